What follows belongs to an exercise in optimizing a design on an open flow for small area, a short achievable clock period and few clock cycles per item; a production flow would make more cautious choices. RTL that was checked went through simulation tests only; none was proved equivalent to the original. Order is by start time. A run may have started before the one above it ended, and the first run may already hold edits. Not every run is shown, and edits may drop behaviour that the tests do not exercise. No functional check of the RTL was part of runs 2 to 12, 16 to 21, 24, 34 and 35. No activity file was given, so power comes from the tool's default toggle rates.

<file path="flow/config.mk">
export PLATFORM = sky130hd
export DESIGN_NAME = proportional_glyph_tile_packer_core
export DESIGN_NICKNAME = proportional_glyph_tile_packer_core
export VERILOG_FILES = /design/flow/design.v
export SDC_FILE = /design/flow/constraint.sdc
export NUM_CORES = 4
export LEC_CHECK = 0
export CAP_MARGIN = 20
export CORE_MARGIN = 2
export CORE_UTILIZATION = 40
export SLEW_MARGIN = 20
</file>
<file path="flow/constraint.sdc">
create_clock -name core_clock -period 5.0 [get_ports {clk}]
set_input_delay 1.0000 -clock core_clock [delete_from_list [all_inputs] [get_ports {clk}]]
set_output_delay 1.0000 -clock core_clock [all_outputs]
set_load 0.01 [all_outputs]
</file>
<file path="flow/design.v">
`default_nettype none
package pgtp_pkg;
  localparam int unsigned PIX_W  = 4;
  localparam int unsigned ROW_W  = 32;
  localparam int unsigned COLS   = 8;
  localparam int unsigned SLOT_OUT_W = 5;
  localparam logic CMD_GLYPH = 1'b0;
  localparam logic CMD_PAD   = 1'b1;
  localparam logic [2:0] LAST_ROW = 3'd7;
  typedef struct packed {
    logic        command;
    logic [3:0]  glyph_width;
    logic [2:0]  row_number;
    logic [31:0] upper_glyph_row;
    logic [31:0] lower_glyph_row;
  } glyph_item_t;
  typedef struct packed {
    logic       wr_en;
    logic       fill_en;
    logic [2:0] fill_next;
    logic       slot_inc;
    logic       slot_clr;
    logic       emit;
    logic       done;
  } store_ctl_t;
endpackage
`default_nettype wire
`default_nettype none
import pgtp_pkg::*;
module pgtp_merge (
  input  pgtp_pkg::glyph_item_t item,
  input  logic [2:0]            fill,
  input  logic [31:0]           buf_upper,
  input  logic [31:0]           buf_lower,
  output pgtp_pkg::store_ctl_t  ctl,
  output logic [31:0]           wr_upper,
  output logic [31:0]           wr_lower,
  output logic [31:0]           res_upper,
  output logic [31:0]           res_lower
);
  logic [3:0]  w_eff;
  logic [31:0] mask;
  logic [31:0] mu, ml;
  logic [4:0]  sh;
  logic [4:0]  rs;
  logic [2:0]  inv_fill;
  logic [3:0]  total;
  logic [3:0]  ovf;
  logic [31:0] base_u, base_l;
  logic [31:0] merged_u, merged_l;
  logic        last;
  always_comb begin
    w_eff = (item.glyph_width > 4'd8) ? 4'd8 : item.glyph_width;
    for (int i = 0; i < COLS; i++) begin
      mask[PIX_W*i +: PIX_W] = {PIX_W{(4'(i) < w_eff)}};
    end
  end
  assign mu       = item.upper_glyph_row & mask;
  assign ml       = item.lower_glyph_row & mask;
  assign sh       = {fill, 2'b00};
  assign inv_fill = 3'd0 - fill;           
  assign rs       = {inv_fill, 2'b00};
  assign total    = {1'b0, fill} + w_eff;
  assign ovf      = total - 4'd8;
  assign last     = (item.row_number == LAST_ROW);
  assign base_u = (fill == 3'd0) ? '0 : buf_upper;
  assign base_l = (fill == 3'd0) ? '0 : buf_lower;
  always_comb begin
    ctl       = '0;
    merged_u  = '0;
    merged_l  = '0;
    wr_upper  = '0;
    wr_lower  = '0;
    unique case (item.command)
      CMD_PAD: begin
        merged_u = buf_upper | (item.upper_glyph_row << sh);
        merged_l = buf_lower | (item.lower_glyph_row << sh);
        wr_upper = merged_u;
        wr_lower = merged_l;
        if (fill != 3'd0) begin
          ctl.wr_en = 1'b1;
          ctl.emit  = 1'b1;
          ctl.done  = last;
        end
        if (last) begin
          ctl.fill_en   = 1'b1;
          ctl.fill_next = 3'd0;
          ctl.slot_clr  = 1'b1;
        end
      end
      CMD_GLYPH: begin
        merged_u  = base_u | (mu << sh);
        merged_l  = base_l | (ml << sh);
        ctl.wr_en = 1'b1;
        if (total[3]) begin
          ctl.emit = 1'b1;
          wr_upper = (ovf[2:0] != 3'd0) ? (mu >> rs) : '0;
          wr_lower = (ovf[2:0] != 3'd0) ? (ml >> rs) : '0;
          if (last) begin
            ctl.fill_en   = 1'b1;
            ctl.fill_next = ovf[2:0];
            ctl.slot_inc  = 1'b1;
          end
        end else begin
          wr_upper = merged_u;
          wr_lower = merged_l;
          if (last) begin
            ctl.fill_en   = 1'b1;
            ctl.fill_next = total[2:0];
          end
        end
      end
      default: begin
        ctl = '0;
      end
    endcase
  end
  assign res_upper = merged_u;
  assign res_lower = merged_l;
endmodule
`default_nettype wire
`default_nettype none
import pgtp_pkg::*;
module pgtp_row_store #(
  parameter int unsigned MAX_TILES = 32,
  localparam int unsigned SLOT_W = (MAX_TILES > 1) ? $clog2(MAX_TILES) : 1
) (
  input  logic                 clk,
  input  logic                 rst,
  input  logic                 step,
  input  logic [2:0]           row,
  input  pgtp_pkg::store_ctl_t ctl,
  input  logic [31:0]          wr_upper,
  input  logic [31:0]          wr_lower,
  output logic [31:0]          rd_upper,
  output logic [31:0]          rd_lower,
  output logic [2:0]           fill,
  output logic [SLOT_W-1:0]    slot
);
  localparam logic [SLOT_W-1:0] SLOT_LAST = SLOT_W'(MAX_TILES - 1);
  logic [31:0] upper_buf [COLS];
  logic [31:0] lower_buf [COLS];
  always_ff @(posedge clk) begin
    if (step && ctl.wr_en) begin
      upper_buf[row] <= wr_upper;
      lower_buf[row] <= wr_lower;
    end
  end
  assign rd_upper = upper_buf[row];
  assign rd_lower = lower_buf[row];
  always_ff @(posedge clk) begin
    if (rst) begin
      fill <= 3'd0;
      slot <= '0;
    end else if (step) begin
      if (ctl.fill_en) begin
        fill <= ctl.fill_next;
      end
      if (ctl.slot_clr) begin
        slot <= '0;
      end else if (ctl.slot_inc) begin
        slot <= (slot == SLOT_LAST) ? '0 : slot + 1'b1;
      end
    end
  end
endmodule
`default_nettype wire
`default_nettype none
import pgtp_pkg::*;
module proportional_glyph_tile_packer_core #(
  parameter int unsigned MAX_TILES = 32
) (
  input  logic        clk,
  input  logic        rst,
  input  logic        glyph_valid,
  output logic        glyph_ready,
  input  logic        glyph_command,
  input  logic [3:0]  glyph_glyph_width,
  input  logic [2:0]  glyph_row_number,
  input  logic [31:0] glyph_upper_glyph_row,
  input  logic [31:0] glyph_lower_glyph_row,
  output logic        tile_valid,
  input  logic        tile_ready,
  output logic [4:0]  tile_tile_slot,
  output logic [2:0]  tile_out_row_number,
  output logic [31:0] tile_upper_tile_row,
  output logic [31:0] tile_lower_tile_row,
  output logic        tile_string_done
);
  localparam int unsigned SLOT_W = (MAX_TILES > 1) ? $clog2(MAX_TILES) : 1;
  logic                in_valid;
  pgtp_pkg::glyph_item_t item;
  logic                step;
  pgtp_pkg::store_ctl_t  ctl;
  logic [31:0]         wr_upper, wr_lower;
  logic [31:0]         rd_upper, rd_lower;
  logic [31:0]         res_upper, res_lower;
  logic [2:0]          fill;
  logic [SLOT_W-1:0]   slot;
  logic [SLOT_W+4:0]   slot_ext;
  logic                out_valid;
  logic [4:0]          out_slot;
  logic [2:0]          out_row;
  logic [31:0]         out_upper, out_lower;
  logic                out_done;
  assign step        = in_valid && (!out_valid || tile_ready);
  assign glyph_ready = !in_valid || step;
  always_ff @(posedge clk) begin
    if (rst) begin
      in_valid <= 1'b0;
    end else if (glyph_ready) begin
      in_valid <= glyph_valid;
    end
  end
  always_ff @(posedge clk) begin
    if (glyph_ready && glyph_valid) begin
      item.command         <= glyph_command;
      item.glyph_width     <= glyph_glyph_width;
      item.row_number      <= glyph_row_number;
      item.upper_glyph_row <= glyph_upper_glyph_row;
      item.lower_glyph_row <= glyph_lower_glyph_row;
    end
  end
  pgtp_merge u_merge (
    .item      (item),
    .fill      (fill),
    .buf_upper (rd_upper),
    .buf_lower (rd_lower),
    .ctl       (ctl),
    .wr_upper  (wr_upper),
    .wr_lower  (wr_lower),
    .res_upper (res_upper),
    .res_lower (res_lower)
  );
  pgtp_row_store #(
    .MAX_TILES (MAX_TILES)
  ) u_store (
    .clk      (clk),
    .rst      (rst),
    .step     (step),
    .row      (item.row_number),
    .ctl      (ctl),
    .wr_upper (wr_upper),
    .wr_lower (wr_lower),
    .rd_upper (rd_upper),
    .rd_lower (rd_lower),
    .fill     (fill),
    .slot     (slot)
  );
  assign slot_ext = {5'd0, slot};
  always_ff @(posedge clk) begin
    if (rst) begin
      out_valid <= 1'b0;
    end else if (step && ctl.emit) begin
      out_valid <= 1'b1;
    end else if (tile_ready) begin
      out_valid <= 1'b0;
    end
  end
  always_ff @(posedge clk) begin
    if (step && ctl.emit) begin
      out_slot  <= slot_ext[4:0];
      out_row   <= item.row_number;
      out_upper <= res_upper;
      out_lower <= res_lower;
      out_done  <= ctl.done;
    end
  end
  assign tile_valid          = out_valid;
  assign tile_tile_slot      = out_slot;
  assign tile_out_row_number = out_row;
  assign tile_upper_tile_row = out_upper;
  assign tile_lower_tile_row = out_lower;
  assign tile_string_done    = out_done;
endmodule
`default_nettype wire
</file>
<file path="flow/run.sh">
#!/bin/bash
# synth_recipe.tcl (not shown) runs the flow's synth.tcl, then flattens the netlist and writes it again
# the make line also repeats each setting of config.mk as NAME=value (left out here)
make -C /OpenROAD-flow-scripts/flow DESIGN_CONFIG=/design/flow/config.mk WORK_HOME=/design/flow/orfs CLKGATE_MAP_FILE= SYNTH_SCRIPT=/design/flow/synth_recipe.tcl finish
</file>
==> results of run 1 <==
## per-layer routing
layer / vias to the layer above / global-route usage (%) / share of wire [%]
met2: 1117 / 40.4 / 46
met5: - / 0 / 0
met4: 0 / 9.59 / 3.7
met3: 227 / 4.70 / 7.4
li1: 8938 / - / -
met1: 10942 / 37.5 / 43
## worst paths after layout
check	start	cells after the start	slack (ns)	to
max	item[69]	6	1.10	u_store.upper_buf[5][21]
min reg2reg	u_store.slot[4]	0	0.47	out_slot[4]
max reg2reg	item[69]	6	1.10	u_store.upper_buf[5][21]
min	u_store.slot[4]	0	0.47	out_slot[4]
## area by class of cell
type | count | area, um^2
antenna | 1 | 2.50
clock buffer | 85 | 1890
sequential | 670 | 20000
tap | 1040 | 1300
inverter | 19 | 73.8
clock inverter | 51 | 697
fill | 6630 | 40700
timing repair buffer | 234 | 2340
multi-input combinational | 1290 | 10700
## worst max-delay path, delay by kind of cell (launching register included)
family          cells  cell delay, ns
compound gates      4            2.36
simple gates        2            0.32
flops               1            0.89
## state kept, by name, indices dropped and copies added (netlist names), named ones only
| name | cells |
|---|---|
| out_lower | 32 |
| out_valid | 1 |
| out_slot | 5 |
| item | 72 |
| u_store.slot | 5 |
| out_upper | 32 |
| out_done | 1 |
| out_row | 3 |
| u_store.lower_buf | 256 |
| u_store.fill | 3 |
| in_valid | 1 |
| u_store.upper_buf | 256 |
## kinds of logic after synthesis
| kind of cell | count (synthesis) | synth area share [%] |
|---|---|---|
| buf+inv | 170 | 2.61 |
| compound gates | 516 | 12.0 |
| fa+ha+maj | 7 | 0.302 |
| xor+xnor | 2 | 0.0557 |
| mux | 290 | 14.8 |
| simple gates | 475 | 6.69 |
| flops | 670 | 63.5 |
## stage by stage
| step | hold WS [ns] | std cells | setup slack [ns] | cell area, um^2 | power [uW] |
|---|---|---|---|---|---|
| after floorplan | 0.430 | 2130 | -0.0654 | 31500 | 7370 |
| after global placement | 0.458 | 3253 | 1.41 | 34500 | 7940 |
| after detailed placement | 0.469 | 3253 | 1.27 | 34500 | 7960 |
| after CTS | 0.467 | 3389 | 1.28 | 37100 | 13700 |
| after global routing | 0.509 | 3389 | 0.955 | 37100 | 14000 |
| final | 0.468 | 3390 | 1.10 | 37100 | 13600 |
## where the power goes
| part | switching [uW] | total (uW) | internal [uW] |
|---|---|---|---|
| logic | 826 | 1350 | 522 |
| clock network | 2350 | 5710 | 3360 |
| registers | 152 | 6520 | 6370 |
| total | 3330 | 13600 | 10300 |
## placed cells by master (no fill, tap or decap), types with 8 or more instances in the layout
cell type	n
o22a_1	12
o311a_1	11
o22ai_1	30
and2_1	9
buf_4	67
clkbuf_16	74
a21o_1	14
inv_1	11
buf_12	17
a21boi_0	8
o221ai_1	31
a22o_1	12
nand2b_1	17
edfxtp_1	657
clkinv_1	12
o211ai_1	26
and3_1	13
mux2_2	37
a211o_1	18
a22oi_1	36
o21ai_0	79
clkdlybuf4s50_1	150
nor2_1	124
mux2i_1	116
a21oi_1	77
nor3_1	12
nand3_1	31
nand2_1	215
a211oi_1	9
a2bb2oi_1	9
bufinv_16	11
clkbuf_1	11
nor2b_1	19
a31oi_1	15
mux4_2	137
clkinv_2	13
o2bb2ai_1	23
a221oi_1	25
==> results.py, run 1 <==
metrics = {
    "timing": {
        "fin_crit_sh_pct": 78.0,
        "worstMarginPinSlew_ns": 1.06,
        "fmaxAchievable_ghz": 0.256,
        "period_minus_slack_ns": 3.90,
        "finalSetupViolations": 0,
        "drv_slew": 0,
        "setup_tns_ns": 0,
        "hold_viol_final": 0,
        "slew_headroom_pct": 27.6,
        "rsz0062_at_grt": "no",
        "fin_worst_skew_ns": 0.0370,
    },
    "critical_path": {
        "required_ns": 5.33,
        "critical_path.max_stage_delay_ns": 0.89,
        "crit_path_end_kind": "register",
        "start_kind": "register",
        "cp_slowest_cell": "edfxtp_1",
        "cp_cell_sequence": "o21ai_1 > a21oi_2 > nand2_1 > a221oi_1 > nor2_1 > o21ai_0",
        "crit_fanout": 20,
        "crit_type": "reg2reg",
        "arrival_ns": 4.24,
    },
    "synth": {
        "synth.most_common_cell": "edfxtp_1",
        "synth_area_leader_cell": "edfxtp_1",
        "synth_edf_count": 657,
        "synth_top_cells_by_count": "edfxtp_1 (657), nand2_1 (215), mux4_2 (137)",
        "ys_async_sr_fraction_pct": 0,
        "synth_cells": 2130,
        "synth_fp_nets": 2213,
        "yosys_warnings": 3,
        "synthesis.area_um2": 31500,
        "yosysUniqueCellTypes": 83,
        "yosysTopAreaCellShare_pct": 62.7,
        "synth_flop_cell": "edfxtp_1",
        "synth-seq-cells": 670,
        "avgSynthCellArea_um2": 14.8,
        "synthTopCellsByArea": "edfxtp_1 (63%), mux4_2 (9.8%), mux2i_1 (3.7%)",
        "yosysSeqAreaShare_pct": 63.5,
    },
    "floorplan": {
        "io_pins": 151,
        "initial_core_util_pct": 40.5,
        "core_area_um2": 77700,
        "dieArea_um2": 80900,
        "die_w_um": 284,
        "rows": 102,
        "die_h_um": 284,
    },
    "status": {
        "outcome": "complete, no violations",
    },
    "clock_network": {
        "cts_root_buf": "clkbuf_16",
        "post-cts-setup-buffers": 0,
        "cts.reportedPaths.clkPinSlew_ns": 0.06,
        "cts.htree.levels": 3,
        "cts_tree": "built",
        "hold_buffers": 0,
        "clockBufferDepth": 3,
        "cts.sinks": 670,
        "cts_resized": 0,
        "worst_skew_pair.late_latency_ns": 0.66,
        "cts_buffers": 74,
    },
    "placed_design": {
        "port_buffers": 150,
        "place_congestion": 0.969,
        "hpwl_um": 70900,
    },
    "grt": {
        "grt_max_degree": 74,
        "grt_pass1_vias": 20919,
        "antenna_found_initial": 2,
        "grt_first_pass_wirelength_um": 154000,
        "overflow": 0,
        "grt.total_usage_pct": 26.3,
    },
    "detailed_routing": {
        "wl_um": 107000,
        "route.detailed.drc": 0,
        "first_pass_iters": 6,
        "vias_per_cell": 6.26,
        "ant_nets": 0,
        "drt_iter0_markers": 2625,
        "post_drt_wl_per_cell_um": 31.5,
        "via_count": 21224,
    },
    "power_and_ir_drop": {
        "p_leak_uw": 0.0122,
        "power_density_nw_per_um2": 366,
        "ir_drop_v": 0.000294,
    },
    "cells_and_area": {
        "final_layout_size_suffix_gt1_share_pct": 18.1,
        "final_util_pct": 47.7,
        "area_growth_pct": 17.8,
        "final_nets": 2372,
    },
    "flow_run": {
        "maxCapViolations": 0,
    },
    "min_path": {
        "hp-class": "reg2reg",
    },
}
Testbench counts, summed over its fixed seeds: cycles 13,048, rows 13,032.
==> inputs of run 2 (changes only) <==
==> flow/design.v (replaced) <==
`default_nettype none
package pgtp_pkg;
  localparam int unsigned PIX_W  = 4;
  localparam int unsigned ROW_W  = 32;
  localparam int unsigned COLS   = 8;
  localparam int unsigned SLOT_OUT_W = 5;
  localparam logic CMD_GLYPH = 1'b0;
  localparam logic CMD_PAD   = 1'b1;
  localparam logic [2:0] LAST_ROW = 3'd7;
  typedef struct packed {
    logic        command;
    logic [3:0]  glyph_width;
    logic [2:0]  row_number;
    logic [31:0] upper_glyph_row;
    logic [31:0] lower_glyph_row;
  } glyph_item_t;
  typedef struct packed {
    logic       wr_en;
    logic       fill_en;
    logic [2:0] fill_next;
    logic       slot_inc;
    logic       slot_clr;
    logic       emit;
    logic       done;
  } store_ctl_t;
endpackage
`default_nettype wire
`default_nettype none
import pgtp_pkg::*;
module pgtp_merge (
  input  logic [2:0]  fill,
  input  logic [31:0] row_upper,
  input  logic [31:0] row_lower,
  input  logic [31:0] buf_upper,
  input  logic [31:0] buf_lower,
  input  logic [7:0]  keep_wb,     
  input  logic [7:0]  take_wb,     
  input  logic [7:0]  keep_out,    
  input  logic [7:0]  take_out,    
  output logic [31:0] wb_upper,
  output logic [31:0] wb_lower,
  output logic [31:0] res_upper,
  output logic [31:0] res_lower
);
  logic [31:0] rot_u, rot_l;
  assign rot_u = ({row_upper, row_upper} << {fill, 2'b00}) >> 32;
  assign rot_l = ({row_lower, row_lower} << {fill, 2'b00}) >> 32;
  always_comb begin
    for (int c = 0; c < COLS; c++) begin
      wb_upper [PIX_W*c +: PIX_W] = (buf_upper[PIX_W*c +: PIX_W] & {PIX_W{keep_wb[c]}})
                                  | (rot_u[PIX_W*c +: PIX_W]     & {PIX_W{take_wb[c]}});
      wb_lower [PIX_W*c +: PIX_W] = (buf_lower[PIX_W*c +: PIX_W] & {PIX_W{keep_wb[c]}})
                                  | (rot_l[PIX_W*c +: PIX_W]     & {PIX_W{take_wb[c]}});
      res_upper[PIX_W*c +: PIX_W] = (buf_upper[PIX_W*c +: PIX_W] & {PIX_W{keep_out[c]}})
                                  | (rot_u[PIX_W*c +: PIX_W]     & {PIX_W{take_out[c]}});
      res_lower[PIX_W*c +: PIX_W] = (buf_lower[PIX_W*c +: PIX_W] & {PIX_W{keep_out[c]}})
                                  | (rot_l[PIX_W*c +: PIX_W]     & {PIX_W{take_out[c]}});
    end
  end
endmodule
`default_nettype wire
`default_nettype none
import pgtp_pkg::*;
module pgtp_row_store (
  input  logic        clk,
  input  logic [31:0] wb_upper,
  input  logic [31:0] wb_lower,
  output logic [31:0] head_upper,
  output logic [31:0] head_lower
);
  logic [31:0] ring_u [COLS];
  logic [31:0] ring_l [COLS];
  always_ff @(posedge clk) begin
    for (int k = 0; k < COLS - 1; k++) begin
      ring_u[k] <= ring_u[k+1];
      ring_l[k] <= ring_l[k+1];
    end
    ring_u[COLS-1] <= wb_upper;
    ring_l[COLS-1] <= wb_lower;
  end
  assign head_upper = ring_u[0];
  assign head_lower = ring_l[0];
endmodule
`default_nettype wire
`default_nettype none
import pgtp_pkg::*;
module proportional_glyph_tile_packer_core #(
  parameter int unsigned MAX_TILES = 32
) (
  input  logic        clk,
  input  logic        rst,
  input  logic        glyph_valid,
  output logic        glyph_ready,
  input  logic        glyph_command,
  input  logic [3:0]  glyph_glyph_width,
  input  logic [2:0]  glyph_row_number,
  input  logic [31:0] glyph_upper_glyph_row,
  input  logic [31:0] glyph_lower_glyph_row,
  output logic        tile_valid,
  input  logic        tile_ready,
  output logic [4:0]  tile_tile_slot,
  output logic [2:0]  tile_out_row_number,
  output logic [31:0] tile_upper_tile_row,
  output logic [31:0] tile_lower_tile_row,
  output logic        tile_string_done
);
  localparam int unsigned SLOT_W = (MAX_TILES > 1) ? $clog2(MAX_TILES) : 1;
  localparam logic [SLOT_W-1:0] SLOT_LAST = SLOT_W'(MAX_TILES - 1);
  logic        in_valid;
  logic        in_cmd;
  logic [3:0]  in_w;
  logic [2:0]  in_row;
  logic [31:0] in_u, in_l;
  logic [2:0]        phase;      
  logic [2:0]        fill;
  logic [SLOT_W-1:0] slot;
  logic        out_valid;
  logic [4:0]  out_slot;
  logic [2:0]  out_row;
  logic [31:0] out_upper, out_lower;
  logic        out_done;
  logic [31:0] head_u, head_l, wb_u, wb_l, res_u, res_l;
  logic [3:0] w_eff;
  logic [3:0] total;
  logic       last;
  logic       at_head;
  logic       emit, wr, step, commit;
  logic [7:0] keep_out, take_out, keep_wb, take_wb, take_carry;
  logic       fill_en;
  logic [2:0] fill_next;
  assign w_eff   = (in_w > 4'd8) ? 4'd8 : in_w;
  assign total   = {1'b0, fill} + w_eff;
  assign last    = (in_row == LAST_ROW);
  assign at_head = in_valid && (in_row == phase);
  always_comb begin
    for (int c = 0; c < COLS; c++) begin
      take_out[c]   = (4'(c) >= {1'b0, fill}) && (in_cmd == CMD_PAD || 4'(c) < total);
      take_carry[c] = (4'(c + 8) < total);
    end
  end
  assign keep_out = {COLS{fill != 3'd0}};
  assign emit     = (in_cmd == CMD_PAD) ? (fill != 3'd0) : total[3];
  assign wr       = (in_cmd == CMD_PAD) ? (fill != 3'd0) : 1'b1;
  assign step        = at_head && (!emit || !out_valid || tile_ready);
  assign commit      = step && wr;
  assign glyph_ready = !in_valid || step;
  always_comb begin
    if (!commit) begin
      keep_wb = '1;
      take_wb = '0;
    end else if (in_cmd == CMD_GLYPH && total[3]) begin
      keep_wb = '0;
      take_wb = take_carry;
    end else begin
      keep_wb = keep_out;
      take_wb = take_out;
    end
  end
  always_comb begin
    fill_en   = step && last;
    fill_next = (in_cmd == CMD_PAD) ? 3'd0 : total[2:0];
  end
  pgtp_merge u_merge (
    .fill      (fill),
    .row_upper (in_u),
    .row_lower (in_l),
    .buf_upper (head_u),
    .buf_lower (head_l),
    .keep_wb   (keep_wb),
    .take_wb   (take_wb),
    .keep_out  (keep_out),
    .take_out  (take_out),
    .wb_upper  (wb_u),
    .wb_lower  (wb_l),
    .res_upper (res_u),
    .res_lower (res_l)
  );
  pgtp_row_store u_store (
    .clk        (clk),
    .wb_upper   (wb_u),
    .wb_lower   (wb_l),
    .head_upper (head_u),
    .head_lower (head_l)
  );
  always_ff @(posedge clk) begin
    if (rst) begin
      in_valid <= 1'b0;
    end else if (glyph_ready) begin
      in_valid <= glyph_valid;
    end
  end
  always_ff @(posedge clk) begin
    if (glyph_ready && glyph_valid) begin
      in_cmd <= glyph_command;
      in_w   <= glyph_glyph_width;
      in_row <= glyph_row_number;
      in_u   <= glyph_upper_glyph_row;
      in_l   <= glyph_lower_glyph_row;
    end
  end
  always_ff @(posedge clk) begin
    if (rst) begin
      phase <= 3'd0;
      fill  <= 3'd0;
      slot  <= '0;
    end else begin
      phase <= phase + 3'd1;
      if (fill_en) begin
        fill <= fill_next;
        if (in_cmd == CMD_PAD) begin
          slot <= '0;
        end else if (total[3]) begin
          slot <= (slot == SLOT_LAST) ? '0 : slot + 1'b1;
        end
      end
    end
  end
  always_ff @(posedge clk) begin
    if (rst) begin
      out_valid <= 1'b0;
    end else if (step && emit) begin
      out_valid <= 1'b1;
    end else if (tile_ready) begin
      out_valid <= 1'b0;
    end
  end
  always_ff @(posedge clk) begin
    if (step && emit) begin
      out_slot  <= 5'(slot);
      out_row   <= in_row;
      out_upper <= res_u;
      out_lower <= res_l;
      out_done  <= (in_cmd == CMD_PAD) && last;
    end
  end
  assign tile_valid          = out_valid;
  assign tile_tile_slot      = out_slot;
  assign tile_out_row_number = out_row;
  assign tile_upper_tile_row = out_upper;
  assign tile_lower_tile_row = out_lower;
  assign tile_string_done    = out_done;
endmodule
`default_nettype wire
==> results.py, run 2 <==
metrics = {
    "grt": {
        "grt_first_pass_wirelength_um": 62500,
        "grt.total_usage_pct": 16.7,
        "met1_usage_pct": 23.3,
        "grtUsageMet3_pct": 2.81,
        "grt_pass1_vias": 10060,
        "grt_max_degree": 73,
        "grt_most_used_layer": "met2",
        "globalRouteMet2Util_pct": 26.6,
        "overflow": 0,
        "antenna_found_initial": 0,
    },
    "floorplan": {
        "rows": 80,
        "dieArea_um2": 49900,
        "core_area_um2": 47600,
        "io_pins": 151,
        "die_w_um": 223,
        "initial_core_util_pct": 40.4,
        "die_h_um": 223,
    },
    "critical_path": {
        "required_ns": 4.00,
        "crit_type": "reg2out",
        "crit_path_end_kind": "output port",
        "crit_fanout": 10,
        "start_kind": "register",
        "r2r_slack_ns": 1.41,
        "arrival_ns": 3.35,
    },
    "timing": {
        "fin_crit_sh_pct": 87.0,
        "worstMarginPinSlew_ns": 1.14,
        "slew_headroom_pct": 23.7,
        "period_minus_slack_ns": 4.35,
        "fin_worst_skew_ns": 0.0217,
        "finalSetupViolations": 0,
        "setup_tns_ns": 0,
        "fmaxAchievable_ghz": 0.230,
        "hold_viol_final": 0,
        "drv_slew": 0,
        "rsz0062_at_grt": "no",
    },
    "synth": {
        "synth_flop_cell": "dfxtp_1",
        "synth_edf_count": 145,
        "synth_compound_area_share_pct": 6.39,
        "yosysUniqueCellTypes": 53,
        "yosysSeqAreaShare_pct": 77.2,
        "synthAdderAreaFrac_pct": 0.494,
        "synth_comb_area_leader": "multiplexers",
        "synth-seq-cells": 670,
        "yosys_warnings": 5,
        "synth_top_cells_by_count": "dfxtp_1 (525), edfxtp_1 (145), mux4_2 (64)",
        "synthesis.area_um2": 19300,
        "synthSimpleGateAreaFrac_pct": 2.93,
        "synth_area_leader_cell": "dfxtp_1",
        "synth.most_common_cell": "dfxtp_1",
        "avgSynthCellArea_um2": 16.6,
        "synth_cells": 1162,
        "synth_xor_xnor_area_share_pct": 0.227,
        "synth_fp_nets": 1245,
        "ys_async_sr_fraction_pct": 0,
        "synthTopCellsByArea": "dfxtp_1 (55%), edfxtp_1 (23%), mux4_2 (7.5%)",
        "yosysTopAreaCellShare_pct": 54.6,
        "synthMuxAreaShare_pct": 11.5,
    },
    "clock_network": {
        "post-cts-setup-buffers": 0,
        "cts_tree": "built",
        "cts_buffers": 61,
        "cts.htree.levels": 2,
        "cts_root_buf": "clkbuf_16",
        "cts_resized": 0,
        "clockBufferDepth": 3,
        "cts.sinks": 670,
        "worst_skew_pair.late_latency_ns": 0.61,
        "hold_buffers": 0,
        "cts.reportedPaths.clkPinSlew_ns": 0.07,
    },
    "cells_and_area": {
        "nFillCells": 4001,
        "final_nets": 1423,
        "final_layout_size_suffix_gt1_share_pct": 15.4,
        "final_util_pct": 49.5,
        "final_cell_mix": "dfxtp_1 (522), clkdlybuf4s50_1 (150), edfxtp_1 (145)",
        "diodes": 0,
        "final_common_cell": "dfxtp_1",
        "reg_top3": "u_store.ring_l (256), u_store.ring_u (256)",
        "area_growth_pct": 22.4,
    },
    "placed_design": {
        "hpwl_um": 26800,
        "port_buffers": 150,
        "place_congestion": 0.818,
    },
    "detailed_routing": {
        "wl_um": 41400,
        "route.detailed.drc": 0,
        "via_count": 9962,
        "vias_per_cell": 4.96,
        "drt_iter0_markers": 730,
        "ant_nets": 0,
        "first_pass_iters": 5,
        "post_drt_wl_per_cell_um": 20.6,
    },
    "power_and_ir_drop": {
        "p_sw_share_pct": 20.4,
        "p_seq_share_pct": 53.6,
        "power_density_nw_per_um2": 466,
        "p_switching_uw": 2240,
        "pwr-share-comb_pct": 3.2,
        "intPower_uw": 8740,
        "ir_drop_v": 0.000291,
        "clockPowerShare_pct": 43.3,
        "p_leak_uw": 0.00869,
    },
    "flow_run": {
        "maxCapViolations": 0,
    },
    "min_path": {
        "hp-class": "reg2reg",
    },
    "status": {
        "outcome": "complete, no violations",
    },
}
-- run 2: area by class of cell --
class | instances | area [um^2] | share of cell area [%]
clock buffers | 87 | 1850 | 7.85
clock inverters | 28 | 263 | 1.11
inverters | 8 | 31.3 | 0.133
multi-input cells | 436 | 4170 | 17.7
flip-flops and latches | 670 | 14900 | 63.1
well taps | 615 | 769 | 3.26
repair buffers | 163 | 1620 | 6.89
-- run 2: path summary, 6_finish.rpt --
kind,start,to,cells after the start
min reg2reg,u_store.ring_l[2][26],u_store.ring_l[1][26],0
max,in_w[3],glyph_ready,8
max reg2reg,in_w[3],out_upper[15],9
min,u_store.ring_l[2][26],u_store.ring_l[1][26],0
-- run 2: per-layer routing --
layer / vias to the layer above / share of wire, %
met2: 290 / 46
met4: 0 / 2.4
met5: - / 0
met3: 66 / 4.6
li1: 4619 / -
met1: 4987 / 47
-- run 2: power groups by stage --
stage | clock network [uW] | logic, uW | registers [uW]
floorplan | 0 | 182 | 5950
global placement | 0 | 346 | 5990
detailed placement | 0 | 350 | 6000
CTS | 4850 | 353 | 5880
global route | 5080 | 372 | 5900
finish | 4750 | 348 | 5880
-- run 2: worst max-delay path, cell delays in order (launching register included) --
cell,delay (ns)
edfxtp_1,0.52
nand2b_1,0.21
inv_1,0.06
ha_1,0.29
a211o_1,0.38
a211oi_1,0.25
nor3_1,0.09
o21ai_0,0.34
clkdlybuf4s50_1,0.61
-- run 2: logic make-up after synthesis --
family,after synthesis
flops,670
compound gates,165
mux,139
simple gates,120
buf+inv,56
fa+ha+maj,7
xor+xnor,5
-- run 2: metrics by stage --
stage | total power, uW | cells | setup slack (ns) | cell area (um^2) | hold slack [ns]
floorplan | 6130 | 1162 | 0.747 | 19300 | 0.310
global placement | 6340 | 1892 | 1.29 | 21500 | 0.310
detailed placement | 6340 | 1892 | 1.15 | 21500 | 0.312
CTS | 11100 | 2007 | 0.610 | 23600 | 0.307
global route | 11400 | 2007 | 0.446 | 23600 | 0.303
finish | 11000 | 2007 | 0.652 | 23600 | 0.311
==> inputs of run 3 (changes only) <==
--- a/flow/design.v
+++ b/flow/design.v
@@ -145,3 +145,4 @@
   assign commit      = step && wr;
-  assign glyph_ready = !in_valid || step;
+  logic rdy_free, rdy_head;
+  assign glyph_ready = rdy_free || (rdy_head && tile_ready);
   always_comb begin
@@ -184,2 +185,27 @@
   );
+  logic       nx_in_valid, nx_cmd, nx_out_valid, nx_emit, nx_head;
+  logic [3:0] nx_w, nx_total;
+  logic [2:0] nx_row, nx_fill;
+  logic       load;
+  assign load = glyph_ready && glyph_valid;
+  always_comb begin
+    nx_in_valid  = glyph_ready ? glyph_valid : in_valid;
+    nx_cmd       = load ? glyph_command     : in_cmd;
+    nx_w         = load ? glyph_glyph_width : in_w;
+    nx_row       = load ? glyph_row_number  : in_row;
+    nx_fill      = fill_en ? fill_next : fill;
+    nx_out_valid = (step && emit) || (out_valid && !tile_ready);
+    nx_total     = {1'b0, nx_fill} + ((nx_w > 4'd8) ? 4'd8 : nx_w);
+    nx_emit      = (nx_cmd == CMD_PAD) ? (nx_fill != 3'd0) : nx_total[3];
+    nx_head      = nx_in_valid && (nx_row == phase + 3'd1);
+  end
+  always_ff @(posedge clk) begin
+    if (rst) begin
+      rdy_free <= 1'b1;
+      rdy_head <= 1'b0;
+    end else begin
+      rdy_free <= !nx_in_valid || (nx_head && (!nx_emit || !nx_out_valid));
+      rdy_head <= nx_head;
+    end
+  end
   always_ff @(posedge clk) begin
--- a/flow/config.mk
+++ b/flow/config.mk
@@ -7,2 +7,3 @@
 export LEC_CHECK = 0
+export ABC_CLOCK_PERIOD_IN_PS = 2400
 export CAP_MARGIN = 20
@@ -10,2 +11,3 @@
 export CORE_UTILIZATION = 40
+export SETUP_SLACK_MARGIN = 2.6
 export SLEW_MARGIN = 20
==> results.py, run 3 <==
metrics = {
    "synth": {
        "synth.most_common_cell": "dfxtp_1",
        "synthTopCellsByArea": "dfxtp_1 (55%), edfxtp_1 (21%), mux4_2 (7.4%)",
        "avgSynthCellArea_um2": 15.4,
        "ys_async_sr_fraction_pct": 0,
        "synth_top_cells_by_count": "dfxtp_1 (535), nand2_1 (140), edfxtp_1 (137)",
        "synth_area_leader_cell": "dfxtp_1",
        "synth_fp_nets": 1346,
        "synth_flop_cell": "dfxtp_1",
        "yosysSeqAreaShare_pct": 76.1,
        "synth_edf_count": 137,
        "synthesis.area_um2": 19500,
        "yosysTopAreaCellShare_pct": 55.0,
        "yosys_warnings": 5,
        "synth-seq-cells": 672,
        "yosysUniqueCellTypes": 64,
        "synth_cells": 1261,
    },
    "critical_path": {
        "required_ns": 5.54,
        "r2r_end": "rdy_free",
        "crit_path_end_kind": "register",
        "crit_type": "reg2reg",
        "start_kind": "register",
        "r2r_slack_ns": 2.00,
        "timing.rr.start": "in_w[3]",
        "crit_fanout": 5,
        "ff2ff_path_depth": 16,
        "arrival_ns": 3.54,
    },
    "clock_network": {
        "worst_skew_pair.late_latency_ns": 0.61,
        "cts_tree": "built",
        "hold_buffers": 0,
        "cts_root_buf": "clkbuf_16",
        "cts.reportedPaths.clkPinSlew_ns": 0.07,
        "cts.sinks": 672,
        "cts.htree.levels": 2,
        "clockBufferDepth": 3,
        "cts_buffers": 61,
    },
    "grt": {
        "grt.total_usage_pct": 17.4,
        "antenna_found_initial": 1,
        "grt_max_degree": 73,
        "grt_first_pass_wirelength_um": 64800,
        "overflow": 0,
        "grt_pass1_vias": 10448,
    },
    "cells_and_area": {
        "reg_top3": "u_store.ring_l (256), u_store.ring_u (256)",
        "final_util_pct": 53.8,
        "layoutNonFillerInstCount": 2201,
        "area_growth_pct": 32.2,
        "final_common_cell": "dfxtp_1",
        "final_nets": 1617,
        "final_layout_size_suffix_gt1_share_pct": 26.2,
        "final_cell_mix": "dfxtp_1 (529), edfxtp_1 (137), nand2_1 (118)",
    },
    "floorplan": {
        "core_area_um2": 47800,
        "die_h_um": 225,
        "initial_core_util_pct": 40.7,
        "rows": 80,
        "dieArea_um2": 50500,
        "die_w_um": 225,
        "io_pins": 151,
    },
    "detailed_routing": {
        "wl_um": 48600,
        "vias_per_cell": 4.95,
        "post_drt_wl_per_cell_um": 22.1,
        "first_pass_iters": 5,
        "ant_nets": 0,
        "drt_iter0_markers": 843,
        "via_count": 10894,
        "route.detailed.drc": 0,
    },
    "flow_run": {
        "maxCapViolations": 0,
    },
    "timing": {
        "fin_crit_sh_pct": 60.1,
        "finalSetupViolations": 0,
        "rsz0062_at_grt": "yes",
        "slew_headroom_pct": 46.9,
        "setup_tns_ns": 0,
        "hold_viol_final": 0,
        "worstMarginPinSlew_ns": 0.797,
        "fin_worst_skew_ns": 0.0150,
        "drv_slew": 0,
        "period_minus_slack_ns": 3.00,
        "fmaxAchievable_ghz": 0.333,
    },
    "power_and_ir_drop": {
        "power_density_nw_per_um2": 452,
        "p_leak_uw": 0.00970,
        "ir_drop_v": 0.000262,
    },
    "placed_design": {
        "dp.cells": 1990,
        "hpwl_um": 26800,
        "port_buffers": 150,
        "place_congestion": 0.765,
    },
    "min_path": {
        "whs_path_depth": 0,
        "hp-class": "reg2reg",
        "min-delay-start": "u_store.ring_l[6][15]",
        "min_to": "u_store.ring_l[5][15]",
    },
    "status": {
        "outcome": "complete, no violations",
    },
}
## run 3: logic make-up after synthesis
| logic type | after synthesis | share of synthesized area (%) |
|---|---|---|
| flops | 672 | 76.1 |
| compound gates | 180 | 5.81 |
| xor+xnor | 11 | 0.495 |
| buf+inv | 53 | 1.24 |
| fa+ha+maj | 9 | 0.617 |
| simple gates | 199 | 4.49 |
| mux | 137 | 11.2 |
## run 3: final cells by class
class,instances,area (um^2)
antenna,1,2.50
clock inverter,34,334
fill,3857,22100
timing repair inverter,1,5.00
sequential,672,14800
tap,615,769
timing repair buffer,246,2760
inverter,8,36.3
clock buffer,82,1780
multi-input combinational,542,5210
## run 3: power breakdown
group | switching [uW] | total (uW) | internal, uW
sequential | 145 | 6020 | 5880
combinational | 432 | 823 | 391
clock | 2010 | 4780 | 2770
total | 2590 | 11600 | 9040
## run 3: how the worst max path moves through the flow
stage / from / end / depth (start not counted)
2_1_floorplan: tile_ready / rdy_free / 15
3_3_place_gp: tile_ready / rdy_free / 15
3_5_place_dp: tile_ready / rdy_free / 15
4_1_cts: in_w[3] / rdy_free / 16
5_1_grt: in_w[3] / rdy_free / 16
6_report: in_w[3] / rdy_free / 16
## run 3: layer usage
layer | global-route usage [%] | up-vias | share of wire [%]
met2 | 27.9 | 335 | 48
met3 | 2.91 | 94 | 5.3
met5 | 0 | - | 0
met4 | 6.94 | 0 | 3.4
li1 | - | 5039 | -
met1 | 23.7 | 5426 | 43
## run 3: critical path, stage by stage (launching register included)
cell	delay, ns
dfxtp_4	0.36
buf_4	0.14
nor2b_4	0.15
ha_4	0.18
a211o_1	0.22
nand2_4	0.09
a21o_4	0.23
a31oi_4	0.19
buf_6	0.13
mux2_4	0.31
ha_4	0.17
a21oi_4	0.17
xor2_1	0.16
nand2_1	0.08
o32ai_2	0.12
o31ai_1	0.10
a22oi_1	0.14
## run 3: through the flow
stage | hold slack (ns) | power (uW) | cell area, um^2 | worst slack (ns)
3_5_place_dp | 0.312 | 6670 | 21700 | 0.891
3_3_place_gp | 0.310 | 6660 | 21700 | 0.990
2_1_floorplan | 0.310 | 6390 | 19600 | 1.28
6_report | 0.314 | 11600 | 25700 | 2.00
4_1_cts | 0.322 | 11500 | 24400 | 1.96
5_1_grt | 0.325 | 12000 | 25700 | 1.89
## run 3: repair_timing
item,CTS,global route
setup endpoints to repair,324,211
cloned,7,18
setup buffers,28,41
resized for setup,145,198
pin swaps,18,54
==> inputs of run 4 (changes only) <==
--- a/flow/config.mk
+++ b/flow/config.mk
@@ -7,3 +7,2 @@
 export LEC_CHECK = 0
-export ABC_CLOCK_PERIOD_IN_PS = 2400
 export CAP_MARGIN = 20
@@ -11,3 +10,2 @@
 export CORE_UTILIZATION = 40
-export SETUP_SLACK_MARGIN = 2.6
 export SLEW_MARGIN = 20
==> results.py, run 4 <==
metrics = {
    "detailed_routing": {
        "vias_per_cell": 4.81,
        "m1WireLength_um": 19700,
        "post_drt_wl_per_cell_um": 20.0,
        "route.detailed.drc": 0,
        "met2_length_um": 19400,
        "highest_layer": "met5",
        "wl_um": 42300,
        "via_count": 10193,
        "wl_met3_um": 2440,
        "ant_nets": 0,
        "drt_iter0_markers": 757,
        "first_pass_iters": 5,
    },
    "critical_path": {
        "critical_path.max_stage_delay_ns": 0.70,
        "cp_slowest_cell": "dfxtp_4",
        "cp_cell_sequence": "buf_4 > inv_1 > fa_1 > xor2_1 > nor2_1 > mux2_2 > ha_1 > a21oi_1 > xor2_1 > nand2_1 > o32ai_1 > o31ai_1 > a22oi_1",
        "crit_buf_inv": 2,
        "crit_path_end_kind": "register",
        "crit_family": "adder cells",
        "crit_fanout": 42,
        "required_ns": 5.50,
        "crit_type": "reg2reg",
        "arrival_ns": 4.41,
        "start_kind": "register",
        "r2r_slack_ns": 1.09,
        "cp_common_cell": "xor2_1",
    },
    "min_path": {
        "hp-class": "reg2reg",
    },
    "grt": {
        "overflow": 0,
        "grt_pass1_vias": 10283,
        "grt_max_degree": 74,
        "grt.total_usage_pct": 16.9,
        "antenna_found_initial": 2,
        "grt_first_pass_wirelength_um": 63200,
    },
    "timing": {
        "slew_headroom_pct": 38.1,
        "rsz0062_at_grt": "no",
        "period_minus_slack_ns": 3.91,
        "fin_crit_sh_pct": 78.3,
        "fin_worst_skew_ns": 0.0142,
        "worstMarginPinSlew_ns": 0.929,
        "setup_tns_ns": 0,
        "fmaxAchievable_ghz": 0.255,
        "hold_viol_final": 0,
        "finalSetupViolations": 0,
        "drv_slew": 0,
    },
    "synth": {
        "avgSynthCellArea_um2": 15.4,
        "yosysSeqAreaShare_pct": 76.1,
        "synthTopCellsByArea": "dfxtp_1 (55%), edfxtp_1 (21%), mux4_2 (7.4%)",
        "synth_edf_count": 137,
        "synth_fp_nets": 1346,
        "synth_flop_cell": "dfxtp_1",
        "yosysUniqueCellTypes": 64,
        "yosysTopAreaCellShare_pct": 55.0,
        "yosys_warnings": 5,
        "synth.most_common_cell": "dfxtp_1",
        "synth_top_cells_by_count": "dfxtp_1 (535), nand2_1 (140), edfxtp_1 (137)",
        "synth_cells": 1261,
        "synth-seq-cells": 672,
        "ys_async_sr_fraction_pct": 0,
        "synthesis.area_um2": 19500,
        "synth_area_leader_cell": "dfxtp_1",
    },
    "cells_and_area": {
        "layoutNonFillerInstCount": 2119,
        "final_nets": 1533,
        "nFillCells": 4035,
        "multiInputGateArea_um2": 4420,
        "reg_top3": "u_store.ring_l (256), u_store.ring_u (256)",
        "final_layout_size_suffix_gt1_share_pct": 14.2,
        "area_growth_pct": 22.2,
        "final_common_cell": "dfxtp_1",
        "final_cell_mix": "dfxtp_1 (532), clkdlybuf4s50_1 (150), nand2_1 (140)",
        "seq_area_um2": 14800,
    },
    "power_and_ir_drop": {
        "power.total_uw": 11300,
        "p_leak_uw": 0.00876,
        "power_density_nw_per_um2": 475,
        "ir_drop_v": 0.000228,
    },
    "flow_run": {
        "maxCapViolations": 0,
    },
    "floorplan": {
        "rows": 80,
        "core_area_um2": 47800,
        "initial_core_util_pct": 40.7,
        "io_pins": 151,
        "die_h_um": 225,
        "dieArea_um2": 50500,
        "die_w_um": 225,
    },
    "clock_network": {
        "cts_resized": 0,
        "cts_tree": "built",
        "cts_buffers": 66,
        "hold_buffers": 0,
        "cts.htree.levels": 3,
        "worst_skew_pair.late_latency_ns": 0.58,
        "cts.sinks": 672,
        "cts.reportedPaths.clkPinSlew_ns": 0.06,
        "cts_root_buf": "clkbuf_16",
        "post-cts-setup-buffers": 0,
        "clockBufferDepth": 3,
    },
    "status": {
        "outcome": "complete, no violations",
    },
    "placed_design": {
        "port_buffers": 150,
        "place_congestion": 0.804,
        "dp.cells": 1994,
        "hpwl_um": 28000,
    },
}
==> run 4: changes by cell type in the layout (fill, tap and decap cells not counted), moves of 20 or more <==
cell and change:
buf_6 -28, nand2_1 +22, o21ai_0 +48, o21ai_2 -31, dlygate4sd2_1 -67, clkdlybuf4s50_1 +76, buf_4 -20
==> run 4: through the flow <==
stage	instance area, um^2	hold slack, ns	util, %	setup slack, ns
after floorplan	19500	0.310	-	0.674
after global placement	21700	0.310	45.3	1.02
after detailed placement	21700	0.312	45.3	0.997
after CTS	23800	0.319	49.7	1.06
after global routing	23800	0.322	49.7	0.730
final	23800	0.320	49.7	1.09
==> run 4: cell type report <==
| cell class | instances | share of cell area (%) |
|---|---|---|
| well taps | 615 | 3.23 |
| inverters | 8 | 0.126 |
| clock buffers | 93 | 7.63 |
| diodes | 2 | 0.0210 |
| flip-flops and latches | 672 | 62.3 |
| multi-input cells | 536 | 18.6 |
| repair buffers | 164 | 6.89 |
| clock inverters | 29 | 1.21 |
==> run 4: cells by family after synthesis <==
group                    count (synthesis)  share of synthesized area (%)
AO/OA/AOI/OAI                          180                           5.81
XOR/XNOR                                11                          0.495
adder cells (fa/ha/maj)                  9                          0.617
buffers and inverters                   53                           1.24
flip-flops                             672                           76.1
multiplexers                           137                           11.2
AND/OR/NAND/NOR                        199                           4.49
==> run 4: metal layers <==
metal,vias up,global-route usage [%]
li1,4856,-
met1,4998,23.6
met2,279,26.4
met3,58,3.80
met4,2,5.11
met5,-,0
==> run 4: path summary, 6_finish.rpt <==
kind              cells after the start              endpoint                 start
hold / removal                        0  u_store.ring_l[3][0]  u_store.ring_l[4][0]
hold reg to reg                       0  u_store.ring_l[3][0]  u_store.ring_l[4][0]
setup reg to reg                     13              rdy_free               fill[1]
setup / recovery                     13              rdy_free               fill[1]
==> run 4: worst register-to-register path: stages (launching register included) <==
cell	delay [ns]
dfxtp_4	0.70
buf_4	0.51
inv_1	0.13
fa_1	0.45
xor2_1	0.48
nor2_1	0.07
mux2_2	0.30
ha_1	0.31
a21oi_1	0.25
xor2_1	0.16
nand2_1	0.06
o32ai_1	0.15
o31ai_1	0.13
a22oi_1	0.14
==> run 4: power breakdown <==
part           total (uW)  internal, uW  leakage, uW  switching [uW]
registers            6020          5880      0.00561             142
logic                 535           229      0.00212             306
clock network        4760          2770      0.00104            1980
==> inputs of run 5 (changes only) <==
--- a/flow/design.v
+++ b/flow/design.v
@@ -125,3 +125,2 @@
   logic       last;
-  logic       at_head;
   logic       emit, wr, step, commit;
@@ -133,3 +132,3 @@
   assign last    = (in_row == LAST_ROW);
-  assign at_head = in_valid && (in_row == phase);
+  logic  at_head;    
   always_comb begin
@@ -143,6 +142,6 @@
   assign wr       = (in_cmd == CMD_PAD) ? (fill != 3'd0) : 1'b1;
-  assign step        = at_head && (!emit || !out_valid || tile_ready);
+  logic rdy_free;    
+  assign step        = at_head && (!out_valid || tile_ready);
   assign commit      = step && wr;
-  logic rdy_free, rdy_head;
-  assign glyph_ready = rdy_free || (rdy_head && tile_ready);
+  assign glyph_ready = rdy_free || (at_head && tile_ready);
   always_comb begin
@@ -185,16 +184,8 @@
   );
-  logic       nx_in_valid, nx_cmd, nx_out_valid, nx_emit, nx_head;
-  logic [3:0] nx_w, nx_total;
-  logic [2:0] nx_row, nx_fill;
-  logic       load;
-  assign load = glyph_ready && glyph_valid;
+  logic       nx_in_valid, nx_out_valid, nx_head;
+  logic [2:0] nx_row;
   always_comb begin
     nx_in_valid  = glyph_ready ? glyph_valid : in_valid;
-    nx_cmd       = load ? glyph_command     : in_cmd;
-    nx_w         = load ? glyph_glyph_width : in_w;
-    nx_row       = load ? glyph_row_number  : in_row;
-    nx_fill      = fill_en ? fill_next : fill;
+    nx_row       = (glyph_ready && glyph_valid) ? glyph_row_number : in_row;
     nx_out_valid = (step && emit) || (out_valid && !tile_ready);
-    nx_total     = {1'b0, nx_fill} + ((nx_w > 4'd8) ? 4'd8 : nx_w);
-    nx_emit      = (nx_cmd == CMD_PAD) ? (nx_fill != 3'd0) : nx_total[3];
     nx_head      = nx_in_valid && (nx_row == phase + 3'd1);
@@ -204,6 +195,6 @@
       rdy_free <= 1'b1;
-      rdy_head <= 1'b0;
+      at_head  <= 1'b0;
     end else begin
-      rdy_free <= !nx_in_valid || (nx_head && (!nx_emit || !nx_out_valid));
-      rdy_head <= nx_head;
+      rdy_free <= !nx_in_valid || (nx_head && !nx_out_valid);
+      at_head  <= nx_head;
     end
--- a/flow/config.mk
+++ b/flow/config.mk
@@ -7,2 +7,3 @@
 export LEC_CHECK = 0
+export ABC_CLOCK_PERIOD_IN_PS = 2400
 export CAP_MARGIN = 20
@@ -10,2 +11,3 @@
 export CORE_UTILIZATION = 40
+export SETUP_SLACK_MARGIN = 2.6
 export SLEW_MARGIN = 20
==> results.py, run 5 <==
metrics = {
    "synth": {
        "synth.most_common_cell": "dfxtp_1",
        "synth_comb_area_leader": "multiplexers",
        "yosysSeqAreaShare_pct": 77.5,
        "yosysTopAreaCellShare_pct": 55.3,
        "yosys_warnings": 5,
        "synthesis.area_um2": 19200,
        "synthMuxAreaShare_pct": 9.95,
        "yosysUniqueCellTypes": 58,
        "synthTopCellsByArea": "dfxtp_1 (55%), edfxtp_1 (22%), mux2i_1 (6.7%)",
        "synthSimpleGateAreaFrac_pct": 3.08,
        "synthAdderAreaFrac_pct": 0.495,
        "synth_top_cells_by_count": "dfxtp_1 (530), edfxtp_1 (142), mux2i_1 (129)",
        "synth_area_leader_cell": "dfxtp_1",
        "synth_flop_cell": "dfxtp_1",
        "avgSynthCellArea_um2": 15.8,
        "synth_xor_xnor_area_share_pct": 0.456,
        "synth_edf_count": 142,
        "ys_async_sr_fraction_pct": 0,
        "synth-seq-cells": 672,
        "synth_cells": 1218,
        "synth_compound_area_share_pct": 7.10,
        "synth_fp_nets": 1301,
    },
    "timing": {
        "hold_viol_final": 0,
        "fmaxAchievable_ghz": 0.375,
        "rsz0062_at_grt": "yes",
        "worstMarginPinSlew_ns": 0.964,
        "slew_headroom_pct": 35.7,
        "setup_tns_ns": 0,
        "fin_worst_skew_ns": 0.0239,
        "fin_crit_sh_pct": 53.3,
        "finalSetupViolations": 0,
        "period_minus_slack_ns": 2.67,
        "drv_slew": 0,
    },
    "grt": {
        "antenna_found_initial": 0,
        "overflow": 0,
        "grt_pass1_vias": 10662,
        "grt_first_pass_wirelength_um": 68400,
        "grt.total_usage_pct": 18.7,
        "grt_max_degree": 62,
    },
    "detailed_routing": {
        "wl_um": 48100,
        "drt_iter0_markers": 729,
        "ant_nets": 0,
        "vias_per_cell": 4.94,
        "first_pass_iters": 5,
        "via_count": 10697,
        "route.detailed.drc": 0,
        "post_drt_wl_per_cell_um": 22.2,
    },
    "clock_network": {
        "clockBufferDepth": 3,
        "cts.htree.levels": 2,
        "cts_root_buf": "clkbuf_16",
        "cts_tree": "built",
        "cts.reportedPaths.clkPinSlew_ns": 0.07,
        "cts.sinks": 672,
        "cts_buffers": 61,
        "hold_buffers": 0,
        "worst_skew_pair.late_latency_ns": 0.62,
    },
    "critical_path": {
        "setup.worst_path.start": "in_w[3]",
        "arrival_ns": 3.03,
        "crit_type": "reg2reg",
        "crit_fanout": 8,
        "crit_path_end_kind": "register",
        "cp_slowest_cell": "edfxtp_1",
        "required_ns": 5.37,
        "cp_cell_sequence": "buf_6 > nand2b_4 > inv_2 > ha_4 > a21o_4 > a211oi_4 > nor2_4 > buf_6 > o31ai_4 > buf_6 > o21ai_2",
        "r2r_end": "out_upper[0]",
        "r2r_slack_ns": 2.33,
        "ff2ff_path_depth": 11,
        "cp_common_cell": "buf_6",
        "crit_buf_inv": 4,
        "timing.rr.start": "in_w[3]",
        "critical_path.max_stage_delay_ns": 0.44,
        "crit_family": "compound AO/OA/AOI/OAI gates",
        "start_kind": "register",
    },
    "floorplan": {
        "die_w_um": 223,
        "dieArea_um2": 49800,
        "core_area_um2": 47500,
        "initial_core_util_pct": 40.4,
        "die_h_um": 223,
        "io_pins": 151,
        "rows": 80,
    },
    "status": {
        "outcome": "complete, no violations",
    },
    "cells_and_area": {
        "final_common_cell": "dfxtp_1",
        "area_growth_pct": 34.0,
        "final_cell_mix": "dfxtp_1 (526), edfxtp_1 (142), mux2i_1 (128)",
        "nFillCells": 3713,
        "seq_area_um2": 14900,
        "diodes": 0,
        "final_util_pct": 54.1,
        "final_nets": 1582,
        "multiInputGateArea_um2": 5180,
        "final_layout_size_suffix_gt1_share_pct": 26.7,
        "reg_top3": "u_store.ring_l (256), u_store.ring_u (256)",
    },
    "min_path": {
        "whs_path_depth": 0,
        "min-delay-start": "u_store.ring_u[2][22]",
        "min_to": "u_store.ring_u[1][22]",
        "hp-class": "reg2reg",
    },
    "placed_design": {
        "port_buffers": 150,
        "place_congestion": 0.783,
        "hpwl_um": 27900,
    },
    "flow_run": {
        "maxCapViolations": 0,
    },
    "power_and_ir_drop": {
        "ir_drop_v": 0.000283,
        "p_leak_uw": 0.00945,
        "power_density_nw_per_um2": 428,
    },
}
run 5: cell type report:
| cell class | instances | area share (%) |
|---|---|---|
| inverters | 7 | 0.126 |
| repair buffers | 256 | 10.9 |
| multi-input cells | 500 | 20.2 |
| repair inverters | 1 | 0.0292 |
| clock buffers | 92 | 7.23 |
| flip-flops and latches | 672 | 57.9 |
| well taps | 615 | 2.99 |
| clock inverters | 23 | 0.720 |
run 5: report_power, final:
part	switching, uW	internal (uW)	total (uW)
sequential	84.2	5740	5820
combinational	276	255	531
clock	1980	2680	4660
total	2340	8670	11000
run 5: layer usage:
layer | GRT usage [%] | share of wire [%] | vias up
met5 | 0 | 0 | -
met4 | 6.84 | 3.0 | 0
met3 | 3.07 | 4.4 | 90
met2 | 29.9 | 47 | 316
met1 | 25.8 | 45 | 5361
li1 | - | - | 4930
run 5: cells by family (layout without fill, tap and decap cells):
logic type	Yosys count	after routing
and+or+nand+nor	130	130
xor gates and xnor gates	10	10
adders and majority gates	7	7
DFF	672	672
AOI/OAI and AO/OA	188	193
muxes	160	160
buffers and inverters	51	379
run 5: stage by stage:
step           setup WS, ns  instance area [um^2]  hold slack (ns)  power [uW]  std cells
2_1_floorplan          2.34                 19300            0.310        6100       1218
3_3_place_gp           1.46                 21400            0.310        6280       1950
3_5_place_dp           1.41                 21400            0.312        6290       1950
4_1_cts                2.40                 25000            0.321       11000       2144
5_1_grt                2.27                 25700            0.318       11400       2166
6_report               2.33                 25700            0.318       11000       2166
run 5: worst max path at each step:
stage / slack (ns) / endpoint / depth (start not counted)
global route: 2.27 / out_upper[0] / 11
global placement: 1.46 / out_upper[14] / 5
detailed placement: 1.41 / out_upper[15] / 5
floorplan: 2.34 / in_cmd / 4
finish: 2.33 / out_upper[0] / 11
CTS: 2.40 / glyph_ready / 4
run 5: worst register-to-register path: cells and delay by family (launching register included):
| kind | cells | cell delay (ns) |
|---|---|---|
| buf+inv | 4 | 0.57 |
| simple gates | 2 | 0.29 |
| flops | 1 | 0.44 |
| fa+ha+maj | 1 | 0.20 |
| compound gates | 4 | 0.93 |
run 5: repair_timing:
item	CTS	global route
setup endpoints to repair	348	209
gates cloned	13	2
pin swaps	36	45
setup buffers	66	20
resized for setup	272	112
==> inputs of run 6 (changes only) <==
--- a/flow/config.mk
+++ b/flow/config.mk
@@ -7,3 +7,3 @@
 export LEC_CHECK = 0
-export ABC_CLOCK_PERIOD_IN_PS = 2400
+export ABC_CLOCK_PERIOD_IN_PS = 2000
 export CAP_MARGIN = 20
@@ -11,3 +11,3 @@
 export CORE_UTILIZATION = 40
-export SETUP_SLACK_MARGIN = 2.6
+export SETUP_SLACK_MARGIN = 2.9
 export SLEW_MARGIN = 20
==> results.py, run 6 <==
metrics = {
    "status": {
        "outcome": "complete, no violations",
    },
    "timing": {
        "fmaxAchievable_ghz": 0.385,
        "whs_ns": 0.311,
        "setup_tns_ns": 0,
        "fin_worst_skew_ns": 0.0179,
        "rsz0062_at_grt": "yes",
        "worstMarginPinSlew_ns": 0.769,
        "slew_headroom_pct": 48.6,
        "finalSetupViolations": 0,
        "hold_viol_final": 0,
        "period_minus_slack_ns": 2.60,
        "drv_slew": 0,
        "fin_crit_sh_pct": 51.9,
    },
    "power_and_ir_drop": {
        "power_density_nw_per_um2": 431,
        "ir_drop_v": 0.000252,
        "p_leak_uw": 0.00974,
    },
    "detailed_routing": {
        "wl_met3_um": 2570,
        "wl_um": 49100,
        "vias_per_cell": 5.05,
        "ant_nets": 0,
        "via_count": 11089,
        "first_pass_iters": 5,
        "highest_layer": "met4",
        "post_drt_wl_per_cell_um": 22.4,
        "m1WireLength_um": 21700,
        "met2_length_um": 22900,
        "drt_iter0_markers": 662,
        "route.detailed.drc": 0,
    },
    "floorplan": {
        "rows": 80,
        "initial_core_util_pct": 40.4,
        "die_h_um": 223,
        "dieArea_um2": 49800,
        "io_pins": 151,
        "core_area_um2": 47500,
        "die_w_um": 223,
    },
    "clock_network": {
        "cts_tree": "built",
        "cts_buffers": 67,
        "worst_skew_pair.late_latency_ns": 0.59,
        "cts.reportedPaths.clkPinSlew_ns": 0.07,
        "cts.sinks": 672,
        "cts.htree.levels": 3,
        "clockBufferDepth": 3,
        "cts_root_buf": "clkbuf_16",
    },
    "grt": {
        "grt_pass1_vias": 11370,
        "grt_first_pass_wirelength_um": 71200,
        "grt_max_degree": 48,
        "antenna_found_initial": 0,
        "overflow": 0,
        "grt.total_usage_pct": 19.4,
    },
    "critical_path": {
        "crit_family": "simple AND/OR/NAND/NOR gates",
        "arrival_ns": 3.09,
        "cp_slowest_cell": "nand2_1",
        "required_ns": 5.50,
        "crit_type": "reg2reg",
        "start_kind": "register",
        "cp_cell_sequence": "buf_8 > nor3_4 > nor2_4 > nand2_1 > o2bb2ai_2",
        "crit_fanout": 36,
        "crit_buf_inv": 1,
        "critical_path.max_stage_delay_ns": 0.57,
        "crit_path_end_kind": "register",
    },
    "synth": {
        "synth_flop_cell": "dfxtp_1",
        "synth_top_cells_by_count": "dfxtp_1 (530), edfxtp_1 (142), mux2i_1 (129)",
        "synthTopCellsByArea": "dfxtp_1 (55%), edfxtp_1 (22%), mux2i_1 (6.7%)",
        "synthesis.area_um2": 19200,
        "yosysSeqAreaShare_pct": 77.5,
        "synth_cells": 1218,
        "yosysTopAreaCellShare_pct": 55.3,
        "avgSynthCellArea_um2": 15.8,
        "synth-seq-cells": 672,
        "synth_edf_count": 142,
        "synth_fp_nets": 1301,
        "synth.most_common_cell": "dfxtp_1",
        "ys_async_sr_fraction_pct": 0,
        "yosys_warnings": 5,
        "yosysUniqueCellTypes": 58,
        "synth_area_leader_cell": "dfxtp_1",
    },
    "cells_and_area": {
        "seq_area_um2": 14900,
        "diodes": 0,
        "final_common_cell": "dfxtp_1",
        "layoutNonFillerInstCount": 2196,
        "final_layout_size_suffix_gt1_share_pct": 35.1,
        "nFillCells": 3607,
        "final_nets": 1611,
        "reg_top3": "u_store.ring_l (256), u_store.ring_u (256)",
        "final_util_pct": 55.5,
        "final_area_um2": 26400,
        "multiInputGateArea_um2": 5600,
        "area_growth_pct": 37.6,
        "final_cell_mix": "dfxtp_1 (525), edfxtp_1 (142), mux2i_1 (125)",
    },
    "placed_design": {
        "hpwl_um": 27000,
        "port_buffers": 150,
        "placed_cell_area_um2": 21500,
        "dp.cells": 1948,
        "place_congestion": 0.812,
    },
    "flow_run": {
        "maxCapViolations": 0,
    },
    "min_path": {
        "hp-class": "reg2reg",
    },
}
[run 6: cell counts after synthesis]
No cell type changed its count.
[run 6: cell type report]
cell class | count | area share, %
clock buffers | 92 | 7.64
flip-flops and latches | 672 | 56.4
repair inverters | 3 | 0.0853
multi-input cells | 502 | 21.2
inverters | 7 | 0.133
well taps | 615 | 2.91
repair buffers | 275 | 10.8
clock inverters | 30 | 0.815
[run 6: routing by layer]
layer	up-vias	GRT usage [%]
met2	375	30.5
met1	5573	26.3
met4	0	8.62
met5	-	0
li1	5014	-
met3	127	3.69
[run 6: cells by family (layout without fill, tap and decap cells)]
| group | after synthesis | in the layout | synth area share, % |
|---|---|---|---|
| flip-flops | 672 | 672 | 77.5 |
| AO/OA/AOI/OAI | 188 | 194 | 7.10 |
| multiplexers | 160 | 160 | 9.95 |
| AND/OR/NAND/NOR | 130 | 131 | 3.08 |
| buffers and inverters | 51 | 407 | 1.41 |
| XOR/XNOR | 10 | 10 | 0.456 |
| adder cells (fa/ha/maj) | 7 | 7 | 0.495 |
[run 6: what timing repair did]
action / in CTS / in global routing
setup buffers: 91 / 14
pin swaps: 55 / 29
gates cloned: 21 / 0
gates resized for setup: 556 / 52
setup endpoints to repair: 354 / 296
hold buffers: 0 / 0
[run 6: report_power, final]
| group | switching [uW] | leakage [uW] | internal [uW] |
|---|---|---|---|
| clock network | 2080 | 0.00112 | 2900 |
| registers | 86.9 | 0.00560 | 5740 |
| logic | 301 | 0.00302 | 286 |
| total | 2460 | 0.00974 | 8930 |
[run 6: worst register-to-register path: cells and delay by family (launching register included)]
kind / cells / cell delay, ns
AND/OR/NAND/NOR: 3 / 1.22
flip-flops: 1 / 0.53
buffers and inverters: 1 / 0.41
AO/OA/AOI/OAI: 1 / 0.35
[run 6: path summary, 6_finish.rpt]
| kind | from | endpoint | slack, ns | cells after the start |
|---|---|---|---|---|
| hold reg to reg | u_store.ring_l[1][29] | u_store.ring_l[0][29] | 0.31 | 0 |
| setup / recovery | fill[2] | u_store.ring_l[7][29] | 2.40 | 5 |
| setup reg to reg | fill[2] | u_store.ring_l[7][29] | 2.40 | 5 |
| hold / removal | u_store.ring_l[1][29] | u_store.ring_l[0][29] | 0.31 | 0 |
[run 6: per-stage QoR]
stage          total power (uW)  setup slack [ns]
3_3_place_gp               6300              1.43
6_report                  11400              2.40
2_1_floorplan              6110              2.34
3_5_place_dp               6310              1.35
5_1_grt                   11700              2.32
4_1_cts                   11400              2.43
==> inputs of run 7 (changes only) <==
--- a/flow/design.v
+++ b/flow/design.v
@@ -30,3 +30,7 @@
 module pgtp_merge (
+  input  logic        pad,         
+  input  logic        commit,      
   input  logic [2:0]  fill,
+  input  logic [7:0]  fill_ge,     
+  input  logic [7:0]  mask,        
   input  logic [31:0] row_upper,
@@ -35,6 +39,6 @@
   input  logic [31:0] buf_lower,
-  input  logic [7:0]  keep_wb,     
-  input  logic [7:0]  take_wb,     
-  input  logic [7:0]  keep_out,    
-  input  logic [7:0]  take_out,    
+  output logic        emit,        
+  output logic        wr,          
+  output logic [2:0]  fill_next,   
+  output logic [7:0]  fill_ge_next,
   output logic [31:0] wb_upper,
@@ -45,4 +49,39 @@
   logic [31:0] rot_u, rot_l;
+  logic [7:0]  rmask, take_out, carry, keep_wb, take_wb, covered, therm;
+  logic        keep_out, carry_mode;
   assign rot_u = ({row_upper, row_upper} << {fill, 2'b00}) >> 32;
   assign rot_l = ({row_lower, row_lower} << {fill, 2'b00}) >> 32;
+  assign rmask = ({mask, mask} << fill) >> 8;
+  assign take_out   = pad ? fill_ge : (rmask & fill_ge);
+  assign carry      = pad ? 8'd0    : (rmask & ~fill_ge);
+  assign keep_out   = !fill_ge[0];                   
+  assign emit       = pad ? keep_out : rmask[7];     
+  assign wr         = pad ? keep_out : 1'b1;
+  assign carry_mode = !pad && rmask[7];
+  always_comb begin
+    if (!commit) begin
+      keep_wb = '1;
+      take_wb = '0;
+    end else if (carry_mode) begin
+      keep_wb = '0;
+      take_wb = carry;
+    end else begin
+      keep_wb = {COLS{keep_out}};
+      take_wb = take_out;
+    end
+  end
+  assign covered = ~fill_ge | take_out;
+  assign therm   = carry_mode ? carry : covered;
+  always_comb begin
+    if (pad) begin
+      fill_next    = 3'd0;
+      fill_ge_next = '1;
+    end else begin
+      fill_next[2] = therm[3];
+      fill_next[1] = (therm[1] & !therm[3]) | therm[5];
+      fill_next[0] = (therm[0] & !therm[1]) | (therm[2] & !therm[3])
+                   | (therm[4] & !therm[5]) | (therm[6] & !therm[7]);
+      fill_ge_next = ~therm;
+    end
+  end
   always_comb begin
@@ -53,5 +92,5 @@
                                   | (rot_l[PIX_W*c +: PIX_W]     & {PIX_W{take_wb[c]}});
-      res_upper[PIX_W*c +: PIX_W] = (buf_upper[PIX_W*c +: PIX_W] & {PIX_W{keep_out[c]}})
+      res_upper[PIX_W*c +: PIX_W] = (buf_upper[PIX_W*c +: PIX_W] & {PIX_W{keep_out}})
                                   | (rot_u[PIX_W*c +: PIX_W]     & {PIX_W{take_out[c]}});
-      res_lower[PIX_W*c +: PIX_W] = (buf_lower[PIX_W*c +: PIX_W] & {PIX_W{keep_out[c]}})
+      res_lower[PIX_W*c +: PIX_W] = (buf_lower[PIX_W*c +: PIX_W] & {PIX_W{keep_out}})
                                   | (rot_l[PIX_W*c +: PIX_W]     & {PIX_W{take_out[c]}});
@@ -110,3 +149,3 @@
   logic        in_cmd;
-  logic [3:0]  in_w;
+  logic [7:0]  in_mask;
   logic [2:0]  in_row;
@@ -115,2 +154,3 @@
   logic [2:0]        fill;
+  logic [7:0]        fill_ge;    
   logic [SLOT_W-1:0] slot;
@@ -122,22 +162,10 @@
   logic [31:0] head_u, head_l, wb_u, wb_l, res_u, res_l;
-  logic [3:0] w_eff;
-  logic [3:0] total;
-  logic       last;
-  logic       emit, wr, step, commit;
-  logic [7:0] keep_out, take_out, keep_wb, take_wb, take_carry;
-  logic       fill_en;
-  logic [2:0] fill_next;
-  assign w_eff   = (in_w > 4'd8) ? 4'd8 : in_w;
-  assign total   = {1'b0, fill} + w_eff;
-  assign last    = (in_row == LAST_ROW);
-  logic  at_head;    
-  always_comb begin
-    for (int c = 0; c < COLS; c++) begin
-      take_out[c]   = (4'(c) >= {1'b0, fill}) && (in_cmd == CMD_PAD || 4'(c) < total);
-      take_carry[c] = (4'(c + 8) < total);
-    end
-  end
-  assign keep_out = {COLS{fill != 3'd0}};
-  assign emit     = (in_cmd == CMD_PAD) ? (fill != 3'd0) : total[3];
-  assign wr       = (in_cmd == CMD_PAD) ? (fill != 3'd0) : 1'b1;
+  logic        emit, wr, step, commit, last, pad;
+  logic [2:0]  fill_next;
+  logic [7:0]  fill_ge_next;
+  logic [3:0]  w_eff;
+  logic [7:0]  mask_in;
+  assign last = (in_row == LAST_ROW);
+  assign pad  = (in_cmd == CMD_PAD);
+  logic at_head;     
   logic rdy_free;    
@@ -146,32 +174,37 @@
   assign glyph_ready = rdy_free || (at_head && tile_ready);
-  always_comb begin
-    if (!commit) begin
-      keep_wb = '1;
-      take_wb = '0;
-    end else if (in_cmd == CMD_GLYPH && total[3]) begin
-      keep_wb = '0;
-      take_wb = take_carry;
-    end else begin
-      keep_wb = keep_out;
-      take_wb = take_out;
-    end
-  end
-  always_comb begin
-    fill_en   = step && last;
-    fill_next = (in_cmd == CMD_PAD) ? 3'd0 : total[2:0];
+  logic       nx_in_valid, nx_out_valid, nx_head;
+  logic [2:0] nx_row;
+  always_comb begin
+    nx_in_valid  = glyph_ready ? glyph_valid : in_valid;
+    nx_row       = (glyph_ready && glyph_valid) ? glyph_row_number : in_row;
+    nx_out_valid = (step && emit) || (out_valid && !tile_ready);
+    nx_head      = nx_in_valid && (nx_row == phase + 3'd1);
+  end
+  always_ff @(posedge clk) begin
+    if (rst) begin
+      rdy_free <= 1'b1;
+      at_head  <= 1'b0;
+    end else begin
+      rdy_free <= !nx_in_valid || (nx_head && !nx_out_valid);
+      at_head  <= nx_head;
+    end
   end
   pgtp_merge u_merge (
-    .fill      (fill),
-    .row_upper (in_u),
-    .row_lower (in_l),
-    .buf_upper (head_u),
-    .buf_lower (head_l),
-    .keep_wb   (keep_wb),
-    .take_wb   (take_wb),
-    .keep_out  (keep_out),
-    .take_out  (take_out),
-    .wb_upper  (wb_u),
-    .wb_lower  (wb_l),
-    .res_upper (res_u),
-    .res_lower (res_l)
+    .pad          (pad),
+    .commit       (commit),
+    .fill         (fill),
+    .fill_ge      (fill_ge),
+    .mask         (in_mask),
+    .row_upper    (in_u),
+    .row_lower    (in_l),
+    .buf_upper    (head_u),
+    .buf_lower    (head_l),
+    .emit         (emit),
+    .wr           (wr),
+    .fill_next    (fill_next),
+    .fill_ge_next (fill_ge_next),
+    .wb_upper     (wb_u),
+    .wb_lower     (wb_l),
+    .res_upper    (res_u),
+    .res_lower    (res_l)
   );
@@ -184,18 +217,5 @@
   );
-  logic       nx_in_valid, nx_out_valid, nx_head;
-  logic [2:0] nx_row;
-  always_comb begin
-    nx_in_valid  = glyph_ready ? glyph_valid : in_valid;
-    nx_row       = (glyph_ready && glyph_valid) ? glyph_row_number : in_row;
-    nx_out_valid = (step && emit) || (out_valid && !tile_ready);
-    nx_head      = nx_in_valid && (nx_row == phase + 3'd1);
-  end
-  always_ff @(posedge clk) begin
-    if (rst) begin
-      rdy_free <= 1'b1;
-      at_head  <= 1'b0;
-    end else begin
-      rdy_free <= !nx_in_valid || (nx_head && !nx_out_valid);
-      at_head  <= nx_head;
-    end
+  assign w_eff = (glyph_glyph_width > 4'd8) ? 4'd8 : glyph_glyph_width;
+  always_comb begin
+    for (int c = 0; c < COLS; c++) mask_in[c] = (4'(c) < w_eff);
   end
@@ -210,21 +230,23 @@
     if (glyph_ready && glyph_valid) begin
-      in_cmd <= glyph_command;
-      in_w   <= glyph_glyph_width;
-      in_row <= glyph_row_number;
-      in_u   <= glyph_upper_glyph_row;
-      in_l   <= glyph_lower_glyph_row;
-    end
-  end
-  always_ff @(posedge clk) begin
-    if (rst) begin
-      phase <= 3'd0;
-      fill  <= 3'd0;
-      slot  <= '0;
+      in_cmd  <= glyph_command;
+      in_mask <= mask_in;
+      in_row  <= glyph_row_number;
+      in_u    <= glyph_upper_glyph_row;
+      in_l    <= glyph_lower_glyph_row;
+    end
+  end
+  always_ff @(posedge clk) begin
+    if (rst) begin
+      phase   <= 3'd0;
+      fill    <= 3'd0;
+      fill_ge <= '1;
+      slot    <= '0;
     end else begin
       phase <= phase + 3'd1;
-      if (fill_en) begin
-        fill <= fill_next;
-        if (in_cmd == CMD_PAD) begin
+      if (step && last) begin
+        fill    <= fill_next;
+        fill_ge <= fill_ge_next;
+        if (pad) begin
           slot <= '0;
-        end else if (total[3]) begin
+        end else if (emit) begin
           slot <= (slot == SLOT_LAST) ? '0 : slot + 1'b1;
@@ -249,3 +271,3 @@
       out_lower <= res_l;
-      out_done  <= (in_cmd == CMD_PAD) && last;
+      out_done  <= pad && last;
     end
--- a/flow/config.mk
+++ b/flow/config.mk
@@ -7,3 +7,3 @@
 export LEC_CHECK = 0
-export ABC_CLOCK_PERIOD_IN_PS = 2000
+export ABC_CLOCK_PERIOD_IN_PS = 2200
 export CAP_MARGIN = 20
@@ -11,3 +11,3 @@
 export CORE_UTILIZATION = 40
-export SETUP_SLACK_MARGIN = 2.9
+export SETUP_SLACK_MARGIN = 2.7
 export SLEW_MARGIN = 20
==> results.py, run 7 <==
metrics = {
    "synth": {
        "synth_cells": 1304,
        "synthesis.area_um2": 20000,
        "synth_top_cells_by_count": "dfxtp_1 (538), edfxtp_1 (146), nand2_1 (73)",
        "ys_async_sr_fraction_pct": 0,
        "synth_area_leader_cell": "dfxtp_1",
        "yosys_warnings": 5,
        "yosysUniqueCellTypes": 50,
        "synth_edf_count": 146,
        "yosysSeqAreaShare_pct": 75.8,
        "synthTopCellsByArea": "dfxtp_1 (54%), edfxtp_1 (22%), mux4_2 (8.1%)",
        "synth.most_common_cell": "dfxtp_1",
        "synth_fp_nets": 1383,
        "avgSynthCellArea_um2": 15.3,
        "yosysTopAreaCellShare_pct": 53.9,
        "synth-seq-cells": 684,
        "synth_flop_cell": "dfxtp_1",
    },
    "floorplan": {
        "die_h_um": 228,
        "dieArea_um2": 51800,
        "initial_core_util_pct": 40.7,
        "core_area_um2": 49200,
        "die_w_um": 228,
        "io_pins": 151,
        "rows": 81,
    },
    "clock_network": {
        "worst_skew_pair.late_latency_ns": 0.60,
        "cts_root_buf": "clkbuf_16",
        "clockBufferDepth": 3,
        "cts.htree.levels": 3,
        "hold_buffers": 0,
        "cts_tree": "built",
        "cts.sinks": 684,
        "cts_buffers": 68,
        "cts.reportedPaths.clkPinSlew_ns": 0.06,
    },
    "detailed_routing": {
        "post_drt_wl_per_cell_um": 21.1,
        "first_pass_iters": 5,
        "vias_per_cell": 4.96,
        "via_count": 11342,
        "drt_iter0_markers": 1010,
        "route.detailed.drc": 0,
        "ant_nets": 0,
        "wl_um": 48300,
    },
    "critical_path": {
        "cp_slowest_cell": "a21oi_4",
        "critical_path.max_stage_delay_ns": 0.12,
        "crit_family": "buffers and inverters",
        "start_kind": "primary input",
        "arrival_ns": 1.39,
        "crit_type": "in2out",
        "crit_buf_inv": 3,
        "cp_cell_sequence": "buf_8 > a21oi_4 > inv_2 > buf_6",
        "crit_fanout": 2,
        "crit_path_end_kind": "output port",
        "required_ns": 4.00,
    },
    "timing": {
        "period_minus_slack_ns": 2.39,
        "setup_tns_ns": 0,
        "fin_crit_sh_pct": 47.8,
        "drv_slew": 0,
        "hold_viol_final": 0,
        "fmaxAchievable_ghz": 0.418,
        "rsz0062_at_grt": "yes",
        "fin_worst_skew_ns": 0.0215,
        "finalSetupViolations": 0,
        "worstMarginPinSlew_ns": 0.775,
        "slew_headroom_pct": 48.3,
    },
    "grt": {
        "grt_pass1_vias": 11056,
        "grt.total_usage_pct": 18.5,
        "antenna_found_initial": 0,
        "grt_first_pass_wirelength_um": 69400,
        "grt_max_degree": 73,
        "overflow": 0,
    },
    "power_and_ir_drop": {
        "power_density_nw_per_um2": 445,
        "ir_drop_v": 0.000224,
        "p_leak_uw": 0.00959,
    },
    "cells_and_area": {
        "final_layout_size_suffix_gt1_share_pct": 29.2,
        "final_cell_mix": "dfxtp_1 (533), edfxtp_1 (146), clkbuf_16 (79)",
        "final_common_cell": "dfxtp_1",
        "reg_top3": "u_store.ring_l (256), u_store.ring_u (256)",
        "nFillCells": 3921,
        "diodes": 0,
        "final_area_um2": 26500,
        "area_growth_pct": 32.7,
        "final_nets": 1650,
    },
    "placed_design": {
        "placed_cell_area_um2": 22300,
        "port_buffers": 150,
        "hpwl_um": 28000,
        "place_congestion": 0.831,
    },
    "flow_run": {
        "maxCapViolations": 0,
    },
    "min_path": {
        "hp-class": "reg2reg",
    },
    "status": {
        "outcome": "complete, no violations",
    },
}
run 7: final cells by class:
type                            instances  area [um^2]  share of cell area (%)
Sequential cell                       684        15200                    57.2
Multi-Input combinational cell        498         5190                    19.6
Timing Repair Buffer                  248         2760                    10.4
Clock buffer                          106         2120                    8.01
Tap cell                              664          831                    3.13
Inverter                               71          269                    1.01
Clock inverter                         18          181                   0.684
run 7: path summary, 6_finish.rpt:
kind | startpoint | endpoint | slack (ns) | cells after the start
hold reg to reg | u_store.ring_u[7][6] | u_store.ring_u[6][6] | 0.31 | 0
setup reg to reg | fill[1] | out_upper[4] | 2.61 | 9
hold / removal | u_store.ring_u[7][6] | u_store.ring_u[6][6] | 0.31 | 0
setup / recovery | tile_ready | glyph_ready | 2.61 | 4
run 7: stage by stage:
step           hold WS, ns  total power, uW  util, %  worst slack [ns]  instances
2_1_floorplan        0.310             6400        -              2.14       1304
3_3_place_gp         0.310             6630     45.3              1.54       2083
6_report             0.312            11800     54.0              2.61       2289
4_1_cts              0.310            11800     52.5              2.58       2273
3_5_place_dp         0.312             6650     45.3              1.52       2083
5_1_grt              0.319            12200     54.0              2.55       2289
run 7: power by group:
part,internal (uW),switching (uW)
sequential,5960,129
clock,3050,2080
combinational,289,311
total,9300,2520
run 7: logic make-up (layout without fill, tap and decap cells):
kind of cell	after synthesis	in the layout	synth area share (%)
AND/OR/NAND/NOR	140	141	3.12
buffers and inverters	123	443	2.53
AO/OA/AOI/OAI	199	199	5.94
XOR/XNOR	5	5	0.219
flip-flops	684	684	75.8
adder cells (fa/ha/maj)	3	3	0.188
multiplexers	150	150	12.2
run 7: timing repair:
action | in CTS | in global routing
resized for setup | 246 | 171
setup buffers | 54 | 12
gates cloned | 12 | 4
pin swaps | 21 | 64
setup endpoints to repair | 366 | 254
run 7: routing by layer:
layer  GRT usage [%]  vias to the layer above  routed length [um]
li1                -                     5181                   -
met4            6.54                        0                1410
met5               0                        -                   0
met2            28.4                      407               22300
met1            25.8                     5663               21600
met3            4.22                       91                3050
run 7: worst register-to-register path: cells and delay by family, from the launching register on:
kind / cells / cell delay (ns)
mux: 2 / 0.89
buf+inv: 5 / 0.65
flops: 1 / 0.36
compound gates: 2 / 0.22
==> inputs of run 8 (changes only) <==
--- a/flow/config.mk
+++ b/flow/config.mk
@@ -11,2 +11,4 @@
 export CORE_UTILIZATION = 40
+export CTS_BUF_LIST = sky130_fd_sc_hd__clkbuf_8
+export CTS_CLUSTER_SIZE = 40
 export SETUP_SLACK_MARGIN = 2.7
==> results.py, run 8 <==
metrics = {
    "grt": {
        "grt_pass1_vias": 11066,
        "grt_max_degree": 73,
        "overflow": 0,
        "grt_first_pass_wirelength_um": 67500,
        "grt.total_usage_pct": 17.9,
        "antenna_found_initial": 1,
    },
    "min_path": {
        "hp-class": "reg2reg",
        "whs_path_depth": 0,
    },
    "placed_design": {
        "place_congestion": 0.831,
        "dp.cells": 2083,
        "hpwl_um": 28000,
        "port_buffers": 150,
    },
    "cells_and_area": {
        "final_common_cell": "dfxtp_1",
        "reg_top3": "u_store.ring_l (256), u_store.ring_u (256)",
        "final_nets": 1678,
        "nFillCells": 4037,
        "final_cell_mix": "dfxtp_1 (532), edfxtp_1 (146), clkbuf_8 (113)",
        "area_growth_pct": 28.4,
        "diodes": 0,
        "final_layout_size_suffix_gt1_share_pct": 31.2,
        "layoutNonFillerInstCount": 2350,
    },
    "power_and_ir_drop": {
        "clockPowerShare_pct": 40.6,
        "ir_drop_v": 0.000248,
        "p_switching_uw": 2510,
        "power_density_nw_per_um2": 437,
        "p_leak_uw": 0.00951,
        "p_seq_share_pct": 54.3,
        "intPower_uw": 8690,
        "pwr-share-comb_pct": 5.1,
        "p_sw_share_pct": 22.4,
    },
    "synth": {
        "yosysSeqAreaShare_pct": 75.8,
        "ys_async_sr_fraction_pct": 0,
        "yosys_warnings": 5,
        "yosysTopAreaCellShare_pct": 53.9,
        "synth_fp_nets": 1383,
        "synth_edf_count": 146,
        "avgSynthCellArea_um2": 15.3,
        "synthesis.area_um2": 20000,
        "synth-seq-cells": 684,
        "synthTopCellsByArea": "dfxtp_1 (54%), edfxtp_1 (22%), mux4_2 (8.1%)",
        "synth_cells": 1304,
        "synth_area_leader_cell": "dfxtp_1",
        "yosysUniqueCellTypes": 50,
        "synth_flop_cell": "dfxtp_1",
        "synth_top_cells_by_count": "dfxtp_1 (538), edfxtp_1 (146), nand2_1 (73)",
        "synth.most_common_cell": "dfxtp_1",
    },
    "floorplan": {
        "rows": 81,
        "io_pins": 151,
        "die_w_um": 228,
        "die_h_um": 228,
        "core_area_um2": 49200,
        "initial_core_util_pct": 40.7,
        "dieArea_um2": 51800,
    },
    "detailed_routing": {
        "first_pass_iters": 7,
        "via_count": 11479,
        "drt_iter0_markers": 1046,
        "wl_um": 48100,
        "vias_per_cell": 4.88,
        "route.detailed.drc": 0,
        "ant_nets": 0,
        "post_drt_wl_per_cell_um": 20.5,
    },
    "timing": {
        "setup_tns_ns": 0,
        "fmaxAchievable_ghz": 0.414,
        "drv_slew": 0,
        "period_minus_slack_ns": 2.42,
        "fin_worst_skew_ns": 0.0263,
        "whs_ns": 0.309,
        "rsz0062_at_grt": "yes",
        "finalSetupViolations": 0,
        "worstMarginPinSlew_ns": 1.00,
        "fin_crit_sh_pct": 48.3,
        "slew_headroom_pct": 33.2,
        "hold_viol_final": 0,
    },
    "clock_network": {
        "cts.reportedPaths.clkPinSlew_ns": 0.06,
        "cts_buffers": 101,
        "worst_skew_pair.late_latency_ns": 0.68,
        "cts.sinks": 684,
        "cts.htree.levels": 3,
        "cts_root_buf": "clkbuf_8",
        "cts_tree": "built",
        "clockBufferDepth": 3,
    },
    "critical_path": {
        "path_depth": 9,
        "ff2ff_path_depth": 9,
        "crit_type": "reg2reg",
        "crit_path_end_kind": "register",
        "arrival_ns": 3.01,
        "r2r_slack_ns": 2.58,
        "cp_common_cell": "a21oi_1",
        "critical_path.max_stage_delay_ns": 0.54,
        "start_kind": "register",
        "crit_family": "multiplexers",
        "cp_slowest_cell": "mux4_2",
        "crit_buf_inv": 2,
        "required_ns": 5.59,
        "crit_fanout": 4,
        "cp_cell_sequence": "mux4_2 > buf_4 > mux2_4 > buf_4 > a21oi_1 > o211ai_1 > o2111ai_1 > a21oi_1 > a21oi_1",
    },
    "flow_run": {
        "maxCapViolations": 0,
    },
    "status": {
        "outcome": "complete, no violations",
    },
}
==> run 8: cell counts after synthesis <==
Identical to the previous run, type by type.
==> run 8: final cells by class <==
cell class,count,area [um^2],share of cell area [%]
Clock buffer,113,1560,6.06
Inverter,71,267,1.04
Clock inverter,77,543,2.12
Sequential cell,684,15200,59.1
Timing Repair Buffer,242,2300,8.97
Multi-Input combinational cell,499,4990,19.5
Tap cell,664,831,3.24
==> run 8: cells by family (layout without fill, tap and decap cells) <==
family / count (synthesis) / in the layout / share of synthesized area, %
buf+inv: 123 / 503 / 2.53
mux: 150 / 151 / 12.2
compound gates: 199 / 199 / 5.94
xor+xnor: 5 / 5 / 0.219
fa+ha+maj: 3 / 3 / 0.188
flops: 684 / 684 / 75.8
simple gates: 140 / 141 / 3.12
==> run 8: per-layer routing <==
metal | GRT usage (%) | vias to the layer above | wire [um]
li1 | - | 5263 | -
met1 | 24.7 | 5685 | 21400
met2 | 27.2 | 437 | 21900
met3 | 4.38 | 94 | 3010
met4 | 7.19 | 0 | 1770
met5 | 0 | - | 0
==> run 8: power groups by stage <==
stage               sequential, uW  clock (uW)  combinational, uW
floorplan                     6150           0                256
global placement              6190           0                444
detailed placement            6200           0                448
CTS                           6080        4660                495
global route                  6110        4920                601
finish                        6090        4550                568
==> run 8: what timing repair did <==
item | 4_1_cts | 5_1_grt
setup buffers | 32 | 32
hold buffers | 0 | 0
cloned | 5 | 8
endpoints found under the setup margin | 329 | 185
gates resized for setup | 380 | 99
pin swaps | 17 | 39
==> run 8: stage by stage <==
step	worst slack (ns)	instance area [um^2]	utilization, %	power, uW
2_1_floorplan	2.14	20000	-	6400
3_3_place_gp	1.54	22300	45.3	6630
3_5_place_dp	1.52	22300	45.3	6650
4_1_cts	2.60	24800	50.4	11200
5_1_grt	2.54	25700	52.2	11600
6_report	2.58	25700	52.2	11200
==> run 8: path summary, 6_finish.rpt <==
| check | to | from |
|---|---|---|
| worst max-delay path | fill[0] | in_mask[1] |
| worst min register to register | u_store.ring_u[3][6] | u_store.ring_u[4][6] |
| worst min-delay path | u_store.ring_u[3][6] | u_store.ring_u[4][6] |
| worst max register to register | fill[0] | in_mask[1] |
==> run 8: worst register-to-register path, stage by stage, from the launching register on <==
cell,delay [ns]
edfxtp_1,0.44
mux4_2,0.54
buf_4,0.16
mux2_4,0.31
buf_4,0.17
a21oi_1,0.23
o211ai_1,0.18
o2111ai_1,0.12
a21oi_1,0.06
a21oi_1,0.12
==> inputs of run 9 (changes only) <==
--- a/flow/design.v
+++ b/flow/design.v
@@ -170,13 +170,19 @@
   logic at_head;     
-  logic rdy_free;    
-  assign step        = at_head && (!out_valid || tile_ready);
+  logic rdy;         
+  logic skid_valid;
+  assign step        = at_head && !skid_valid;
   assign commit      = step && wr;
-  assign glyph_ready = rdy_free || (at_head && tile_ready);
-  logic       nx_in_valid, nx_out_valid, nx_head;
+  assign glyph_ready = rdy;
+  logic       nx_in_valid, nx_skid_valid, nx_head;
   logic [2:0] nx_row;
-  always_comb begin
-    nx_in_valid  = glyph_ready ? glyph_valid : in_valid;
-    nx_row       = (glyph_ready && glyph_valid) ? glyph_row_number : in_row;
-    nx_out_valid = (step && emit) || (out_valid && !tile_ready);
-    nx_head      = nx_in_valid && (nx_row == phase + 3'd1);
+  logic       push, pop, out_load, skid_load;
+  assign push      = step && emit;
+  assign pop       = out_valid && tile_ready;
+  assign out_load  = (!out_valid || pop) && (skid_valid || push);
+  assign skid_load = push && out_valid && !pop;
+  always_comb begin
+    nx_in_valid   = glyph_ready ? glyph_valid : in_valid;
+    nx_row        = (glyph_ready && glyph_valid) ? glyph_row_number : in_row;
+    nx_skid_valid = skid_valid ? !pop : skid_load;
+    nx_head       = nx_in_valid && (nx_row == phase + 3'd1);
   end
@@ -184,7 +190,7 @@
     if (rst) begin
-      rdy_free <= 1'b1;
-      at_head  <= 1'b0;
-    end else begin
-      rdy_free <= !nx_in_valid || (nx_head && !nx_out_valid);
-      at_head  <= nx_head;
+      rdy     <= 1'b1;
+      at_head <= 1'b0;
+    end else begin
+      rdy     <= !nx_in_valid || (nx_head && !nx_skid_valid);
+      at_head <= nx_head;
     end
@@ -256,18 +262,37 @@
   end
+  logic [4:0]  skid_slot;
+  logic [2:0]  skid_row;
+  logic [31:0] skid_upper, skid_lower;
+  logic        skid_done;
   always_ff @(posedge clk) begin
     if (rst) begin
-      out_valid <= 1'b0;
-    end else if (step && emit) begin
-      out_valid <= 1'b1;
-    end else if (tile_ready) begin
-      out_valid <= 1'b0;
-    end
-  end
-  always_ff @(posedge clk) begin
-    if (step && emit) begin
-      out_slot  <= 5'(slot);
-      out_row   <= in_row;
-      out_upper <= res_u;
-      out_lower <= res_l;
-      out_done  <= pad && last;
+      out_valid  <= 1'b0;
+      skid_valid <= 1'b0;
+    end else begin
+      if (!out_valid || pop) out_valid <= skid_valid || push;
+      skid_valid <= nx_skid_valid;
+    end
+  end
+  always_ff @(posedge clk) begin
+    if (out_load) begin
+      if (skid_valid) begin
+        out_slot  <= skid_slot;
+        out_row   <= skid_row;
+        out_upper <= skid_upper;
+        out_lower <= skid_lower;
+        out_done  <= skid_done;
+      end else begin
+        out_slot  <= 5'(slot);
+        out_row   <= in_row;
+        out_upper <= res_u;
+        out_lower <= res_l;
+        out_done  <= pad && last;
+      end
+    end
+    if (skid_load) begin
+      skid_slot  <= 5'(slot);
+      skid_row   <= in_row;
+      skid_upper <= res_u;
+      skid_lower <= res_l;
+      skid_done  <= pad && last;
     end
--- a/flow/config.mk
+++ b/flow/config.mk
@@ -7,3 +7,3 @@
 export LEC_CHECK = 0
-export ABC_CLOCK_PERIOD_IN_PS = 2200
+export ABC_CLOCK_PERIOD_IN_PS = 1900
 export CAP_MARGIN = 20
@@ -11,5 +11,3 @@
 export CORE_UTILIZATION = 40
-export CTS_BUF_LIST = sky130_fd_sc_hd__clkbuf_8
-export CTS_CLUSTER_SIZE = 40
-export SETUP_SLACK_MARGIN = 2.7
+export SETUP_SLACK_MARGIN = 3.0
 export SLEW_MARGIN = 20
==> results.py, run 9 <==
metrics = {
    "status": {
        "outcome": "complete, no violations",
    },
    "detailed_routing": {
        "via_count": 13488,
        "vias_per_cell": 5.15,
        "route.detailed.drc": 0,
        "ant_nets": 0,
        "post_drt_wl_per_cell_um": 23.5,
        "drt_iter0_markers": 1191,
        "first_pass_iters": 6,
        "wl_um": 61600,
    },
    "synth": {
        "avgSynthCellArea_um2": 15.8,
        "synth.most_common_cell": "dfxtp_1",
        "yosys_warnings": 5,
        "synth_fp_nets": 1535,
        "synth_cells": 1456,
        "synth-seq-cells": 758,
        "yosysUniqueCellTypes": 56,
        "ys_async_sr_fraction_pct": 0,
        "yosysSeqAreaShare_pct": 75.3,
        "synthTopCellsByArea": "dfxtp_1 (47%), edfxtp_1 (29%), mux4_2 (6.8%)",
        "yosysTopAreaCellShare_pct": 46.8,
        "synth_area_leader_cell": "dfxtp_1",
        "synth_flop_cell": "dfxtp_1",
        "synthesis.area_um2": 23000,
        "synth_top_cells_by_count": "dfxtp_1 (539), edfxtp_1 (219), mux2_2 (80)",
        "synth_edf_count": 219,
    },
    "grt": {
        "grt_max_degree": 72,
        "overflow": 0,
        "grt_pass1_vias": 13649,
        "grt.total_usage_pct": 20.0,
        "antenna_found_initial": 4,
        "grt_first_pass_wirelength_um": 88000,
    },
    "clock_network": {
        "cts.reportedPaths.clkPinSlew_ns": 0.06,
        "hold_buffers": 0,
        "cts_tree": "built",
        "worst_skew_pair.late_latency_ns": 0.60,
        "cts.htree.levels": 3,
        "clockBufferDepth": 3,
        "cts_buffers": 75,
        "cts.sinks": 758,
        "cts_root_buf": "clkbuf_16",
    },
    "timing": {
        "fin_worst_skew_ns": 0.0154,
        "finalSetupViolations": 0,
        "layout_setup_ws_ns": 2.51,
        "whs_ns": 0.315,
        "rsz0062_at_grt": "yes",
        "drv_slew": 0,
        "setup_tns_ns": 0,
        "worstMarginPinSlew_ns": 0.872,
        "slew_headroom_pct": 41.9,
        "hold_viol_final": 0,
        "period_minus_slack_ns": 2.49,
        "fmaxAchievable_ghz": 0.402,
        "fin_crit_sh_pct": 49.8,
    },
    "critical_path": {
        "required_ns": 5.34,
        "crit_path_end_kind": "register",
        "cp_cell_sequence": "buf_6 > mux4_2 > mux2_4 > o21ai_4 > buf_6 > o22ai_1 > mux2_4",
        "critical_path.max_stage_delay_ns": 0.53,
        "r2r_slack_ns": 2.51,
        "crit_buf_inv": 2,
        "arrival_ns": 2.83,
        "crit_fanout": 7,
        "cp_slowest_cell": "mux4_2",
        "start_kind": "register",
        "crit_family": "multiplexers",
        "crit_type": "reg2reg",
    },
    "power_and_ir_drop": {
        "ir_drop_v": 0.000280,
        "power.total_uw": 13100,
        "power_density_nw_per_um2": 413,
        "p_leak_uw": 0.0113,
    },
    "cells_and_area": {
        "final_util_pct": 55.8,
        "final_nets": 1880,
        "final_layout_size_suffix_gt1_share_pct": 40.6,
        "reg_top3": "u_store.ring_l (256), u_store.ring_u (256)",
        "final_common_cell": "dfxtp_1",
        "final_cell_mix": "dfxtp_1 (532), edfxtp_1 (219), clkbuf_16 (82)",
        "area_growth_pct": 37.2,
    },
    "floorplan": {
        "dieArea_um2": 59600,
        "core_area_um2": 56700,
        "rows": 87,
        "initial_core_util_pct": 40.6,
        "die_h_um": 244,
        "die_w_um": 244,
        "io_pins": 151,
    },
    "placed_design": {
        "hpwl_um": 31000,
        "port_buffers": 150,
        "place_ws_ns": 1.56,
        "place_congestion": 0.781,
    },
    "min_path": {
        "hp-class": "reg2reg",
    },
    "flow_run": {
        "maxCapViolations": 0,
    },
}
==> run 9: changes by cell type in the layout (fill, tap and decap cells not counted), moves of 35 or more <==
cell	before	now
clkbuf_8	113	13
buf_6	15	50
clkbuf_16	5	82
mux2_2	10	45
edfxtp_1	146	219
o22ai_1	55	18
==> run 9: power breakdown <==
group          internal [uW]  switching [uW]
Clock                   3200            2300
Sequential              6630             129
Combinational            406             391
==> run 9: cell families after synthesis <==
group	Yosys count	share of synthesized area [%]
multiplexers	222	14.1
AO/OA/AOI/OAI	202	5.22
AND/OR/NAND/NOR	132	2.45
buffers and inverters	130	2.32
XOR/XNOR	6	0.228
adder cells (fa/ha/maj)	6	0.304
flip-flops	758	75.3
==> run 9: cell type report <==
cell class / instances / area (um^2)
clock inverter: 25 / 188
inverter: 71 / 270
timing repair inverter: 1 / 7.51
timing repair buffer: 321 / 3670
tap: 756 / 946
sequential: 758 / 17400
clock buffer: 112 / 2260
antenna: 2 / 5.00
fill: 4234 / 25100
multi-input combinational: 573 / 6880
==> run 9: layer usage <==
layer  track usage, %  up-vias  part of all wire (%)
li1                 -     5985                     -
met1             26.6     6759                    42
met2             31.9      572                    47
met3             4.07      168                   6.4
met4             8.30        4                   4.2
met5                0        -                 0.044
==> run 9: path summary, 6_finish.rpt <==
kind	endpoint	start	depth (start not counted)
worst min-delay path	u_store.ring_u[0][5]	u_store.ring_u[1][5]	0
worst max register to register	out_lower[4]	fill[1]	7
worst min register to register	u_store.ring_u[0][5]	u_store.ring_u[1][5]	0
worst max-delay path	out_lower[4]	fill[1]	7
==> run 9: what timing repair did <==
action	4_1_cts	5_1_grt
pin swaps	60	34
setup buffers	99	33
cloned	28	2
gates resized for setup	598	201
setup endpoints to repair	511	431
==> run 9: stage by stage <==
stage,instances,area [um^2]
finish,2619,31600
global route,2618,31600
CTS,2581,30300
detailed placement,2317,25400
global placement,2317,25400
floorplan,1456,23100
==> run 9: worst register-to-register path, stage by stage (launching register included) <==
cell and delay [ns]:
dfxtp_4 0.42, buf_6 0.15, mux4_2 0.53, mux2_4 0.32, o21ai_4 0.20, buf_6 0.16
o22ai_1 0.11, mux2_4 0.33
==> inputs of run 10 (changes only) <==
==> flow/design.v: back to that of run 7 <==
--- a/flow/config.mk
+++ b/flow/config.mk
@@ -7,7 +7,10 @@
 export LEC_CHECK = 0
-export ABC_CLOCK_PERIOD_IN_PS = 1900
+export ABC_CLOCK_PERIOD_IN_PS = 2200
 export CAP_MARGIN = 20
 export CORE_MARGIN = 2
-export CORE_UTILIZATION = 40
-export SETUP_SLACK_MARGIN = 3.0
+export CORE_UTILIZATION = 65
+export CTS_BUF_LIST = sky130_fd_sc_hd__clkbuf_16
+export CTS_CLUSTER_DIAMETER = 120
+export CTS_CLUSTER_SIZE = 30
+export SETUP_SLACK_MARGIN = 2.7
 export SLEW_MARGIN = 20
==> results.py, run 10 <==
metrics = {
    "critical_path": {
        "endpoint": "fill[0]",
        "ff2ff_path_depth": 9,
        "arrival_ns": 3.00,
        "crit_family": "multiplexers",
        "timing.rr.start": "fill[1]",
        "required_ns": 5.51,
        "setup.worst_path.start": "fill[1]",
        "critical_path.max_stage_delay_ns": 0.54,
        "crit_path_end_kind": "register",
        "start_kind": "register",
        "r2r_end": "fill[0]",
        "crit_buf_inv": 2,
        "path_depth": 9,
        "crit_fanout": 7,
        "crit_type": "reg2reg",
        "r2r_slack_ns": 2.51,
        "cp_slowest_cell": "mux4_2",
        "cp_cell_sequence": "buf_12 > buf_4 > mux4_2 > mux2_4 > nor3_1 > nor3_1 > o2111ai_1 > a21oi_1 > a21oi_1",
    },
    "synth": {
        "synth_compound_area_share_pct": 5.94,
        "synthSimpleGateAreaFrac_pct": 3.12,
        "synth_area_leader_cell": "dfxtp_1",
        "synth_xor_xnor_area_share_pct": 0.219,
        "synth_edf_count": 146,
        "synthMuxAreaShare_pct": 12.2,
        "yosysTopAreaCellShare_pct": 53.9,
        "yosysUniqueCellTypes": 50,
        "synth_top_cells_by_count": "dfxtp_1 (538), edfxtp_1 (146), nand2_1 (73)",
        "yosys_warnings": 5,
        "yosysSeqAreaShare_pct": 75.8,
        "synthAdderAreaFrac_pct": 0.188,
        "avgSynthCellArea_um2": 15.3,
        "synth_flop_cell": "dfxtp_1",
        "synthesis.area_um2": 20000,
        "synth-seq-cells": 684,
        "synth_cells": 1304,
        "synthTopCellsByArea": "dfxtp_1 (54%), edfxtp_1 (22%), mux4_2 (8.1%)",
        "ys_async_sr_fraction_pct": 0,
        "synth.most_common_cell": "dfxtp_1",
        "synth_fp_nets": 1383,
        "synth_comb_area_leader": "multiplexers",
    },
    "power_and_ir_drop": {
        "p_leak_uw": 0.00873,
        "power_density_nw_per_um2": 381,
        "ir_drop_v": 0.000348,
        "power.total_uw": 9220,
    },
    "floorplan": {
        "io_pins": 151,
        "core_area_um2": 30400,
        "die_h_um": 179,
        "initial_core_util_pct": 65.7,
        "dieArea_um2": 32200,
        "die_w_um": 179,
        "rows": 64,
    },
    "timing": {
        "fin_worst_skew_ns": 0.0222,
        "drv_slew": 0,
        "fmaxAchievable_ghz": 0.402,
        "hold_viol_final": 0,
        "finalSetupViolations": 0,
        "fin_crit_sh_pct": 49.8,
        "period_minus_slack_ns": 2.49,
        "slew_headroom_pct": 32.0,
        "worstMarginPinSlew_ns": 1.02,
        "setup_tns_ns": 0,
        "rsz0062_at_grt": "yes",
    },
    "detailed_routing": {
        "route.detailed.drc": 0,
        "wl_um": 45300,
        "vias_per_cell": 5.78,
        "ant_nets": 0,
        "drt_iter0_markers": 1040,
        "via_count": 11174,
        "first_pass_iters": 5,
        "post_drt_wl_per_cell_um": 23.4,
    },
    "placed_design": {
        "placed_cell_area_um2": 21900,
        "hpwl_um": 26000,
        "place_congestion": 0.798,
        "port_buffers": 150,
    },
    "cells_and_area": {
        "nFillCells": 1712,
        "final_nets": 1595,
        "diodes": 0,
        "area_growth_pct": 21.0,
        "final_layout_size_suffix_gt1_share_pct": 21.6,
        "final_cell_mix": "dfxtp_1 (533), edfxtp_1 (146), inv_1 (88)",
        "seq_area_um2": 15200,
        "final_area_um2": 24200,
        "reg_top3": "u_store.ring_l (256), u_store.ring_u (256)",
        "final_common_cell": "dfxtp_1",
        "multiInputGateArea_um2": 4970,
    },
    "grt": {
        "grt_pass1_vias": 10423,
        "grt_max_degree": 75,
        "grt.total_usage_pct": 26.2,
        "antenna_found_initial": 0,
        "overflow": 0,
        "grt_first_pass_wirelength_um": 61700,
    },
    "min_path": {
        "hp-class": "reg2reg",
    },
    "clock_network": {
        "clockBufferDepth": 3,
        "worst_skew_pair.late_latency_ns": 0.59,
        "cts.sinks": 684,
        "hold_buffers": 0,
        "cts_buffers": 26,
        "cts_root_buf": "clkbuf_16",
        "cts.reportedPaths.clkPinSlew_ns": 0.12,
        "cts.htree.levels": 1,
        "cts_tree": "built",
    },
    "flow_run": {
        "maxCapViolations": 0,
    },
    "status": {
        "outcome": "complete, no violations",
    },
}
==> run 10: changes by cell type in the layout (fill, tap and decap cells not counted), moves of 26 or more <==
cell           previous run  this run
dlygate4sd2_1             0        37
buf_6                    50        23
o22ai_4                  26         0
mux2_4                   37         7
mux2_2                   45         9
o22ai_1                  18        57
nand2_1                  26        61
clkbuf_16                82        33
mux2i_1                  21        48
buf_2                    70         8
edfxtp_1                219       146
==> run 10: worst min path at each step <==
stage / start / to / slack (ns) / cells past startpoint
after floorplan: u_store.ring_l[1][0] / u_store.ring_l[0][0] / 0.31 / 0
after global placement: u_store.ring_u[3][31] / u_store.ring_u[2][31] / 0.31 / 0
after detailed placement: u_store.ring_l[5][27] / u_store.ring_l[4][27] / 0.31 / 0
after CTS: u_store.ring_l[5][6] / u_store.ring_l[4][6] / 0.33 / 0
after global routing: u_store.ring_l[6][4] / u_store.ring_l[5][4] / 0.33 / 0
final: u_store.ring_l[6][4] / u_store.ring_l[5][4] / 0.32 / 0
==> run 10: worst register-to-register path, stage by stage (launching register included) <==
cell and delay (ns):
dfxtp_4 0.38, buf_12 0.10, buf_4 0.13, mux4_2 0.54, mux2_4 0.35, nor3_1 0.33
nor3_1 0.12, o2111ai_1 0.21, a21oi_1 0.06, a21oi_1 0.19
==> run 10: report_power, final <==
group | leakage, uW | internal [uW] | switching [uW]
clock | 0.000443 | 996 | 1550
sequential | 0.00572 | 5950 | 128
combinational | 0.00257 | 285 | 304
total | 0.00873 | 7230 | 1990
==> run 10: timing repair <==
item | 4_1_cts | 5_1_grt
gates cloned | 3 | 6
setup endpoints to repair | 360 | 180
setup buffers | 41 | 22
resized for setup | 211 | 118
pin swaps | 27 | 36
==> run 10: kinds of logic after synthesis <==
family / count (synthesis)
xor gates and xnor gates: 5
AOI/OAI and AO/OA: 199
adders and majority gates: 3
buffers and inverters: 123
DFF: 684
muxes: 150
and+or+nand+nor: 140
==> run 10: area by class of cell <==
cell class | count | share of cell area (%)
well taps | 396 | 2.05
clock buffers | 27 | 2.79
flip-flops and latches | 684 | 62.7
repair buffers | 234 | 10.4
inverters | 71 | 1.10
clock inverters | 21 | 0.347
multi-input cells | 499 | 20.5
==> run 10: per-layer routing <==
layer | track usage, % | share of wire, %
met5 | 0 | 0
met3 | 3.63 | 6.3
met2 | 42.4 | 49
met1 | 37.3 | 42
met4 | 8.60 | 3.3
==> run 10: per-stage QoR <==
stage / hold WS [ns] / instances / setup slack (ns) / util (%)
after detailed placement: 0.312 / 1812 / 1.40 / 71.9
after floorplan: 0.310 / 1304 / 2.14 / -
final: 0.323 / 1932 / 2.51 / 79.5
after global placement: 0.310 / 1811 / 1.57 / 71.9
after CTS: 0.326 / 1904 / 2.56 / 77.0
after global routing: 0.331 / 1932 / 2.43 / 79.5
==> inputs of run 11 (changes only) <==
--- a/flow/design.v
+++ b/flow/design.v
@@ -29,8 +29,41 @@
 import pgtp_pkg::*;
+module pgtp_merge_ctl (
+  input  logic       pad,
+  input  logic [3:0] width,
+  input  logic [2:0] fill,
+  output logic [7:0] take_out,    
+  output logic [7:0] take_wb,     
+  output logic       keep_out,    
+  output logic       keep_wb,     
+  output logic       emit,        
+  output logic       wr,          
+  output logic [2:0] fill_next    
+);
+  logic [3:0] w_eff;
+  logic [4:0] total;
+  logic       over;
+  assign w_eff = (width > 4'd8) ? 4'd8 : width;
+  assign total = {2'b00, fill} + {1'b0, w_eff};
+  assign over  = total[3];
+  always_comb begin
+    for (int c = 0; c < COLS; c++) begin
+      take_out[c] = (5'(c) >= {2'b00, fill}) && (pad || 5'(c) < total);
+      take_wb[c]  = pad ? (5'(c) >= {2'b00, fill})
+                  : over ? (5'(c + 8) < total)
+                  : ((5'(c) >= {2'b00, fill}) && (5'(c) < total));
+    end
+  end
+  assign keep_out  = (fill != 3'd0);
+  assign keep_wb   = pad ? 1'b1 : (!over && keep_out);
+  assign emit      = pad ? keep_out : over;
+  assign wr        = pad ? keep_out : 1'b1;
+  assign fill_next = pad ? 3'd0 : total[2:0];
+endmodule
 module pgtp_merge (
-  input  logic        pad,         
   input  logic        commit,      
   input  logic [2:0]  fill,
-  input  logic [7:0]  fill_ge,     
-  input  logic [7:0]  mask,        
+  input  logic [7:0]  take_out,
+  input  logic [7:0]  take_wb,
+  input  logic        keep_out,
+  input  logic        keep_wb,
   input  logic [31:0] row_upper,
@@ -39,6 +72,2 @@
   input  logic [31:0] buf_lower,
-  output logic        emit,        
-  output logic        wr,          
-  output logic [2:0]  fill_next,   
-  output logic [7:0]  fill_ge_next,
   output logic [31:0] wb_upper,
@@ -49,45 +78,14 @@
   logic [31:0] rot_u, rot_l;
-  logic [7:0]  rmask, take_out, carry, keep_wb, take_wb, covered, therm;
-  logic        keep_out, carry_mode;
+  logic [7:0]  tw;
+  logic        kw;
   assign rot_u = ({row_upper, row_upper} << {fill, 2'b00}) >> 32;
   assign rot_l = ({row_lower, row_lower} << {fill, 2'b00}) >> 32;
-  assign rmask = ({mask, mask} << fill) >> 8;
-  assign take_out   = pad ? fill_ge : (rmask & fill_ge);
-  assign carry      = pad ? 8'd0    : (rmask & ~fill_ge);
-  assign keep_out   = !fill_ge[0];                   
-  assign emit       = pad ? keep_out : rmask[7];     
-  assign wr         = pad ? keep_out : 1'b1;
-  assign carry_mode = !pad && rmask[7];
-  always_comb begin
-    if (!commit) begin
-      keep_wb = '1;
-      take_wb = '0;
-    end else if (carry_mode) begin
-      keep_wb = '0;
-      take_wb = carry;
-    end else begin
-      keep_wb = {COLS{keep_out}};
-      take_wb = take_out;
-    end
-  end
-  assign covered = ~fill_ge | take_out;
-  assign therm   = carry_mode ? carry : covered;
-  always_comb begin
-    if (pad) begin
-      fill_next    = 3'd0;
-      fill_ge_next = '1;
-    end else begin
-      fill_next[2] = therm[3];
-      fill_next[1] = (therm[1] & !therm[3]) | therm[5];
-      fill_next[0] = (therm[0] & !therm[1]) | (therm[2] & !therm[3])
-                   | (therm[4] & !therm[5]) | (therm[6] & !therm[7]);
-      fill_ge_next = ~therm;
-    end
-  end
+  assign kw = keep_wb || !commit;
+  assign tw = take_wb & {COLS{commit}};
   always_comb begin
     for (int c = 0; c < COLS; c++) begin
-      wb_upper [PIX_W*c +: PIX_W] = (buf_upper[PIX_W*c +: PIX_W] & {PIX_W{keep_wb[c]}})
-                                  | (rot_u[PIX_W*c +: PIX_W]     & {PIX_W{take_wb[c]}});
-      wb_lower [PIX_W*c +: PIX_W] = (buf_lower[PIX_W*c +: PIX_W] & {PIX_W{keep_wb[c]}})
-                                  | (rot_l[PIX_W*c +: PIX_W]     & {PIX_W{take_wb[c]}});
+      wb_upper [PIX_W*c +: PIX_W] = (buf_upper[PIX_W*c +: PIX_W] & {PIX_W{kw}})
+                                  | (rot_u[PIX_W*c +: PIX_W]     & {PIX_W{tw[c]}});
+      wb_lower [PIX_W*c +: PIX_W] = (buf_lower[PIX_W*c +: PIX_W] & {PIX_W{kw}})
+                                  | (rot_l[PIX_W*c +: PIX_W]     & {PIX_W{tw[c]}});
       res_upper[PIX_W*c +: PIX_W] = (buf_upper[PIX_W*c +: PIX_W] & {PIX_W{keep_out}})
@@ -149,8 +147,9 @@
   logic        in_cmd;
-  logic [7:0]  in_mask;
   logic [2:0]  in_row;
   logic [31:0] in_u, in_l;
+  logic [7:0]  in_take_out, in_take_wb;
+  logic        in_keep_out, in_keep_wb, in_emit, in_wr;
+  logic [2:0]  in_fill_next;
   logic [2:0]        phase;      
   logic [2:0]        fill;
-  logic [7:0]        fill_ge;    
   logic [SLOT_W-1:0] slot;
@@ -162,7 +161,3 @@
   logic [31:0] head_u, head_l, wb_u, wb_l, res_u, res_l;
-  logic        emit, wr, step, commit, last, pad;
-  logic [2:0]  fill_next;
-  logic [7:0]  fill_ge_next;
-  logic [3:0]  w_eff;
-  logic [7:0]  mask_in;
+  logic        emit, step, commit, last, pad;
   assign last = (in_row == LAST_ROW);
@@ -172,3 +167,4 @@
   assign step        = at_head && (!out_valid || tile_ready);
-  assign commit      = step && wr;
+  assign commit      = step && in_wr;
+  assign emit        = in_emit;
   assign glyph_ready = rdy_free || (at_head && tile_ready);
@@ -192,19 +188,16 @@
   pgtp_merge u_merge (
-    .pad          (pad),
-    .commit       (commit),
-    .fill         (fill),
-    .fill_ge      (fill_ge),
-    .mask         (in_mask),
-    .row_upper    (in_u),
-    .row_lower    (in_l),
-    .buf_upper    (head_u),
-    .buf_lower    (head_l),
-    .emit         (emit),
-    .wr           (wr),
-    .fill_next    (fill_next),
-    .fill_ge_next (fill_ge_next),
-    .wb_upper     (wb_u),
-    .wb_lower     (wb_l),
-    .res_upper    (res_u),
-    .res_lower    (res_l)
+    .commit    (commit),
+    .fill      (fill),
+    .take_out  (in_take_out),
+    .take_wb   (in_take_wb),
+    .keep_out  (in_keep_out),
+    .keep_wb   (in_keep_wb),
+    .row_upper (in_u),
+    .row_lower (in_l),
+    .buf_upper (head_u),
+    .buf_lower (head_l),
+    .wb_upper  (wb_u),
+    .wb_lower  (wb_l),
+    .res_upper (res_u),
+    .res_lower (res_l)
   );
@@ -217,6 +210,19 @@
   );
-  assign w_eff = (glyph_glyph_width > 4'd8) ? 4'd8 : glyph_glyph_width;
-  always_comb begin
-    for (int c = 0; c < COLS; c++) mask_in[c] = (4'(c) < w_eff);
-  end
+  logic [2:0] ld_fill;
+  logic [7:0] ld_take_out, ld_take_wb;
+  logic       ld_keep_out, ld_keep_wb, ld_emit, ld_wr;
+  logic [2:0] ld_fill_next;
+  assign ld_fill = (step && last) ? in_fill_next : fill;
+  pgtp_merge_ctl u_ctl (
+    .pad       (glyph_command == CMD_PAD),
+    .width     (glyph_glyph_width),
+    .fill      (ld_fill),
+    .take_out  (ld_take_out),
+    .take_wb   (ld_take_wb),
+    .keep_out  (ld_keep_out),
+    .keep_wb   (ld_keep_wb),
+    .emit      (ld_emit),
+    .wr        (ld_wr),
+    .fill_next (ld_fill_next)
+  );
   always_ff @(posedge clk) begin
@@ -230,7 +236,13 @@
     if (glyph_ready && glyph_valid) begin
-      in_cmd  <= glyph_command;
-      in_mask <= mask_in;
-      in_row  <= glyph_row_number;
-      in_u    <= glyph_upper_glyph_row;
-      in_l    <= glyph_lower_glyph_row;
+      in_cmd       <= glyph_command;
+      in_row       <= glyph_row_number;
+      in_u         <= glyph_upper_glyph_row;
+      in_l         <= glyph_lower_glyph_row;
+      in_take_out  <= ld_take_out;
+      in_take_wb   <= ld_take_wb;
+      in_keep_out  <= ld_keep_out;
+      in_keep_wb   <= ld_keep_wb;
+      in_emit      <= ld_emit;
+      in_wr        <= ld_wr;
+      in_fill_next <= ld_fill_next;
     end
@@ -241,3 +253,2 @@
       fill    <= 3'd0;
-      fill_ge <= '1;
       slot    <= '0;
@@ -246,4 +257,3 @@
       if (step && last) begin
-        fill    <= fill_next;
-        fill_ge <= fill_ge_next;
+        fill <= in_fill_next;
         if (pad) begin
--- a/flow/config.mk
+++ b/flow/config.mk
@@ -12,5 +12,5 @@
 export CTS_BUF_LIST = sky130_fd_sc_hd__clkbuf_16
-export CTS_CLUSTER_DIAMETER = 120
-export CTS_CLUSTER_SIZE = 30
-export SETUP_SLACK_MARGIN = 2.7
+export CTS_CLUSTER_DIAMETER = 100
+export CTS_CLUSTER_SIZE = 25
+export SETUP_SLACK_MARGIN = 2.65
 export SLEW_MARGIN = 20
==> results.py, run 11 <==
metrics = {
    "status": {
        "outcome": "complete, no violations",
    },
    "synth": {
        "synth_xor_xnor_area_share_pct": 0.346,
        "yosysTopAreaCellShare_pct": 53.3,
        "synth.most_common_cell": "dfxtp_1",
        "synth_comb_area_leader": "multiplexers",
        "synth-seq-cells": 691,
        "synthSimpleGateAreaFrac_pct": 4.56,
        "synthMuxAreaShare_pct": 10.9,
        "synth_area_leader_cell": "dfxtp_1",
        "yosysSeqAreaShare_pct": 77.6,
        "yosysUniqueCellTypes": 53,
        "synth_flop_cell": "dfxtp_1",
        "synthAdderAreaFrac_pct": 0.377,
        "synth_compound_area_share_pct": 4.79,
        "ys_async_sr_fraction_pct": 0,
        "avgSynthCellArea_um2": 15.7,
        "yosys_warnings": 6,
        "synth_top_cells_by_count": "dfxtp_1 (530), edfxtp_1 (161), nand2_1 (141)",
        "synth_fp_nets": 1351,
        "synthesis.area_um2": 19900,
        "synth_edf_count": 161,
        "synthTopCellsByArea": "dfxtp_1 (53%), edfxtp_1 (24%), mux4_2 (7.2%)",
        "synth_cells": 1269,
    },
    "placed_design": {
        "place_congestion": 0.823,
        "port_buffers": 150,
        "hpwl_um": 24500,
        "place_ws_ns": 1.09,
        "dp.cells": 1776,
        "placed_cell_area_um2": 21800,
    },
    "critical_path": {
        "crit_fanout": 4,
        "arrival_ns": 3.09,
        "crit_type": "in2reg",
        "required_ns": 5.33,
        "start_kind": "primary input",
        "ff2ff_path_depth": 9,
        "crit_path_end_kind": "register",
    },
    "cells_and_area": {
        "reg_top3": "u_store.ring_l (256), u_store.ring_u (256)",
        "final_common_cell": "dfxtp_1",
        "final_cell_mix": "dfxtp_1 (523), edfxtp_1 (161), nand2_1 (139)",
        "area_growth_pct": 16.2,
        "final_util_pct": 76.3,
        "final_area_um2": 23100,
        "final_layout_size_suffix_gt1_share_pct": 13.7,
        "final_nets": 1530,
        "layoutNonFillerInstCount": 1869,
    },
    "min_path": {
        "hp-class": "reg2reg",
        "whs_path_depth": 0,
    },
    "timing": {
        "rsz0062_at_grt": "yes",
        "period_minus_slack_ns": 2.76,
        "fmaxAchievable_ghz": 0.362,
        "fin_worst_skew_ns": 0.0109,
        "fin_crit_sh_pct": 55.2,
        "layout_setup_ws_ns": 2.24,
        "worstMarginPinSlew_ns": 0.861,
        "setup_tns_ns": 0,
        "finalSetupViolations": 0,
        "hold_viol_final": 0,
        "drv_slew": 0,
        "slew_headroom_pct": 42.6,
    },
    "detailed_routing": {
        "drt_iter0_markers": 891,
        "wl_um": 41800,
        "vias_per_cell": 5.58,
        "ant_nets": 0,
        "first_pass_iters": 5,
        "post_drt_wl_per_cell_um": 22.4,
        "route.detailed.drc": 0,
        "via_count": 10420,
    },
    "grt": {
        "antenna_found_initial": 1,
        "grt_first_pass_wirelength_um": 59900,
        "grt_pass1_vias": 10152,
        "grt.total_usage_pct": 25.6,
        "grt_max_degree": 74,
        "overflow": 0,
    },
    "floorplan": {
        "die_w_um": 179,
        "initial_core_util_pct": 65.6,
        "io_pins": 151,
        "rows": 64,
        "core_area_um2": 30300,
        "dieArea_um2": 32000,
        "die_h_um": 179,
    },
    "clock_network": {
        "cts_buffers": 31,
        "hold_buffers": 0,
        "cts.htree.levels": 1,
        "cts_root_buf": "clkbuf_16",
        "cts.reportedPaths.clkPinSlew_ns": 0.10,
        "clockBufferDepth": 3,
        "cts.sinks": 691,
        "cts_tree": "built",
        "worst_skew_pair.late_latency_ns": 0.59,
    },
    "flow_run": {
        "maxCapViolations": 0,
    },
    "power_and_ir_drop": {
        "power_density_nw_per_um2": 406,
        "p_leak_uw": 0.00846,
        "ir_drop_v": 0.000332,
    },
}
run 11: changes by cell type after synthesis, sizes merged, moves of 8 or more:
cell | before | now
mux2 | 15 | 6
a21oi | 27 | 18
nand2 | 73 | 141
nand2b | 15 | 3
dfxtp | 538 | 530
mux4 | 72 | 64
o22ai | 60 | 0
inv | 71 | 15
nor2 | 25 | 16
o21ai | 84 | 130
edfxtp | 146 | 161
run 11: cell type report:
cell class | count | area [um^2]
Timing Repair Buffer | 190 | 1820
Sequential cell | 691 | 15500
Inverter | 15 | 60.1
Multi-Input combinational cell | 519 | 4410
Tap cell | 396 | 495
Fill cell | 1821 | 7210
Antenna cell | 1 | 2.50
Clock inverter | 26 | 110
Clock buffer | 31 | 776
run 11: worst paths after layout:
kind | from | slack [ns] | to
setup / recovery | glyph_glyph_width[2] | 2.24 | in_take_out[4]
hold / removal | u_store.ring_l[3][27] | 0.33 | u_store.ring_l[2][27]
setup reg to reg | in_row[1] | 2.31 | in_take_out[4]
hold reg to reg | u_store.ring_l[3][27] | 0.33 | u_store.ring_l[2][27]
run 11: power breakdown:
| part | total [uW] | internal, uW | switching, uW |
|---|---|---|---|
| clock | 2750 | 1140 | 1610 |
| combinational | 452 | 206 | 246 |
| sequential | 6180 | 6040 | 138 |
run 11: critical path, cell delays in order:
cell and delay (ns):
clkdlybuf4s50_1 0.50, and2b_1 0.19, ha_4 0.23, buf_6 0.12
and3_1 0.16, or4_4 0.53, a21oi_4 0.25, a21oi_2 0.09
run 11: what timing repair did:
action | CTS | global route
resized for setup | 115 | 27
cloned | 1 | 0
endpoints found under the setup margin | 282 | 78
setup buffers | 20 | 13
pin swaps | 12 | 13
run 11: metrics by stage:
stage	hold WS, ns	power [uW]
floorplan	0.310	6490
global placement	0.310	6700
detailed placement	0.312	6720
CTS	0.328	9410
global route	0.332	9690
finish	0.328	9390
run 11: per-layer routing:
layer | up-vias | global-route usage, % | part of all wire, %
met5 | - | 0 | 0
met4 | 0 | 7.89 | 2.8
met3 | 82 | 3.69 | 6.1
met2 | 371 | 42.0 | 48
met1 | 5146 | 35.9 | 43
li1 | 4821 | - | -
run 11: kinds of logic after synthesis:
logic type,count (synthesis)
AOI/OAI and AO/OA,170
xor gates and xnor gates,7
adders and majority gates,6
buffers and inverters,60
DFF,691
muxes,136
and+or+nand+nor,199
==> inputs of run 12 (changes only) <==
--- a/flow/config.mk
+++ b/flow/config.mk
@@ -7,3 +7,3 @@
 export LEC_CHECK = 0
-export ABC_CLOCK_PERIOD_IN_PS = 2200
+export ABC_CLOCK_PERIOD_IN_PS = 2400
 export CAP_MARGIN = 20
@@ -14,3 +14,3 @@
 export CTS_CLUSTER_SIZE = 25
-export SETUP_SLACK_MARGIN = 2.65
+export SETUP_SLACK_MARGIN = 2.5
 export SLEW_MARGIN = 20
==> results.py, run 12 <==
metrics = {
    "synth": {
        "synthTopCellsByArea": "dfxtp_1 (53%), edfxtp_1 (24%), mux4_2 (7.2%)",
        "synth_edf_count": 161,
        "synth_top_cells_by_count": "dfxtp_1 (530), edfxtp_1 (161), nand2_1 (141)",
        "synth_area_leader_cell": "dfxtp_1",
        "ys_async_sr_fraction_pct": 0,
        "yosys_warnings": 6,
        "synth.most_common_cell": "dfxtp_1",
        "yosysTopAreaCellShare_pct": 53.3,
        "avgSynthCellArea_um2": 15.7,
        "yosysSeqAreaShare_pct": 77.6,
        "synth_cells": 1269,
        "synth-seq-cells": 691,
        "yosysUniqueCellTypes": 53,
        "synthesis.area_um2": 19900,
        "synth_flop_cell": "dfxtp_1",
        "synth_fp_nets": 1351,
    },
    "floorplan": {
        "initial_core_util_pct": 65.6,
        "dieArea_um2": 32000,
        "die_w_um": 179,
        "rows": 64,
        "io_pins": 151,
        "core_area_um2": 30300,
        "die_h_um": 179,
    },
    "grt": {
        "grt_pass1_vias": 9921,
        "grt_first_pass_wirelength_um": 57500,
        "overflow": 0,
        "grt_max_degree": 74,
        "antenna_found_initial": 2,
        "grt.total_usage_pct": 24.4,
    },
    "cells_and_area": {
        "reg_top3": "u_store.ring_l (256), u_store.ring_u (256)",
        "final_layout_size_suffix_gt1_share_pct": 11.9,
        "final_nets": 1512,
        "seq_area_um2": 15500,
        "diodes": 0,
        "final_cell_mix": "dfxtp_1 (522), edfxtp_1 (161), nand2_1 (139)",
        "nFillCells": 1869,
        "multiInputGateArea_um2": 4320,
        "final_common_cell": "dfxtp_1",
        "area_growth_pct": 15.6,
    },
    "clock_network": {
        "cts_buffers": 31,
        "cts_tree": "built",
        "worst_skew_pair.late_latency_ns": 0.59,
        "cts.reportedPaths.clkPinSlew_ns": 0.10,
        "cts.htree.levels": 1,
        "cts_root_buf": "clkbuf_16",
        "cts.sinks": 691,
        "hold_buffers": 0,
        "clockBufferDepth": 3,
    },
    "timing": {
        "setup_tns_ns": 0,
        "finalSetupViolations": 0,
        "fmaxAchievable_ghz": 0.371,
        "slew_headroom_pct": 35.9,
        "fin_crit_sh_pct": 53.8,
        "rsz0062_at_grt": "yes",
        "drv_slew": 0,
        "period_minus_slack_ns": 2.69,
        "worstMarginPinSlew_ns": 0.961,
        "hold_viol_final": 0,
        "whs_ns": 0.324,
        "fin_worst_skew_ns": 0.0200,
    },
    "critical_path": {
        "crit_fanout": 4,
        "crit_type": "in2reg",
        "arrival_ns": 3.02,
        "required_ns": 5.32,
        "start_kind": "primary input",
        "crit_path_end_kind": "register",
    },
    "detailed_routing": {
        "wl_um": 40000,
        "drt_iter0_markers": 912,
        "route.detailed.drc": 0,
        "post_drt_wl_per_cell_um": 21.6,
        "ant_nets": 0,
        "first_pass_iters": 5,
        "via_count": 10211,
        "vias_per_cell": 5.53,
    },
    "placed_design": {
        "port_buffers": 150,
        "place_congestion": 0.834,
        "hpwl_um": 24100,
    },
    "flow_run": {
        "maxCapViolations": 0,
    },
    "min_path": {
        "hp-class": "reg2reg",
    },
    "power_and_ir_drop": {
        "p_leak_uw": 0.00856,
        "power_density_nw_per_um2": 406,
        "ir_drop_v": 0.000339,
    },
    "status": {
        "outcome": "complete, no violations",
    },
}
[run 12: final timing paths]
kind                         from              endpoint  slack (ns)  cells past startpoint
min reg2reg  u_store.ring_l[4][6]  u_store.ring_l[3][6]        0.32                      0
max                    tile_ready        in_take_out[5]        2.31                     10
min          u_store.ring_l[4][6]  u_store.ring_l[3][6]        0.32                      0
max reg2reg             in_row[0]        in_take_out[5]        2.37                      9
[run 12: kinds of logic (layout without fill, tap and decap cells)]
| family | after synthesis | in the layout | share of synthesized area, % |
|---|---|---|---|
| mux | 136 | 136 | 10.9 |
| simple gates | 199 | 200 | 4.56 |
| fa+ha+maj | 6 | 6 | 0.377 |
| buf+inv | 60 | 240 | 1.46 |
| xor+xnor | 7 | 7 | 0.346 |
| flops | 691 | 691 | 77.6 |
| compound gates | 170 | 170 | 4.79 |
[run 12: critical path: stages]
cell	delay, ns
buf_8	0.09
nand2b_4	0.14
nand3_4	0.10
mux2_4	0.32
ha_4	0.24
o221ai_2	0.20
mux2i_1	0.14
or4_4	0.48
a21oi_4	0.22
a21oi_2	0.09
[run 12: power breakdown]
part / leakage (uW) / internal, uW / switching [uW]
clock network: 0.000499 / 1140 / 1600
logic: 0.00225 / 199 / 238
registers: 0.00580 / 6040 / 129
[run 12: per-stage QoR]
stage / worst slack [ns] / area (um^2) / total power [uW] / util, % / instances
2_1_floorplan: 1.82 / 20000 / 6490 / - / 1269
3_3_place_gp: 1.15 / 21800 / 6700 / 71.9 / 1774
3_5_place_dp: 1.11 / 21800 / 6720 / 71.9 / 1774
4_1_cts: 2.30 / 22800 / 9380 / 75.1 / 1838
5_1_grt: 2.25 / 23000 / 9640 / 75.8 / 1846
6_report: 2.31 / 23000 / 9350 / 75.8 / 1846
[run 12: routing by layer]
layer	GRT usage [%]	vias to the layer above	routed length [um]
li1	-	4789	-
met1	35.4	5053	18000
met2	39.6	309	19000
met3	3.35	60	2040
met4	5.76	0	916
met5	0	-	0
[run 12: timing repair]
action                     4_1_cts  5_1_grt
gates cloned                     0        1
gates resized for setup         40       50
setup buffers                   11        6
setup endpoints to repair      133       76
pin swaps                        9        9
[run 12: area by class of cell]
cell class | instances | share of cell area (%)
multi-input cells | 519 | 18.8
flip-flops and latches | 691 | 67.2
inverters | 15 | 0.261
well taps | 396 | 2.15
clock buffers | 31 | 3.37
clock inverters | 22 | 0.413
repair buffers | 172 | 7.85
==> inputs of run 13 (changes only) <==
--- a/flow/design.v
+++ b/flow/design.v
@@ -210,19 +210,36 @@
   );
-  logic [2:0] ld_fill;
-  logic [7:0] ld_take_out, ld_take_wb;
+  logic [7:0] ld_take_out, ld_take_wb, c0_take_out, c0_take_wb, c1_take_out, c1_take_wb;
   logic       ld_keep_out, ld_keep_wb, ld_emit, ld_wr;
-  logic [2:0] ld_fill_next;
-  assign ld_fill = (step && last) ? in_fill_next : fill;
-  pgtp_merge_ctl u_ctl (
+  logic       c0_keep_out, c0_keep_wb, c0_emit, c0_wr;
+  logic       c1_keep_out, c1_keep_wb, c1_emit, c1_wr;
+  logic [2:0] ld_fill_next, c0_fill_next, c1_fill_next;
+  logic       new_fill;
+  pgtp_merge_ctl u_ctl0 (
     .pad       (glyph_command == CMD_PAD),
     .width     (glyph_glyph_width),
-    .fill      (ld_fill),
-    .take_out  (ld_take_out),
-    .take_wb   (ld_take_wb),
-    .keep_out  (ld_keep_out),
-    .keep_wb   (ld_keep_wb),
-    .emit      (ld_emit),
-    .wr        (ld_wr),
-    .fill_next (ld_fill_next)
+    .fill      (fill),
+    .take_out  (c0_take_out),
+    .take_wb   (c0_take_wb),
+    .keep_out  (c0_keep_out),
+    .keep_wb   (c0_keep_wb),
+    .emit      (c0_emit),
+    .wr        (c0_wr),
+    .fill_next (c0_fill_next)
   );
+  pgtp_merge_ctl u_ctl1 (
+    .pad       (glyph_command == CMD_PAD),
+    .width     (glyph_glyph_width),
+    .fill      (in_fill_next),
+    .take_out  (c1_take_out),
+    .take_wb   (c1_take_wb),
+    .keep_out  (c1_keep_out),
+    .keep_wb   (c1_keep_wb),
+    .emit      (c1_emit),
+    .wr        (c1_wr),
+    .fill_next (c1_fill_next)
+  );
+  assign new_fill = step && last;
+  assign {ld_take_out, ld_take_wb, ld_keep_out, ld_keep_wb, ld_emit, ld_wr, ld_fill_next} = new_fill
+       ? {c1_take_out, c1_take_wb, c1_keep_out, c1_keep_wb, c1_emit, c1_wr, c1_fill_next}
+       : {c0_take_out, c0_take_wb, c0_keep_out, c0_keep_wb, c0_emit, c0_wr, c0_fill_next};
   always_ff @(posedge clk) begin
--- a/flow/config.mk
+++ b/flow/config.mk
@@ -7,3 +7,3 @@
 export LEC_CHECK = 0
-export ABC_CLOCK_PERIOD_IN_PS = 2400
+export ABC_CLOCK_PERIOD_IN_PS = 2000
 export CAP_MARGIN = 20
@@ -14,3 +14,3 @@
 export CTS_CLUSTER_SIZE = 25
-export SETUP_SLACK_MARGIN = 2.5
+export SETUP_SLACK_MARGIN = 2.7
 export SLEW_MARGIN = 20
==> results.py, run 13 <==
metrics = {
    "synth": {
        "yosysTopAreaCellShare_pct": 51.6,
        "synth_compound_area_share_pct": 6.36,
        "synth-seq-cells": 691,
        "synthAdderAreaFrac_pct": 0.742,
        "avgSynthCellArea_um2": 15.2,
        "synth_cells": 1357,
        "synth_xor_xnor_area_share_pct": 0.468,
        "synth_area_leader_cell": "dfxtp_1",
        "synth_comb_area_leader": "multiplexers",
        "ys_async_sr_fraction_pct": 0,
        "yosysUniqueCellTypes": 53,
        "synthSimpleGateAreaFrac_pct": 4.65,
        "yosysSeqAreaShare_pct": 75.1,
        "yosys_warnings": 6,
        "synth_edf_count": 161,
        "synthesis.area_um2": 20600,
        "synthMuxAreaShare_pct": 10.9,
        "synth.most_common_cell": "dfxtp_1",
        "synth_top_cells_by_count": "dfxtp_1 (530), nand2_1 (169), edfxtp_1 (161)",
        "synth_fp_nets": 1444,
        "synth_flop_cell": "dfxtp_1",
        "synthTopCellsByArea": "dfxtp_1 (52%), edfxtp_1 (24%), mux4_2 (6.3%)",
    },
    "cells_and_area": {
        "reg_top3": "u_store.ring_l (256), u_store.ring_u (256)",
        "layoutNonFillerInstCount": 1963,
        "diodes": 0,
        "final_cell_mix": "dfxtp_1 (526), nand2_1 (168), edfxtp_1 (161)",
        "final_nets": 1625,
        "area_growth_pct": 16.7,
        "final_layout_size_suffix_gt1_share_pct": 16.5,
        "final_common_cell": "dfxtp_1",
    },
    "timing": {
        "worstMarginPinSlew_ns": 0.757,
        "fin_crit_sh_pct": 48.6,
        "slew_headroom_pct": 49.5,
        "period_minus_slack_ns": 2.43,
        "fin_worst_skew_ns": 0.0118,
        "setup_tns_ns": 0,
        "fmaxAchievable_ghz": 0.411,
        "hold_viol_final": 0,
        "finalSetupViolations": 0,
        "rsz0062_at_grt": "yes",
        "drv_slew": 0,
    },
    "placed_design": {
        "place_congestion": 0.837,
        "dp.cells": 1866,
        "port_buffers": 150,
        "hpwl_um": 27300,
    },
    "clock_network": {
        "worst_skew_pair.late_latency_ns": 0.60,
        "clockBufferDepth": 3,
        "cts.sinks": 691,
        "cts_root_buf": "clkbuf_16",
        "cts_tree": "built",
        "cts.htree.levels": 1,
        "cts_buffers": 31,
        "cts.reportedPaths.clkPinSlew_ns": 0.10,
    },
    "floorplan": {
        "dieArea_um2": 33100,
        "initial_core_util_pct": 65.5,
        "io_pins": 151,
        "rows": 65,
        "die_w_um": 182,
        "core_area_um2": 31400,
        "die_h_um": 182,
    },
    "grt": {
        "grt_pass1_vias": 10927,
        "grt_max_degree": 70,
        "grt.total_usage_pct": 26.6,
        "overflow": 0,
        "grt_first_pass_wirelength_um": 65400,
        "antenna_found_initial": 0,
    },
    "status": {
        "outcome": "complete, no violations",
    },
    "critical_path": {
        "arrival_ns": 1.43,
        "crit_fanout": 3,
        "critical_path.max_stage_delay_ns": 0.13,
        "crit_path_end_kind": "output port",
        "required_ns": 4.00,
        "cp_common_cell": "buf_2",
        "crit_family": "buffers and inverters",
        "crit_type": "in2out",
        "cp_slowest_cell": "buf_2",
        "start_kind": "primary input",
        "cp_cell_sequence": "buf_2 > a21oi_4 > inv_1 > buf_2",
        "crit_buf_inv": 3,
    },
    "detailed_routing": {
        "route.detailed.drc": 0,
        "vias_per_cell": 5.63,
        "post_drt_wl_per_cell_um": 22.3,
        "via_count": 11061,
        "drt_iter0_markers": 914,
        "ant_nets": 0,
        "wl_um": 43800,
        "first_pass_iters": 5,
    },
    "power_and_ir_drop": {
        "ir_drop_v": 0.000396,
        "power_density_nw_per_um2": 398,
        "p_leak_uw": 0.00877,
    },
    "min_path": {
        "hp-class": "reg2reg",
    },
    "flow_run": {
        "maxCapViolations": 0,
    },
}
run 13: cell count changes after synthesis, moves of 7 or more:
cell     before  now
a21oi_1      17   27
buf_2        13   23
mux2i_1      66   52
mux2i_4       0   10
nand2_1     141  169
o21ai_0     129   72
o21ai_1       1   51
o21ai_2       0   16
o22ai_1       0    7
run 13: metal layers:
metal | global-route usage, % | part of all wire, %
met5 | 0 | 0
met4 | 8.65 | 3.5
met3 | 3.73 | 5.3
met2 | 43.1 | 48
met1 | 37.7 | 44
run 13: worst reg2reg max path: cells and delay by family (launching register included):
family,cells,cell delay [ns]
DFF,1,0.44
adders and majority gates,2,0.62
AOI/OAI and AO/OA,4,0.97
run 13: what timing repair did:
| action | CTS | global route |
|---|---|---|
| setup endpoints to repair | 322 | 92 |
| gates cloned | 3 | 0 |
| pin swaps | 16 | 19 |
| setup buffers | 24 | 14 |
| hold buffers | 0 | 0 |
| gates resized for setup | 185 | 77 |
run 13: report_power, final:
group / total [uW] / switching [uW] / internal, uW
logic: 575 / 315 / 260
registers: 6210 / 145 / 6060
clock network: 2760 / 1620 / 1140
total: 9550 / 2080 / 7470
run 13: cell type report:
type	count	area (um^2)
clock buffers	31	776
clock inverters	25	118
fillers	1903	7390
inverters	13	48.8
multi-input cells	602	5190
flip-flops and latches	691	15500
well taps	402	503
repair buffers	199	1910
run 13: final timing paths:
check	start	end	slack [ns]	depth (start not counted)
min reg2reg	u_store.ring_l[3][7]	u_store.ring_l[2][7]	0.33	0
min	u_store.ring_l[3][7]	u_store.ring_l[2][7]	0.33	0
max reg2reg	in_fill_next[0]	in_take_out[1]	2.73	6
max	tile_ready	glyph_ready	2.57	4
run 13: logic make-up (layout without fill, tap and decap cells):
logic type | after synthesis | after routing
AOI/OAI and AO/OA | 218 | 218
muxes | 129 | 129
DFF | 691 | 691
buffers and inverters | 67 | 268
adders and majority gates | 11 | 11
and+or+nand+nor | 230 | 232
xor gates and xnor gates | 11 | 12
run 13: through the flow:
stage          cell area, um^2  hold WS (ns)  power, uW  utilization, %  setup WS [ns]
2_1_floorplan            20700         0.310       6590               -           2.06
3_3_place_gp             22500         0.310       6820            71.7           1.20
3_5_place_dp             22500         0.312       6850            71.7           1.17
4_1_cts                  23700         0.324       9550            75.6           2.53
5_1_grt                  24000         0.330       9860            76.4           2.54
6_report                 24000         0.325       9550            76.4           2.57
Testbench counts for the RTL of run 13, summed over its fixed seeds: cycles 13,096, rows 13,032.
==> inputs of run 14 (changes only) <==
--- a/flow/config.mk
+++ b/flow/config.mk
@@ -7,3 +7,3 @@
 export LEC_CHECK = 0
-export ABC_CLOCK_PERIOD_IN_PS = 2000
+export ABC_CLOCK_PERIOD_IN_PS = 2400
 export CAP_MARGIN = 20
@@ -14,3 +14,3 @@
 export CTS_CLUSTER_SIZE = 25
-export SETUP_SLACK_MARGIN = 2.7
+export SETUP_SLACK_MARGIN = 2.6
 export SLEW_MARGIN = 20
==> results.py, run 14 <==
metrics = {
    "cells_and_area": {
        "final_nets": 1617,
        "final_util_pct": 76.0,
        "final_layout_size_suffix_gt1_share_pct": 14.4,
        "final_cell_mix": "dfxtp_1 (526), nand2_1 (168), edfxtp_1 (161)",
        "reg_top3": "u_store.ring_l (256), u_store.ring_u (256)",
        "final_common_cell": "dfxtp_1",
        "area_growth_pct": 15.9,
        "final_area_um2": 23800,
    },
    "critical_path": {
        "arrival_ns": 1.40,
        "required_ns": 4.00,
        "start_kind": "primary input",
        "crit_type": "in2out",
        "cp_cell_sequence": "buf_8 > a21oi_4 > inv_1 > buf_2",
        "crit_fanout": 3,
        "crit_path_end_kind": "output port",
        "cp_slowest_cell": "buf_2",
        "critical_path.max_stage_delay_ns": 0.13,
    },
    "detailed_routing": {
        "wl_um": 43600,
        "wl_met3_um": 2210,
        "ant_nets": 0,
        "post_drt_wl_per_cell_um": 22.3,
        "vias_per_cell": 5.63,
        "met2_length_um": 20800,
        "route.detailed.drc": 0,
        "via_count": 11015,
        "first_pass_iters": 6,
        "highest_layer": "met4",
        "drt_iter0_markers": 910,
        "m1WireLength_um": 19100,
    },
    "power_and_ir_drop": {
        "p_sw_share_pct": 21.8,
        "power.total_uw": 9530,
        "intPower_uw": 7460,
        "power_density_nw_per_um2": 400,
        "p_seq_share_pct": 65.2,
        "p_leak_uw": 0.00875,
        "p_switching_uw": 2070,
        "ir_drop_v": 0.000396,
        "clockPowerShare_pct": 29.0,
        "pwr-share-comb_pct": 5.8,
    },
    "synth": {
        "synthTopCellsByArea": "dfxtp_1 (52%), edfxtp_1 (24%), mux4_2 (6.3%)",
        "yosysUniqueCellTypes": 53,
        "synth_area_leader_cell": "dfxtp_1",
        "synth_edf_count": 161,
        "synthMuxAreaShare_pct": 10.9,
        "synth_compound_area_share_pct": 6.36,
        "synth-seq-cells": 691,
        "synth_comb_area_leader": "multiplexers",
        "synth_xor_xnor_area_share_pct": 0.468,
        "synth_top_cells_by_count": "dfxtp_1 (530), nand2_1 (169), edfxtp_1 (161)",
        "ys_async_sr_fraction_pct": 0,
        "synth.most_common_cell": "dfxtp_1",
        "yosys_warnings": 6,
        "synth_flop_cell": "dfxtp_1",
        "synth_cells": 1357,
        "synthSimpleGateAreaFrac_pct": 4.65,
        "synthesis.area_um2": 20600,
        "avgSynthCellArea_um2": 15.2,
        "yosysSeqAreaShare_pct": 75.1,
        "synthAdderAreaFrac_pct": 0.742,
        "synth_fp_nets": 1444,
        "yosysTopAreaCellShare_pct": 51.6,
    },
    "grt": {
        "grt_max_degree": 70,
        "grt.total_usage_pct": 26.3,
        "grt_first_pass_wirelength_um": 64900,
        "grt_pass1_vias": 10872,
        "overflow": 0,
        "antenna_found_initial": 1,
    },
    "timing": {
        "rsz0062_at_grt": "yes",
        "fin_worst_skew_ns": 0.0134,
        "fmaxAchievable_ghz": 0.417,
        "fin_crit_sh_pct": 48.0,
        "drv_slew": 0,
        "worstMarginPinSlew_ns": 0.764,
        "finalSetupViolations": 0,
        "hold_viol_final": 0,
        "period_minus_slack_ns": 2.40,
        "slew_headroom_pct": 49.1,
        "setup_tns_ns": 0,
    },
    "floorplan": {
        "die_h_um": 182,
        "io_pins": 151,
        "rows": 65,
        "die_w_um": 182,
        "dieArea_um2": 33100,
        "core_area_um2": 31400,
        "initial_core_util_pct": 65.5,
    },
    "placed_design": {
        "hpwl_um": 27300,
        "place_congestion": 0.837,
        "port_buffers": 150,
        "placed_cell_area_um2": 22500,
    },
    "clock_network": {
        "cts.htree.levels": 1,
        "worst_skew_pair.late_latency_ns": 0.61,
        "cts.sinks": 691,
        "cts.reportedPaths.clkPinSlew_ns": 0.10,
        "clockBufferDepth": 3,
        "cts_root_buf": "clkbuf_16",
        "cts_buffers": 31,
        "hold_buffers": 0,
        "cts_tree": "built",
    },
    "status": {
        "outcome": "complete, no violations",
    },
    "flow_run": {
        "maxCapViolations": 0,
    },
    "min_path": {
        "hp-class": "reg2reg",
    },
}
## run 14: metal layers
| layer | vias to the layer above | global-route usage (%) |
|---|---|---|
| li1 | 5142 | - |
| met1 | 5459 | 37.5 |
| met2 | 334 | 42.8 |
| met3 | 80 | 3.63 |
| met4 | 0 | 8.06 |
| met5 | - | 0 |
## run 14: power by group through the flow
stage	Combinational (uW)	Sequential (uW)	Clock, uW
6_report	553	6210	2770
5_1_grt	593	6240	3000
4_1_cts	537	6210	2800
3_5_place_dp	513	6340	0
3_3_place_gp	504	6320	0
2_1_floorplan	313	6270	0
## run 14: final timing paths
check | startpoint | cells after the start | endpoint | slack, ns
min reg2reg | u_store.ring_l[5][5] | 0 | u_store.ring_l[4][5] | 0.32
min | u_store.ring_l[5][5] | 0 | u_store.ring_l[4][5] | 0.32
max reg2reg | fill[2] | 6 | in_take_out[0] | 2.64
max | tile_ready | 4 | glyph_ready | 2.60
## run 14: cell type report
type | count | area, um^2
diodes | 1 | 2.50
clock buffers | 31 | 776
clock inverters | 25 | 118
fillers | 1917 | 7550
inverters | 13 | 48.8
multi-input cells | 602 | 5120
flip-flops and latches | 691 | 15500
well taps | 402 | 503
repair buffers | 191 | 1820
## run 14: logic make-up (layout without fill, tap and decap cells)
kind of cell,Yosys count,after routing
AO/OA/AOI/OAI,218,218
AND/OR/NAND/NOR,230,232
multiplexers,129,129
adder cells (fa/ha/maj),11,11
flip-flops,691,691
buffers and inverters,67,260
XOR/XNOR,11,12
other,0,1
## run 14: critical path, delay by kind of cell
kind | cells | cell delay [ns]
AO/OA/AOI/OAI | 1 | 0.12
buffers and inverters | 3 | 0.28
## run 14: metrics by stage
step | setup slack (ns) | hold slack (ns) | std cells
CTS | 2.45 | 0.324 | 1941
global route | 2.57 | 0.330 | 1955
finish | 2.60 | 0.323 | 1956
global placement | 1.20 | 0.310 | 1866
detailed placement | 1.17 | 0.312 | 1866
floorplan | 2.06 | 0.310 | 1357
## run 14: repair_timing
item | CTS | global route
cloned | 3 | 0
pin swaps | 17 | 15
resized for setup | 127 | 27
endpoints found under the setup margin | 296 | 40
setup buffers | 16 | 14
==> inputs of run 15 (changes only) <==
==> flow/flow/run.sh (new file) <==
#!/bin/bash
cp standard.sh standard_sh.log
export BUFFER_PORTS_ARGS="-buffer_cell sky130_fd_sc_hd__buf_1"
bash standard.sh > standard.log 2>&1
==> flow/standard.sh (new file) <==
#!/bin/bash
# synth_recipe.tcl (not shown) runs the flow's synth.tcl, then flattens the netlist and writes it again
# the make line also repeats each setting of config.mk as NAME=value (left out here)
make -C /OpenROAD-flow-scripts/flow DESIGN_CONFIG=/design/flow/config.mk WORK_HOME=/design/flow/orfs CLKGATE_MAP_FILE= SYNTH_SCRIPT=/design/flow/synth_recipe.tcl "${@:-finish}"
removed: flow/run.sh
==> results.py, run 15 <==
metrics = {
    "clock_network": {
        "cts.reportedPaths.clkPinSlew_ns": 0.10,
        "cts.htree.levels": 1,
        "cts.sinks": 691,
        "worst_skew_pair.late_latency_ns": 0.60,
        "cts_root_buf": "clkbuf_16",
        "cts_tree": "built",
        "cts_buffers": 31,
        "clockBufferDepth": 3,
        "hold_buffers": 0,
    },
    "critical_path": {
        "arrival_ns": 2.78,
        "crit_type": "in2reg",
        "r2r_slack_ns": 2.61,
        "required_ns": 5.35,
        "crit_path_end_kind": "register",
        "start_kind": "primary input",
        "cp_cell_sequence": "buf_16 > nor2b_4 > ha_2 > fa_2 > xor2_1 > a2111oi_4 > a21oi_1 > a31o_2",
        "crit_family": "compound AO/OA/AOI/OAI gates",
        "ff2ff_path_depth": 6,
        "crit_buf_inv": 1,
        "critical_path.max_stage_delay_ns": 0.41,
        "path_depth": 8,
        "cp_slowest_cell": "a2111oi_4",
        "crit_fanout": 18,
    },
    "floorplan": {
        "dieArea_um2": 33100,
        "core_area_um2": 31400,
        "initial_core_util_pct": 65.5,
        "die_w_um": 182,
        "io_pins": 151,
        "die_h_um": 182,
        "rows": 65,
    },
    "placed_design": {
        "port_buffers": 150,
        "place_congestion": 0.833,
        "placed_cell_area_um2": 21600,
        "hpwl_um": 26600,
        "dp.cells": 1866,
    },
    "synth": {
        "synth_cells": 1357,
        "synth_top_cells_by_count": "dfxtp_1 (530), nand2_1 (169), edfxtp_1 (161)",
        "synth_flop_cell": "dfxtp_1",
        "synth_edf_count": 161,
        "synth_fp_nets": 1444,
        "yosysTopAreaCellShare_pct": 51.6,
        "yosysSeqAreaShare_pct": 75.1,
        "synthesis.area_um2": 20600,
        "ys_async_sr_fraction_pct": 0,
        "yosysUniqueCellTypes": 53,
        "synth_area_leader_cell": "dfxtp_1",
        "avgSynthCellArea_um2": 15.2,
        "synth-seq-cells": 691,
        "yosys_warnings": 6,
        "synthTopCellsByArea": "dfxtp_1 (52%), edfxtp_1 (24%), mux4_2 (6.3%)",
        "synth.most_common_cell": "dfxtp_1",
    },
    "cells_and_area": {
        "final_area_um2": 22900,
        "area_growth_pct": 11.1,
        "final_cell_mix": "dfxtp_1 (527), nand2_1 (169), edfxtp_1 (161)",
        "reg_top3": "u_store.ring_l (256), u_store.ring_u (256)",
        "multiInputGateArea_um2": 4980,
        "layoutNonFillerInstCount": 1948,
        "nFillCells": 2068,
        "final_common_cell": "dfxtp_1",
        "diodes": 0,
        "final_nets": 1609,
        "final_util_pct": 72.8,
        "final_layout_size_suffix_gt1_share_pct": 13.1,
        "seq_area_um2": 15500,
    },
    "timing": {
        "fin_worst_skew_ns": 0.0213,
        "slew_headroom_pct": 36.1,
        "finalSetupViolations": 0,
        "drv_slew": 0,
        "worstMarginPinSlew_ns": 0.955,
        "hold_viol_final": 0,
        "fmaxAchievable_ghz": 0.411,
        "fin_crit_sh_pct": 48.6,
        "rsz0062_at_grt": "yes",
        "period_minus_slack_ns": 2.43,
        "setup_tns_ns": 0,
    },
    "detailed_routing": {
        "drt_iter0_markers": 894,
        "via_count": 10916,
        "ant_nets": 0,
        "post_drt_wl_per_cell_um": 22.0,
        "vias_per_cell": 5.60,
        "wl_um": 42800,
        "route.detailed.drc": 0,
        "first_pass_iters": 7,
    },
    "power_and_ir_drop": {
        "power_density_nw_per_um2": 413,
        "ir_drop_v": 0.000299,
        "p_leak_uw": 0.00819,
        "power.total_uw": 9430,
    },
    "min_path": {
        "hp-class": "reg2reg",
        "whs_path_depth": 0,
    },
    "status": {
        "outcome": "complete, no violations",
    },
    "grt": {
        "overflow": 0,
        "grt_pass1_vias": 10952,
        "antenna_found_initial": 1,
        "grt_first_pass_wirelength_um": 64500,
        "grt_max_degree": 65,
        "grt.total_usage_pct": 26.0,
    },
    "flow_run": {
        "maxCapViolations": 0,
    },
}
==> run 15: power breakdown <==
group / switching, uW / internal (uW)
clock network: 1600 / 1140
registers: 139 / 6060
logic: 300 / 192
total: 2040 / 7390
==> run 15: cells by family after synthesis <==
| kind of cell | count (synthesis) | synth area share (%) |
|---|---|---|
| xor gates and xnor gates | 11 | 0.468 |
| muxes | 129 | 10.9 |
| adders and majority gates | 11 | 0.742 |
| and+or+nand+nor | 230 | 4.65 |
| buffers and inverters | 67 | 1.79 |
| DFF | 691 | 75.1 |
| AOI/OAI and AO/OA | 218 | 6.36 |
==> run 15: per-stage QoR <==
stage                     setup slack, ns  hold slack, ns
after floorplan                      2.06           0.310
after global placement               1.28           0.310
after detailed placement             1.18           0.312
after CTS                            2.57           0.323
after global routing                 2.57           0.335
final                                2.57           0.319
==> run 15: final timing paths <==
path,startpoint,endpoint
setup / recovery,glyph_glyph_width[3],in_take_out[1]
hold / removal,u_store.ring_l[5][1],u_store.ring_l[4][1]
setup reg to reg,in_fill_next[0],in_take_out[1]
hold reg to reg,u_store.ring_l[5][1],u_store.ring_l[4][1]
==> run 15: final cells by class <==
type / instances / share of cell area [%]
Timing Repair Buffer: 185 / 4.30
Multi-Input combinational cell: 600 / 21.8
Clock buffer: 31 / 3.39
Tap cell: 402 / 2.20
Clock inverter: 26 / 0.471
Sequential cell: 691 / 67.6
Inverter: 13 / 0.214
==> run 15: worst register-to-register path: stages, from the launching register on <==
cell and delay [ns]:
edfxtp_1 0.52, ha_2 0.26, fa_2 0.40, xor2_1 0.21, a2111oi_4 0.41, a21oi_1 0.13, a31o_2 0.23
==> run 15: repair_timing <==
action / in CTS / in global routing
cloned: 0 / 1
setup buffers: 8 / 16
hold endpoints to repair: 0 / 0
setup endpoints to repair: 94 / 44
pin swaps: 4 / 6
resized for setup: 18 / 16
==> run 15: metal layers <==
layer	vias up	track usage (%)	share of wire, %
met4	0	6.58	2.6
li1	5125	-	-
met1	5355	36.8	44
met5	-	0	0
met3	68	4.51	5.9
met2	368	42.6	47
==> inputs of run 16 (changes only) <==
--- a/flow/design.v
+++ b/flow/design.v
@@ -41,21 +41,19 @@
 );
-  logic [3:0] w_eff;
-  logic [4:0] total;
-  logic       over;
-  assign w_eff = (width > 4'd8) ? 4'd8 : width;
-  assign total = {2'b00, fill} + {1'b0, w_eff};
-  assign over  = total[3];
+  logic [7:0] fill_ge;    
+  logic [7:0] rmask;      
+  logic       over;       
   always_comb begin
     for (int c = 0; c < COLS; c++) begin
-      take_out[c] = (5'(c) >= {2'b00, fill}) && (pad || 5'(c) < total);
-      take_wb[c]  = pad ? (5'(c) >= {2'b00, fill})
-                  : over ? (5'(c + 8) < total)
-                  : ((5'(c) >= {2'b00, fill}) && (5'(c) < total));
+      fill_ge[c] = (3'(c) >= fill);
+      rmask[c]   = width[3] || (width[2:0] > 3'(3'(c) - fill));
     end
   end
+  assign over = rmask[7];
+  assign take_out  = pad ? fill_ge : (rmask & fill_ge);
+  assign take_wb   = pad ? fill_ge : (rmask & (~fill_ge | {COLS{!over}}));
   assign keep_out  = (fill != 3'd0);
-  assign keep_wb   = pad ? 1'b1 : (!over && keep_out);
+  assign keep_wb   = pad || (!over && keep_out);
   assign emit      = pad ? keep_out : over;
   assign wr        = pad ? keep_out : 1'b1;
-  assign fill_next = pad ? 3'd0 : total[2:0];
+  assign fill_next = pad ? 3'd0 : width[3] ? fill : (fill + width[2:0]);
 endmodule
==> flow/run.sh (new file) <==
#!/bin/bash
# synth_recipe.tcl (not shown) runs the flow's synth.tcl, then flattens the netlist and writes it again
# the make line also repeats each setting of config.mk as NAME=value (left out here)
make -C /OpenROAD-flow-scripts/flow DESIGN_CONFIG=/design/flow/config.mk WORK_HOME=/design/flow/orfs CLKGATE_MAP_FILE= SYNTH_SCRIPT=/design/flow/synth_recipe.tcl finish
removed: flow/flow/run.sh
removed: flow/standard.sh
==> results.py, run 16 <==
metrics = {
    "cells_and_area": {
        "final_util_pct": 76.0,
        "final_common_cell": "dfxtp_1",
        "nFillCells": 1975,
        "final_nets": 1729,
        "reg_top3": "u_store.ring_l (256), u_store.ring_u (256)",
        "diodes": 0,
        "seq_area_um2": 15400,
        "layoutNonFillerInstCount": 2055,
        "final_cell_mix": "dfxtp_1 (527), nand2_1 (167), edfxtp_1 (160)",
        "multiInputGateArea_um2": 5430,
        "final_layout_size_suffix_gt1_share_pct": 11.0,
        "area_growth_pct": 14.5,
    },
    "floorplan": {
        "core_area_um2": 31800,
        "rows": 65,
        "die_h_um": 184,
        "io_pins": 151,
        "initial_core_util_pct": 66.4,
        "dieArea_um2": 33900,
        "die_w_um": 184,
    },
    "power_and_ir_drop": {
        "pwr-share-comb_pct": 6.2,
        "p_seq_share_pct": 64.8,
        "clockPowerShare_pct": 29.0,
        "power_density_nw_per_um2": 395,
        "intPower_uw": 7440,
        "power.total_uw": 9540,
        "p_leak_uw": 0.00922,
        "ir_drop_v": 0.000302,
        "p_sw_share_pct": 22.0,
        "p_switching_uw": 2100,
    },
    "timing": {
        "fin_worst_skew_ns": 0.0147,
        "hold_viol_final": 0,
        "drv_slew": 0,
        "fmaxAchievable_ghz": 0.415,
        "slew_headroom_pct": 30.3,
        "fin_crit_sh_pct": 48.1,
        "setup_tns_ns": 0,
        "rsz0062_at_grt": "yes",
        "finalSetupViolations": 0,
        "period_minus_slack_ns": 2.41,
        "worstMarginPinSlew_ns": 1.04,
        "layout_setup_ws_ns": 2.59,
    },
    "grt": {
        "antenna_found_initial": 0,
        "grt_first_pass_wirelength_um": 67400,
        "overflow": 0,
        "grt.total_usage_pct": 26.7,
        "grt_max_degree": 72,
        "grt_pass1_vias": 11510,
    },
    "synth": {
        "synth_flop_cell": "dfxtp_1",
        "yosysTopAreaCellShare_pct": 50.3,
        "yosysUniqueCellTypes": 59,
        "ys_async_sr_fraction_pct": 0,
        "synth_area_leader_cell": "dfxtp_1",
        "synth-seq-cells": 690,
        "synth_top_cells_by_count": "dfxtp_1 (530), nand2_1 (168), edfxtp_1 (160)",
        "synthTopCellsByArea": "dfxtp_1 (50%), edfxtp_1 (23%), mux4_2 (6.8%)",
        "synth_cells": 1436,
        "synth.most_common_cell": "dfxtp_1",
        "synthesis.area_um2": 21100,
        "synth_edf_count": 160,
        "yosysSeqAreaShare_pct": 73.0,
        "synth_fp_nets": 1568,
        "avgSynthCellArea_um2": 14.7,
        "yosys_warnings": 6,
    },
    "flow_run": {
        "maxCapViolations": 0,
    },
    "detailed_routing": {
        "first_pass_iters": 5,
        "ant_nets": 0,
        "wl_um": 45000,
        "drt_iter0_markers": 1224,
        "via_count": 11667,
        "post_drt_wl_per_cell_um": 21.9,
        "route.detailed.drc": 0,
        "vias_per_cell": 5.68,
    },
    "critical_path": {
        "cp_slowest_cell": "a21oi_4",
        "path_depth": 4,
        "critical_path.max_stage_delay_ns": 0.14,
        "arrival_ns": 1.41,
        "start_kind": "primary input",
        "crit_family": "buffers and inverters",
        "r2r_slack_ns": 2.70,
        "crit_fanout": 3,
        "crit_path_end_kind": "output port",
        "r2r_end": "out_lower[10]",
        "cp_cell_sequence": "buf_8 > a21oi_4 > inv_2 > buf_6",
        "timing.rr.start": "fill[0]",
        "crit_buf_inv": 3,
        "ff2ff_path_depth": 5,
        "crit_type": "in2out",
        "required_ns": 4.00,
    },
    "placed_design": {
        "port_buffers": 150,
        "place_ws_ns": 1.51,
        "dp.cells": 1982,
        "place_congestion": 0.895,
        "hpwl_um": 28600,
    },
    "clock_network": {
        "worst_skew_pair.late_latency_ns": 0.61,
        "cts.sinks": 690,
        "cts_root_buf": "clkbuf_16",
        "clockBufferDepth": 3,
        "hold_buffers": 0,
        "cts_buffers": 31,
        "cts.reportedPaths.clkPinSlew_ns": 0.10,
        "cts_tree": "built",
        "cts.htree.levels": 1,
    },
    "status": {
        "outcome": "complete, no violations",
    },
    "min_path": {
        "whs_path_depth": 0,
        "hp-class": "reg2reg",
        "min-delay-start": "u_store.ring_l[3][11]",
        "min_to": "u_store.ring_l[2][11]",
    },
}
run 16: cell types whose count changed in the layout (fill, tap and decap cells not counted), sizes merged, moves of 4 or more:
| cell | previous run | this run |
|---|---|---|
| buf | 185 | 29 |
| dlygate4sd2 | 0 | 74 |
| clkdlybuf4s50 | 0 | 70 |
| ha | 9 | 54 |
| inv | 39 | 62 |
| o221ai | 0 | 9 |
| o21ai | 139 | 132 |
| o21bai | 1 | 7 |
| mux2i | 62 | 66 |
| nand4b | 0 | 4 |
| o22ai | 7 | 3 |
run 16: power by group through the flow:
stage	clock network (uW)	logic, uW	registers, uW
after floorplan	0	325	6250
after global placement	0	544	6290
after detailed placement	0	555	6310
after CTS	2810	571	6180
after global routing	3020	643	6210
final	2770	593	6180
run 16: worst max-delay path by stage:
stage	to	slack, ns	from
after floorplan	in_cmd	2.06	tile_ready
after global placement	u_store.ring_u[7][0]	1.54	tile_ready
after detailed placement	slot[3]	1.51	tile_ready
after CTS	glyph_ready	2.44	tile_ready
after global routing	in_take_out[2]	2.55	in_fill_next[0]
final	glyph_ready	2.59	tile_ready
run 16: cell families after synthesis:
logic type               count (synthesis)  share of synthesized area [%]
buffers and inverters                   90                           2.00
AO/OA/AOI/OAI                          227                           6.44
AND/OR/NAND/NOR                        232                           4.71
flip-flops                             690                           73.0
adder cells (fa/ha/maj)                 56                           3.39
XOR/XNOR                                10                          0.415
multiplexers                           131                           10.0
run 16: timing repair:
item,in CTS,in global routing
pin swaps,3,4
setup buffers,12,3
endpoints found under the setup margin,280,101
cloned,1,1
gates resized for setup,105,35
run 16: cell type report:
type                       instances  share of cell area (%)
sequential                       690                    63.8
timing repair buffer             177                    7.12
multi-input combinational        657                    22.5
inverter                          40                   0.673
tap                              435                    2.25
clock inverter                    25                   0.481
clock buffer                      31                    3.21
run 16: layer usage:
metal  up-vias  wire length [um]  global-route usage [%]  share of wire [%]
met4         0              1640                    9.47                3.6
met1      5789             19700                    38.0                 44
met2       438             20900                    42.4                 46
li1       5373                 -                       -                  -
met5         -                 0                       0                  0
met3        67              2730                    3.81                6.1
run 16: metrics by stage:
step                area [um^2]  hold slack [ns]
finish                    24200            0.323
global route              24200            0.330
CTS                       24000            0.326
detailed placement        23000            0.312
global placement          23000            0.310
floorplan                 21200            0.310
==> inputs of run 17 (changes only) <==
==> flow/flow/run.sh (new file) <==
#!/bin/bash
cp standard.sh standard_sh.log
export BUFFER_PORTS_ARGS="-buffer_cell sky130_fd_sc_hd__buf_1"
bash standard.sh > standard.log 2>&1
==> flow/standard.sh (new file) <==
#!/bin/bash
# synth_recipe.tcl (not shown) runs the flow's synth.tcl, then flattens the netlist and writes it again
# the make line also repeats each setting of config.mk as NAME=value (left out here)
make -C /OpenROAD-flow-scripts/flow DESIGN_CONFIG=/design/flow/config.mk WORK_HOME=/design/flow/orfs CLKGATE_MAP_FILE= SYNTH_SCRIPT=/design/flow/synth_recipe.tcl "${@:-finish}"
removed: flow/run.sh
==> results.py, run 17 <==
metrics = {
    "status": {
        "outcome": "complete, no violations",
    },
    "grt": {
        "overflow": 0,
        "grt_pass1_vias": 11220,
        "grt.total_usage_pct": 26.0,
        "grt_max_degree": 67,
        "grt_first_pass_wirelength_um": 65700,
        "antenna_found_initial": 0,
    },
    "synth": {
        "synth_top_cells_by_count": "dfxtp_1 (530), nand2_1 (168), edfxtp_1 (160)",
        "avgSynthCellArea_um2": 14.7,
        "synth.most_common_cell": "dfxtp_1",
        "ys_async_sr_fraction_pct": 0,
        "synth_area_leader_cell": "dfxtp_1",
        "synth-seq-cells": 690,
        "yosysSeqAreaShare_pct": 73.0,
        "yosys_warnings": 6,
        "synthesis.area_um2": 21100,
        "synthTopCellsByArea": "dfxtp_1 (50%), edfxtp_1 (23%), mux4_2 (6.8%)",
        "synth_flop_cell": "dfxtp_1",
        "synth_fp_nets": 1568,
        "yosysUniqueCellTypes": 59,
        "yosysTopAreaCellShare_pct": 50.3,
        "synth_cells": 1436,
        "synth_edf_count": 160,
    },
    "min_path": {
        "min_to": "u_store.ring_l[0][3]",
        "min-delay-start": "u_store.ring_l[1][3]",
        "whs_path_depth": 0,
        "hp-class": "reg2reg",
    },
    "floorplan": {
        "dieArea_um2": 33900,
        "die_w_um": 184,
        "die_h_um": 184,
        "io_pins": 151,
        "rows": 65,
        "core_area_um2": 31800,
        "initial_core_util_pct": 66.4,
    },
    "clock_network": {
        "cts_tree": "built",
        "cts.reportedPaths.clkPinSlew_ns": 0.10,
        "cts.sinks": 690,
        "cts_buffers": 31,
        "cts.htree.levels": 1,
        "clockBufferDepth": 3,
        "worst_skew_pair.late_latency_ns": 0.61,
        "hold_buffers": 0,
        "cts_root_buf": "clkbuf_16",
    },
    "timing": {
        "fmaxAchievable_ghz": 0.414,
        "rsz0062_at_grt": "yes",
        "worstMarginPinSlew_ns": 1.09,
        "fin_worst_skew_ns": 0.0136,
        "hold_viol_final": 0,
        "finalSetupViolations": 0,
        "period_minus_slack_ns": 2.41,
        "whs_ns": 0.322,
        "drv_slew": 0,
        "fin_crit_sh_pct": 48.3,
        "slew_headroom_pct": 27.5,
        "setup_tns_ns": 0,
    },
    "detailed_routing": {
        "first_pass_iters": 5,
        "route.detailed.drc": 0,
        "drt_iter0_markers": 1062,
        "vias_per_cell": 5.58,
        "wl_um": 43800,
        "post_drt_wl_per_cell_um": 21.3,
        "ant_nets": 0,
        "via_count": 11482,
    },
    "placed_design": {
        "dp.cells": 1983,
        "place_congestion": 0.892,
        "port_buffers": 150,
        "hpwl_um": 28100,
    },
    "critical_path": {
        "crit_path_end_kind": "output port",
        "required_ns": 4.00,
        "r2r_end": "out_upper[17]",
        "timing.rr.start": "fill[1]",
        "crit_type": "in2out",
        "r2r_slack_ns": 2.65,
        "ff2ff_path_depth": 4,
        "arrival_ns": 1.41,
        "crit_fanout": 3,
        "start_kind": "primary input",
    },
    "cells_and_area": {
        "reg_top3": "u_store.ring_l (256), u_store.ring_u (256)",
        "final_common_cell": "dfxtp_1",
        "seq_area_um2": 15400,
        "multiInputGateArea_um2": 5440,
        "diodes": 0,
        "final_layout_size_suffix_gt1_share_pct": 11.3,
        "area_growth_pct": 10.6,
        "final_nets": 1732,
        "layoutNonFillerInstCount": 2058,
        "final_cell_mix": "dfxtp_1 (526), nand2_1 (167), edfxtp_1 (160)",
        "nFillCells": 2061,
    },
    "power_and_ir_drop": {
        "p_leak_uw": 0.00873,
        "ir_drop_v": 0.000368,
        "power_density_nw_per_um2": 407,
    },
    "flow_run": {
        "maxCapViolations": 0,
    },
}
-- run 17: cell counts after synthesis --
Identical to the previous run, type by type.
-- run 17: per-layer routing --
layer	vias up	GRT usage (%)	share of wire, %
met2	401	39.8	45
met5	-	0	0
met4	0	10.6	4.4
met1	5622	38.3	45
met3	85	3.26	5.3
li1	5374	-	-
-- run 17: timing repair --
action,in CTS,in global routing
pin swaps,1,4
cloned,1,0
setup endpoints to repair,150,23
setup buffers,13,5
resized for setup,17,31
-- run 17: area by class of cell --
class | instances | share of cell area (%)
Sequential cell | 690 | 66.1
Multi-Input combinational cell | 656 | 23.3
Timing Repair Buffer | 180 | 3.68
Clock buffer | 31 | 3.32
Tap cell | 435 | 2.33
Inverter | 40 | 0.729
Clock inverter | 25 | 0.493
Timing Repair inverter | 1 | 0.0322
-- run 17: critical path, cell delays in order --
cell     delay [ns]
buf_8          0.10
a21oi_4        0.13
inv_2          0.06
buf_6          0.12
-- run 17: through the flow --
step	setup WS [ns]	total power (uW)	utilization, %	area (um^2)
final	2.59	9500	73.4	23300
after global routing	2.56	9840	73.4	23300
after global placement	1.70	6790	69.5	22100
after detailed placement	1.64	6810	69.5	22100
after floorplan	2.06	6580	-	21200
after CTS	2.57	9540	72.9	23200
-- run 17: kinds of logic after synthesis --
kind of cell,count (synthesis),synth area share (%)
buffers and inverters,90,2.00
AOI/OAI and AO/OA,227,6.44
adders and majority gates,56,3.39
xor gates and xnor gates,10,0.415
and+or+nand+nor,232,4.71
muxes,131,10.0
DFF,690,73.0
-- run 17: how the worst max path moves through the flow --
stage	startpoint	to	slack [ns]	cells past startpoint
global placement	tile_ready	in_u[12]	1.70	6
finish	tile_ready	glyph_ready	2.59	4
CTS	tile_ready	glyph_ready	2.57	4
detailed placement	tile_ready	in_u[0]	1.64	6
floorplan	tile_ready	in_cmd	2.06	4
global route	tile_ready	glyph_ready	2.56	4
-- run 17: power by group --
part	leakage, uW	internal [uW]	switching, uW	total [uW]
Clock	0.000518	1140	1630	2770
Combinational	0.00243	213	333	547
Sequential	0.00578	6050	138	6180
Total	0.00873	7400	2100	9500
==> inputs of run 18 (changes only) <==
--- a/flow/design.v
+++ b/flow/design.v
@@ -29,3 +29,3 @@
 import pgtp_pkg::*;
-module pgtp_merge_ctl (
+module pgtp_merge_mask (
   input  logic       pad,
@@ -33,26 +33,10 @@
   input  logic [2:0] fill,
-  output logic [7:0] take_out,    
-  output logic [7:0] take_wb,     
-  output logic       keep_out,    
-  output logic       keep_wb,     
-  output logic       emit,        
-  output logic       wr,          
+  output logic [7:0] rmask,       
   output logic [2:0] fill_next    
 );
-  logic [7:0] fill_ge;    
-  logic [7:0] rmask;      
-  logic       over;       
   always_comb begin
     for (int c = 0; c < COLS; c++) begin
-      fill_ge[c] = (3'(c) >= fill);
-      rmask[c]   = width[3] || (width[2:0] > 3'(3'(c) - fill));
-    end
-  end
-  assign over = rmask[7];
-  assign take_out  = pad ? fill_ge : (rmask & fill_ge);
-  assign take_wb   = pad ? fill_ge : (rmask & (~fill_ge | {COLS{!over}}));
-  assign keep_out  = (fill != 3'd0);
-  assign keep_wb   = pad || (!over && keep_out);
-  assign emit      = pad ? keep_out : over;
-  assign wr        = pad ? keep_out : 1'b1;
+      rmask[c] = width[3] || (width[2:0] > 3'(3'(c) - fill));
+    end
+  end
   assign fill_next = pad ? 3'd0 : width[3] ? fill : (fill + width[2:0]);
@@ -60,8 +44,6 @@
 module pgtp_merge (
-  input  logic        commit,      
+  input  logic        pad,         
+  input  logic        step,        
   input  logic [2:0]  fill,
-  input  logic [7:0]  take_out,
-  input  logic [7:0]  take_wb,
-  input  logic        keep_out,
-  input  logic        keep_wb,
+  input  logic [7:0]  rmask,
   input  logic [31:0] row_upper,
@@ -70,2 +52,3 @@
   input  logic [31:0] buf_lower,
+  output logic        emit,        
   output logic [31:0] wb_upper,
@@ -76,8 +59,18 @@
   logic [31:0] rot_u, rot_l;
-  logic [7:0]  tw;
-  logic        kw;
+  logic [7:0]  fill_ge, take_out, take_wb, tw;
+  logic        over, keep_out, keep_wb, wr, kw;
+  always_comb begin
+    for (int c = 0; c < COLS; c++) fill_ge[c] = (3'(c) >= fill);
+  end
+  assign over     = !pad && rmask[7];
+  assign keep_out = (fill != 3'd0);
+  assign take_out = pad ? fill_ge : (rmask & fill_ge);
+  assign take_wb  = pad ? fill_ge : (rmask & (~fill_ge | {COLS{!over}}));
+  assign keep_wb  = pad || (!over && keep_out);
+  assign emit     = pad ? keep_out : over;
+  assign wr       = pad ? keep_out : 1'b1;
   assign rot_u = ({row_upper, row_upper} << {fill, 2'b00}) >> 32;
   assign rot_l = ({row_lower, row_lower} << {fill, 2'b00}) >> 32;
-  assign kw = keep_wb || !commit;
-  assign tw = take_wb & {COLS{commit}};
+  assign kw = keep_wb || !(step && wr);
+  assign tw = take_wb & {COLS{step && wr}};
   always_comb begin
@@ -147,4 +140,3 @@
   logic [31:0] in_u, in_l;
-  logic [7:0]  in_take_out, in_take_wb;
-  logic        in_keep_out, in_keep_wb, in_emit, in_wr;
+  logic [7:0]  in_rmask;
   logic [2:0]  in_fill_next;
@@ -159,3 +151,3 @@
   logic [31:0] head_u, head_l, wb_u, wb_l, res_u, res_l;
-  logic        emit, step, commit, last, pad;
+  logic        emit, step, last, pad;
   assign last = (in_row == LAST_ROW);
@@ -165,4 +157,2 @@
   assign step        = at_head && (!out_valid || tile_ready);
-  assign commit      = step && in_wr;
-  assign emit        = in_emit;
   assign glyph_ready = rdy_free || (at_head && tile_ready);
@@ -186,8 +176,6 @@
   pgtp_merge u_merge (
-    .commit    (commit),
+    .pad       (pad),
+    .step      (step),
     .fill      (fill),
-    .take_out  (in_take_out),
-    .take_wb   (in_take_wb),
-    .keep_out  (in_keep_out),
-    .keep_wb   (in_keep_wb),
+    .rmask     (in_rmask),
     .row_upper (in_u),
@@ -196,2 +184,3 @@
     .buf_lower (head_l),
+    .emit      (emit),
     .wb_upper  (wb_u),
@@ -208,9 +197,5 @@
   );
-  logic [7:0] ld_take_out, ld_take_wb, c0_take_out, c0_take_wb, c1_take_out, c1_take_wb;
-  logic       ld_keep_out, ld_keep_wb, ld_emit, ld_wr;
-  logic       c0_keep_out, c0_keep_wb, c0_emit, c0_wr;
-  logic       c1_keep_out, c1_keep_wb, c1_emit, c1_wr;
+  logic [7:0] ld_rmask, c0_rmask, c1_rmask;
   logic [2:0] ld_fill_next, c0_fill_next, c1_fill_next;
-  logic       new_fill;
-  pgtp_merge_ctl u_ctl0 (
+  pgtp_merge_mask u_mask0 (
     .pad       (glyph_command == CMD_PAD),
@@ -218,11 +203,6 @@
     .fill      (fill),
-    .take_out  (c0_take_out),
-    .take_wb   (c0_take_wb),
-    .keep_out  (c0_keep_out),
-    .keep_wb   (c0_keep_wb),
-    .emit      (c0_emit),
-    .wr        (c0_wr),
+    .rmask     (c0_rmask),
     .fill_next (c0_fill_next)
   );
-  pgtp_merge_ctl u_ctl1 (
+  pgtp_merge_mask u_mask1 (
     .pad       (glyph_command == CMD_PAD),
@@ -230,14 +210,7 @@
     .fill      (in_fill_next),
-    .take_out  (c1_take_out),
-    .take_wb   (c1_take_wb),
-    .keep_out  (c1_keep_out),
-    .keep_wb   (c1_keep_wb),
-    .emit      (c1_emit),
-    .wr        (c1_wr),
+    .rmask     (c1_rmask),
     .fill_next (c1_fill_next)
   );
-  assign new_fill = step && last;
-  assign {ld_take_out, ld_take_wb, ld_keep_out, ld_keep_wb, ld_emit, ld_wr, ld_fill_next} = new_fill
-       ? {c1_take_out, c1_take_wb, c1_keep_out, c1_keep_wb, c1_emit, c1_wr, c1_fill_next}
-       : {c0_take_out, c0_take_wb, c0_keep_out, c0_keep_wb, c0_emit, c0_wr, c0_fill_next};
+  assign {ld_rmask, ld_fill_next} = (step && last) ? {c1_rmask, c1_fill_next}
+                                                   : {c0_rmask, c0_fill_next};
   always_ff @(posedge clk) begin
@@ -255,8 +228,3 @@
       in_l         <= glyph_lower_glyph_row;
-      in_take_out  <= ld_take_out;
-      in_take_wb   <= ld_take_wb;
-      in_keep_out  <= ld_keep_out;
-      in_keep_wb   <= ld_keep_wb;
-      in_emit      <= ld_emit;
-      in_wr        <= ld_wr;
+      in_rmask     <= ld_rmask;
       in_fill_next <= ld_fill_next;
==> results.py, run 18 <==
metrics = {
    "clock_network": {
        "cts.sinks": 679,
        "clockBufferDepth": 3,
        "cts_buffers": 31,
        "cts.reportedPaths.clkPinSlew_ns": 0.09,
        "worst_skew_pair.late_latency_ns": 0.60,
        "cts_root_buf": "clkbuf_16",
        "cts_tree": "built",
        "cts.htree.levels": 1,
    },
    "power_and_ir_drop": {
        "p_leak_uw": 0.00860,
        "power_density_nw_per_um2": 400,
        "ir_drop_v": 0.000397,
    },
    "critical_path": {
        "crit_path_end_kind": "output port",
        "critical_path.max_stage_delay_ns": 0.13,
        "cp_slowest_cell": "a21oi_4",
        "crit_type": "in2out",
        "cp_cell_sequence": "buf_8 > a21oi_4 > inv_2 > buf_6",
        "start_kind": "primary input",
        "crit_fanout": 3,
        "arrival_ns": 1.41,
        "required_ns": 4.00,
    },
    "detailed_routing": {
        "ant_nets": 0,
        "via_count": 11235,
        "post_drt_wl_per_cell_um": 22.1,
        "m1WireLength_um": 19600,
        "met2_length_um": 20800,
        "vias_per_cell": 5.71,
        "highest_layer": "met4",
        "wl_um": 43500,
        "route.detailed.drc": 0,
        "wl_met3_um": 2200,
        "first_pass_iters": 5,
        "drt_iter0_markers": 996,
    },
    "timing": {
        "setup_tns_ns": 0,
        "fin_crit_sh_pct": 48.2,
        "fmaxAchievable_ghz": 0.415,
        "finalSetupViolations": 0,
        "worstMarginPinSlew_ns": 0.913,
        "drv_slew": 0,
        "slew_headroom_pct": 38.9,
        "period_minus_slack_ns": 2.41,
        "fin_worst_skew_ns": 0.0180,
        "hold_viol_final": 0,
        "rsz0062_at_grt": "yes",
    },
    "synth": {
        "synth_cells": 1362,
        "synthesis.area_um2": 20600,
        "synthTopCellsByArea": "dfxtp_1 (51%), edfxtp_1 (22%), mux4_2 (5.8%)",
        "yosys_warnings": 6,
        "yosysTopAreaCellShare_pct": 51.5,
        "synth_edf_count": 149,
        "synth-seq-cells": 679,
        "yosysSeqAreaShare_pct": 73.2,
        "synth_top_cells_by_count": "dfxtp_1 (530), edfxtp_1 (149), nand2_1 (141)",
        "synth_area_leader_cell": "dfxtp_1",
        "avgSynthCellArea_um2": 15.1,
        "synth.most_common_cell": "dfxtp_1",
        "synth_fp_nets": 1484,
        "yosysUniqueCellTypes": 61,
        "ys_async_sr_fraction_pct": 0,
        "synth_flop_cell": "dfxtp_1",
    },
    "grt": {
        "overflow": 0,
        "antenna_found_initial": 0,
        "grt_first_pass_wirelength_um": 64700,
        "grt_max_degree": 66,
        "grt.total_usage_pct": 26.0,
        "grt_pass1_vias": 10759,
    },
    "floorplan": {
        "die_h_um": 182,
        "initial_core_util_pct": 65.7,
        "dieArea_um2": 33200,
        "rows": 65,
        "core_area_um2": 31400,
        "die_w_um": 182,
        "io_pins": 151,
    },
    "flow_run": {
        "maxCapViolations": 0,
    },
    "cells_and_area": {
        "final_common_cell": "dfxtp_1",
        "final_layout_size_suffix_gt1_share_pct": 10.8,
        "final_nets": 1663,
        "area_growth_pct": 11.3,
        "final_cell_mix": "dfxtp_1 (526), edfxtp_1 (149), buf_1 (146)",
        "reg_top3": "u_store.ring_l (256), u_store.ring_u (256)",
        "diodes": 0,
        "layoutNonFillerInstCount": 1967,
    },
    "placed_design": {
        "hpwl_um": 27700,
        "port_buffers": 150,
        "place_congestion": 0.822,
        "dp.cells": 1874,
    },
    "status": {
        "outcome": "complete, no violations",
    },
    "min_path": {
        "hp-class": "reg2reg",
    },
}
[run 18: cell types whose count changed after synthesis, moves of 10 or more]
cell      previous run  this run
a22o_1               3        24
edfxtp_1           160       149
ha_1                54        44
inv_1               39        26
mux4_1               0        11
mux4_2              64        53
nand2_1            168       141
o21ai_0            117        71
o31ai_1              2        36
[run 18: path summary, 6_finish.rpt]
path | depth (start not counted) | start | endpoint | slack, ns
hold reg to reg | 0 | u_store.ring_u[3][5] | u_store.ring_u[2][5] | 0.33
setup / recovery | 4 | tile_ready | glyph_ready | 2.59
hold / removal | 0 | u_store.ring_u[3][5] | u_store.ring_u[2][5] | 0.33
setup reg to reg | 6 | fill[2] | u_store.ring_u[7][20] | 2.69
[run 18: kinds of logic after synthesis]
logic type	synth area share [%]
compound gates	7.19
fa+ha+maj	2.87
xor+xnor	0.510
simple gates	4.18
mux	10.1
flops	73.2
buf+inv	2.00
[run 18: critical path: cells and delay by family]
family | cells | cell delay, ns
AO/OA/AOI/OAI | 1 | 0.13
buffers and inverters | 3 | 0.27
[run 18: repair_timing]
item                       in CTS  in global routing
setup buffers                  15                 17
cloned                          4                  0
hold buffers                    0                  0
setup endpoints to repair     289                 78
pin swaps                       5                  3
resized for setup              33                  9
[run 18: area by class of cell]
type,instances,area (um^2)
Clock inverter,26,120
Inverter,28,114
Timing Repair inverter,2,12.5
Tap cell,402,503
Clock buffer,31,776
Fill cell,2031,8460
Multi-Input combinational cell,604,5240
Timing Repair Buffer,195,1060
Sequential cell,679,15100
[run 18: metrics by stage]
step                power, uW  util, %  setup WS (ns)  cell area (um^2)  hold slack [ns]
floorplan                6330        -           1.88             20700            0.310
global placement         6510     68.6           1.63             21500            0.309
detailed placement       6520     68.6           1.58             21500            0.312
CTS                      9200     72.5           2.54             22800            0.328
global route             9480     73.0           2.57             22900            0.334
finish                   9180     73.0           2.59             22900            0.329
[run 18: metal layers]
layer  vias up  GRT usage (%)
li1       5234              -
met1      5591           37.8
met2       360           43.0
met3        50           2.83
met4         0           5.45
met5         -              0
[run 18: report_power, final]
group	total, uW	internal (uW)	leakage, uW	switching, uW
logic	458	187	0.00241	271
registers	5980	5860	0.00567	117
clock network	2740	1140	0.000523	1600
total	9180	7200	0.00860	1990
==> inputs of run 19 (changes only) <==
--- a/flow/config.mk
+++ b/flow/config.mk
@@ -10,3 +10,3 @@
 export CORE_MARGIN = 2
-export CORE_UTILIZATION = 65
+export CORE_UTILIZATION = 80
 export CTS_BUF_LIST = sky130_fd_sc_hd__clkbuf_16
==> results.py, run 19 <==
metrics = {
    "floorplan": {
        "dieArea_um2": 27100,
        "io_pins": 151,
        "die_h_um": 165,
        "core_area_um2": 25300,
        "initial_core_util_pct": 81.6,
        "rows": 58,
        "die_w_um": 165,
    },
    "critical_path": {
        "setup.worst_path.start": "tile_ready",
        "start_kind": "primary input",
        "path_depth": 4,
        "critical_path.max_stage_delay_ns": 0.13,
        "crit_path_end_kind": "output port",
        "r2r_end": "u_store.ring_l[7][23]",
        "cp_slowest_cell": "a21oi_4",
        "crit_fanout": 3,
        "crit_type": "in2out",
        "crit_family": "buffers and inverters",
        "ff2ff_path_depth": 6,
        "timing.rr.start": "fill[2]",
        "cp_cell_sequence": "buf_8 > a21oi_4 > inv_2 > buf_6",
        "required_ns": 4.00,
        "crit_buf_inv": 3,
        "endpoint": "glyph_ready",
        "r2r_slack_ns": 2.63,
        "arrival_ns": 1.41,
    },
    "grt": {
        "grt_max_degree": 74,
        "antenna_found_initial": 1,
        "grt_first_pass_wirelength_um": 73300,
        "grt_pass1_vias": 12072,
        "overflow": 0,
        "grt.total_usage_pct": 37.0,
    },
    "clock_network": {
        "worst_skew_pair.late_latency_ns": 0.62,
        "cts.htree.levels": 1,
        "cts_buffers": 31,
        "cts_root_buf": "clkbuf_16",
        "clockBufferDepth": 3,
        "cts.sinks": 679,
        "cts_tree": "built",
        "hold_buffers": 0,
        "cts.reportedPaths.clkPinSlew_ns": 0.11,
    },
    "detailed_routing": {
        "wl_met3_um": 5080,
        "via_count": 12340,
        "m1WireLength_um": 18800,
        "post_drt_wl_per_cell_um": 27.4,
        "route.detailed.drc": 0,
        "highest_layer": "met4",
        "ant_nets": 0,
        "wl_um": 51600,
        "first_pass_iters": 7,
        "vias_per_cell": 6.56,
        "drt_iter0_markers": 1843,
        "met2_length_um": 25600,
    },
    "power_and_ir_drop": {
        "pwr-share-comb_pct": 5.3,
        "p_switching_uw": 2130,
        "p_seq_share_pct": 64.4,
        "power_density_nw_per_um2": 411,
        "p_sw_share_pct": 22.8,
        "ir_drop_v": 0.000489,
        "intPower_uw": 7200,
        "power.total_uw": 9330,
        "clockPowerShare_pct": 30.4,
        "p_leak_uw": 0.00852,
    },
    "synth": {
        "synth_edf_count": 149,
        "synth_flop_cell": "dfxtp_1",
        "synth-seq-cells": 679,
        "synth_top_cells_by_count": "dfxtp_1 (530), edfxtp_1 (149), nand2_1 (141)",
        "synthesis.area_um2": 20600,
        "synth.most_common_cell": "dfxtp_1",
        "yosysSeqAreaShare_pct": 73.2,
        "avgSynthCellArea_um2": 15.1,
        "yosysUniqueCellTypes": 61,
        "ys_async_sr_fraction_pct": 0,
        "synth_cells": 1362,
        "synth_fp_nets": 1484,
        "synthTopCellsByArea": "dfxtp_1 (51%), edfxtp_1 (22%), mux4_2 (5.8%)",
        "synth_area_leader_cell": "dfxtp_1",
        "yosys_warnings": 6,
        "yosysTopAreaCellShare_pct": 51.5,
    },
    "timing": {
        "worstMarginPinSlew_ns": 1.03,
        "fmaxAchievable_ghz": 0.415,
        "period_minus_slack_ns": 2.41,
        "fin_crit_sh_pct": 48.2,
        "hold_viol_final": 0,
        "drv_slew": 0,
        "finalSetupViolations": 0,
        "whs_ns": 0.318,
        "rsz0062_at_grt": "yes",
        "setup_tns_ns": 0,
        "slew_headroom_pct": 31.1,
        "fin_worst_skew_ns": 0.0338,
    },
    "cells_and_area": {
        "nFillCells": 864,
        "area_growth_pct": 10.2,
        "final_common_cell": "dfxtp_1",
        "final_layout_size_suffix_gt1_share_pct": 10.3,
        "final_nets": 1652,
        "reg_top3": "u_store.ring_l (256), u_store.ring_u (256)",
        "final_cell_mix": "dfxtp_1 (526), edfxtp_1 (149), buf_1 (147)",
    },
    "placed_design": {
        "hpwl_um": 30200,
        "place_congestion": 0.868,
        "port_buffers": 150,
    },
    "flow_run": {
        "maxCapViolations": 0,
    },
    "min_path": {
        "hp-class": "reg2reg",
    },
    "status": {
        "outcome": "complete, no violations",
    },
}
-- run 19: cell families (layout without fill, tap and decap cells) --
kind of cell             count (synthesis)  count (layout)  share of synthesized area (%)
other                                    0               2                              0
AND/OR/NAND/NOR                        199             199                           4.18
buffers and inverters                   81             269                           2.00
XOR/XNOR                                12              12                          0.510
AO/OA/AOI/OAI                          222             222                           7.19
flip-flops                             679             679                           73.2
adder cells (fa/ha/maj)                 46              46                           2.87
multiplexers                           123             123                           10.1
-- run 19: routing by layer --
layer,track usage (%),vias to the layer above
met5,0,-
met4,13.0,0
met3,5.50,180
met2,63.1,918
met1,49.1,6045
li1,-,5197
-- run 19: what timing repair did --
action | CTS | global route
setup buffers | 10 | 13
endpoints found under the setup margin | 256 | 138
gates resized for setup | 31 | 15
pin swaps | 4 | 2
cloned | 0 | 2
-- run 19: per-stage QoR --
| step | setup slack, ns | std cells | util (%) | cell area (um^2) |
|---|---|---|---|---|
| global route | 2.57 | 1880 | 89.9 | 22700 |
| floorplan | 1.88 | 1362 | - | 20700 |
| CTS | 2.55 | 1865 | 89.3 | 22500 |
| detailed placement | 1.83 | 1802 | 84.8 | 21400 |
| global placement | 1.92 | 1802 | 84.8 | 21400 |
| finish | 2.59 | 1882 | 90.0 | 22700 |
-- run 19: final cells by class --
cell class                 count  area, um^2  area share [%]
sequential                   679       15100            66.5
multi-input combinational    602        5230            23.0
timing repair buffer         187         961            4.23
clock buffer                  31         776            3.41
tap                          330         413            1.82
clock inverter                22         125           0.551
inverter                      28         109           0.479
timing repair inverter         1        5.00          0.0220
antenna                        2        5.00          0.0220
-- run 19: worst min path at each step --
| stage | from | to | cells past startpoint |
|---|---|---|---|
| final | u_store.ring_l[4][22] | u_store.ring_l[3][22] | 0 |
| after global routing | u_store.ring_l[4][22] | u_store.ring_l[3][22] | 0 |
| after CTS | u_store.ring_l[4][22] | u_store.ring_l[3][22] | 0 |
| after detailed placement | u_store.ring_l[3][15] | u_store.ring_l[2][15] | 0 |
| after global placement | u_store.ring_u[5][23] | u_store.ring_u[4][23] | 0 |
| after floorplan | u_store.ring_l[1][0] | u_store.ring_l[0][0] | 0 |
-- run 19: worst reg2reg max path, stage by stage (launching register included) --
cell	delay, ns
dfxtp_2	0.39
buf_8	0.43
ha_1	0.35
a21bo_1	0.25
a211o_1	0.31
a21o_4	0.29
o21ai_1	0.25
-- run 19: power by group through the flow --
stage / sequential [uW] / combinational [uW] / clock [uW]
after floorplan: 6050 / 273 / 0
after global placement: 6090 / 399 / 0
after detailed placement: 6110 / 425 / 0
after CTS: 6000 / 455 / 2810
after global routing: 6020 / 512 / 2990
final: 6000 / 490 / 2840
==> inputs of run 20 (changes only) <==
--- a/flow/design.v
+++ b/flow/design.v
@@ -136,8 +136,2 @@
   localparam logic [SLOT_W-1:0] SLOT_LAST = SLOT_W'(MAX_TILES - 1);
-  logic        in_valid;
-  logic        in_cmd;
-  logic [2:0]  in_row;
-  logic [31:0] in_u, in_l;
-  logic [7:0]  in_rmask;
-  logic [2:0]  in_fill_next;
   logic [2:0]        phase;      
@@ -151,26 +145,16 @@
   logic [31:0] head_u, head_l, wb_u, wb_l, res_u, res_l;
+  logic [7:0]  rmask;
+  logic [2:0]  fill_next;
   logic        emit, step, last, pad;
-  assign last = (in_row == LAST_ROW);
-  assign pad  = (in_cmd == CMD_PAD);
-  logic at_head;     
-  logic rdy_free;    
-  assign step        = at_head && (!out_valid || tile_ready);
-  assign glyph_ready = rdy_free || (at_head && tile_ready);
-  logic       nx_in_valid, nx_out_valid, nx_head;
-  logic [2:0] nx_row;
-  always_comb begin
-    nx_in_valid  = glyph_ready ? glyph_valid : in_valid;
-    nx_row       = (glyph_ready && glyph_valid) ? glyph_row_number : in_row;
-    nx_out_valid = (step && emit) || (out_valid && !tile_ready);
-    nx_head      = nx_in_valid && (nx_row == phase + 3'd1);
-  end
-  always_ff @(posedge clk) begin
-    if (rst) begin
-      rdy_free <= 1'b1;
-      at_head  <= 1'b0;
-    end else begin
-      rdy_free <= !nx_in_valid || (nx_head && !nx_out_valid);
-      at_head  <= nx_head;
-    end
-  end
+  assign last = (glyph_row_number == LAST_ROW);
+  assign pad  = (glyph_command == CMD_PAD);
+  assign glyph_ready = (glyph_row_number == phase) && (!out_valid || tile_ready);
+  assign step        = glyph_valid && glyph_ready;
+  pgtp_merge_mask u_mask (
+    .pad       (pad),
+    .width     (glyph_glyph_width),
+    .fill      (fill),
+    .rmask     (rmask),
+    .fill_next (fill_next)
+  );
   pgtp_merge u_merge (
@@ -179,5 +163,5 @@
     .fill      (fill),
-    .rmask     (in_rmask),
-    .row_upper (in_u),
-    .row_lower (in_l),
+    .rmask     (rmask),
+    .row_upper (glyph_upper_glyph_row),
+    .row_lower (glyph_lower_glyph_row),
     .buf_upper (head_u),
@@ -197,42 +181,7 @@
   );
-  logic [7:0] ld_rmask, c0_rmask, c1_rmask;
-  logic [2:0] ld_fill_next, c0_fill_next, c1_fill_next;
-  pgtp_merge_mask u_mask0 (
-    .pad       (glyph_command == CMD_PAD),
-    .width     (glyph_glyph_width),
-    .fill      (fill),
-    .rmask     (c0_rmask),
-    .fill_next (c0_fill_next)
-  );
-  pgtp_merge_mask u_mask1 (
-    .pad       (glyph_command == CMD_PAD),
-    .width     (glyph_glyph_width),
-    .fill      (in_fill_next),
-    .rmask     (c1_rmask),
-    .fill_next (c1_fill_next)
-  );
-  assign {ld_rmask, ld_fill_next} = (step && last) ? {c1_rmask, c1_fill_next}
-                                                   : {c0_rmask, c0_fill_next};
   always_ff @(posedge clk) begin
     if (rst) begin
-      in_valid <= 1'b0;
-    end else if (glyph_ready) begin
-      in_valid <= glyph_valid;
-    end
-  end
-  always_ff @(posedge clk) begin
-    if (glyph_ready && glyph_valid) begin
-      in_cmd       <= glyph_command;
-      in_row       <= glyph_row_number;
-      in_u         <= glyph_upper_glyph_row;
-      in_l         <= glyph_lower_glyph_row;
-      in_rmask     <= ld_rmask;
-      in_fill_next <= ld_fill_next;
-    end
-  end
-  always_ff @(posedge clk) begin
-    if (rst) begin
-      phase   <= 3'd0;
-      fill    <= 3'd0;
-      slot    <= '0;
+      phase <= 3'd0;
+      fill  <= 3'd0;
+      slot  <= '0;
     end else begin
@@ -240,3 +189,3 @@
       if (step && last) begin
-        fill <= in_fill_next;
+        fill <= fill_next;
         if (pad) begin
@@ -261,3 +210,3 @@
       out_slot  <= 5'(slot);
-      out_row   <= in_row;
+      out_row   <= glyph_row_number;
       out_upper <= res_u;
--- a/flow/config.mk
+++ b/flow/config.mk
@@ -7,6 +7,6 @@
 export LEC_CHECK = 0
-export ABC_CLOCK_PERIOD_IN_PS = 2400
+export ABC_CLOCK_PERIOD_IN_PS = 2500
 export CAP_MARGIN = 20
 export CORE_MARGIN = 2
-export CORE_UTILIZATION = 80
+export CORE_UTILIZATION = 45
 export CTS_BUF_LIST = sky130_fd_sc_hd__clkbuf_16
@@ -14,3 +14,3 @@
 export CTS_CLUSTER_SIZE = 25
-export SETUP_SLACK_MARGIN = 2.6
+export SETUP_SLACK_MARGIN = 2.45
 export SLEW_MARGIN = 20
==> results.py, run 20 <==
metrics = {
    "critical_path": {
        "crit_fanout": 3,
        "required_ns": 4.00,
        "start_kind": "primary input",
        "crit_type": "in2out",
        "cp_cell_sequence": "buf_8 > xor2_4 > nor4_4 > buf_2",
        "ff2ff_path_depth": 10,
        "cp_slowest_cell": "nor4_4",
        "crit_path_end_kind": "output port",
        "arrival_ns": 1.68,
        "critical_path.max_stage_delay_ns": 0.26,
        "crit_buf_inv": 2,
        "crit_family": "buffers and inverters",
        "path_depth": 4,
    },
    "synth": {
        "synth_area_leader_cell": "dfxtp_1",
        "yosysSeqAreaShare_pct": 73.2,
        "synth_flop_cell": "dfxtp_1",
        "synth_top_cells_by_count": "dfxtp_1 (524), nand2_1 (86), o21ai_0 (85)",
        "yosysUniqueCellTypes": 46,
        "yosys_warnings": 6,
        "synth_edf_count": 73,
        "synth.most_common_cell": "dfxtp_1",
        "synth_fp_nets": 1293,
        "synthesis.area_um2": 17300,
        "ys_async_sr_fraction_pct": 0,
        "synth-seq-cells": 597,
        "synth_cells": 1189,
        "synthTopCellsByArea": "dfxtp_1 (61%), edfxtp_1 (13%), mux4_2 (8.3%)",
        "yosysTopAreaCellShare_pct": 60.5,
        "avgSynthCellArea_um2": 14.6,
    },
    "grt": {
        "grt_most_used_layer": "met2",
        "grt.total_usage_pct": 18.1,
        "globalRouteMet2Util_pct": 27.2,
        "grtUsageMet3_pct": 3.27,
        "overflow": 0,
        "grt_first_pass_wirelength_um": 55200,
        "antenna_found_initial": 4,
        "met1_usage_pct": 27.1,
        "grt_pass1_vias": 8874,
        "grt_max_degree": 67,
    },
    "detailed_routing": {
        "via_count": 9322,
        "drt_iter0_markers": 604,
        "ant_nets": 0,
        "first_pass_iters": 4,
        "post_drt_wl_per_cell_um": 19.8,
        "vias_per_cell": 4.92,
        "wl_um": 37500,
        "route.detailed.drc": 0,
    },
    "timing": {
        "whs_ns": 0.323,
        "fin_worst_skew_ns": 0.0263,
        "slew_headroom_pct": 62.8,
        "period_minus_slack_ns": 2.68,
        "drv_slew": 0,
        "setup_tns_ns": 0,
        "fin_crit_sh_pct": 53.7,
        "layout_setup_ws_ns": 2.32,
        "finalSetupViolations": 0,
        "fmaxAchievable_ghz": 0.373,
        "rsz0062_at_grt": "yes",
        "worstMarginPinSlew_ns": 0.557,
        "hold_viol_final": 0,
    },
    "cells_and_area": {
        "area_growth_pct": 14.9,
        "final_area_um2": 19900,
        "multiInputGateArea_um2": 4530,
        "nFillCells": 3217,
        "final_common_cell": "dfxtp_1",
        "final_nets": 1465,
        "final_layout_size_suffix_gt1_share_pct": 13.9,
        "seq_area_um2": 12700,
        "final_cell_mix": "dfxtp_1 (521), buf_1 (144), inv_1 (92)",
        "reg_top3": "u_store.ring_l (256), u_store.ring_u (256)",
    },
    "clock_network": {
        "cts_root_buf": "clkbuf_16",
        "cts_buffers": 27,
        "cts.sinks": 597,
        "cts_tree": "built",
        "hold_buffers": 0,
        "clockBufferDepth": 3,
        "cts.reportedPaths.clkPinSlew_ns": 0.10,
        "cts.htree.levels": 1,
        "worst_skew_pair.late_latency_ns": 0.57,
    },
    "flow_run": {
        "maxCapViolations": 0,
    },
    "power_and_ir_drop": {
        "ir_drop_v": 0.000242,
        "p_leak_uw": 0.00732,
        "power_density_nw_per_um2": 400,
    },
    "floorplan": {
        "initial_core_util_pct": 45.9,
        "core_area_um2": 37800,
        "die_w_um": 200,
        "die_h_um": 200,
        "dieArea_um2": 40100,
        "io_pins": 151,
        "rows": 71,
    },
    "status": {
        "outcome": "complete, no violations",
    },
    "placed_design": {
        "placed_cell_area_um2": 18500,
        "place_congestion": 0.781,
        "place_ws_ns": 1.20,
        "hpwl_um": 24600,
        "port_buffers": 150,
    },
    "min_path": {
        "hp-class": "reg2reg",
        "whs_path_depth": 0,
    },
}
run 20: cell types whose count changed after synthesis, moves of 17 or more:
cell,delta
edfxtp_1,-76
nand2_1,-55
o22ai_1,+52
inv_1,+50
o31ai_1,-36
a22o_1,-24
ha_1,-17
run 20: repair_timing:
action,CTS,global route
pin swaps,4,13
setup buffers,13,11
endpoints found under the setup margin,208,179
resized for setup,49,63
cloned,0,1
run 20: worst paths after layout:
kind	start	end	slack, ns
min	u_store.ring_u[6][20]	u_store.ring_u[5][20]	0.32
min reg2reg	u_store.ring_u[6][20]	u_store.ring_u[5][20]	0.32
max	glyph_row_number[1]	glyph_ready	2.32
max reg2reg	fill[0]	u_store.ring_u[7][4]	2.46
run 20: final cells by class:
class                           instances  area share (%)
Antenna cell                            3          0.0377
Clock buffer                           27            3.39
Clock inverter                         20           0.383
Inverter                               77            1.49
Multi-Input combinational cell        472            22.7
Sequential cell                       597            63.7
Tap cell                              511            3.21
Timing Repair Buffer                  186            5.00
run 20: metrics by stage:
| stage | cells | power (uW) | util [%] |
|---|---|---|---|
| floorplan | 1189 | 5510 | - |
| global placement | 1818 | 5660 | 49.1 |
| detailed placement | 1818 | 5670 | 49.1 |
| CTS | 1878 | 8010 | 52.0 |
| global route | 1891 | 8270 | 52.7 |
| finish | 1893 | 7960 | 52.7 |
run 20: kinds of logic (layout without fill, tap and decap cells):
kind of cell	after synthesis	in the layout	synth area share (%)
DFF	597	597	73.2
and+or+nand+nor	136	136	3.65
other	0	3	0
buffers and inverters	120	310	2.72
adders and majority gates	28	28	2.07
AOI/OAI and AO/OA	174	174	6.05
muxes	128	128	12.0
xor gates and xnor gates	6	6	0.303
run 20: routing by layer:
layer / vias up / wire, um
li1: 4484 / -
met4: 6 / 718
met1: 4552 / 18000
met3: 44 / 2000
met2: 236 / 16700
met5: - / 42
run 20: power breakdown:
part	switching (uW)	total, uW	internal [uW]	leakage, uW
Clock	1380	2360	987	0.000438
Sequential	87.9	5250	5160	0.00493
Combinational	212	353	140	0.00195
Total	1680	7960	6290	0.00732
==> inputs of run 21 (changes only) <==
--- a/flow/config.mk
+++ b/flow/config.mk
@@ -10,3 +10,3 @@
 export CORE_MARGIN = 2
-export CORE_UTILIZATION = 45
+export CORE_UTILIZATION = 55
 export CTS_BUF_LIST = sky130_fd_sc_hd__clkbuf_16
@@ -14,2 +14,3 @@
 export CTS_CLUSTER_SIZE = 25
+export GPL_ROUTABILITY_DRIVEN = 1
 export SETUP_SLACK_MARGIN = 2.45
==> results.py, run 21 <==
metrics = {
    "status": {
        "outcome": "complete, no violations",
    },
    "synth": {
        "synth.most_common_cell": "dfxtp_1",
        "synthTopCellsByArea": "dfxtp_1 (61%), edfxtp_1 (13%), mux4_2 (8.3%)",
        "yosys_warnings": 6,
        "synth_flop_cell": "dfxtp_1",
        "synth_top_cells_by_count": "dfxtp_1 (524), nand2_1 (86), o21ai_0 (85)",
        "synth_cells": 1189,
        "synth_area_leader_cell": "dfxtp_1",
        "synth_edf_count": 73,
        "synthesis.area_um2": 17300,
        "yosysUniqueCellTypes": 46,
        "yosysSeqAreaShare_pct": 73.2,
        "avgSynthCellArea_um2": 14.6,
        "yosysTopAreaCellShare_pct": 60.5,
        "ys_async_sr_fraction_pct": 0,
        "synth_fp_nets": 1293,
        "synth-seq-cells": 597,
    },
    "critical_path": {
        "crit_path_end_kind": "output port",
        "crit_buf_inv": 2,
        "endpoint": "glyph_ready",
        "r2r_end": "u_store.ring_u[7][20]",
        "crit_fanout": 2,
        "critical_path.max_stage_delay_ns": 0.28,
        "arrival_ns": 1.72,
        "cp_cell_sequence": "buf_8 > xor2_4 > nor4_4 > buf_2",
        "start_kind": "primary input",
        "timing.rr.start": "fill[2]",
        "crit_family": "buffers and inverters",
        "crit_type": "in2out",
        "r2r_slack_ns": 2.51,
        "ff2ff_path_depth": 8,
        "setup.worst_path.start": "glyph_row_number[2]",
        "cp_slowest_cell": "nor4_4",
        "required_ns": 4.00,
        "path_depth": 4,
    },
    "floorplan": {
        "die_h_um": 181,
        "initial_core_util_pct": 56.2,
        "io_pins": 151,
        "core_area_um2": 30800,
        "rows": 64,
        "die_w_um": 181,
        "dieArea_um2": 32900,
    },
    "clock_network": {
        "cts.reportedPaths.clkPinSlew_ns": 0.11,
        "hold_buffers": 0,
        "cts.sinks": 597,
        "cts_tree": "built",
        "cts.htree.levels": 1,
        "cts_buffers": 27,
        "cts_root_buf": "clkbuf_16",
        "worst_skew_pair.late_latency_ns": 0.58,
        "clockBufferDepth": 3,
    },
    "timing": {
        "setup_tns_ns": 0,
        "slew_headroom_pct": 42.6,
        "rsz0062_at_grt": "yes",
        "period_minus_slack_ns": 2.72,
        "drv_slew": 0,
        "fin_worst_skew_ns": 0.0159,
        "hold_viol_final": 0,
        "worstMarginPinSlew_ns": 0.858,
        "fin_crit_sh_pct": 54.4,
        "fmaxAchievable_ghz": 0.368,
        "finalSetupViolations": 0,
    },
    "cells_and_area": {
        "final_nets": 1465,
        "final_layout_size_suffix_gt1_share_pct": 13.0,
        "final_common_cell": "dfxtp_1",
        "final_area_um2": 19700,
        "final_cell_mix": "dfxtp_1 (521), buf_1 (144), inv_1 (93)",
        "area_growth_pct": 13.7,
        "reg_top3": "u_store.ring_l (256), u_store.ring_u (256)",
        "diodes": 0,
    },
    "detailed_routing": {
        "highest_layer": "met4",
        "met2_length_um": 16000,
        "vias_per_cell": 5.31,
        "route.detailed.drc": 0,
        "first_pass_iters": 5,
        "drt_iter0_markers": 621,
        "wl_met3_um": 1750,
        "wl_um": 36500,
        "m1WireLength_um": 17400,
        "ant_nets": 0,
        "via_count": 9436,
        "post_drt_wl_per_cell_um": 20.6,
    },
    "grt": {
        "grt.total_usage_pct": 21.4,
        "overflow": 0,
        "antenna_found_initial": 0,
        "grt_max_degree": 52,
        "grt_first_pass_wirelength_um": 53400,
        "grt_pass1_vias": 8984,
    },
    "power_and_ir_drop": {
        "p_leak_uw": 0.00730,
        "ir_drop_v": 0.000407,
        "power_density_nw_per_um2": 404,
    },
    "placed_design": {
        "placed_cell_area_um2": 18400,
        "place_congestion": 0.850,
        "hpwl_um": 24000,
        "port_buffers": 150,
    },
    "min_path": {
        "hp-class": "reg2reg",
        "whs_path_depth": 0,
    },
    "flow_run": {
        "maxCapViolations": 0,
    },
}
run 21: layout make-up:
cell class                 count  area, um^2
timing repair buffer         185         946
timing repair inverter         1        8.76
multi-input combinational    472        4480
tap                          396         495
inverter                      77         305
sequential                   597       12700
clock buffer                  27         676
clock inverter                21        85.1
fill                        2336       11100
run 21: where the power goes:
part / internal (uW) / leakage (uW) / switching (uW)
logic: 138 / 0.00193 / 204
registers: 5160 / 0.00493 / 92.8
clock network: 989 / 0.000442 / 1370
run 21: timing repair:
item                       CTS  global route
pin swaps                    5             9
setup endpoints to repair  208           159
cloned                       0             3
setup buffers               17             5
resized for setup           38            33
run 21: cells by family after synthesis:
kind of cell / count (synthesis) / share of synthesized area (%)
DFF: 597 / 73.2
muxes: 128 / 12.0
AOI/OAI and AO/OA: 174 / 6.05
adders and majority gates: 28 / 2.07
buffers and inverters: 120 / 2.72
xor gates and xnor gates: 6 / 0.303
and+or+nand+nor: 136 / 3.65
run 21: how the worst min path moves through the flow:
stage	from	slack, ns	end
floorplan	u_store.ring_l[1][0]	0.31	u_store.ring_l[0][0]
global placement	u_store.ring_l[6][21]	0.31	u_store.ring_l[5][21]
detailed placement	u_store.ring_l[1][8]	0.31	u_store.ring_l[0][8]
CTS	u_store.ring_l[1][30]	0.33	u_store.ring_l[0][30]
global route	u_store.ring_u[4][8]	0.33	u_store.ring_u[3][8]
finish	u_store.ring_u[5][2]	0.32	u_store.ring_u[4][2]
run 21: stage by stage:
step                std cells  total power (uW)  hold WS, ns  setup slack, ns  util, %
CTS                      1768              8020        0.327             2.29     63.2
finish                   1776              7960        0.321             2.28     63.9
floorplan                1189              5510        0.310             1.50        -
global route             1776              8250        0.332             2.25     63.9
global placement         1703              5660        0.310             1.44     59.8
detailed placement       1703              5670        0.312             1.34     59.8
run 21: per-layer routing:
| metal | track usage, % | vias up |
|---|---|---|
| li1 | - | 4484 |
| met1 | 31.9 | 4654 |
| met2 | 32.1 | 238 |
| met3 | 3.41 | 60 |
| met4 | 7.28 | 0 |
| met5 | 0 | - |
==> inputs of run 22 (changes only) <==
--- a/flow/design.v
+++ b/flow/design.v
@@ -36,5 +36,10 @@
 );
+  logic [2:0] k [COLS];
   always_comb begin
     for (int c = 0; c < COLS; c++) begin
-      rmask[c] = width[3] || (width[2:0] > 3'(3'(c) - fill));
+      k[c]     = 3'(3'(c) - fill);
+      rmask[c] = width[3]
+               | (width[2] & !k[c][2])
+               | (!(width[2] ^ k[c][2]) & ((width[1] & !k[c][1])
+                                          | (!(width[1] ^ k[c][1]) & width[0] & !k[c][0])));
     end
--- a/flow/config.mk
+++ b/flow/config.mk
@@ -10,3 +10,3 @@
 export CORE_MARGIN = 2
-export CORE_UTILIZATION = 55
+export CORE_UTILIZATION = 45
 export CTS_BUF_LIST = sky130_fd_sc_hd__clkbuf_16
@@ -14,4 +14,3 @@
 export CTS_CLUSTER_SIZE = 25
-export GPL_ROUTABILITY_DRIVEN = 1
-export SETUP_SLACK_MARGIN = 2.45
+export SETUP_SLACK_MARGIN = 2.55
 export SLEW_MARGIN = 20
==> results.py, run 22 <==
metrics = {
    "status": {
        "outcome": "complete, no violations",
    },
    "floorplan": {
        "initial_core_util_pct": 45.3,
        "rows": 72,
        "io_pins": 151,
        "die_w_um": 201,
        "die_h_um": 201,
        "core_area_um2": 38500,
        "dieArea_um2": 40300,
    },
    "detailed_routing": {
        "via_count": 10209,
        "wl_um": 41600,
        "first_pass_iters": 7,
        "drt_iter0_markers": 812,
        "route.detailed.drc": 0,
        "ant_nets": 0,
        "vias_per_cell": 5.27,
        "post_drt_wl_per_cell_um": 21.4,
    },
    "cells_and_area": {
        "reg_top3": "u_store.ring_l (256), u_store.ring_u (256)",
        "final_layout_size_suffix_gt1_share_pct": 14.0,
        "final_common_cell": "dfxtp_1",
        "final_util_pct": 52.6,
        "final_cell_mix": "dfxtp_1 (521), buf_1 (144), inv_1 (103)",
        "nFillCells": 3215,
        "area_growth_pct": 16.2,
        "final_nets": 1506,
        "diodes": 0,
    },
    "timing": {
        "setup_tns_ns": 0,
        "fin_worst_skew_ns": 0.0376,
        "fmaxAchievable_ghz": 0.384,
        "finalSetupViolations": 0,
        "slew_headroom_pct": 45.9,
        "hold_viol_final": 0,
        "drv_slew": 0,
        "rsz0062_at_grt": "yes",
        "fin_crit_sh_pct": 52.0,
        "worstMarginPinSlew_ns": 0.811,
        "period_minus_slack_ns": 2.60,
    },
    "synth": {
        "synth_top_cells_by_count": "dfxtp_1 (524), inv_1 (89), o22ai_1 (86)",
        "synth_fp_nets": 1323,
        "synthesis.area_um2": 17400,
        "avgSynthCellArea_um2": 14.3,
        "synth_flop_cell": "dfxtp_1",
        "synth.most_common_cell": "dfxtp_1",
        "synth_edf_count": 73,
        "yosys_warnings": 7,
        "yosysSeqAreaShare_pct": 72.8,
        "synth_area_leader_cell": "dfxtp_1",
        "synthTopCellsByArea": "dfxtp_1 (60%), edfxtp_1 (13%), mux2i_1 (4.6%)",
        "synth-seq-cells": 597,
        "yosysTopAreaCellShare_pct": 60.2,
        "synth_cells": 1221,
        "yosysUniqueCellTypes": 56,
        "ys_async_sr_fraction_pct": 0,
    },
    "clock_network": {
        "cts_buffers": 27,
        "cts_tree": "built",
        "cts.htree.levels": 1,
        "cts.reportedPaths.clkPinSlew_ns": 0.11,
        "clockBufferDepth": 3,
        "cts_root_buf": "clkbuf_16",
        "worst_skew_pair.late_latency_ns": 0.59,
        "cts.sinks": 597,
    },
    "placed_design": {
        "place_congestion": 0.856,
        "port_buffers": 150,
        "hpwl_um": 27400,
    },
    "power_and_ir_drop": {
        "p_sw_share_pct": 21.7,
        "p_seq_share_pct": 66.5,
        "intPower_uw": 6730,
        "pwr-share-comb_pct": 5.8,
        "ir_drop_v": 0.000213,
        "clockPowerShare_pct": 27.7,
        "p_switching_uw": 1870,
        "p_leak_uw": 0.00811,
        "power_density_nw_per_um2": 425,
    },
    "grt": {
        "grt_pass1_vias": 9534,
        "antenna_found_initial": 4,
        "overflow": 0,
        "grt_max_degree": 38,
        "grt_first_pass_wirelength_um": 59500,
        "grt.total_usage_pct": 19.6,
    },
    "critical_path": {
        "crit_type": "in2out",
        "arrival_ns": 1.60,
        "crit_fanout": 3,
        "required_ns": 4.00,
        "start_kind": "primary input",
        "crit_path_end_kind": "output port",
        "r2r_slack_ns": 2.57,
    },
    "flow_run": {
        "maxCapViolations": 0,
    },
    "min_path": {
        "hp-class": "reg2reg",
    },
}
## run 22: stage by stage
step / cells / setup slack [ns] / instance area (um^2) / power [uW] / hold slack (ns)
global placement: 1850 / 0.975 / 18600 / 6230 / 0.309
floorplan: 1221 / 1.59 / 17600 / 6020 / 0.310
global route: 1938 / 2.38 / 20200 / 8920 / 0.311
finish: 1938 / 2.40 / 20200 / 8590 / 0.295
detailed placement: 1850 / 0.838 / 18600 / 6260 / 0.312
CTS: 1918 / 2.40 / 19800 / 8630 / 0.295
## run 22: cell type report
cell class / count / area [um^2] / area share, %
Timing Repair inverter: 1 / 7.51 / 0.0371
Inverter: 92 / 353 / 1.74
Tap cell: 518 / 648 / 3.20
Multi-Input combinational cell: 478 / 4380 / 21.6
Clock buffer: 27 / 676 / 3.34
Timing Repair Buffer: 207 / 1410 / 6.97
Clock inverter: 18 / 73.8 / 0.365
Sequential cell: 597 / 12700 / 62.7
## run 22: routing by layer
metal  track usage, %  routed length, um  up-vias
met5                0                 52        -
met4             6.06               1420        8
met3             2.97               2480       83
met2             30.8              18500      379
met1             28.0              19100     4968
li1                 -                  -     4771
## run 22: path summary, 6_finish.rpt
check,from,end,cells past startpoint
worst max-delay path,glyph_row_number[1],glyph_ready,5
worst min-delay path,u_store.ring_l[4][4],u_store.ring_l[3][4],0
worst max register to register,phase[1],out_upper[0],14
worst min register to register,u_store.ring_l[4][4],u_store.ring_l[3][4],0
## run 22: kinds of logic (layout without fill, tap and decap cells)
logic type,Yosys count,in the layout,synth area share (%)
flip-flops,597,597,72.8
AO/OA/AOI/OAI,228,228,10.1
buffers and inverters,146,345,3.60
multiplexers,130,130,8.41
AND/OR/NAND/NOR,87,87,2.86
adder cells (fa/ha/maj),26,26,1.91
XOR/XNOR,7,7,0.352
## run 22: power groups by stage
| stage | combinational (uW) | sequential [uW] | clock, uW |
|---|---|---|---|
| after floorplan | 261 | 5760 | 0 |
| after global placement | 421 | 5810 | 0 |
| after detailed placement | 433 | 5820 | 0 |
| after CTS | 465 | 5720 | 2450 |
| after global routing | 534 | 5780 | 2600 |
| final | 500 | 5710 | 2380 |
## run 22: what timing repair did
item / 4_1_cts / 5_1_grt
setup buffers: 19 / 13
hold buffers: 0 / 0
endpoints found under the hold margin: 0 / 0
endpoints found under the setup margin: 208 / 178
cloned: 4 / 7
gates resized for setup: 54 / 34
pin swaps: 4 / 4
## run 22: critical path, cell delays in order
cell and delay (ns):
buf_8 0.10, xnor2_2 0.12, nand4_1 0.15, clkinv_2 0.10
buf_6 0.13
Testbench counts for the RTL of run 22, summed over its fixed seeds: cycles 13,096, rows 13,032.
==> inputs of run 23 (changes only) <==
--- a/flow/config.mk
+++ b/flow/config.mk
@@ -7,3 +7,3 @@
 export LEC_CHECK = 0
-export ABC_CLOCK_PERIOD_IN_PS = 2500
+export ABC_CLOCK_PERIOD_IN_PS = 2300
 export CAP_MARGIN = 20
@@ -14,3 +14,3 @@
 export CTS_CLUSTER_SIZE = 25
-export SETUP_SLACK_MARGIN = 2.55
+export SETUP_SLACK_MARGIN = 2.65
 export SLEW_MARGIN = 20
==> results.py, run 23 <==
metrics = {
    "min_path": {
        "hp-class": "reg2reg",
        "whs_path_depth": 0,
    },
    "clock_network": {
        "cts_root_buf": "clkbuf_16",
        "cts.reportedPaths.clkPinSlew_ns": 0.10,
        "cts_buffers": 27,
        "clockBufferDepth": 3,
        "cts.sinks": 597,
        "worst_skew_pair.late_latency_ns": 0.59,
        "cts_tree": "built",
        "cts.htree.levels": 1,
    },
    "synth": {
        "synth_top_cells_by_count": "dfxtp_1 (524), inv_1 (89), o22ai_1 (86)",
        "yosysTopAreaCellShare_pct": 60.2,
        "yosysSeqAreaShare_pct": 72.8,
        "yosysUniqueCellTypes": 56,
        "synth.most_common_cell": "dfxtp_1",
        "synthTopCellsByArea": "dfxtp_1 (60%), edfxtp_1 (13%), mux2i_1 (4.6%)",
        "ys_async_sr_fraction_pct": 0,
        "yosys_warnings": 7,
        "synth_area_leader_cell": "dfxtp_1",
        "synth_fp_nets": 1323,
        "synth_flop_cell": "dfxtp_1",
        "avgSynthCellArea_um2": 14.3,
        "synth-seq-cells": 597,
        "synth_cells": 1221,
        "synthesis.area_um2": 17400,
        "synth_edf_count": 73,
    },
    "power_and_ir_drop": {
        "p_sw_share_pct": 22.2,
        "intPower_uw": 6800,
        "p_switching_uw": 1940,
        "power_density_nw_per_um2": 404,
        "pwr-share-comb_pct": 7.3,
        "ir_drop_v": 0.000297,
        "clockPowerShare_pct": 27.3,
        "p_leak_uw": 0.00858,
        "p_seq_share_pct": 65.4,
        "power.total_uw": 8740,
    },
    "cells_and_area": {
        "nFillCells": 3150,
        "final_layout_size_suffix_gt1_share_pct": 20.6,
        "final_nets": 1543,
        "multiInputGateArea_um2": 5020,
        "final_cell_mix": "dfxtp_1 (521), buf_1 (143), inv_1 (104)",
        "seq_area_um2": 12700,
        "final_area_um2": 21600,
        "diodes": 0,
        "area_growth_pct": 24.2,
        "final_common_cell": "dfxtp_1",
        "reg_top3": "u_store.ring_l (256), u_store.ring_u (256)",
    },
    "detailed_routing": {
        "first_pass_iters": 8,
        "ant_nets": 0,
        "wl_um": 45200,
        "drt_iter0_markers": 759,
        "vias_per_cell": 5.38,
        "via_count": 10627,
        "post_drt_wl_per_cell_um": 22.9,
        "route.detailed.drc": 0,
    },
    "floorplan": {
        "io_pins": 151,
        "die_h_um": 201,
        "dieArea_um2": 40300,
        "rows": 72,
        "die_w_um": 201,
        "initial_core_util_pct": 45.3,
        "core_area_um2": 38500,
    },
    "timing": {
        "fin_worst_skew_ns": 0.0240,
        "fin_crit_sh_pct": 53.7,
        "hold_viol_final": 0,
        "setup_tns_ns": 0,
        "period_minus_slack_ns": 2.68,
        "finalSetupViolations": 0,
        "drv_slew": 0,
        "slew_headroom_pct": 42.6,
        "fmaxAchievable_ghz": 0.373,
        "worstMarginPinSlew_ns": 0.861,
        "rsz0062_at_grt": "yes",
    },
    "placed_design": {
        "port_buffers": 150,
        "place_congestion": 0.810,
        "placed_cell_area_um2": 18600,
        "hpwl_um": 27200,
    },
    "critical_path": {
        "arrival_ns": 3.03,
        "required_ns": 5.34,
        "crit_path_end_kind": "register",
        "ff2ff_path_depth": 14,
        "start_kind": "primary input",
        "crit_fanout": 7,
        "crit_type": "in2reg",
    },
    "grt": {
        "grt_max_degree": 46,
        "grt.total_usage_pct": 20.6,
        "antenna_found_initial": 0,
        "grt_pass1_vias": 9871,
        "grt_first_pass_wirelength_um": 62400,
        "overflow": 0,
    },
    "flow_run": {
        "maxCapViolations": 0,
    },
    "status": {
        "outcome": "complete, no violations",
    },
}
[run 23: cell counts after synthesis]
No cell type changed its count.
[run 23: stage by stage]
stage	std cells	util (%)	setup slack, ns	hold WS, ns
floorplan	1221	-	1.59	0.310
detailed placement	1850	48.3	1.44	0.312
global route	1976	56.2	2.29	0.324
global placement	1850	48.3	1.57	0.309
CTS	1941	53.4	2.33	0.310
finish	1976	56.2	2.32	0.318
[run 23: power by group through the flow]
stage          Combinational, uW  Sequential (uW)  Clock, uW
3_3_place_gp                 424             5800          0
4_1_cts                      525             5720       2440
6_report                     636             5720       2390
3_5_place_dp                 433             5820          0
2_1_floorplan                261             5760          0
5_1_grt                      670             5780       2600
[run 23: layer usage]
layer  wire length (um)  share of wire, %  GRT usage (%)  up-vias
met5                  0                 0              0        -
met4               1930               4.3           7.62        0
met3               2280               5.0           2.48      110
met2              21200                47           33.6      379
met1              19800                44           28.3     5277
li1                   -                 -              -     4861
[run 23: final cells by class]
class	count	share of cell area [%]
clock buffer	27	3.12
clock inverter	19	0.359
inverter	92	1.69
multi-input combinational	478	23.2
sequential	597	58.7
tap	518	3.00
timing repair buffer	244	9.87
timing repair inverter	1	0.0405
[run 23: cell families (layout without fill, tap and decap cells)]
group	count (synthesis)	after routing	synth area share, %
flip-flops	597	597	72.8
AO/OA/AOI/OAI	228	228	10.1
buffers and inverters	146	383	3.60
multiplexers	130	130	8.41
AND/OR/NAND/NOR	87	87	2.86
adder cells (fa/ha/maj)	26	26	1.91
XOR/XNOR	7	7	0.352
[run 23: what timing repair did]
item,CTS,global route
hold buffers,0,0
endpoints found under the hold margin,0,0
gates cloned,14,13
pin swaps,29,37
setup buffers,31,22
gates resized for setup,103,99
setup endpoints to repair,208,181
[run 23: worst paths after layout]
path	endpoint	slack, ns	start
min	u_store.ring_u[0][17]	0.32	u_store.ring_u[1][17]
min reg2reg	u_store.ring_u[0][17]	0.32	u_store.ring_u[1][17]
max	out_lower[18]	2.32	glyph_row_number[0]
max reg2reg	out_lower[18]	2.47	phase[2]
[run 23: critical path, cell delays in order]
cell and delay [ns]:
buf_8 0.10, xnor2_2 0.11, nand4_1 0.18, clkinv_2 0.12, buf_6 0.13, buf_6 0.10
buf_6 0.10, buf_6 0.10, buf_6 0.10, buf_6 0.11, nand4b_1 0.17, clkinvlp_4 0.19
buf_6 0.17, buf_12 0.15, buf_16 0.16
==> inputs of run 24 (changes only) <==
--- a/flow/design.v
+++ b/flow/design.v
@@ -33,13 +33,13 @@
   input  logic [2:0] fill,
+  input  logic [7:0] fill_hot,    
   output logic [7:0] rmask,       
-  output logic [2:0] fill_next    
-);
-  logic [2:0] k [COLS];
-  always_comb begin
+  output logic [2:0] fill_next,   
+  output logic [7:0] fill_hot_next
+);
+  logic [7:0] wt;    
+  always_comb begin
+    for (int j = 0; j < COLS; j++) wt[j] = (width > 4'(j));
     for (int c = 0; c < COLS; c++) begin
-      k[c]     = 3'(3'(c) - fill);
-      rmask[c] = width[3]
-               | (width[2] & !k[c][2])
-               | (!(width[2] ^ k[c][2]) & ((width[1] & !k[c][1])
-                                          | (!(width[1] ^ k[c][1]) & width[0] & !k[c][0])));
+      rmask[c] = 1'b0;
+      for (int f = 0; f < COLS; f++) rmask[c] = rmask[c] | (fill_hot[f] & wt[(c - f) & 7]);
     end
@@ -47,2 +47,5 @@
   assign fill_next = pad ? 3'd0 : width[3] ? fill : (fill + width[2:0]);
+  always_comb begin
+    for (int f = 0; f < COLS; f++) fill_hot_next[f] = (fill_next == 3'(f));
+  end
 endmodule
@@ -52,2 +55,3 @@
   input  logic [2:0]  fill,
+  input  logic [7:0]  fill_hot,    
   input  logic [7:0]  rmask,
@@ -67,6 +71,9 @@
   always_comb begin
-    for (int c = 0; c < COLS; c++) fill_ge[c] = (3'(c) >= fill);
+    for (int c = 0; c < COLS; c++) begin
+      fill_ge[c] = 1'b0;
+      for (int f = 0; f <= c; f++) fill_ge[c] = fill_ge[c] | fill_hot[f];
+    end
   end
   assign over     = !pad && rmask[7];
-  assign keep_out = (fill != 3'd0);
+  assign keep_out = !fill_hot[0];
   assign take_out = pad ? fill_ge : (rmask & fill_ge);
@@ -143,2 +150,3 @@
   logic [2:0]        fill;
+  logic [7:0]        fill_hot;   
   logic [SLOT_W-1:0] slot;
@@ -152,2 +160,3 @@
   logic [2:0]  fill_next;
+  logic [7:0]  fill_hot_next;
   logic        emit, step, last, pad;
@@ -160,5 +169,7 @@
     .width     (glyph_glyph_width),
-    .fill      (fill),
-    .rmask     (rmask),
-    .fill_next (fill_next)
+    .fill          (fill),
+    .fill_hot      (fill_hot),
+    .rmask         (rmask),
+    .fill_next     (fill_next),
+    .fill_hot_next (fill_hot_next)
   );
@@ -168,2 +179,3 @@
     .fill      (fill),
+    .fill_hot  (fill_hot),
     .rmask     (rmask),
@@ -189,4 +201,5 @@
       phase <= 3'd0;
-      fill  <= 3'd0;
-      slot  <= '0;
+      fill     <= 3'd0;
+      fill_hot <= 8'd1;
+      slot     <= '0;
     end else begin
@@ -194,3 +207,4 @@
       if (step && last) begin
-        fill <= fill_next;
+        fill     <= fill_next;
+        fill_hot <= fill_hot_next;
         if (pad) begin
--- a/flow/config.mk
+++ b/flow/config.mk
@@ -7,3 +7,3 @@
 export LEC_CHECK = 0
-export ABC_CLOCK_PERIOD_IN_PS = 2300
+export ABC_CLOCK_PERIOD_IN_PS = 2500
 export CAP_MARGIN = 20
@@ -14,3 +14,3 @@
 export CTS_CLUSTER_SIZE = 25
-export SETUP_SLACK_MARGIN = 2.65
+export SETUP_SLACK_MARGIN = 2.45
 export SLEW_MARGIN = 20
==> results.py, run 24 <==
metrics = {
    "detailed_routing": {
        "vias_per_cell": 5.44,
        "post_drt_wl_per_cell_um": 21.5,
        "drt_iter0_markers": 992,
        "route.detailed.drc": 0,
        "wl_um": 43100,
        "ant_nets": 0,
        "via_count": 10920,
        "first_pass_iters": 5,
    },
    "critical_path": {
        "crit_buf_inv": 7,
        "cp_common_cell": "buf_12",
        "critical_path.max_stage_delay_ns": 0.50,
        "cp_cell_sequence": "buf_12 > buf_8 > or4_4 > and3_4 > or4_4 > nand2_4 > clkinvlp_4 > buf_12 > buf_12 > buf_12 > clkbuf_16",
        "required_ns": 5.35,
        "r2r_end": "out_lower[1]",
        "cp_slowest_cell": "or4_4",
        "ff2ff_path_depth": 10,
        "r2r_slack_ns": 2.36,
        "crit_fanout": 7,
        "arrival_ns": 3.08,
        "crit_family": "simple AND/OR/NAND/NOR gates",
        "start_kind": "primary input",
        "crit_path_end_kind": "register",
        "crit_type": "in2reg",
        "timing.rr.start": "fill_hot[3]",
    },
    "timing": {
        "drv_slew": 0,
        "setup_tns_ns": 0,
        "hold_viol_final": 0,
        "worstMarginPinSlew_ns": 1.28,
        "period_minus_slack_ns": 2.73,
        "finalSetupViolations": 0,
        "rsz0062_at_grt": "yes",
        "fmaxAchievable_ghz": 0.366,
        "fin_crit_sh_pct": 54.6,
        "slew_headroom_pct": 14.0,
        "fin_worst_skew_ns": 0.0202,
        "layout_setup_ws_ns": 2.27,
    },
    "grt": {
        "antenna_found_initial": 0,
        "overflow": 0,
        "grt_pass1_vias": 10212,
        "grt_max_degree": 53,
        "grt.total_usage_pct": 20.4,
        "grt_first_pass_wirelength_um": 63500,
    },
    "min_path": {
        "hp-class": "reg2reg",
        "min_to": "u_store.ring_l[3][2]",
        "whs_path_depth": 0,
        "min-delay-start": "u_store.ring_l[4][2]",
    },
    "power_and_ir_drop": {
        "ir_drop_v": 0.000245,
        "clockPowerShare_pct": 30.0,
        "p_seq_share_pct": 65.0,
        "intPower_uw": 6550,
        "p_leak_uw": 0.00748,
        "p_switching_uw": 1800,
        "pwr-share-comb_pct": 5.1,
        "p_sw_share_pct": 21.6,
        "power_density_nw_per_um2": 406,
    },
    "synth": {
        "synthAdderAreaFrac_pct": 0.396,
        "synth_cells": 1307,
        "synthesis.area_um2": 17700,
        "synth.most_common_cell": "dfxtp_1",
        "synth_compound_area_share_pct": 14.9,
        "synthSimpleGateAreaFrac_pct": 4.83,
        "yosysTopAreaCellShare_pct": 60.2,
        "synth_fp_nets": 1388,
        "synth_flop_cell": "dfxtp_1",
        "avgSynthCellArea_um2": 13.5,
        "synthTopCellsByArea": "dfxtp_1 (60%), edfxtp_1 (12%), o2bb2ai_1 (5.0%)",
        "synth_comb_area_leader": "compound AO/OA/AOI/OAI gates",
        "synth_top_cells_by_count": "dfxtp_1 (532), o2bb2ai_1 (101), edfxtp_1 (73)",
        "synth_edf_count": 73,
        "yosys_warnings": 6,
        "ys_async_sr_fraction_pct": 0,
        "yosysUniqueCellTypes": 59,
        "yosysSeqAreaShare_pct": 72.6,
        "synthMuxAreaShare_pct": 4.64,
        "synth_xor_xnor_area_share_pct": 0.297,
        "synth-seq-cells": 605,
        "synth_area_leader_cell": "dfxtp_1",
    },
    "cells_and_area": {
        "nFillCells": 3319,
        "reg_top3": "u_store.ring_l (256), u_store.ring_u (256)",
        "final_nets": 1551,
        "final_layout_size_suffix_gt1_share_pct": 13.0,
        "final_cell_mix": "dfxtp_1 (530), buf_1 (142), o2bb2ai_1 (100)",
        "area_growth_pct": 16.0,
        "multiInputGateArea_um2": 4670,
        "seq_area_um2": 12800,
        "final_util_pct": 53.0,
        "diodes": 0,
        "final_area_um2": 20500,
        "final_common_cell": "dfxtp_1",
    },
    "placed_design": {
        "hpwl_um": 27500,
        "place_ws_ns": 1.10,
        "placed_cell_area_um2": 18800,
        "port_buffers": 150,
        "place_congestion": 0.843,
    },
    "clock_network": {
        "worst_skew_pair.late_latency_ns": 0.59,
        "cts.reportedPaths.clkPinSlew_ns": 0.09,
        "cts_root_buf": "clkbuf_16",
        "clockBufferDepth": 3,
        "cts_tree": "built",
        "cts_buffers": 28,
        "cts.sinks": 605,
        "hold_buffers": 0,
        "cts.htree.levels": 1,
    },
    "floorplan": {
        "core_area_um2": 38700,
        "die_w_um": 202,
        "die_h_um": 202,
        "dieArea_um2": 40900,
        "initial_core_util_pct": 45.7,
        "rows": 72,
        "io_pins": 151,
    },
    "status": {
        "outcome": "complete, no violations",
    },
    "flow_run": {
        "maxCapViolations": 0,
    },
}
## run 24: final cells by class
| cell class | instances | area share, % |
|---|---|---|
| Sequential cell | 605 | 62.6 |
| Multi-Input combinational cell | 599 | 22.8 |
| Timing Repair Buffer | 214 | 7.13 |
| Clock buffer | 29 | 3.53 |
| Tap cell | 518 | 3.16 |
| Clock inverter | 19 | 0.433 |
| Inverter | 22 | 0.420 |
## run 24: how the worst max path moves through the flow
stage	end	from	cells after the start	slack, ns
final	out_lower[1]	glyph_glyph_width[3]	11	2.27
after floorplan	out_done	glyph_glyph_width[1]	7	1.11
after global routing	out_lower[4]	glyph_glyph_width[3]	11	2.26
after CTS	out_upper[5]	glyph_glyph_width[3]	11	2.29
after global placement	u_store.ring_l[7][15]	glyph_glyph_width[2]	7	1.16
after detailed placement	u_store.ring_l[7][8]	glyph_glyph_width[2]	7	1.10
## run 24: power by group through the flow
stage / Combinational (uW) / Sequential, uW / Clock [uW]
floorplan: 222 / 5490 / 0
global placement: 355 / 5530 / 0
detailed placement: 361 / 5530 / 0
CTS: 412 / 5430 / 2550
global route: 456 / 5460 / 2740
finish: 424 / 5420 / 2500
## run 24: logic make-up (layout without fill, tap and decap cells)
group                      after synthesis  in the layout
and+or+nand+nor                        169            171
adders and majority gates                5              5
DFF                                    605            605
xor gates and xnor gates                 6              6
buffers and inverters                  105            284
AOI/OAI and AO/OA                      339            339
muxes                                   78             78
## run 24: timing repair
action | 4_1_cts | 5_1_grt
setup endpoints to repair | 198 | 159
setup buffers | 34 | 7
gates resized for setup | 63 | 11
pin swaps | 9 | 4
gates cloned | 8 | 3
## run 24: layer usage
layer | part of all wire [%] | vias to the layer above | global-route usage, % | wire length [um]
met2 | 45 | 393 | 32.4 | 19600
met5 | 0 | - | 0 | 0
li1 | - | 5133 | - | -
met1 | 46 | 5334 | 29.3 | 19900
met4 | 2.5 | 0 | 4.69 | 1070
met3 | 6.0 | 60 | 3.24 | 2570
## run 24: per-stage QoR
step           total power [uW]  hold WS, ns  instances
6_report                   8350        0.317       2006
5_1_grt                    8660        0.323       2006
4_1_cts                    8390        0.321       1996
3_5_place_dp               5890        0.312       1906
3_3_place_gp               5880        0.310       1906
2_1_floorplan              5710        0.310       1307
==> inputs of run 25 (changes only) <==
==> flow/design.v: back to that of run 22 <==
==> results.py, run 25 <==
metrics = {
    "status": {
        "outcome": "complete, no violations",
    },
    "grt": {
        "overflow": 0,
        "grt_pass1_vias": 9609,
        "grt_max_degree": 43,
        "grt.total_usage_pct": 19.6,
        "grt_first_pass_wirelength_um": 60000,
        "antenna_found_initial": 1,
    },
    "critical_path": {
        "r2r_slack_ns": 2.51,
        "arrival_ns": 1.60,
        "crit_path_end_kind": "output port",
        "ff2ff_path_depth": 8,
        "cp_slowest_cell": "nand4_1",
        "required_ns": 4.00,
        "critical_path.max_stage_delay_ns": 0.17,
        "timing.rr.start": "fill[0]",
        "crit_fanout": 2,
        "crit_type": "in2out",
        "cp_cell_sequence": "buf_8 > xnor2_2 > nand4_1 > clkinv_2 > buf_6",
        "r2r_end": "out_upper[3]",
        "start_kind": "primary input",
    },
    "cells_and_area": {
        "final_cell_mix": "dfxtp_1 (521), buf_1 (144), inv_1 (107)",
        "final_nets": 1498,
        "nFillCells": 3269,
        "final_area_um2": 20000,
        "diodes": 0,
        "final_layout_size_suffix_gt1_share_pct": 12.4,
        "final_util_pct": 52.1,
        "area_growth_pct": 15.0,
        "reg_top3": "u_store.ring_l (256), u_store.ring_u (256)",
        "final_common_cell": "dfxtp_1",
    },
    "detailed_routing": {
        "wl_um": 41500,
        "post_drt_wl_per_cell_um": 21.5,
        "via_count": 10240,
        "first_pass_iters": 5,
        "route.detailed.drc": 0,
        "ant_nets": 0,
        "vias_per_cell": 5.30,
        "drt_iter0_markers": 818,
    },
    "power_and_ir_drop": {
        "p_sw_share_pct": 21.8,
        "p_switching_uw": 1870,
        "p_seq_share_pct": 66.6,
        "clockPowerShare_pct": 27.8,
        "intPower_uw": 6710,
        "pwr-share-comb_pct": 5.5,
        "ir_drop_v": 0.000293,
        "power_density_nw_per_um2": 429,
        "p_leak_uw": 0.00803,
    },
    "synth": {
        "ys_async_sr_fraction_pct": 0,
        "yosysTopAreaCellShare_pct": 60.2,
        "synth_flop_cell": "dfxtp_1",
        "yosysSeqAreaShare_pct": 72.8,
        "synthesis.area_um2": 17400,
        "synthTopCellsByArea": "dfxtp_1 (60%), edfxtp_1 (13%), mux2i_1 (4.6%)",
        "yosys_warnings": 7,
        "synth_top_cells_by_count": "dfxtp_1 (524), inv_1 (89), o22ai_1 (86)",
        "synth-seq-cells": 597,
        "synth.most_common_cell": "dfxtp_1",
        "avgSynthCellArea_um2": 14.3,
        "synth_area_leader_cell": "dfxtp_1",
        "synth_fp_nets": 1323,
        "yosysUniqueCellTypes": 56,
        "synth_cells": 1221,
        "synth_edf_count": 73,
    },
    "clock_network": {
        "worst_skew_pair.late_latency_ns": 0.58,
        "cts_buffers": 27,
        "cts.htree.levels": 1,
        "cts_tree": "built",
        "cts.sinks": 597,
        "cts_root_buf": "clkbuf_16",
        "cts.reportedPaths.clkPinSlew_ns": 0.10,
        "clockBufferDepth": 3,
        "hold_buffers": 0,
    },
    "timing": {
        "worstMarginPinSlew_ns": 1.08,
        "finalSetupViolations": 0,
        "drv_slew": 0,
        "period_minus_slack_ns": 2.60,
        "fin_worst_skew_ns": 0.0196,
        "hold_viol_final": 0,
        "fmaxAchievable_ghz": 0.385,
        "fin_crit_sh_pct": 52.0,
        "rsz0062_at_grt": "yes",
        "slew_headroom_pct": 27.6,
        "setup_tns_ns": 0,
    },
    "placed_design": {
        "place_congestion": 0.853,
        "port_buffers": 150,
        "hpwl_um": 27400,
        "placed_cell_area_um2": 18600,
    },
    "flow_run": {
        "maxCapViolations": 0,
    },
    "min_path": {
        "min-delay-start": "u_store.ring_u[3][22]",
        "min_to": "u_store.ring_u[2][22]",
        "whs_path_depth": 0,
        "hp-class": "reg2reg",
    },
    "floorplan": {
        "die_w_um": 201,
        "core_area_um2": 38500,
        "initial_core_util_pct": 45.3,
        "rows": 72,
        "die_h_um": 201,
        "io_pins": 151,
        "dieArea_um2": 40300,
    },
}
[run 25: cell families (layout without fill, tap and decap cells)]
| logic type | count (synthesis) | after routing | share of synthesized area [%] |
|---|---|---|---|
| AOI/OAI and AO/OA | 228 | 228 | 10.1 |
| xor gates and xnor gates | 7 | 7 | 0.352 |
| adders and majority gates | 26 | 26 | 1.91 |
| buffers and inverters | 146 | 340 | 3.60 |
| DFF | 597 | 597 | 72.8 |
| muxes | 130 | 130 | 8.41 |
| and+or+nand+nor | 87 | 87 | 2.86 |
[run 25: cell type report]
cell class                 instances  area (um^2)  share of cell area [%]
clock buffer                      27          676                    3.37
clock inverter                    21         80.1                   0.400
inverter                          92          363                    1.81
multi-input combinational        478         4310                    21.5
sequential                       597        12700                    63.4
tap                              518          648                    3.24
timing repair buffer             199         1250                    6.25
timing repair inverter             1         7.51                  0.0375
[run 25: worst max-delay path: cells and delay by family]
kind | cells | cell delay, ns
XOR/XNOR | 1 | 0.12
AND/OR/NAND/NOR | 1 | 0.17
buffers and inverters | 3 | 0.29
[run 25: per-stage QoR]
stage	total power, uW	worst slack (ns)	hold WS (ns)	std cells
after detailed placement	6250	1.44	0.312	1849
after global routing	8930	2.34	0.336	1933
after CTS	8630	2.37	0.328	1914
after floorplan	6020	1.59	0.310	1221
final	8580	2.40	0.323	1933
after global placement	6230	1.52	0.310	1849
[run 25: what timing repair did]
action / 4_1_cts / 5_1_grt
pin swaps: 3 / 7
setup endpoints to repair: 207 / 175
gates resized for setup: 44 / 25
setup buffers: 14 / 14
cloned: 3 / 5
hold endpoints to repair: 0 / 0
[run 25: how the worst max path moves through the flow]
stage,startpoint,endpoint,slack [ns],cells past startpoint
after floorplan,glyph_command,out_done,1.59,5
after global placement,glyph_glyph_width[2],out_lower[26],1.52,7
after detailed placement,glyph_glyph_width[2],out_lower[26],1.44,7
after CTS,glyph_row_number[2],glyph_ready,2.37,5
after global routing,glyph_row_number[2],glyph_ready,2.34,5
final,glyph_row_number[1],glyph_ready,2.40,5
[run 25: power groups by stage]
stage | logic (uW) | clock network, uW | registers (uW)
3_5_place_dp | 424 | 0 | 5830
2_1_floorplan | 260 | 0 | 5760
3_3_place_gp | 413 | 0 | 5810
4_1_cts | 450 | 2450 | 5730
6_report | 474 | 2390 | 5720
5_1_grt | 508 | 2630 | 5790
[run 25: routing by layer]
metal	up-vias	wire length, um	track usage [%]
li1	4756	-	-
met1	5042	18800	27.9
met2	376	18900	31.5
met3	64	2580	3.10
met4	2	1220	4.97
met5	-	11	0
Testbench counts for the RTL of run 25, summed over its fixed seeds: cycles 13,096, rows 13,032.
==> inputs of run 26 (changes only) <==
--- a/flow/config.mk
+++ b/flow/config.mk
@@ -10,3 +10,3 @@
 export CORE_MARGIN = 2
-export CORE_UTILIZATION = 45
+export CORE_UTILIZATION = 40
 export CTS_BUF_LIST = sky130_fd_sc_hd__clkbuf_16
==> results.py, run 26 <==
metrics = {
    "power_and_ir_drop": {
        "p_leak_uw": 0.00787,
        "ir_drop_v": 0.000246,
        "p_seq_share_pct": 66.8,
        "clockPowerShare_pct": 27.9,
        "power_density_nw_per_um2": 432,
        "pwr-share-comb_pct": 5.3,
        "intPower_uw": 6700,
        "p_switching_uw": 1860,
        "p_sw_share_pct": 21.7,
    },
    "floorplan": {
        "core_area_um2": 43000,
        "io_pins": 151,
        "dieArea_um2": 45200,
        "die_h_um": 213,
        "die_w_um": 213,
        "rows": 76,
        "initial_core_util_pct": 40.5,
    },
    "timing": {
        "drv_slew": 0,
        "fmaxAchievable_ghz": 0.377,
        "slew_headroom_pct": 28.9,
        "hold_viol_final": 0,
        "rsz0062_at_grt": "yes",
        "fin_worst_skew_ns": 0.0179,
        "worstMarginPinSlew_ns": 1.06,
        "period_minus_slack_ns": 2.66,
        "setup_tns_ns": 0,
        "finalSetupViolations": 0,
        "fin_crit_sh_pct": 53.1,
    },
    "clock_network": {
        "cts.reportedPaths.clkPinSlew_ns": 0.11,
        "cts_tree": "built",
        "cts_root_buf": "clkbuf_16",
        "cts_buffers": 27,
        "clockBufferDepth": 3,
        "worst_skew_pair.late_latency_ns": 0.59,
        "cts.htree.levels": 1,
        "cts.sinks": 597,
    },
    "critical_path": {
        "cp_slowest_cell": "nand4_1",
        "ff2ff_path_depth": 7,
        "crit_fanout": 3,
        "crit_type": "in2out",
        "arrival_ns": 1.66,
        "crit_family": "buffers and inverters",
        "crit_buf_inv": 3,
        "cp_cell_sequence": "buf_8 > xnor2_2 > nand4_1 > clkinv_4 > buf_6",
        "crit_path_end_kind": "output port",
        "start_kind": "primary input",
        "required_ns": 4.00,
        "critical_path.max_stage_delay_ns": 0.22,
        "path_depth": 5,
    },
    "synth": {
        "yosysUniqueCellTypes": 56,
        "synth.most_common_cell": "dfxtp_1",
        "synth_top_cells_by_count": "dfxtp_1 (524), inv_1 (89), o22ai_1 (86)",
        "yosysTopAreaCellShare_pct": 60.2,
        "synthSimpleGateAreaFrac_pct": 2.86,
        "synth-seq-cells": 597,
        "avgSynthCellArea_um2": 14.3,
        "synth_comb_area_leader": "compound AO/OA/AOI/OAI gates",
        "synthAdderAreaFrac_pct": 1.91,
        "synthesis.area_um2": 17400,
        "synth_compound_area_share_pct": 10.1,
        "ys_async_sr_fraction_pct": 0,
        "synthMuxAreaShare_pct": 8.41,
        "synth_xor_xnor_area_share_pct": 0.352,
        "synth_edf_count": 73,
        "synth_cells": 1221,
        "yosys_warnings": 7,
        "synth_flop_cell": "dfxtp_1",
        "yosysSeqAreaShare_pct": 72.8,
        "synth_fp_nets": 1323,
        "synth_area_leader_cell": "dfxtp_1",
        "synthTopCellsByArea": "dfxtp_1 (60%), edfxtp_1 (13%), mux2i_1 (4.6%)",
    },
    "cells_and_area": {
        "reg_top3": "u_store.ring_l (256), u_store.ring_u (256)",
        "final_nets": 1478,
        "diodes": 0,
        "final_common_cell": "dfxtp_1",
        "final_util_pct": 46.1,
        "final_layout_size_suffix_gt1_share_pct": 11.1,
        "final_area_um2": 19800,
        "multiInputGateArea_um2": 4270,
        "area_growth_pct": 13.7,
        "final_cell_mix": "dfxtp_1 (521), buf_1 (143), inv_1 (103)",
        "layoutNonFillerInstCount": 1977,
        "seq_area_um2": 12700,
        "nFillCells": 3840,
    },
    "detailed_routing": {
        "route.detailed.drc": 0,
        "post_drt_wl_per_cell_um": 20.7,
        "drt_iter0_markers": 859,
        "wl_um": 40900,
        "via_count": 9961,
        "ant_nets": 0,
        "vias_per_cell": 5.04,
        "first_pass_iters": 5,
    },
    "min_path": {
        "whs_path_depth": 0,
        "hp-class": "reg2reg",
    },
    "placed_design": {
        "hpwl_um": 27800,
        "dp.cells": 1916,
        "port_buffers": 150,
        "placed_cell_area_um2": 18600,
        "place_congestion": 0.842,
    },
    "grt": {
        "grt_pass1_vias": 9599,
        "overflow": 0,
        "grt_first_pass_wirelength_um": 58600,
        "grt.total_usage_pct": 17.5,
        "antenna_found_initial": 1,
        "grt_max_degree": 55,
    },
    "flow_run": {
        "maxCapViolations": 0,
    },
    "status": {
        "outcome": "complete, no violations",
    },
}
==> run 26: cell count changes in the layout (fill, tap and decap cells not counted), sizes merged <==
cell,change
buf,-17
clkbuf,-3
inv,-3
==> run 26: final timing paths <==
path | end | slack, ns | from
max reg2reg | out_lower[23] | 2.50 | fill[1]
min reg2reg | u_store.ring_l[1][20] | 0.32 | u_store.ring_l[2][20]
max | glyph_ready | 2.34 | glyph_row_number[1]
min | u_store.ring_l[1][20] | 0.32 | u_store.ring_l[2][20]
==> run 26: logic make-up after synthesis <==
logic type | after synthesis
DFF | 597
adders and majority gates | 26
and+or+nand+nor | 87
buffers and inverters | 146
xor gates and xnor gates | 7
AOI/OAI and AO/OA | 228
muxes | 130
==> run 26: layout make-up <==
class                      count  area share [%]
timing repair inverter         1          0.0379
clock buffer                  27            3.41
tap                          585            3.70
inverter                      92            1.85
multi-input combinational    478            21.5
clock inverter                18           0.373
timing repair buffer         179            5.03
sequential                   597            64.1
==> run 26: power by group through the flow <==
stage | clock network, uW | registers [uW] | logic (uW)
after floorplan | 0 | 5760 | 260
after global placement | 0 | 5810 | 418
after detailed placement | 0 | 5830 | 427
after CTS | 2450 | 5730 | 445
after global routing | 2620 | 5790 | 491
final | 2390 | 5720 | 456
==> run 26: worst reg2reg max path, delay by kind of cell (launching register included) <==
family | cells | cell delay (ns)
adders and majority gates | 2 | 0.59
AOI/OAI and AO/OA | 2 | 0.51
and+or+nand+nor | 1 | 0.34
DFF | 1 | 0.46
buffers and inverters | 2 | 0.34
==> run 26: timing repair <==
| item | CTS | global route |
|---|---|---|
| hold buffers | 0 | 0 |
| setup buffers | 3 | 7 |
| cloned | 3 | 3 |
| endpoints found under the setup margin | 203 | 149 |
| resized for setup | 43 | 15 |
| pin swaps | 3 | 5 |
==> run 26: stage by stage <==
| stage | setup WS [ns] | total power (uW) | hold slack, ns |
|---|---|---|---|
| after floorplan | 1.59 | 6020 | 0.310 |
| after global placement | 1.51 | 6230 | 0.310 |
| after detailed placement | 1.44 | 6250 | 0.312 |
| after CTS | 2.34 | 8620 | 0.318 |
| after global routing | 2.31 | 8900 | 0.326 |
| final | 2.34 | 8560 | 0.320 |
==> run 26: layer usage <==
layer  vias to the layer above  track usage [%]  wire length [um]
li1                       4705                -                 -
met1                      4862             24.9             19100
met2                       324             27.4             18300
met3                        68             2.66              2290
met4                         2             5.96              1220
met5                         -                0                13
==> inputs of run 27 (changes only) <==
--- a/flow/config.mk
+++ b/flow/config.mk
@@ -10,6 +10,6 @@
 export CORE_MARGIN = 2
-export CORE_UTILIZATION = 40
+export CORE_UTILIZATION = 45
 export CTS_BUF_LIST = sky130_fd_sc_hd__clkbuf_16
-export CTS_CLUSTER_DIAMETER = 100
-export CTS_CLUSTER_SIZE = 25
+export CTS_CLUSTER_DIAMETER = 110
+export CTS_CLUSTER_SIZE = 30
 export SETUP_SLACK_MARGIN = 2.45
==> results.py, run 27 <==
metrics = {
    "detailed_routing": {
        "vias_per_cell": 5.27,
        "post_drt_wl_per_cell_um": 21.3,
        "drt_iter0_markers": 726,
        "route.detailed.drc": 0,
        "ant_nets": 0,
        "via_count": 10145,
        "first_pass_iters": 5,
        "wl_um": 41100,
    },
    "power_and_ir_drop": {
        "ir_drop_v": 0.000289,
        "p_sw_share_pct": 21.7,
        "p_switching_uw": 1820,
        "p_seq_share_pct": 68.1,
        "pwr-share-comb_pct": 5.7,
        "power.total_uw": 8400,
        "intPower_uw": 6580,
        "clockPowerShare_pct": 26.3,
        "p_leak_uw": 0.00795,
        "power_density_nw_per_um2": 423,
    },
    "timing": {
        "finalSetupViolations": 0,
        "whs_ns": 0.318,
        "fmaxAchievable_ghz": 0.383,
        "period_minus_slack_ns": 2.61,
        "slew_headroom_pct": 25.5,
        "worstMarginPinSlew_ns": 1.11,
        "rsz0062_at_grt": "yes",
        "fin_crit_sh_pct": 52.3,
        "fin_worst_skew_ns": 0.0261,
        "drv_slew": 0,
        "setup_tns_ns": 0,
        "hold_viol_final": 0,
        "layout_setup_ws_ns": 2.39,
    },
    "critical_path": {
        "setup.worst_path.start": "glyph_row_number[1]",
        "path_depth": 5,
        "crit_path_end_kind": "output port",
        "arrival_ns": 1.61,
        "critical_path.max_stage_delay_ns": 0.18,
        "timing.rr.start": "fill[0]",
        "cp_cell_sequence": "buf_8 > xnor2_2 > nand4_1 > clkinv_2 > buf_6",
        "cp_slowest_cell": "nand4_1",
        "start_kind": "primary input",
        "r2r_slack_ns": 2.50,
        "crit_type": "in2out",
        "ff2ff_path_depth": 8,
        "crit_family": "buffers and inverters",
        "crit_fanout": 2,
        "crit_buf_inv": 3,
        "required_ns": 4.00,
    },
    "synth": {
        "synth_edf_count": 73,
        "synth_cells": 1221,
        "synth_top_cells_by_count": "dfxtp_1 (524), inv_1 (89), o22ai_1 (86)",
        "yosysSeqAreaShare_pct": 72.8,
        "synth-seq-cells": 597,
        "synth_fp_nets": 1323,
        "synthesis.area_um2": 17400,
        "synth_flop_cell": "dfxtp_1",
        "yosysTopAreaCellShare_pct": 60.2,
        "ys_async_sr_fraction_pct": 0,
        "synthTopCellsByArea": "dfxtp_1 (60%), edfxtp_1 (13%), mux2i_1 (4.6%)",
        "avgSynthCellArea_um2": 14.3,
        "yosysUniqueCellTypes": 56,
        "synth_area_leader_cell": "dfxtp_1",
        "yosys_warnings": 7,
        "synth.most_common_cell": "dfxtp_1",
    },
    "clock_network": {
        "cts_buffers": 23,
        "clockBufferDepth": 3,
        "cts.reportedPaths.clkPinSlew_ns": 0.12,
        "worst_skew_pair.late_latency_ns": 0.57,
        "cts.htree.levels": 1,
        "hold_buffers": 0,
        "cts_tree": "built",
        "cts.sinks": 597,
        "cts_root_buf": "clkbuf_16",
    },
    "placed_design": {
        "hpwl_um": 27400,
        "port_buffers": 150,
        "dp.cells": 1849,
        "place_ws_ns": 1.44,
        "place_congestion": 0.853,
    },
    "floorplan": {
        "dieArea_um2": 40300,
        "initial_core_util_pct": 45.3,
        "io_pins": 151,
        "core_area_um2": 38500,
        "die_w_um": 201,
        "rows": 72,
        "die_h_um": 201,
    },
    "min_path": {
        "min-delay-start": "u_store.ring_u[1][18]",
        "hp-class": "reg2reg",
        "whs_path_depth": 0,
    },
    "grt": {
        "grt_max_degree": 43,
        "grt_first_pass_wirelength_um": 59800,
        "grt_pass1_vias": 9650,
        "overflow": 0,
        "antenna_found_initial": 2,
        "grt.total_usage_pct": 19.5,
    },
    "flow_run": {
        "maxCapViolations": 0,
    },
    "cells_and_area": {
        "diodes": 0,
        "final_cell_mix": "dfxtp_1 (521), buf_1 (143), inv_1 (101)",
        "area_growth_pct": 14.1,
        "layoutNonFillerInstCount": 1926,
        "reg_top3": "u_store.ring_l (256), u_store.ring_u (256)",
        "nFillCells": 3268,
        "final_layout_size_suffix_gt1_share_pct": 12.4,
        "final_common_cell": "dfxtp_1",
        "final_nets": 1497,
    },
    "status": {
        "outcome": "complete, no violations",
    },
}
-- run 27: cell counts after synthesis --
No cell type changed its count.
-- run 27: path summary, 6_finish.rpt --
kind / end
worst max register to register: out_upper[3]
worst min-delay path: u_store.ring_u[0][18]
worst max-delay path: glyph_ready
worst min register to register: u_store.ring_u[0][18]
-- run 27: kinds of logic after synthesis --
kind of cell             count (synthesis)  synth area share (%)
AND/OR/NAND/NOR                         87                  2.86
adder cells (fa/ha/maj)                 26                  1.91
AO/OA/AOI/OAI                          228                  10.1
buffers and inverters                  146                  3.60
multiplexers                           130                  8.41
XOR/XNOR                                 7                 0.352
flip-flops                             597                  72.8
-- run 27: area by class of cell --
class	instances	area [um^2]	share of cell area, %
multi-input combinational	478	4300	21.6
timing repair inverter	2	16.3	0.0819
sequential	597	12700	63.9
tap	518	648	3.26
timing repair buffer	201	1210	6.11
inverter	92	368	1.85
clock inverter	15	57.6	0.290
clock buffer	23	576	2.90
-- run 27: what timing repair did --
action	in CTS	in global routing
setup endpoints to repair	207	163
cloned	3	4
setup buffers	18	14
gates resized for setup	42	26
pin swaps	3	7
endpoints found under the hold margin	0	0
-- run 27: metrics by stage --
| step | util (%) | area, um^2 |
|---|---|---|
| after floorplan | - | 17500 |
| after global placement | 48.2 | 18600 |
| after detailed placement | 48.2 | 18600 |
| after CTS | 50.9 | 19600 |
| after global routing | 51.7 | 19900 |
| final | 51.7 | 19900 |
-- run 27: routing by layer --
| layer | GRT usage (%) | wire length, um | vias up |
|---|---|---|---|
| met5 | 0 | 24 | - |
| met4 | 3.76 | 631 | 4 |
| met3 | 2.61 | 2130 | 52 |
| met2 | 31.8 | 19200 | 346 |
| met1 | 27.9 | 19000 | 5002 |
| li1 | - | - | 4741 |
-- run 27: power by group through the flow --
| stage | Combinational, uW | Sequential [uW] | Clock [uW] |
|---|---|---|---|
| after floorplan | 260 | 5760 | 0 |
| after global placement | 413 | 5810 | 0 |
| after detailed placement | 424 | 5830 | 0 |
| after CTS | 449 | 5730 | 2260 |
| after global routing | 510 | 5790 | 2440 |
| final | 475 | 5720 | 2210 |
==> inputs of run 28 (changes only) <==
--- a/flow/config.mk
+++ b/flow/config.mk
@@ -7,2 +7,3 @@
 export LEC_CHECK = 0
+export ABC_AREA = 1
 export ABC_CLOCK_PERIOD_IN_PS = 2500
@@ -12,4 +13,4 @@
 export CTS_BUF_LIST = sky130_fd_sc_hd__clkbuf_16
-export CTS_CLUSTER_DIAMETER = 110
-export CTS_CLUSTER_SIZE = 30
+export CTS_CLUSTER_DIAMETER = 100
+export CTS_CLUSTER_SIZE = 25
 export SETUP_SLACK_MARGIN = 2.45
==> results.py, run 28 <==
metrics = {
    "cells_and_area": {
        "area_growth_pct": 13.7,
        "layoutNonFillerInstCount": 2317,
        "multiInputGateArea_um2": 4700,
        "nFillCells": 3406,
        "reg_top3": "u_store.ring_l (256), u_store.ring_u (256)",
        "final_cell_mix": "dfxtp_1 (521), nand2_1 (413), nand3_1 (219)",
        "seq_area_um2": 12700,
        "final_nets": 1879,
        "final_common_cell": "dfxtp_1",
        "final_layout_size_suffix_gt1_share_pct": 7.91,
        "final_area_um2": 20200,
        "final_util_pct": 52.1,
    },
    "synth": {
        "synth_top_cells_by_count": "dfxtp_1 (524), nand2_1 (419), nand3_1 (221)",
        "avgSynthCellArea_um2": 11.1,
        "synth.most_common_cell": "dfxtp_1",
        "yosysUniqueCellTypes": 39,
        "synthesis.area_um2": 17800,
        "synth_edf_count": 73,
        "synth_area_leader_cell": "dfxtp_1",
        "yosysSeqAreaShare_pct": 71.3,
        "ys_async_sr_fraction_pct": 0,
        "synth_fp_nets": 1707,
        "synth_cells": 1605,
        "synthTopCellsByArea": "dfxtp_1 (59%), edfxtp_1 (12%), nand2_1 (8.8%)",
        "yosysTopAreaCellShare_pct": 59.0,
        "yosys_warnings": 7,
        "synth-seq-cells": 597,
        "synth_flop_cell": "dfxtp_1",
    },
    "timing": {
        "setup_tns_ns": 0,
        "worstMarginPinSlew_ns": 0.831,
        "hold_viol_final": 0,
        "drv_slew": 0,
        "layout_setup_ws_ns": 2.40,
        "fmaxAchievable_ghz": 0.385,
        "finalSetupViolations": 0,
        "rsz0062_at_grt": "yes",
        "slew_headroom_pct": 44.6,
        "fin_worst_skew_ns": 0.0242,
        "fin_crit_sh_pct": 51.9,
        "period_minus_slack_ns": 2.60,
    },
    "grt": {
        "grt_max_degree": 80,
        "grt_pass1_vias": 10960,
        "antenna_found_initial": 3,
        "overflow": 0,
        "grt.total_usage_pct": 20.6,
        "grt_first_pass_wirelength_um": 64300,
    },
    "detailed_routing": {
        "drt_iter0_markers": 865,
        "ant_nets": 0,
        "first_pass_iters": 5,
        "via_count": 11810,
        "vias_per_cell": 5.10,
        "post_drt_wl_per_cell_um": 18.9,
        "route.detailed.drc": 0,
        "wl_um": 43700,
    },
    "power_and_ir_drop": {
        "pwr-share-comb_pct": 5.7,
        "p_seq_share_pct": 64.9,
        "clockPowerShare_pct": 29.3,
        "ir_drop_v": 0.000336,
        "p_switching_uw": 1810,
        "p_leak_uw": 0.00854,
        "intPower_uw": 6370,
        "p_sw_share_pct": 22.1,
        "power_density_nw_per_um2": 404,
    },
    "floorplan": {
        "rows": 72,
        "die_h_um": 203,
        "io_pins": 151,
        "core_area_um2": 38800,
        "die_w_um": 203,
        "dieArea_um2": 41100,
        "initial_core_util_pct": 45.8,
    },
    "placed_design": {
        "placed_cell_area_um2": 18800,
        "hpwl_um": 29300,
        "place_ws_ns": 1.69,
        "place_congestion": 0.888,
        "dp.cells": 2216,
        "port_buffers": 150,
    },
    "critical_path": {
        "start_kind": "primary input",
        "critical_path.max_stage_delay_ns": 0.17,
        "required_ns": 4.00,
        "cp_slowest_cell": "nor2_2",
        "r2r_end": "out_lower[17]",
        "crit_fanout": 4,
        "cp_cell_sequence": "buf_4 > nor2_2 > nor2_4 > nand2_2 > inv_2 > buf_6",
        "crit_family": "simple AND/OR/NAND/NOR gates",
        "crit_type": "in2out",
        "crit_path_end_kind": "output port",
        "arrival_ns": 1.60,
        "timing.rr.start": "fill[0]",
        "crit_buf_inv": 3,
        "ff2ff_path_depth": 9,
        "r2r_slack_ns": 2.46,
    },
    "min_path": {
        "whs_path_depth": 0,
        "min-delay-start": "u_store.ring_u[1][21]",
        "hp-class": "reg2reg",
        "min_to": "u_store.ring_u[0][21]",
    },
    "clock_network": {
        "clockBufferDepth": 3,
        "cts_buffers": 27,
        "cts.reportedPaths.clkPinSlew_ns": 0.10,
        "cts.htree.levels": 1,
        "hold_buffers": 0,
        "worst_skew_pair.late_latency_ns": 0.59,
        "cts.sinks": 597,
        "cts_tree": "built",
        "cts_root_buf": "clkbuf_16",
    },
    "status": {
        "outcome": "complete, no violations",
    },
    "flow_run": {
        "maxCapViolations": 0,
    },
}
-- run 28: cell count changes in the layout (fill, tap and decap cells not counted), moves of 13 or more --
cell / change
a22oi_1: -16
o211ai_1: +31
nand2_1: +398
o22ai_1: -85
o32ai_1: -62
o21ai_0: +13
o221ai_1: -16
a22o_1: +48
inv_1: -45
mux2_2: -41
mux2i_1: -80
nand4_1: +45
nand3_1: +214
-- run 28: how the worst max path moves through the flow --
stage                                     from             to  slack (ns)  cells after the start
after floorplan           glyph_glyph_width[1]       out_done        1.78                      9
after global placement    glyph_glyph_width[2]  out_lower[27]        1.78                      8
after detailed placement         glyph_command  out_lower[27]        1.69                      6
after CTS                           tile_ready    glyph_ready        2.42                      8
after global routing                   fill[0]  out_lower[17]        2.35                      9
final                      glyph_row_number[0]    glyph_ready        2.40                      6
-- run 28: final cells by class --
class / count / area share [%]
inverter: 48 / 0.972
multi-input combinational: 892 / 23.2
clock buffer: 27 / 3.34
tap: 518 / 3.21
antenna: 3 / 0.0371
timing repair buffer: 210 / 6.00
timing repair inverter: 1 / 0.0248
sequential: 597 / 62.8
clock inverter: 21 / 0.421
-- run 28: per-stage QoR --
stage	power, uW	hold WS [ns]
floorplan	5620	0.310
global placement	5800	0.310
detailed placement	5820	0.312
CTS	8210	0.321
finish	8170	0.320
global route	8490	0.335
-- run 28: worst register-to-register path, cell delays in order, from the launching register on --
cell and delay [ns]:
dfxtp_4 0.51, inv_4 0.18, ha_1 0.35, inv_1 0.05, ha_1 0.26, nand2_1 0.05
o21bai_1 0.19, nand2_1 0.13, a21boi_2 0.46, a22o_1 0.23
-- run 28: layer usage --
layer	track usage (%)	vias to the layer above	share of wire [%]
li1	-	5725	-
met1	29.6	5626	46
met2	31.4	370	43
met3	3.45	87	6.0
met4	7.69	2	4.2
met5	0	-	0.016
-- run 28: power groups by stage --
stage	clock [uW]	combinational, uW	sequential (uW)
4_1_cts	2460	436	5310
2_1_floorplan	0	244	5380
3_5_place_dp	0	400	5420
3_3_place_gp	0	395	5410
5_1_grt	2640	511	5340
6_report	2400	467	5310
-- run 28: cells by family (layout without fill, tap and decap cells) --
family | count (synthesis) | in the layout | share of synthesized area, %
simple gates | 738 | 738 | 18.2
flops | 597 | 597 | 71.3
compound gates | 125 | 125 | 5.64
buf+inv | 116 | 307 | 2.84
fa+ha+maj | 26 | 26 | 1.87
xor+xnor | 3 | 3 | 0.148
other cells | 0 | 3 | 0
-- run 28: repair_timing --
action / 4_1_cts / 5_1_grt
pin swaps: 6 / 10
gates cloned: 1 / 4
endpoints found under the setup margin: 187 / 166
setup buffers: 24 / 21
resized for setup: 30 / 15
==> inputs of run 29 (changes only) <==
--- a/flow/config.mk
+++ b/flow/config.mk
@@ -7,3 +7,2 @@
 export LEC_CHECK = 0
-export ABC_AREA = 1
 export ABC_CLOCK_PERIOD_IN_PS = 2500
@@ -17 +16,2 @@
 export SLEW_MARGIN = 20
+export TNS_END_PERCENT = 5
==> results.py, run 29 <==
metrics = {
    "status": {
        "outcome": "complete, no violations",
    },
    "timing": {
        "period_minus_slack_ns": 2.69,
        "hold_viol_final": 0,
        "whs_ns": 0.315,
        "fmaxAchievable_ghz": 0.372,
        "worstMarginPinSlew_ns": 1.13,
        "slew_headroom_pct": 24.2,
        "fin_worst_skew_ns": 0.0455,
        "finalSetupViolations": 0,
        "drv_slew": 0,
        "fin_crit_sh_pct": 53.8,
        "setup_tns_ns": 0,
        "rsz0062_at_grt": "yes",
    },
    "clock_network": {
        "worst_skew_pair.late_latency_ns": 0.61,
        "hold_buffers": 0,
        "cts_buffers": 27,
        "cts.sinks": 597,
        "cts_root_buf": "clkbuf_16",
        "cts.reportedPaths.clkPinSlew_ns": 0.11,
        "cts_tree": "built",
        "cts.htree.levels": 1,
        "clockBufferDepth": 3,
    },
    "grt": {
        "met1_usage_pct": 27.7,
        "antenna_found_initial": 1,
        "grt_max_degree": 75,
        "grt.total_usage_pct": 19.2,
        "overflow": 0,
        "grt_first_pass_wirelength_um": 58500,
        "globalRouteMet2Util_pct": 30.2,
        "grt_pass1_vias": 9518,
        "grtUsageMet3_pct": 2.76,
        "grt_most_used_layer": "met2",
    },
    "power_and_ir_drop": {
        "p_switching_uw": 1860,
        "pwr-share-comb_pct": 5.4,
        "intPower_uw": 6710,
        "clockPowerShare_pct": 27.9,
        "power_density_nw_per_um2": 433,
        "power.total_uw": 8570,
        "p_seq_share_pct": 66.7,
        "p_sw_share_pct": 21.7,
        "p_leak_uw": 0.00793,
        "ir_drop_v": 0.000240,
    },
    "synth": {
        "synth_area_leader_cell": "dfxtp_1",
        "synth_cells": 1221,
        "synth.most_common_cell": "dfxtp_1",
        "yosysSeqAreaShare_pct": 72.8,
        "synth_top_cells_by_count": "dfxtp_1 (524), inv_1 (89), o22ai_1 (86)",
        "ys_async_sr_fraction_pct": 0,
        "yosys_warnings": 7,
        "synth_edf_count": 73,
        "synth-seq-cells": 597,
        "avgSynthCellArea_um2": 14.3,
        "synth_flop_cell": "dfxtp_1",
        "synthTopCellsByArea": "dfxtp_1 (60%), edfxtp_1 (13%), mux2i_1 (4.6%)",
        "yosysUniqueCellTypes": 56,
        "yosysTopAreaCellShare_pct": 60.2,
        "synthesis.area_um2": 17400,
        "synth_fp_nets": 1323,
    },
    "placed_design": {
        "hpwl_um": 27000,
        "port_buffers": 150,
        "placed_cell_area_um2": 18500,
        "place_congestion": 0.857,
    },
    "cells_and_area": {
        "final_area_um2": 19800,
        "diodes": 0,
        "final_layout_size_suffix_gt1_share_pct": 11.1,
        "reg_top3": "u_store.ring_l (256), u_store.ring_u (256)",
        "final_common_cell": "dfxtp_1",
        "final_nets": 1486,
        "final_cell_mix": "dfxtp_1 (521), buf_1 (143), inv_1 (104)",
        "area_growth_pct": 13.5,
    },
    "critical_path": {
        "crit_type": "in2reg",
        "r2r_slack_ns": 2.36,
        "crit_fanout": 7,
        "r2r_end": "out_upper[9]",
        "ff2ff_path_depth": 9,
        "start_kind": "primary input",
        "arrival_ns": 3.02,
        "crit_path_end_kind": "register",
        "required_ns": 5.33,
        "timing.rr.start": "fill[2]",
    },
    "min_path": {
        "min-delay-start": "u_store.ring_l[1][17]",
        "hp-class": "reg2reg",
        "whs_path_depth": 0,
        "min_to": "u_store.ring_l[0][17]",
    },
    "detailed_routing": {
        "first_pass_iters": 5,
        "via_count": 10042,
        "route.detailed.drc": 0,
        "ant_nets": 0,
        "vias_per_cell": 5.24,
        "wl_um": 40700,
        "drt_iter0_markers": 815,
        "post_drt_wl_per_cell_um": 21.2,
    },
    "floorplan": {
        "rows": 72,
        "core_area_um2": 38500,
        "die_h_um": 201,
        "die_w_um": 201,
        "dieArea_um2": 40300,
        "initial_core_util_pct": 45.3,
        "io_pins": 151,
    },
    "flow_run": {
        "maxCapViolations": 0,
    },
}
[run 29: cell count changes after synthesis, sizes merged, moves of 32 or more]
cell    previous run  this run
a22o              48         0
mux2               0        41
o22ai              0        86
o211ai            33         1
nand3            221         6
inv               47        90
nand4             48         3
o32ai              0        63
nand2            422        17
mux2i              0        80
[run 29: per-layer routing]
layer,vias to the layer above,routed length [um]
met1,4946,18700
li1,4722,-
met4,2,932
met3,51,2300
met5,-,13
met2,321,18700
[run 29: power groups by stage]
stage | logic (uW) | clock network [uW] | registers, uW
after floorplan | 257 | 0 | 5760
after detailed placement | 417 | 0 | 5820
after global placement | 408 | 0 | 5810
after CTS | 437 | 2460 | 5730
after global routing | 499 | 2630 | 5780
final | 462 | 2390 | 5720
[run 29: logic make-up (layout without fill, tap and decap cells)]
group	after synthesis	in the layout	synth area share (%)
mux	130	130	8.41
buf+inv	146	325	3.60
fa+ha+maj	26	26	1.91
flops	597	597	72.8
simple gates	87	87	2.86
compound gates	228	228	10.1
xor+xnor	7	7	0.352
[run 29: worst max path at each step]
stage | from | to | depth (start not counted)
final | glyph_row_number[0] | out_upper[17] | 15
after global routing | fill[2] | out_upper[8] | 9
after CTS | glyph_row_number[2] | glyph_ready | 5
after detailed placement | glyph_glyph_width[2] | out_lower[27] | 8
after global placement | glyph_glyph_width[2] | out_lower[25] | 8
after floorplan | glyph_command | out_done | 5
[run 29: final cells by class]
cell class / count / area (um^2)
clock buffers: 27 / 676
clock inverters: 18 / 73.8
fillers: 3289 / 18700
inverters: 92 / 352
multi-input cells: 478 / 4200
flip-flops and latches: 597 / 12700
well taps: 518 / 648
repair buffers: 188 / 1130
[run 29: worst max-delay path, cell delays in order]
cell and delay [ns]:
buf_6 0.10, xnor2_2 0.12, nand4_1 0.16, clkinv_2 0.11
buf_6 0.12, buf_4 0.12, buf_4 0.12, buf_4 0.12
buf_6 0.10, buf_6 0.10, buf_8 0.12, nand4b_1 0.17
clkinvlp_4 0.19, buf_12 0.19, clkbuf_16 0.17
[run 29: repair_timing]
action,CTS,global route
gates cloned,1,6
setup buffers,11,6
gates resized for setup,26,28
setup endpoints to repair,206,181
pin swaps,2,6
[run 29: stage by stage]
stage | worst slack [ns] | util [%] | cells
floorplan | 1.59 | - | 1221
global placement | 1.37 | 48.1 | 1849
detailed placement | 1.27 | 48.1 | 1849
CTS | 2.32 | 50.7 | 1906
global route | 2.29 | 51.4 | 1918
finish | 2.31 | 51.4 | 1918
==> inputs of run 30 (changes only) <==
--- a/flow/config.mk
+++ b/flow/config.mk
@@ -8,3 +8,3 @@
 export ABC_CLOCK_PERIOD_IN_PS = 2500
-export CAP_MARGIN = 20
+export CAP_MARGIN = 5
 export CORE_MARGIN = 2
@@ -15,3 +15,2 @@
 export SETUP_SLACK_MARGIN = 2.45
-export SLEW_MARGIN = 20
-export TNS_END_PERCENT = 5
+export SLEW_MARGIN = 5
==> results.py, run 30 <==
metrics = {
    "cells_and_area": {
        "final_util_pct": 52.1,
        "final_layout_size_suffix_gt1_share_pct": 12.4,
        "final_common_cell": "dfxtp_1",
        "reg_top3": "u_store.ring_l (256), u_store.ring_u (256)",
        "final_area_um2": 20000,
        "area_growth_pct": 15.0,
        "nFillCells": 3269,
        "diodes": 0,
        "final_cell_mix": "dfxtp_1 (521), buf_1 (144), inv_1 (107)",
        "final_nets": 1498,
        "layoutNonFillerInstCount": 1933,
    },
    "timing": {
        "fin_crit_sh_pct": 52.0,
        "fmaxAchievable_ghz": 0.385,
        "setup_tns_ns": 0,
        "finalSetupViolations": 0,
        "whs_ns": 0.323,
        "drv_slew": 0,
        "fin_worst_skew_ns": 0.0196,
        "rsz0062_at_grt": "yes",
        "worstMarginPinSlew_ns": 1.08,
        "hold_viol_final": 0,
        "period_minus_slack_ns": 2.60,
        "slew_headroom_pct": 27.6,
    },
    "synth": {
        "synth_fp_nets": 1323,
        "synth.most_common_cell": "dfxtp_1",
        "yosysUniqueCellTypes": 56,
        "yosysTopAreaCellShare_pct": 60.2,
        "synth_edf_count": 73,
        "ys_async_sr_fraction_pct": 0,
        "synthTopCellsByArea": "dfxtp_1 (60%), edfxtp_1 (13%), mux2i_1 (4.6%)",
        "avgSynthCellArea_um2": 14.3,
        "yosysSeqAreaShare_pct": 72.8,
        "synth-seq-cells": 597,
        "synth_area_leader_cell": "dfxtp_1",
        "synth_cells": 1221,
        "synthesis.area_um2": 17400,
        "synth_top_cells_by_count": "dfxtp_1 (524), inv_1 (89), o22ai_1 (86)",
        "yosys_warnings": 7,
        "synth_flop_cell": "dfxtp_1",
    },
    "critical_path": {
        "crit_fanout": 2,
        "crit_type": "in2out",
        "crit_path_end_kind": "output port",
        "cp_slowest_cell": "nand4_1",
        "start_kind": "primary input",
        "critical_path.max_stage_delay_ns": 0.17,
        "required_ns": 4.00,
        "crit_family": "buffers and inverters",
        "cp_cell_sequence": "buf_8 > xnor2_2 > nand4_1 > clkinv_2 > buf_6",
        "crit_buf_inv": 3,
        "arrival_ns": 1.60,
    },
    "clock_network": {
        "hold_buffers": 0,
        "worst_skew_pair.late_latency_ns": 0.58,
        "cts.htree.levels": 1,
        "clockBufferDepth": 3,
        "cts_root_buf": "clkbuf_16",
        "cts.reportedPaths.clkPinSlew_ns": 0.10,
        "cts_buffers": 27,
        "cts_tree": "built",
        "cts.sinks": 597,
    },
    "placed_design": {
        "placed_cell_area_um2": 18600,
        "port_buffers": 150,
        "place_congestion": 0.853,
        "dp.cells": 1849,
        "hpwl_um": 27400,
    },
    "detailed_routing": {
        "post_drt_wl_per_cell_um": 21.5,
        "route.detailed.drc": 0,
        "ant_nets": 0,
        "first_pass_iters": 5,
        "vias_per_cell": 5.30,
        "via_count": 10240,
        "wl_um": 41500,
        "drt_iter0_markers": 818,
    },
    "power_and_ir_drop": {
        "p_leak_uw": 0.00803,
        "power_density_nw_per_um2": 429,
        "ir_drop_v": 0.000293,
    },
    "floorplan": {
        "core_area_um2": 38500,
        "dieArea_um2": 40300,
        "io_pins": 151,
        "initial_core_util_pct": 45.3,
        "rows": 72,
        "die_h_um": 201,
        "die_w_um": 201,
    },
    "grt": {
        "grt_first_pass_wirelength_um": 60000,
        "overflow": 0,
        "grt_max_degree": 43,
        "antenna_found_initial": 1,
        "grt_pass1_vias": 9609,
        "grt.total_usage_pct": 19.6,
    },
    "flow_run": {
        "maxCapViolations": 0,
    },
    "min_path": {
        "hp-class": "reg2reg",
    },
    "status": {
        "outcome": "complete, no violations",
    },
}
## run 30: cell types whose count changed in the layout (fill, tap and decap cells not counted), sizes merged
cell / before / now
buf: 182 / 191
clkinvlp: 1 / 3
inv: 106 / 108
bufbuf: 1 / 2
clkbuf: 32 / 33
## run 30: cells by family (layout without fill, tap and decap cells)
group / Yosys count / in the layout / share of synthesized area, %
adders and majority gates: 26 / 26 / 1.91
and+or+nand+nor: 87 / 87 / 2.86
buffers and inverters: 146 / 340 / 3.60
DFF: 597 / 597 / 72.8
AOI/OAI and AO/OA: 228 / 228 / 10.1
muxes: 130 / 130 / 8.41
xor gates and xnor gates: 7 / 7 / 0.352
## run 30: repair_timing
action                                  CTS  global route
gates resized for setup                  44            25
pin swaps                                 3             7
cloned                                    3             5
setup buffers                            14            14
endpoints found under the setup margin  207           175
## run 30: report_power, final
part / switching (uW) / internal [uW] / leakage (uW) / total, uW
Clock: 1400 / 989 / 0.000443 / 2390
Sequential: 172 / 5550 / 0.00501 / 5720
Combinational: 297 / 177 / 0.00258 / 474
## run 30: worst paths after layout
check                        start                     to  slack (ns)  cells after the start
max            glyph_row_number[1]            glyph_ready        2.40                      5
min          u_store.ring_u[3][22]  u_store.ring_u[2][22]        0.32                      0
max reg2reg                fill[0]           out_upper[3]        2.51                      8
min reg2reg  u_store.ring_u[3][22]  u_store.ring_u[2][22]        0.32                      0
## run 30: stage by stage
stage | worst slack (ns) | power [uW]
global placement | 1.52 | 6230
global route | 2.34 | 8930
finish | 2.40 | 8580
CTS | 2.37 | 8630
detailed placement | 1.44 | 6250
floorplan | 1.59 | 6020
## run 30: worst register-to-register path, stage by stage (launching register included)
cell,delay [ns]
dfxtp_4,0.43
inv_8,0.11
ha_1,0.26
ha_2,0.35
inv_1,0.05
ha_1,0.16
or3_1,0.39
o22ai_4,0.31
o22ai_1,0.17
## run 30: layer usage
metal	track usage (%)	share of wire, %	vias up
met3	3.10	6.2	64
met5	0	0.027	-
met1	27.9	45	5042
met4	4.97	2.9	2
met2	31.5	46	376
li1	-	-	4756
## run 30: cell type report
cell class	instances	area, um^2	area share (%)
well taps	518	648	3.24
clock inverters	21	80.1	0.400
clock buffers	27	676	3.37
flip-flops and latches	597	12700	63.4
repair inverters	1	7.51	0.0375
inverters	92	363	1.81
multi-input cells	478	4310	21.5
repair buffers	199	1250	6.25
==> inputs of run 31 (changes only) <==
==> flow/flow/run.sh (replaced) <==
#!/bin/bash
export BUFFER_PORTS_ARGS="-buffer_cell sky130_fd_sc_hd__buf_1"
bash standard.sh > standard.log 2>&1
--- a/flow/config.mk
+++ b/flow/config.mk
@@ -8,3 +8,3 @@
 export ABC_CLOCK_PERIOD_IN_PS = 2500
-export CAP_MARGIN = 5
+export CAP_MARGIN = 20
 export CORE_MARGIN = 2
@@ -14,3 +14,3 @@
 export CTS_CLUSTER_SIZE = 25
-export SETUP_SLACK_MARGIN = 2.45
-export SLEW_MARGIN = 5
+export SETUP_SLACK_MARGIN = 2.3
+export SLEW_MARGIN = 20
==> results.py, run 31 <==
metrics = {
    "detailed_routing": {
        "via_count": 9852,
        "vias_per_cell": 5.17,
        "post_drt_wl_per_cell_um": 20.7,
        "wl_um": 39400,
        "ant_nets": 0,
        "first_pass_iters": 5,
        "route.detailed.drc": 0,
        "drt_iter0_markers": 875,
    },
    "grt": {
        "grt.total_usage_pct": 18.8,
        "grt_first_pass_wirelength_um": 57500,
        "grt_pass1_vias": 9261,
        "overflow": 0,
        "grt_max_degree": 57,
        "antenna_found_initial": 1,
    },
    "cells_and_area": {
        "reg_top3": "u_store.ring_l (256), u_store.ring_u (256)",
        "final_nets": 1475,
        "final_cell_mix": "dfxtp_1 (521), buf_1 (144), inv_1 (104)",
        "seq_area_um2": 12700,
        "final_layout_size_suffix_gt1_share_pct": 10.5,
        "nFillCells": 3362,
        "multiInputGateArea_um2": 4280,
        "diodes": 0,
        "area_growth_pct": 12.5,
        "final_util_pct": 50.9,
        "final_common_cell": "dfxtp_1",
        "final_area_um2": 19600,
    },
    "critical_path": {
        "crit_type": "in2out",
        "crit_fanout": 3,
        "start_kind": "primary input",
        "required_ns": 4.00,
        "crit_path_end_kind": "output port",
        "ff2ff_path_depth": 6,
        "arrival_ns": 1.70,
    },
    "synth": {
        "synthMuxAreaShare_pct": 8.41,
        "synth_flop_cell": "dfxtp_1",
        "ys_async_sr_fraction_pct": 0,
        "yosysSeqAreaShare_pct": 72.8,
        "synthTopCellsByArea": "dfxtp_1 (60%), edfxtp_1 (13%), mux2i_1 (4.6%)",
        "synth_xor_xnor_area_share_pct": 0.352,
        "synth_fp_nets": 1323,
        "avgSynthCellArea_um2": 14.3,
        "synth-seq-cells": 597,
        "synth_top_cells_by_count": "dfxtp_1 (524), inv_1 (89), o22ai_1 (86)",
        "yosysUniqueCellTypes": 56,
        "synth_edf_count": 73,
        "synth.most_common_cell": "dfxtp_1",
        "synth_area_leader_cell": "dfxtp_1",
        "synthSimpleGateAreaFrac_pct": 2.86,
        "synth_cells": 1221,
        "synthesis.area_um2": 17400,
        "synthAdderAreaFrac_pct": 1.91,
        "synth_comb_area_leader": "compound AO/OA/AOI/OAI gates",
        "yosysTopAreaCellShare_pct": 60.2,
        "yosys_warnings": 7,
        "synth_compound_area_share_pct": 10.1,
    },
    "floorplan": {
        "die_w_um": 201,
        "dieArea_um2": 40300,
        "die_h_um": 201,
        "core_area_um2": 38500,
        "initial_core_util_pct": 45.3,
        "io_pins": 151,
        "rows": 72,
    },
    "power_and_ir_drop": {
        "p_leak_uw": 0.00782,
        "power_density_nw_per_um2": 435,
        "ir_drop_v": 0.000244,
    },
    "clock_network": {
        "cts_root_buf": "clkbuf_16",
        "cts_buffers": 27,
        "cts.reportedPaths.clkPinSlew_ns": 0.11,
        "clockBufferDepth": 3,
        "cts.sinks": 597,
        "cts_tree": "built",
        "hold_buffers": 0,
        "worst_skew_pair.late_latency_ns": 0.58,
        "cts.htree.levels": 1,
    },
    "timing": {
        "setup_tns_ns": 0,
        "rsz0062_at_grt": "yes",
        "slew_headroom_pct": 29.8,
        "fin_crit_sh_pct": 54.1,
        "fin_worst_skew_ns": 0.0299,
        "whs_ns": 0.316,
        "drv_slew": 0,
        "finalSetupViolations": 0,
        "period_minus_slack_ns": 2.70,
        "hold_viol_final": 0,
        "fmaxAchievable_ghz": 0.370,
        "worstMarginPinSlew_ns": 1.05,
    },
    "min_path": {
        "hp-class": "reg2reg",
        "whs_path_depth": 0,
    },
    "flow_run": {
        "maxCapViolations": 0,
    },
    "placed_design": {
        "place_congestion": 0.858,
        "port_buffers": 150,
        "placed_cell_area_um2": 18500,
        "hpwl_um": 27200,
    },
    "status": {
        "outcome": "complete, no violations",
    },
}
==> run 31: cell counts after synthesis <==
Identical to the previous run, type by type.
==> run 31: cell type report <==
type / count / area share [%]
clock inverter: 17 / 0.326
sequential: 597 / 64.8
tap: 518 / 3.31
clock buffer: 27 / 3.45
multi-input combinational: 478 / 21.9
inverter: 92 / 1.79
timing repair buffer: 177 / 4.50
==> run 31: per-stage QoR <==
step                      total power [uW]  instances  setup WS (ns)
after detailed placement              6250       1851           1.23
after global placement                6220       1851           1.36
final                                 8530       1906           2.30
after CTS                             8600       1901           2.17
after global routing                  8880       1906           2.24
after floorplan                       6010       1221           1.59
==> run 31: worst max-delay path, cell delays in order <==
cell	delay, ns
buf_8	0.10
xnor2_2	0.11
nand4_1	0.17
clkinv_2	0.09
buf_6	0.12
buf_6	0.11
==> run 31: power by group <==
part / internal, uW / switching [uW]
clock: 982 / 1380
combinational: 164 / 291
sequential: 5550 / 165
==> run 31: cell families after synthesis <==
family          count (synthesis)
simple gates                   87
buf+inv                       146
mux                           130
fa+ha+maj                      26
flops                         597
xor+xnor                        7
compound gates                228
==> run 31: metal layers <==
layer  GRT usage (%)  wire (um)
met1            27.6      18900
met2            29.3      17300
met3            2.61       2090
met4            5.03       1180
met5               0          8
==> run 31: repair_timing <==
action	in CTS	in global routing
setup buffers	6	4
endpoints found under the setup margin	190	151
cloned	0	1
gates resized for setup	23	17
pin swaps	4	2
==> run 31: path summary, 6_finish.rpt <==
| path | start | endpoint | slack, ns |
|---|---|---|---|
| worst max register to register | fill[2] | u_store.ring_l[7][11] | 2.35 |
| worst max-delay path | glyph_row_number[2] | glyph_ready | 2.30 |
| worst min register to register | u_store.ring_u[1][20] | u_store.ring_u[0][20] | 0.32 |
| worst min-delay path | u_store.ring_u[1][20] | u_store.ring_u[0][20] | 0.32 |
==> inputs of run 32 (changes only) <==
--- a/flow/config.mk
+++ b/flow/config.mk
@@ -7,3 +7,3 @@
 export LEC_CHECK = 0
-export ABC_CLOCK_PERIOD_IN_PS = 2500
+export ABC_CLOCK_PERIOD_IN_PS = 3500
 export CAP_MARGIN = 20
@@ -14,3 +14,3 @@
 export CTS_CLUSTER_SIZE = 25
-export SETUP_SLACK_MARGIN = 2.3
+export SETUP_SLACK_MARGIN = 2.45
 export SLEW_MARGIN = 20
==> results.py, run 32 <==
metrics = {
    "synth": {
        "yosysUniqueCellTypes": 56,
        "synth_flop_cell": "dfxtp_1",
        "synth.most_common_cell": "dfxtp_1",
        "yosysSeqAreaShare_pct": 72.8,
        "ys_async_sr_fraction_pct": 0,
        "avgSynthCellArea_um2": 14.3,
        "synth_area_leader_cell": "dfxtp_1",
        "synth_fp_nets": 1323,
        "synthTopCellsByArea": "dfxtp_1 (60%), edfxtp_1 (13%), mux2i_1 (4.6%)",
        "synth_cells": 1221,
        "synth-seq-cells": 597,
        "synth_edf_count": 73,
        "yosysTopAreaCellShare_pct": 60.2,
        "yosys_warnings": 7,
        "synthesis.area_um2": 17400,
        "synth_top_cells_by_count": "dfxtp_1 (524), inv_1 (89), o22ai_1 (86)",
    },
    "grt": {
        "overflow": 0,
        "antenna_found_initial": 1,
        "grt_first_pass_wirelength_um": 60000,
        "grt_pass1_vias": 9609,
        "grt_max_degree": 43,
        "grt.total_usage_pct": 19.6,
    },
    "floorplan": {
        "dieArea_um2": 40300,
        "rows": 72,
        "io_pins": 151,
        "die_w_um": 201,
        "initial_core_util_pct": 45.3,
        "core_area_um2": 38500,
        "die_h_um": 201,
    },
    "detailed_routing": {
        "route.detailed.drc": 0,
        "drt_iter0_markers": 818,
        "ant_nets": 0,
        "via_count": 10240,
        "first_pass_iters": 5,
        "wl_um": 41500,
        "post_drt_wl_per_cell_um": 21.5,
        "vias_per_cell": 5.30,
    },
    "cells_and_area": {
        "diodes": 0,
        "final_common_cell": "dfxtp_1",
        "final_nets": 1498,
        "area_growth_pct": 15.0,
        "final_util_pct": 52.1,
        "reg_top3": "u_store.ring_l (256), u_store.ring_u (256)",
        "final_layout_size_suffix_gt1_share_pct": 12.4,
        "final_cell_mix": "dfxtp_1 (521), buf_1 (144), inv_1 (107)",
        "final_area_um2": 20000,
    },
    "placed_design": {
        "port_buffers": 150,
        "placed_cell_area_um2": 18600,
        "place_congestion": 0.853,
        "hpwl_um": 27400,
    },
    "timing": {
        "finalSetupViolations": 0,
        "slew_headroom_pct": 27.6,
        "rsz0062_at_grt": "yes",
        "hold_viol_final": 0,
        "worstMarginPinSlew_ns": 1.08,
        "fin_worst_skew_ns": 0.0196,
        "setup_tns_ns": 0,
        "drv_slew": 0,
        "fmaxAchievable_ghz": 0.385,
        "fin_crit_sh_pct": 52.0,
        "period_minus_slack_ns": 2.60,
    },
    "power_and_ir_drop": {
        "ir_drop_v": 0.000293,
        "power_density_nw_per_um2": 429,
        "p_leak_uw": 0.00803,
    },
    "critical_path": {
        "cp_cell_sequence": "buf_8 > xnor2_2 > nand4_1 > clkinv_2 > buf_6",
        "setup.worst_path.start": "glyph_row_number[1]",
        "cp_slowest_cell": "nand4_1",
        "crit_fanout": 2,
        "arrival_ns": 1.60,
        "ff2ff_path_depth": 8,
        "endpoint": "glyph_ready",
        "r2r_slack_ns": 2.51,
        "critical_path.max_stage_delay_ns": 0.17,
        "required_ns": 4.00,
        "timing.rr.start": "fill[0]",
        "crit_type": "in2out",
        "crit_path_end_kind": "output port",
        "start_kind": "primary input",
        "r2r_end": "out_upper[3]",
    },
    "flow_run": {
        "maxCapViolations": 0,
    },
    "clock_network": {
        "cts_root_buf": "clkbuf_16",
        "cts.reportedPaths.clkPinSlew_ns": 0.10,
        "worst_skew_pair.late_latency_ns": 0.58,
        "cts.sinks": 597,
        "cts.htree.levels": 1,
        "cts_tree": "built",
        "cts_buffers": 27,
        "hold_buffers": 0,
        "clockBufferDepth": 3,
    },
    "min_path": {
        "hp-class": "reg2reg",
        "min-delay-start": "u_store.ring_u[3][22]",
    },
    "status": {
        "outcome": "complete, no violations",
    },
}
run 32: what timing repair did:
item,4_1_cts,5_1_grt
setup endpoints to repair,207,175
setup buffers,14,14
resized for setup,44,25
cloned,3,5
pin swaps,3,7
run 32: logic make-up after synthesis:
group                    after synthesis  synth area share (%)
AND/OR/NAND/NOR                       87                  2.86
adder cells (fa/ha/maj)               26                  1.91
AO/OA/AOI/OAI                        228                  10.1
flip-flops                           597                  72.8
buffers and inverters                146                  3.60
multiplexers                         130                  8.41
XOR/XNOR                               7                 0.352
run 32: final cells by class:
class / count / area, um^2
Clock inverter: 21 / 80.1
Clock buffer: 27 / 676
Fill cell: 3269 / 18400
Timing Repair inverter: 1 / 7.51
Inverter: 92 / 363
Timing Repair Buffer: 199 / 1250
Sequential cell: 597 / 12700
Multi-Input combinational cell: 478 / 4310
Tap cell: 518 / 648
run 32: metrics by stage:
step                hold slack (ns)  total power [uW]  instances  worst slack [ns]
floorplan                     0.310              6020       1221              1.59
global placement              0.310              6230       1849              1.52
detailed placement            0.312              6250       1849              1.44
CTS                           0.328              8630       1914              2.37
global route                  0.336              8930       1933              2.34
finish                        0.323              8580       1933              2.40
run 32: per-layer routing:
| metal | vias to the layer above | wire length (um) | GRT usage [%] | share of wire (%) |
|---|---|---|---|---|
| met2 | 376 | 18900 | 31.5 | 46 |
| met5 | - | 11 | 0 | 0.027 |
| li1 | 4756 | - | - | - |
| met3 | 64 | 2580 | 3.10 | 6.2 |
| met1 | 5042 | 18800 | 27.9 | 45 |
| met4 | 2 | 1220 | 4.97 | 2.9 |
run 32: critical path: cells and delay by family:
family                 cells  cell delay, ns
AND/OR/NAND/NOR            1            0.17
XOR/XNOR                   1            0.12
buffers and inverters      3            0.29
run 32: worst min-delay path by stage:
stage | to | slack, ns | depth (start not counted)
5_1_grt | u_store.ring_l[0][0] | 0.34 | 0
2_1_floorplan | u_store.ring_l[0][0] | 0.31 | 0
4_1_cts | u_store.ring_u[2][22] | 0.33 | 0
6_report | u_store.ring_u[2][22] | 0.32 | 0
3_5_place_dp | u_store.ring_l[5][0] | 0.31 | 0
3_3_place_gp | u_store.ring_u[2][10] | 0.31 | 0
run 32: power breakdown:
group | internal, uW | total, uW | switching, uW
registers | 5550 | 5720 | 172
clock network | 989 | 2390 | 1400
logic | 177 | 474 | 297
total | 6710 | 8580 | 1870
==> inputs of run 33 (changes only) <==
--- a/flow/config.mk
+++ b/flow/config.mk
@@ -7,3 +7,3 @@
 export LEC_CHECK = 0
-export ABC_CLOCK_PERIOD_IN_PS = 3500
+export ABC_CLOCK_PERIOD_IN_PS = 2500
 export CAP_MARGIN = 20
==> results.py, run 33 <==
metrics = {
    "status": {
        "outcome": "complete, no violations",
    },
    "timing": {
        "drv_slew": 0,
        "worstMarginPinSlew_ns": 1.08,
        "fin_worst_skew_ns": 0.0196,
        "fmaxAchievable_ghz": 0.385,
        "whs_ns": 0.323,
        "fin_crit_sh_pct": 52.0,
        "rsz0062_at_grt": "yes",
        "hold_viol_final": 0,
        "period_minus_slack_ns": 2.60,
        "slew_headroom_pct": 27.6,
        "finalSetupViolations": 0,
        "setup_tns_ns": 0,
    },
    "power_and_ir_drop": {
        "p_leak_uw": 0.00803,
        "intPower_uw": 6710,
        "p_seq_share_pct": 66.6,
        "p_switching_uw": 1870,
        "power.total_uw": 8580,
        "power_density_nw_per_um2": 429,
        "ir_drop_v": 0.000293,
        "clockPowerShare_pct": 27.8,
        "p_sw_share_pct": 21.8,
        "pwr-share-comb_pct": 5.5,
    },
    "synth": {
        "yosysSeqAreaShare_pct": 72.8,
        "synth-seq-cells": 597,
        "yosysTopAreaCellShare_pct": 60.2,
        "avgSynthCellArea_um2": 14.3,
        "synth_top_cells_by_count": "dfxtp_1 (524), inv_1 (89), o22ai_1 (86)",
        "synth_fp_nets": 1323,
        "synth_area_leader_cell": "dfxtp_1",
        "yosysUniqueCellTypes": 56,
        "synth_flop_cell": "dfxtp_1",
        "synth_cells": 1221,
        "ys_async_sr_fraction_pct": 0,
        "synth_edf_count": 73,
        "synth.most_common_cell": "dfxtp_1",
        "yosys_warnings": 7,
        "synthTopCellsByArea": "dfxtp_1 (60%), edfxtp_1 (13%), mux2i_1 (4.6%)",
        "synthesis.area_um2": 17400,
    },
    "clock_network": {
        "hold_buffers": 0,
        "cts_buffers": 27,
        "cts.htree.levels": 1,
        "cts.reportedPaths.clkPinSlew_ns": 0.10,
        "clockBufferDepth": 3,
        "cts_tree": "built",
        "cts_root_buf": "clkbuf_16",
        "worst_skew_pair.late_latency_ns": 0.58,
        "cts.sinks": 597,
    },
    "cells_and_area": {
        "area_growth_pct": 15.0,
        "reg_top3": "u_store.ring_l (256), u_store.ring_u (256)",
        "final_layout_size_suffix_gt1_share_pct": 12.4,
        "final_nets": 1498,
        "diodes": 0,
        "final_cell_mix": "dfxtp_1 (521), buf_1 (144), inv_1 (107)",
        "final_common_cell": "dfxtp_1",
    },
    "detailed_routing": {
        "via_count": 10240,
        "route.detailed.drc": 0,
        "ant_nets": 0,
        "first_pass_iters": 5,
        "drt_iter0_markers": 818,
        "post_drt_wl_per_cell_um": 21.5,
        "vias_per_cell": 5.30,
        "wl_um": 41500,
    },
    "critical_path": {
        "r2r_slack_ns": 2.51,
        "endpoint": "glyph_ready",
        "crit_type": "in2out",
        "timing.rr.start": "fill[0]",
        "crit_path_end_kind": "output port",
        "ff2ff_path_depth": 8,
        "start_kind": "primary input",
        "required_ns": 4.00,
        "r2r_end": "out_upper[3]",
        "setup.worst_path.start": "glyph_row_number[1]",
        "arrival_ns": 1.60,
        "crit_fanout": 2,
    },
    "floorplan": {
        "initial_core_util_pct": 45.3,
        "rows": 72,
        "die_w_um": 201,
        "dieArea_um2": 40300,
        "core_area_um2": 38500,
        "io_pins": 151,
        "die_h_um": 201,
    },
    "grt": {
        "grt_first_pass_wirelength_um": 60000,
        "grt.total_usage_pct": 19.6,
        "overflow": 0,
        "grt_max_degree": 43,
        "grt_pass1_vias": 9609,
        "antenna_found_initial": 1,
    },
    "flow_run": {
        "maxCapViolations": 0,
    },
    "min_path": {
        "hp-class": "reg2reg",
    },
    "placed_design": {
        "hpwl_um": 27400,
        "port_buffers": 150,
        "place_congestion": 0.853,
    },
}
run 33: cell counts in the layout (fill, tap and decap cells not counted):
No cell type changed its count.
run 33: what timing repair did:
item	CTS	global route
gates cloned	3	5
hold endpoints to repair	0	0
setup buffers	14	14
resized for setup	44	25
endpoints found under the setup margin	207	175
pin swaps	3	7
run 33: area by class of cell:
cell class | instances | area (um^2)
clock inverters | 21 | 80.1
well taps | 518 | 648
clock buffers | 27 | 676
repair buffers | 199 | 1250
multi-input cells | 478 | 4310
fillers | 3269 | 18400
inverters | 92 | 363
flip-flops and latches | 597 | 12700
repair inverters | 1 | 7.51
run 33: stage by stage:
step | util (%) | setup slack, ns | cells | area, um^2
after global routing | 52.1 | 2.34 | 1933 | 20000
after floorplan | - | 1.59 | 1221 | 17500
after global placement | 48.2 | 1.52 | 1849 | 18600
after detailed placement | 48.2 | 1.44 | 1849 | 18600
final | 52.1 | 2.40 | 1933 | 20000
after CTS | 51.2 | 2.37 | 1914 | 19700
run 33: worst min path at each step:
stage	from	cells after the start	to	slack, ns
after detailed placement	u_store.ring_l[6][0]	0	u_store.ring_l[5][0]	0.31
after global placement	u_store.ring_u[3][10]	0	u_store.ring_u[2][10]	0.31
after global routing	u_store.ring_l[1][0]	0	u_store.ring_l[0][0]	0.34
after floorplan	u_store.ring_l[1][0]	0	u_store.ring_l[0][0]	0.31
after CTS	u_store.ring_u[3][22]	0	u_store.ring_u[2][22]	0.33
final	u_store.ring_u[3][22]	0	u_store.ring_u[2][22]	0.32
run 33: power groups by stage:
stage                     combinational [uW]  clock, uW  sequential [uW]
after CTS                                450       2450             5730
after detailed placement                 424          0             5830
final                                    474       2390             5720
after floorplan                          260          0             5760
after global routing                     508       2630             5790
after global placement                   413          0             5810
run 33: worst max-delay path, cell delays in order:
cell and delay (ns):
buf_8 0.10, xnor2_2 0.12, nand4_1 0.17, clkinv_2 0.09, buf_6 0.10
run 33: cells by family after synthesis:
kind of cell	Yosys count	synth area share (%)
xor+xnor	7	0.352
flops	597	72.8
mux	130	8.41
buf+inv	146	3.60
simple gates	87	2.86
compound gates	228	10.1
fa+ha+maj	26	1.91
run 33: per-layer routing:
layer  share of wire (%)  up-vias  global-route usage, %
li1                    -     4756                      -
met1                  45     5042                   27.9
met2                  46      376                   31.5
met3                 6.2       64                   3.10
met4                 2.9        2                   4.97
met5               0.027        -                      0
==> inputs of run 34 (changes only) <==
--- a/flow/design.v
+++ b/flow/design.v
@@ -149,2 +149,11 @@
   logic        out_done;
+  logic        in_valid;
+  logic        in_cmd;
+  logic [3:0]  in_w;
+  logic [2:0]  in_row;
+  logic [31:0] in_u, in_l;
+  logic        cur_valid, cur_cmd;
+  logic [3:0]  cur_w;
+  logic [2:0]  cur_row;
+  logic [31:0] cur_u, cur_l;
   logic [31:0] head_u, head_l, wb_u, wb_l, res_u, res_l;
@@ -153,9 +162,15 @@
   logic        emit, step, last, pad;
-  assign last = (glyph_row_number == LAST_ROW);
-  assign pad  = (glyph_command == CMD_PAD);
-  assign glyph_ready = (glyph_row_number == phase) && (!out_valid || tile_ready);
-  assign step        = glyph_valid && glyph_ready;
+  assign cur_valid = in_valid || glyph_valid;
+  assign cur_cmd   = in_valid ? in_cmd : glyph_command;
+  assign cur_w     = in_valid ? in_w   : glyph_glyph_width;
+  assign cur_row   = in_valid ? in_row : glyph_row_number;
+  assign cur_u     = in_valid ? in_u   : glyph_upper_glyph_row;
+  assign cur_l     = in_valid ? in_l   : glyph_lower_glyph_row;
+  assign last = (cur_row == LAST_ROW);
+  assign pad  = (cur_cmd == CMD_PAD);
+  assign glyph_ready = !in_valid;
+  assign step        = cur_valid && (cur_row == phase) && (!out_valid || tile_ready);
   pgtp_merge_mask u_mask (
     .pad       (pad),
-    .width     (glyph_glyph_width),
+    .width     (cur_w),
     .fill      (fill),
@@ -169,4 +184,4 @@
     .rmask     (rmask),
-    .row_upper (glyph_upper_glyph_row),
-    .row_lower (glyph_lower_glyph_row),
+    .row_upper (cur_u),
+    .row_lower (cur_l),
     .buf_upper (head_u),
@@ -205,2 +220,18 @@
     if (rst) begin
+      in_valid <= 1'b0;
+    end else begin
+      in_valid <= cur_valid && !step;
+    end
+  end
+  always_ff @(posedge clk) begin
+    if (!in_valid) begin
+      in_cmd <= glyph_command;
+      in_w   <= glyph_glyph_width;
+      in_row <= glyph_row_number;
+      in_u   <= glyph_upper_glyph_row;
+      in_l   <= glyph_lower_glyph_row;
+    end
+  end
+  always_ff @(posedge clk) begin
+    if (rst) begin
       out_valid <= 1'b0;
@@ -215,3 +246,3 @@
       out_slot  <= 5'(slot);
-      out_row   <= glyph_row_number;
+      out_row   <= cur_row;
       out_upper <= res_u;
--- a/flow/config.mk
+++ b/flow/config.mk
@@ -7,3 +7,3 @@
 export LEC_CHECK = 0
-export ABC_CLOCK_PERIOD_IN_PS = 2500
+export ABC_CLOCK_PERIOD_IN_PS = 2200
 export CAP_MARGIN = 20
@@ -14,3 +14,3 @@
 export CTS_CLUSTER_SIZE = 25
-export SETUP_SLACK_MARGIN = 2.45
+export SETUP_SLACK_MARGIN = 2.8
 export SLEW_MARGIN = 20
==> results.py, run 34 <==
metrics = {
    "status": {
        "outcome": "complete, no violations",
    },
    "detailed_routing": {
        "via_count": 11658,
        "vias_per_cell": 5.21,
        "drt_iter0_markers": 788,
        "route.detailed.drc": 0,
        "ant_nets": 0,
        "first_pass_iters": 7,
        "post_drt_wl_per_cell_um": 23.6,
        "wl_um": 52900,
    },
    "synth": {
        "ys_async_sr_fraction_pct": 0,
        "synthTopCellsByArea": "dfxtp_1 (61%), edfxtp_1 (11%), mux4_2 (5.5%)",
        "yosys_warnings": 7,
        "synthesis.area_um2": 19700,
        "yosysSeqAreaShare_pct": 71.8,
        "synthSimpleGateAreaFrac_pct": 1.73,
        "synth_fp_nets": 1430,
        "synth_compound_area_share_pct": 7.92,
        "synth_edf_count": 73,
        "synth_top_cells_by_count": "dfxtp_1 (597), mux2i_1 (81), inv_1 (76)",
        "synthMuxAreaShare_pct": 13.7,
        "synth_comb_area_leader": "multiplexers",
        "synth_flop_cell": "dfxtp_1",
        "synth_area_leader_cell": "dfxtp_1",
        "synthAdderAreaFrac_pct": 1.75,
        "yosysUniqueCellTypes": 53,
        "synth-seq-cells": 670,
        "synth.most_common_cell": "dfxtp_1",
        "yosysTopAreaCellShare_pct": 60.6,
        "synth_xor_xnor_area_share_pct": 0.311,
        "synth_cells": 1327,
        "avgSynthCellArea_um2": 14.9,
    },
    "floorplan": {
        "die_h_um": 213,
        "core_area_um2": 43200,
        "io_pins": 151,
        "rows": 76,
        "die_w_um": 213,
        "dieArea_um2": 45500,
        "initial_core_util_pct": 45.7,
    },
    "timing": {
        "setup_tns_ns": 0,
        "slew_headroom_pct": 54.0,
        "fin_crit_sh_pct": 52.6,
        "whs_ns": 0.321,
        "drv_slew": 0,
        "hold_viol_final": 0,
        "finalSetupViolations": 0,
        "period_minus_slack_ns": 2.63,
        "fin_worst_skew_ns": 0.0235,
        "worstMarginPinSlew_ns": 0.691,
        "rsz0062_at_grt": "yes",
        "fmaxAchievable_ghz": 0.380,
    },
    "grt": {
        "antenna_found_initial": 3,
        "grt.total_usage_pct": 22.5,
        "grt_pass1_vias": 11362,
        "grt_first_pass_wirelength_um": 74200,
        "grt_max_degree": 48,
        "overflow": 0,
    },
    "min_path": {
        "min_to": "u_store.ring_l[1][20]",
        "min-delay-start": "u_store.ring_l[2][20]",
        "hp-class": "reg2reg",
        "whs_path_depth": 0,
    },
    "power_and_ir_drop": {
        "p_seq_share_pct": 59.5,
        "ir_drop_v": 0.000266,
        "intPower_uw": 8070,
        "p_sw_share_pct": 24.6,
        "power.total_uw": 10700,
        "power_density_nw_per_um2": 409,
        "p_leak_uw": 0.00975,
        "clockPowerShare_pct": 25.7,
        "p_switching_uw": 2630,
        "pwr-share-comb_pct": 14.8,
    },
    "critical_path": {
        "arrival_ns": 3.00,
        "crit_fanout": 18,
        "setup.worst_path.start": "glyph_glyph_width[2]",
        "ff2ff_path_depth": 10,
        "crit_path_end_kind": "register",
        "crit_type": "in2reg",
        "cp_slowest_cell": "mux2_4",
        "critical_path.max_stage_delay_ns": 0.32,
        "start_kind": "primary input",
        "timing.rr.start": "in_valid",
        "r2r_slack_ns": 2.38,
        "r2r_end": "out_lower[4]",
        "cp_cell_sequence": "buf_1 > mux2_4 > ha_4 > a21o_1 > a41o_4 > nor2_4 > nand3b_1 > clkinvlp_4 > buf_6 > buf_12 > buf_16",
        "required_ns": 5.36,
    },
    "clock_network": {
        "worst_skew_pair.late_latency_ns": 0.62,
        "cts.htree.levels": 1,
        "hold_buffers": 0,
        "cts_tree": "built",
        "clockBufferDepth": 3,
        "cts.sinks": 670,
        "cts_buffers": 30,
        "cts_root_buf": "clkbuf_16",
        "cts.reportedPaths.clkPinSlew_ns": 0.10,
    },
    "placed_design": {
        "hpwl_um": 28200,
        "place_congestion": 0.795,
        "port_buffers": 150,
    },
    "cells_and_area": {
        "reg_top3": "u_store.ring_l (256), u_store.ring_u (256)",
        "nFillCells": 3241,
        "multiInputGateArea_um2": 7190,
        "final_layout_size_suffix_gt1_share_pct": 35.5,
        "area_growth_pct": 32.9,
        "final_common_cell": "dfxtp_1",
        "final_nets": 1736,
        "diodes": 0,
        "seq_area_um2": 14200,
        "final_cell_mix": "dfxtp_1 (593), buf_1 (131), buf_4 (103)",
    },
    "flow_run": {
        "maxCapViolations": 0,
    },
}
[run 34: worst max-delay path, delay by kind of cell]
| family | cells | cell delay [ns] |
|---|---|---|
| multiplexers | 1 | 0.32 |
| AO/OA/AOI/OAI | 2 | 0.46 |
| buffers and inverters | 5 | 0.65 |
| AND/OR/NAND/NOR | 2 | 0.31 |
| adder cells (fa/ha/maj) | 1 | 0.24 |
[run 34: per-stage QoR]
step / cells / area [um^2] / worst slack [ns] / utilization [%]
floorplan: 1327 / 19800 / 1.29 / -
global placement: 2017 / 21000 / 1.32 / 48.5
detailed placement: 2017 / 21000 / 1.26 / 48.5
CTS: 2183 / 25100 / 2.47 / 58.1
global route: 2238 / 26200 / 2.32 / 60.7
finish: 2238 / 26200 / 2.37 / 60.7
[run 34: cells by family (layout without fill, tap and decap cells)]
group           Yosys count  after routing
fa+ha+maj                27             27
xor+xnor                  7              7
compound gates          212            212
simple gates             73             73
mux                     200            200
flops                   670            670
buf+inv                 138            464
[run 34: how the worst max path moves through the flow]
stage | slack, ns | depth (start not counted) | endpoint
floorplan | 1.29 | 7 | out_done
global placement | 1.32 | 9 | out_lower[0]
detailed placement | 1.26 | 9 | out_lower[0]
global route | 2.32 | 10 | out_lower[4]
finish | 2.37 | 11 | out_lower[4]
CTS | 2.47 | 7 | out_lower[28]
[run 34: cell type report]
| class | instances | share of cell area (%) |
|---|---|---|
| Sequential cell | 670 | 54.1 |
| Multi-Input combinational cell | 519 | 27.4 |
| Timing Repair Buffer | 332 | 11.2 |
| Clock buffer | 31 | 2.96 |
| Tap cell | 585 | 2.79 |
| Inverter | 79 | 1.24 |
| Clock inverter | 21 | 0.311 |
| Timing Repair inverter | 1 | 0.0334 |
[run 34: metal layers]
| metal | routed length [um] | global-route usage [%] | share of wire, % | up-vias |
|---|---|---|---|---|
| met1 | 23300 | 30.9 | 44 | 5888 |
| met5 | 20 | 0 | 0.038 | - |
| met4 | 1630 | 6.70 | 3.1 | 4 |
| met2 | 25200 | 37.1 | 48 | 332 |
| li1 | - | - | - | 5343 |
| met3 | 2660 | 3.21 | 5.0 | 91 |
[run 34: timing repair]
item                                    in CTS  in global routing
endpoints found under the setup margin     224                230
pin swaps                                   52                 27
gates cloned                                18                  4
setup buffers                               96                 51
gates resized for setup                    338                119
[run 34: power groups by stage]
stage / Sequential [uW] / Clock [uW] / Combinational [uW]
2_1_floorplan: 6390 / 0 / 572
4_1_cts: 6360 / 2790 / 1380
5_1_grt: 6440 / 2990 / 1660
6_report: 6370 / 2750 / 1590
3_5_place_dp: 6480 / 0 / 823
3_3_place_gp: 6470 / 0 / 802
==> inputs of run 35 (changes only) <==
--- a/flow/config.mk
+++ b/flow/config.mk
@@ -7,3 +7,3 @@
 export LEC_CHECK = 0
-export ABC_CLOCK_PERIOD_IN_PS = 2200
+export ABC_CLOCK_PERIOD_IN_PS = 2400
 export CAP_MARGIN = 20
@@ -14,3 +14,3 @@
 export CTS_CLUSTER_SIZE = 25
-export SETUP_SLACK_MARGIN = 2.8
+export SETUP_SLACK_MARGIN = 2.65
 export SLEW_MARGIN = 20
==> results.py, run 35 <==
metrics = {
    "status": {
        "outcome": "complete, no violations",
    },
    "clock_network": {
        "cts_root_buf": "clkbuf_16",
        "cts_buffers": 30,
        "hold_buffers": 0,
        "cts.sinks": 670,
        "worst_skew_pair.late_latency_ns": 0.63,
        "cts.reportedPaths.clkPinSlew_ns": 0.11,
        "clockBufferDepth": 3,
        "cts.htree.levels": 1,
        "cts_tree": "built",
    },
    "timing": {
        "layout_setup_ws_ns": 2.38,
        "setup_tns_ns": 0,
        "hold_viol_final": 0,
        "rsz0062_at_grt": "yes",
        "fin_worst_skew_ns": 0.0295,
        "drv_slew": 0,
        "fmaxAchievable_ghz": 0.382,
        "fin_crit_sh_pct": 52.4,
        "worstMarginPinSlew_ns": 0.672,
        "period_minus_slack_ns": 2.62,
        "finalSetupViolations": 0,
        "slew_headroom_pct": 54.8,
    },
    "floorplan": {
        "core_area_um2": 43200,
        "initial_core_util_pct": 45.7,
        "die_w_um": 213,
        "die_h_um": 213,
        "io_pins": 151,
        "rows": 76,
        "dieArea_um2": 45500,
    },
    "critical_path": {
        "start_kind": "primary input",
        "ff2ff_path_depth": 10,
        "timing.rr.start": "in_valid",
        "r2r_slack_ns": 2.41,
        "required_ns": 5.39,
        "crit_fanout": 5,
        "r2r_end": "out_lower[11]",
        "crit_type": "in2reg",
        "arrival_ns": 3.01,
        "crit_path_end_kind": "register",
    },
    "synth": {
        "synthTopCellsByArea": "dfxtp_1 (61%), edfxtp_1 (11%), mux4_2 (5.5%)",
        "synth_top_cells_by_count": "dfxtp_1 (597), mux2i_1 (81), inv_1 (76)",
        "yosysTopAreaCellShare_pct": 60.6,
        "synth_edf_count": 73,
        "synth_flop_cell": "dfxtp_1",
        "synthesis.area_um2": 19700,
        "yosys_warnings": 7,
        "yosysSeqAreaShare_pct": 71.8,
        "synth_area_leader_cell": "dfxtp_1",
        "synth-seq-cells": 670,
        "yosysUniqueCellTypes": 53,
        "avgSynthCellArea_um2": 14.9,
        "ys_async_sr_fraction_pct": 0,
        "synth.most_common_cell": "dfxtp_1",
        "synth_fp_nets": 1430,
        "synth_cells": 1327,
    },
    "detailed_routing": {
        "vias_per_cell": 5.26,
        "via_count": 11626,
        "wl_um": 53200,
        "ant_nets": 0,
        "route.detailed.drc": 0,
        "post_drt_wl_per_cell_um": 24.1,
        "first_pass_iters": 5,
        "drt_iter0_markers": 931,
    },
    "power_and_ir_drop": {
        "ir_drop_v": 0.000309,
        "power.total_uw": 10500,
        "power_density_nw_per_um2": 412,
        "p_leak_uw": 0.00958,
    },
    "grt": {
        "globalRouteMet2Util_pct": 35.6,
        "grt_first_pass_wirelength_um": 73100,
        "overflow": 0,
        "grtUsageMet3_pct": 2.75,
        "grt_pass1_vias": 11026,
        "grt_max_degree": 34,
        "grt.total_usage_pct": 22.3,
        "grt_most_used_layer": "met2",
        "antenna_found_initial": 0,
        "met1_usage_pct": 32.2,
    },
    "placed_design": {
        "place_ws_ns": 1.19,
        "place_congestion": 0.743,
        "port_buffers": 150,
        "hpwl_um": 28800,
    },
    "cells_and_area": {
        "diodes": 0,
        "final_layout_size_suffix_gt1_share_pct": 31.1,
        "final_common_cell": "dfxtp_1",
        "area_growth_pct": 29.7,
        "final_nets": 1708,
        "final_util_pct": 59.2,
        "reg_top3": "u_store.ring_l (256), u_store.ring_u (256)",
        "final_cell_mix": "dfxtp_1 (593), buf_1 (148), inv_1 (93)",
    },
    "min_path": {
        "min-delay-start": "u_store.ring_l[2][8]",
        "min_to": "u_store.ring_l[1][8]",
        "whs_path_depth": 0,
        "hp-class": "reg2reg",
    },
    "flow_run": {
        "maxCapViolations": 0,
    },
}
-- run 35: cell counts after synthesis --
No cell type changed its count.
-- run 35: area by class of cell --
type,instances,area (um^2)
well taps,585,732
flip-flops and latches,670,14200
repair buffers,304,2790
clock buffers,30,751
clock inverters,23,103
inverters,79,334
multi-input cells,519,6700
repair inverters,1,8.76
fillers,3332,17600
-- run 35: worst max path at each step --
stage | end | slack, ns | startpoint | depth (start not counted)
after global placement | out_lower[0] | 1.22 | fill[1] | 8
after detailed placement | out_lower[4] | 1.19 | fill[1] | 8
after CTS | out_lower[11] | 2.42 | in_valid | 10
after floorplan | out_done | 1.29 | glyph_glyph_width[2] | 7
final | out_lower[11] | 2.38 | glyph_glyph_width[2] | 11
after global routing | out_lower[11] | 2.34 | in_valid | 10
-- run 35: per-stage QoR --
| stage | hold WS, ns | cell area (um^2) | std cells |
|---|---|---|---|
| after floorplan | 0.310 | 19800 | 1327 |
| after global placement | 0.310 | 20900 | 2014 |
| after detailed placement | 0.312 | 20900 | 2014 |
| after CTS | 0.323 | 24100 | 2151 |
| after global routing | 0.333 | 25600 | 2211 |
| final | 0.324 | 25600 | 2211 |
-- run 35: cell families after synthesis --
family                   synth area share (%)
buffers and inverters                    2.81
adder cells (fa/ha/maj)                  1.75
AO/OA/AOI/OAI                            7.92
XOR/XNOR                                0.311
AND/OR/NAND/NOR                          1.73
flip-flops                               71.8
multiplexers                             13.7
-- run 35: report_power, final --
group / switching (uW) / total [uW] / internal, uW / leakage, uW
combinational: 731 / 1470 / 738 / 0.00353
sequential: 225 / 6370 / 6150 / 0.00556
clock: 1610 / 2710 / 1100 / 0.000489
total: 2560 / 10500 / 7980 / 0.00958
-- run 35: worst max-delay path, cell delays in order --
cell and delay (ns):
buf_6 0.10, mux2_4 0.29, ha_4 0.23, a21o_1 0.16, a41o_4 0.26, nor2_4 0.09, nand3b_1 0.18, clkinvlp_4 0.21
buf_8 0.20, buf_12 0.13, buf_16 0.13
-- run 35: timing repair --
action | in CTS | in global routing
pin swaps | 25 | 38
endpoints found under the setup margin | 211 | 203
endpoints found under the hold margin | 0 | 0
gates resized for setup | 210 | 193
gates cloned | 20 | 9
setup buffers | 64 | 51
-- run 35: metal layers --
metal | routed length [um] | vias up
met5 | 0 | -
met4 | 1990 | 0
met3 | 2650 | 87
met2 | 24200 | 354
met1 | 24400 | 5886
li1 | - | 5299

-- separate check: timing with driven ports --
How much do the figures lean on ideal ports? The routed layouts below were timed once more, with nothing changed but the port constraints. Step 1 (the two cells are an assumption about what drives the block):
set clk [get_ports {clk}]
set_driving_cell -lib_cell sky130_fd_sc_hd__clkbuf_16 $clk
set_driving_cell -lib_cell sky130_fd_sc_hd__buf_2 [delete_from_list [all_inputs] $clk]
Step 2, shift: input delay + t, output delay - t, t = (earliest + latest rising clock arrival at the registers) / 2. This alone moves slack from input paths to output paths. Slacks: ideal / step 1 / step 2; pairs: ideal / step 1.
| run | shift t [ns] | setup WS [ns] | worst slew at a driven data input, ns |
|---|---|---|---|
| run 1 | 0.712 | 1.098 / 1.098 / 1.098 | 0.07 |
| run 2 | 0.655 | 0.652 / 0.601 / 1.122 | 0.04 |
| run 3 | 0.661 | 1.995 / 1.995 / 1.471 | 0.05 |
| run 4 | 0.622 | 1.085 / 1.085 / 0.972 | 0.09 |
| run 5 | 0.665 | 2.334 / 2.334 / 1.962 | 0.05 |
| run 6 | 0.636 | 2.403 / 2.403 / 1.921 | 0.05 |
| run 7 | 0.640 | 2.609 / 2.566 / 2.150 | 0.05 |
| run 8 | 0.717 | 2.583 / 2.575 / 2.133 | 0.04 |
| run 9 | 0.649 | 2.510 / 2.510 / 2.110 | 0.07 |
| run 10 | 0.629 | 2.511 / 2.511 / 2.034 | 0.05 |
| run 11 | 0.637 | 2.240 / 2.241 / 1.603 | 0.05 |
| run 12 | 0.633 | 2.308 / 2.321 / 1.687 | 0.05 |
| run 13 | 0.651 | 2.569 / 2.550 / 1.964 | 0.08 |
| run 14 | 0.653 | 2.602 / 2.564 / 1.997 | 0.08 |
| run 15 | 0.641 | 2.568 / 2.539 / 1.898 | 0.08 |
| run 16 | 0.653 | 2.593 / 2.554 / 2.058 | 0.05 |
| run 17 | 0.651 | 2.587 / 2.534 / 2.012 | 0.07 |
| run 18 | 0.641 | 2.592 / 2.552 / 2.124 | 0.05 |
| run 19 | 0.656 | 2.590 / 2.544 / 2.063 | 0.06 |
| run 20 | 0.613 | 2.316 / 2.276 / 1.843 | 0.09 |
| run 21 | 0.619 | 2.280 / 2.242 / 1.900 | 0.11 |
| run 22 | 0.628 | 2.399 / 2.360 / 1.790 | 0.09 |
| run 23 | 0.627 | 2.316 / 2.308 / 1.702 | 0.07 |
| run 24 | 0.628 | 2.271 / 2.273 / 1.645 | 0.07 |
| run 25 | 0.626 | 2.401 / 2.359 / 1.925 | 0.09 |
| run 26 | 0.638 | 2.344 / 2.294 / 1.941 | 0.06 |
| run 27 | 0.615 | 2.386 / 2.344 / 1.901 | 0.09 |
| run 28 | 0.630 | 2.405 / 2.364 / 1.846 | 0.07 |
| run 29 | 0.641 | 2.311 / 2.330 / 1.694 | 0.10 |
| run 30 | 0.626 | 2.401 / 2.359 / 1.925 | 0.09 |
| run 31 | 0.622 | 2.296 / 2.246 / 1.778 | 0.09 |
| run 32 | 0.626 | 2.401 / 2.359 / 1.925 | 0.09 |
| run 33 | 0.626 | 2.401 / 2.359 / 1.925 | 0.09 |
| run 34 | 0.664 | 2.368 / 2.378 / 1.737 | 0.08 |
| run 35 | 0.667 | 2.380 / 2.384 / 1.729 | 0.06 |
After both steps setup and hold are still met in every run listed. For run 15, which loses most, drivers alone change the setup slack by -0.029 ns; drivers and shift together by -0.670 ns.
